Background: an optimization exercise with open tools, aiming at small area, a short achievable clock period and few clock cycles. Do not read the settings as production practice. At most, simulation tests tie the RTL to the original design; equivalence was not proved. The runs stand in the order in which they began. Some may have run side by side, so a run need not build on the results above it, and the first need not be the original design. Some runs may be left out. An edit can pass the tests and still lose a function that they never use. The RTL of runs 3 to 5, 8, 9, 16, 17, 22 and 23 was laid out without a check of its function.

**design/flow/run.sh**
```bash
#!/bin/bash
# synth_recipe.tcl (not shown) runs the flow's synth.tcl, then flattens the netlist and writes it again
# the make line also repeats each setting of config.mk as NAME=value (left out here)
make -C /OpenROAD-flow-scripts/flow DESIGN_CONFIG=/design/flow/config.mk WORK_HOME=/design/flow/orfs CLKGATE_MAP_FILE= SYNTH_SCRIPT=/design/flow/synth_recipe.tcl finish
```
**design/flow/config.mk**
```make
export PLATFORM = sky130hd
export DESIGN_NAME = least_squares_parabola_fit_unit
export DESIGN_NICKNAME = least_squares_parabola_fit_unit
export VERILOG_FILES = /design/flow/design.v
export SDC_FILE = /design/flow/constraint.sdc
export NUM_CORES = 8
export LEC_CHECK = 0
export CAP_MARGIN = 20
export CORE_MARGIN = 2
export CORE_UTILIZATION = 30
export SLEW_MARGIN = 20
```
**design/flow/constraint.sdc**
```tcl
create_clock -name core_clock -period 10.0 [get_ports {clk}]
set_input_delay 2.0000 -clock core_clock [delete_from_list [all_inputs] [get_ports {clk}]]
set_output_delay 2.0000 -clock core_clock [all_outputs]
set_load 0.01 [all_outputs]
```
**design/flow/design.v**
```verilog
package lsq_pkg;
  localparam int MaxPoints = 1024;
  localparam int CntW      = 11;
  localparam int XW        = 12;
  localparam int SxW       = 22;
  localparam int Sx2W      = 34;
  localparam int Sx3W      = 46;
  localparam int Sx4W      = 58;
  localparam int CoefW     = 32;
  localparam int W         = 192;
  localparam int BW        = 64;
  localparam int DivCntW   = 8;
  localparam int StepW     = 6;
  localparam logic [StepW-1:0] EndStep = 6'd60;
  typedef enum logic [2:0] {
    ST_IDLE, ST_PT1, ST_PT2, ST_EXEC, ST_MWAIT, ST_DWAIT
  } state_t;
  typedef enum logic [3:0] {
    OP_CLR, OP_MAC, OP_MSB, OP_STC, OP_STD, OP_CHK, OP_STN, OP_DIV, OP_END
  } op_t;
  typedef enum logic [3:0] {
    S_N, S_SX, S_SX2, S_SX3, S_SX4, S_SY, S_SXY, S_SX2Y, S_COF
  } src_t;
  typedef struct packed {
    op_t        op;
    src_t       a_src;
    src_t       b_src;
    logic [3:0] idx;
  } instr_t;
  typedef struct packed {
    logic       pt_load;
    logic       pt_mul;
    logic       pt_acc;
    logic       clr_sums;
    logic       acc_clr;
    logic       mac_start;
    logic       mac_sub;
    src_t       a_src;
    src_t       b_src;
    logic [3:0] idx;
    logic       st_cof;
    logic       st_det;
    logic       st_num;
    logic       div_start;
    logic       out_load;
  } cmd_t;
  typedef struct packed {
    logic mac_busy;
    logic div_busy;
    logic det_nonpos;
  } sts_t;
endpackage
module lsq_ctrl (
  input  logic          clk,
  input  logic          rst_n,
  input  logic          in_valid,
  input  logic          in_last_point,
  output logic          in_ready,
  output logic          out_valid,
  input  logic          out_ready,
  output lsq_pkg::cmd_t cmd,
  input  lsq_pkg::sts_t sts
);
  function automatic logic [1:0] inc3(input logic [1:0] v);
    inc3 = (v == 2'd2) ? 2'd0 : v + 2'd1;
  endfunction
  function automatic lsq_pkg::src_t msrc(input logic [1:0] r, input logic [1:0] c);
    logic [2:0] s;
    s = {1'b0, r} + {1'b0, c};
    case (s)
      3'd0:    msrc = lsq_pkg::S_SX4;
      3'd1:    msrc = lsq_pkg::S_SX3;
      3'd2:    msrc = lsq_pkg::S_SX2;
      3'd3:    msrc = lsq_pkg::S_SX;
      default: msrc = lsq_pkg::S_N;
    endcase
  endfunction
  function automatic lsq_pkg::src_t rsrc(input logic [1:0] j);
    case (j)
      2'd0:    rsrc = lsq_pkg::S_SX2Y;
      2'd1:    rsrc = lsq_pkg::S_SXY;
      default: rsrc = lsq_pkg::S_SY;
    endcase
  endfunction
  function automatic lsq_pkg::instr_t prog(input logic [lsq_pkg::StepW-1:0] step);
    logic [3:0] k;
    logic [3:0] jj;
    logic [1:0] i;
    logic [1:0] j;
    logic [1:0] i1;
    logic [1:0] i2;
    logic [1:0] j1;
    logic [1:0] j2;
    logic [5:0] n;
    logic [5:0] five_i;
    logic [2:0] ph;
    logic [3:0] t;
    lsq_pkg::instr_t     r;
    r.op    = lsq_pkg::OP_END;
    r.a_src = lsq_pkg::S_N;
    r.b_src = lsq_pkg::S_N;
    r.idx   = 4'd0;
    if (step < 6'd36) begin
      k  = step[5:2];
      i  = (k >= 4'd6) ? 2'd2 : ((k >= 4'd3) ? 2'd1 : 2'd0);
      jj = k - {1'b0, i, 1'b0} - {2'b0, i};
      j  = jj[1:0];
      i1 = inc3(i);
      i2 = inc3(i1);
      j1 = inc3(j);
      j2 = inc3(j1);
      r.idx = k;
      case (step[1:0])
        2'd0: r.op = lsq_pkg::OP_CLR;
        2'd1: begin
          r.op    = lsq_pkg::OP_MAC;
          r.a_src = msrc(i1, j1);
          r.b_src = msrc(i2, j2);
        end
        2'd2: begin
          r.op    = lsq_pkg::OP_MSB;
          r.a_src = msrc(i1, j2);
          r.b_src = msrc(i2, j1);
        end
        default: r.op = lsq_pkg::OP_STC;
      endcase
    end else if (step == 6'd36) begin
      r.op = lsq_pkg::OP_CLR;
    end else if (step < 6'd40) begin
      n          = step - 6'd37;
      r.op    = lsq_pkg::OP_MAC;
      r.a_src = lsq_pkg::S_COF;
      r.idx   = n[3:0];
      r.b_src = msrc(2'd0, n[1:0]);
    end else if (step == 6'd40) begin
      r.op = lsq_pkg::OP_STD;
    end else if (step == 6'd41) begin
      r.op = lsq_pkg::OP_CHK;
    end else if (step < 6'd57) begin
      n      = step - 6'd42;
      i      = (n >= 6'd10) ? 2'd2 : ((n >= 6'd5) ? 2'd1 : 2'd0);
      five_i = {2'b0, i, 2'b0} + {4'b0, i};
      ph     = 3'(n - five_i);
      t      = {1'b0, i, 1'b0} + {2'b0, i} + {1'b0, ph} - 4'd1;
      if (ph == 3'd0) begin
        r.op = lsq_pkg::OP_CLR;
      end else if (ph == 3'd4) begin
        r.op  = lsq_pkg::OP_STN;
        r.idx = {2'b0, i};
      end else begin
        r.op    = lsq_pkg::OP_MAC;
        r.a_src = lsq_pkg::S_COF;
        r.idx   = t;
        r.b_src = rsrc(2'(ph - 3'd1));
      end
    end else if (step < 6'd60) begin
      n        = step - 6'd57;
      r.op  = lsq_pkg::OP_DIV;
      r.idx = n[3:0];
    end
    prog = r;
  endfunction
  lsq_pkg::state_t              state_r, state_nxt;
  logic [lsq_pkg::StepW-1:0]    step_r, step_nxt;
  logic                         last_r, last_nxt;
  logic                         out_valid_r, out_valid_nxt;
  lsq_pkg::instr_t              instr;
  logic                         accept;
  logic                         emit;
  assign instr  = prog(step_r);
  assign accept = in_valid && (state_r == lsq_pkg::ST_IDLE);
  assign emit   = (state_r == lsq_pkg::ST_EXEC) && (instr.op == lsq_pkg::OP_END) &&
                  (!out_valid_r || out_ready);
  always_ff @(posedge clk) begin
    if (!rst_n) begin
      state_r     <= lsq_pkg::ST_IDLE;
      step_r      <= '0;
      last_r      <= 1'b0;
      out_valid_r <= 1'b0;
    end else begin
      state_r     <= state_nxt;
      step_r      <= step_nxt;
      last_r      <= last_nxt;
      out_valid_r <= out_valid_nxt;
    end
  end
  always_comb begin
    state_nxt     = state_r;
    step_nxt      = step_r;
    last_nxt      = last_r;
    out_valid_nxt = emit ? 1'b1 : (out_ready ? 1'b0 : out_valid_r);
    unique case (state_r)
      lsq_pkg::ST_IDLE: begin
        if (accept) begin
          last_nxt  = in_last_point;
          state_nxt = lsq_pkg::ST_PT1;
        end
      end
      lsq_pkg::ST_PT1: state_nxt = lsq_pkg::ST_PT2;
      lsq_pkg::ST_PT2: begin
        if (last_r) begin
          step_nxt  = '0;
          state_nxt = lsq_pkg::ST_EXEC;
        end else begin
          state_nxt = lsq_pkg::ST_IDLE;
        end
      end
      lsq_pkg::ST_EXEC: begin
        case (instr.op)
          lsq_pkg::OP_MAC, lsq_pkg::OP_MSB: state_nxt = lsq_pkg::ST_MWAIT;
          lsq_pkg::OP_DIV: state_nxt = lsq_pkg::ST_DWAIT;
          lsq_pkg::OP_CHK: step_nxt = sts.det_nonpos ? lsq_pkg::EndStep : step_r + 6'd1;
          lsq_pkg::OP_END: begin
            if (emit) state_nxt = lsq_pkg::ST_IDLE;
          end
          default: step_nxt = step_r + 6'd1;
        endcase
      end
      lsq_pkg::ST_MWAIT: begin
        if (!sts.mac_busy) begin
          step_nxt  = step_r + 6'd1;
          state_nxt = lsq_pkg::ST_EXEC;
        end
      end
      lsq_pkg::ST_DWAIT: begin
        if (!sts.div_busy) begin
          step_nxt  = step_r + 6'd1;
          state_nxt = lsq_pkg::ST_EXEC;
        end
      end
      default: state_nxt = lsq_pkg::ST_IDLE;
    endcase
  end
  always_comb begin
    cmd         = '0;
    cmd.a_src   = instr.a_src;
    cmd.b_src   = instr.b_src;
    cmd.idx     = instr.idx;
    cmd.pt_load = accept;
    cmd.pt_mul  = (state_r == lsq_pkg::ST_PT1);
    cmd.pt_acc  = (state_r == lsq_pkg::ST_PT2);
    if (state_r == lsq_pkg::ST_EXEC) begin
      case (instr.op)
        lsq_pkg::OP_CLR: cmd.acc_clr = 1'b1;
        lsq_pkg::OP_MAC: cmd.mac_start = 1'b1;
        lsq_pkg::OP_MSB: begin
          cmd.mac_start = 1'b1;
          cmd.mac_sub   = 1'b1;
        end
        lsq_pkg::OP_STC: cmd.st_cof = 1'b1;
        lsq_pkg::OP_STD: cmd.st_det = 1'b1;
        lsq_pkg::OP_STN: cmd.st_num = 1'b1;
        lsq_pkg::OP_DIV: cmd.div_start = 1'b1;
        lsq_pkg::OP_END: begin
          cmd.out_load = emit;
          cmd.clr_sums = emit;
        end
        default: cmd.acc_clr = 1'b0;
      endcase
    end
  end
  assign in_ready  = (state_r == lsq_pkg::ST_IDLE);
  assign out_valid = out_valid_r;
endmodule
module lsq_dp (
  input  logic                              clk,
  input  logic                              rst_n,
  input  logic signed [lsq_pkg::XW-1:0]     in_point_x,
  input  logic signed [lsq_pkg::XW-1:0]     in_point_y,
  input  lsq_pkg::cmd_t                     cmd,
  output lsq_pkg::sts_t                     sts,
  output logic signed [lsq_pkg::CoefW-1:0]  out_coef_a,
  output logic signed [lsq_pkg::CoefW-1:0]  out_coef_b,
  output logic signed [lsq_pkg::CoefW-1:0]  out_coef_c,
  output logic                              out_singular
);
  localparam int W  = lsq_pkg::W;
  localparam int BW = lsq_pkg::BW;
  localparam int CW = lsq_pkg::CoefW;
  logic signed [lsq_pkg::XW-1:0]     x_r, y_r;
  logic signed [2*lsq_pkg::XW-1:0]   x2_r, xy_r;
  logic signed [2*lsq_pkg::XW-1:0]   x2_w, xy_w;
  logic signed [3*lsq_pkg::XW-1:0]   x3_w, x2y_w;
  logic signed [4*lsq_pkg::XW-1:0]   x4_w;
  logic [lsq_pkg::CntW-1:0]          cnt_r;
  logic signed [lsq_pkg::SxW-1:0]    sx_r, sy_r;
  logic signed [lsq_pkg::Sx2W-1:0]   sx2_r, sxy_r;
  logic signed [lsq_pkg::Sx3W-1:0]   sx3_r, sx2y_r;
  logic signed [lsq_pkg::Sx4W-1:0]   sx4_r;
  logic signed [W-1:0]  a_val;
  logic signed [BW-1:0] b_val;
  logic signed [W-1:0]  cof_r [9];
  logic signed [W-1:0]  num_r [3];
  logic signed [W-1:0]  det_r;
  logic signed [CW-1:0] coef_r [3];
  logic                 mac_busy_r, mac_neg_r;
  logic signed [W-1:0]  ma_r, acc_r;
  logic [BW-1:0]        mb_r;
  logic                 dv_prep_r, dv_run_r, dv_fin_r;
  logic [W-1:0]         dv_n_r, dv_d_r, dv_rem_r;
  logic [CW-1:0]        dv_q_r;
  logic                 dv_big_r, dv_neg_r;
  logic [1:0]           dv_idx_r;
  logic [lsq_pkg::DivCntW-1:0] dv_cnt_r;
  logic signed [W-1:0]  dv_sel;
  logic [W-1:0]         dv_shift;
  logic [W:0]           rem_w, rem_sub;
  logic                 rem_ge;
  logic [CW-1:0]        lim, mag;
  logic                 det_nonpos;
  assign x2_w  = (2*lsq_pkg::XW)'(x_r) * (2*lsq_pkg::XW)'(x_r);
  assign xy_w  = (2*lsq_pkg::XW)'(x_r) * (2*lsq_pkg::XW)'(y_r);
  assign x3_w  = (3*lsq_pkg::XW)'(x2_r) * (3*lsq_pkg::XW)'(x_r);
  assign x2y_w = (3*lsq_pkg::XW)'(x2_r) * (3*lsq_pkg::XW)'(y_r);
  assign x4_w  = (4*lsq_pkg::XW)'(x2_r) * (4*lsq_pkg::XW)'(x2_r);
  always_ff @(posedge clk) begin
    if (cmd.pt_load) begin
      x_r <= in_point_x;
      y_r <= in_point_y;
    end
    if (cmd.pt_mul) begin
      x2_r <= x2_w;
      xy_r <= xy_w;
    end
  end
  always_ff @(posedge clk) begin
    if (!rst_n || cmd.clr_sums) begin
      cnt_r  <= '0;
      sx_r   <= '0;
      sx2_r  <= '0;
      sx3_r  <= '0;
      sx4_r  <= '0;
      sy_r   <= '0;
      sxy_r  <= '0;
      sx2y_r <= '0;
    end else if (cmd.pt_acc && (cnt_r < lsq_pkg::CntW'(lsq_pkg::MaxPoints))) begin
      cnt_r  <= cnt_r + 1'b1;
      sx_r   <= sx_r + lsq_pkg::SxW'(x_r);
      sy_r   <= sy_r + lsq_pkg::SxW'(y_r);
      sx2_r  <= sx2_r + lsq_pkg::Sx2W'(x2_r);
      sxy_r  <= sxy_r + lsq_pkg::Sx2W'(xy_r);
      sx3_r  <= sx3_r + lsq_pkg::Sx3W'(x3_w);
      sx2y_r <= sx2y_r + lsq_pkg::Sx3W'(x2y_w);
      sx4_r  <= sx4_r + lsq_pkg::Sx4W'(x4_w);
    end
  end
  always_comb begin
    case (cmd.a_src)
      lsq_pkg::S_N:    a_val = W'(cnt_r);
      lsq_pkg::S_SX:   a_val = W'(sx_r);
      lsq_pkg::S_SX2:  a_val = W'(sx2_r);
      lsq_pkg::S_SX3:  a_val = W'(sx3_r);
      lsq_pkg::S_SX4:  a_val = W'(sx4_r);
      lsq_pkg::S_SY:   a_val = W'(sy_r);
      lsq_pkg::S_SXY:  a_val = W'(sxy_r);
      lsq_pkg::S_SX2Y: a_val = W'(sx2y_r);
      lsq_pkg::S_COF:  a_val = cof_r[cmd.idx];
      default:         a_val = '0;
    endcase
  end
  always_comb begin
    case (cmd.b_src)
      lsq_pkg::S_N:    b_val = BW'(cnt_r);
      lsq_pkg::S_SX:   b_val = BW'(sx_r);
      lsq_pkg::S_SX2:  b_val = BW'(sx2_r);
      lsq_pkg::S_SX3:  b_val = BW'(sx3_r);
      lsq_pkg::S_SX4:  b_val = BW'(sx4_r);
      lsq_pkg::S_SY:   b_val = BW'(sy_r);
      lsq_pkg::S_SXY:  b_val = BW'(sxy_r);
      lsq_pkg::S_SX2Y: b_val = BW'(sx2y_r);
      default:         b_val = '0;
    endcase
  end
  always_ff @(posedge clk) begin
    if (!rst_n) begin
      mac_busy_r <= 1'b0;
    end else if (cmd.mac_start) begin
      mac_busy_r <= 1'b1;
    end else if (mac_busy_r && (mb_r == '0)) begin
      mac_busy_r <= 1'b0;
    end
  end
  always_ff @(posedge clk) begin
    if (cmd.acc_clr) begin
      acc_r <= '0;
    end else if (cmd.mac_start) begin
      ma_r      <= a_val;
      mb_r      <= b_val[BW-1] ? BW'(-b_val) : BW'(b_val);
      mac_neg_r <= b_val[BW-1] ^ cmd.mac_sub;
    end else if (mac_busy_r && (mb_r != '0)) begin
      if (mb_r[0]) acc_r <= mac_neg_r ? acc_r - ma_r : acc_r + ma_r;
      ma_r <= ma_r <<< 1;
      mb_r <= mb_r >> 1;
    end
  end
  always_ff @(posedge clk) begin
    if (cmd.st_cof) cof_r[cmd.idx] <= acc_r;
    if (cmd.st_num) num_r[cmd.idx[1:0]] <= acc_r;
    if (cmd.st_det) det_r <= acc_r;
  end
  assign det_nonpos = det_r[W-1] || (det_r == '0);
  assign dv_sel     = num_r[cmd.idx[1:0]];
  always_comb begin
    unique case (dv_idx_r)
      2'd0:    dv_shift = dv_n_r << 21;
      2'd1:    dv_shift = dv_n_r << 17;
      default: dv_shift = dv_n_r << 13;
    endcase
  end
  assign rem_w   = {dv_rem_r, dv_n_r[W-1]};
  assign rem_ge  = rem_w >= {1'b0, dv_d_r};
  assign rem_sub = rem_w - {1'b0, dv_d_r};
  assign lim     = dv_neg_r ? {1'b1, {(CW-1){1'b0}}} : {1'b0, {(CW-1){1'b1}}};
  assign mag     = (dv_big_r || (dv_q_r > lim)) ? lim : dv_q_r;
  always_ff @(posedge clk) begin
    if (!rst_n) begin
      dv_prep_r <= 1'b0;
      dv_run_r  <= 1'b0;
      dv_fin_r  <= 1'b0;
    end else begin
      dv_prep_r <= cmd.div_start;
      if (dv_prep_r) dv_run_r <= 1'b1;
      else if (dv_run_r && (dv_cnt_r == lsq_pkg::DivCntW'(W - 1))) dv_run_r <= 1'b0;
      dv_fin_r <= dv_run_r && (dv_cnt_r == lsq_pkg::DivCntW'(W - 1));
    end
  end
  always_ff @(posedge clk) begin
    if (cmd.div_start) begin
      dv_neg_r <= dv_sel[W-1];
      dv_n_r   <= dv_sel[W-1] ? W'(-dv_sel) : W'(dv_sel);
      dv_idx_r <= cmd.idx[1:0];
      dv_d_r   <= W'(det_r) << 1;
      dv_rem_r <= '0;
      dv_q_r   <= '0;
      dv_big_r <= 1'b0;
      dv_cnt_r <= '0;
    end else if (dv_prep_r) begin
      dv_n_r <= dv_shift + W'(det_r);
    end else if (dv_run_r) begin
      dv_rem_r <= rem_ge ? rem_sub[W-1:0] : rem_w[W-1:0];
      dv_q_r   <= {dv_q_r[CW-2:0], rem_ge};
      dv_big_r <= dv_big_r | dv_q_r[CW-1];
      dv_n_r   <= dv_n_r << 1;
      dv_cnt_r <= dv_cnt_r + 1'b1;
    end else if (dv_fin_r) begin
      coef_r[dv_idx_r] <= dv_neg_r ? CW'(-mag) : mag;
    end
  end
  always_ff @(posedge clk) begin
    if (cmd.out_load) begin
      out_singular <= det_nonpos;
      out_coef_a   <= det_nonpos ? '0 : coef_r[0];
      out_coef_b   <= det_nonpos ? '0 : coef_r[1];
      out_coef_c   <= det_nonpos ? '0 : coef_r[2];
    end
  end
  assign sts.mac_busy   = mac_busy_r;
  assign sts.div_busy   = dv_prep_r | dv_run_r | dv_fin_r;
  assign sts.det_nonpos = det_nonpos;
endmodule
module least_squares_parabola_fit_unit (
  input  logic                              clk,
  input  logic                              rst_n,
  input  logic                              in_valid,
  output logic                              in_ready,
  input  logic signed [lsq_pkg::XW-1:0]     in_point_x,
  input  logic signed [lsq_pkg::XW-1:0]     in_point_y,
  input  logic                              in_last_point,
  output logic                              out_valid,
  input  logic                              out_ready,
  output logic signed [lsq_pkg::CoefW-1:0]  out_coef_a,
  output logic signed [lsq_pkg::CoefW-1:0]  out_coef_b,
  output logic signed [lsq_pkg::CoefW-1:0]  out_coef_c,
  output logic                              out_singular
);
  lsq_pkg::cmd_t cmd;
  lsq_pkg::sts_t sts;
  lsq_ctrl u_ctrl (
    .clk           (clk),
    .rst_n         (rst_n),
    .in_valid      (in_valid),
    .in_last_point (in_last_point),
    .in_ready      (in_ready),
    .out_valid     (out_valid),
    .out_ready     (out_ready),
    .cmd           (cmd),
    .sts           (sts)
  );
  lsq_dp u_dp (
    .clk          (clk),
    .rst_n        (rst_n),
    .in_point_x   (in_point_x),
    .in_point_y   (in_point_y),
    .cmd          (cmd),
    .sts          (sts),
    .out_coef_a   (out_coef_a),
    .out_coef_b   (out_coef_b),
    .out_coef_c   (out_coef_c),
    .out_singular (out_singular)
  );
endmodule
```
==> results of run 1 <==
## metrics by stage
step	util	cells	setup TNS, ps	hold slack (ps)
finish	0.336	40076	0	466
global route	0.336	40067	0	497
CTS	0.336	40057	0	434
detailed placement	0.319	39206	0	467
global placement	0.319	39203	0	457
floorplan	-	27948	-2037180	446
## worst max path at each step
stage / endpoint / start / slack [ps]
3_3_place_gp: u_dp.dv_n_r[175] / u_ctrl.step_r[0] / 140
5_1_grt: u_dp.sx4_r[56] / u_dp.x2_r[23] / 10
3_5_place_dp: u_dp.dv_n_r[175] / u_ctrl.step_r[0] / 630
6_report: u_dp.dv_n_r[175] / u_ctrl.step_r[0] / 360
2_1_floorplan: u_dp.det_r[0] / u_ctrl.step_r[0] / -2400
4_1_cts: u_dp.sx4_r[56] / u_dp.x2_r[23] / 610
## tightest hold or removal path: stages, from the launching register on
cell	delay [ps]
dfxtp_1	320
nor2_1	100
a21oi_1	60
## layer usage
metal	vias to the layer above	global-route usage
met5	-	0
met4	6	0.0507
met3	1191	0.0269
met2	8571	0.290
met1	107878	0.285
li1	97735	-
## registers in the layout (all words and copies together) (netlist names), 32 cells and up
| signal | flops |
|---|---|
| u_dp.cof_r | 1728 |
| u_dp.num_r | 576 |
| u_dp.acc_r | 192 |
| u_dp.det_r | 192 |
| u_dp.dv_n_r | 192 |
| u_dp.dv_rem_r | 192 |
| u_dp.ma_r | 192 |
| u_dp.dv_d_r | 191 |
| u_dp.coef_r | 96 |
| u_dp.mb_r | 64 |
| u_dp.sx4_r | 58 |
| u_dp.sx2y_r | 46 |
| u_dp.sx3_r | 46 |
| u_dp.sx2_r | 34 |
| u_dp.sxy_r | 34 |
| out_coef_a | 32 |
| out_coef_b | 32 |
| out_coef_c | 32 |
| u_dp.dv_q_r | 32 |
## layout by cell type (no fill, tap or decap), types with 440 or more instances in the layout
master / instances
nor2_1: 1696
o21ai_0: 1302
a21oi_1: 2085
a31oi_1: 440
nand2_1: 4445
a21o_1: 498
edfxtp_1: 3403
xnor2_1: 858
ha_1: 1300
dfxtp_1: 704
buf_4: 481
and2_1: 501
mux2i_1: 468
clkbuf_16: 458
inv_1: 1932
fa_1: 1540
nand3_1: 672
## logic make-up (layout without fill, tap and decap cells)
family / count (synthesis) / in the layout / share of synthesized area
other: 2 / 30 / 0.0000273
adders and majority gates: 2842 / 2842 / 0.171
AOI/OAI and AO/OA: 6357 / 6357 / 0.145
and+or+nand+nor: 9317 / 9317 / 0.153
buffers and inverters: 3561 / 3493 / 0.0491
DFF: 4116 / 4116 / 0.423
xor gates and xnor gates: 1232 / 1232 / 0.0392
muxes: 511 / 511 / 0.0190
## cell type report
class | count | share of cell area
diodes | 18 | 0.000147
clock buffers | 569 | 0.0395
clock inverters | 282 | 0.0105
inverters | 1949 | 0.0240
multi-input cells | 20271 | 0.475
flip-flops and latches | 4116 | 0.380
well taps | 12178 | 0.0497
repair buffers | 693 | 0.0214
==> impl_metrics.ini, run 1 <==
[timing]
layout_setup_ws_ps = 356
hold_violations = 0
fmax_mhz = 104
worst_pin_slew_ps = 1200
period_needed_ps = 9640
drv_slew = 0
relSlewSlack = 0.199
rsz0062_at_grt = false
setup_viol = 0
period_share = 0.964
skew_ps = 202

[critical_path]
arrival_ps = 10430
r2r_start = u_ctrl.step_r[0]
crit_fanout = 97
cp.required_ps = 10780
end_kind = register
worstSetupStartpointType = register
critPathMostFrequentCell = ha_1
crit_family = simple AND/OR/NAND/NOR gates
crit_cells = 25
r2r_slack_ps = 360
criticalPathCategory = reg2reg
rr_endpoint = u_dp.dv_n_r[175]
reg2regPathDepth = 25
cp_num_buf_inv = 3
crit_path_max_incr_delay_ps = 720
slowest_stage = nor4_2

[clocking]
cts_hold_buffers = 0
postCtsSetupRepairBufs = 0
root_buffer = clkbuf_16
cts.htree.levels = 5
cts_tree = built
cts_buffers = 452
path_clk_slew_ps = 70
clock_latency_ps = 1170
cts_resized = 0
cts_sinks = 4116
cts_buffer_depth = 4

[drt]
wl_per_cell_um = 23.0
via_count = 215381
dr_wl_met2_mm = 399
drt-vias-per-instance = 5.37
drc = 0
top_layer_used = met5
wl_met3_mm = 74.4
routed_wl_mm = 921
ant_nets = 0
drt_first_iter_violations = 22753
wirelength_met1_mm = 420
first_pass_iters = 6

[min_path]
min_path_cells = 2
whs_endpoint = u_dp.dv_rem_r[156]
min_path_type = reg2reg
min_from = u_dp.dv_rem_r[155]

[global_routing]
first_global_vias = 207427
antenna_found_initial = 53
grt_overflow = 0
grt_max_degree = 168
grtUsageTotal = 0.191
grt_pass1_wl_mm = 1370

[synth]
synth_common_cells = nand2_1 (4449), edfxtp_1 (3403), a21oi_1 (2090)
yosysMostFrequentCell = nand2_1
synth.area.top_cells = edfxtp_1 (37%), fa_1 (11%), nand2_1 (6.1%), ha_1 (5.9%), dfxtp_1 (5.2%)
postSynthAreaPerCell_um2 = 9.85
syn_inst = 27938
ys_ff_latch = 4116
ys.warnings.count = 2
synth.cell_area_um2 = 275000
synth-async-reset-ratio = 0
yosysUniqueCellTypes = 112
yosysSeqAreaShare = 0.423
yosysTopAreaCell = edfxtp_1
synth_edf_count = 3403
synth_top_area_share = 0.371
synth_flop_cell = edfxtp_1

[layout]
final_area_um2 = 307000
syn_to_final_growth_pct = 11.5
multi_input_area_um2 = 146000
layout-drive-gt1-share = 0.0560
fill_cells = 92106
nets = 30354
ff_latch_area_um2 = 116000

[placed_design]
gp_congestion = 0.951
place_ws_ps = 632
place_area_um2 = 291000
portBuffers = 127
dpl.hpwl_mm = 683

[floorplan]
die_x_um = 962
die-area_um2 = 925000
rows = 351
pin_count = 128
core-area_um2 = 914000
initial_utilization = 0.301
fp.dieH_um = 962

[run_status]
outcome = no timing/DRC/antenna violations

[job]
maxCapViolCount = 0
Testbench counts, summed over its fixed seeds: cycles 238,261.
Power of run 1 is left out: the tool's default activity adds up to more than one toggle a clock period on the data nets, which glitch-free logic cannot reach.
--- run 2: outline of the changes from run 1 ---
design/flow/design.v: 501 -> 5187 lines; modules unchanged: 0
  lsq_ucode: new, 54 lines
  lsq_div: new, 67 lines
  lsq_mac: new, 3015 lines, shown in part
  lsq_sq12: new, 164 lines
  lsq_mxy: new, 300 lines, not shown
  lsq_mux: new, 512 lines, not shown
  lsq_muu: new, 768 lines, not shown
  least_squares_parabola_fit_unit: edited, 41 -> 264 lines, not shown
  removed: lsq_ctrl, lsq_dp
  code outside the modules changed too, not shown
==> module lsq_ucode as of run 2 <==
module lsq_ucode (
  input  logic [5:0] step,
  output logic [1:0] mode,
  output logic [3:0] wsel,
  output logic [3:0] nsel,
  output logic       sub,
  output logic [3:0] st
);
  always_comb begin
    mode = lsq_pkg::M_ADD;
    wsel = lsq_pkg::W_SX2;
    nsel = lsq_pkg::N_N;
    sub  = 1'b0;
    st   = lsq_pkg::S_NONE;
    case (step)
      6'd0:  begin mode = lsq_pkg::M_LOAD;  wsel = lsq_pkg::W_SX2; nsel = lsq_pkg::N_SX2H; sub = 1'b1; end
      6'd1:  begin mode = lsq_pkg::M_SHADD; wsel = lsq_pkg::W_SX2; nsel = lsq_pkg::N_SX2L; sub = 1'b1; end
      6'd2:  begin mode = lsq_pkg::M_ADD;   wsel = lsq_pkg::W_SX4; nsel = lsq_pkg::N_N;    end
      6'd3:  begin mode = lsq_pkg::M_ADD;   wsel = lsq_pkg::W_SX4; nsel = lsq_pkg::N_N;    sub = 1'b1; st = lsq_pkg::S_C11; end
      6'd4:  begin mode = lsq_pkg::M_ADD;   wsel = lsq_pkg::W_SX3; nsel = lsq_pkg::N_SX;   end
      6'd5:  begin mode = lsq_pkg::M_LOAD;  wsel = lsq_pkg::W_SX3; nsel = lsq_pkg::N_SX2H; st = lsq_pkg::S_C02; end
      6'd6:  begin mode = lsq_pkg::M_SHADD; wsel = lsq_pkg::W_SX3; nsel = lsq_pkg::N_SX2L; end
      6'd7:  begin mode = lsq_pkg::M_ADD;   wsel = lsq_pkg::W_SX4; nsel = lsq_pkg::N_SX;   sub = 1'b1; end
      6'd8:  begin mode = lsq_pkg::M_LOAD;  wsel = lsq_pkg::W_SX4; nsel = lsq_pkg::N_SX2H; st = lsq_pkg::S_C12; end
      6'd9:  begin mode = lsq_pkg::M_ADD;   wsel = lsq_pkg::W_SX3; nsel = lsq_pkg::N_SX3H; sub = 1'b1; end
      6'd10: begin mode = lsq_pkg::M_SHADD; wsel = lsq_pkg::W_SX4; nsel = lsq_pkg::N_SX2L; end
      6'd11: begin mode = lsq_pkg::M_ADD;   wsel = lsq_pkg::W_SX3; nsel = lsq_pkg::N_SX3L; sub = 1'b1; end
      6'd12: begin mode = lsq_pkg::M_LOAD;  wsel = lsq_pkg::W_SX2; nsel = lsq_pkg::N_N;    st = lsq_pkg::S_C22; end
      6'd13: begin mode = lsq_pkg::M_ADD;   wsel = lsq_pkg::W_SX;  nsel = lsq_pkg::N_SX;   sub = 1'b1; end
      6'd14: begin mode = lsq_pkg::M_LOAD;  wsel = lsq_pkg::W_SX2; nsel = lsq_pkg::N_SX;   st = lsq_pkg::S_C00; end
      6'd15: begin mode = lsq_pkg::M_ADD;   wsel = lsq_pkg::W_SX3; nsel = lsq_pkg::N_N;    sub = 1'b1; end
      6'd16: begin mode = lsq_pkg::M_LOAD;  wsel = lsq_pkg::W_C02; nsel = lsq_pkg::N_SX2H; st = lsq_pkg::S_C01; end
      6'd17: begin mode = lsq_pkg::M_SHADD; wsel = lsq_pkg::W_C02; nsel = lsq_pkg::N_SX2L; end
      6'd18: begin mode = lsq_pkg::M_ADD;   wsel = lsq_pkg::W_C12; nsel = lsq_pkg::N_SX;   end
      6'd19: begin mode = lsq_pkg::M_ADD;   wsel = lsq_pkg::W_C22; nsel = lsq_pkg::N_N;    end
      6'd20: begin mode = lsq_pkg::M_LOAD;  wsel = lsq_pkg::W_C00; nsel = lsq_pkg::N_SX2YH; st = lsq_pkg::S_D; end
      6'd21: begin mode = lsq_pkg::M_ADD;   wsel = lsq_pkg::W_C01; nsel = lsq_pkg::N_SXYH;  end
      6'd22: begin mode = lsq_pkg::M_SHADD; wsel = lsq_pkg::W_C00; nsel = lsq_pkg::N_SX2YL; end
      6'd23: begin mode = lsq_pkg::M_ADD;   wsel = lsq_pkg::W_C01; nsel = lsq_pkg::N_SXYL;  end
      6'd24: begin mode = lsq_pkg::M_ADD;   wsel = lsq_pkg::W_C02; nsel = lsq_pkg::N_SY;    end
      6'd25: begin mode = lsq_pkg::M_LOAD;  wsel = lsq_pkg::W_C01; nsel = lsq_pkg::N_SX2YH; st = lsq_pkg::S_N0; end
      6'd26: begin mode = lsq_pkg::M_ADD;   wsel = lsq_pkg::W_C11; nsel = lsq_pkg::N_SXYH;  end
      6'd27: begin mode = lsq_pkg::M_SHADD; wsel = lsq_pkg::W_C01; nsel = lsq_pkg::N_SX2YL; end
      6'd28: begin mode = lsq_pkg::M_ADD;   wsel = lsq_pkg::W_C11; nsel = lsq_pkg::N_SXYL;  end
      6'd29: begin mode = lsq_pkg::M_ADD;   wsel = lsq_pkg::W_C12; nsel = lsq_pkg::N_SY;    end
      6'd30: begin mode = lsq_pkg::M_LOAD;  wsel = lsq_pkg::W_C02; nsel = lsq_pkg::N_SX2YH; st = lsq_pkg::S_N1; end
      6'd31: begin mode = lsq_pkg::M_ADD;   wsel = lsq_pkg::W_C12; nsel = lsq_pkg::N_SXYH;  end
      6'd32: begin mode = lsq_pkg::M_SHADD; wsel = lsq_pkg::W_C02; nsel = lsq_pkg::N_SX2YL; end
      6'd33: begin mode = lsq_pkg::M_ADD;   wsel = lsq_pkg::W_C12; nsel = lsq_pkg::N_SXYL;  end
      6'd34: begin mode = lsq_pkg::M_ADD;   wsel = lsq_pkg::W_C22; nsel = lsq_pkg::N_SY;    end
      default: ;
    endcase
  end
endmodule
==> module lsq_div as of run 2 <==
module lsq_div #(
  parameter int SH = 20
) (
  input  logic         clk,
  input  logic         rst_n,
  input  logic         load,
  input  logic [109:0] mag,
  input  logic         neg_in,
  input  logic         sel_in,
  input  logic         sing_in,
  input  logic [96:0]  d0,
  input  logic [96:0]  d1,
  input  logic         wr,
  output logic         run,
  output logic         done,
  output logic         sel,
  output logic         sing,
  output logic [31:0]  res
);
  logic [95:0]  r;
  logic [31:0]  q;
  logic [5:0]   cnt;
  logic         ovf, neg;
  logic [127:0] v;
  logic [96:0]  d;
  logic [97:0]  t;
  logic         ge;
  logic [31:0]  ax, val;
  assign v  = {18'b0, mag} << SH;
  assign d  = sel ? d1 : d0;
  assign t  = {1'b0, r, q[31]} - {1'b0, d};
  assign ge = ~t[97];
  always_ff @(posedge clk) begin
    if (!rst_n) begin
      run  <= 1'b0;
      done <= 1'b0;
    end else begin
      if (load) begin
        run <= 1'b1;
      end else if (run && cnt == 6'd32) begin
        run  <= 1'b0;
        done <= 1'b1;
      end
      if (wr) done <= 1'b0;
    end
  end
  always_ff @(posedge clk) begin
    if (load) begin
      r    <= v[127:32];
      q    <= v[31:0];
      cnt  <= 6'd0;
      neg  <= neg_in;
      sel  <= sel_in;
      sing <= sing_in;
    end else if (run) begin
      r   <= ge ? t[95:0] : {r[94:0], q[31]};
      q   <= {q[30:0], ge & (cnt != 6'd0)};
      cnt <= cnt + 6'd1;
      if (cnt == 6'd0) ovf <= ge;
    end
  end
  assign ax  = {1'b0, q[31:1]} ^ {32{neg}};
  assign val = ax + {31'b0, q[0] ^ neg};
  assign res = sing ? 32'd0 :
               neg  ? (ovf ? 32'h8000_0000 : val) :
                      ((ovf | val[31]) ? 32'h7fff_ffff : val);
endmodule
==> module lsq_mac as of run 2, first 32 of 3015 lines <==
module lsq_mac (
  input  logic [87:0]  w,
  input  logic [21:0]  c,
  input  logic ov,
  input  logic sub,
  input  logic [109:0] ai,
  output logic [109:0] y
);
  wire m_b0_one = ov ^ c[0];
  wire m_b0_two = (ov & c[0] & ~c[1]) | (~ov & ~c[0] & c[1]);
  wire m_b0_ng0 = c[1] & ~(c[0] & ov);
  wire m_b0_neg = (m_b0_ng0 ^ sub) & (m_b0_one | m_b0_two);
  wire m_b0_p0 = (m_b0_one & w[0]) ^ m_b0_neg;
  wire m_b0_p1 = ((m_b0_one & w[1]) | (m_b0_two & w[0])) ^ m_b0_neg;
  wire m_b0_p2 = ((m_b0_one & w[2]) | (m_b0_two & w[1])) ^ m_b0_neg;
  wire m_b0_p3 = ((m_b0_one & w[3]) | (m_b0_two & w[2])) ^ m_b0_neg;
  wire m_b0_p4 = ((m_b0_one & w[4]) | (m_b0_two & w[3])) ^ m_b0_neg;
  wire m_b0_p5 = ((m_b0_one & w[5]) | (m_b0_two & w[4])) ^ m_b0_neg;
  wire m_b0_p6 = ((m_b0_one & w[6]) | (m_b0_two & w[5])) ^ m_b0_neg;
  wire m_b0_p7 = ((m_b0_one & w[7]) | (m_b0_two & w[6])) ^ m_b0_neg;
  wire m_b0_p8 = ((m_b0_one & w[8]) | (m_b0_two & w[7])) ^ m_b0_neg;
  wire m_b0_p9 = ((m_b0_one & w[9]) | (m_b0_two & w[8])) ^ m_b0_neg;
  wire m_b0_p10 = ((m_b0_one & w[10]) | (m_b0_two & w[9])) ^ m_b0_neg;
  wire m_b0_p11 = ((m_b0_one & w[11]) | (m_b0_two & w[10])) ^ m_b0_neg;
  wire m_b0_p12 = ((m_b0_one & w[12]) | (m_b0_two & w[11])) ^ m_b0_neg;
  wire m_b0_p13 = ((m_b0_one & w[13]) | (m_b0_two & w[12])) ^ m_b0_neg;
  wire m_b0_p14 = ((m_b0_one & w[14]) | (m_b0_two & w[13])) ^ m_b0_neg;
  wire m_b0_p15 = ((m_b0_one & w[15]) | (m_b0_two & w[14])) ^ m_b0_neg;
  wire m_b0_p16 = ((m_b0_one & w[16]) | (m_b0_two & w[15])) ^ m_b0_neg;
  wire m_b0_p17 = ((m_b0_one & w[17]) | (m_b0_two & w[16])) ^ m_b0_neg;
  wire m_b0_p18 = ((m_b0_one & w[18]) | (m_b0_two & w[17])) ^ m_b0_neg;
  wire m_b0_p19 = ((m_b0_one & w[19]) | (m_b0_two & w[18])) ^ m_b0_neg;
==> module lsq_sq12 as of run 2 <==
module lsq_sq12 (
  input  logic [11:0] x,
  output logic [22:0] y
);
  wire q_0 = x[0] & x[1];
  wire q_1 = x[0] & x[2];
  wire q_2 = x[0] & x[3];
  wire q_3 = x[0] & x[4];
  wire q_4 = x[0] & x[5];
  wire q_5 = x[0] & x[6];
  wire q_6 = x[0] & x[7];
  wire q_7 = x[0] & x[8];
  wire q_8 = x[0] & x[9];
  wire q_9 = x[0] & x[10];
  wire q_10 = x[0] & x[11];
  wire q_11 = x[1] & x[2];
  wire q_12 = x[1] & x[3];
  wire q_13 = x[1] & x[4];
  wire q_14 = x[1] & x[5];
  wire q_15 = x[1] & x[6];
  wire q_16 = x[1] & x[7];
  wire q_17 = x[1] & x[8];
  wire q_18 = x[1] & x[9];
  wire q_19 = x[1] & x[10];
  wire q_20 = x[1] & x[11];
  wire q_21 = x[2] & x[3];
  wire q_22 = x[2] & x[4];
  wire q_23 = x[2] & x[5];
  wire q_24 = x[2] & x[6];
  wire q_25 = x[2] & x[7];
  wire q_26 = x[2] & x[8];
  wire q_27 = x[2] & x[9];
  wire q_28 = x[2] & x[10];
  wire q_29 = x[2] & x[11];
  wire q_30 = x[3] & x[4];
  wire q_31 = x[3] & x[5];
  wire q_32 = x[3] & x[6];
  wire q_33 = x[3] & x[7];
  wire q_34 = x[3] & x[8];
  wire q_35 = x[3] & x[9];
  wire q_36 = x[3] & x[10];
  wire q_37 = x[3] & x[11];
  wire q_38 = x[4] & x[5];
  wire q_39 = x[4] & x[6];
  wire q_40 = x[4] & x[7];
  wire q_41 = x[4] & x[8];
  wire q_42 = x[4] & x[9];
  wire q_43 = x[4] & x[10];
  wire q_44 = x[4] & x[11];
  wire q_45 = x[5] & x[6];
  wire q_46 = x[5] & x[7];
  wire q_47 = x[5] & x[8];
  wire q_48 = x[5] & x[9];
  wire q_49 = x[5] & x[10];
  wire q_50 = x[5] & x[11];
  wire q_51 = x[6] & x[7];
  wire q_52 = x[6] & x[8];
  wire q_53 = x[6] & x[9];
  wire q_54 = x[6] & x[10];
  wire q_55 = x[6] & x[11];
  wire q_56 = x[7] & x[8];
  wire q_57 = x[7] & x[9];
  wire q_58 = x[7] & x[10];
  wire q_59 = x[7] & x[11];
  wire q_60 = x[8] & x[9];
  wire q_61 = x[8] & x[10];
  wire q_62 = x[8] & x[11];
  wire q_63 = x[9] & x[10];
  wire q_64 = x[9] & x[11];
  wire q_65 = x[10] & x[11];
  wire q_66 = ~q_10 ^ q_19 ^ q_27;
  wire q_67 = (~q_10 & q_19) | (~q_10 & q_27) | (q_19 & q_27);
  wire q_68 = q_6 ^ q_15;
  wire q_69 = q_6 & q_15;
  wire q_70 = q_7 ^ q_16;
  wire q_71 = q_7 & q_16;
  wire q_72 = q_8 ^ q_17 ^ q_25;
  wire q_73 = (q_8 & q_17) | (q_8 & q_25) | (q_17 & q_25);
  wire q_74 = q_32 ^ q_38;
  wire q_75 = q_32 & q_38;
  wire q_76 = q_9 ^ q_18 ^ q_26;
  wire q_77 = (q_9 & q_18) | (q_9 & q_26) | (q_18 & q_26);
  wire q_78 = q_33 ^ q_39;
  wire q_79 = q_33 & q_39;
  wire q_80 = q_66 ^ q_34 ^ q_40;
  wire q_81 = (q_66 & q_34) | (q_66 & q_40) | (q_34 & q_40);
  wire q_82 = q_45 ^ x[6] ^ 1'b1;
  wire q_83 = (q_45 & x[6]) | (q_45 & 1'b1) | (x[6] & 1'b1);
  wire q_84 = q_67 ^ ~q_20 ^ q_28;
  wire q_85 = (q_67 & ~q_20) | (q_67 & q_28) | (~q_20 & q_28);
  wire q_86 = q_35 ^ q_41 ^ q_46;
  wire q_87 = (q_35 & q_41) | (q_35 & q_46) | (q_41 & q_46);
  wire q_88 = ~q_29 ^ q_36 ^ q_42;
  wire q_89 = (~q_29 & q_36) | (~q_29 & q_42) | (q_36 & q_42);
  wire q_90 = q_47 ^ q_51 ^ x[7];
  wire q_91 = (q_47 & q_51) | (q_47 & x[7]) | (q_51 & x[7]);
  wire q_92 = ~q_37 ^ q_43 ^ q_48;
  wire q_93 = (~q_37 & q_43) | (~q_37 & q_48) | (q_43 & q_48);
  wire q_94 = ~q_44 ^ q_49 ^ q_53;
  wire q_95 = (~q_44 & q_49) | (~q_44 & q_53) | (q_49 & q_53);
  wire q_96 = q_4 ^ q_13;
  wire q_97 = q_4 & q_13;
  wire q_98 = q_5 ^ q_14;
  wire q_99 = q_5 & q_14;
  wire q_100 = q_68 ^ q_23 ^ q_30;
  wire q_101 = (q_68 & q_23) | (q_68 & q_30) | (q_23 & q_30);
  wire q_102 = q_69 ^ q_70 ^ q_24;
  wire q_103 = (q_69 & q_70) | (q_69 & q_24) | (q_70 & q_24);
  wire q_104 = q_71 ^ q_72 ^ q_74;
  wire q_105 = (q_71 & q_72) | (q_71 & q_74) | (q_72 & q_74);
  wire q_106 = q_73 ^ q_75 ^ q_76;
  wire q_107 = (q_73 & q_75) | (q_73 & q_76) | (q_75 & q_76);
  wire q_108 = q_77 ^ q_79 ^ q_80;
  wire q_109 = (q_77 & q_79) | (q_77 & q_80) | (q_79 & q_80);
  wire q_110 = q_81 ^ q_83 ^ q_84;
  wire q_111 = (q_81 & q_83) | (q_81 & q_84) | (q_83 & q_84);
  wire q_112 = q_85 ^ q_87 ^ q_88;
  wire q_113 = (q_85 & q_87) | (q_85 & q_88) | (q_87 & q_88);
  wire q_114 = q_89 ^ q_91 ^ q_92;
  wire q_115 = (q_89 & q_91) | (q_89 & q_92) | (q_91 & q_92);
  wire q_116 = q_93 ^ q_94 ^ q_56;
  wire q_117 = (q_93 & q_94) | (q_93 & q_56) | (q_94 & q_56);
  wire q_118 = q_95 ^ ~q_50 ^ q_54;
  wire q_119 = (q_95 & ~q_50) | (q_95 & q_54) | (~q_50 & q_54);
  wire q_120 = ~q_55 ^ q_58 ^ q_60;
  wire q_121 = (~q_55 & q_58) | (~q_55 & q_60) | (q_58 & q_60);
  wire q_122 = q_2 ^ q_11;
  wire q_123 = q_2 & q_11;
  wire q_124 = q_3 ^ q_12;
  wire q_125 = q_3 & q_12;
  wire q_126 = q_96 ^ q_21 ^ x[3];
  wire q_127 = (q_96 & q_21) | (q_96 & x[3]) | (q_21 & x[3]);
  wire q_128 = q_97 ^ q_98 ^ q_22;
  wire q_129 = (q_97 & q_98) | (q_97 & q_22) | (q_98 & q_22);
  wire q_130 = q_99 ^ q_100 ^ x[4];
  wire q_131 = (q_99 & q_100) | (q_99 & x[4]) | (q_100 & x[4]);
  wire q_132 = q_101 ^ q_102 ^ q_31;
  wire q_133 = (q_101 & q_102) | (q_101 & q_31) | (q_102 & q_31);
  wire q_134 = q_103 ^ q_104 ^ x[5];
  wire q_135 = (q_103 & q_104) | (q_103 & x[5]) | (q_104 & x[5]);
  wire q_136 = q_105 ^ q_106 ^ q_78;
  wire q_137 = (q_105 & q_106) | (q_105 & q_78) | (q_106 & q_78);
  wire q_138 = q_107 ^ q_108 ^ q_82;
  wire q_139 = (q_107 & q_108) | (q_107 & q_82) | (q_108 & q_82);
  wire q_140 = q_109 ^ q_110 ^ q_86;
  wire q_141 = (q_109 & q_110) | (q_109 & q_86) | (q_110 & q_86);
  wire q_142 = q_111 ^ q_112 ^ q_90;
  wire q_143 = (q_111 & q_112) | (q_111 & q_90) | (q_112 & q_90);
  wire q_144 = q_113 ^ q_114 ^ q_52;
  wire q_145 = (q_113 & q_114) | (q_113 & q_52) | (q_114 & q_52);
  wire q_146 = q_115 ^ q_116 ^ x[8];
  wire q_147 = (q_115 & q_116) | (q_115 & x[8]) | (q_116 & x[8]);
  wire q_148 = q_117 ^ q_118 ^ q_57;
  wire q_149 = (q_117 & q_118) | (q_117 & q_57) | (q_118 & q_57);
  wire q_150 = q_119 ^ q_120 ^ x[9];
  wire q_151 = (q_119 & q_120) | (q_119 & x[9]) | (q_120 & x[9]);
  wire q_152 = q_121 ^ ~q_59 ^ q_61;
  wire q_153 = (q_121 & ~q_59) | (q_121 & q_61) | (~q_59 & q_61);
  wire q_154 = ~q_62 ^ q_63 ^ x[10];
  wire q_155 = (~q_62 & q_63) | (~q_62 & x[10]) | (q_63 & x[10]);
  wire [22:0] q_ra = {~q_65, q_155, q_153, q_151, q_149, q_147, q_145, q_143, q_141, q_139, q_137, q_135, q_133, q_131, q_129, q_127, q_125, q_123, q_122, q_1, q_0, 1'b0, x[0]};
  wire [22:0] q_rb = {x[11], ~q_64, q_154, q_152, q_150, q_148, q_146, q_144, q_142, q_140, q_138, q_136, q_134, q_132, q_130, q_128, q_126, q_124, x[2], 1'b0, x[1], 1'b0, 1'b0};
  assign y = q_ra + q_rb;
endmodule
==> run 2 against run 1 <==
Highest routed layer unchanged. Utilization increased by 0.99 points. Die area shrank 32%. Critical path type unchanged. Still clean. Largest cell class unchanged. Register-to-register slack worse by 160 ps. Clock skew is 100 ps lower.
==> impl_metrics.ini, run 2 <==
[clocking]
cts_buffers = 203
cts_buffer_depth = 4
clock_latency_ps = 1030
root_buffer = clkbuf_16
cts_hold_buffers = 0
cts.htree.levels = 4
cts_tree = built
path_clk_slew_ps = 60
cts_sinks = 1851

[layout]
multi_input_area_um2 = 123000
fill_cells = 63493
largest-register = acc
syn_to_final_growth_pct = 14.7
mostFrequentLayoutCell = o21ai_0
layout-drive-gt1-share = 0.0992
ff_latch_area_um2 = 51400
nets = 23980
largest_reg_flops = 110
final_cell_mix = o21ai_0 (2229), inv_1 (1989), nand2_1 (1800), a21oi_1 (1500), edfxtp_1 (1429)

[critical_path]
cp_num_buf_inv = 16
end_kind = register
rr_endpoint = acc[103]
crit_fanout = 13
cp.required_ps = 10750
arrival_ps = 10540
r2r_slack_ps = 200
worstSetupStartpointType = register
critPathMostFrequentCell = buf_4
crit_path_max_incr_delay_ps = 540
slowest_stage = fa_1
reg2regPathDepth = 47
crit_family = adder cells
criticalPathCategory = reg2reg
r2r_start = nsel[3]

[min_path]
min_path_cells = 2
min_path_type = reg2reg
min_from = a_req
whs_endpoint = a_req

[run_status]
outcome = no timing/DRC/antenna violations

[drt]
via_count = 170655
routed_wl_mm = 774
drt-vias-per-instance = 5.68
first_pass_iters = 10
ant_nets = 0
wl_per_cell_um = 25.7
drc = 0
drt_first_iter_violations = 20033

[timing]
period_share = 0.980
fmax_mhz = 102
whs_ps = 489
setup_viol = 0
skew_ps = 98.9
layout_setup_ws_ps = 201
hold_violations = 0
relSlewSlack = 0.193
period_needed_ps = 9800
worst_pin_slew_ps = 1200
drv_slew = 0

[synth]
yosysMostFrequentCell = o21ai_0
synth-async-reset-ratio = 0
postSynthAreaPerCell_um2 = 8.69
synth_edf_count = 1429
yosysSeqAreaShare = 0.275
yosysTopAreaCell = edfxtp_1
synth.area.top_cells = edfxtp_1 (23%), fa_1 (15%), ha_1 (6.4%), o21ai_0 (6.2%), dfxtp_1 (4.5%)
syn_inst = 21485
synth_common_cells = o21ai_0 (2297), inv_1 (1995), nand2_1 (1809)
ys_ff_latch = 1851
synth_top_area_share = 0.230
yosysUniqueCellTypes = 89
synth.cell_area_um2 = 187000
synth_flop_cell = edfxtp_1
ys.warnings.count = 5

[floorplan]
pin_count = 128
rows = 289
die_x_um = 793
initial_utilization = 0.301
core-area_um2 = 620000
die-area_um2 = 629000
fp.dieH_um = 793

[global_routing]
grt_overflow = 0
grt_pass1_wl_mm = 1120
grtUsageTotal = 0.235
antenna_found_initial = 51
first_global_vias = 163497
grt_max_degree = 99

[placed_design]
portBuffers = 127
dpl.hpwl_mm = 599
gp_congestion = 1.02
place_ws_ps = -265

[job]
maxCapViolCount = 0
==> run 2: cell types whose count changed after synthesis, sizes merged, moves of 291 or more <==
cell    before   now
nand2     4450  1809
edfxtp    3403  1429
o21ai     1321  2325
a22oi       66   810
a21oi     2090  1505
nand3      673   197
nor2      1707  1292
ha        1301   961
dfxtp      713   422
==> run 2: cells by family after synthesis <==
group | synth area share
multiplexers | 0.0222
flip-flops | 0.275
buffers and inverters | 0.0743
AND/OR/NAND/NOR | 0.117
adder cells (fa/ha/maj) | 0.215
AO/OA/AOI/OAI | 0.233
XOR/XNOR | 0.0637
==> run 2: layout make-up <==
type | instances | share of cell area
clock buffers | 252 | 0.0254
multi-input cells | 15944 | 0.574
inverters | 1998 | 0.0351
flip-flops and latches | 1851 | 0.240
repair buffers | 1592 | 0.0710
well taps | 8293 | 0.0484
diodes | 9 | 0.000105
clock inverters | 119 | 0.00595
==> run 2: worst max path at each step <==
stage / from / to / slack (ps) / depth (start not counted)
finish: nsel[3] / acc[103] / 200 / 47
global route: nsel[3] / acc[93] / -40 / 47
CTS: nsel[3] / acc[80] / 20 / 41
detailed placement: nsel[3] / acc[80] / -270 / 40
global placement: nsel[1] / acc[102] / -260 / 41
floorplan: nsel[1] / acc[93] / 420 / 41
==> run 2: through the flow <==
step / std cells / area, um^2 / util / TNS (ps)
2_1_floorplan: 21485 / 187000 / - / 0
3_3_place_gp: 29643 / 206000 / 0.333 / -1090
3_5_place_dp: 29643 / 206000 / 0.333 / -837
4_1_cts: 30016 / 213000 / 0.344 / 0
5_1_grt: 30053 / 214000 / 0.346 / -49.9
6_report: 30058 / 214000 / 0.346 / 0
==> run 2: repair_timing <==
action / in CTS / in global routing
setup endpoints to repair: 6 / 36
resized for setup: 12 / 157
cloned: 1 / 10
setup buffers: 1 / 21
pin swaps: 3 / 32
==> run 2: per-layer routing <==
metal / global-route usage / wire length, um / up-vias
met3: 0.0491 / 76900 / 1894
met2: 0.362 / 333000 / 9433
li1: - / - / 75736
met1: 0.309 / 312000 / 83580
met5: 0 / 137 / -
met4: 0.130 / 51900 / 12
==> run 2: worst min-delay path: cells and delay by family, from the launching register on <==
family / cells / cell delay (ps)
simple gates: 2 / 140
flops: 1 / 310
Testbench counts for the RTL of run 2, summed over its fixed seeds: cycles 7,428.
Power of run 2 is left out for the same reason.
--- run 3: outline of the changes from run 2 ---
design/flow/design.v: 5187 -> 8404 lines; modules unchanged: 1
  lsq_ucode: edited, 54 -> 55 lines
  lsq_div: edited, 67 -> 65 lines
  lsq_mac: edited, 3015 -> 3192 lines, shown in part
  lsq_mxy: edited, 300 -> 347 lines, not shown
  lsq_mux: edited, 512 -> 579 lines, not shown
  lsq_muu: edited, 768 -> 879 lines, not shown
  lsq_add110: new, 644 lines, not shown
  lsq_add55: new, 316 lines, not shown
  lsq_add34: new, 196 lines
  lsq_add44: new, 254 lines, not shown
  lsq_dsub: new, 1308 lines, not shown
  least_squares_parabola_fit_unit: edited, 264 -> 359 lines, not shown
  code outside the modules changed too, not shown
==> module lsq_ucode as of run 3 <==
module lsq_ucode (
  input  logic [5:0]  step,
  output logic [9:0]  wsel,
  output logic [10:0] nsel,
  output logic [2:0]  mode,
  output logic        sub,
  output logic [3:0]  st
);
  always_comb begin
    wsel = '0;
    nsel = '0;
    mode = 3'b010;
    sub  = 1'b0;
    st   = 4'd0;
    case (step)
      6'd0: begin wsel = 10'b0000000001; nsel = 11'b00000000010; mode = 3'b001; sub = 1'b1; st = 4'd0; end
      6'd1: begin wsel = 10'b0000000010; nsel = 11'b00000000001; mode = 3'b010; sub = 1'b0; st = 4'd0; end
      6'd2: begin wsel = 10'b0000000010; nsel = 11'b00000000010; mode = 3'b001; sub = 1'b0; st = 4'd1; end
      6'd3: begin wsel = 10'b0000000100; nsel = 11'b00000000001; mode = 3'b010; sub = 1'b1; st = 4'd0; end
      6'd4: begin wsel = 10'b0000000010; nsel = 11'b00000010000; mode = 3'b001; sub = 1'b1; st = 4'd2; end
      6'd5: begin wsel = 10'b0000000010; nsel = 11'b00000001000; mode = 3'b100; sub = 1'b1; st = 4'd0; end
      6'd6: begin wsel = 10'b0000001000; nsel = 11'b00000000001; mode = 3'b010; sub = 1'b0; st = 4'd0; end
      6'd7: begin wsel = 10'b0000001000; nsel = 11'b00000000001; mode = 3'b010; sub = 1'b1; st = 4'd4; end
      6'd8: begin wsel = 10'b0000000100; nsel = 11'b00000000010; mode = 3'b010; sub = 1'b0; st = 4'd0; end
      6'd9: begin wsel = 10'b0000000100; nsel = 11'b00000010000; mode = 3'b001; sub = 1'b0; st = 4'd3; end
      6'd10: begin wsel = 10'b0000000100; nsel = 11'b00000001000; mode = 3'b100; sub = 1'b0; st = 4'd0; end
      6'd11: begin wsel = 10'b0000001000; nsel = 11'b00000000010; mode = 3'b010; sub = 1'b1; st = 4'd0; end
      6'd12: begin wsel = 10'b0000001000; nsel = 11'b00000010000; mode = 3'b001; sub = 1'b0; st = 4'd5; end
      6'd13: begin wsel = 10'b0000000100; nsel = 11'b00001000000; mode = 3'b010; sub = 1'b1; st = 4'd0; end
      6'd14: begin wsel = 10'b0000001000; nsel = 11'b00000001000; mode = 3'b100; sub = 1'b0; st = 4'd0; end
      6'd15: begin wsel = 10'b0000000100; nsel = 11'b00000100000; mode = 3'b010; sub = 1'b1; st = 4'd0; end
      6'd16: begin wsel = 10'b0001000000; nsel = 11'b00000010000; mode = 3'b001; sub = 1'b0; st = 4'd6; end
      6'd17: begin wsel = 10'b0001000000; nsel = 11'b00000001000; mode = 3'b100; sub = 1'b0; st = 4'd0; end
      6'd18: begin wsel = 10'b0100000000; nsel = 11'b00000000010; mode = 3'b010; sub = 1'b0; st = 4'd0; end
      6'd19: begin wsel = 10'b1000000000; nsel = 11'b00000000001; mode = 3'b010; sub = 1'b0; st = 4'd0; end
      6'd20: begin wsel = 10'b0000010000; nsel = 11'b10000000000; mode = 3'b001; sub = 1'b0; st = 4'd7; end
      6'd21: begin wsel = 10'b0000100000; nsel = 11'b00100000000; mode = 3'b010; sub = 1'b0; st = 4'd0; end
      6'd22: begin wsel = 10'b0000010000; nsel = 11'b01000000000; mode = 3'b100; sub = 1'b0; st = 4'd0; end
      6'd23: begin wsel = 10'b0000100000; nsel = 11'b00010000000; mode = 3'b010; sub = 1'b0; st = 4'd0; end
      6'd24: begin wsel = 10'b0001000000; nsel = 11'b00000000100; mode = 3'b010; sub = 1'b0; st = 4'd0; end
      6'd25: begin wsel = 10'b0000100000; nsel = 11'b10000000000; mode = 3'b001; sub = 1'b0; st = 4'd8; end
      6'd26: begin wsel = 10'b0010000000; nsel = 11'b00100000000; mode = 3'b010; sub = 1'b0; st = 4'd0; end
      6'd27: begin wsel = 10'b0000100000; nsel = 11'b01000000000; mode = 3'b100; sub = 1'b0; st = 4'd0; end
      6'd28: begin wsel = 10'b0010000000; nsel = 11'b00010000000; mode = 3'b010; sub = 1'b0; st = 4'd0; end
      6'd29: begin wsel = 10'b0100000000; nsel = 11'b00000000100; mode = 3'b010; sub = 1'b0; st = 4'd0; end
      6'd30: begin wsel = 10'b0001000000; nsel = 11'b10000000000; mode = 3'b001; sub = 1'b0; st = 4'd9; end
      6'd31: begin wsel = 10'b0100000000; nsel = 11'b00100000000; mode = 3'b010; sub = 1'b0; st = 4'd0; end
      6'd32: begin wsel = 10'b0001000000; nsel = 11'b01000000000; mode = 3'b100; sub = 1'b0; st = 4'd0; end
      6'd33: begin wsel = 10'b0100000000; nsel = 11'b00010000000; mode = 3'b010; sub = 1'b0; st = 4'd0; end
      6'd34: begin wsel = 10'b1000000000; nsel = 11'b00000000100; mode = 3'b010; sub = 1'b0; st = 4'd0; end
      6'd35: begin wsel = 10'b0000000000; nsel = 11'b00000000000; mode = 3'b010; sub = 1'b0; st = 4'd10; end
      default: ;
    endcase
  end
endmodule
==> module lsq_div, changes in run 3 <==
@@ -22,14 +22,12 @@
   logic [5:0]   cnt;
   logic         ovf, neg;
   logic [127:0] v;
-  logic [96:0]  d;
-  logic [97:0]  t;
+  logic [96:0]  d, t;
   logic         ge;
   logic [31:0]  ax, val;
-  assign v  = {18'b0, mag} << SH;
-  assign d  = sel ? d1 : d0;
-  assign t  = {1'b0, r, q[31]} - {1'b0, d};
-  assign ge = ~t[97];
+  assign v = {18'b0, mag} << SH;
+  assign d = sel ? d1 : d0;
+  lsq_dsub u_sub (.a({r, q[31]}), .d(d), .t(t), .ge(ge));
   always_ff @(posedge clk) begin
     if (!rst_n) begin
       run  <= 1'b0;
==> module lsq_mac, changes in run 3, first 37 of 6204 lines <==
@@ -1,3015 +1,3192 @@
 module lsq_mac (
   input  logic [87:0]  w,
-  input  logic [21:0]  c,
-  input  logic ov,
-  input  logic sub,
-  input  logic [109:0] ai,
-  output logic [109:0] y
+  input  logic [10:0]  one,
+  input  logic [10:0]  two,
+  input  logic [10:0]  neg,
+  input  logic [109:0] as_,
+  input  logic [109:0] ac,
+  output logic [109:0] ys,
+  output logic [109:0] yc
 );
-  wire m_b0_one = ov ^ c[0];
-  wire m_b0_two = (ov & c[0] & ~c[1]) | (~ov & ~c[0] & c[1]);
-  wire m_b0_ng0 = c[1] & ~(c[0] & ov);
-  wire m_b0_neg = (m_b0_ng0 ^ sub) & (m_b0_one | m_b0_two);
-  wire m_b0_p0 = (m_b0_one & w[0]) ^ m_b0_neg;
-  wire m_b0_p1 = ((m_b0_one & w[1]) | (m_b0_two & w[0])) ^ m_b0_neg;
-  wire m_b0_p2 = ((m_b0_one & w[2]) | (m_b0_two & w[1])) ^ m_b0_neg;
-  wire m_b0_p3 = ((m_b0_one & w[3]) | (m_b0_two & w[2])) ^ m_b0_neg;
-  wire m_b0_p4 = ((m_b0_one & w[4]) | (m_b0_two & w[3])) ^ m_b0_neg;
-  wire m_b0_p5 = ((m_b0_one & w[5]) | (m_b0_two & w[4])) ^ m_b0_neg;
-  wire m_b0_p6 = ((m_b0_one & w[6]) | (m_b0_two & w[5])) ^ m_b0_neg;
-  wire m_b0_p7 = ((m_b0_one & w[7]) | (m_b0_two & w[6])) ^ m_b0_neg;
-  wire m_b0_p8 = ((m_b0_one & w[8]) | (m_b0_two & w[7])) ^ m_b0_neg;
-  wire m_b0_p9 = ((m_b0_one & w[9]) | (m_b0_two & w[8])) ^ m_b0_neg;
-  wire m_b0_p10 = ((m_b0_one & w[10]) | (m_b0_two & w[9])) ^ m_b0_neg;
-  wire m_b0_p11 = ((m_b0_one & w[11]) | (m_b0_two & w[10])) ^ m_b0_neg;
-  wire m_b0_p12 = ((m_b0_one & w[12]) | (m_b0_two & w[11])) ^ m_b0_neg;
-  wire m_b0_p13 = ((m_b0_one & w[13]) | (m_b0_two & w[12])) ^ m_b0_neg;
-  wire m_b0_p14 = ((m_b0_one & w[14]) | (m_b0_two & w[13])) ^ m_b0_neg;
-  wire m_b0_p15 = ((m_b0_one & w[15]) | (m_b0_two & w[14])) ^ m_b0_neg;
-  wire m_b0_p16 = ((m_b0_one & w[16]) | (m_b0_two & w[15])) ^ m_b0_neg;
==> module lsq_add34 as of run 3 <==
module lsq_add34 (
  input  logic [33:0] a,
  input  logic [33:0] b,
  output logic [33:0] s
);
  wire a_g0_0 = a[0] & b[0];
  wire a_p0_0 = a[0] ^ b[0];
  wire a_g1_0 = a[1] & b[1];
  wire a_p1_0 = a[1] ^ b[1];
  wire a_g2_0 = a[2] & b[2];
  wire a_p2_0 = a[2] ^ b[2];
  wire a_g3_0 = a[3] & b[3];
  wire a_p3_0 = a[3] ^ b[3];
  wire a_g4_0 = a[4] & b[4];
  wire a_p4_0 = a[4] ^ b[4];
  wire a_g5_0 = a[5] & b[5];
  wire a_p5_0 = a[5] ^ b[5];
  wire a_g6_0 = a[6] & b[6];
  wire a_p6_0 = a[6] ^ b[6];
  wire a_g7_0 = a[7] & b[7];
  wire a_p7_0 = a[7] ^ b[7];
  wire a_g8_0 = a[8] & b[8];
  wire a_p8_0 = a[8] ^ b[8];
  wire a_g9_0 = a[9] & b[9];
  wire a_p9_0 = a[9] ^ b[9];
  wire a_g10_0 = a[10] & b[10];
  wire a_p10_0 = a[10] ^ b[10];
  wire a_g11_0 = a[11] & b[11];
  wire a_p11_0 = a[11] ^ b[11];
  wire a_g12_0 = a[12] & b[12];
  wire a_p12_0 = a[12] ^ b[12];
  wire a_g13_0 = a[13] & b[13];
  wire a_p13_0 = a[13] ^ b[13];
  wire a_g14_0 = a[14] & b[14];
  wire a_p14_0 = a[14] ^ b[14];
  wire a_g15_0 = a[15] & b[15];
  wire a_p15_0 = a[15] ^ b[15];
  wire a_g16_0 = a[16] & b[16];
  wire a_p16_0 = a[16] ^ b[16];
  wire a_g17_0 = a[17] & b[17];
  wire a_p17_0 = a[17] ^ b[17];
  wire a_g18_0 = a[18] & b[18];
  wire a_p18_0 = a[18] ^ b[18];
  wire a_g19_0 = a[19] & b[19];
  wire a_p19_0 = a[19] ^ b[19];
  wire a_g20_0 = a[20] & b[20];
  wire a_p20_0 = a[20] ^ b[20];
  wire a_g21_0 = a[21] & b[21];
  wire a_p21_0 = a[21] ^ b[21];
  wire a_g22_0 = a[22] & b[22];
  wire a_p22_0 = a[22] ^ b[22];
  wire a_g23_0 = a[23] & b[23];
  wire a_p23_0 = a[23] ^ b[23];
  wire a_g24_0 = a[24] & b[24];
  wire a_p24_0 = a[24] ^ b[24];
  wire a_g25_0 = a[25] & b[25];
  wire a_p25_0 = a[25] ^ b[25];
  wire a_g26_0 = a[26] & b[26];
  wire a_p26_0 = a[26] ^ b[26];
  wire a_g27_0 = a[27] & b[27];
  wire a_p27_0 = a[27] ^ b[27];
  wire a_g28_0 = a[28] & b[28];
  wire a_p28_0 = a[28] ^ b[28];
  wire a_g29_0 = a[29] & b[29];
  wire a_p29_0 = a[29] ^ b[29];
  wire a_g30_0 = a[30] & b[30];
  wire a_p30_0 = a[30] ^ b[30];
  wire a_g31_0 = a[31] & b[31];
  wire a_p31_0 = a[31] ^ b[31];
  wire a_g32_0 = a[32] & b[32];
  wire a_p32_0 = a[32] ^ b[32];
  wire a_g33_0 = a[33] & b[33];
  wire a_p33_0 = a[33] ^ b[33];
  wire a_G0 = a_g0_0 | (a_p0_0 & 1'b0);
  wire a_x1 = a_g1_0 | (a_p1_0 & a_G0);
  wire a_x2 = a_g3_0 | (a_p3_0 & a_g2_0);
  wire a_y2 = a_p3_0 & a_p2_0;
  wire a_x3 = a_g5_0 | (a_p5_0 & a_g4_0);
  wire a_y3 = a_p5_0 & a_p4_0;
  wire a_x4 = a_g7_0 | (a_p7_0 & a_g6_0);
  wire a_y4 = a_p7_0 & a_p6_0;
  wire a_x5 = a_g9_0 | (a_p9_0 & a_g8_0);
  wire a_y5 = a_p9_0 & a_p8_0;
  wire a_x6 = a_g11_0 | (a_p11_0 & a_g10_0);
  wire a_y6 = a_p11_0 & a_p10_0;
  wire a_x7 = a_g13_0 | (a_p13_0 & a_g12_0);
  wire a_y7 = a_p13_0 & a_p12_0;
  wire a_x8 = a_g15_0 | (a_p15_0 & a_g14_0);
  wire a_y8 = a_p15_0 & a_p14_0;
  wire a_x9 = a_g17_0 | (a_p17_0 & a_g16_0);
  wire a_y9 = a_p17_0 & a_p16_0;
  wire a_x10 = a_g19_0 | (a_p19_0 & a_g18_0);
  wire a_y10 = a_p19_0 & a_p18_0;
  wire a_x11 = a_g21_0 | (a_p21_0 & a_g20_0);
  wire a_y11 = a_p21_0 & a_p20_0;
  wire a_x12 = a_g23_0 | (a_p23_0 & a_g22_0);
  wire a_y12 = a_p23_0 & a_p22_0;
  wire a_x13 = a_g25_0 | (a_p25_0 & a_g24_0);
  wire a_y13 = a_p25_0 & a_p24_0;
  wire a_x14 = a_g27_0 | (a_p27_0 & a_g26_0);
  wire a_y14 = a_p27_0 & a_p26_0;
  wire a_x15 = a_g29_0 | (a_p29_0 & a_g28_0);
  wire a_y15 = a_p29_0 & a_p28_0;
  wire a_x16 = a_g31_0 | (a_p31_0 & a_g30_0);
  wire a_y16 = a_p31_0 & a_p30_0;
  wire a_x17 = a_g33_0 | (a_p33_0 & a_g32_0);
  wire a_y17 = a_p33_0 & a_p32_0;
  wire a_x18 = a_x2 | (a_y2 & a_x1);
  wire a_x19 = a_x4 | (a_y4 & a_x3);
  wire a_y19 = a_y4 & a_y3;
  wire a_x20 = a_x6 | (a_y6 & a_x5);
  wire a_y20 = a_y6 & a_y5;
  wire a_x21 = a_x8 | (a_y8 & a_x7);
  wire a_y21 = a_y8 & a_y7;
  wire a_x22 = a_x10 | (a_y10 & a_x9);
  wire a_y22 = a_y10 & a_y9;
  wire a_x23 = a_x12 | (a_y12 & a_x11);
  wire a_y23 = a_y12 & a_y11;
  wire a_x24 = a_x14 | (a_y14 & a_x13);
  wire a_y24 = a_y14 & a_y13;
  wire a_x25 = a_x16 | (a_y16 & a_x15);
  wire a_y25 = a_y16 & a_y15;
  wire a_x26 = a_x19 | (a_y19 & a_x18);
  wire a_x27 = a_x21 | (a_y21 & a_x20);
  wire a_y27 = a_y21 & a_y20;
  wire a_x28 = a_x23 | (a_y23 & a_x22);
  wire a_y28 = a_y23 & a_y22;
  wire a_x29 = a_x25 | (a_y25 & a_x24);
  wire a_y29 = a_y25 & a_y24;
  wire a_x30 = a_x27 | (a_y27 & a_x26);
  wire a_x31 = a_x29 | (a_y29 & a_x28);
  wire a_y31 = a_y29 & a_y28;
  wire a_x32 = a_x31 | (a_y31 & a_x30);
  wire a_x33 = a_x28 | (a_y28 & a_x30);
  wire a_x34 = a_x20 | (a_y20 & a_x26);
  wire a_x35 = a_x22 | (a_y22 & a_x30);
  wire a_x36 = a_x24 | (a_y24 & a_x33);
  wire a_x37 = a_x3 | (a_y3 & a_x18);
  wire a_x38 = a_x5 | (a_y5 & a_x26);
  wire a_x39 = a_x7 | (a_y7 & a_x34);
  wire a_x40 = a_x9 | (a_y9 & a_x30);
  wire a_x41 = a_x11 | (a_y11 & a_x35);
  wire a_x42 = a_x13 | (a_y13 & a_x33);
  wire a_x43 = a_x15 | (a_y15 & a_x36);
  wire a_x44 = a_x17 | (a_y17 & a_x32);
  wire a_x45 = a_g2_0 | (a_p2_0 & a_x1);
  wire a_x46 = a_g4_0 | (a_p4_0 & a_x18);
  wire a_x47 = a_g6_0 | (a_p6_0 & a_x37);
  wire a_x48 = a_g8_0 | (a_p8_0 & a_x26);
  wire a_x49 = a_g10_0 | (a_p10_0 & a_x38);
  wire a_x50 = a_g12_0 | (a_p12_0 & a_x34);
  wire a_x51 = a_g14_0 | (a_p14_0 & a_x39);
  wire a_x52 = a_g16_0 | (a_p16_0 & a_x30);
  wire a_x53 = a_g18_0 | (a_p18_0 & a_x40);
  wire a_x54 = a_g20_0 | (a_p20_0 & a_x35);
  wire a_x55 = a_g22_0 | (a_p22_0 & a_x41);
  wire a_x56 = a_g24_0 | (a_p24_0 & a_x33);
  wire a_x57 = a_g26_0 | (a_p26_0 & a_x42);
  wire a_x58 = a_g28_0 | (a_p28_0 & a_x36);
  wire a_x59 = a_g30_0 | (a_p30_0 & a_x43);
  wire a_x60 = a_g32_0 | (a_p32_0 & a_x32);
  assign s[0] = a_p0_0 ^ 1'b0;
  assign s[1] = a_p1_0 ^ a_G0;
  assign s[2] = a_p2_0 ^ a_x1;
  assign s[3] = a_p3_0 ^ a_x45;
  assign s[4] = a_p4_0 ^ a_x18;
  assign s[5] = a_p5_0 ^ a_x46;
  assign s[6] = a_p6_0 ^ a_x37;
  assign s[7] = a_p7_0 ^ a_x47;
  assign s[8] = a_p8_0 ^ a_x26;
  assign s[9] = a_p9_0 ^ a_x48;
  assign s[10] = a_p10_0 ^ a_x38;
  assign s[11] = a_p11_0 ^ a_x49;
  assign s[12] = a_p12_0 ^ a_x34;
  assign s[13] = a_p13_0 ^ a_x50;
  assign s[14] = a_p14_0 ^ a_x39;
  assign s[15] = a_p15_0 ^ a_x51;
  assign s[16] = a_p16_0 ^ a_x30;
  assign s[17] = a_p17_0 ^ a_x52;
  assign s[18] = a_p18_0 ^ a_x40;
  assign s[19] = a_p19_0 ^ a_x53;
  assign s[20] = a_p20_0 ^ a_x35;
  assign s[21] = a_p21_0 ^ a_x54;
  assign s[22] = a_p22_0 ^ a_x41;
  assign s[23] = a_p23_0 ^ a_x55;
  assign s[24] = a_p24_0 ^ a_x33;
  assign s[25] = a_p25_0 ^ a_x56;
  assign s[26] = a_p26_0 ^ a_x42;
  assign s[27] = a_p27_0 ^ a_x57;
  assign s[28] = a_p28_0 ^ a_x36;
  assign s[29] = a_p29_0 ^ a_x58;
  assign s[30] = a_p30_0 ^ a_x43;
  assign s[31] = a_p31_0 ^ a_x59;
  assign s[32] = a_p32_0 ^ a_x32;
  assign s[33] = a_p33_0 ^ a_x60;
endmodule
==> run 3 against run 2 <==
Still clean on timing, DRC and antenna. Utilization down 1.4 points. Setup slack improved by 2300 ps. Wire length is 8.4% lower.
==> impl_metrics.ini, run 3 <==
[synth]
ys_ff_latch = 2409
synth_adder_area_share = 0.241
yosysMostFrequentCell = inv_1
synth.area.top_cells = edfxtp_1 (26%), fa_1 (18%), dfxtp_1 (6.3%), ha_1 (6.2%), a22oi_1 (5.7%)
synthMuxAreaShare = 0.0178
synth_comb_area_leader = adder cells
synth_top_area_share = 0.265
yosysTopAreaCell = edfxtp_1
synth_edf_count = 1774
ys.warnings.count = 5
synth_common_cells = inv_1 (2529), fa_1 (1804), edfxtp_1 (1774)
synth_xor_area_frac = 0.0898
synthSimpleGateAreaFrac = 0.102
syn_inst = 20005
synth-async-reset-ratio = 0
postSynthAreaPerCell_um2 = 10.1
yosysSeqAreaShare = 0.328
synth.cell_area_um2 = 201000
synth_compound_area_frac = 0.148
yosysUniqueCellTypes = 109
synth_flop_cell = edfxtp_1

[critical_path]
criticalPathCategory = reg2reg
reg2regPathDepth = 17
crit_fanout = 45
r2r_slack_ps = 2520
arrival_ps = 8300
crit_family = compound AO/OA/AOI/OAI gates
endpoint = u_div0.r[46]
end_kind = register
worstSetupStartpointType = register
rr_endpoint = u_div0.r[46]
crit_start = u_div0.sel
crit_chain = buf_4 > mux2i_1 > ha_1 > nand2_1 > or4_1 > or4b_1 > a31oi_1 > o211ai_1 > a211oi_1 > o21ai_1 > a31o_2 > a21oi_1 > a211oi_4 > clkinv_2 > buf_4 > nand2_1 > a31oi_1
crit_path_max_incr_delay_ps = 800
cp.required_ps = 10820
r2r_start = u_div0.sel
cp_num_buf_inv = 3
slowest_stage = a31oi_1
crit_cells = 17

[timing]
period_needed_ps = 7480
setup_viol = 0
fmax_mhz = 134
hold_violations = 0
skew_ps = 79.6
drv_slew = 0
period_share = 0.748
whs_ps = 381
layout_setup_ws_ps = 2520
worst_pin_slew_ps = 1240
rsz0062_at_grt = false
fin_tns_setup_ps = 0
relSlewSlack = 0.174

[drt]
via_count = 155524
drt_first_iter_violations = 17647
first_pass_iters = 8
drt-vias-per-instance = 5.44
wl_per_cell_um = 24.8
routed_wl_mm = 709
drc = 0
ant_nets = 0

[layout]
fill_cells = 67489
nets = 22235
final_area_um2 = 221000
mostFrequentLayoutCell = inv_1
layout-drive-gt1-share = 0.0518
final_cell_mix = inv_1 (2523), fa_1 (1804), edfxtp_1 (1774), a22oi_1 (1540), xnor2_1 (1083)
syn_to_final_growth_pct = 9.98

[floorplan]
initial_utilization = 0.301
die_x_um = 823
rows = 300
die-area_um2 = 677000
core-area_um2 = 668000
pin_count = 128
fp.dieH_um = 823

[global_routing]
grt_pass1_wl_mm = 1040
grt_max_degree = 175
antenna_found_initial = 46
grtUsageTotal = 0.203
first_global_vias = 157083
grt_overflow = 0

[clocking]
cts_buffers = 282
cts.htree.levels = 5
cts_buffer_depth = 4
cts_resized = 0
postCtsSetupRepairBufs = 0
cts_tree = built
root_buffer = clkbuf_16
clock_latency_ps = 1010
cts_sinks = 2409
path_clk_slew_ps = 60
cts_hold_buffers = 0

[placed_design]
place_area_um2 = 212000
gp_congestion = 0.953
dpl.hpwl_mm = 491
place_ws_ps = 2640
portBuffers = 127

[min_path]
min_path_type = reg2reg

[job]
maxCapViolCount = 0

[run_status]
outcome = no timing/DRC/antenna violations
-- run 3: cell type report --
type / count / area, um^2 / area share
clock inverters: 157 / 1740 / 0.00785
multi-input cells: 13659 / 121000 / 0.545
diodes: 26 / 65.1 / 0.000294
repair buffers: 520 / 4530 / 0.0205
flip-flops and latches: 2409 / 66100 / 0.299
well taps: 8909 / 11100 / 0.0504
inverters: 2539 / 9550 / 0.0432
clock buffers: 355 / 7650 / 0.0346
-- run 3: through the flow --
| stage | instances | utilization |
|---|---|---|
| detailed placement | 28035 | 0.317 |
| finish | 28574 | 0.331 |
| global placement | 28035 | 0.317 |
| CTS | 28547 | 0.331 |
| floorplan | 20005 | - |
| global route | 28549 | 0.331 |
-- run 3: layer usage --
metal / wire [um] / share of wire / vias to the layer above / track usage
li1: - / - / 67177 / -
met1: 278000 / 0.39 / 78004 / 0.260
met2: 317000 / 0.45 / 8355 / 0.321
met3: 74900 / 0.11 / 1962 / 0.0504
met4: 38900 / 0.055 / 26 / 0.0961
met5: 173 / 0.00024 / - / 0
-- run 3: worst min-delay path by stage --
stage / startpoint / end / slack, ps / cells past startpoint
4_1_cts: mode_r[2] / e_mode[2] / 390 / 0
6_report: mode_r[2] / e_mode[2] / 380 / 0
3_3_place_gp: mode_r[1] / e_mode[1] / 390 / 0
3_5_place_dp: mode_r[1] / e_mode[1] / 390 / 0
5_1_grt: mode_r[2] / e_mode[2] / 400 / 0
2_1_floorplan: mode_r[1] / e_mode[1] / 390 / 0
-- run 3: cells by family after synthesis --
kind of cell | count (synthesis)
AOI/OAI and AO/OA | 4337
and+or+nand+nor | 4107
buffers and inverters | 3937
adders and majority gates | 2796
DFF | 2409
xor gates and xnor gates | 2064
muxes | 355
Power of run 3 is left out for the same reason.
==> run 4, diff against run 3 <==
--- a/design/flow/config.mk
+++ b/design/flow/config.mk
@@ -7,5 +7,6 @@
 export LEC_CHECK = 0
 export CAP_MARGIN = 20
 export CORE_MARGIN = 2
-export CORE_UTILIZATION = 30
+export CORE_UTILIZATION = 45
+export SETUP_SLACK_MARGIN = 5
 export SLEW_MARGIN = 20
==> run 4 against run 3 <==
Fmax up 45%. Die area down 33%. Via count increased by 1.2%. First-iteration DRC count decreased by 6.4%. Critical path depth is 4 higher.
==> impl_metrics.ini, run 4 <==
[min_path]
min_from = mode_r[1]
min_path_type = reg2reg

[clocking]
root_buffer = clkbuf_16
path_clk_slew_ps = 60
cts_hold_buffers = 0
cts.htree.levels = 5
cts_tree = built
cts_buffers = 295
cts_sinks = 2409
cts_buffer_depth = 4
clock_latency_ps = 990

[synth]
synth_compound_area_frac = 0.148
synthSimpleGateAreaFrac = 0.102
synth_comb_area_leader = adder cells
synth_adder_area_share = 0.241
yosysSeqAreaShare = 0.328
ys.warnings.count = 5
yosysUniqueCellTypes = 109
synth.cell_area_um2 = 201000
synth.area.top_cells = edfxtp_1 (26%), fa_1 (18%), dfxtp_1 (6.3%), ha_1 (6.2%), a22oi_1 (5.7%)
synth-async-reset-ratio = 0
yosysTopAreaCell = edfxtp_1
synth_top_area_share = 0.265
synth_flop_cell = edfxtp_1
synthMuxAreaShare = 0.0178
yosysMostFrequentCell = inv_1
ys_ff_latch = 2409
syn_inst = 20005
postSynthAreaPerCell_um2 = 10.1
synth_edf_count = 1774
synth_xor_area_frac = 0.0898
synth_common_cells = inv_1 (2529), fa_1 (1804), edfxtp_1 (1774)

[drt]
wl_per_cell_um = 28.5
drt_first_iter_violations = 16524
via_count = 157318
first_pass_iters = 8
ant_nets = 0
drt-vias-per-instance = 6.08
routed_wl_mm = 737
drc = 0

[layout]
post-route-util = 0.503
layout-drive-gt1-share = 0.0822
fin_cells = 25854
final_cell_mix = inv_1 (2520), fa_1 (1803), edfxtp_1 (1774), a22oi_1 (1539), xnor2_1 (1081)
nets = 22483
mostFrequentLayoutCell = inv_1
fill_cells = 40349
syn_to_final_growth_pct = 11.4

[floorplan]
pin_count = 128
core-area_um2 = 445000
rows = 245
die-area_um2 = 453000
die_x_um = 673
fp.dieH_um = 673
initial_utilization = 0.452

[critical_path]
cp.required_ps = 10680
crit_start = u_div0.sel
worstSetupStartpointType = register
criticalPathCategory = reg2reg
arrival_ps = 5840
end_kind = register
r2r_start = u_div0.sel
crit_fanout = 7

[timing]
fin_tns_setup_ps = 0
drv_slew = 0
fmax_mhz = 194
skew_ps = 70.7
period_share = 0.515
period_needed_ps = 5150
relSlewSlack = 0.145
hold_violations = 0
rsz0062_at_grt = true
worst_pin_slew_ps = 1280
setup_viol = 0

[job]
maxCapViolCount = 0

[placed_design]
gp_congestion = 0.961
dpl.hpwl_mm = 492
dpl.cell_count = 25041
portBuffers = 127

[global_routing]
grt_overflow = 0
grt_pass1_wl_mm = 1050
grtUsageTotal = 0.312
first_global_vias = 157302
grt_max_degree = 147
antenna_found_initial = 37

[run_status]
outcome = no timing/DRC/antenna violations
run 4: cell counts after synthesis:
No cell type changed its count.
run 4: critical path, cell delays in order (launching register included):
cell,delay [ps]
edfxtp_1,410
buf_6,180
buf_12,160
mux2i_4,200
ha_4,290
nand2_2,70
or4_4,550
or4b_4,520
a31oi_4,320
o211ai_1,120
buf_4,210
a211oi_4,330
o21ai_2,130
a31o_4,270
a21oi_4,150
a211oi_4,70
buf_12,160
buf_16,160
buf_4,160
buf_6,160
nand3_1,90
o211ai_1,90
run 4: timing repair:
item	CTS	global route
pin swaps	53	214
setup endpoints to repair	559	451
gates resized for setup	213	471
hold endpoints to repair	0	0
cloned	17	51
setup buffers	76	102
run 4: per-layer routing:
metal,vias to the layer above,wire (um),track usage
li1,67702,-,-
met1,78648,274000,0.384
met2,8562,337000,0.506
met3,2390,70400,0.0613
met4,16,56400,0.194
met5,-,96,0
run 4: cell type report:
class / instances / area (um^2) / share of cell area
Tap cell: 5928 / 7420 / 0.0331
Clock inverter: 167 / 1930 / 0.00862
Sequential cell: 2409 / 66100 / 0.295
Clock buffer: 372 / 8010 / 0.0357
Timing Repair Buffer: 751 / 8190 / 0.0365
Antenna cell: 25 / 62.6 / 0.000279
Multi-Input combinational cell: 13660 / 123000 / 0.548
Inverter: 2539 / 9590 / 0.0428
Timing Repair inverter: 3 / 50.0 / 0.000223
run 4: cells by family (layout without fill, tap and decap cells):
| kind of cell | count (synthesis) | count (layout) |
|---|---|---|
| adders and majority gates | 2796 | 2796 |
| buffers and inverters | 3937 | 3832 |
| AOI/OAI and AO/OA | 4337 | 4338 |
| and+or+nand+nor | 4107 | 4107 |
| muxes | 355 | 355 |
| xor gates and xnor gates | 2064 | 2064 |
| other | 0 | 25 |
| DFF | 2409 | 2409 |
run 4: through the flow:
| step | setup slack [ps] | hold WS [ps] | instance area [um^2] |
|---|---|---|---|
| finish | 4850 | 387 | 224000 |
| CTS | 4980 | 379 | 220000 |
| floorplan | 3260 | 386 | 201000 |
| global placement | 2310 | 391 | 208000 |
| global route | 4780 | 399 | 224000 |
| detailed placement | 2300 | 391 | 208000 |
run 4: final timing paths:
kind,depth (start not counted),slack [ps],endpoint
max,21,4850,u_div0.r[43]
max reg2reg,21,4850,u_div0.r[43]
min reg2reg,0,390,e_mode[1]
min,0,390,e_mode[1]
Power of run 4 is left out for the same reason.
==> run 5, diff against run 4 <==
--- a/design/flow/design.v
+++ b/design/flow/design.v
@@ -41,13 +41,14 @@
   localparam logic [3:0] S_N0   = 4'd8;
   localparam logic [3:0] S_N1   = 4'd9;
   localparam logic [3:0] S_N2   = 4'd10;
-  localparam logic [5:0] LastRead = 6'd34;   
+  localparam logic [5:0] LastRead = 6'd15;   
+  localparam logic [5:0] LastMul  = 6'd34;   
   localparam logic [5:0] LastStep = 6'd35;   
 endpackage
 module lsq_ucode (
   input  logic [5:0]  step,
   output logic [9:0]  wsel,
-  output logic [10:0] nsel,
+  output logic [14:0] nsel,
   output logic [2:0]  mode,
   output logic        sub,
   output logic [3:0]  st
@@ -59,42 +60,42 @@
     sub  = 1'b0;
     st   = 4'd0;
     case (step)
-      6'd0: begin wsel = 10'b0000000001; nsel = 11'b00000000010; mode = 3'b001; sub = 1'b1; st = 4'd0; end
-      6'd1: begin wsel = 10'b0000000010; nsel = 11'b00000000001; mode = 3'b010; sub = 1'b0; st = 4'd0; end
-      6'd2: begin wsel = 10'b0000000010; nsel = 11'b00000000010; mode = 3'b001; sub = 1'b0; st = 4'd1; end
-      6'd3: begin wsel = 10'b0000000100; nsel = 11'b00000000001; mode = 3'b010; sub = 1'b1; st = 4'd0; end
-      6'd4: begin wsel = 10'b0000000010; nsel = 11'b00000010000; mode = 3'b001; sub = 1'b1; st = 4'd2; end
-      6'd5: begin wsel = 10'b0000000010; nsel = 11'b00000001000; mode = 3'b100; sub = 1'b1; st = 4'd0; end
-      6'd6: begin wsel = 10'b0000001000; nsel = 11'b00000000001; mode = 3'b010; sub = 1'b0; st = 4'd0; end
-      6'd7: begin wsel = 10'b0000001000; nsel = 11'b00000000001; mode = 3'b010; sub = 1'b1; st = 4'd4; end
-      6'd8: begin wsel = 10'b0000000100; nsel = 11'b00000000010; mode = 3'b010; sub = 1'b0; st = 4'd0; end
-      6'd9: begin wsel = 10'b0000000100; nsel = 11'b00000010000; mode = 3'b001; sub = 1'b0; st = 4'd3; end
-      6'd10: begin wsel = 10'b0000000100; nsel = 11'b00000001000; mode = 3'b100; sub = 1'b0; st = 4'd0; end
-      6'd11: begin wsel = 10'b0000001000; nsel = 11'b00000000010; mode = 3'b010; sub = 1'b1; st = 4'd0; end
-      6'd12: begin wsel = 10'b0000001000; nsel = 11'b00000010000; mode = 3'b001; sub = 1'b0; st = 4'd5; end
-      6'd13: begin wsel = 10'b0000000100; nsel = 11'b00001000000; mode = 3'b010; sub = 1'b1; st = 4'd0; end
-      6'd14: begin wsel = 10'b0000001000; nsel = 11'b00000001000; mode = 3'b100; sub = 1'b0; st = 4'd0; end
-      6'd15: begin wsel = 10'b0000000100; nsel = 11'b00000100000; mode = 3'b010; sub = 1'b1; st = 4'd0; end
-      6'd16: begin wsel = 10'b0001000000; nsel = 11'b00000010000; mode = 3'b001; sub = 1'b0; st = 4'd6; end
-      6'd17: begin wsel = 10'b0001000000; nsel = 11'b00000001000; mode = 3'b100; sub = 1'b0; st = 4'd0; end
-      6'd18: begin wsel = 10'b0100000000; nsel = 11'b00000000010; mode = 3'b010; sub = 1'b0; st = 4'd0; end
-      6'd19: begin wsel = 10'b1000000000; nsel = 11'b00000000001; mode = 3'b010; sub = 1'b0; st = 4'd0; end
-      6'd20: begin wsel = 10'b0000010000; nsel = 11'b10000000000; mode = 3'b001; sub = 1'b0; st = 4'd7; end
-      6'd21: begin wsel = 10'b0000100000; nsel = 11'b00100000000; mode = 3'b010; sub = 1'b0; st = 4'd0; end
-      6'd22: begin wsel = 10'b0000010000; nsel = 11'b01000000000; mode = 3'b100; sub = 1'b0; st = 4'd0; end
-      6'd23: begin wsel = 10'b0000100000; nsel = 11'b00010000000; mode = 3'b010; sub = 1'b0; st = 4'd0; end
-      6'd24: begin wsel = 10'b0001000000; nsel = 11'b00000000100; mode = 3'b010; sub = 1'b0; st = 4'd0; end
-      6'd25: begin wsel = 10'b0000100000; nsel = 11'b10000000000; mode = 3'b001; sub = 1'b0; st = 4'd8; end
-      6'd26: begin wsel = 10'b0010000000; nsel = 11'b00100000000; mode = 3'b010; sub = 1'b0; st = 4'd0; end
-      6'd27: begin wsel = 10'b0000100000; nsel = 11'b01000000000; mode = 3'b100; sub = 1'b0; st = 4'd0; end
-      6'd28: begin wsel = 10'b0010000000; nsel = 11'b00010000000; mode = 3'b010; sub = 1'b0; st = 4'd0; end
-      6'd29: begin wsel = 10'b0100000000; nsel = 11'b00000000100; mode = 3'b010; sub = 1'b0; st = 4'd0; end
-      6'd30: begin wsel = 10'b0001000000; nsel = 11'b10000000000; mode = 3'b001; sub = 1'b0; st = 4'd9; end
-      6'd31: begin wsel = 10'b0100000000; nsel = 11'b00100000000; mode = 3'b010; sub = 1'b0; st = 4'd0; end
-      6'd32: begin wsel = 10'b0001000000; nsel = 11'b01000000000; mode = 3'b100; sub = 1'b0; st = 4'd0; end
-      6'd33: begin wsel = 10'b0100000000; nsel = 11'b00010000000; mode = 3'b010; sub = 1'b0; st = 4'd0; end
-      6'd34: begin wsel = 10'b1000000000; nsel = 11'b00000000100; mode = 3'b010; sub = 1'b0; st = 4'd0; end
-      6'd35: begin wsel = 10'b0000000000; nsel = 11'b00000000000; mode = 3'b010; sub = 1'b0; st = 4'd10; end
+      6'd0: begin wsel = 10'b0000000001; nsel = 15'b000000000000010; mode = 3'b001; sub = 1'b1; st = 4'd0; end
+      6'd1: begin wsel = 10'b0000000010; nsel = 15'b000000000000001; mode = 3'b010; sub = 1'b0; st = 4'd0; end
+      6'd2: begin wsel = 10'b0000000010; nsel = 15'b000000000000010; mode = 3'b001; sub = 1'b0; st = 4'd1; end
+      6'd3: begin wsel = 10'b0000000100; nsel = 15'b000000000000001; mode = 3'b010; sub = 1'b1; st = 4'd0; end
+      6'd4: begin wsel = 10'b0000000010; nsel = 15'b000000000001000; mode = 3'b001; sub = 1'b1; st = 4'd2; end
+      6'd5: begin wsel = 10'b0000000010; nsel = 15'b000000000000100; mode = 3'b100; sub = 1'b1; st = 4'd0; end
+      6'd6: begin wsel = 10'b0000001000; nsel = 15'b000000000000001; mode = 3'b010; sub = 1'b0; st = 4'd0; end
+      6'd7: begin wsel = 10'b0000001000; nsel = 15'b000000000000001; mode = 3'b010; sub = 1'b1; st = 4'd4; end
+      6'd8: begin wsel = 10'b0000000100; nsel = 15'b000000000000010; mode = 3'b010; sub = 1'b0; st = 4'd0; end
+      6'd9: begin wsel = 10'b0000000100; nsel = 15'b000000000001000; mode = 3'b001; sub = 1'b0; st = 4'd3; end
+      6'd10: begin wsel = 10'b0000000100; nsel = 15'b000000000000100; mode = 3'b100; sub = 1'b0; st = 4'd0; end
+      6'd11: begin wsel = 10'b0000001000; nsel = 15'b000000000000010; mode = 3'b010; sub = 1'b1; st = 4'd0; end
+      6'd12: begin wsel = 10'b0000001000; nsel = 15'b000000000001000; mode = 3'b001; sub = 1'b0; st = 4'd5; end
+      6'd13: begin wsel = 10'b0000000100; nsel = 15'b000000000100000; mode = 3'b010; sub = 1'b1; st = 4'd0; end
+      6'd14: begin wsel = 10'b0000001000; nsel = 15'b000000000000100; mode = 3'b100; sub = 1'b0; st = 4'd0; end
+      6'd15: begin wsel = 10'b0000000100; nsel = 15'b000000000010000; mode = 3'b010; sub = 1'b1; st = 4'd0; end
+      6'd16: begin wsel = 10'b0001000000; nsel = 15'b000001000000000; mode = 3'b001; sub = 1'b0; st = 4'd6; end
+      6'd17: begin wsel = 10'b0001000000; nsel = 15'b000000100000000; mode = 3'b100; sub = 1'b0; st = 4'd0; end
+      6'd18: begin wsel = 10'b0100000000; nsel = 15'b000000010000000; mode = 3'b010; sub = 1'b0; st = 4'd0; end
+      6'd19: begin wsel = 10'b1000000000; nsel = 15'b000000001000000; mode = 3'b010; sub = 1'b0; st = 4'd0; end
+      6'd20: begin wsel = 10'b0000010000; nsel = 15'b100000000000000; mode = 3'b001; sub = 1'b0; st = 4'd7; end
+      6'd21: begin wsel = 10'b0000100000; nsel = 15'b001000000000000; mode = 3'b010; sub = 1'b0; st = 4'd0; end
+      6'd22: begin wsel = 10'b0000010000; nsel = 15'b010000000000000; mode = 3'b100; sub = 1'b0; st = 4'd0; end
+      6'd23: begin wsel = 10'b0000100000; nsel = 15'b000100000000000; mode = 3'b010; sub = 1'b0; st = 4'd0; end
+      6'd24: begin wsel = 10'b0001000000; nsel = 15'b000010000000000; mode = 3'b010; sub = 1'b0; st = 4'd0; end
+      6'd25: begin wsel = 10'b0000100000; nsel = 15'b100000000000000; mode = 3'b001; sub = 1'b0; st = 4'd8; end
+      6'd26: begin wsel = 10'b0010000000; nsel = 15'b001000000000000; mode = 3'b010; sub = 1'b0; st = 4'd0; end
+      6'd27: begin wsel = 10'b0000100000; nsel = 15'b010000000000000; mode = 3'b100; sub = 1'b0; st = 4'd0; end
+      6'd28: begin wsel = 10'b0010000000; nsel = 15'b000100000000000; mode = 3'b010; sub = 1'b0; st = 4'd0; end
+      6'd29: begin wsel = 10'b0100000000; nsel = 15'b000010000000000; mode = 3'b010; sub = 1'b0; st = 4'd0; end
+      6'd30: begin wsel = 10'b0001000000; nsel = 15'b100000000000000; mode = 3'b001; sub = 1'b0; st = 4'd9; end
+      6'd31: begin wsel = 10'b0100000000; nsel = 15'b001000000000000; mode = 3'b010; sub = 1'b0; st = 4'd0; end
+      6'd32: begin wsel = 10'b0001000000; nsel = 15'b010000000000000; mode = 3'b100; sub = 1'b0; st = 4'd0; end
+      6'd33: begin wsel = 10'b0100000000; nsel = 15'b000100000000000; mode = 3'b010; sub = 1'b0; st = 4'd0; end
+      6'd34: begin wsel = 10'b1000000000; nsel = 15'b000010000000000; mode = 3'b010; sub = 1'b0; st = 4'd0; end
+      6'd35: begin wsel = 10'b0000000000; nsel = 15'b000000000000000; mode = 3'b010; sub = 1'b0; st = 4'd10; end
       default: ;
     endcase
   end
@@ -8203,7 +8204,13 @@
   logic         p_run, e_run, a_req, p_par, e_par;
   logic [5:0]   p_step, p_step_nx;
   logic [9:0]   wsel_nx, wsel_r;
-  logic [10:0]  nsel_nx, nsel_r;
+  logic [14:0]  nsel_nx, nsel_r;
+  logic         n2tag, e_n2tag;
+  logic [10:0]  b_n;
+  logic [21:0]  b_sx, b_sy;
+  logic [32:0]  b_sx2;
+  logic [33:0]  b_sxy;
+  logic [43:0]  b_sx2y;
   logic [2:0]   mode_nx, mode_r, e_mode;
   logic [3:0]   st_nx, st_r, e_st;
   logic         sub_nx, sub_r;
@@ -8237,17 +8244,21 @@
         ({88{wsel_r[9]}} & c22);
     ch = ({22{nsel_r[0]}}  & {11'd0, n_s}) |
          ({22{nsel_r[1]}}  & sx_s) |
-         ({22{nsel_r[2]}}  & sy_s) |
-         ({22{nsel_r[3]}}  & sx2_s[21:0]) |
-         ({22{nsel_r[4]}}  & {11'd0, sx2_s[32:22]}) |
-         ({22{nsel_r[5]}}  & sx3_s[21:0]) |
-         ({22{nsel_r[6]}}  & sx3_s[43:22]) |
-         ({22{nsel_r[7]}}  & sxy_s[21:0]) |
-         ({22{nsel_r[8]}}  & {{10{sxy_s[33]}}, sxy_s[33:22]}) |
-         ({22{nsel_r[9]}}  & sx2y_s[21:0]) |
-         ({22{nsel_r[10]}} & sx2y_s[43:22]);
-    ov = (nsel_r[4] & sx2_s[21]) | (nsel_r[6] & sx3_s[21]) | (nsel_r[8] & sxy_s[21]) |
-         (nsel_r[10] & sx2y_s[21]);
+         ({22{nsel_r[2]}}  & sx2_s[21:0]) |
+         ({22{nsel_r[3]}}  & {11'd0, sx2_s[32:22]}) |
+         ({22{nsel_r[4]}}  & sx3_s[21:0]) |
+         ({22{nsel_r[5]}}  & sx3_s[43:22]) |
+         ({22{nsel_r[6]}}  & {11'd0, b_n}) |
+         ({22{nsel_r[7]}}  & b_sx) |
+         ({22{nsel_r[8]}}  & b_sx2[21:0]) |
+         ({22{nsel_r[9]}}  & {11'd0, b_sx2[32:22]}) |
+         ({22{nsel_r[10]}} & b_sy) |
+         ({22{nsel_r[11]}} & b_sxy[21:0]) |
+         ({22{nsel_r[12]}} & {{10{b_sxy[33]}}, b_sxy[33:22]}) |
+         ({22{nsel_r[13]}} & b_sx2y[21:0]) |
+         ({22{nsel_r[14]}} & b_sx2y[43:22]);
+    ov = (nsel_r[3] & sx2_s[21]) | (nsel_r[5] & sx3_s[21]) | (nsel_r[9] & b_sx2[21]) |
+         (nsel_r[12] & b_sxy[21]) | (nsel_r[14] & b_sx2y[21]);
   end
   assign chb = {ch, ov};
   for (genvar i = 0; i < 11; i++) begin : g_menc
@@ -8278,14 +8289,14 @@
   assign ld2       = pn2 && !(run2 || done2);
   assign store_now = e_run && !stall && (e_st != 4'd0);
   assign e_run_nx  = stall ? e_run : p_run;
-  assign e_st_nx   = stall ? e_st : (p_run ? st_r : 4'd0);
+  assign e_st_nx   = stall ? e_st : !p_run ? 4'd0 : n2tag ? 4'd10 : st_r;
   assign pd_nx     = (store_now && e_st == 4'd7)  || (pd  && !dst);
   assign pn0_nx    = (store_now && e_st == 4'd8)  || (pn0 && !ld0);
   assign pn1_nx    = (store_now && e_st == 4'd9)  || (pn1 && !ld1);
   assign pn2_nx    = (store_now && e_st == 4'd10) || (pn2 && !ld2);
   assign mag       = nreg[109] ? (~nreg + 110'd1) : nreg;
   assign sing_n    = npar ? dz1 : dz0;
-  assign m0_free = !p_run || (p_step == lsq_pkg::LastStep && !stall);
+  assign m0_free = !p_run || ((p_step == lsq_pkg::LastMul || p_step == lsq_pkg::LastStep) && !stall);
   assign a_start = (a_req || last0) && m0_free;
   always_ff @(posedge clk) begin
     if (!rst_n) begin
@@ -8300,6 +8311,7 @@
       pn1       <= 1'b0;
       pn2       <= 1'b0;
       stall     <= 1'b0;
+      n2tag     <= 1'b0;
     end else begin
       stall <= e_run_nx && (e_st_nx != 4'd0) && (pd_nx || pn0_nx || pn1_nx || pn2_nx);
       if (last0) snap_lock <= 1'b1;
@@ -8309,6 +8321,8 @@
         if (p_run && p_step == lsq_pkg::LastRead) snap_lock <= 1'b0;
         if (p_run && p_step == lsq_pkg::LastStep) p_run <= 1'b0;
       end
+      if (a_start) n2tag <= p_run && p_step == lsq_pkg::LastMul;
+      else if (!stall) n2tag <= 1'b0;
       if (a_start) begin
         p_run <= 1'b1;
         p_par <= ~p_par;
@@ -8333,7 +8347,8 @@
       e_bt   <= bt;
       e_bn   <= bn;
       e_mode <= mode_r;
-      e_st   <= p_run ? st_r : 4'd0;
+      e_st   <= !p_run ? 4'd0 : n2tag ? 4'd10 : st_r;
+      e_n2tag <= n2tag;
       e_par  <= p_par;
     end
     if (e_run && !stall) begin
@@ -8342,7 +8357,15 @@
     end
     if (store_now) begin
       nreg <= acc_sum;
-      npar <= e_par;
+      npar <= e_par ^ e_n2tag;    
+    end
+    if (p_run && p_step == lsq_pkg::LastRead && !stall) begin
+      b_n    <= n_s;
+      b_sx   <= sx_s;
+      b_sy   <= sy_s;
+      b_sx2  <= sx2_s;
+      b_sxy  <= sxy_s;
+      b_sx2y <= sx2y_s;
     end
     if (cst[0]) c00 <= nreg[43:0];
     if (cst[1]) c01 <= nreg[54:0];
==> run 5 against run 4 <==
Register-to-register slack worse by 130 ps. Critical path type unchanged. Highest routed layer unchanged. Global-route usage is 1.1 points higher. Fmax shrank 2.5%. Still clean on timing, DRC and antenna. Sequential share of layout area rose by 1.6 points. Largest cell class unchanged.
==> impl_metrics.ini, run 5 <==
[run_status]
outcome = no timing/DRC/antenna violations

[floorplan]
initial_utilization = 0.452
rows = 248
core-area_um2 = 457000
die-area_um2 = 465000
die_x_um = 682
fp.dieH_um = 682
pin_count = 128

[synth]
ys.warnings.count = 5
synth.area.top_cells = edfxtp_1 (28%), fa_1 (17%), dfxtp_1 (6.2%), ha_1 (6.0%), a22oi_1 (5.7%)
yosysTopAreaCell = edfxtp_1
yosysSeqAreaShare = 0.344
ys_ff_latch = 2581
synth_common_cells = inv_1 (2506), edfxtp_1 (1941), fa_1 (1804)
synth-async-reset-ratio = 0
postSynthAreaPerCell_um2 = 10.2
synth_top_area_share = 0.282
synth_edf_count = 1941
yosysMostFrequentCell = inv_1
yosysUniqueCellTypes = 93
syn_inst = 20223
synth.cell_area_um2 = 207000
synth_flop_cell = edfxtp_1

[critical_path]
slowest_stage = o211ai_1
end_kind = register
crit_path_max_incr_delay_ps = 540
arrival_ps = 5940
crit_chain = buf_6 > buf_12 > mux2i_4 > ha_1 > nor2b_4 > o31a_1 > o31a_1 > o221ai_4 > a21oi_4 > o211ai_1 > nand3_2 > a21o_4 > and2_4 > a31oi_4 > buf_12 > inv_16 > clkbuf_16 > o21ai_0 > a21oi_1
cp.required_ps = 10650
crit_fanout = 54
worstSetupStartpointType = register
criticalPathCategory = reg2reg

[layout]
mostFrequentLayoutCell = inv_1
fill_cells = 41601
final_cell_mix = inv_1 (2493), edfxtp_1 (1941), fa_1 (1802), a22oi_1 (1574), nand2_1 (1077)
syn_to_final_growth_pct = 11.0
nets = 22668
layout-drive-gt1-share = 0.0785

[timing]
period_share = 0.528
relSlewSlack = 0.136
layout_setup_ws_ps = 4720
worst_pin_slew_ps = 1290
drv_slew = 0
fmax_mhz = 189
rsz0062_at_grt = true
hold_violations = 0
skew_ps = 96.0
period_needed_ps = 5280
setup_viol = 0
fin_tns_setup_ps = 0

[placed_design]
gp_congestion = 0.961
portBuffers = 127
dpl.hpwl_mm = 518
place_ws_ps = 3220

[clocking]
root_buffer = clkbuf_16
cts_buffer_depth = 4
cts_buffers = 305
cts.htree.levels = 5
clock_latency_ps = 1030
cts_hold_buffers = 0
cts_tree = built
path_clk_slew_ps = 60
cts_sinks = 2581

[min_path]
min_path_type = reg2reg

[global_routing]
grtUsageTotal = 0.324
first_global_vias = 160252
grt_max_degree = 168
grt_pass1_wl_mm = 1110
grt_overflow = 0
antenna_found_initial = 43

[drt]
drc = 0
drt-vias-per-instance = 6.13
via_count = 160804
first_pass_iters = 10
wl_per_cell_um = 29.4
drt_first_iter_violations = 18766
routed_wl_mm = 772
ant_nets = 0

[job]
maxCapViolCount = 0
run 5: changes by cell type after synthesis, moves of 27 or more:
cell / delta
a21oi_1: +54
a31oi_1: -80
o21a_1: -39
nand3_1: -43
a21o_1: +103
mux2i_1: +27
edfxtp_1: +167
nor3b_1: -56
a22oi_1: +36
and2_1: +90
run 5: logic make-up (layout without fill, tap and decap cells):
logic type	count (synthesis)	after routing	share of synthesized area
AND/OR/NAND/NOR	4076	4076	0.0975
adder cells (fa/ha/maj)	2797	2797	0.235
buffers and inverters	3932	3805	0.0716
other	0	25	0
multiplexers	381	381	0.0186
XOR/XNOR	2064	2064	0.0875
AO/OA/AOI/OAI	4392	4392	0.146
flip-flops	2581	2581	0.344
run 5: final timing paths:
kind,startpoint,to,slack (ps),cells after the start
worst min-delay path,sx2y_s[28],b_sx2y[28],410,0
worst max register to register,u_div0.sel,u_div0.r[25],4720,19
worst min register to register,sx2y_s[28],b_sx2y[28],410,0
worst max-delay path,u_div0.sel,u_div0.r[25],4720,19
run 5: through the flow:
stage | utilization | hold WS, ps | std cells | instance area [um^2]
2_1_floorplan | - | 386 | 20223 | 207000
3_3_place_gp | 0.468 | 401 | 25460 | 214000
3_5_place_dp | 0.468 | 406 | 25462 | 214000
4_1_cts | 0.496 | 417 | 26110 | 226000
5_1_grt | 0.502 | 421 | 26223 | 229000
6_report | 0.502 | 413 | 26246 | 229000
run 5: worst max-delay path: cells and delay by family (launching register included):
kind,cells,cell delay (ps)
AOI/OAI and AO/OA,9,2560
adders and majority gates,1,290
buffers and inverters,5,830
DFF,1,430
muxes,1,190
and+or+nand+nor,3,520
run 5: timing repair:
| action | in CTS | in global routing |
|---|---|---|
| cloned | 17 | 30 |
| gates resized for setup | 257 | 440 |
| endpoints found under the setup margin | 540 | 447 |
| pin swaps | 51 | 130 |
| setup buffers | 71 | 79 |
run 5: layer usage:
metal / track usage / up-vias / routed length, um
li1: - / 68428 / -
met1: 0.394 / 80443 / 284000
met2: 0.510 / 9197 / 345000
met3: 0.0751 / 2712 / 77800
met4: 0.223 / 24 / 65300
met5: 0 / - / 162
run 5: final cells by class:
| type | count | area, um^2 | area share |
|---|---|---|---|
| Antenna cell | 25 | 62.6 | 0.000273 |
| Timing Repair inverter | 8 | 128 | 0.000556 |
| Inverter | 2515 | 9540 | 0.0416 |
| Clock inverter | 173 | 2150 | 0.00938 |
| Tap cell | 6125 | 7660 | 0.0334 |
| Multi-Input combinational cell | 13710 | 123000 | 0.536 |
| Clock buffer | 387 | 8230 | 0.0359 |
| Sequential cell | 2581 | 71200 | 0.310 |
| Timing Repair Buffer | 722 | 7450 | 0.0325 |
Power of run 5 is left out for the same reason.
--- run 6: outline of the changes from run 5 ---
design/flow/design.v: 8427 -> 8814 lines; modules unchanged: 5
  lsq_div: edited, 65 -> 62 lines
  lsq_mac: edited, 3192 -> 3195 lines, shown in part
  lsq_add110: edited, 644 -> 942 lines, not shown
  lsq_add55: edited, 316 -> 420 lines, not shown
  lsq_add34: edited, 196 -> 242 lines, not shown
  lsq_add44: edited, 254 -> 320 lines, not shown
  lsq_dsub: edited, 1308 -> 816 lines, not shown
  lsq_add22: new, 142 lines
  lsq_add33: new, 236 lines, not shown
  least_squares_parabola_fit_unit: edited, 381 -> 368 lines
==> module lsq_div as of run 6 <==
module lsq_div #(
  parameter int SH = 20
) (
  input  logic         clk,
  input  logic         rst_n,
  input  logic         load,
  input  logic [109:0] mag,
  input  logic         neg_in,
  input  logic         sing_in,
  input  logic [96:0]  d_in,
  input  logic         wr,
  output logic         run,
  output logic         done,
  output logic         sing,
  output logic [31:0]  res
);
  logic [95:0]  r;
  logic [31:0]  q;
  logic [5:0]   cnt;
  logic         ovf, neg;
  logic [127:0] v;
  logic [96:0]  d, t;
  logic         ge;
  logic [31:0]  ax, val;
  assign v = {18'b0, mag} << SH;
  lsq_dsub u_sub (.a({r, q[31]}), .d(d), .t(t), .ge(ge));
  always_ff @(posedge clk) begin
    if (!rst_n) begin
      run  <= 1'b0;
      done <= 1'b0;
    end else begin
      if (load) begin
        run <= 1'b1;
      end else if (run && cnt == 6'd32) begin
        run  <= 1'b0;
        done <= 1'b1;
      end
      if (wr) done <= 1'b0;
    end
  end
  always_ff @(posedge clk) begin
    r <= load ? v[127:32] : ge ? t[95:0] : {r[94:0], q[31]};
  end
  always_ff @(posedge clk) begin
    if (load) begin
      q    <= v[31:0];
      d    <= d_in;
      cnt  <= 6'd0;
      neg  <= neg_in;
      sing <= sing_in;
    end else if (run) begin
      q   <= {q[30:0], ge & (cnt != 6'd0)};
      cnt <= cnt + 6'd1;
      if (cnt == 6'd0) ovf <= ge;
    end
  end
  assign ax  = {1'b0, q[31:1]} ^ {32{neg}};
  assign val = ax + {31'b0, q[0] ^ neg};
  assign res = sing ? 32'd0 :
               neg  ? (ovf ? 32'h8000_0000 : val) :
                      ((ovf | val[31]) ? 32'h7fff_ffff : val);
endmodule
==> module lsq_mac, changes in run 6, first 34 of 1055 lines <==
@@ -3,6 +3,9 @@
   input  logic [10:0]  one,
   input  logic [10:0]  two,
   input  logic [10:0]  neg,
+  input  logic [10:0]  onen,
+  input  logic [10:0]  twon,
+  input  logic [10:0]  negn,
   input  logic [109:0] as_,
   input  logic [109:0] ac,
   output logic [109:0] ys,
@@ -53,50 +56,50 @@
   wire m_42 = ((one[0] & w[42]) | (two[0] & w[41])) ^ neg[0];
   wire m_43 = ((one[0] & w[43]) | (two[0] & w[42])) ^ neg[0];
   wire m_44 = ((one[0] & w[44]) | (two[0] & w[43])) ^ neg[0];
-  wire m_45 = ((one[0] & w[45]) | (two[0] & w[44])) ^ neg[0];
-  wire m_46 = ((one[0] & w[46]) | (two[0] & w[45])) ^ neg[0];
-  wire m_47 = ((one[0] & w[47]) | (two[0] & w[46])) ^ neg[0];
-  wire m_48 = ((one[0] & w[48]) | (two[0] & w[47])) ^ neg[0];
-  wire m_49 = ((one[0] & w[49]) | (two[0] & w[48])) ^ neg[0];
-  wire m_50 = ((one[0] & w[50]) | (two[0] & w[49])) ^ neg[0];
-  wire m_51 = ((one[0] & w[51]) | (two[0] & w[50])) ^ neg[0];
-  wire m_52 = ((one[0] & w[52]) | (two[0] & w[51])) ^ neg[0];
-  wire m_53 = ((one[0] & w[53]) | (two[0] & w[52])) ^ neg[0];
-  wire m_54 = ((one[0] & w[54]) | (two[0] & w[53])) ^ neg[0];
-  wire m_55 = ((one[0] & w[55]) | (two[0] & w[54])) ^ neg[0];
-  wire m_56 = ((one[0] & w[56]) | (two[0] & w[55])) ^ neg[0];
-  wire m_57 = ((one[0] & w[57]) | (two[0] & w[56])) ^ neg[0];
-  wire m_58 = ((one[0] & w[58]) | (two[0] & w[57])) ^ neg[0];
-  wire m_59 = ((one[0] & w[59]) | (two[0] & w[58])) ^ neg[0];
-  wire m_60 = ((one[0] & w[60]) | (two[0] & w[59])) ^ neg[0];
-  wire m_61 = ((one[0] & w[61]) | (two[0] & w[60])) ^ neg[0];
-  wire m_62 = ((one[0] & w[62]) | (two[0] & w[61])) ^ neg[0];
-  wire m_63 = ((one[0] & w[63]) | (two[0] & w[62])) ^ neg[0];
-  wire m_64 = ((one[0] & w[64]) | (two[0] & w[63])) ^ neg[0];
==> module lsq_add22 as of run 6 <==
module lsq_add22 (
  input  logic [21:0] a,
  input  logic [21:0] b,
  output logic [21:0] s
);
  wire a_g0_0 = a[0] & b[0];
  wire a_p0_0 = a[0] ^ b[0];
  wire a_g1_0 = a[1] & b[1];
  wire a_p1_0 = a[1] ^ b[1];
  wire a_g2_0 = a[2] & b[2];
  wire a_p2_0 = a[2] ^ b[2];
  wire a_g3_0 = a[3] & b[3];
  wire a_p3_0 = a[3] ^ b[3];
  wire a_g4_0 = a[4] & b[4];
  wire a_p4_0 = a[4] ^ b[4];
  wire a_g5_0 = a[5] & b[5];
  wire a_p5_0 = a[5] ^ b[5];
  wire a_g6_0 = a[6] & b[6];
  wire a_p6_0 = a[6] ^ b[6];
  wire a_g7_0 = a[7] & b[7];
  wire a_p7_0 = a[7] ^ b[7];
  wire a_g8_0 = a[8] & b[8];
  wire a_p8_0 = a[8] ^ b[8];
  wire a_g9_0 = a[9] & b[9];
  wire a_p9_0 = a[9] ^ b[9];
  wire a_g10_0 = a[10] & b[10];
  wire a_p10_0 = a[10] ^ b[10];
  wire a_g11_0 = a[11] & b[11];
  wire a_p11_0 = a[11] ^ b[11];
  wire a_g12_0 = a[12] & b[12];
  wire a_p12_0 = a[12] ^ b[12];
  wire a_g13_0 = a[13] & b[13];
  wire a_p13_0 = a[13] ^ b[13];
  wire a_g14_0 = a[14] & b[14];
  wire a_p14_0 = a[14] ^ b[14];
  wire a_g15_0 = a[15] & b[15];
  wire a_p15_0 = a[15] ^ b[15];
  wire a_g16_0 = a[16] & b[16];
  wire a_p16_0 = a[16] ^ b[16];
  wire a_g17_0 = a[17] & b[17];
  wire a_p17_0 = a[17] ^ b[17];
  wire a_g18_0 = a[18] & b[18];
  wire a_p18_0 = a[18] ^ b[18];
  wire a_g19_0 = a[19] & b[19];
  wire a_p19_0 = a[19] ^ b[19];
  wire a_g20_0 = a[20] & b[20];
  wire a_p20_0 = a[20] ^ b[20];
  wire a_g21_0 = a[21] & b[21];
  wire a_p21_0 = a[21] ^ b[21];
  wire a_G0 = a_g0_0 | (a_p0_0 & 1'b0);
  wire a_x1 = a_g1_0 | (a_p1_0 & a_G0);
  wire a_x2 = a_g3_0 | (a_p3_0 & a_g2_0);
  wire a_y2 = a_p3_0 & a_p2_0;
  wire a_x3 = a_g5_0 | (a_p5_0 & a_g4_0);
  wire a_y3 = a_p5_0 & a_p4_0;
  wire a_x4 = a_g7_0 | (a_p7_0 & a_g6_0);
  wire a_y4 = a_p7_0 & a_p6_0;
  wire a_x5 = a_g9_0 | (a_p9_0 & a_g8_0);
  wire a_y5 = a_p9_0 & a_p8_0;
  wire a_x6 = a_g11_0 | (a_p11_0 & a_g10_0);
  wire a_y6 = a_p11_0 & a_p10_0;
  wire a_x7 = a_g13_0 | (a_p13_0 & a_g12_0);
  wire a_y7 = a_p13_0 & a_p12_0;
  wire a_x8 = a_g15_0 | (a_p15_0 & a_g14_0);
  wire a_y8 = a_p15_0 & a_p14_0;
  wire a_x9 = a_g17_0 | (a_p17_0 & a_g16_0);
  wire a_y9 = a_p17_0 & a_p16_0;
  wire a_x10 = a_g19_0 | (a_p19_0 & a_g18_0);
  wire a_y10 = a_p19_0 & a_p18_0;
  wire a_x11 = a_g21_0 | (a_p21_0 & a_g20_0);
  wire a_y11 = a_p21_0 & a_p20_0;
  wire a_x12 = a_g2_0 | (a_p2_0 & a_x1);
  wire a_x13 = a_x2 | (a_y2 & a_x1);
  wire a_x14 = a_g6_0 | (a_p6_0 & a_x3);
  wire a_y14 = a_p6_0 & a_y3;
  wire a_x15 = a_x4 | (a_y4 & a_x3);
  wire a_y15 = a_y4 & a_y3;
  wire a_x16 = a_g10_0 | (a_p10_0 & a_x5);
  wire a_y16 = a_p10_0 & a_y5;
  wire a_x17 = a_x6 | (a_y6 & a_x5);
  wire a_y17 = a_y6 & a_y5;
  wire a_x18 = a_g14_0 | (a_p14_0 & a_x7);
  wire a_y18 = a_p14_0 & a_y7;
  wire a_x19 = a_x8 | (a_y8 & a_x7);
  wire a_y19 = a_y8 & a_y7;
  wire a_x20 = a_g18_0 | (a_p18_0 & a_x9);
  wire a_y20 = a_p18_0 & a_y9;
  wire a_x21 = a_x10 | (a_y10 & a_x9);
  wire a_y21 = a_y10 & a_y9;
  wire a_x22 = a_g4_0 | (a_p4_0 & a_x13);
  wire a_x23 = a_x3 | (a_y3 & a_x13);
  wire a_x24 = a_x14 | (a_y14 & a_x13);
  wire a_x25 = a_x15 | (a_y15 & a_x13);
  wire a_x26 = a_g12_0 | (a_p12_0 & a_x17);
  wire a_y26 = a_p12_0 & a_y17;
  wire a_x27 = a_x7 | (a_y7 & a_x17);
  wire a_y27 = a_y7 & a_y17;
  wire a_x28 = a_x18 | (a_y18 & a_x17);
  wire a_y28 = a_y18 & a_y17;
  wire a_x29 = a_x19 | (a_y19 & a_x17);
  wire a_y29 = a_y19 & a_y17;
  wire a_x30 = a_g20_0 | (a_p20_0 & a_x21);
  wire a_y30 = a_p20_0 & a_y21;
  wire a_x31 = a_x11 | (a_y11 & a_x21);
  wire a_y31 = a_y11 & a_y21;
  wire a_x32 = a_g8_0 | (a_p8_0 & a_x25);
  wire a_x33 = a_x5 | (a_y5 & a_x25);
  wire a_x34 = a_x16 | (a_y16 & a_x25);
  wire a_x35 = a_x17 | (a_y17 & a_x25);
  wire a_x36 = a_x26 | (a_y26 & a_x25);
  wire a_x37 = a_x27 | (a_y27 & a_x25);
  wire a_x38 = a_x28 | (a_y28 & a_x25);
  wire a_x39 = a_x29 | (a_y29 & a_x25);
  wire a_x40 = a_g16_0 | (a_p16_0 & a_x39);
  wire a_x41 = a_x9 | (a_y9 & a_x39);
  wire a_x42 = a_x20 | (a_y20 & a_x39);
  wire a_x43 = a_x21 | (a_y21 & a_x39);
  wire a_x44 = a_x30 | (a_y30 & a_x39);
  wire a_x45 = a_x31 | (a_y31 & a_x39);
  assign s[0] = a_p0_0 ^ 1'b0;
  assign s[1] = a_p1_0 ^ a_G0;
  assign s[2] = a_p2_0 ^ a_x1;
  assign s[3] = a_p3_0 ^ a_x12;
  assign s[4] = a_p4_0 ^ a_x13;
  assign s[5] = a_p5_0 ^ a_x22;
  assign s[6] = a_p6_0 ^ a_x23;
  assign s[7] = a_p7_0 ^ a_x24;
  assign s[8] = a_p8_0 ^ a_x25;
  assign s[9] = a_p9_0 ^ a_x32;
  assign s[10] = a_p10_0 ^ a_x33;
  assign s[11] = a_p11_0 ^ a_x34;
  assign s[12] = a_p12_0 ^ a_x35;
  assign s[13] = a_p13_0 ^ a_x36;
  assign s[14] = a_p14_0 ^ a_x37;
  assign s[15] = a_p15_0 ^ a_x38;
  assign s[16] = a_p16_0 ^ a_x39;
  assign s[17] = a_p17_0 ^ a_x40;
  assign s[18] = a_p18_0 ^ a_x41;
  assign s[19] = a_p19_0 ^ a_x42;
  assign s[20] = a_p20_0 ^ a_x43;
  assign s[21] = a_p21_0 ^ a_x44;
endmodule
==> module least_squares_parabola_fit_unit, changes in run 6 <==
@@ -55,9 +55,9 @@
                    .as_(sxy_is), .ac(sxy_ic), .ys(sxy_ns), .yc(sxy_nc));
   lsq_add34 u_axy (.a(sxy_as), .b(sxy_ac), .s(sxy_fin));
   assign n_nx    = n_a + {10'd0, c0};
-  assign sx_nx   = sx_a + {{10{xg[11]}}, xg};
-  assign sy_nx   = sy_a + {{10{yg[11]}}, yg};
-  assign sx2_nx  = sx2_a + {10'd0, u1};
+  lsq_add22 u_asx (.a(sx_a), .b({{10{xg[11]}}, xg}), .s(sx_nx));
+  lsq_add22 u_asy (.a(sy_a), .b({{10{yg[11]}}, yg}), .s(sy_nx));
+  lsq_add33 u_as2 (.a(sx2_a), .b({10'd0, u1}), .s(sx2_nx));
   assign sx3_is  = l2 ? 44'd0 : sx3_as;
   assign sx3_ic  = l2 ? 44'd0 : sx3_ac;
   assign sx2y_is = l2 ? 44'd0 : sx2y_as;
@@ -155,11 +155,11 @@
       sx4_s  <= sx4_fin;
     end
   end
-  logic         p_run, e_run, a_req, p_par, e_par;
+  logic         p_run, e_run, a_req;
   logic [5:0]   p_step, p_step_nx;
   logic [9:0]   wsel_nx, wsel_r;
   logic [14:0]  nsel_nx, nsel_r;
-  logic         n2tag, e_n2tag;
+  logic         n2tag;
   logic [10:0]  b_n;
   logic [21:0]  b_sx, b_sy;
   logic [32:0]  b_sx2;
@@ -172,7 +172,7 @@
   logic [21:0]  ch;
   logic [22:0]  chb;
   logic         ov;
-  logic [10:0]  bo, bt, bn, e_bo, e_bt, e_bn;
+  logic [10:0]  bo, bt, bn, e_bo, e_bt, e_bn, e_bon, e_btn, e_bnn;
   logic [109:0] acc_s, acc_c, ai_s, ai_c, y_s, y_c, acc_sum;
   logic         stall, m0_free, a_start, store_now;
   logic         e_run_nx, pd_nx, pn0_nx, pn1_nx, pn2_nx;
@@ -220,36 +220,36 @@
     assign bt[i] = (chb[2*i+2] & ~chb[2*i+1] & ~chb[2*i]) | (~chb[2*i+2] & chb[2*i+1] & chb[2*i]);
     assign bn[i] = ((chb[2*i+2] & ~(chb[2*i+1] & chb[2*i])) ^ sub_r) & (bo[i] | bt[i]);
   end
-  assign ai_s = ({110{e_mode[1]}} & acc_s) | ({110{e_mode[2]}} & {acc_s[87:0], 22'd0});
-  assign ai_c = ({110{e_mode[1]}} & acc_c) | ({110{e_mode[2]}} & {acc_c[87:0], 22'd0});
-  lsq_mac    u_mac (.w(e_w), .one(e_bo), .two(e_bt), .neg(e_bn), .as_(ai_s), .ac(ai_c),
-                    .ys(y_s), .yc(y_c));
+  assign ai_s = ({110{e_mode[1] | stall}} & acc_s) |
+                ({110{e_mode[2] & ~stall}} & {acc_s[87:0], 22'd0});
+  assign ai_c = ({110{e_mode[1] | stall}} & acc_c) |
+                ({110{e_mode[2] & ~stall}} & {acc_c[87:0], 22'd0});
+  lsq_mac    u_mac (.w(e_w), .one(e_bo & ~{11{stall}}), .two(e_bt & ~{11{stall}}),
+                    .neg(e_bn & ~{11{stall}}), .onen(e_bon | {11{stall}}),
+                    .twon(e_btn | {11{stall}}), .negn(e_bnn | {11{stall}}),
+                    .as_(ai_s), .ac(ai_c), .ys(y_s), .yc(y_c));
   lsq_add110 u_res (.a(acc_s), .b(acc_c), .s(acc_sum));
   logic [109:0] nreg, mag;
   logic [5:0]   cst;           
-  logic         pd, pn0, pn1, pn2, npar;
-  logic [96:0]  d0, d1;
-  logic         dz0, dz1;
-  logic         d_free, dst;
-  logic         run0, run1, run2, done0, done1, done2, sel0, sel1, sel2;
+  logic         pd, pn0, pn1, pn2;
+  logic [96:0]  dreg;
+  logic         dz;
+  logic         run0, run1, run2, done0, done1, done2;
   logic         ld0, ld1, ld2, wr0, wr1, wr2;
   logic [31:0]  res0, res1, res2;
   logic         sing_n, sing0, sing1, sing2;
-  assign d_free    = !(run0 && sel0 == npar) && !(run1 && sel1 == npar) &&
-                     !(run2 && sel2 == npar);
-  assign dst       = pd && d_free;
   assign ld0       = pn0 && !(run0 || done0);
   assign ld1       = pn1 && !(run1 || done1);
   assign ld2       = pn2 && !(run2 || done2);
   assign store_now = e_run && !stall && (e_st != 4'd0);
   assign e_run_nx  = stall ? e_run : p_run;
   assign e_st_nx   = stall ? e_st : !p_run ? 4'd0 : n2tag ? 4'd10 : st_r;
-  assign pd_nx     = (store_now && e_st == 4'd7)  || (pd  && !dst);
+  assign pd_nx     = store_now && e_st == 4'd7;
   assign pn0_nx    = (store_now && e_st == 4'd8)  || (pn0 && !ld0);
   assign pn1_nx    = (store_now && e_st == 4'd9)  || (pn1 && !ld1);
   assign pn2_nx    = (store_now && e_st == 4'd10) || (pn2 && !ld2);
   assign mag       = nreg[109] ? (~nreg + 110'd1) : nreg;
-  assign sing_n    = npar ? dz1 : dz0;
+  assign sing_n    = dz;
   assign m0_free = !p_run || ((p_step == lsq_pkg::LastMul || p_step == lsq_pkg::LastStep) && !stall);
   assign a_start = (a_req || last0) && m0_free;
   always_ff @(posedge clk) begin
@@ -257,7 +257,6 @@
       p_run     <= 1'b0;
       e_run     <= 1'b0;
       a_req     <= 1'b0;
-      p_par     <= 1'b0;
       snap_lock <= 1'b0;
       cst       <= '0;
       pd        <= 1'b0;
@@ -267,7 +266,7 @@
       stall     <= 1'b0;
       n2tag     <= 1'b0;
     end else begin
-      stall <= e_run_nx && (e_st_nx != 4'd0) && (pd_nx || pn0_nx || pn1_nx || pn2_nx);
+      stall <= e_run_nx && (e_st_nx != 4'd0) && (pn0_nx || pn1_nx || pn2_nx);
       if (last0) snap_lock <= 1'b1;
       a_req <= (a_req || last0) && !a_start;
       if (!stall) begin
@@ -277,10 +276,7 @@
       end
       if (a_start) n2tag <= p_run && p_step == lsq_pkg::LastMul;
       else if (!stall) n2tag <= 1'b0;
-      if (a_start) begin
-        p_run <= 1'b1;
-        p_par <= ~p_par;
-      end
+      if (a_start) p_run <= 1'b1;
       for (int k = 0; k < 6; k++) cst[k] <= store_now && e_st == 4'(k + 1);
       pd  <= pd_nx;
       pn0 <= pn0_nx;
@@ -300,19 +296,15 @@
       e_bo   <= bo;
       e_bt   <= bt;
       e_bn   <= bn;
+      e_bon  <= ~bo;
+      e_btn  <= ~bt;
+      e_bnn  <= ~bn;
       e_mode <= mode_r;
       e_st   <= !p_run ? 4'd0 : n2tag ? 4'd10 : st_r;
-      e_n2tag <= n2tag;
-      e_par  <= p_par;
-    end
-    if (e_run && !stall) begin
-      acc_s <= y_s;
-      acc_c <= y_c;
-    end
-    if (store_now) begin
-      nreg <= acc_sum;
-      npar <= e_par ^ e_n2tag;    
     end
+    acc_s <= y_s;
+    acc_c <= y_c;
+    if (store_now) nreg <= acc_sum;
     if (p_run && p_step == lsq_pkg::LastRead && !stall) begin
       b_n    <= n_s;
       b_sx   <= sx_s;
@@ -327,28 +319,23 @@
     if (cst[3]) c11 <= nreg[65:0];
     if (cst[4]) c12 <= nreg[76:0];
     if (cst[5]) c22 <= nreg[87:0];
-    if (dst) begin
-      if (npar) begin
-        d1  <= nreg[96:0];
-        dz1 <= (nreg[96:0] == '0);
-      end else begin
-        d0  <= nreg[96:0];
-        dz0 <= (nreg[96:0] == '0);
-      end
+    if (pd) begin
+      dreg <= nreg[96:0];
+      dz   <= (nreg[96:0] == '0);
     end
   end
   lsq_div #(.SH(20)) u_div0 (
-    .clk(clk), .rst_n(rst_n), .load(ld0), .mag(mag), .neg_in(nreg[109]), .sel_in(npar),
-    .sing_in(sing_n), .d0(d0), .d1(d1), .wr(wr0), .run(run0), .done(done0), .sel(sel0),
-    .sing(sing0), .res(res0));
+    .clk(clk), .rst_n(rst_n), .load(ld0), .mag(mag), .neg_in(nreg[109]), 
+    .sing_in(sing_n), .d_in(dreg), .wr(wr0), .run(run0), .done(done0), .sing(sing0),
+    .res(res0));
   lsq_div #(.SH(16)) u_div1 (
-    .clk(clk), .rst_n(rst_n), .load(ld1), .mag(mag), .neg_in(nreg[109]), .sel_in(npar),
-    .sing_in(sing_n), .d0(d0), .d1(d1), .wr(wr1), .run(run1), .done(done1), .sel(sel1),
-    .sing(sing1), .res(res1));
+    .clk(clk), .rst_n(rst_n), .load(ld1), .mag(mag), .neg_in(nreg[109]), 
+    .sing_in(sing_n), .d_in(dreg), .wr(wr1), .run(run1), .done(done1), .sing(sing1),
+    .res(res1));
   lsq_div #(.SH(12)) u_div2 (
-    .clk(clk), .rst_n(rst_n), .load(ld2), .mag(mag), .neg_in(nreg[109]), .sel_in(npar),
-    .sing_in(sing_n), .d0(d0), .d1(d1), .wr(wr2), .run(run2), .done(done2), .sel(sel2),
-    .sing(sing2), .res(res2));
+    .clk(clk), .rst_n(rst_n), .load(ld2), .mag(mag), .neg_in(nreg[109]), 
+    .sing_in(sing_n), .d_in(dreg), .wr(wr2), .run(run2), .done(done2), .sing(sing2),
+    .res(res2));
   logic       oval;
   logic [2:0] fill, fill_nx;
   assign wr0     = done0 && !oval && !fill[0];
==> run 6 against run 5 <==
Final cell count decreased by 6.6%. Synthesized area is 4.7% lower. Non-clock buffer count shrank 186. Critical path type unchanged. Critical endpoint is now acc_c[35]. Clock skew decreased by 14 ps.
==> impl_metrics.ini, run 6 <==
[clocking]
cts_buffer_depth = 4
cts.htree.levels = 5
clock_latency_ps = 980
path_clk_slew_ps = 70
cts_buffers = 325
cts_tree = built
root_buffer = clkbuf_16
cts_sinks = 2800

[drt]
ant_nets = 0
wl_met3_mm = 68.8
drt_first_iter_violations = 15994
drc = 0
wl_per_cell_um = 26.3
first_pass_iters = 6
drt-vias-per-instance = 5.88
dr_wl_met2_mm = 276
via_count = 144119
routed_wl_mm = 645
top_layer_used = met5
wirelength_met1_mm = 266

[critical_path]
crit_fanout = 64
slowest_stage = edfxtp_1
crit_path_max_incr_delay_ps = 650
arrival_ps = 5750
end_kind = register
critPathMostFrequentCell = fa_1
crit_chain = or2_4 > buf_6 > buf_8 > a22o_1 > fa_1 > inv_1 > fa_1 > fa_1 > fa_1 > inv_1 > fa_1
crit_family = adder cells
cp_num_buf_inv = 4
worstSetupStartpointType = register
criticalPathCategory = reg2reg
cp.required_ps = 10810

[timing]
period_needed_ps = 4940
setup_viol = 0
skew_ps = 82.3
fin_tns_setup_ps = 0
period_share = 0.494
fmax_mhz = 202
worst_pin_slew_ps = 1220
hold_violations = 0
drv_slew = 0
layout_setup_ws_ps = 5060
relSlewSlack = 0.186
rsz0062_at_grt = true

[global_routing]
grt_max_degree = 176
grtUsageTotal = 0.287
first_global_vias = 144564
antenna_found_initial = 37
grt_overflow = 0
grt_pass1_wl_mm = 956

[synth]
synth_flop_cell = edfxtp_1
synth_common_cells = inv_1 (2262), fa_1 (1722), edfxtp_1 (1661)
synth_adder_area_share = 0.238
yosysMostFrequentCell = inv_1
synth_compound_area_frac = 0.134
synth-async-reset-ratio = 0
synthSimpleGateAreaFrac = 0.0963
synth_comb_area_leader = adder cells
synth.cell_area_um2 = 197000
synth_edf_count = 1661
yosysTopAreaCell = edfxtp_1
synth_top_area_share = 0.253
ys_ff_latch = 2800
yosysUniqueCellTypes = 94
ys.warnings.count = 5
yosysSeqAreaShare = 0.369
postSynthAreaPerCell_um2 = 10.5
synth.area.top_cells = edfxtp_1 (25%), fa_1 (18%), dfxtp_1 (12%), ha_1 (6.3%), a22oi_1 (6.1%)
synthMuxAreaShare = 0.00290
syn_inst = 18818
synth_xor_area_frac = 0.0927

[placed_design]
portBuffers = 127
dpl.cell_count = 23833
gp_congestion = 0.945
place_area_um2 = 204000
place_ws_ps = 2880
dpl.hpwl_mm = 435

[floorplan]
core-area_um2 = 435000
fp.dieH_um = 665
die_x_um = 665
rows = 242
initial_utilization = 0.453
die-area_um2 = 443000
pin_count = 128

[layout]
layout-drive-gt1-share = 0.0661
nets = 21221
final_area_um2 = 217000
syn_to_final_growth_pct = 10.2
fill_cells = 39203
mostFrequentLayoutCell = inv_1
final_cell_mix = inv_1 (2256), fa_1 (1720), edfxtp_1 (1661), a22oi_1 (1601), dfxtp_1 (1090)
fin_cells = 24505

[run_status]
outcome = no timing/DRC/antenna violations

[job]
maxCapViolCount = 0

[min_path]
min_path_type = reg2reg
==> run 6: cell count changes in the layout (fill, tap and decap cells not counted), sizes merged, moves of 47 or more <==
cell	change
a21o	-210
and2	-47
nand2	-224
nand4	-84
dfxtp	+499
a21oi	-67
nor2	+52
mux2i	-322
fa	-82
edfxtp	-280
inv	-237
nor2b	+61
buf	-169
o21ai	-67
==> run 6: path summary, 6_finish.rpt <==
| path | cells past startpoint | from | to | slack (ps) |
|---|---|---|---|---|
| max reg2reg | 11 | e_mode[1] | acc_c[35] | 5060 |
| max | 11 | e_mode[1] | acc_c[35] | 5060 |
| min reg2reg | 0 | sy_s[14] | b_sy[14] | 390 |
| min | 0 | sy_s[14] | b_sy[14] | 390 |
==> run 6: timing repair <==
item	CTS	global route
setup endpoints to repair	534	375
setup buffers	24	20
gates resized for setup	103	90
hold buffers	0	0
pin swaps	15	24
hold endpoints to repair	0	0
cloned	4	5
==> run 6: metal layers <==
| metal | GRT usage | vias to the layer above |
|---|---|---|
| met5 | 0 | - |
| met4 | 0.130 | 24 |
| met3 | 0.0713 | 1887 |
| met2 | 0.431 | 7515 |
| met1 | 0.392 | 71648 |
| li1 | - | 63045 |
==> run 6: stage by stage <==
| step | util | hold slack [ps] |
|---|---|---|
| after CTS | 0.497 | 379 |
| after floorplan | - | 386 |
| after detailed placement | 0.470 | 391 |
| after global routing | 0.499 | 391 |
| final | 0.499 | 389 |
| after global placement | 0.470 | 394 |
==> run 6: layout make-up <==
| cell class | instances | area [um^2] | share of cell area |
|---|---|---|---|
| clock inverters | 202 | 2460 | 0.0114 |
| multi-input cells | 12543 | 112000 | 0.517 |
| well taps | 5734 | 7170 | 0.0331 |
| repair buffers | 536 | 4840 | 0.0223 |
| repair inverters | 1 | 5.00 | 0.0000231 |
| clock buffers | 405 | 8850 | 0.0408 |
| inverters | 2272 | 8600 | 0.0396 |
| flip-flops and latches | 2800 | 72800 | 0.335 |
| diodes | 12 | 30.0 | 0.000138 |
==> run 6: worst reg2reg max path, cell delays in order, from the launching register on <==
cell      delay [ps]
edfxtp_1         650
or2_4            450
buf_6            470
buf_8            460
a22o_1           410
fa_1             420
inv_1            110
fa_1             440
fa_1             410
fa_1             530
inv_1             60
fa_1             430
==> run 6: kinds of logic (layout without fill, tap and decap cells) <==
group	after synthesis	in the layout
flip-flops	2800	2800
AND/OR/NAND/NOR	3813	3815
other	0	12
AO/OA/AOI/OAI	3872	3874
multiplexers	55	55
adder cells (fa/ha/maj)	2715	2715
XOR/XNOR	2084	2084
buffers and inverters	3479	3416
Testbench counts for the RTL of run 6, summed over its fixed seeds: cycles 6,897.
Power of run 6 is left out for the same reason.
==> run 7, diff against run 6 <==
--- a/design/flow/design.v
+++ b/design/flow/design.v
@@ -116,16 +116,18 @@
   output logic         sing,
   output logic [31:0]  res
 );
-  logic [95:0]  r;
+  logic [97:0]  r;
   logic [31:0]  q;
   logic [5:0]   cnt;
   logic         ovf, neg;
   logic [127:0] v;
-  logic [96:0]  d, t;
+  logic [96:0]  d;
+  logic [97:0]  t;
   logic         ge;
   logic [31:0]  ax, val;
   assign v = {18'b0, mag} << SH;
-  lsq_dsub u_sub (.a({r, q[31]}), .d(d), .t(t), .ge(ge));
+  lsq_dsub u_sub (.a({r[96:0], q[31]}), .d(d), .sub(~r[97]), .t(t));
+  assign ge = ~t[97];
   always_ff @(posedge clk) begin
     if (!rst_n) begin
       run  <= 1'b0;
@@ -141,7 +143,7 @@
     end
   end
   always_ff @(posedge clk) begin
-    r <= load ? v[127:32] : ge ? t[95:0] : {r[94:0], q[31]};
+    r <= load ? {2'b00, v[127:32]} : t;
   end
   always_ff @(posedge clk) begin
     if (load) begin
@@ -7251,206 +7253,208 @@
   assign s[43] = a_p43_0 ^ a_x111;
 endmodule
 module lsq_dsub (
-  input  logic [96:0] a,
+  input  logic [97:0] a,
   input  logic [96:0] d,
-  output logic [96:0] t,
-  output logic ge
+  input  logic sub,
+  output logic [97:0] t
 );
-  wire a_g0_0 = a[0] & ~d[0];
-  wire a_p0_0 = a[0] ^ ~d[0];
-  wire a_g1_0 = a[1] & ~d[1];
-  wire a_p1_0 = a[1] ^ ~d[1];
-  wire a_g2_0 = a[2] & ~d[2];
-  wire a_p2_0 = a[2] ^ ~d[2];
-  wire a_g3_0 = a[3] & ~d[3];
-  wire a_p3_0 = a[3] ^ ~d[3];
-  wire a_g4_0 = a[4] & ~d[4];
-  wire a_p4_0 = a[4] ^ ~d[4];
-  wire a_g5_0 = a[5] & ~d[5];
-  wire a_p5_0 = a[5] ^ ~d[5];
-  wire a_g6_0 = a[6] & ~d[6];
-  wire a_p6_0 = a[6] ^ ~d[6];
-  wire a_g7_0 = a[7] & ~d[7];
-  wire a_p7_0 = a[7] ^ ~d[7];
-  wire a_g8_0 = a[8] & ~d[8];
-  wire a_p8_0 = a[8] ^ ~d[8];
-  wire a_g9_0 = a[9] & ~d[9];
-  wire a_p9_0 = a[9] ^ ~d[9];
-  wire a_g10_0 = a[10] & ~d[10];
-  wire a_p10_0 = a[10] ^ ~d[10];
-  wire a_g11_0 = a[11] & ~d[11];
-  wire a_p11_0 = a[11] ^ ~d[11];
-  wire a_g12_0 = a[12] & ~d[12];
-  wire a_p12_0 = a[12] ^ ~d[12];
-  wire a_g13_0 = a[13] & ~d[13];
-  wire a_p13_0 = a[13] ^ ~d[13];
-  wire a_g14_0 = a[14] & ~d[14];
-  wire a_p14_0 = a[14] ^ ~d[14];
-  wire a_g15_0 = a[15] & ~d[15];
-  wire a_p15_0 = a[15] ^ ~d[15];
-  wire a_g16_0 = a[16] & ~d[16];
-  wire a_p16_0 = a[16] ^ ~d[16];
-  wire a_g17_0 = a[17] & ~d[17];
-  wire a_p17_0 = a[17] ^ ~d[17];
-  wire a_g18_0 = a[18] & ~d[18];
-  wire a_p18_0 = a[18] ^ ~d[18];
-  wire a_g19_0 = a[19] & ~d[19];
-  wire a_p19_0 = a[19] ^ ~d[19];
-  wire a_g20_0 = a[20] & ~d[20];
-  wire a_p20_0 = a[20] ^ ~d[20];
-  wire a_g21_0 = a[21] & ~d[21];
-  wire a_p21_0 = a[21] ^ ~d[21];
-  wire a_g22_0 = a[22] & ~d[22];
-  wire a_p22_0 = a[22] ^ ~d[22];
-  wire a_g23_0 = a[23] & ~d[23];
-  wire a_p23_0 = a[23] ^ ~d[23];
-  wire a_g24_0 = a[24] & ~d[24];
-  wire a_p24_0 = a[24] ^ ~d[24];
-  wire a_g25_0 = a[25] & ~d[25];
-  wire a_p25_0 = a[25] ^ ~d[25];
-  wire a_g26_0 = a[26] & ~d[26];
-  wire a_p26_0 = a[26] ^ ~d[26];
-  wire a_g27_0 = a[27] & ~d[27];
-  wire a_p27_0 = a[27] ^ ~d[27];
-  wire a_g28_0 = a[28] & ~d[28];
-  wire a_p28_0 = a[28] ^ ~d[28];
-  wire a_g29_0 = a[29] & ~d[29];
-  wire a_p29_0 = a[29] ^ ~d[29];
-  wire a_g30_0 = a[30] & ~d[30];
-  wire a_p30_0 = a[30] ^ ~d[30];
-  wire a_g31_0 = a[31] & ~d[31];
-  wire a_p31_0 = a[31] ^ ~d[31];
-  wire a_g32_0 = a[32] & ~d[32];
-  wire a_p32_0 = a[32] ^ ~d[32];
-  wire a_g33_0 = a[33] & ~d[33];
-  wire a_p33_0 = a[33] ^ ~d[33];
-  wire a_g34_0 = a[34] & ~d[34];
-  wire a_p34_0 = a[34] ^ ~d[34];
-  wire a_g35_0 = a[35] & ~d[35];
-  wire a_p35_0 = a[35] ^ ~d[35];
-  wire a_g36_0 = a[36] & ~d[36];
-  wire a_p36_0 = a[36] ^ ~d[36];
-  wire a_g37_0 = a[37] & ~d[37];
-  wire a_p37_0 = a[37] ^ ~d[37];
-  wire a_g38_0 = a[38] & ~d[38];
-  wire a_p38_0 = a[38] ^ ~d[38];
-  wire a_g39_0 = a[39] & ~d[39];
-  wire a_p39_0 = a[39] ^ ~d[39];
-  wire a_g40_0 = a[40] & ~d[40];
-  wire a_p40_0 = a[40] ^ ~d[40];
-  wire a_g41_0 = a[41] & ~d[41];
-  wire a_p41_0 = a[41] ^ ~d[41];
-  wire a_g42_0 = a[42] & ~d[42];
-  wire a_p42_0 = a[42] ^ ~d[42];
-  wire a_g43_0 = a[43] & ~d[43];
-  wire a_p43_0 = a[43] ^ ~d[43];
-  wire a_g44_0 = a[44] & ~d[44];
-  wire a_p44_0 = a[44] ^ ~d[44];
-  wire a_g45_0 = a[45] & ~d[45];
-  wire a_p45_0 = a[45] ^ ~d[45];
-  wire a_g46_0 = a[46] & ~d[46];
-  wire a_p46_0 = a[46] ^ ~d[46];
-  wire a_g47_0 = a[47] & ~d[47];
-  wire a_p47_0 = a[47] ^ ~d[47];
-  wire a_g48_0 = a[48] & ~d[48];
-  wire a_p48_0 = a[48] ^ ~d[48];
-  wire a_g49_0 = a[49] & ~d[49];
-  wire a_p49_0 = a[49] ^ ~d[49];
-  wire a_g50_0 = a[50] & ~d[50];
-  wire a_p50_0 = a[50] ^ ~d[50];
-  wire a_g51_0 = a[51] & ~d[51];
-  wire a_p51_0 = a[51] ^ ~d[51];
-  wire a_g52_0 = a[52] & ~d[52];
-  wire a_p52_0 = a[52] ^ ~d[52];
-  wire a_g53_0 = a[53] & ~d[53];
-  wire a_p53_0 = a[53] ^ ~d[53];
-  wire a_g54_0 = a[54] & ~d[54];
-  wire a_p54_0 = a[54] ^ ~d[54];
-  wire a_g55_0 = a[55] & ~d[55];
-  wire a_p55_0 = a[55] ^ ~d[55];
-  wire a_g56_0 = a[56] & ~d[56];
-  wire a_p56_0 = a[56] ^ ~d[56];
-  wire a_g57_0 = a[57] & ~d[57];
-  wire a_p57_0 = a[57] ^ ~d[57];
-  wire a_g58_0 = a[58] & ~d[58];
-  wire a_p58_0 = a[58] ^ ~d[58];
-  wire a_g59_0 = a[59] & ~d[59];
-  wire a_p59_0 = a[59] ^ ~d[59];
-  wire a_g60_0 = a[60] & ~d[60];
-  wire a_p60_0 = a[60] ^ ~d[60];
-  wire a_g61_0 = a[61] & ~d[61];
-  wire a_p61_0 = a[61] ^ ~d[61];
-  wire a_g62_0 = a[62] & ~d[62];
-  wire a_p62_0 = a[62] ^ ~d[62];
-  wire a_g63_0 = a[63] & ~d[63];
-  wire a_p63_0 = a[63] ^ ~d[63];
-  wire a_g64_0 = a[64] & ~d[64];
-  wire a_p64_0 = a[64] ^ ~d[64];
-  wire a_g65_0 = a[65] & ~d[65];
-  wire a_p65_0 = a[65] ^ ~d[65];
-  wire a_g66_0 = a[66] & ~d[66];
-  wire a_p66_0 = a[66] ^ ~d[66];
-  wire a_g67_0 = a[67] & ~d[67];
-  wire a_p67_0 = a[67] ^ ~d[67];
-  wire a_g68_0 = a[68] & ~d[68];
-  wire a_p68_0 = a[68] ^ ~d[68];
-  wire a_g69_0 = a[69] & ~d[69];
-  wire a_p69_0 = a[69] ^ ~d[69];
-  wire a_g70_0 = a[70] & ~d[70];
-  wire a_p70_0 = a[70] ^ ~d[70];
-  wire a_g71_0 = a[71] & ~d[71];
-  wire a_p71_0 = a[71] ^ ~d[71];
-  wire a_g72_0 = a[72] & ~d[72];
-  wire a_p72_0 = a[72] ^ ~d[72];
-  wire a_g73_0 = a[73] & ~d[73];
-  wire a_p73_0 = a[73] ^ ~d[73];
-  wire a_g74_0 = a[74] & ~d[74];
-  wire a_p74_0 = a[74] ^ ~d[74];
-  wire a_g75_0 = a[75] & ~d[75];
-  wire a_p75_0 = a[75] ^ ~d[75];
-  wire a_g76_0 = a[76] & ~d[76];
-  wire a_p76_0 = a[76] ^ ~d[76];
-  wire a_g77_0 = a[77] & ~d[77];
-  wire a_p77_0 = a[77] ^ ~d[77];
-  wire a_g78_0 = a[78] & ~d[78];
-  wire a_p78_0 = a[78] ^ ~d[78];
-  wire a_g79_0 = a[79] & ~d[79];
-  wire a_p79_0 = a[79] ^ ~d[79];
-  wire a_g80_0 = a[80] & ~d[80];
-  wire a_p80_0 = a[80] ^ ~d[80];
-  wire a_g81_0 = a[81] & ~d[81];
-  wire a_p81_0 = a[81] ^ ~d[81];
-  wire a_g82_0 = a[82] & ~d[82];
-  wire a_p82_0 = a[82] ^ ~d[82];
-  wire a_g83_0 = a[83] & ~d[83];
-  wire a_p83_0 = a[83] ^ ~d[83];
-  wire a_g84_0 = a[84] & ~d[84];
-  wire a_p84_0 = a[84] ^ ~d[84];
-  wire a_g85_0 = a[85] & ~d[85];
-  wire a_p85_0 = a[85] ^ ~d[85];
-  wire a_g86_0 = a[86] & ~d[86];
-  wire a_p86_0 = a[86] ^ ~d[86];
-  wire a_g87_0 = a[87] & ~d[87];
-  wire a_p87_0 = a[87] ^ ~d[87];
-  wire a_g88_0 = a[88] & ~d[88];
-  wire a_p88_0 = a[88] ^ ~d[88];
-  wire a_g89_0 = a[89] & ~d[89];
-  wire a_p89_0 = a[89] ^ ~d[89];
-  wire a_g90_0 = a[90] & ~d[90];
-  wire a_p90_0 = a[90] ^ ~d[90];
-  wire a_g91_0 = a[91] & ~d[91];
-  wire a_p91_0 = a[91] ^ ~d[91];
-  wire a_g92_0 = a[92] & ~d[92];
-  wire a_p92_0 = a[92] ^ ~d[92];
-  wire a_g93_0 = a[93] & ~d[93];
-  wire a_p93_0 = a[93] ^ ~d[93];
-  wire a_g94_0 = a[94] & ~d[94];
-  wire a_p94_0 = a[94] ^ ~d[94];
-  wire a_g95_0 = a[95] & ~d[95];
-  wire a_p95_0 = a[95] ^ ~d[95];
-  wire a_g96_0 = a[96] & ~d[96];
-  wire a_p96_0 = a[96] ^ ~d[96];
-  wire a_G0 = a_g0_0 | (a_p0_0 & 1'b1);
+  wire a_g0_0 = a[0] & (d[0] ^ sub);
+  wire a_p0_0 = a[0] ^ (d[0] ^ sub);
+  wire a_g1_0 = a[1] & (d[1] ^ sub);
+  wire a_p1_0 = a[1] ^ (d[1] ^ sub);
+  wire a_g2_0 = a[2] & (d[2] ^ sub);
+  wire a_p2_0 = a[2] ^ (d[2] ^ sub);
+  wire a_g3_0 = a[3] & (d[3] ^ sub);
+  wire a_p3_0 = a[3] ^ (d[3] ^ sub);
+  wire a_g4_0 = a[4] & (d[4] ^ sub);
+  wire a_p4_0 = a[4] ^ (d[4] ^ sub);
+  wire a_g5_0 = a[5] & (d[5] ^ sub);
+  wire a_p5_0 = a[5] ^ (d[5] ^ sub);
+  wire a_g6_0 = a[6] & (d[6] ^ sub);
+  wire a_p6_0 = a[6] ^ (d[6] ^ sub);
+  wire a_g7_0 = a[7] & (d[7] ^ sub);
+  wire a_p7_0 = a[7] ^ (d[7] ^ sub);
+  wire a_g8_0 = a[8] & (d[8] ^ sub);
+  wire a_p8_0 = a[8] ^ (d[8] ^ sub);
+  wire a_g9_0 = a[9] & (d[9] ^ sub);
+  wire a_p9_0 = a[9] ^ (d[9] ^ sub);
+  wire a_g10_0 = a[10] & (d[10] ^ sub);
+  wire a_p10_0 = a[10] ^ (d[10] ^ sub);
+  wire a_g11_0 = a[11] & (d[11] ^ sub);
+  wire a_p11_0 = a[11] ^ (d[11] ^ sub);
+  wire a_g12_0 = a[12] & (d[12] ^ sub);
+  wire a_p12_0 = a[12] ^ (d[12] ^ sub);
+  wire a_g13_0 = a[13] & (d[13] ^ sub);
+  wire a_p13_0 = a[13] ^ (d[13] ^ sub);
+  wire a_g14_0 = a[14] & (d[14] ^ sub);
+  wire a_p14_0 = a[14] ^ (d[14] ^ sub);
+  wire a_g15_0 = a[15] & (d[15] ^ sub);
+  wire a_p15_0 = a[15] ^ (d[15] ^ sub);
+  wire a_g16_0 = a[16] & (d[16] ^ sub);
+  wire a_p16_0 = a[16] ^ (d[16] ^ sub);
+  wire a_g17_0 = a[17] & (d[17] ^ sub);
+  wire a_p17_0 = a[17] ^ (d[17] ^ sub);
+  wire a_g18_0 = a[18] & (d[18] ^ sub);
+  wire a_p18_0 = a[18] ^ (d[18] ^ sub);
+  wire a_g19_0 = a[19] & (d[19] ^ sub);
+  wire a_p19_0 = a[19] ^ (d[19] ^ sub);
+  wire a_g20_0 = a[20] & (d[20] ^ sub);
+  wire a_p20_0 = a[20] ^ (d[20] ^ sub);
+  wire a_g21_0 = a[21] & (d[21] ^ sub);
+  wire a_p21_0 = a[21] ^ (d[21] ^ sub);
+  wire a_g22_0 = a[22] & (d[22] ^ sub);
+  wire a_p22_0 = a[22] ^ (d[22] ^ sub);
+  wire a_g23_0 = a[23] & (d[23] ^ sub);
+  wire a_p23_0 = a[23] ^ (d[23] ^ sub);
+  wire a_g24_0 = a[24] & (d[24] ^ sub);
+  wire a_p24_0 = a[24] ^ (d[24] ^ sub);
+  wire a_g25_0 = a[25] & (d[25] ^ sub);
+  wire a_p25_0 = a[25] ^ (d[25] ^ sub);
+  wire a_g26_0 = a[26] & (d[26] ^ sub);
+  wire a_p26_0 = a[26] ^ (d[26] ^ sub);
+  wire a_g27_0 = a[27] & (d[27] ^ sub);
+  wire a_p27_0 = a[27] ^ (d[27] ^ sub);
+  wire a_g28_0 = a[28] & (d[28] ^ sub);
+  wire a_p28_0 = a[28] ^ (d[28] ^ sub);
+  wire a_g29_0 = a[29] & (d[29] ^ sub);
+  wire a_p29_0 = a[29] ^ (d[29] ^ sub);
+  wire a_g30_0 = a[30] & (d[30] ^ sub);
+  wire a_p30_0 = a[30] ^ (d[30] ^ sub);
+  wire a_g31_0 = a[31] & (d[31] ^ sub);
+  wire a_p31_0 = a[31] ^ (d[31] ^ sub);
+  wire a_g32_0 = a[32] & (d[32] ^ sub);
+  wire a_p32_0 = a[32] ^ (d[32] ^ sub);
+  wire a_g33_0 = a[33] & (d[33] ^ sub);
+  wire a_p33_0 = a[33] ^ (d[33] ^ sub);
+  wire a_g34_0 = a[34] & (d[34] ^ sub);
+  wire a_p34_0 = a[34] ^ (d[34] ^ sub);
+  wire a_g35_0 = a[35] & (d[35] ^ sub);
+  wire a_p35_0 = a[35] ^ (d[35] ^ sub);
+  wire a_g36_0 = a[36] & (d[36] ^ sub);
+  wire a_p36_0 = a[36] ^ (d[36] ^ sub);
+  wire a_g37_0 = a[37] & (d[37] ^ sub);
+  wire a_p37_0 = a[37] ^ (d[37] ^ sub);
+  wire a_g38_0 = a[38] & (d[38] ^ sub);
+  wire a_p38_0 = a[38] ^ (d[38] ^ sub);
+  wire a_g39_0 = a[39] & (d[39] ^ sub);
+  wire a_p39_0 = a[39] ^ (d[39] ^ sub);
+  wire a_g40_0 = a[40] & (d[40] ^ sub);
+  wire a_p40_0 = a[40] ^ (d[40] ^ sub);
+  wire a_g41_0 = a[41] & (d[41] ^ sub);
+  wire a_p41_0 = a[41] ^ (d[41] ^ sub);
+  wire a_g42_0 = a[42] & (d[42] ^ sub);
+  wire a_p42_0 = a[42] ^ (d[42] ^ sub);
+  wire a_g43_0 = a[43] & (d[43] ^ sub);
+  wire a_p43_0 = a[43] ^ (d[43] ^ sub);
+  wire a_g44_0 = a[44] & (d[44] ^ sub);
+  wire a_p44_0 = a[44] ^ (d[44] ^ sub);
+  wire a_g45_0 = a[45] & (d[45] ^ sub);
+  wire a_p45_0 = a[45] ^ (d[45] ^ sub);
+  wire a_g46_0 = a[46] & (d[46] ^ sub);
+  wire a_p46_0 = a[46] ^ (d[46] ^ sub);
+  wire a_g47_0 = a[47] & (d[47] ^ sub);
+  wire a_p47_0 = a[47] ^ (d[47] ^ sub);
+  wire a_g48_0 = a[48] & (d[48] ^ sub);
+  wire a_p48_0 = a[48] ^ (d[48] ^ sub);
+  wire a_g49_0 = a[49] & (d[49] ^ sub);
+  wire a_p49_0 = a[49] ^ (d[49] ^ sub);
+  wire a_g50_0 = a[50] & (d[50] ^ sub);
+  wire a_p50_0 = a[50] ^ (d[50] ^ sub);
+  wire a_g51_0 = a[51] & (d[51] ^ sub);
+  wire a_p51_0 = a[51] ^ (d[51] ^ sub);
+  wire a_g52_0 = a[52] & (d[52] ^ sub);
+  wire a_p52_0 = a[52] ^ (d[52] ^ sub);
+  wire a_g53_0 = a[53] & (d[53] ^ sub);
+  wire a_p53_0 = a[53] ^ (d[53] ^ sub);
+  wire a_g54_0 = a[54] & (d[54] ^ sub);
+  wire a_p54_0 = a[54] ^ (d[54] ^ sub);
+  wire a_g55_0 = a[55] & (d[55] ^ sub);
+  wire a_p55_0 = a[55] ^ (d[55] ^ sub);
+  wire a_g56_0 = a[56] & (d[56] ^ sub);
+  wire a_p56_0 = a[56] ^ (d[56] ^ sub);
+  wire a_g57_0 = a[57] & (d[57] ^ sub);
+  wire a_p57_0 = a[57] ^ (d[57] ^ sub);
+  wire a_g58_0 = a[58] & (d[58] ^ sub);
+  wire a_p58_0 = a[58] ^ (d[58] ^ sub);
+  wire a_g59_0 = a[59] & (d[59] ^ sub);
+  wire a_p59_0 = a[59] ^ (d[59] ^ sub);
+  wire a_g60_0 = a[60] & (d[60] ^ sub);
+  wire a_p60_0 = a[60] ^ (d[60] ^ sub);
+  wire a_g61_0 = a[61] & (d[61] ^ sub);
+  wire a_p61_0 = a[61] ^ (d[61] ^ sub);
+  wire a_g62_0 = a[62] & (d[62] ^ sub);
+  wire a_p62_0 = a[62] ^ (d[62] ^ sub);
+  wire a_g63_0 = a[63] & (d[63] ^ sub);
+  wire a_p63_0 = a[63] ^ (d[63] ^ sub);
+  wire a_g64_0 = a[64] & (d[64] ^ sub);
+  wire a_p64_0 = a[64] ^ (d[64] ^ sub);
+  wire a_g65_0 = a[65] & (d[65] ^ sub);
+  wire a_p65_0 = a[65] ^ (d[65] ^ sub);
+  wire a_g66_0 = a[66] & (d[66] ^ sub);
+  wire a_p66_0 = a[66] ^ (d[66] ^ sub);
+  wire a_g67_0 = a[67] & (d[67] ^ sub);
+  wire a_p67_0 = a[67] ^ (d[67] ^ sub);
+  wire a_g68_0 = a[68] & (d[68] ^ sub);
+  wire a_p68_0 = a[68] ^ (d[68] ^ sub);
+  wire a_g69_0 = a[69] & (d[69] ^ sub);
+  wire a_p69_0 = a[69] ^ (d[69] ^ sub);
+  wire a_g70_0 = a[70] & (d[70] ^ sub);
+  wire a_p70_0 = a[70] ^ (d[70] ^ sub);
+  wire a_g71_0 = a[71] & (d[71] ^ sub);
+  wire a_p71_0 = a[71] ^ (d[71] ^ sub);
+  wire a_g72_0 = a[72] & (d[72] ^ sub);
+  wire a_p72_0 = a[72] ^ (d[72] ^ sub);
+  wire a_g73_0 = a[73] & (d[73] ^ sub);
+  wire a_p73_0 = a[73] ^ (d[73] ^ sub);
+  wire a_g74_0 = a[74] & (d[74] ^ sub);
+  wire a_p74_0 = a[74] ^ (d[74] ^ sub);
+  wire a_g75_0 = a[75] & (d[75] ^ sub);
+  wire a_p75_0 = a[75] ^ (d[75] ^ sub);
+  wire a_g76_0 = a[76] & (d[76] ^ sub);
+  wire a_p76_0 = a[76] ^ (d[76] ^ sub);
+  wire a_g77_0 = a[77] & (d[77] ^ sub);
+  wire a_p77_0 = a[77] ^ (d[77] ^ sub);
+  wire a_g78_0 = a[78] & (d[78] ^ sub);
+  wire a_p78_0 = a[78] ^ (d[78] ^ sub);
+  wire a_g79_0 = a[79] & (d[79] ^ sub);
+  wire a_p79_0 = a[79] ^ (d[79] ^ sub);
+  wire a_g80_0 = a[80] & (d[80] ^ sub);
+  wire a_p80_0 = a[80] ^ (d[80] ^ sub);
+  wire a_g81_0 = a[81] & (d[81] ^ sub);
+  wire a_p81_0 = a[81] ^ (d[81] ^ sub);
+  wire a_g82_0 = a[82] & (d[82] ^ sub);
+  wire a_p82_0 = a[82] ^ (d[82] ^ sub);
+  wire a_g83_0 = a[83] & (d[83] ^ sub);
+  wire a_p83_0 = a[83] ^ (d[83] ^ sub);
+  wire a_g84_0 = a[84] & (d[84] ^ sub);
+  wire a_p84_0 = a[84] ^ (d[84] ^ sub);
+  wire a_g85_0 = a[85] & (d[85] ^ sub);
+  wire a_p85_0 = a[85] ^ (d[85] ^ sub);
+  wire a_g86_0 = a[86] & (d[86] ^ sub);
+  wire a_p86_0 = a[86] ^ (d[86] ^ sub);
+  wire a_g87_0 = a[87] & (d[87] ^ sub);
+  wire a_p87_0 = a[87] ^ (d[87] ^ sub);
+  wire a_g88_0 = a[88] & (d[88] ^ sub);
+  wire a_p88_0 = a[88] ^ (d[88] ^ sub);
+  wire a_g89_0 = a[89] & (d[89] ^ sub);
+  wire a_p89_0 = a[89] ^ (d[89] ^ sub);
+  wire a_g90_0 = a[90] & (d[90] ^ sub);
+  wire a_p90_0 = a[90] ^ (d[90] ^ sub);
+  wire a_g91_0 = a[91] & (d[91] ^ sub);
+  wire a_p91_0 = a[91] ^ (d[91] ^ sub);
+  wire a_g92_0 = a[92] & (d[92] ^ sub);
+  wire a_p92_0 = a[92] ^ (d[92] ^ sub);
+  wire a_g93_0 = a[93] & (d[93] ^ sub);
+  wire a_p93_0 = a[93] ^ (d[93] ^ sub);
+  wire a_g94_0 = a[94] & (d[94] ^ sub);
+  wire a_p94_0 = a[94] ^ (d[94] ^ sub);
+  wire a_g95_0 = a[95] & (d[95] ^ sub);
+  wire a_p95_0 = a[95] ^ (d[95] ^ sub);
+  wire a_g96_0 = a[96] & (d[96] ^ sub);
+  wire a_p96_0 = a[96] ^ (d[96] ^ sub);
+  wire a_g97_0 = a[97] & sub;
+  wire a_p97_0 = a[97] ^ sub;
+  wire a_G0 = a_g0_0 | (a_p0_0 & sub);
   wire a_x1 = a_g1_0 | (a_p1_0 & a_G0);
   wire a_x2 = a_g3_0 | (a_p3_0 & a_g2_0);
   wire a_y2 = a_p3_0 & a_p2_0;
@@ -7546,525 +7550,530 @@
   wire a_y47 = a_p93_0 & a_p92_0;
   wire a_x48 = a_g95_0 | (a_p95_0 & a_g94_0);
   wire a_y48 = a_p95_0 & a_p94_0;
-  wire a_x49 = a_g2_0 | (a_p2_0 & a_x1);
-  wire a_x50 = a_x2 | (a_y2 & a_x1);
-  wire a_x51 = a_g6_0 | (a_p6_0 & a_x3);
-  wire a_y51 = a_p6_0 & a_y3;
-  wire a_x52 = a_x4 | (a_y4 & a_x3);
-  wire a_y52 = a_y4 & a_y3;
-  wire a_x53 = a_g10_0 | (a_p10_0 & a_x5);
-  wire a_y53 = a_p10_0 & a_y5;
-  wire a_x54 = a_x6 | (a_y6 & a_x5);
-  wire a_y54 = a_y6 & a_y5;
-  wire a_x55 = a_g14_0 | (a_p14_0 & a_x7);
-  wire a_y55 = a_p14_0 & a_y7;
-  wire a_x56 = a_x8 | (a_y8 & a_x7);
-  wire a_y56 = a_y8 & a_y7;
-  wire a_x57 = a_g18_0 | (a_p18_0 & a_x9);
-  wire a_y57 = a_p18_0 & a_y9;
-  wire a_x58 = a_x10 | (a_y10 & a_x9);
-  wire a_y58 = a_y10 & a_y9;
-  wire a_x59 = a_g22_0 | (a_p22_0 & a_x11);
-  wire a_y59 = a_p22_0 & a_y11;
-  wire a_x60 = a_x12 | (a_y12 & a_x11);
-  wire a_y60 = a_y12 & a_y11;
-  wire a_x61 = a_g26_0 | (a_p26_0 & a_x13);
-  wire a_y61 = a_p26_0 & a_y13;
-  wire a_x62 = a_x14 | (a_y14 & a_x13);
-  wire a_y62 = a_y14 & a_y13;
-  wire a_x63 = a_g30_0 | (a_p30_0 & a_x15);
-  wire a_y63 = a_p30_0 & a_y15;
-  wire a_x64 = a_x16 | (a_y16 & a_x15);
-  wire a_y64 = a_y16 & a_y15;
-  wire a_x65 = a_g34_0 | (a_p34_0 & a_x17);
-  wire a_y65 = a_p34_0 & a_y17;
-  wire a_x66 = a_x18 | (a_y18 & a_x17);
-  wire a_y66 = a_y18 & a_y17;
-  wire a_x67 = a_g38_0 | (a_p38_0 & a_x19);
-  wire a_y67 = a_p38_0 & a_y19;
-  wire a_x68 = a_x20 | (a_y20 & a_x19);
-  wire a_y68 = a_y20 & a_y19;
-  wire a_x69 = a_g42_0 | (a_p42_0 & a_x21);
-  wire a_y69 = a_p42_0 & a_y21;
-  wire a_x70 = a_x22 | (a_y22 & a_x21);
-  wire a_y70 = a_y22 & a_y21;
-  wire a_x71 = a_g46_0 | (a_p46_0 & a_x23);
-  wire a_y71 = a_p46_0 & a_y23;
-  wire a_x72 = a_x24 | (a_y24 & a_x23);
-  wire a_y72 = a_y24 & a_y23;
-  wire a_x73 = a_g50_0 | (a_p50_0 & a_x25);
-  wire a_y73 = a_p50_0 & a_y25;
-  wire a_x74 = a_x26 | (a_y26 & a_x25);
-  wire a_y74 = a_y26 & a_y25;
-  wire a_x75 = a_g54_0 | (a_p54_0 & a_x27);
-  wire a_y75 = a_p54_0 & a_y27;
-  wire a_x76 = a_x28 | (a_y28 & a_x27);
-  wire a_y76 = a_y28 & a_y27;
-  wire a_x77 = a_g58_0 | (a_p58_0 & a_x29);
-  wire a_y77 = a_p58_0 & a_y29;
-  wire a_x78 = a_x30 | (a_y30 & a_x29);
-  wire a_y78 = a_y30 & a_y29;
-  wire a_x79 = a_g62_0 | (a_p62_0 & a_x31);
-  wire a_y79 = a_p62_0 & a_y31;
-  wire a_x80 = a_x32 | (a_y32 & a_x31);
-  wire a_y80 = a_y32 & a_y31;
-  wire a_x81 = a_g66_0 | (a_p66_0 & a_x33);
-  wire a_y81 = a_p66_0 & a_y33;
-  wire a_x82 = a_x34 | (a_y34 & a_x33);
-  wire a_y82 = a_y34 & a_y33;
-  wire a_x83 = a_g70_0 | (a_p70_0 & a_x35);
-  wire a_y83 = a_p70_0 & a_y35;
-  wire a_x84 = a_x36 | (a_y36 & a_x35);
-  wire a_y84 = a_y36 & a_y35;
-  wire a_x85 = a_g74_0 | (a_p74_0 & a_x37);
-  wire a_y85 = a_p74_0 & a_y37;
-  wire a_x86 = a_x38 | (a_y38 & a_x37);
-  wire a_y86 = a_y38 & a_y37;
-  wire a_x87 = a_g78_0 | (a_p78_0 & a_x39);
-  wire a_y87 = a_p78_0 & a_y39;
-  wire a_x88 = a_x40 | (a_y40 & a_x39);
-  wire a_y88 = a_y40 & a_y39;
-  wire a_x89 = a_g82_0 | (a_p82_0 & a_x41);
-  wire a_y89 = a_p82_0 & a_y41;
-  wire a_x90 = a_x42 | (a_y42 & a_x41);
-  wire a_y90 = a_y42 & a_y41;
-  wire a_x91 = a_g86_0 | (a_p86_0 & a_x43);
-  wire a_y91 = a_p86_0 & a_y43;
-  wire a_x92 = a_x44 | (a_y44 & a_x43);
-  wire a_y92 = a_y44 & a_y43;
-  wire a_x93 = a_g90_0 | (a_p90_0 & a_x45);
-  wire a_y93 = a_p90_0 & a_y45;
-  wire a_x94 = a_x46 | (a_y46 & a_x45);
-  wire a_y94 = a_y46 & a_y45;
-  wire a_x95 = a_g94_0 | (a_p94_0 & a_x47);
-  wire a_y95 = a_p94_0 & a_y47;
-  wire a_x96 = a_x48 | (a_y48 & a_x47);
-  wire a_y96 = a_y48 & a_y47;
-  wire a_x97 = a_g4_0 | (a_p4_0 & a_x50);
-  wire a_x98 = a_x3 | (a_y3 & a_x50);
-  wire a_x99 = a_x51 | (a_y51 & a_x50);
-  wire a_x100 = a_x52 | (a_y52 & a_x50);
-  wire a_x101 = a_g12_0 | (a_p12_0 & a_x54);
-  wire a_y101 = a_p12_0 & a_y54;
-  wire a_x102 = a_x7 | (a_y7 & a_x54);
-  wire a_y102 = a_y7 & a_y54;
-  wire a_x103 = a_x55 | (a_y55 & a_x54);
-  wire a_y103 = a_y55 & a_y54;
-  wire a_x104 = a_x56 | (a_y56 & a_x54);
-  wire a_y104 = a_y56 & a_y54;
-  wire a_x105 = a_g20_0 | (a_p20_0 & a_x58);
-  wire a_y105 = a_p20_0 & a_y58;
-  wire a_x106 = a_x11 | (a_y11 & a_x58);
-  wire a_y106 = a_y11 & a_y58;
-  wire a_x107 = a_x59 | (a_y59 & a_x58);
-  wire a_y107 = a_y59 & a_y58;
-  wire a_x108 = a_x60 | (a_y60 & a_x58);
-  wire a_y108 = a_y60 & a_y58;
-  wire a_x109 = a_g28_0 | (a_p28_0 & a_x62);
-  wire a_y109 = a_p28_0 & a_y62;
-  wire a_x110 = a_x15 | (a_y15 & a_x62);
-  wire a_y110 = a_y15 & a_y62;
-  wire a_x111 = a_x63 | (a_y63 & a_x62);
-  wire a_y111 = a_y63 & a_y62;
-  wire a_x112 = a_x64 | (a_y64 & a_x62);
-  wire a_y112 = a_y64 & a_y62;
-  wire a_x113 = a_g36_0 | (a_p36_0 & a_x66);
-  wire a_y113 = a_p36_0 & a_y66;
-  wire a_x114 = a_x19 | (a_y19 & a_x66);
-  wire a_y114 = a_y19 & a_y66;
-  wire a_x115 = a_x67 | (a_y67 & a_x66);
-  wire a_y115 = a_y67 & a_y66;
-  wire a_x116 = a_x68 | (a_y68 & a_x66);
-  wire a_y116 = a_y68 & a_y66;
-  wire a_x117 = a_g44_0 | (a_p44_0 & a_x70);
-  wire a_y117 = a_p44_0 & a_y70;
-  wire a_x118 = a_x23 | (a_y23 & a_x70);
-  wire a_y118 = a_y23 & a_y70;
-  wire a_x119 = a_x71 | (a_y71 & a_x70);
-  wire a_y119 = a_y71 & a_y70;
-  wire a_x120 = a_x72 | (a_y72 & a_x70);
-  wire a_y120 = a_y72 & a_y70;
-  wire a_x121 = a_g52_0 | (a_p52_0 & a_x74);
-  wire a_y121 = a_p52_0 & a_y74;
-  wire a_x122 = a_x27 | (a_y27 & a_x74);
-  wire a_y122 = a_y27 & a_y74;
-  wire a_x123 = a_x75 | (a_y75 & a_x74);
-  wire a_y123 = a_y75 & a_y74;
-  wire a_x124 = a_x76 | (a_y76 & a_x74);
-  wire a_y124 = a_y76 & a_y74;
-  wire a_x125 = a_g60_0 | (a_p60_0 & a_x78);
-  wire a_y125 = a_p60_0 & a_y78;
-  wire a_x126 = a_x31 | (a_y31 & a_x78);
-  wire a_y126 = a_y31 & a_y78;
-  wire a_x127 = a_x79 | (a_y79 & a_x78);
-  wire a_y127 = a_y79 & a_y78;
-  wire a_x128 = a_x80 | (a_y80 & a_x78);
-  wire a_y128 = a_y80 & a_y78;
-  wire a_x129 = a_g68_0 | (a_p68_0 & a_x82);
-  wire a_y129 = a_p68_0 & a_y82;
-  wire a_x130 = a_x35 | (a_y35 & a_x82);
-  wire a_y130 = a_y35 & a_y82;
-  wire a_x131 = a_x83 | (a_y83 & a_x82);
-  wire a_y131 = a_y83 & a_y82;
-  wire a_x132 = a_x84 | (a_y84 & a_x82);
-  wire a_y132 = a_y84 & a_y82;
-  wire a_x133 = a_g76_0 | (a_p76_0 & a_x86);
-  wire a_y133 = a_p76_0 & a_y86;
-  wire a_x134 = a_x39 | (a_y39 & a_x86);
-  wire a_y134 = a_y39 & a_y86;
-  wire a_x135 = a_x87 | (a_y87 & a_x86);
-  wire a_y135 = a_y87 & a_y86;
-  wire a_x136 = a_x88 | (a_y88 & a_x86);
-  wire a_y136 = a_y88 & a_y86;
-  wire a_x137 = a_g84_0 | (a_p84_0 & a_x90);
-  wire a_y137 = a_p84_0 & a_y90;
-  wire a_x138 = a_x43 | (a_y43 & a_x90);
-  wire a_y138 = a_y43 & a_y90;
-  wire a_x139 = a_x91 | (a_y91 & a_x90);
-  wire a_y139 = a_y91 & a_y90;
-  wire a_x140 = a_x92 | (a_y92 & a_x90);
-  wire a_y140 = a_y92 & a_y90;
-  wire a_x141 = a_g92_0 | (a_p92_0 & a_x94);
-  wire a_y141 = a_p92_0 & a_y94;
-  wire a_x142 = a_x47 | (a_y47 & a_x94);
-  wire a_y142 = a_y47 & a_y94;
-  wire a_x143 = a_x95 | (a_y95 & a_x94);
-  wire a_y143 = a_y95 & a_y94;
-  wire a_x144 = a_x96 | (a_y96 & a_x94);
-  wire a_y144 = a_y96 & a_y94;
-  wire a_x145 = a_g8_0 | (a_p8_0 & a_x100);
-  wire a_x146 = a_x5 | (a_y5 & a_x100);
-  wire a_x147 = a_x53 | (a_y53 & a_x100);
-  wire a_x148 = a_x54 | (a_y54 & a_x100);
-  wire a_x149 = a_x101 | (a_y101 & a_x100);
-  wire a_x150 = a_x102 | (a_y102 & a_x100);
-  wire a_x151 = a_x103 | (a_y103 & a_x100);
-  wire a_x152 = a_x104 | (a_y104 & a_x100);
-  wire a_x153 = a_g24_0 | (a_p24_0 & a_x108);
-  wire a_y153 = a_p24_0 & a_y108;
-  wire a_x154 = a_x13 | (a_y13 & a_x108);
-  wire a_y154 = a_y13 & a_y108;
-  wire a_x155 = a_x61 | (a_y61 & a_x108);
-  wire a_y155 = a_y61 & a_y108;
-  wire a_x156 = a_x62 | (a_y62 & a_x108);
-  wire a_y156 = a_y62 & a_y108;
-  wire a_x157 = a_x109 | (a_y109 & a_x108);
-  wire a_y157 = a_y109 & a_y108;
-  wire a_x158 = a_x110 | (a_y110 & a_x108);
-  wire a_y158 = a_y110 & a_y108;
-  wire a_x159 = a_x111 | (a_y111 & a_x108);
-  wire a_y159 = a_y111 & a_y108;
-  wire a_x160 = a_x112 | (a_y112 & a_x108);
-  wire a_y160 = a_y112 & a_y108;
-  wire a_x161 = a_g40_0 | (a_p40_0 & a_x116);
-  wire a_y161 = a_p40_0 & a_y116;
-  wire a_x162 = a_x21 | (a_y21 & a_x116);
-  wire a_y162 = a_y21 & a_y116;
-  wire a_x163 = a_x69 | (a_y69 & a_x116);
-  wire a_y163 = a_y69 & a_y116;
-  wire a_x164 = a_x70 | (a_y70 & a_x116);
-  wire a_y164 = a_y70 & a_y116;
-  wire a_x165 = a_x117 | (a_y117 & a_x116);
-  wire a_y165 = a_y117 & a_y116;
-  wire a_x166 = a_x118 | (a_y118 & a_x116);
-  wire a_y166 = a_y118 & a_y116;
-  wire a_x167 = a_x119 | (a_y119 & a_x116);
-  wire a_y167 = a_y119 & a_y116;
-  wire a_x168 = a_x120 | (a_y120 & a_x116);
-  wire a_y168 = a_y120 & a_y116;
-  wire a_x169 = a_g56_0 | (a_p56_0 & a_x124);
-  wire a_y169 = a_p56_0 & a_y124;
-  wire a_x170 = a_x29 | (a_y29 & a_x124);
-  wire a_y170 = a_y29 & a_y124;
-  wire a_x171 = a_x77 | (a_y77 & a_x124);
-  wire a_y171 = a_y77 & a_y124;
-  wire a_x172 = a_x78 | (a_y78 & a_x124);
-  wire a_y172 = a_y78 & a_y124;
-  wire a_x173 = a_x125 | (a_y125 & a_x124);
-  wire a_y173 = a_y125 & a_y124;
-  wire a_x174 = a_x126 | (a_y126 & a_x124);
-  wire a_y174 = a_y126 & a_y124;
-  wire a_x175 = a_x127 | (a_y127 & a_x124);
-  wire a_y175 = a_y127 & a_y124;
-  wire a_x176 = a_x128 | (a_y128 & a_x124);
-  wire a_y176 = a_y128 & a_y124;
-  wire a_x177 = a_g72_0 | (a_p72_0 & a_x132);
-  wire a_y177 = a_p72_0 & a_y132;
-  wire a_x178 = a_x37 | (a_y37 & a_x132);
-  wire a_y178 = a_y37 & a_y132;
-  wire a_x179 = a_x85 | (a_y85 & a_x132);
-  wire a_y179 = a_y85 & a_y132;
-  wire a_x180 = a_x86 | (a_y86 & a_x132);
-  wire a_y180 = a_y86 & a_y132;
-  wire a_x181 = a_x133 | (a_y133 & a_x132);
-  wire a_y181 = a_y133 & a_y132;
-  wire a_x182 = a_x134 | (a_y134 & a_x132);
-  wire a_y182 = a_y134 & a_y132;
-  wire a_x183 = a_x135 | (a_y135 & a_x132);
-  wire a_y183 = a_y135 & a_y132;
-  wire a_x184 = a_x136 | (a_y136 & a_x132);
-  wire a_y184 = a_y136 & a_y132;
-  wire a_x185 = a_g88_0 | (a_p88_0 & a_x140);
-  wire a_y185 = a_p88_0 & a_y140;
-  wire a_x186 = a_x45 | (a_y45 & a_x140);
-  wire a_y186 = a_y45 & a_y140;
-  wire a_x187 = a_x93 | (a_y93 & a_x140);
-  wire a_y187 = a_y93 & a_y140;
-  wire a_x188 = a_x94 | (a_y94 & a_x140);
-  wire a_y188 = a_y94 & a_y140;
-  wire a_x189 = a_x141 | (a_y141 & a_x140);
-  wire a_y189 = a_y141 & a_y140;
-  wire a_x190 = a_x142 | (a_y142 & a_x140);
-  wire a_y190 = a_y142 & a_y140;
-  wire a_x191 = a_x143 | (a_y143 & a_x140);
-  wire a_y191 = a_y143 & a_y140;
-  wire a_x192 = a_x144 | (a_y144 & a_x140);
-  wire a_y192 = a_y144 & a_y140;
-  wire a_x193 = a_g16_0 | (a_p16_0 & a_x152);
-  wire a_x194 = a_x9 | (a_y9 & a_x152);
-  wire a_x195 = a_x57 | (a_y57 & a_x152);
-  wire a_x196 = a_x58 | (a_y58 & a_x152);
-  wire a_x197 = a_x105 | (a_y105 & a_x152);
-  wire a_x198 = a_x106 | (a_y106 & a_x152);
-  wire a_x199 = a_x107 | (a_y107 & a_x152);
-  wire a_x200 = a_x108 | (a_y108 & a_x152);
-  wire a_x201 = a_x153 | (a_y153 & a_x152);
-  wire a_x202 = a_x154 | (a_y154 & a_x152);
-  wire a_x203 = a_x155 | (a_y155 & a_x152);
-  wire a_x204 = a_x156 | (a_y156 & a_x152);
-  wire a_x205 = a_x157 | (a_y157 & a_x152);
-  wire a_x206 = a_x158 | (a_y158 & a_x152);
-  wire a_x207 = a_x159 | (a_y159 & a_x152);
-  wire a_x208 = a_x160 | (a_y160 & a_x152);
-  wire a_x209 = a_g48_0 | (a_p48_0 & a_x168);
-  wire a_y209 = a_p48_0 & a_y168;
-  wire a_x210 = a_x25 | (a_y25 & a_x168);
-  wire a_y210 = a_y25 & a_y168;
-  wire a_x211 = a_x73 | (a_y73 & a_x168);
-  wire a_y211 = a_y73 & a_y168;
-  wire a_x212 = a_x74 | (a_y74 & a_x168);
-  wire a_y212 = a_y74 & a_y168;
-  wire a_x213 = a_x121 | (a_y121 & a_x168);
-  wire a_y213 = a_y121 & a_y168;
-  wire a_x214 = a_x122 | (a_y122 & a_x168);
-  wire a_y214 = a_y122 & a_y168;
-  wire a_x215 = a_x123 | (a_y123 & a_x168);
-  wire a_y215 = a_y123 & a_y168;
-  wire a_x216 = a_x124 | (a_y124 & a_x168);
-  wire a_y216 = a_y124 & a_y168;
-  wire a_x217 = a_x169 | (a_y169 & a_x168);
-  wire a_y217 = a_y169 & a_y168;
-  wire a_x218 = a_x170 | (a_y170 & a_x168);
-  wire a_y218 = a_y170 & a_y168;
-  wire a_x219 = a_x171 | (a_y171 & a_x168);
-  wire a_y219 = a_y171 & a_y168;
-  wire a_x220 = a_x172 | (a_y172 & a_x168);
-  wire a_y220 = a_y172 & a_y168;
-  wire a_x221 = a_x173 | (a_y173 & a_x168);
-  wire a_y221 = a_y173 & a_y168;
-  wire a_x222 = a_x174 | (a_y174 & a_x168);
-  wire a_y222 = a_y174 & a_y168;
-  wire a_x223 = a_x175 | (a_y175 & a_x168);
-  wire a_y223 = a_y175 & a_y168;
-  wire a_x224 = a_x176 | (a_y176 & a_x168);
-  wire a_y224 = a_y176 & a_y168;
-  wire a_x225 = a_g80_0 | (a_p80_0 & a_x184);
-  wire a_y225 = a_p80_0 & a_y184;
-  wire a_x226 = a_x41 | (a_y41 & a_x184);
-  wire a_y226 = a_y41 & a_y184;
-  wire a_x227 = a_x89 | (a_y89 & a_x184);
-  wire a_y227 = a_y89 & a_y184;
-  wire a_x228 = a_x90 | (a_y90 & a_x184);
-  wire a_y228 = a_y90 & a_y184;
-  wire a_x229 = a_x137 | (a_y137 & a_x184);
-  wire a_y229 = a_y137 & a_y184;
-  wire a_x230 = a_x138 | (a_y138 & a_x184);
-  wire a_y230 = a_y138 & a_y184;
-  wire a_x231 = a_x139 | (a_y139 & a_x184);
-  wire a_y231 = a_y139 & a_y184;
-  wire a_x232 = a_x140 | (a_y140 & a_x184);
-  wire a_y232 = a_y140 & a_y184;
-  wire a_x233 = a_x185 | (a_y185 & a_x184);
-  wire a_y233 = a_y185 & a_y184;
-  wire a_x234 = a_x186 | (a_y186 & a_x184);
-  wire a_y234 = a_y186 & a_y184;
-  wire a_x235 = a_x187 | (a_y187 & a_x184);
-  wire a_y235 = a_y187 & a_y184;
-  wire a_x236 = a_x188 | (a_y188 & a_x184);
-  wire a_y236 = a_y188 & a_y184;
-  wire a_x237 = a_x189 | (a_y189 & a_x184);
-  wire a_y237 = a_y189 & a_y184;
-  wire a_x238 = a_x190 | (a_y190 & a_x184);
-  wire a_y238 = a_y190 & a_y184;
-  wire a_x239 = a_x191 | (a_y191 & a_x184);
-  wire a_y239 = a_y191 & a_y184;
-  wire a_x240 = a_x192 | (a_y192 & a_x184);
-  wire a_y240 = a_y192 & a_y184;
-  wire a_x241 = a_g32_0 | (a_p32_0 & a_x208);
-  wire a_x242 = a_x17 | (a_y17 & a_x208);
-  wire a_x243 = a_x65 | (a_y65 & a_x208);
-  wire a_x244 = a_x66 | (a_y66 & a_x208);
-  wire a_x245 = a_x113 | (a_y113 & a_x208);
-  wire a_x246 = a_x114 | (a_y114 & a_x208);
-  wire a_x247 = a_x115 | (a_y115 & a_x208);
-  wire a_x248 = a_x116 | (a_y116 & a_x208);
-  wire a_x249 = a_x161 | (a_y161 & a_x208);
-  wire a_x250 = a_x162 | (a_y162 & a_x208);
-  wire a_x251 = a_x163 | (a_y163 & a_x208);
-  wire a_x252 = a_x164 | (a_y164 & a_x208);
-  wire a_x253 = a_x165 | (a_y165 & a_x208);
-  wire a_x254 = a_x166 | (a_y166 & a_x208);
-  wire a_x255 = a_x167 | (a_y167 & a_x208);
-  wire a_x256 = a_x168 | (a_y168 & a_x208);
-  wire a_x257 = a_x209 | (a_y209 & a_x208);
-  wire a_x258 = a_x210 | (a_y210 & a_x208);
-  wire a_x259 = a_x211 | (a_y211 & a_x208);
-  wire a_x260 = a_x212 | (a_y212 & a_x208);
-  wire a_x261 = a_x213 | (a_y213 & a_x208);
-  wire a_x262 = a_x214 | (a_y214 & a_x208);
-  wire a_x263 = a_x215 | (a_y215 & a_x208);
-  wire a_x264 = a_x216 | (a_y216 & a_x208);
-  wire a_x265 = a_x217 | (a_y217 & a_x208);
-  wire a_x266 = a_x218 | (a_y218 & a_x208);
-  wire a_x267 = a_x219 | (a_y219 & a_x208);
-  wire a_x268 = a_x220 | (a_y220 & a_x208);
-  wire a_x269 = a_x221 | (a_y221 & a_x208);
-  wire a_x270 = a_x222 | (a_y222 & a_x208);
-  wire a_x271 = a_x223 | (a_y223 & a_x208);
-  wire a_x272 = a_x224 | (a_y224 & a_x208);
-  wire a_x273 = a_g96_0 | (a_p96_0 & a_x240);
-  wire a_y273 = a_p96_0 & a_y240;
-  wire a_x274 = a_g64_0 | (a_p64_0 & a_x272);
-  wire a_x275 = a_x33 | (a_y33 & a_x272);
-  wire a_x276 = a_x81 | (a_y81 & a_x272);
-  wire a_x277 = a_x82 | (a_y82 & a_x272);
-  wire a_x278 = a_x129 | (a_y129 & a_x272);
-  wire a_x279 = a_x130 | (a_y130 & a_x272);
-  wire a_x280 = a_x131 | (a_y131 & a_x272);
-  wire a_x281 = a_x132 | (a_y132 & a_x272);
-  wire a_x282 = a_x177 | (a_y177 & a_x272);
-  wire a_x283 = a_x178 | (a_y178 & a_x272);
-  wire a_x284 = a_x179 | (a_y179 & a_x272);
-  wire a_x285 = a_x180 | (a_y180 & a_x272);
-  wire a_x286 = a_x181 | (a_y181 & a_x272);
-  wire a_x287 = a_x182 | (a_y182 & a_x272);
-  wire a_x288 = a_x183 | (a_y183 & a_x272);
-  wire a_x289 = a_x184 | (a_y184 & a_x272);
-  wire a_x290 = a_x225 | (a_y225 & a_x272);
-  wire a_x291 = a_x226 | (a_y226 & a_x272);
-  wire a_x292 = a_x227 | (a_y227 & a_x272);
-  wire a_x293 = a_x228 | (a_y228 & a_x272);
-  wire a_x294 = a_x229 | (a_y229 & a_x272);
-  wire a_x295 = a_x230 | (a_y230 & a_x272);
-  wire a_x296 = a_x231 | (a_y231 & a_x272);
-  wire a_x297 = a_x232 | (a_y232 & a_x272);
-  wire a_x298 = a_x233 | (a_y233 & a_x272);
-  wire a_x299 = a_x234 | (a_y234 & a_x272);
-  wire a_x300 = a_x235 | (a_y235 & a_x272);
-  wire a_x301 = a_x236 | (a_y236 & a_x272);
-  wire a_x302 = a_x237 | (a_y237 & a_x272);
-  wire a_x303 = a_x238 | (a_y238 & a_x272);
-  wire a_x304 = a_x239 | (a_y239 & a_x272);
-  wire a_x305 = a_x240 | (a_y240 & a_x272);
-  wire a_x306 = a_x273 | (a_y273 & a_x272);
-  assign t[0] = a_p0_0 ^ 1'b1;
+  wire a_x49 = a_g97_0 | (a_p97_0 & a_g96_0);
+  wire a_y49 = a_p97_0 & a_p96_0;
+  wire a_x50 = a_g2_0 | (a_p2_0 & a_x1);
+  wire a_x51 = a_x2 | (a_y2 & a_x1);
+  wire a_x52 = a_g6_0 | (a_p6_0 & a_x3);
+  wire a_y52 = a_p6_0 & a_y3;
+  wire a_x53 = a_x4 | (a_y4 & a_x3);
+  wire a_y53 = a_y4 & a_y3;
+  wire a_x54 = a_g10_0 | (a_p10_0 & a_x5);
+  wire a_y54 = a_p10_0 & a_y5;
+  wire a_x55 = a_x6 | (a_y6 & a_x5);
+  wire a_y55 = a_y6 & a_y5;
+  wire a_x56 = a_g14_0 | (a_p14_0 & a_x7);
+  wire a_y56 = a_p14_0 & a_y7;
+  wire a_x57 = a_x8 | (a_y8 & a_x7);
+  wire a_y57 = a_y8 & a_y7;
+  wire a_x58 = a_g18_0 | (a_p18_0 & a_x9);
+  wire a_y58 = a_p18_0 & a_y9;
+  wire a_x59 = a_x10 | (a_y10 & a_x9);
+  wire a_y59 = a_y10 & a_y9;
+  wire a_x60 = a_g22_0 | (a_p22_0 & a_x11);
+  wire a_y60 = a_p22_0 & a_y11;
+  wire a_x61 = a_x12 | (a_y12 & a_x11);
+  wire a_y61 = a_y12 & a_y11;
+  wire a_x62 = a_g26_0 | (a_p26_0 & a_x13);
+  wire a_y62 = a_p26_0 & a_y13;
+  wire a_x63 = a_x14 | (a_y14 & a_x13);
+  wire a_y63 = a_y14 & a_y13;
+  wire a_x64 = a_g30_0 | (a_p30_0 & a_x15);
+  wire a_y64 = a_p30_0 & a_y15;
+  wire a_x65 = a_x16 | (a_y16 & a_x15);
+  wire a_y65 = a_y16 & a_y15;
+  wire a_x66 = a_g34_0 | (a_p34_0 & a_x17);
+  wire a_y66 = a_p34_0 & a_y17;
+  wire a_x67 = a_x18 | (a_y18 & a_x17);
+  wire a_y67 = a_y18 & a_y17;
+  wire a_x68 = a_g38_0 | (a_p38_0 & a_x19);
+  wire a_y68 = a_p38_0 & a_y19;
+  wire a_x69 = a_x20 | (a_y20 & a_x19);
+  wire a_y69 = a_y20 & a_y19;
+  wire a_x70 = a_g42_0 | (a_p42_0 & a_x21);
+  wire a_y70 = a_p42_0 & a_y21;
+  wire a_x71 = a_x22 | (a_y22 & a_x21);
+  wire a_y71 = a_y22 & a_y21;
+  wire a_x72 = a_g46_0 | (a_p46_0 & a_x23);
+  wire a_y72 = a_p46_0 & a_y23;
+  wire a_x73 = a_x24 | (a_y24 & a_x23);
+  wire a_y73 = a_y24 & a_y23;
+  wire a_x74 = a_g50_0 | (a_p50_0 & a_x25);
+  wire a_y74 = a_p50_0 & a_y25;
+  wire a_x75 = a_x26 | (a_y26 & a_x25);
+  wire a_y75 = a_y26 & a_y25;
+  wire a_x76 = a_g54_0 | (a_p54_0 & a_x27);
+  wire a_y76 = a_p54_0 & a_y27;
+  wire a_x77 = a_x28 | (a_y28 & a_x27);
+  wire a_y77 = a_y28 & a_y27;
+  wire a_x78 = a_g58_0 | (a_p58_0 & a_x29);
+  wire a_y78 = a_p58_0 & a_y29;
+  wire a_x79 = a_x30 | (a_y30 & a_x29);
+  wire a_y79 = a_y30 & a_y29;
+  wire a_x80 = a_g62_0 | (a_p62_0 & a_x31);
+  wire a_y80 = a_p62_0 & a_y31;
+  wire a_x81 = a_x32 | (a_y32 & a_x31);
+  wire a_y81 = a_y32 & a_y31;
+  wire a_x82 = a_g66_0 | (a_p66_0 & a_x33);
+  wire a_y82 = a_p66_0 & a_y33;
+  wire a_x83 = a_x34 | (a_y34 & a_x33);
+  wire a_y83 = a_y34 & a_y33;
+  wire a_x84 = a_g70_0 | (a_p70_0 & a_x35);
+  wire a_y84 = a_p70_0 & a_y35;
+  wire a_x85 = a_x36 | (a_y36 & a_x35);
+  wire a_y85 = a_y36 & a_y35;
+  wire a_x86 = a_g74_0 | (a_p74_0 & a_x37);
+  wire a_y86 = a_p74_0 & a_y37;
+  wire a_x87 = a_x38 | (a_y38 & a_x37);
+  wire a_y87 = a_y38 & a_y37;
+  wire a_x88 = a_g78_0 | (a_p78_0 & a_x39);
+  wire a_y88 = a_p78_0 & a_y39;
+  wire a_x89 = a_x40 | (a_y40 & a_x39);
+  wire a_y89 = a_y40 & a_y39;
+  wire a_x90 = a_g82_0 | (a_p82_0 & a_x41);
+  wire a_y90 = a_p82_0 & a_y41;
+  wire a_x91 = a_x42 | (a_y42 & a_x41);
+  wire a_y91 = a_y42 & a_y41;
+  wire a_x92 = a_g86_0 | (a_p86_0 & a_x43);
+  wire a_y92 = a_p86_0 & a_y43;
+  wire a_x93 = a_x44 | (a_y44 & a_x43);
+  wire a_y93 = a_y44 & a_y43;
+  wire a_x94 = a_g90_0 | (a_p90_0 & a_x45);
+  wire a_y94 = a_p90_0 & a_y45;
+  wire a_x95 = a_x46 | (a_y46 & a_x45);
+  wire a_y95 = a_y46 & a_y45;
+  wire a_x96 = a_g94_0 | (a_p94_0 & a_x47);
+  wire a_y96 = a_p94_0 & a_y47;
+  wire a_x97 = a_x48 | (a_y48 & a_x47);
+  wire a_y97 = a_y48 & a_y47;
+  wire a_x98 = a_g4_0 | (a_p4_0 & a_x51);
+  wire a_x99 = a_x3 | (a_y3 & a_x51);
+  wire a_x100 = a_x52 | (a_y52 & a_x51);
+  wire a_x101 = a_x53 | (a_y53 & a_x51);
+  wire a_x102 = a_g12_0 | (a_p12_0 & a_x55);
+  wire a_y102 = a_p12_0 & a_y55;
+  wire a_x103 = a_x7 | (a_y7 & a_x55);
+  wire a_y103 = a_y7 & a_y55;
+  wire a_x104 = a_x56 | (a_y56 & a_x55);
+  wire a_y104 = a_y56 & a_y55;
+  wire a_x105 = a_x57 | (a_y57 & a_x55);
+  wire a_y105 = a_y57 & a_y55;
+  wire a_x106 = a_g20_0 | (a_p20_0 & a_x59);
+  wire a_y106 = a_p20_0 & a_y59;
+  wire a_x107 = a_x11 | (a_y11 & a_x59);
+  wire a_y107 = a_y11 & a_y59;
+  wire a_x108 = a_x60 | (a_y60 & a_x59);
+  wire a_y108 = a_y60 & a_y59;
+  wire a_x109 = a_x61 | (a_y61 & a_x59);
+  wire a_y109 = a_y61 & a_y59;
+  wire a_x110 = a_g28_0 | (a_p28_0 & a_x63);
+  wire a_y110 = a_p28_0 & a_y63;
+  wire a_x111 = a_x15 | (a_y15 & a_x63);
+  wire a_y111 = a_y15 & a_y63;
+  wire a_x112 = a_x64 | (a_y64 & a_x63);
+  wire a_y112 = a_y64 & a_y63;
+  wire a_x113 = a_x65 | (a_y65 & a_x63);
+  wire a_y113 = a_y65 & a_y63;
+  wire a_x114 = a_g36_0 | (a_p36_0 & a_x67);
+  wire a_y114 = a_p36_0 & a_y67;
+  wire a_x115 = a_x19 | (a_y19 & a_x67);
+  wire a_y115 = a_y19 & a_y67;
+  wire a_x116 = a_x68 | (a_y68 & a_x67);
+  wire a_y116 = a_y68 & a_y67;
+  wire a_x117 = a_x69 | (a_y69 & a_x67);
+  wire a_y117 = a_y69 & a_y67;
+  wire a_x118 = a_g44_0 | (a_p44_0 & a_x71);
+  wire a_y118 = a_p44_0 & a_y71;
+  wire a_x119 = a_x23 | (a_y23 & a_x71);
+  wire a_y119 = a_y23 & a_y71;
+  wire a_x120 = a_x72 | (a_y72 & a_x71);
+  wire a_y120 = a_y72 & a_y71;
+  wire a_x121 = a_x73 | (a_y73 & a_x71);
+  wire a_y121 = a_y73 & a_y71;
+  wire a_x122 = a_g52_0 | (a_p52_0 & a_x75);
+  wire a_y122 = a_p52_0 & a_y75;
+  wire a_x123 = a_x27 | (a_y27 & a_x75);
+  wire a_y123 = a_y27 & a_y75;
+  wire a_x124 = a_x76 | (a_y76 & a_x75);
+  wire a_y124 = a_y76 & a_y75;
+  wire a_x125 = a_x77 | (a_y77 & a_x75);
+  wire a_y125 = a_y77 & a_y75;
+  wire a_x126 = a_g60_0 | (a_p60_0 & a_x79);
+  wire a_y126 = a_p60_0 & a_y79;
+  wire a_x127 = a_x31 | (a_y31 & a_x79);
+  wire a_y127 = a_y31 & a_y79;
+  wire a_x128 = a_x80 | (a_y80 & a_x79);
+  wire a_y128 = a_y80 & a_y79;
+  wire a_x129 = a_x81 | (a_y81 & a_x79);
+  wire a_y129 = a_y81 & a_y79;
+  wire a_x130 = a_g68_0 | (a_p68_0 & a_x83);
+  wire a_y130 = a_p68_0 & a_y83;
+  wire a_x131 = a_x35 | (a_y35 & a_x83);
+  wire a_y131 = a_y35 & a_y83;
+  wire a_x132 = a_x84 | (a_y84 & a_x83);
+  wire a_y132 = a_y84 & a_y83;
+  wire a_x133 = a_x85 | (a_y85 & a_x83);
+  wire a_y133 = a_y85 & a_y83;
+  wire a_x134 = a_g76_0 | (a_p76_0 & a_x87);
+  wire a_y134 = a_p76_0 & a_y87;
+  wire a_x135 = a_x39 | (a_y39 & a_x87);
+  wire a_y135 = a_y39 & a_y87;
+  wire a_x136 = a_x88 | (a_y88 & a_x87);
+  wire a_y136 = a_y88 & a_y87;
+  wire a_x137 = a_x89 | (a_y89 & a_x87);
+  wire a_y137 = a_y89 & a_y87;
+  wire a_x138 = a_g84_0 | (a_p84_0 & a_x91);
+  wire a_y138 = a_p84_0 & a_y91;
+  wire a_x139 = a_x43 | (a_y43 & a_x91);
+  wire a_y139 = a_y43 & a_y91;
+  wire a_x140 = a_x92 | (a_y92 & a_x91);
+  wire a_y140 = a_y92 & a_y91;
+  wire a_x141 = a_x93 | (a_y93 & a_x91);
+  wire a_y141 = a_y93 & a_y91;
+  wire a_x142 = a_g92_0 | (a_p92_0 & a_x95);
+  wire a_y142 = a_p92_0 & a_y95;
+  wire a_x143 = a_x47 | (a_y47 & a_x95);
+  wire a_y143 = a_y47 & a_y95;
+  wire a_x144 = a_x96 | (a_y96 & a_x95);
+  wire a_y144 = a_y96 & a_y95;
+  wire a_x145 = a_x97 | (a_y97 & a_x95);
+  wire a_y145 = a_y97 & a_y95;
+  wire a_x146 = a_g8_0 | (a_p8_0 & a_x101);
+  wire a_x147 = a_x5 | (a_y5 & a_x101);
+  wire a_x148 = a_x54 | (a_y54 & a_x101);
+  wire a_x149 = a_x55 | (a_y55 & a_x101);
+  wire a_x150 = a_x102 | (a_y102 & a_x101);
+  wire a_x151 = a_x103 | (a_y103 & a_x101);
+  wire a_x152 = a_x104 | (a_y104 & a_x101);
+  wire a_x153 = a_x105 | (a_y105 & a_x101);
+  wire a_x154 = a_g24_0 | (a_p24_0 & a_x109);
+  wire a_y154 = a_p24_0 & a_y109;
+  wire a_x155 = a_x13 | (a_y13 & a_x109);
+  wire a_y155 = a_y13 & a_y109;
+  wire a_x156 = a_x62 | (a_y62 & a_x109);
+  wire a_y156 = a_y62 & a_y109;
+  wire a_x157 = a_x63 | (a_y63 & a_x109);
+  wire a_y157 = a_y63 & a_y109;
+  wire a_x158 = a_x110 | (a_y110 & a_x109);
+  wire a_y158 = a_y110 & a_y109;
+  wire a_x159 = a_x111 | (a_y111 & a_x109);
+  wire a_y159 = a_y111 & a_y109;
+  wire a_x160 = a_x112 | (a_y112 & a_x109);
+  wire a_y160 = a_y112 & a_y109;
+  wire a_x161 = a_x113 | (a_y113 & a_x109);
+  wire a_y161 = a_y113 & a_y109;
+  wire a_x162 = a_g40_0 | (a_p40_0 & a_x117);
+  wire a_y162 = a_p40_0 & a_y117;
+  wire a_x163 = a_x21 | (a_y21 & a_x117);
+  wire a_y163 = a_y21 & a_y117;
+  wire a_x164 = a_x70 | (a_y70 & a_x117);
+  wire a_y164 = a_y70 & a_y117;
+  wire a_x165 = a_x71 | (a_y71 & a_x117);
+  wire a_y165 = a_y71 & a_y117;
+  wire a_x166 = a_x118 | (a_y118 & a_x117);
+  wire a_y166 = a_y118 & a_y117;
+  wire a_x167 = a_x119 | (a_y119 & a_x117);
+  wire a_y167 = a_y119 & a_y117;
+  wire a_x168 = a_x120 | (a_y120 & a_x117);
+  wire a_y168 = a_y120 & a_y117;
+  wire a_x169 = a_x121 | (a_y121 & a_x117);
+  wire a_y169 = a_y121 & a_y117;
+  wire a_x170 = a_g56_0 | (a_p56_0 & a_x125);
+  wire a_y170 = a_p56_0 & a_y125;
+  wire a_x171 = a_x29 | (a_y29 & a_x125);
+  wire a_y171 = a_y29 & a_y125;
+  wire a_x172 = a_x78 | (a_y78 & a_x125);
+  wire a_y172 = a_y78 & a_y125;
+  wire a_x173 = a_x79 | (a_y79 & a_x125);
+  wire a_y173 = a_y79 & a_y125;
+  wire a_x174 = a_x126 | (a_y126 & a_x125);
+  wire a_y174 = a_y126 & a_y125;
+  wire a_x175 = a_x127 | (a_y127 & a_x125);
+  wire a_y175 = a_y127 & a_y125;
+  wire a_x176 = a_x128 | (a_y128 & a_x125);
+  wire a_y176 = a_y128 & a_y125;
+  wire a_x177 = a_x129 | (a_y129 & a_x125);
+  wire a_y177 = a_y129 & a_y125;
+  wire a_x178 = a_g72_0 | (a_p72_0 & a_x133);
+  wire a_y178 = a_p72_0 & a_y133;
+  wire a_x179 = a_x37 | (a_y37 & a_x133);
+  wire a_y179 = a_y37 & a_y133;
+  wire a_x180 = a_x86 | (a_y86 & a_x133);
+  wire a_y180 = a_y86 & a_y133;
+  wire a_x181 = a_x87 | (a_y87 & a_x133);
+  wire a_y181 = a_y87 & a_y133;
+  wire a_x182 = a_x134 | (a_y134 & a_x133);
+  wire a_y182 = a_y134 & a_y133;
+  wire a_x183 = a_x135 | (a_y135 & a_x133);
+  wire a_y183 = a_y135 & a_y133;
+  wire a_x184 = a_x136 | (a_y136 & a_x133);
+  wire a_y184 = a_y136 & a_y133;
+  wire a_x185 = a_x137 | (a_y137 & a_x133);
+  wire a_y185 = a_y137 & a_y133;
+  wire a_x186 = a_g88_0 | (a_p88_0 & a_x141);
+  wire a_y186 = a_p88_0 & a_y141;
+  wire a_x187 = a_x45 | (a_y45 & a_x141);
+  wire a_y187 = a_y45 & a_y141;
+  wire a_x188 = a_x94 | (a_y94 & a_x141);
+  wire a_y188 = a_y94 & a_y141;
+  wire a_x189 = a_x95 | (a_y95 & a_x141);
+  wire a_y189 = a_y95 & a_y141;
+  wire a_x190 = a_x142 | (a_y142 & a_x141);
+  wire a_y190 = a_y142 & a_y141;
+  wire a_x191 = a_x143 | (a_y143 & a_x141);
+  wire a_y191 = a_y143 & a_y141;
+  wire a_x192 = a_x144 | (a_y144 & a_x141);
+  wire a_y192 = a_y144 & a_y141;
+  wire a_x193 = a_x145 | (a_y145 & a_x141);
+  wire a_y193 = a_y145 & a_y141;
+  wire a_x194 = a_g16_0 | (a_p16_0 & a_x153);
+  wire a_x195 = a_x9 | (a_y9 & a_x153);
+  wire a_x196 = a_x58 | (a_y58 & a_x153);
+  wire a_x197 = a_x59 | (a_y59 & a_x153);
+  wire a_x198 = a_x106 | (a_y106 & a_x153);
+  wire a_x199 = a_x107 | (a_y107 & a_x153);
+  wire a_x200 = a_x108 | (a_y108 & a_x153);
+  wire a_x201 = a_x109 | (a_y109 & a_x153);
+  wire a_x202 = a_x154 | (a_y154 & a_x153);
+  wire a_x203 = a_x155 | (a_y155 & a_x153);
+  wire a_x204 = a_x156 | (a_y156 & a_x153);
+  wire a_x205 = a_x157 | (a_y157 & a_x153);
+  wire a_x206 = a_x158 | (a_y158 & a_x153);
+  wire a_x207 = a_x159 | (a_y159 & a_x153);
+  wire a_x208 = a_x160 | (a_y160 & a_x153);
+  wire a_x209 = a_x161 | (a_y161 & a_x153);
+  wire a_x210 = a_g48_0 | (a_p48_0 & a_x169);
+  wire a_y210 = a_p48_0 & a_y169;
+  wire a_x211 = a_x25 | (a_y25 & a_x169);
+  wire a_y211 = a_y25 & a_y169;
+  wire a_x212 = a_x74 | (a_y74 & a_x169);
+  wire a_y212 = a_y74 & a_y169;
+  wire a_x213 = a_x75 | (a_y75 & a_x169);
+  wire a_y213 = a_y75 & a_y169;
+  wire a_x214 = a_x122 | (a_y122 & a_x169);
+  wire a_y214 = a_y122 & a_y169;
+  wire a_x215 = a_x123 | (a_y123 & a_x169);
+  wire a_y215 = a_y123 & a_y169;
+  wire a_x216 = a_x124 | (a_y124 & a_x169);
+  wire a_y216 = a_y124 & a_y169;
+  wire a_x217 = a_x125 | (a_y125 & a_x169);
+  wire a_y217 = a_y125 & a_y169;
+  wire a_x218 = a_x170 | (a_y170 & a_x169);
+  wire a_y218 = a_y170 & a_y169;
+  wire a_x219 = a_x171 | (a_y171 & a_x169);
+  wire a_y219 = a_y171 & a_y169;
+  wire a_x220 = a_x172 | (a_y172 & a_x169);
+  wire a_y220 = a_y172 & a_y169;
+  wire a_x221 = a_x173 | (a_y173 & a_x169);
+  wire a_y221 = a_y173 & a_y169;
+  wire a_x222 = a_x174 | (a_y174 & a_x169);
+  wire a_y222 = a_y174 & a_y169;
+  wire a_x223 = a_x175 | (a_y175 & a_x169);
+  wire a_y223 = a_y175 & a_y169;
+  wire a_x224 = a_x176 | (a_y176 & a_x169);
+  wire a_y224 = a_y176 & a_y169;
+  wire a_x225 = a_x177 | (a_y177 & a_x169);
+  wire a_y225 = a_y177 & a_y169;
+  wire a_x226 = a_g80_0 | (a_p80_0 & a_x185);
+  wire a_y226 = a_p80_0 & a_y185;
+  wire a_x227 = a_x41 | (a_y41 & a_x185);
+  wire a_y227 = a_y41 & a_y185;
+  wire a_x228 = a_x90 | (a_y90 & a_x185);
+  wire a_y228 = a_y90 & a_y185;
+  wire a_x229 = a_x91 | (a_y91 & a_x185);
+  wire a_y229 = a_y91 & a_y185;
+  wire a_x230 = a_x138 | (a_y138 & a_x185);
+  wire a_y230 = a_y138 & a_y185;
+  wire a_x231 = a_x139 | (a_y139 & a_x185);
+  wire a_y231 = a_y139 & a_y185;
+  wire a_x232 = a_x140 | (a_y140 & a_x185);
+  wire a_y232 = a_y140 & a_y185;
+  wire a_x233 = a_x141 | (a_y141 & a_x185);
+  wire a_y233 = a_y141 & a_y185;
+  wire a_x234 = a_x186 | (a_y186 & a_x185);
+  wire a_y234 = a_y186 & a_y185;
+  wire a_x235 = a_x187 | (a_y187 & a_x185);
+  wire a_y235 = a_y187 & a_y185;
+  wire a_x236 = a_x188 | (a_y188 & a_x185);
+  wire a_y236 = a_y188 & a_y185;
+  wire a_x237 = a_x189 | (a_y189 & a_x185);
+  wire a_y237 = a_y189 & a_y185;
+  wire a_x238 = a_x190 | (a_y190 & a_x185);
+  wire a_y238 = a_y190 & a_y185;
+  wire a_x239 = a_x191 | (a_y191 & a_x185);
+  wire a_y239 = a_y191 & a_y185;
+  wire a_x240 = a_x192 | (a_y192 & a_x185);
+  wire a_y240 = a_y192 & a_y185;
+  wire a_x241 = a_x193 | (a_y193 & a_x185);
+  wire a_y241 = a_y193 & a_y185;
+  wire a_x242 = a_g32_0 | (a_p32_0 & a_x209);
+  wire a_x243 = a_x17 | (a_y17 & a_x209);
+  wire a_x244 = a_x66 | (a_y66 & a_x209);
+  wire a_x245 = a_x67 | (a_y67 & a_x209);
+  wire a_x246 = a_x114 | (a_y114 & a_x209);
+  wire a_x247 = a_x115 | (a_y115 & a_x209);
+  wire a_x248 = a_x116 | (a_y116 & a_x209);
+  wire a_x249 = a_x117 | (a_y117 & a_x209);
+  wire a_x250 = a_x162 | (a_y162 & a_x209);
+  wire a_x251 = a_x163 | (a_y163 & a_x209);
+  wire a_x252 = a_x164 | (a_y164 & a_x209);
+  wire a_x253 = a_x165 | (a_y165 & a_x209);
+  wire a_x254 = a_x166 | (a_y166 & a_x209);
+  wire a_x255 = a_x167 | (a_y167 & a_x209);
+  wire a_x256 = a_x168 | (a_y168 & a_x209);
+  wire a_x257 = a_x169 | (a_y169 & a_x209);
+  wire a_x258 = a_x210 | (a_y210 & a_x209);
+  wire a_x259 = a_x211 | (a_y211 & a_x209);
+  wire a_x260 = a_x212 | (a_y212 & a_x209);
+  wire a_x261 = a_x213 | (a_y213 & a_x209);
+  wire a_x262 = a_x214 | (a_y214 & a_x209);
+  wire a_x263 = a_x215 | (a_y215 & a_x209);
+  wire a_x264 = a_x216 | (a_y216 & a_x209);
+  wire a_x265 = a_x217 | (a_y217 & a_x209);
+  wire a_x266 = a_x218 | (a_y218 & a_x209);
+  wire a_x267 = a_x219 | (a_y219 & a_x209);
+  wire a_x268 = a_x220 | (a_y220 & a_x209);
+  wire a_x269 = a_x221 | (a_y221 & a_x209);
+  wire a_x270 = a_x222 | (a_y222 & a_x209);
+  wire a_x271 = a_x223 | (a_y223 & a_x209);
+  wire a_x272 = a_x224 | (a_y224 & a_x209);
+  wire a_x273 = a_x225 | (a_y225 & a_x209);
+  wire a_x274 = a_g96_0 | (a_p96_0 & a_x241);
+  wire a_y274 = a_p96_0 & a_y241;
+  wire a_x275 = a_x49 | (a_y49 & a_x241);
+  wire a_y275 = a_y49 & a_y241;
+  wire a_x276 = a_g64_0 | (a_p64_0 & a_x273);
+  wire a_x277 = a_x33 | (a_y33 & a_x273);
+  wire a_x278 = a_x82 | (a_y82 & a_x273);
+  wire a_x279 = a_x83 | (a_y83 & a_x273);
+  wire a_x280 = a_x130 | (a_y130 & a_x273);
+  wire a_x281 = a_x131 | (a_y131 & a_x273);
+  wire a_x282 = a_x132 | (a_y132 & a_x273);
+  wire a_x283 = a_x133 | (a_y133 & a_x273);
+  wire a_x284 = a_x178 | (a_y178 & a_x273);
+  wire a_x285 = a_x179 | (a_y179 & a_x273);
+  wire a_x286 = a_x180 | (a_y180 & a_x273);
+  wire a_x287 = a_x181 | (a_y181 & a_x273);
+  wire a_x288 = a_x182 | (a_y182 & a_x273);
+  wire a_x289 = a_x183 | (a_y183 & a_x273);
+  wire a_x290 = a_x184 | (a_y184 & a_x273);
+  wire a_x291 = a_x185 | (a_y185 & a_x273);
+  wire a_x292 = a_x226 | (a_y226 & a_x273);
+  wire a_x293 = a_x227 | (a_y227 & a_x273);
+  wire a_x294 = a_x228 | (a_y228 & a_x273);
+  wire a_x295 = a_x229 | (a_y229 & a_x273);
+  wire a_x296 = a_x230 | (a_y230 & a_x273);
+  wire a_x297 = a_x231 | (a_y231 & a_x273);
+  wire a_x298 = a_x232 | (a_y232 & a_x273);
+  wire a_x299 = a_x233 | (a_y233 & a_x273);
+  wire a_x300 = a_x234 | (a_y234 & a_x273);
+  wire a_x301 = a_x235 | (a_y235 & a_x273);
+  wire a_x302 = a_x236 | (a_y236 & a_x273);
+  wire a_x303 = a_x237 | (a_y237 & a_x273);
+  wire a_x304 = a_x238 | (a_y238 & a_x273);
+  wire a_x305 = a_x239 | (a_y239 & a_x273);
+  wire a_x306 = a_x240 | (a_y240 & a_x273);
+  wire a_x307 = a_x241 | (a_y241 & a_x273);
+  wire a_x308 = a_x274 | (a_y274 & a_x273);
+  wire a_x309 = a_x275 | (a_y275 & a_x273);
+  assign t[0] = a_p0_0 ^ sub;
   assign t[1] = a_p1_0 ^ a_G0;
   assign t[2] = a_p2_0 ^ a_x1;
-  assign t[3] = a_p3_0 ^ a_x49;
-  assign t[4] = a_p4_0 ^ a_x50;
-  assign t[5] = a_p5_0 ^ a_x97;
-  assign t[6] = a_p6_0 ^ a_x98;
-  assign t[7] = a_p7_0 ^ a_x99;
-  assign t[8] = a_p8_0 ^ a_x100;
-  assign t[9] = a_p9_0 ^ a_x145;
-  assign t[10] = a_p10_0 ^ a_x146;
-  assign t[11] = a_p11_0 ^ a_x147;
-  assign t[12] = a_p12_0 ^ a_x148;
-  assign t[13] = a_p13_0 ^ a_x149;
-  assign t[14] = a_p14_0 ^ a_x150;
-  assign t[15] = a_p15_0 ^ a_x151;
-  assign t[16] = a_p16_0 ^ a_x152;
-  assign t[17] = a_p17_0 ^ a_x193;
-  assign t[18] = a_p18_0 ^ a_x194;
-  assign t[19] = a_p19_0 ^ a_x195;
-  assign t[20] = a_p20_0 ^ a_x196;
-  assign t[21] = a_p21_0 ^ a_x197;
-  assign t[22] = a_p22_0 ^ a_x198;
-  assign t[23] = a_p23_0 ^ a_x199;
-  assign t[24] = a_p24_0 ^ a_x200;
-  assign t[25] = a_p25_0 ^ a_x201;
-  assign t[26] = a_p26_0 ^ a_x202;
-  assign t[27] = a_p27_0 ^ a_x203;
-  assign t[28] = a_p28_0 ^ a_x204;
-  assign t[29] = a_p29_0 ^ a_x205;
-  assign t[30] = a_p30_0 ^ a_x206;
-  assign t[31] = a_p31_0 ^ a_x207;
-  assign t[32] = a_p32_0 ^ a_x208;
-  assign t[33] = a_p33_0 ^ a_x241;
-  assign t[34] = a_p34_0 ^ a_x242;
-  assign t[35] = a_p35_0 ^ a_x243;
-  assign t[36] = a_p36_0 ^ a_x244;
-  assign t[37] = a_p37_0 ^ a_x245;
-  assign t[38] = a_p38_0 ^ a_x246;
-  assign t[39] = a_p39_0 ^ a_x247;
-  assign t[40] = a_p40_0 ^ a_x248;
-  assign t[41] = a_p41_0 ^ a_x249;
-  assign t[42] = a_p42_0 ^ a_x250;
-  assign t[43] = a_p43_0 ^ a_x251;
-  assign t[44] = a_p44_0 ^ a_x252;
-  assign t[45] = a_p45_0 ^ a_x253;
-  assign t[46] = a_p46_0 ^ a_x254;
-  assign t[47] = a_p47_0 ^ a_x255;
-  assign t[48] = a_p48_0 ^ a_x256;
-  assign t[49] = a_p49_0 ^ a_x257;
-  assign t[50] = a_p50_0 ^ a_x258;
-  assign t[51] = a_p51_0 ^ a_x259;
-  assign t[52] = a_p52_0 ^ a_x260;
-  assign t[53] = a_p53_0 ^ a_x261;
-  assign t[54] = a_p54_0 ^ a_x262;
-  assign t[55] = a_p55_0 ^ a_x263;
-  assign t[56] = a_p56_0 ^ a_x264;
-  assign t[57] = a_p57_0 ^ a_x265;
-  assign t[58] = a_p58_0 ^ a_x266;
-  assign t[59] = a_p59_0 ^ a_x267;
-  assign t[60] = a_p60_0 ^ a_x268;
-  assign t[61] = a_p61_0 ^ a_x269;
-  assign t[62] = a_p62_0 ^ a_x270;
-  assign t[63] = a_p63_0 ^ a_x271;
-  assign t[64] = a_p64_0 ^ a_x272;
-  assign t[65] = a_p65_0 ^ a_x274;
-  assign t[66] = a_p66_0 ^ a_x275;
-  assign t[67] = a_p67_0 ^ a_x276;
-  assign t[68] = a_p68_0 ^ a_x277;
-  assign t[69] = a_p69_0 ^ a_x278;
-  assign t[70] = a_p70_0 ^ a_x279;
-  assign t[71] = a_p71_0 ^ a_x280;
-  assign t[72] = a_p72_0 ^ a_x281;
-  assign t[73] = a_p73_0 ^ a_x282;
-  assign t[74] = a_p74_0 ^ a_x283;
-  assign t[75] = a_p75_0 ^ a_x284;
-  assign t[76] = a_p76_0 ^ a_x285;
-  assign t[77] = a_p77_0 ^ a_x286;
-  assign t[78] = a_p78_0 ^ a_x287;
-  assign t[79] = a_p79_0 ^ a_x288;
-  assign t[80] = a_p80_0 ^ a_x289;
-  assign t[81] = a_p81_0 ^ a_x290;
-  assign t[82] = a_p82_0 ^ a_x291;
-  assign t[83] = a_p83_0 ^ a_x292;
-  assign t[84] = a_p84_0 ^ a_x293;
-  assign t[85] = a_p85_0 ^ a_x294;
-  assign t[86] = a_p86_0 ^ a_x295;
-  assign t[87] = a_p87_0 ^ a_x296;
-  assign t[88] = a_p88_0 ^ a_x297;
-  assign t[89] = a_p89_0 ^ a_x298;
-  assign t[90] = a_p90_0 ^ a_x299;
-  assign t[91] = a_p91_0 ^ a_x300;
-  assign t[92] = a_p92_0 ^ a_x301;
-  assign t[93] = a_p93_0 ^ a_x302;
-  assign t[94] = a_p94_0 ^ a_x303;
-  assign t[95] = a_p95_0 ^ a_x304;
-  assign t[96] = a_p96_0 ^ a_x305;
-  assign ge = a_x306;
+  assign t[3] = a_p3_0 ^ a_x50;
+  assign t[4] = a_p4_0 ^ a_x51;
+  assign t[5] = a_p5_0 ^ a_x98;
+  assign t[6] = a_p6_0 ^ a_x99;
+  assign t[7] = a_p7_0 ^ a_x100;
+  assign t[8] = a_p8_0 ^ a_x101;
+  assign t[9] = a_p9_0 ^ a_x146;
+  assign t[10] = a_p10_0 ^ a_x147;
+  assign t[11] = a_p11_0 ^ a_x148;
+  assign t[12] = a_p12_0 ^ a_x149;
+  assign t[13] = a_p13_0 ^ a_x150;
+  assign t[14] = a_p14_0 ^ a_x151;
+  assign t[15] = a_p15_0 ^ a_x152;
+  assign t[16] = a_p16_0 ^ a_x153;
+  assign t[17] = a_p17_0 ^ a_x194;
+  assign t[18] = a_p18_0 ^ a_x195;
+  assign t[19] = a_p19_0 ^ a_x196;
+  assign t[20] = a_p20_0 ^ a_x197;
+  assign t[21] = a_p21_0 ^ a_x198;
+  assign t[22] = a_p22_0 ^ a_x199;
+  assign t[23] = a_p23_0 ^ a_x200;
+  assign t[24] = a_p24_0 ^ a_x201;
+  assign t[25] = a_p25_0 ^ a_x202;
+  assign t[26] = a_p26_0 ^ a_x203;
+  assign t[27] = a_p27_0 ^ a_x204;
+  assign t[28] = a_p28_0 ^ a_x205;
+  assign t[29] = a_p29_0 ^ a_x206;
+  assign t[30] = a_p30_0 ^ a_x207;
+  assign t[31] = a_p31_0 ^ a_x208;
+  assign t[32] = a_p32_0 ^ a_x209;
+  assign t[33] = a_p33_0 ^ a_x242;
+  assign t[34] = a_p34_0 ^ a_x243;
+  assign t[35] = a_p35_0 ^ a_x244;
+  assign t[36] = a_p36_0 ^ a_x245;
+  assign t[37] = a_p37_0 ^ a_x246;
+  assign t[38] = a_p38_0 ^ a_x247;
+  assign t[39] = a_p39_0 ^ a_x248;
+  assign t[40] = a_p40_0 ^ a_x249;
+  assign t[41] = a_p41_0 ^ a_x250;
+  assign t[42] = a_p42_0 ^ a_x251;
+  assign t[43] = a_p43_0 ^ a_x252;
+  assign t[44] = a_p44_0 ^ a_x253;
+  assign t[45] = a_p45_0 ^ a_x254;
+  assign t[46] = a_p46_0 ^ a_x255;
+  assign t[47] = a_p47_0 ^ a_x256;
+  assign t[48] = a_p48_0 ^ a_x257;
+  assign t[49] = a_p49_0 ^ a_x258;
+  assign t[50] = a_p50_0 ^ a_x259;
+  assign t[51] = a_p51_0 ^ a_x260;
+  assign t[52] = a_p52_0 ^ a_x261;
+  assign t[53] = a_p53_0 ^ a_x262;
+  assign t[54] = a_p54_0 ^ a_x263;
+  assign t[55] = a_p55_0 ^ a_x264;
+  assign t[56] = a_p56_0 ^ a_x265;
+  assign t[57] = a_p57_0 ^ a_x266;
+  assign t[58] = a_p58_0 ^ a_x267;
+  assign t[59] = a_p59_0 ^ a_x268;
+  assign t[60] = a_p60_0 ^ a_x269;
+  assign t[61] = a_p61_0 ^ a_x270;
+  assign t[62] = a_p62_0 ^ a_x271;
+  assign t[63] = a_p63_0 ^ a_x272;
+  assign t[64] = a_p64_0 ^ a_x273;
+  assign t[65] = a_p65_0 ^ a_x276;
+  assign t[66] = a_p66_0 ^ a_x277;
+  assign t[67] = a_p67_0 ^ a_x278;
+  assign t[68] = a_p68_0 ^ a_x279;
+  assign t[69] = a_p69_0 ^ a_x280;
+  assign t[70] = a_p70_0 ^ a_x281;
+  assign t[71] = a_p71_0 ^ a_x282;
+  assign t[72] = a_p72_0 ^ a_x283;
+  assign t[73] = a_p73_0 ^ a_x284;
+  assign t[74] = a_p74_0 ^ a_x285;
+  assign t[75] = a_p75_0 ^ a_x286;
+  assign t[76] = a_p76_0 ^ a_x287;
+  assign t[77] = a_p77_0 ^ a_x288;
+  assign t[78] = a_p78_0 ^ a_x289;
+  assign t[79] = a_p79_0 ^ a_x290;
+  assign t[80] = a_p80_0 ^ a_x291;
+  assign t[81] = a_p81_0 ^ a_x292;
+  assign t[82] = a_p82_0 ^ a_x293;
+  assign t[83] = a_p83_0 ^ a_x294;
+  assign t[84] = a_p84_0 ^ a_x295;
+  assign t[85] = a_p85_0 ^ a_x296;
+  assign t[86] = a_p86_0 ^ a_x297;
+  assign t[87] = a_p87_0 ^ a_x298;
+  assign t[88] = a_p88_0 ^ a_x299;
+  assign t[89] = a_p89_0 ^ a_x300;
+  assign t[90] = a_p90_0 ^ a_x301;
+  assign t[91] = a_p91_0 ^ a_x302;
+  assign t[92] = a_p92_0 ^ a_x303;
+  assign t[93] = a_p93_0 ^ a_x304;
+  assign t[94] = a_p94_0 ^ a_x305;
+  assign t[95] = a_p95_0 ^ a_x306;
+  assign t[96] = a_p96_0 ^ a_x307;
+  assign t[97] = a_p97_0 ^ a_x308;
 endmodule
 module lsq_add22 (
   input  logic [21:0] a,
==> run 7 against run 6 <==
Utilization down 0.20 points. Wire length down 0.20%. Critical path depth down 1. Clock skew up 9.4 ps. Sequential share of layout area up 0.20 points. Global-route usage down 0.12 points. Setup slack worse by 46 ps. Fmax down 0.93%. Flip-flop and latch count up 6. Still clean on timing, DRC and antenna. Via count down 2.2%. Register-to-register slack worse by 50 ps.
==> impl_metrics.ini, run 7 <==
[run_status]
outcome = no timing/DRC/antenna violations

[floorplan]
core-area_um2 = 435000
rows = 242
pin_count = 128
initial_utilization = 0.453
die_x_um = 665
die-area_um2 = 443000
fp.dieH_um = 665

[timing]
worst_pin_slew_ps = 1310
skew_ps = 91.7
fin_tns_setup_ps = 0
hold_violations = 0
period_needed_ps = 4990
relSlewSlack = 0.123
rsz0062_at_grt = true
drv_slew = 0
fmax_mhz = 200
setup_viol = 0
period_share = 0.499

[synth]
postSynthAreaPerCell_um2 = 10.7
yosysMostFrequentCell = inv_1
yosysSeqAreaShare = 0.370
syn_inst = 18397
synth_edf_count = 1661
synth-async-reset-ratio = 0
synth.area.top_cells = edfxtp_1 (25%), fa_1 (18%), dfxtp_1 (12%), ha_1 (6.3%), a22oi_1 (6.0%)
ys.warnings.count = 5
yosysUniqueCellTypes = 113
synth_common_cells = inv_1 (2010), fa_1 (1722), edfxtp_1 (1661)
synth_top_area_share = 0.253
ys_ff_latch = 2806
synth.cell_area_um2 = 197000
yosysTopAreaCell = edfxtp_1
synth_flop_cell = edfxtp_1

[drt]
wl_per_cell_um = 26.7
drt_first_iter_violations = 14914
drt-vias-per-instance = 5.85
via_count = 141015
first_pass_iters = 7
routed_wl_mm = 643
ant_nets = 0
drc = 0

[clocking]
cts_buffers = 321
cts.htree.levels = 5
cts_sinks = 2806
root_buffer = clkbuf_16
cts_buffer_depth = 4
cts_tree = built
clock_latency_ps = 970
path_clk_slew_ps = 60
cts_hold_buffers = 0

[layout]
syn_to_final_growth_pct = 9.78
mostFrequentLayoutCell = inv_1
layout-drive-gt1-share = 0.0657
ff_latch_area_um2 = 72900
nets = 20811
fill_cells = 39125
multi_input_area_um2 = 113000
final_cell_mix = inv_1 (2006), fa_1 (1721), edfxtp_1 (1661), a22oi_1 (1585), xnor2_1 (1308)

[critical_path]
crit_chain = clkbuf_16 > nor2b_4 > buf_4 > xor2_1 > fa_1 > fa_1 > fa_1 > fa_1 > inv_1 > fa_1
endpoint = acc_c[23]
arrival_ps = 5770
rr_endpoint = acc_c[23]
crit_family = adder cells
cp.required_ps = 10780
reg2regPathDepth = 10
crit_start = stall
crit_path_max_incr_delay_ps = 700
end_kind = register
r2r_slack_ps = 5010
criticalPathCategory = reg2reg
slowest_stage = nor2b_4
critPathMostFrequentCell = fa_1
crit_fanout = 23
r2r_start = stall
worstSetupStartpointType = register
cp_num_buf_inv = 3
crit_cells = 10

[placed_design]
dpl.hpwl_mm = 437
gp_congestion = 0.933
portBuffers = 127

[global_routing]
grt_use_met3 = 0.0604
grt.met1_usage = 0.374
first_global_vias = 142454
antenna_found_initial = 33
grt-busiest-layer = met2
grt_max_degree = 168
grt_use_met2 = 0.450
grtUsageTotal = 0.286
grt_pass1_wl_mm = 949
grt_overflow = 0

[min_path]
min_path_type = reg2reg

[job]
maxCapViolCount = 0
-- run 7: changes by cell type in the layout (fill, tap and decap cells not counted), moves of 46 or more --
cell	delta
xnor2_1	+267
nand2b_1	-46
inv_1	-250
nor2_1	-102
o21ai_0	-86
a31oi_1	-59
a21oi_1	-132
-- run 7: how the worst min path moves through the flow --
stage                    start          to  slack, ps  depth (start not counted)
floorplan            mode_r[1]   e_mode[1]        390                          0
global placement     mode_r[2]   e_mode[2]        390                          0
detailed placement   mode_r[2]   e_mode[2]        400                          0
CTS                  mode_r[2]   e_mode[2]        400                          0
global route        sx2y_s[38]  b_sx2y[38]        410                          0
finish               mode_r[2]   e_mode[2]        400                          0
-- run 7: per-stage QoR --
stage          setup slack [ps]  hold WS (ps)   util  cell area [um^2]  std cells
5_1_grt                    4970           413  0.497            216000      24077
3_5_place_dp               3930           397  0.470            204000      23450
4_1_cts                    4930           402  0.496            216000      24052
3_3_place_gp               4060           390  0.470            204000      23450
2_1_floorplan              4760           386      -            197000      18397
6_report                   5010           401  0.497            216000      24087
-- run 7: layout make-up --
type	instances	area share
clock inverters	188	0.0103
flip-flops and latches	2806	0.337
inverters	2018	0.0352
well taps	5734	0.0332
clock buffers	403	0.0403
diodes	13	0.000150
repair buffers	517	0.0211
multi-input cells	12408	0.523
-- run 7: metal layers --
| metal | wire, um | part of all wire |
|---|---|---|
| met2 | 290000 | 0.45 |
| met4 | 37500 | 0.058 |
| met5 | 129 | 0.00020 |
| met1 | 257000 | 0.40 |
| met3 | 59000 | 0.092 |
-- run 7: cell families (layout without fill, tap and decap cells) --
family                     after synthesis  in the layout  synth area share
AOI/OAI and AO/OA                     3614           3614             0.129
xor gates and xnor gates              2373           2373             0.106
muxes                                   92             92           0.00480
other                                    0             13                 0
buffers and inverters                 3188           3126            0.0608
DFF                                   2806           2806             0.370
and+or+nand+nor                       3612           3617            0.0925
adders and majority gates             2712           2712             0.238
-- run 7: worst reg2reg max path: stages, from the launching register on --
cell and delay (ps):
dfxtp_4 440, clkbuf_16 300, nor2b_4 710, buf_4 670, xor2_1 280, fa_1 490
fa_1 460, fa_1 470, fa_1 500, inv_1 60, fa_1 450
-- run 7: repair_timing --
item                       in CTS  in global routing
resized for setup              56                 44
setup buffers                   8                 17
pin swaps                       3                  6
setup endpoints to repair     304                202
cloned                          3                  4
Testbench counts for the RTL of run 7, summed over its fixed seeds: cycles 6,897.
Power of run 7 is left out for the same reason.
--- run 8: outline of the changes from run 7 ---
design/flow/design.v: 8823 -> 9187 lines; modules unchanged: 12
  lsq_mxy: edited, 347 -> 511 lines, not shown
  lsq_mux: edited, 579 -> 801 lines, shown in part
  least_squares_parabola_fit_unit: edited, 368 -> 346 lines
==> module lsq_mux as of run 8, first 35 of 801 lines <==
module lsq_mux (
  input  logic [23:0] u,
  input  logic [5:0] one,
  input  logic [5:0] two,
  input  logic [5:0] neg,
  input  logic [43:0] ai,
  output logic [43:0] s
);
  wire ux_0 = (one[0] & u[0]) ^ neg[0];
  wire ux_1 = ((one[0] & u[1]) | (two[0] & u[0])) ^ neg[0];
  wire ux_2 = ((one[0] & u[2]) | (two[0] & u[1])) ^ neg[0];
  wire ux_3 = ((one[0] & u[3]) | (two[0] & u[2])) ^ neg[0];
  wire ux_4 = ((one[0] & u[4]) | (two[0] & u[3])) ^ neg[0];
  wire ux_5 = ((one[0] & u[5]) | (two[0] & u[4])) ^ neg[0];
  wire ux_6 = ((one[0] & u[6]) | (two[0] & u[5])) ^ neg[0];
  wire ux_7 = ((one[0] & u[7]) | (two[0] & u[6])) ^ neg[0];
  wire ux_8 = ((one[0] & u[8]) | (two[0] & u[7])) ^ neg[0];
  wire ux_9 = ((one[0] & u[9]) | (two[0] & u[8])) ^ neg[0];
  wire ux_10 = ((one[0] & u[10]) | (two[0] & u[9])) ^ neg[0];
  wire ux_11 = ((one[0] & u[11]) | (two[0] & u[10])) ^ neg[0];
  wire ux_12 = ((one[0] & u[12]) | (two[0] & u[11])) ^ neg[0];
  wire ux_13 = ((one[0] & u[13]) | (two[0] & u[12])) ^ neg[0];
  wire ux_14 = ((one[0] & u[14]) | (two[0] & u[13])) ^ neg[0];
  wire ux_15 = ((one[0] & u[15]) | (two[0] & u[14])) ^ neg[0];
  wire ux_16 = ((one[0] & u[16]) | (two[0] & u[15])) ^ neg[0];
  wire ux_17 = ((one[0] & u[17]) | (two[0] & u[16])) ^ neg[0];
  wire ux_18 = ((one[0] & u[18]) | (two[0] & u[17])) ^ neg[0];
  wire ux_19 = ((one[0] & u[19]) | (two[0] & u[18])) ^ neg[0];
  wire ux_20 = ((one[0] & u[20]) | (two[0] & u[19])) ^ neg[0];
  wire ux_21 = ((one[0] & u[21]) | (two[0] & u[20])) ^ neg[0];
  wire ux_22 = ((one[0] & u[22]) | (two[0] & u[21])) ^ neg[0];
  wire ux_23 = ((one[0] & u[23]) | (two[0] & u[22])) ^ neg[0];
  wire ux_24 = ((one[0] & u[23]) | (two[0] & u[23])) ^ neg[0];
  wire ux_25 = (one[1] & u[0]) ^ neg[1];
  wire ux_26 = ((one[1] & u[1]) | (two[1] & u[0])) ^ neg[1];
==> module least_squares_parabola_fit_unit, changes in run 8 <==
@@ -27,9 +27,9 @@
   logic [21:0] sx_a,   sx_s,   sx_nx;
   logic [21:0] sy_a,   sy_s,   sy_nx;
   logic [32:0] sx2_a,  sx2_s,  sx2_nx;
-  logic [33:0] sxy_as, sxy_ac, sxy_s, sxy_ns, sxy_nc, sxy_fin, sxy_is, sxy_ic;
-  logic [43:0] sx3_as, sx3_ac, sx3_s, sx3_ns, sx3_nc, sx3_fin, sx3_is, sx3_ic;
-  logic [43:0] sx2y_as, sx2y_ac, sx2y_s, sx2y_ns, sx2y_nc, sx2y_fin, sx2y_is, sx2y_ic;
+  logic [33:0] sxy_a,  sxy_s,  sxy_nx;
+  logic [43:0] sx3_a,  sx3_s,  sx3_nx;
+  logic [43:0] sx2y_a, sx2y_s, sx2y_nx;
   logic [54:0] sx4_as, sx4_ac, sx4_s, sx4_ns, sx4_nc, sx4_fin, sx4_is, sx4_ic;
   assign in_ready = !v0 || !l0 || !snap_lock;
   assign take     = in_valid && in_ready;
@@ -49,28 +49,17 @@
     assign yn[i] = yb[2*i+2] & ~(yb[2*i+1] & yb[2*i]);
   end
   lsq_sq12  u_sq  (.x(x0), .y(sq));
-  assign sxy_is = l1 ? 34'd0 : sxy_as;
-  assign sxy_ic = l1 ? 34'd0 : sxy_ac;
   lsq_mxy   u_mxy (.x(x0), .one(yo & {6{c0}}), .two(yt & {6{c0}}), .neg(yn & {6{c0}}),
-                   .as_(sxy_is), .ac(sxy_ic), .ys(sxy_ns), .yc(sxy_nc));
-  lsq_add34 u_axy (.a(sxy_as), .b(sxy_ac), .s(sxy_fin));
+                   .ai(sxy_a), .s(sxy_nx));
   assign n_nx    = n_a + {10'd0, c0};
   lsq_add22 u_asx (.a(sx_a), .b({{10{xg[11]}}, xg}), .s(sx_nx));
   lsq_add22 u_asy (.a(sy_a), .b({{10{yg[11]}}, yg}), .s(sy_nx));
   lsq_add33 u_as2 (.a(sx2_a), .b({10'd0, u1}), .s(sx2_nx));
-  assign sx3_is  = l2 ? 44'd0 : sx3_as;
-  assign sx3_ic  = l2 ? 44'd0 : sx3_ac;
-  assign sx2y_is = l2 ? 44'd0 : sx2y_as;
-  assign sx2y_ic = l2 ? 44'd0 : sx2y_ac;
+  lsq_mux   u_mx3  (.u({1'b0, u1}), .one(xo1), .two(xt1), .neg(xn1), .ai(sx3_a),  .s(sx3_nx));
+  lsq_mux   u_mx2y (.u({1'b0, u1}), .one(yo1), .two(yt1), .neg(yn1), .ai(sx2y_a), .s(sx2y_nx));
   assign sx4_is  = l2 ? 55'd0 : sx4_as;
   assign sx4_ic  = l2 ? 55'd0 : sx4_ac;
-  lsq_mux   u_mx3  (.u({1'b0, u1}), .one(xo1), .two(xt1), .neg(xn1), .as_(sx3_is), .ac(sx3_ic),
-                    .ys(sx3_ns), .yc(sx3_nc));
-  lsq_mux   u_mx2y (.u({1'b0, u1}), .one(yo1), .two(yt1), .neg(yn1), .as_(sx2y_is), .ac(sx2y_ic),
-                    .ys(sx2y_ns), .yc(sx2y_nc));
   lsq_muu   u_mx4  (.u(u1), .as_(sx4_is), .ac(sx4_ic), .ys(sx4_ns), .yc(sx4_nc));
-  lsq_add44 u_a3   (.a(sx3_as), .b(sx3_ac), .s(sx3_fin));
-  lsq_add44 u_a2y  (.a(sx2y_as), .b(sx2y_ac), .s(sx2y_fin));
   lsq_add55 u_a4   (.a(sx4_as), .b(sx4_ac), .s(sx4_fin));
   always_ff @(posedge clk) begin
     if (!rst_n) v0 <= 1'b0;
@@ -103,57 +92,46 @@
   end
   always_ff @(posedge clk) begin
     if (!rst_n || last0) begin
-      n_a  <= '0;
-      sx_a <= '0;
-      sy_a <= '0;
+      n_a   <= '0;
+      sx_a  <= '0;
+      sy_a  <= '0;
+      sxy_a <= '0;
     end else begin
-      n_a  <= n_nx;
-      sx_a <= sx_nx;
-      sy_a <= sy_nx;
+      n_a   <= n_nx;
+      sx_a  <= sx_nx;
+      sy_a  <= sy_nx;
+      sxy_a <= sxy_nx;
     end
     if (!rst_n || l1) begin
-      sx2_a <= '0;
+      sx2_a  <= '0;
+      sx3_a  <= '0;
+      sx2y_a <= '0;
     end else begin
-      sx2_a <= sx2_nx;
+      sx2_a  <= sx2_nx;
+      sx3_a  <= sx3_nx;
+      sx2y_a <= sx2y_nx;
     end
     if (!rst_n) begin
-      sxy_as  <= '0;
-      sxy_ac  <= '0;
+      sx4_as <= '0;
+      sx4_ac <= '0;
     end else begin
-      sxy_as  <= sxy_ns;
-      sxy_ac  <= sxy_nc;
-    end
-    if (!rst_n) begin
-      sx3_as  <= '0;
-      sx3_ac  <= '0;
-      sx2y_as <= '0;
-      sx2y_ac <= '0;
-      sx4_as  <= '0;
-      sx4_ac  <= '0;
-    end else begin
-      sx3_as  <= sx3_ns;
-      sx3_ac  <= sx3_nc;
-      sx2y_as <= sx2y_ns;
-      sx2y_ac <= sx2y_nc;
-      sx4_as  <= sx4_ns;
-      sx4_ac  <= sx4_nc;
+      sx4_as <= sx4_ns;
+      sx4_ac <= sx4_nc;
     end
   end
   always_ff @(posedge clk) begin
     if (last0) begin
-      n_s  <= n_nx;
-      sx_s <= sx_nx;
-      sy_s <= sy_nx;
+      n_s   <= n_nx;
+      sx_s  <= sx_nx;
+      sy_s  <= sy_nx;
+      sxy_s <= sxy_nx;
     end
     if (l1) begin
-      sx2_s <= sx2_nx;
-      sxy_s <= sxy_fin;
-    end
-    if (l2) begin
-      sx3_s  <= sx3_fin;
-      sx2y_s <= sx2y_fin;
-      sx4_s  <= sx4_fin;
+      sx2_s  <= sx2_nx;
+      sx3_s  <= sx3_nx;
+      sx2y_s <= sx2y_nx;
     end
+    if (l2) sx4_s <= sx4_fin;
   end
   logic         p_run, e_run, a_req;
   logic [5:0]   p_step, p_step_nx;
==> run 8 against run 7 <==
Synthesized cell count decreased by 1.8%. Global-route usage increased by 1.8 points. First-iteration DRC count increased by 12%. Utilization increased by 1.9 points.
==> impl_metrics.ini, run 8 <==
[global_routing]
grtUsageTotal = 0.304
grt_overflow = 0
grt_max_degree = 168
antenna_found_initial = 38
grt_pass1_wl_mm = 963
first_global_vias = 140379

[critical_path]
slowest_stage = fa_1
cp.required_ps = 10790
crit_start = l0
worstSetupStartpointType = register
critPathMostFrequentCell = fa_1
crit_path_max_incr_delay_ps = 520
arrival_ps = 7580
end_kind = register
crit_fanout = 7
r2r_start = l0
criticalPathCategory = reg2reg

[synth]
synth_flop_cell = edfxtp_1
yosysSeqAreaShare = 0.369
postSynthAreaPerCell_um2 = 10.6
synth.area.top_cells = edfxtp_1 (26%), fa_1 (17%), dfxtp_1 (11%), a22oi_1 (6.2%), ha_1 (6.1%)
yosysMostFrequentCell = inv_1
yosysTopAreaCell = edfxtp_1
ys_ff_latch = 2687
synth.cell_area_um2 = 191000
ys.warnings.count = 5
synth_common_cells = inv_1 (2456), edfxtp_1 (1661), fa_1 (1621)
synth_top_area_share = 0.261
synth_edf_count = 1661
syn_inst = 18065
yosysUniqueCellTypes = 89
synth-async-reset-ratio = 0

[timing]
drv_slew = 0
layout_setup_ws_ps = 3210
fmax_mhz = 147
period_share = 0.679
rsz0062_at_grt = true
skew_ps = 74.0
worst_pin_slew_ps = 1330
fin_tns_setup_ps = 0
setup_viol = 0
relSlewSlack = 0.113
period_needed_ps = 6790
whs_ps = 397
hold_violations = 0

[placed_design]
portBuffers = 127
gp_congestion = 0.947
dpl.hpwl_mm = 436
place_ws_ps = 2000

[clocking]
clock_latency_ps = 1000
cts_buffers = 309
cts_sinks = 2687
cts_buffer_depth = 4
root_buffer = clkbuf_16
cts.htree.levels = 5
cts_hold_buffers = 0
cts_tree = built
path_clk_slew_ps = 60

[floorplan]
pin_count = 128
rows = 239
core-area_um2 = 423000
initial_utilization = 0.451
die-area_um2 = 429000
die_x_um = 655
fp.dieH_um = 655

[layout]
final_cell_mix = inv_1 (2416), edfxtp_1 (1661), fa_1 (1592), a22oi_1 (1547), xnor2_1 (1154)
multi_input_area_um2 = 111000
mostFrequentLayoutCell = inv_1
nets = 20733
post-route-util = 0.516
fill_cells = 37484
layout-drive-gt1-share = 0.106
syn_to_final_growth_pct = 14.4
ff_latch_area_um2 = 70600

[min_path]
min_path_type = reg2reg
min_from = sxy_s[0]

[drt]
drc = 0
via_count = 140832
ant_nets = 0
wl_per_cell_um = 27.5
routed_wl_mm = 664
drt_first_iter_violations = 16748
first_pass_iters = 6
drt-vias-per-instance = 5.84

[run_status]
outcome = no timing/DRC/antenna violations

[job]
maxCapViolCount = 0
==> run 8: path summary, 6_finish.rpt <==
check / end / slack [ps] / cells past startpoint
max reg2reg: sxy_a[33] / 3210 / 31
max: sxy_a[33] / 3210 / 31
min reg2reg: b_sxy[0] / 400 / 0
min: b_sxy[0] / 400 / 0
==> run 8: cells by family after synthesis <==
group / after synthesis / synth area share
xor gates and xnor gates: 2378 / 0.109
AOI/OAI and AO/OA: 3633 / 0.132
and+or+nand+nor: 3097 / 0.0814
adders and majority gates: 2559 / 0.231
muxes: 113 / 0.00614
buffers and inverters: 3598 / 0.0708
DFF: 2687 / 0.369
==> run 8: timing repair <==
item / CTS / global route
gates cloned: 48 / 13
setup buffers: 222 / 118
resized for setup: 600 / 289
setup endpoints to repair: 580 / 489
pin swaps: 168 / 142
==> run 8: area by class of cell <==
| cell class | instances | area share |
|---|---|---|
| inverter | 2466 | 0.0429 |
| multi-input combinational | 11789 | 0.506 |
| clock inverter | 193 | 0.0121 |
| clock buffer | 381 | 0.0381 |
| timing repair inverter | 2 | 0.000115 |
| antenna | 28 | 0.000321 |
| sequential | 2687 | 0.323 |
| tap | 5663 | 0.0324 |
| timing repair buffer | 891 | 0.0444 |
==> run 8: layer usage <==
layer / vias up / global-route usage / wire (um)
li1: 61109 / - / -
met1: 70209 / 0.403 / 261000
met2: 7650 / 0.458 / 287000
met3: 1854 / 0.0709 / 71300
met4: 10 / 0.167 / 44400
met5: - / 0.00560 / 393
==> run 8: metrics by stage <==
stage / instances / cell area, um^2
floorplan: 18065 / 192000
global placement: 23097 / 199000
detailed placement: 23097 / 199000
CTS: 23941 / 216000
global route: 24076 / 218000
finish: 24100 / 218000
==> run 8: critical path, delay by kind of cell (launching register included) <==
| kind | cells | cell delay [ps] |
|---|---|---|
| AO/OA/AOI/OAI | 9 | 1690 |
| adder cells (fa/ha/maj) | 6 | 2420 |
| buffers and inverters | 5 | 580 |
| flip-flops | 1 | 390 |
| XOR/XNOR | 3 | 370 |
| AND/OR/NAND/NOR | 8 | 1130 |
Power of run 8 is left out for the same reason.
==> run 9, diff against run 8 <==
--- a/design/flow/config.mk
+++ b/design/flow/config.mk
@@ -7,6 +7,6 @@
 export LEC_CHECK = 0
 export CAP_MARGIN = 20
 export CORE_MARGIN = 2
-export CORE_UTILIZATION = 45
+export CORE_UTILIZATION = 60
 export SETUP_SLACK_MARGIN = 5
 export SLEW_MARGIN = 20
==> run 9 against run 8 <==
Wire length is 2.3% lower. Still clean on timing, DRC and antenna. Highest routed layer unchanged. Clock skew down 19 ps. Final area is 2.0% lower. Utilization rose by 16 points. Critical path type unchanged. Flip-flop and latch count is the same.
==> impl_metrics.ini, run 9 <==
[timing]
period_needed_ps = 6560
fin_tns_setup_ps = 0
drv_slew = 0
fmax_mhz = 152
layout_setup_ws_ps = 3440
hold_violations = 0
worst_pin_slew_ps = 1410
relSlewSlack = 0.0588
whs_ps = 394
period_share = 0.656
setup_viol = 0
skew_ps = 55.2
rsz0062_at_grt = true

[placed_design]
place_ws_ps = 2340
gp_congestion = 0.943
portBuffers = 127
dpl.hpwl_mm = 429
dpl.cell_count = 21597

[drt]
via_count = 140585
drt-vias-per-instance = 6.24
routed_wl_mm = 648
top_layer_used = met5
wirelength_met1_mm = 245
wl_met3_mm = 66.9
first_pass_iters = 8
drt_first_iter_violations = 16131
ant_nets = 0
dr_wl_met2_mm = 286
wl_per_cell_um = 28.8
drc = 0

[global_routing]
antenna_found_initial = 40
first_global_vias = 139000
grtUsageTotal = 0.396
grt_max_degree = 168
grt_pass1_wl_mm = 940
grt_overflow = 0

[critical_path]
arrival_ps = 7330
slowest_stage = fa_1
cp_num_buf_inv = 5
crit_fanout = 7
criticalPathCategory = reg2reg
crit_path_max_incr_delay_ps = 520
r2r_slack_ps = 3440
reg2regPathDepth = 31
crit_family = adder cells
rr_endpoint = sxy_a[33]
cp.required_ps = 10770
r2r_start = l0
end_kind = register
crit_cells = 31
crit_start = l0
endpoint = sxy_a[33]
worstSetupStartpointType = register

[synth]
synth_comb_area_leader = adder cells
synth_adder_area_share = 0.231
synth.area.top_cells = edfxtp_1 (26%), fa_1 (17%), dfxtp_1 (11%), a22oi_1 (6.2%), ha_1 (6.1%)
synth_compound_area_frac = 0.132
synth-async-reset-ratio = 0
ys_ff_latch = 2687
synth_edf_count = 1661
synth_common_cells = inv_1 (2456), edfxtp_1 (1661), fa_1 (1621)
synthMuxAreaShare = 0.00614
yosysUniqueCellTypes = 89
syn_inst = 18065
synth.cell_area_um2 = 191000
yosysTopAreaCell = edfxtp_1
synthSimpleGateAreaFrac = 0.0814
synth_flop_cell = edfxtp_1
synth_xor_area_frac = 0.109
yosysMostFrequentCell = inv_1
postSynthAreaPerCell_um2 = 10.6
ys.warnings.count = 5
yosysSeqAreaShare = 0.369
synth_top_area_share = 0.261

[floorplan]
initial_utilization = 0.602
pin_count = 128
die_x_um = 568
rows = 207
core-area_um2 = 317000
die-area_um2 = 323000
fp.dieH_um = 568

[clocking]
cts_buffers = 308
path_clk_slew_ps = 60
cts_sinks = 2687
root_buffer = clkbuf_16
cts.htree.levels = 5
cts_tree = built
cts_hold_buffers = 0
cts_buffer_depth = 4
clock_latency_ps = 940

[min_path]
min_path_type = reg2reg

[layout]
ff_latch_area_um2 = 70600
multi_input_area_um2 = 110000
nets = 20643
layout-drive-gt1-share = 0.0987
fill_cells = 24448
syn_to_final_growth_pct = 12.1
fin_cells = 22514
mostFrequentLayoutCell = inv_1
final_cell_mix = inv_1 (2422), edfxtp_1 (1661), fa_1 (1597), a22oi_1 (1551), xnor2_1 (1167)

[job]
maxCapViolCount = 0

[run_status]
outcome = no timing/DRC/antenna violations
## run 9: cell families after synthesis
group           count (synthesis)
compound gates               3633
mux                           113
fa+ha+maj                    2559
buf+inv                      3598
flops                        2687
simple gates                 3097
xor+xnor                     2378
## run 9: worst register-to-register path, delay by kind of cell, from the launching register on
family | cells | cell delay, ps
adders and majority gates | 6 | 2450
AOI/OAI and AO/OA | 9 | 1590
and+or+nand+nor | 8 | 1060
buffers and inverters | 5 | 570
xor gates and xnor gates | 3 | 410
DFF | 1 | 390
## run 9: through the flow
step                utilization  instance area, um^2
detailed placement        0.621               197000
finish                    0.675               214000
floorplan                     -               192000
global route              0.674               214000
CTS                       0.669               212000
global placement          0.621               197000
## run 9: metal layers
metal  GRT usage  vias to the layer above
li1            -                    60948
met1       0.515                    69645
met2       0.603                     7933
met3      0.0851                     2049
met4       0.252                       10
met5           0                        -
## run 9: layout make-up
cell class                 count  area share
sequential                  2687       0.330
tap                         4180      0.0244
multi-input combinational  11784       0.515
timing repair inverter         3    0.000134
inverter                    2466      0.0437
timing repair buffer         806      0.0397
antenna                       17    0.000199
clock buffer                 408      0.0399
clock inverter               163     0.00755
## run 9: what timing repair did
action	4_1_cts	5_1_grt
gates cloned	38	6
endpoints found under the hold margin	0	0
pin swaps	143	131
setup buffers	209	73
endpoints found under the setup margin	549	416
resized for setup	496	234
## run 9: how the worst min path moves through the flow
stage | startpoint | to | slack [ps] | depth (start not counted)
final | sxy_s[4] | b_sxy[4] | 390 | 0
after floorplan | mode_r[1] | e_mode[1] | 390 | 0
after global placement | sxy_s[1] | b_sxy[1] | 400 | 0
after detailed placement | mode_r[2] | e_mode[2] | 400 | 0
after global routing | sxy_s[4] | b_sxy[4] | 420 | 0
after CTS | sxy_s[4] | b_sxy[4] | 400 | 0
Power of run 9 is left out for the same reason.
==> run 10, diff against run 9 <==
==> design/flow/design.v: back to that of run 7 <==
--- a/design/flow/config.mk
+++ b/design/flow/config.mk
@@ -7,6 +7,6 @@
 export LEC_CHECK = 0
 export CAP_MARGIN = 20
 export CORE_MARGIN = 2
-export CORE_UTILIZATION = 60
+export CORE_UTILIZATION = 70
 export SETUP_SLACK_MARGIN = 5
 export SLEW_MARGIN = 20
==> run 10 against run 9 <==
Still clean on timing, DRC and antenna. Global-route usage is 5.6 points higher. Hold slack worse by 8.1 ps. Synthesized cell count is 1.8% higher. Register-to-register slack better by 1500 ps. Setup slack better by 1500 ps. Clock skew is 22 ps higher. Final cell count is 2.0% lower. Synthesized area is 3.1% higher. Sequential share of layout area is 1.1 points higher. Fmax is 30% higher. Critical endpoint is now u_div1.r[83]. Highest routed layer unchanged.
==> impl_metrics.ini, run 10 <==
[job]
maxCapViolCount = 0

[drt]
first_pass_iters = 10
via_count = 145723
wl_per_cell_um = 29.2
routed_wl_mm = 644
drt_first_iter_violations = 18375
drc = 0
drt-vias-per-instance = 6.60
ant_nets = 0

[critical_path]
r2r_start = nreg[7]
cp.required_ps = 10800
criticalPathCategory = reg2reg
end_kind = register
crit_fanout = 10
crit_start = nreg[7]
arrival_ps = 5850
reg2regPathDepth = 12
worstSetupStartpointType = register

[synth]
synth.cell_area_um2 = 197000
synth.area.top_cells = edfxtp_1 (25%), fa_1 (18%), dfxtp_1 (12%), ha_1 (6.3%), a22oi_1 (6.0%)
yosysTopAreaCell = edfxtp_1
synth_top_area_share = 0.253
postSynthAreaPerCell_um2 = 10.7
synth_common_cells = inv_1 (2010), fa_1 (1722), edfxtp_1 (1661)
yosysSeqAreaShare = 0.370
synth_edf_count = 1661
syn_inst = 18397
synth-async-reset-ratio = 0
yosysMostFrequentCell = inv_1
ys_ff_latch = 2806
synth_flop_cell = edfxtp_1
yosysUniqueCellTypes = 113
ys.warnings.count = 5

[clocking]
cts_buffer_depth = 4
cts_buffers = 310
clock_latency_ps = 990
cts_sinks = 2806
cts_tree = built
cts_hold_buffers = 0
cts.htree.levels = 5
path_clk_slew_ps = 60
root_buffer = clkbuf_16

[min_path]
min_from = n_s[7]
min_path_type = reg2reg
min_path_cells = 0

[layout]
nets = 20809
final_cell_mix = inv_1 (2005), fa_1 (1722), edfxtp_1 (1661), a22oi_1 (1584), xnor2_1 (1307)
layout-drive-gt1-share = 0.0648
syn_to_final_growth_pct = 8.51
mostFrequentLayoutCell = inv_1
fin_cells = 22074
post-route-util = 0.764

[timing]
hold_violations = 0
drv_slew = 0
skew_ps = 76.9
fin_tns_setup_ps = 0
whs_ps = 386
setup_viol = 0
fmax_mhz = 198
relSlewSlack = 0.113
period_share = 0.505
period_needed_ps = 5050
rsz0062_at_grt = false
worst_pin_slew_ps = 1320

[floorplan]
core-area_um2 = 280000
pin_count = 128
initial_utilization = 0.704
die_x_um = 534
rows = 194
fp.dieH_um = 534
die-area_um2 = 286000

[global_routing]
grt_pass1_wl_mm = 953
antenna_found_initial = 45
grt_overflow = 0
grt_max_degree = 168
first_global_vias = 147631
grtUsageTotal = 0.451

[placed_design]
dpl.cell_count = 21432
gp_congestion = 0.995
dpl.hpwl_mm = 438
portBuffers = 127

[run_status]
outcome = no timing/DRC/antenna violations
## run 10: timing repair
action                     CTS  global route
setup endpoints to repair  281           191
gates cloned                 1             0
setup buffers               10            33
gates resized for setup     53            51
pin swaps                    6             9
## run 10: routing by layer
metal	part of all wire	vias to the layer above	global-route usage	wire length [um]
met5	0.00035	-	0.000333	226
met2	0.44	9810	0.680	281000
met1	0.34	71184	0.546	220000
li1	-	61849	-	-
met4	0.099	26	0.359	63900
met3	0.12	2854	0.130	79700
## run 10: area by class of cell
type | instances | area (um^2)
timing repair buffer | 530 | 4590
sequential | 2806 | 72900
antenna | 22 | 55.1
clock inverter | 162 | 2280
fill | 18940 | 66000
inverter | 2018 | 7610
clock buffer | 408 | 8500
tap | 3724 | 4660
multi-input combinational | 12404 | 113000
## run 10: final timing paths
kind                       end  slack (ps)
setup / recovery  u_div1.r[83]        4950
hold / removal          b_n[7]         390
setup reg to reg  u_div1.r[83]        4950
hold reg to reg         b_n[7]         390
## run 10: cell families (layout without fill, tap and decap cells)
logic type                 count (synthesis)  after routing  share of synthesized area
AOI/OAI and AO/OA                       3614           3614                      0.129
and+or+nand+nor                         3612           3613                     0.0925
buffers and inverters                   3188           3118                     0.0608
DFF                                     2806           2806                      0.370
adders and majority gates               2712           2712                      0.238
xor gates and xnor gates                2373           2373                      0.106
muxes                                     92             92                    0.00480
other                                      0             22                          0
## run 10: per-stage QoR
step / worst slack, ps / instance area [um^2]
global route: 4960 / 214000
CTS: 4910 / 213000
finish: 4950 / 214000
detailed placement: 3840 / 202000
global placement: 3960 / 202000
floorplan: 4760 / 197000
## run 10: worst max-delay path: stages (launching register included)
cell and delay, ps:
edfxtp_1 800, or4_4 680, nor3_1 210, buf_4 230, nand4_2 310, or4_1 780, nor2_8 240, nand2_2 90
nor3_2 230, nand2_1 240, o41ai_2 370, xor2_1 540, mux2i_1 140
Testbench counts for the RTL of run 10, summed over its fixed seeds: cycles 6,897.
Power of run 10 is left out for the same reason.
==> run 11, diff against run 10 <==
--- a/design/flow/config.mk
+++ b/design/flow/config.mk
@@ -7,6 +7,6 @@
 export LEC_CHECK = 0
 export CAP_MARGIN = 20
 export CORE_MARGIN = 2
-export CORE_UTILIZATION = 70
+export CORE_UTILIZATION = 60
 export SETUP_SLACK_MARGIN = 5
 export SLEW_MARGIN = 20
==> run 11 against run 10 <==
Final cell count grew 3.1%. Wire length rose by 2.8%. Highest routed layer unchanged. First-iteration DRC count down 16%. Synthesized area is the same. Global-route usage is 5.5 points lower. Die area increased by 17%. Register-to-register slack improved by 90 ps. Fmax grew 1.8%. Flip-flop and latch count stayed put. Critical path depth unchanged. Largest cell class unchanged.
==> impl_metrics.ini, run 11 <==
[critical_path]
cp.required_ps = 10810
critPathMostFrequentCell = fa_1
crit_path_max_incr_delay_ps = 660
cp_num_buf_inv = 5
arrival_ps = 5770
crit_chain = buf_12 > buf_12 > or2_4 > buf_16 > a22o_1 > fa_1 > inv_1 > fa_1 > fa_1 > fa_1 > inv_1 > fa_1
criticalPathCategory = reg2reg
slowest_stage = or2_4
crit_family = adder cells
end_kind = register
worstSetupStartpointType = register
crit_fanout = 77

[synth]
syn_inst = 18397
synth.area.top_cells = edfxtp_1 (25%), fa_1 (18%), dfxtp_1 (12%), ha_1 (6.3%), a22oi_1 (6.0%)
synth.cell_area_um2 = 197000
ys.warnings.count = 5
yosysTopAreaCell = edfxtp_1
synth-async-reset-ratio = 0
synth_flop_cell = edfxtp_1
synth_common_cells = inv_1 (2010), fa_1 (1722), edfxtp_1 (1661)
ys_ff_latch = 2806
yosysUniqueCellTypes = 113
yosysSeqAreaShare = 0.370
synth_top_area_share = 0.253
postSynthAreaPerCell_um2 = 10.7
synth_edf_count = 1661
yosysMostFrequentCell = inv_1

[floorplan]
core-area_um2 = 327000
pin_count = 128
rows = 210
die_x_um = 577
initial_utilization = 0.602
fp.dieH_um = 577
die-area_um2 = 333000

[drt]
wl_per_cell_um = 29.1
drt-vias-per-instance = 6.26
drt_first_iter_violations = 15448
ant_nets = 0
first_pass_iters = 8
drc = 0
via_count = 142354
routed_wl_mm = 662

[layout]
layout-drive-gt1-share = 0.0669
final_cell_mix = inv_1 (2003), fa_1 (1722), edfxtp_1 (1661), a22oi_1 (1585), xnor2_1 (1308)
syn_to_final_growth_pct = 9.12
nets = 20846
ff_latch_area_um2 = 72900
mostFrequentLayoutCell = inv_1
fill_cells = 26127
multi_input_area_um2 = 113000

[timing]
fin_tns_setup_ps = 0
setup_viol = 0
worst_pin_slew_ps = 1390
skew_ps = 61.7
period_share = 0.496
rsz0062_at_grt = true
fmax_mhz = 202
relSlewSlack = 0.0713
hold_violations = 0
drv_slew = 0
period_needed_ps = 4960

[global_routing]
first_global_vias = 141532
grt_max_degree = 167
grtUsageTotal = 0.396
antenna_found_initial = 39
grt_overflow = 0
grt_pass1_wl_mm = 965

[clocking]
cts_sinks = 2806
cts.htree.levels = 5
clock_latency_ps = 970
cts_hold_buffers = 0
cts_buffers = 324
path_clk_slew_ps = 60
cts_buffer_depth = 4
cts_tree = built
root_buffer = clkbuf_16

[placed_design]
gp_congestion = 0.977
dpl.hpwl_mm = 456
portBuffers = 127

[min_path]
min_path_type = reg2reg

[run_status]
outcome = no timing/DRC/antenna violations

[job]
maxCapViolCount = 0
[run 11: cell count changes in the layout (fill, tap and decap cells not counted), sizes merged]
| cell | before | now |
|---|---|---|
| clkinv | 90 | 113 |
| bufbuf | 0 | 1 |
| or2 | 31 | 32 |
| diode | 22 | 17 |
| clkinvlp | 19 | 25 |
| buf | 403 | 420 |
| bufinv | 39 | 33 |
| inv | 2032 | 2031 |
| clkbuf | 409 | 424 |
| nor2b | 368 | 369 |
[run 11: worst reg2reg max path, cell delays in order, from the launching register on]
cell and delay (ps):
dfxtp_4 450, buf_12 140, buf_12 290, or2_4 690, buf_16 480, a22o_1 410
fa_1 410, inv_1 90, fa_1 430, fa_1 400, fa_1 510, inv_1 60
fa_1 460
[run 11: layout make-up]
type | instances | share of cell area
clock buffers | 421 | 0.0416
repair inverters | 1 | 0.0000349
multi-input cells | 12406 | 0.526
repair buffers | 550 | 0.0226
flip-flops and latches | 2806 | 0.339
inverters | 2018 | 0.0355
clock inverters | 183 | 0.00957
diodes | 17 | 0.000198
well taps | 4346 | 0.0253
[run 11: path summary, 6_finish.rpt]
path                                 start          to  slack, ps  cells past startpoint
worst min-delay path            sx2y_s[33]  b_sx2y[33]        410                      0
worst max register to register       stall   acc_c[83]       5040                     12
worst min register to register  sx2y_s[33]  b_sx2y[33]        410                      0
worst max-delay path                 stall   acc_c[83]       5040                     12
[run 11: timing repair]
item                                    4_1_cts  5_1_grt
setup buffers                                18       20
endpoints found under the setup margin      331      160
pin swaps                                     5        8
resized for setup                            46       58
cloned                                        5        2
[run 11: routing by layer]
metal / vias up / global-route usage / routed length [um]
li1: 61925 / - / -
met1: 70628 / 0.489 / 244000
met2: 7593 / 0.619 / 295000
met3: 2184 / 0.0903 / 64900
met4: 24 / 0.274 / 57700
met5: - / 0 / 156
[run 11: through the flow]
stage	util	hold WS (ps)	std cells	worst slack [ps]	area, um^2
finish	0.657	412	22748	5040	215000
global route	0.657	422	22739	4900	215000
CTS	0.656	413	22707	4990	214000
detailed placement	0.621	405	22080	3940	203000
floorplan	-	386	18397	4760	197000
global placement	0.620	401	22080	3990	203000
[run 11: cells by family (layout without fill, tap and decap cells)]
group	count (synthesis)	after routing	synth area share
other	0	17	0
DFF	2806	2806	0.370
adders and majority gates	2712	2712	0.238
xor gates and xnor gates	2373	2373	0.106
buffers and inverters	3188	3173	0.0608
and+or+nand+nor	3612	3615	0.0925
AOI/OAI and AO/OA	3614	3614	0.129
muxes	92	92	0.00480
Power of run 11 is left out for the same reason.
==> run 12, diff against run 11 <==
--- a/design/flow/config.mk
+++ b/design/flow/config.mk
@@ -7,6 +7,8 @@
 export LEC_CHECK = 0
 export CAP_MARGIN = 20
 export CORE_MARGIN = 2
-export CORE_UTILIZATION = 60
+export CORE_UTILIZATION = 45
+export CTS_BUF_LIST = sky130_fd_sc_hd__clkbuf_4
+export CTS_CLUSTER_SIZE = 12
 export SETUP_SLACK_MARGIN = 5
 export SLEW_MARGIN = 20
==> run 12 against run 11 <==
Still clean on timing, DRC and antenna. Utilization decreased by 16 points. Synthesized area unchanged. Clock skew rose by 170 ps. Setup slack lost 2.9 ps. Hold slack got worse by 110 ps. Register-to-register slack about the same. Synthesized cell count unchanged. Count of clock-buffer cells in the layout increased by 715. Highest routed layer unchanged.
==> impl_metrics.ini, run 12 <==
[run_status]
outcome = no timing/DRC/antenna violations

[critical_path]
crit_fanout = 38
r2r_start = stall
rr_endpoint = acc_c[94]
crit_start = stall
r2r_slack_ps = 5040
reg2regPathDepth = 11
criticalPathCategory = reg2reg
cp.required_ps = 11470
worstSetupStartpointType = register
end_kind = register
arrival_ps = 6430

[timing]
setup_viol = 0
worst_pin_slew_ps = 1320
period_needed_ps = 4960
skew_ps = 231
period_share = 0.496
rsz0062_at_grt = true
relSlewSlack = 0.121
fmax_mhz = 201
hold_violations = 0
fin_tns_setup_ps = 0
drv_slew = 0

[job]
maxCapViolCount = 0

[global_routing]
grt_overflow = 0
grtUsageTotal = 0.288
antenna_found_initial = 35
grt_pass1_wl_mm = 958
grt_max_degree = 168
first_global_vias = 146688

[clocking]
cts_sinks = 2806
cts_buffers = 758
path_clk_slew_ps = 70
cts_buffer_depth = 4
cts_tree = built
cts_hold_buffers = 0
root_buffer = clkbuf_4
clock_latency_ps = 1720
cts.htree.levels = 6

[min_path]
whs_endpoint = b_sxy[10]
min_from = sxy_s[10]
min_path_type = reg2reg
min_path_cells = 0

[floorplan]
core-area_um2 = 435000
pin_count = 128
fp.dieH_um = 665
die-area_um2 = 443000
initial_utilization = 0.453
die_x_um = 665
rows = 242

[synth]
synth_top_area_share = 0.253
syn_inst = 18397
synth_flop_cell = edfxtp_1
postSynthAreaPerCell_um2 = 10.7
synth.area.top_cells = edfxtp_1 (25%), fa_1 (18%), dfxtp_1 (12%), ha_1 (6.3%), a22oi_1 (6.0%)
synth.cell_area_um2 = 197000
yosysSeqAreaShare = 0.370
yosysTopAreaCell = edfxtp_1
yosysUniqueCellTypes = 113
synth_edf_count = 1661
ys_ff_latch = 2806
yosysMostFrequentCell = inv_1
synth-async-reset-ratio = 0
synth_common_cells = inv_1 (2010), fa_1 (1722), edfxtp_1 (1661)
ys.warnings.count = 5

[layout]
final_cell_mix = inv_1 (2005), fa_1 (1721), edfxtp_1 (1661), a22oi_1 (1585), xnor2_1 (1308)
fill_cells = 39772
mostFrequentLayoutCell = inv_1
nets = 21253
layout-drive-gt1-share = 0.100
fin_cells = 24918
syn_to_final_growth_pct = 9.43

[drt]
ant_nets = 0
drc = 0
via_count = 143825
wl_per_cell_um = 26.0
drt_first_iter_violations = 14516
drt-vias-per-instance = 5.77
routed_wl_mm = 648
first_pass_iters = 10

[placed_design]
dpl.cell_count = 23450
gp_congestion = 0.933
dpl.hpwl_mm = 437
portBuffers = 127
-- run 12: changes by cell type in the layout (fill, tap and decap cells not counted), moves of 8 or more --
| cell | before | now |
|---|---|---|
| buf_4 | 377 | 348 |
| bufinv_16 | 33 | 10 |
| clkbuf_1 | 64 | 0 |
| clkbuf_16 | 338 | 2 |
| clkbuf_4 | 0 | 1136 |
| clkbuf_8 | 22 | 1 |
| clkinv_1 | 39 | 186 |
| clkinv_2 | 55 | 28 |
| clkinvlp_4 | 25 | 10 |
| dfxtp_1 | 1099 | 1091 |
| dfxtp_2 | 29 | 41 |
-- run 12: logic make-up (layout without fill, tap and decap cells) --
family / count (synthesis) / count (layout) / share of synthesized area
AOI/OAI and AO/OA: 3614 / 3614 / 0.129
xor gates and xnor gates: 2373 / 2373 / 0.106
adders and majority gates: 2712 / 2712 / 0.238
buffers and inverters: 3188 / 3947 / 0.0608
DFF: 2806 / 2806 / 0.370
muxes: 92 / 92 / 0.00480
other: 0 / 23 / 0
and+or+nand+nor: 3612 / 3617 / 0.0925
-- run 12: how the worst max path moves through the flow --
stage / endpoint / slack (ps)
floorplan: b_n[0] / 4760
global placement: u_div2.q[0] / 4060
detailed placement: u_div2.q[0] / 3930
CTS: acc_c[25] / 4930
global route: acc_c[22] / 4970
finish: acc_c[94] / 5040
-- run 12: metrics by stage --
| step | worst slack (ps) | instance area [um^2] | hold WS (ps) | utilization |
|---|---|---|---|---|
| 2_1_floorplan | 4760 | 197000 | 386 | - |
| 3_3_place_gp | 4060 | 204000 | 390 | 0.470 |
| 3_5_place_dp | 3930 | 204000 | 397 | 0.470 |
| 4_1_cts | 4930 | 215000 | 323 | 0.494 |
| 5_1_grt | 4970 | 215000 | 366 | 0.495 |
| 6_report | 5040 | 215000 | 307 | 0.495 |
-- run 12: area by class of cell --
class,instances,area (um^2),area share
Clock inverter,271,1590,0.00739
Multi-Input combinational cell,12408,113000,0.524
Clock buffer,1136,8530,0.0396
Inverter,2018,7610,0.0353
Timing Repair Buffer,522,4650,0.0216
Antenna cell,23,57.6,0.000267
Sequential cell,2806,72900,0.338
Tap cell,5734,7170,0.0333
-- run 12: layer usage --
metal,global-route usage,routed length [um],up-vias,share of wire
met3,0.0666,61800,1874,0.095
met2,0.451,291000,7055,0.45
met5,0,151,-,0.00023
met1,0.372,257000,71548,0.40
li1,-,-,63326,-
met4,0.153,38300,22,0.059
-- run 12: what timing repair did --
| action | 4_1_cts | 5_1_grt |
|---|---|---|
| hold endpoints to repair | 0 | 0 |
| gates resized for setup | 64 | 53 |
| cloned | 4 | 3 |
| setup buffers | 7 | 22 |
| pin swaps | 3 | 6 |
| endpoints found under the setup margin | 332 | 224 |
-- run 12: critical path: stages, from the launching register on --
cell and delay, ps:
dfxtp_4 440, clkbuf_16 280, nor2_4 450, buf_4 680, xor2_1 230, fa_1 490
fa_1 550, inv_1 60, fa_1 460, fa_1 510, inv_1 50, fa_1 430
Power of run 12 is left out for the same reason.
==> run 13, diff against run 12 <==
--- a/design/flow/config.mk
+++ b/design/flow/config.mk
@@ -8,7 +8,7 @@
 export CAP_MARGIN = 20
 export CORE_MARGIN = 2
 export CORE_UTILIZATION = 45
-export CTS_BUF_LIST = sky130_fd_sc_hd__clkbuf_4
-export CTS_CLUSTER_SIZE = 12
+export CTS_BUF_LIST = sky130_fd_sc_hd__clkbuf_8
+export CTS_CLUSTER_SIZE = 20
 export SETUP_SLACK_MARGIN = 5
 export SLEW_MARGIN = 20
==> run 13 against run 12 <==
Critical path depth rose by 1. Global-route usage fell by 0.15 points. Critical endpoint is now acc_c[64]. Synthesized cell count did not move. Non-clock buffer count fell by 1. First-iteration DRC count rose by 0.50%. Final cell count fell by 2.1%. Hold slack improved by 71 ps. Wire length fell by 0.42%. Still clean. Count of clock-buffer cells in the layout fell by 611.
==> impl_metrics.ini, run 13 <==
[synth]
synth_top_area_share = 0.253
ys.warnings.count = 5
ys_ff_latch = 2806
syn_inst = 18397
synth_common_cells = inv_1 (2010), fa_1 (1722), edfxtp_1 (1661)
yosysMostFrequentCell = inv_1
synth_edf_count = 1661
yosysUniqueCellTypes = 113
yosysSeqAreaShare = 0.370
synth.cell_area_um2 = 197000
synth_flop_cell = edfxtp_1
synth-async-reset-ratio = 0
yosysTopAreaCell = edfxtp_1
postSynthAreaPerCell_um2 = 10.7
synth.area.top_cells = edfxtp_1 (25%), fa_1 (18%), dfxtp_1 (12%), ha_1 (6.3%), a22oi_1 (6.0%)

[min_path]
min_from = sxy_s[33]
min_path_type = reg2reg

[timing]
drv_slew = 0
rsz0062_at_grt = true
skew_ps = 140
hold_violations = 0
period_share = 0.492
layout_setup_ws_ps = 5080
fin_tns_setup_ps = 0
relSlewSlack = 0.119
setup_viol = 0
fmax_mhz = 203
worst_pin_slew_ps = 1320
period_needed_ps = 4920

[drt]
drt_first_iter_violations = 14589
via_count = 141945
drt-vias-per-instance = 5.82
wl_per_cell_um = 26.4
first_pass_iters = 7
routed_wl_mm = 645
drc = 0
ant_nets = 0

[layout]
fill_cells = 39442
fin_cells = 24400
syn_to_final_growth_pct = 9.25
mostFrequentLayoutCell = inv_1
final_cell_mix = inv_1 (2160), fa_1 (1721), edfxtp_1 (1661), a22oi_1 (1585), xnor2_1 (1308)
final_area_um2 = 215000
nets = 20969
layout-drive-gt1-share = 0.0735
ff_latch_area_um2 = 72900
multi_input_area_um2 = 113000

[global_routing]
grt_overflow = 0
grt_use_met3 = 0.0620
grt_use_met2 = 0.449
first_global_vias = 144037
grt-busiest-layer = met2
antenna_found_initial = 33
grtUsageTotal = 0.287
grt.met1_usage = 0.373
grt_pass1_wl_mm = 953
grt_max_degree = 168

[floorplan]
die_x_um = 665
initial_utilization = 0.453
pin_count = 128
rows = 242
die-area_um2 = 443000
core-area_um2 = 435000
fp.dieH_um = 665

[clocking]
root_buffer = clkbuf_8
cts_sinks = 2806
clock_latency_ps = 1200
path_clk_slew_ps = 60
cts_buffer_depth = 4
cts.htree.levels = 5
cts_buffers = 475
cts_tree = built

[critical_path]
criticalPathCategory = reg2reg
arrival_ps = 5980
r2r_start = stall
worstSetupStartpointType = register
end_kind = register
crit_start = stall
cp.required_ps = 11060
crit_fanout = 25

[placed_design]
dpl.hpwl_mm = 437
dpl.cell_count = 23450
portBuffers = 127
place_ws_ps = 3930
place_area_um2 = 204000
gp_congestion = 0.933

[job]
maxCapViolCount = 0

[run_status]
outcome = no timing/DRC/antenna violations
-- run 13: cell counts after synthesis --
No cell type changed its count.
-- run 13: through the flow --
stage               hold WS, ps   util
floorplan                   386      -
global placement            390  0.470
detailed placement          397  0.470
CTS                         404  0.493
global route                413  0.494
finish                      378  0.494
-- run 13: critical path, stage by stage (launching register included) --
cell and delay (ps):
dfxtp_4 430, bufbuf_16 360, nor2b_4 520, buf_4 500, a22oi_1 150, xor2_1 200
fa_1 520, fa_1 550, inv_1 50, fa_1 420, fa_1 530, inv_1 60
fa_1 450
-- run 13: final timing paths --
check	end	slack, ps	cells after the start
worst max-delay path	acc_c[64]	5080	12
worst min-delay path	b_sxy[33]	380	0
worst max register to register	acc_c[64]	5080	12
worst min register to register	b_sxy[33]	380	0
-- run 13: kinds of logic after synthesis --
family	after synthesis	share of synthesized area
AOI/OAI and AO/OA	3614	0.129
and+or+nand+nor	3612	0.0925
buffers and inverters	3188	0.0608
DFF	2806	0.370
adders and majority gates	2712	0.238
xor gates and xnor gates	2373	0.106
muxes	92	0.00480
-- run 13: metal layers --
| layer | wire length [um] | share of wire |
|---|---|---|
| met2 | 289000 | 0.45 |
| met1 | 258000 | 0.40 |
| met4 | 38500 | 0.060 |
| met3 | 59200 | 0.092 |
| met5 | 154 | 0.00024 |
-- run 13: timing repair --
item	4_1_cts	5_1_grt
cloned	4	3
setup endpoints to repair	314	178
resized for setup	58	49
pin swaps	3	5
hold buffers	0	0
setup buffers	7	21
-- run 13: final cells by class --
type	instances	share of cell area
clock inverters	375	0.0121
multi-input cells	12408	0.525
flip-flops and latches	2806	0.339
repair buffers	521	0.0214
well taps	5734	0.0334
inverters	2018	0.0354
diodes	13	0.000151
clock buffers	525	0.0336
Power of run 13 is left out for the same reason.
==> run 14, diff against run 13 <==
==> design/flow/flow/run.sh (new file) <==
#!/bin/bash
set -euo pipefail
bash standard.sh SETUP_SLACK_MARGIN=6.0 finish > layout.log 2>&1
==> design/flow/standard.sh (new file) <==
#!/bin/bash
# synth_recipe.tcl (not shown) runs the flow's synth.tcl, then flattens the netlist and writes it again
# the make line also repeats each setting of config.mk as NAME=value (left out here)
make -C /OpenROAD-flow-scripts/flow DESIGN_CONFIG=/design/flow/config.mk WORK_HOME=/design/flow/orfs CLKGATE_MAP_FILE= SYNTH_SCRIPT=/design/flow/synth_recipe.tcl "${@:-finish}"
--- a/design/flow/config.mk
+++ b/design/flow/config.mk
@@ -10,5 +10,4 @@
 export CORE_UTILIZATION = 45
 export CTS_BUF_LIST = sky130_fd_sc_hd__clkbuf_8
 export CTS_CLUSTER_SIZE = 20
-export SETUP_SLACK_MARGIN = 5
 export SLEW_MARGIN = 20
removed: design/flow/run.sh
==> run 14 against run 13 <==
Final cell count rose by 3.7%. Synthesized cell count stayed put. Wire length rose by 18%. Final area grew 9.9%. Register-to-register slack improved by 440 ps. Clock skew up 38 ps. Count of clock-buffer cells in the layout grew 23. Flip-flop and latch count is the same. First-iteration DRC count is 30% higher. Die area stayed put. Via count is 8.1% higher. Sequential share of layout area fell by 3.0 points.
==> impl_metrics.ini, run 14 <==
[drt]
wl_per_cell_um = 30.1
via_count = 153506
ant_nets = 0
first_pass_iters = 10
drt_first_iter_violations = 19037
drc = 0
routed_wl_mm = 761
drt-vias-per-instance = 6.07

[global_routing]
grt_pass1_wl_mm = 1030
grt-busiest-layer = met2
grt.met1_usage = 0.386
grtUsageTotal = 0.317
grt_use_met2 = 0.476
antenna_found_initial = 66
grt_max_degree = 168
first_global_vias = 148565
grt_overflow = 0
grt_use_met3 = 0.0938

[critical_path]
worstSetupStartpointType = register
arrival_ps = 5610
critPathMostFrequentCell = fa_2
r2r_start = stall
crit_chain = buf_16 > buf_12 > buf_16 > nor2b_4 > buf_12 > clkbuf_16 > a22oi_1 > xor2_1 > fa_2 > inv_1 > fa_1 > fa_2 > fa_1 > inv_1 > fa_2
reg2regPathDepth = 15
crit_path_max_incr_delay_ps = 600
crit_start = stall
crit_fanout = 8
criticalPathCategory = reg2reg
end_kind = register
cp.required_ps = 11130
slowest_stage = fa_2

[timing]
period_share = 0.448
skew_ps = 179
relSlewSlack = 0.106
rsz0062_at_grt = true
whs_ps = 377
drv_slew = 0
period_needed_ps = 4480
fin_tns_setup_ps = 0
layout_setup_ws_ps = 5520
hold_violations = 0
fmax_mhz = 223
setup_viol = 0
worst_pin_slew_ps = 1340

[floorplan]
initial_utilization = 0.453
fp.dieH_um = 665
die-area_um2 = 443000
die_x_um = 665
pin_count = 128
core-area_um2 = 435000
rows = 242

[clocking]
clock_latency_ps = 1300
root_buffer = clkbuf_8
cts.htree.levels = 5
path_clk_slew_ps = 60
cts_hold_buffers = 0
cts_buffer_depth = 4
cts_sinks = 2806
cts_tree = built
cts_buffers = 482

[synth]
synth_flop_cell = edfxtp_1
ys_ff_latch = 2806
postSynthAreaPerCell_um2 = 10.7
yosysSeqAreaShare = 0.370
synth_edf_count = 1661
syn_inst = 18397
yosysTopAreaCell = edfxtp_1
synth-async-reset-ratio = 0
yosysMostFrequentCell = inv_1
yosysUniqueCellTypes = 113
synth.area.top_cells = edfxtp_1 (25%), fa_1 (18%), dfxtp_1 (12%), ha_1 (6.3%), a22oi_1 (6.0%)
synth_common_cells = inv_1 (2010), fa_1 (1722), edfxtp_1 (1661)
synth.cell_area_um2 = 197000
ys.warnings.count = 5
synth_top_area_share = 0.253

[placed_design]
gp_congestion = 0.941
place_ws_ps = 3970
portBuffers = 127
dpl.hpwl_mm = 452

[min_path]
min_path_cells = 0
min_path_type = reg2reg
min_from = sy_s[20]

[layout]
fill_cells = 37310
final_cell_mix = inv_1 (1931), edfxtp_1 (1661), a22oi_1 (1314), fa_1 (1298), xnor2_1 (1151)
syn_to_final_growth_pct = 20.0
mostFrequentLayoutCell = inv_1
layout-drive-gt1-share = 0.194
nets = 21821

[job]
maxCapViolCount = 0

[run_status]
outcome = no timing/DRC/antenna violations
[run 14: cell counts after synthesis]
No cell type changed its count.
[run 14: final timing paths]
check	endpoint	slack (ps)
max	acc_c[35]	5520
min	b_sy[20]	380
max reg2reg	acc_c[35]	5520
min reg2reg	b_sy[20]	380
[run 14: repair_timing]
action	in CTS	in global routing
setup buffers	385	302
endpoints found under the setup margin	845	548
resized for setup	1311	1169
pin swaps	421	635
gates cloned	94	100
[run 14: stage by stage]
stage | std cells | utilization | instance area, um^2
2_1_floorplan | 18397 | - | 198000
3_3_place_gp | 23443 | 0.472 | 205000
3_5_place_dp | 23446 | 0.472 | 205000
4_1_cts | 24833 | 0.520 | 226000
5_1_grt | 25255 | 0.543 | 236000
6_report | 25304 | 0.543 | 236000
[run 14: final cells by class]
class                   count  area, um^2  share of cell area
inverters                2018        7700              0.0326
well taps                5734        7170              0.0304
clock inverters           360        2500              0.0106
flip-flops and latches   2806       73000               0.309
multi-input cells       12417      121000               0.511
diodes                     64         160            0.000678
repair inverters            1        8.76           0.0000371
repair buffers           1356       17500              0.0742
clock buffers             548        7540              0.0319
[run 14: cells by family after synthesis]
family | synth area share
flip-flops | 0.370
adder cells (fa/ha/maj) | 0.238
multiplexers | 0.00480
XOR/XNOR | 0.106
AND/OR/NAND/NOR | 0.0925
AO/OA/AOI/OAI | 0.129
buffers and inverters | 0.0608
[run 14: critical path, delay by kind of cell, from the launching register on]
family                   cells  cell delay (ps)
AO/OA/AOI/OAI                1              120
XOR/XNOR                     1              200
adder cells (fa/ha/maj)      5             2340
buffers and inverters        7             1120
flip-flops                   1              410
AND/OR/NAND/NOR              1              130
[run 14: layer usage]
metal  up-vias  routed length [um]
met2     10054              318000
met1     75647              273000
met3      3596               94500
met5         -                1440
li1      64131                   -
met4        78               73700
Power of run 14 is left out for the same reason.
==> run 15, diff against run 14 <==
==> design/flow/flow/run.sh (replaced) <==
#!/bin/bash
set -euo pipefail
bash standard.sh SETUP_SLACK_MARGIN=5.4 finish > layout.log 2>&1
==> run 15 against run 14 <==
Count of clock-buffer cells in the layout down 5. First-iteration DRC count fell by 20%. Critical path depth did not move. Register-to-register slack got worse by 160 ps. Final area down 8.1%. Wire length is 13% lower.
==> impl_metrics.ini, run 15 <==
[layout]
final_cell_mix = inv_1 (2155), fa_1 (1718), edfxtp_1 (1661), a22oi_1 (1585), xnor2_1 (1305)
syn_to_final_growth_pct = 10.3
layout-drive-gt1-share = 0.0806
final_area_um2 = 217000
mostFrequentLayoutCell = inv_1
nets = 21050
fin_cells = 24479
fill_cells = 39228

[timing]
relSlewSlack = 0.144
rsz0062_at_grt = true
period_share = 0.464
fin_tns_setup_ps = 0
hold_violations = 0
period_needed_ps = 4640
drv_slew = 0
whs_ps = 417
worst_pin_slew_ps = 1280
fmax_mhz = 216
skew_ps = 150
setup_viol = 0

[floorplan]
core-area_um2 = 435000
pin_count = 128
rows = 242
initial_utilization = 0.453
die-area_um2 = 443000
die_x_um = 665
fp.dieH_um = 665

[critical_path]
r2r_start = acc_s[0]
arrival_ps = 5560
cp.required_ps = 10910
crit_family = compound AO/OA/AOI/OAI gates
crit_path_max_incr_delay_ps = 490
worstSetupStartpointType = register
cp_num_buf_inv = 2
crit_chain = ha_1 > inv_1 > fa_1 > nor2b_1 > o31a_1 > o21ai_2 > a211oi_4 > o21bai_1 > a21oi_1 > a41oi_2 > buf_4 > o31ai_4 > a21boi_1 > o21bai_1 > xor2_1
critPathMostFrequentCell = o21bai_1
slowest_stage = dfxtp_1
criticalPathCategory = reg2reg
crit_start = acc_s[0]
end_kind = register
crit_fanout = 7

[global_routing]
antenna_found_initial = 34
grt_pass1_wl_mm = 966
grt_overflow = 0
grtUsageTotal = 0.292
first_global_vias = 145095
grt_max_degree = 164

[placed_design]
gp_congestion = 0.923
dpl.hpwl_mm = 439
portBuffers = 127
dpl.cell_count = 23447
place_area_um2 = 204000

[run_status]
outcome = no timing/DRC/antenna violations

[min_path]
min_from = mode_r[2]
min_path_type = reg2reg

[synth]
synth-async-reset-ratio = 0
synth_flop_cell = edfxtp_1
yosysUniqueCellTypes = 113
synth_top_area_share = 0.253
synth.area.top_cells = edfxtp_1 (25%), fa_1 (18%), dfxtp_1 (12%), ha_1 (6.3%), a22oi_1 (6.0%)
syn_inst = 18397
synth.cell_area_um2 = 197000
ys.warnings.count = 5
yosysSeqAreaShare = 0.370
postSynthAreaPerCell_um2 = 10.7
synth_common_cells = inv_1 (2010), fa_1 (1722), edfxtp_1 (1661)
yosysMostFrequentCell = inv_1
synth_edf_count = 1661
ys_ff_latch = 2806
yosysTopAreaCell = edfxtp_1

[drt]
ant_nets = 0
drc = 0
wirelength_met1_mm = 257
routed_wl_mm = 661
via_count = 143509
drt_first_iter_violations = 15159
dr_wl_met2_mm = 296
first_pass_iters = 8
drt-vias-per-instance = 5.86
top_layer_used = met5
wl_met3_mm = 65.9
wl_per_cell_um = 27.0

[clocking]
cts_sinks = 2806
root_buffer = clkbuf_8
path_clk_slew_ps = 60
cts.htree.levels = 5
cts_buffer_depth = 4
cts_tree = built
clock_latency_ps = 1240
cts_buffers = 477

[job]
maxCapViolCount = 0
[run 15: cell types whose count changed in the layout (fill, tap and decap cells not counted), sizes merged, moves of 2 or more]
| cell | previous run | this run |
|---|---|---|
| clkdlybuf4s50 | 27 | 126 |
| dlygate4sd2 | 89 | 0 |
| inv | 2174 | 2183 |
| buf | 1131 | 443 |
| diode | 64 | 12 |
| clkdlybuf4s15 | 8 | 0 |
| nor2b | 368 | 371 |
| clkinv | 163 | 152 |
| nand2 | 859 | 853 |
| bufbuf | 23 | 6 |
| nor2 | 894 | 892 |
| clkbuf | 626 | 563 |
[run 15: cell type report]
cell class | count | area (um^2) | share of cell area
diodes | 12 | 30.0 | 0.000138
clock buffers | 543 | 7470 | 0.0344
clock inverters | 358 | 2480 | 0.0114
inverters | 2018 | 7630 | 0.0351
multi-input cells | 12412 | 113000 | 0.522
flip-flops and latches | 2806 | 72900 | 0.336
well taps | 5734 | 7170 | 0.0330
repair buffers | 595 | 6030 | 0.0278
repair inverters | 1 | 7.51 | 0.0000346
[run 15: repair_timing]
action / CTS / global route
hold buffers: 0 / 0
setup buffers: 43 / 48
cloned: 16 / 11
pin swaps: 22 / 37
endpoints found under the setup margin: 484 / 241
gates resized for setup: 160 / 131
[run 15: path summary, 6_finish.rpt]
kind              slack (ps)   endpoint  cells after the start
setup reg to reg        5360   nreg[89]                     15
setup / recovery        5360   nreg[89]                     15
hold reg to reg          420  e_mode[2]                      0
hold / removal           420  e_mode[2]                      0
[run 15: worst reg2reg max path, cell delays in order (launching register included)]
cell	delay, ps
dfxtp_1	490
ha_1	200
inv_1	50
fa_1	390
nor2b_1	160
o31a_1	250
o21ai_2	190
a211oi_4	340
o21bai_1	190
a21oi_1	340
a41oi_2	170
buf_4	240
o31ai_4	400
a21boi_1	270
o21bai_1	260
xor2_1	480
[run 15: cell families (layout without fill, tap and decap cells)]
logic type	Yosys count	after routing	share of synthesized area
AOI/OAI and AO/OA	3614	3614	0.129
xor gates and xnor gates	2373	2373	0.106
adders and majority gates	2712	2712	0.238
buffers and inverters	3188	3515	0.0608
DFF	2806	2806	0.370
muxes	92	92	0.00480
other	0	12	0
and+or+nand+nor	3612	3621	0.0925
[run 15: stage by stage]
| stage | setup WS [ps] | util |
|---|---|---|
| CTS | 5400 | 0.496 |
| finish | 5360 | 0.499 |
| detailed placement | 3920 | 0.470 |
| global route | 5350 | 0.499 |
| floorplan | 4760 | - |
| global placement | 3990 | 0.470 |
[run 15: metal layers]
layer / track usage / vias up
met5: 0.00152 / -
met4: 0.155 / 24
met3: 0.0703 / 2038
met2: 0.459 / 7329
met1: 0.373 / 71686
li1: - / 62432
Power of run 15 is left out for the same reason.
## Run 16: large edit since run 15, in outline
design/flow/design.v: 8823 -> 9395 lines; modules unchanged: 13
  lsq_mac: edited, 3195 -> 3195 lines, shown in part
  lsq_add110: edited, 942 -> 1514 lines, not shown
==> module lsq_mac, changes in run 16, first 39 of 3070 lines <==
@@ -1127,7 +1127,7 @@
   wire m_1113 = m_87 ^ m_174;
   wire m_1114 = m_87 & m_174;
   wire m_1115 = ~m_88 ^ m_175 ^ m_262;
-  wire m_1116 = (~m_88 & m_175) | (~m_88 & m_262) | (m_175 & m_262);
+  wire m_1116 = ~m_88 ? (m_175 | m_262) : (m_175 & m_262);
   wire m_1117 = m_176 ^ m_263;
   wire m_1118 = m_176 & m_263;
   wire m_1119 = m_12 ^ m_99;
@@ -1135,639 +1135,639 @@
   wire m_1121 = m_13 ^ m_100;
   wire m_1122 = m_13 & m_100;
   wire m_1123 = m_14 ^ m_101 ^ m_188;
-  wire m_1124 = (m_14 & m_101) | (m_14 & m_188) | (m_101 & m_188);
+  wire m_1124 = m_14 ? (m_101 | m_188) : (m_101 & m_188);
   wire m_1125 = m_275 ^ m_362;
   wire m_1126 = m_275 & m_362;
   wire m_1127 = m_15 ^ m_102 ^ m_189;
-  wire m_1128 = (m_15 & m_102) | (m_15 & m_189) | (m_102 & m_189);
+  wire m_1128 = m_15 ? (m_102 | m_189) : (m_102 & m_189);
   wire m_1129 = m_276 ^ m_363;
   wire m_1130 = m_276 & m_363;
   wire m_1131 = m_16 ^ m_103 ^ m_190;
-  wire m_1132 = (m_16 & m_103) | (m_16 & m_190) | (m_103 & m_190);
+  wire m_1132 = m_16 ? (m_103 | m_190) : (m_103 & m_190);
   wire m_1133 = m_277 ^ m_364 ^ m_451;
-  wire m_1134 = (m_277 & m_364) | (m_277 & m_451) | (m_364 & m_451);
+  wire m_1134 = m_277 ? (m_364 | m_451) : (m_364 & m_451);
   wire m_1135 = m_538 ^ m_625;
   wire m_1136 = m_538 & m_625;
   wire m_1137 = m_17 ^ m_104 ^ m_191;
-  wire m_1138 = (m_17 & m_104) | (m_17 & m_191) | (m_104 & m_191);
+  wire m_1138 = m_17 ? (m_104 | m_191) : (m_104 & m_191);
   wire m_1139 = m_278 ^ m_365 ^ m_452;
-  wire m_1140 = (m_278 & m_365) | (m_278 & m_452) | (m_365 & m_452);
+  wire m_1140 = m_278 ? (m_365 | m_452) : (m_365 & m_452);
   wire m_1141 = m_539 ^ m_626;
   wire m_1142 = m_539 & m_626;
   wire m_1143 = m_18 ^ m_105 ^ m_192;
==> run 16 against run 15 <==
Hold slack got worse by 13 ps. First-iteration DRC count rose by 16%. Die area up 4.1%. Clock skew decreased by 27 ps. Fmax grew 1.6%. Final area increased by 3.6%. Critical endpoint is now nreg[98]. Utilization decreased by 0.27 points. Wire length up 6.4%. Critical path type unchanged. Sequential share of layout area is 1.2 points lower. Synthesized area increased by 4.1%.
==> impl_metrics.ini, run 16 <==
[synth]
ys_ff_latch = 2806
postSynthAreaPerCell_um2 = 9.83
synth_edf_count = 1661
synth_common_cells = xnor2_1 (3421), edfxtp_1 (1661), a22oi_1 (1649)
yosysTopAreaCell = edfxtp_1
syn_inst = 20849
yosysMostFrequentCell = xnor2_1
synth-async-reset-ratio = 0
synth_flop_cell = edfxtp_1
synth.cell_area_um2 = 205000
synth_top_area_share = 0.243
yosysSeqAreaShare = 0.355
synth.area.top_cells = edfxtp_1 (24%), xnor2_1 (15%), dfxtp_1 (11%), fa_1 (7.1%), a22oi_1 (6.0%)
ys.warnings.count = 5
yosysUniqueCellTypes = 116

[clocking]
cts_buffers = 478
clock_latency_ps = 1240
cts.htree.levels = 5
cts_sinks = 2806
cts_tree = built
cts_hold_buffers = 0
path_clk_slew_ps = 70
cts_buffer_depth = 4
root_buffer = clkbuf_8

[drt]
first_pass_iters = 9
drt-vias-per-instance = 5.87
via_count = 159237
drt_first_iter_violations = 17643
wl_per_cell_um = 25.9
ant_nets = 0
drc = 0
routed_wl_mm = 703

[critical_path]
crit_family = compound AO/OA/AOI/OAI gates
cp.required_ps = 10940
criticalPathCategory = reg2reg
cp_num_buf_inv = 2
worstSetupStartpointType = register
crit_chain = ha_2 > inv_1 > fa_1 > nor2b_2 > o31ai_1 > nand3_1 > a21oi_1 > o41ai_2 > a21oi_2 > o41a_1 > o21ai_4 > a311oi_4 > o31ai_2 > buf_4 > a31oi_2 > o31ai_1 > a21oi_1 > xnor2_1
slowest_stage = o41a_1
end_kind = register
arrival_ps = 5510
crit_fanout = 4
crit_path_max_incr_delay_ps = 600

[timing]
fin_tns_setup_ps = 0
drv_slew = 0
relSlewSlack = 0.161
setup_viol = 0
period_share = 0.457
period_needed_ps = 4570
hold_violations = 0
rsz0062_at_grt = true
worst_pin_slew_ps = 1260
fmax_mhz = 219
skew_ps = 123

[floorplan]
fp.dieH_um = 679
core-area_um2 = 453000
rows = 247
initial_utilization = 0.452
die-area_um2 = 461000
die_x_um = 679
pin_count = 128

[placed_design]
portBuffers = 127
dpl.cell_count = 26099
gp_congestion = 0.966
dpl.hpwl_mm = 476

[layout]
fill_cells = 41800
final_cell_mix = xnor2_1 (3414), edfxtp_1 (1661), a22oi_1 (1648), inv_1 (1395), nand2_1 (1281)
mostFrequentLayoutCell = xnor2_1
layout-drive-gt1-share = 0.0768
fin_cells = 27150
multi_input_area_um2 = 124000
syn_to_final_growth_pct = 9.71
nets = 22478
ff_latch_area_um2 = 72900

[min_path]
min_path_type = reg2reg

[run_status]
outcome = no timing/DRC/antenna violations

[global_routing]
grt_overflow = 0
antenna_found_initial = 47
first_global_vias = 153267
grt_max_degree = 124
grtUsageTotal = 0.294
grt_pass1_wl_mm = 1020

[job]
maxCapViolCount = 0
## run 16: cell types whose count changed after synthesis, moves of 64 or more
cell,change
xnor2_1,+2112
fa_1,-995
inv_1,-740
maj3_1,+529
nand2_1,+444
nor2_1,+403
a21oi_1,+326
o21ai_0,+250
clkbuf_1,-166
buf_2,+163
xor2_1,-162
a22o_1,-67
a22oi_1,+64
## run 16: what timing repair did
action,in CTS,in global routing
setup buffers,58,53
cloned,12,7
pin swaps,29,72
gates resized for setup,133,194
setup endpoints to repair,427,263
## run 16: final timing paths
check | start | depth (start not counted) | slack, ps | endpoint
max | acc_c[0] | 18 | 5430 | nreg[98]
min | sxy_s[27] | 0 | 400 | b_sxy[27]
max reg2reg | acc_c[0] | 18 | 5430 | nreg[98]
min reg2reg | sxy_s[27] | 0 | 400 | b_sxy[27]
## run 16: logic make-up after synthesis
family	synth area share
flops	0.355
simple gates	0.107
mux	0.00348
buf+inv	0.0487
xor+xnor	0.186
compound gates	0.141
fa+ha+maj	0.159
## run 16: layout make-up
class | count | share of cell area
multi-input combinational | 15542 | 0.550
sequential | 2806 | 0.324
clock buffer | 552 | 0.0338
tap | 5976 | 0.0333
timing repair buffer | 621 | 0.0259
inverter | 1285 | 0.0217
clock inverter | 350 | 0.0110
antenna | 18 | 0.000200
## run 16: metrics by stage
stage,setup WS (ps),utilization,area (um^2),hold slack [ps]
floorplan,4220,-,205000,386
global placement,3690,0.468,212000,397
detailed placement,3960,0.468,212000,394
CTS,5310,0.493,223000,413
global route,5330,0.496,225000,418
finish,5430,0.496,225000,404
## run 16: metal layers
layer  track usage  vias up  routed length [um]
li1              -    71746                   -
met3        0.0638     1931               69000
met5             0        -                 151
met1         0.388    77845              286000
met4         0.148       24               40200
met2         0.457     7691              308000
Power of run 16 is left out for the same reason.
==> run 17, diff against run 16 <==
==> design/flow/flow/run.sh (replaced) <==
#!/bin/bash
set -euo pipefail
bash standard.sh SETUP_SLACK_MARGIN=5.8 finish > layout.log 2>&1
==> run 17 against run 16 <==
Still clean on timing, DRC and antenna. Die area unchanged. Critical path depth is the same. Hold slack improved by 5.0 ps. First-iteration DRC count grew 4.0%. Sequential share of layout area shrank 0.98 points. Non-clock buffer count rose by 320. Critical path type unchanged.
==> impl_metrics.ini, run 17 <==
[drt]
wl_per_cell_um = 26.5
ant_nets = 0
first_pass_iters = 7
routed_wl_mm = 727
via_count = 162723
drt-vias-per-instance = 5.92
drc = 0
drt_first_iter_violations = 18355

[critical_path]
r2r_start = x0[1]
r2r_slack_ps = 5420
endpoint = u1[20]
reg2regPathDepth = 18
rr_endpoint = u1[20]
end_kind = register
worstSetupStartpointType = register
crit_fanout = 6
cp.required_ps = 11070
crit_start = x0[1]
arrival_ps = 5640
criticalPathCategory = reg2reg

[synth]
synth_comb_area_leader = XOR/XNOR gates
synthMuxAreaShare = 0.00348
yosysSeqAreaShare = 0.355
yosysMostFrequentCell = xnor2_1
ys.warnings.count = 5
synth.cell_area_um2 = 205000
synth_xor_area_frac = 0.186
syn_inst = 20849
synth-async-reset-ratio = 0
ys_ff_latch = 2806
synth_adder_area_share = 0.159
synthSimpleGateAreaFrac = 0.107
synth_common_cells = xnor2_1 (3421), edfxtp_1 (1661), a22oi_1 (1649)
synth_edf_count = 1661
synth_flop_cell = edfxtp_1
postSynthAreaPerCell_um2 = 9.83
synth_top_area_share = 0.243
yosysUniqueCellTypes = 116
synth.area.top_cells = edfxtp_1 (24%), xnor2_1 (15%), dfxtp_1 (11%), fa_1 (7.1%), a22oi_1 (6.0%)
synth_compound_area_frac = 0.141
yosysTopAreaCell = edfxtp_1

[floorplan]
die_x_um = 679
core-area_um2 = 453000
fp.dieH_um = 679
initial_utilization = 0.452
rows = 247
pin_count = 128
die-area_um2 = 461000

[clocking]
path_clk_slew_ps = 70
root_buffer = clkbuf_8
clock_latency_ps = 1290
cts_buffer_depth = 4
cts_hold_buffers = 0
cts_tree = built
cts.htree.levels = 5
cts_sinks = 2806
cts_buffers = 481

[timing]
rsz0062_at_grt = true
setup_viol = 0
skew_ps = 184
relSlewSlack = 0.145
fin_tns_setup_ps = 0
period_needed_ps = 4580
worst_pin_slew_ps = 1280
period_share = 0.458
drv_slew = 0
fmax_mhz = 218
layout_setup_ws_ps = 5420
hold_violations = 0

[layout]
layout-drive-gt1-share = 0.112
mostFrequentLayoutCell = xnor2_1
multi_input_area_um2 = 127000
fill_cells = 40897
final_cell_mix = xnor2_1 (3317), edfxtp_1 (1661), a22oi_1 (1639), inv_1 (1402), nor2_1 (1268)
syn_to_final_growth_pct = 13.3
ff_latch_area_um2 = 73000
nets = 22808

[global_routing]
grt_overflow = 0
grt_max_degree = 236
grt_pass1_wl_mm = 1040
antenna_found_initial = 57
first_global_vias = 155139
grtUsageTotal = 0.301

[run_status]
outcome = no timing/DRC/antenna violations

[placed_design]
portBuffers = 127
gp_congestion = 0.963
place_ws_ps = 3850
dpl.hpwl_mm = 475

[job]
maxCapViolCount = 0

[min_path]
min_path_type = reg2reg
==> run 17: cells by family (layout without fill, tap and decap cells) <==
group / Yosys count / in the layout
AND/OR/NAND/NOR: 4549 / 4559
XOR/XNOR: 4334 / 4334
AO/OA/AOI/OAI: 4308 / 4308
flip-flops: 2806 / 2806
buffers and inverters: 2506 / 3134
adder cells (fa/ha/maj): 2276 / 2276
multiplexers: 70 / 70
other: 0 / 36
==> run 17: layout make-up <==
type                       instances  area share
sequential                      2806       0.314
multi-input combinational      15547       0.545
tap                             5976      0.0322
clock buffer                     534      0.0317
antenna                           36    0.000388
inverter                        1285      0.0214
timing repair inverter             2   0.0000647
timing repair buffer             941      0.0430
clock inverter                   372      0.0119
==> run 17: worst min-delay path by stage <==
stage / from / to / slack [ps] / depth (start not counted)
2_1_floorplan: mode_r[1] / e_mode[1] / 390 / 0
3_3_place_gp: mode_r[1] / e_mode[1] / 390 / 0
3_5_place_dp: mode_r[2] / e_mode[2] / 390 / 0
4_1_cts: sxy_s[6] / b_sxy[6] / 410 / 0
5_1_grt: sxy_s[7] / b_sxy[7] / 410 / 0
6_report: sxy_s[6] / b_sxy[6] / 410 / 0
==> run 17: critical path, cell delays in order, from the launching register on <==
cell	delay [ps]
edfxtp_1	430
buf_12	160
and2_4	130
fa_1	490
fa_2	560
inv_2	40
fa_2	520
inv_2	40
fa_2	550
ha_4	220
o21ai_4	70
o21ai_2	80
a31oi_2	210
nor2b_1	90
o21a_1	220
o41ai_4	270
buf_4	180
xor2_2	130
nor2_1	50
==> run 17: metal layers <==
metal,global-route usage,part of all wire,vias up
met4,0.153,0.060,56
met3,0.0746,0.10,2228
met2,0.465,0.43,8164
met5,0,0.00068,-
met1,0.390,0.40,79789
li1,-,-,72486
==> run 17: what timing repair did <==
action / 4_1_cts / 5_1_grt
resized for setup: 566 / 698
endpoints found under the setup margin: 658 / 446
gates cloned: 31 / 28
setup buffers: 180 / 212
pin swaps: 194 / 255
==> run 17: per-stage QoR <==
step / hold WS (ps) / utilization / cells / cell area, um^2
after floorplan: 386 / - / 20849 / 205000
after global placement: 392 / 0.468 / 26103 / 212000
after detailed placement: 389 / 0.468 / 26104 / 212000
after CTS: 410 / 0.501 / 27221 / 227000
after global routing: 406 / 0.512 / 27467 / 232000
final: 409 / 0.512 / 27499 / 232000
Power of run 17 is left out for the same reason.
==> run 18, diff against run 17 <==
==> design/flow/design.v: back to that of run 7 <==
==> design/flow/flow/run.sh (replaced) <==
#!/bin/bash
set -euo pipefail
bash standard.sh SETUP_SLACK_MARGIN=5.6 finish > layout.log 2>&1
==> run 18 against run 17 <==
Still clean on timing, DRC and antenna. Final area is 4.2% lower. Non-clock buffer count shrank 152. Wire length shrank 7.5%. Synthesized area is 3.9% lower. Count of clock-buffer cells in the layout shrank 9. Sequential share of layout area increased by 1.3 points. Via count fell by 11%. Critical endpoint is now acc_c[89]. Highest routed layer unchanged.
==> impl_metrics.ini, run 18 <==
[drt]
ant_nets = 0
drt_first_iter_violations = 15877
wl_per_cell_um = 27.2
first_pass_iters = 10
via_count = 145200
routed_wl_mm = 673
drt-vias-per-instance = 5.88
drc = 0

[synth]
synth_top_area_share = 0.253
syn_inst = 18397
yosysTopAreaCell = edfxtp_1
yosysMostFrequentCell = inv_1
synth_common_cells = inv_1 (2010), fa_1 (1722), edfxtp_1 (1661)
ys.warnings.count = 5
ys_ff_latch = 2806
synth.area.top_cells = edfxtp_1 (25%), fa_1 (18%), dfxtp_1 (12%), ha_1 (6.3%), a22oi_1 (6.0%)
synth_edf_count = 1661
yosysUniqueCellTypes = 113
yosysSeqAreaShare = 0.370
synth.cell_area_um2 = 197000
postSynthAreaPerCell_um2 = 10.7
synth-async-reset-ratio = 0
synth_flop_cell = edfxtp_1

[placed_design]
dpl.hpwl_mm = 433
place_ws_ps = 3950
gp_congestion = 0.906
portBuffers = 127

[clocking]
cts_hold_buffers = 0
root_buffer = clkbuf_8
cts_buffer_depth = 4
cts_tree = built
cts_sinks = 2806
clock_latency_ps = 1220
cts_buffers = 476
path_clk_slew_ps = 70
cts.htree.levels = 5

[critical_path]
cp_num_buf_inv = 9
criticalPathCategory = reg2reg
critPathMostFrequentCell = fa_2
cp.required_ps = 11150
crit_chain = buf_16 > buf_12 > buf_12 > buf_8 > nor2_4 > buf_12 > buf_12 > a22oi_2 > xor2_1 > fa_2 > inv_2 > fa_2 > fa_2 > inv_2 > fa_2 > fa_1 > inv_1 > fa_2
end_kind = register
slowest_stage = fa_2
crit_family = adder cells
crit_fanout = 4
crit_path_max_incr_delay_ps = 540
worstSetupStartpointType = register
arrival_ps = 5710

[global_routing]
grt_max_degree = 168
grtUsageTotal = 0.294
grt_pass1_wl_mm = 971
grt_overflow = 0
antenna_found_initial = 41
first_global_vias = 145319

[layout]
nets = 21240
syn_to_final_growth_pct = 12.9
fill_cells = 38624
layout-drive-gt1-share = 0.116
final_cell_mix = inv_1 (2059), edfxtp_1 (1661), fa_1 (1515), a22oi_1 (1474), xnor2_1 (1286)
mostFrequentLayoutCell = inv_1

[timing]
rsz0062_at_grt = true
setup_viol = 0
drv_slew = 0
fin_tns_setup_ps = 0
worst_pin_slew_ps = 1230
layout_setup_ws_ps = 5440
period_share = 0.456
period_needed_ps = 4560
skew_ps = 139
fmax_mhz = 219
relSlewSlack = 0.173
hold_violations = 0

[run_status]
outcome = no timing/DRC/antenna violations

[floorplan]
die_x_um = 665
rows = 242
initial_utilization = 0.453
pin_count = 128
core-area_um2 = 435000
die-area_um2 = 443000
fp.dieH_um = 665

[job]
maxCapViolCount = 0

[min_path]
min_path_type = reg2reg
[run 18: cell types whose count changed after synthesis, moves of 64 or more]
| cell | delta |
|---|---|
| xnor2_1 | -2112 |
| clkbuf_1 | +166 |
| xor2_1 | +162 |
| fa_1 | +995 |
| inv_1 | +740 |
| nor2_1 | -403 |
| buf_2 | -163 |
| maj3_1 | -529 |
| o21ai_0 | -250 |
| a22o_1 | +67 |
| a22oi_1 | -64 |
| a21oi_1 | -326 |
| nand2_1 | -444 |
[run 18: stage by stage]
step	instances	hold WS [ps]	utilization	cell area (um^2)
final	24686	341	0.511	222000
after global routing	24662	342	0.511	222000
after CTS	24516	349	0.503	219000
after detailed placement	23449	390	0.470	205000
after global placement	23449	390	0.470	205000
after floorplan	18397	386	-	198000
[run 18: cell families (layout without fill, tap and decap cells)]
group | Yosys count | in the layout | share of synthesized area
and+or+nand+nor | 3612 | 3619 | 0.0925
adders and majority gates | 2712 | 2712 | 0.238
other | 0 | 25 | 0
xor gates and xnor gates | 2373 | 2373 | 0.106
DFF | 2806 | 2806 | 0.370
muxes | 92 | 92 | 0.00480
AOI/OAI and AO/OA | 3614 | 3614 | 0.129
buffers and inverters | 3188 | 3711 | 0.0608
[run 18: area by class of cell]
type,instances,area (um^2),area share
multi-input combinational,12410,115000,0.517
sequential,2806,72900,0.328
timing repair buffer,789,9800,0.0441
inverter,2018,7640,0.0344
clock buffer,525,7230,0.0325
tap,5734,7170,0.0323
clock inverter,379,2490,0.0112
antenna,25,62.6,0.000281
[run 18: timing repair]
action / 4_1_cts / 5_1_grt
setup buffers: 110 / 113
resized for setup: 490 / 498
pin swaps: 235 / 534
gates cloned: 53 / 32
setup endpoints to repair: 502 / 355
[run 18: final timing paths]
check | start | endpoint | slack, ps | depth (start not counted)
hold reg to reg | sxy_s[11] | b_sxy[11] | 340 | 0
setup / recovery | stall | acc_c[89] | 5440 | 18
hold / removal | sxy_s[11] | b_sxy[11] | 340 | 0
setup reg to reg | stall | acc_c[89] | 5440 | 18
[run 18: metal layers]
layer,routed length [um],track usage,vias up
met5,157,0.000977,-
met4,43400,0.160,22
met3,70100,0.0681,2227
met2,297000,0.457,7867
met1,262000,0.379,72220
li1,-,-,62864
Testbench counts for the RTL of run 18, summed over its fixed seeds: cycles 6,897.
Power of run 18 is left out for the same reason.
==> run 19, diff against run 18 <==
==> design/flow/flow/run.sh (replaced) <==
#!/bin/bash
set -euo pipefail
bash standard.sh SETUP_SLACK_MARGIN=5.5 finish > layout.log 2>&1
==> run 19 against run 18 <==
Non-clock buffer count down 133. Fmax about the same. Final cell count shrank 0.53%. Final area decreased by 1.4%. Setup slack improved by 3.5 ps. Synthesized cell count unchanged. Utilization shrank 0.70 points.
==> impl_metrics.ini, run 19 <==
[critical_path]
crit_fanout = 7
crit_chain = buf_6 > buf_6 > nor2_4 > buf_12 > clkbuf_16 > a22oi_1 > xnor2_1 > ha_1 > fa_1 > fa_1 > inv_1 > fa_1 > fa_1 > inv_1 > fa_1
end_kind = register
crit_family = adder cells
arrival_ps = 5640
critPathMostFrequentCell = fa_1
worstSetupStartpointType = register
slowest_stage = fa_1
crit_path_max_incr_delay_ps = 510
cp_num_buf_inv = 6
cp.required_ps = 11090
criticalPathCategory = reg2reg

[synth]
synth-async-reset-ratio = 0
synth_flop_cell = edfxtp_1
yosysSeqAreaShare = 0.370
synth.area.top_cells = edfxtp_1 (25%), fa_1 (18%), dfxtp_1 (12%), ha_1 (6.3%), a22oi_1 (6.0%)
syn_inst = 18397
yosysMostFrequentCell = inv_1
synth_common_cells = inv_1 (2010), fa_1 (1722), edfxtp_1 (1661)
ys.warnings.count = 5
synth.cell_area_um2 = 197000
synth_edf_count = 1661
yosysTopAreaCell = edfxtp_1
yosysUniqueCellTypes = 113
postSynthAreaPerCell_um2 = 10.7
synth_top_area_share = 0.253
ys_ff_latch = 2806

[clocking]
root_buffer = clkbuf_8
cts.htree.levels = 5
path_clk_slew_ps = 60
cts_tree = built
cts_buffer_depth = 4
cts_hold_buffers = 0
clock_latency_ps = 1230
cts_sinks = 2806
cts_buffers = 480

[timing]
drv_slew = 0
skew_ps = 167
period_needed_ps = 4560
fin_tns_setup_ps = 0
setup_viol = 0
relSlewSlack = 0.158
worst_pin_slew_ps = 1260
rsz0062_at_grt = true
fmax_mhz = 219
period_share = 0.456
hold_violations = 0
whs_ps = 324

[min_path]
min_path_type = reg2reg

[layout]
layout-drive-gt1-share = 0.0913
nets = 21112
syn_to_final_growth_pct = 11.4
final_cell_mix = inv_1 (2124), fa_1 (1665), edfxtp_1 (1661), a22oi_1 (1561), xnor2_1 (1296)
post-route-util = 0.504
final_area_um2 = 219000
mostFrequentLayoutCell = inv_1

[drt]
drt-vias-per-instance = 5.87
drc = 0
drt_first_iter_violations = 15625
routed_wl_mm = 661
via_count = 144036
first_pass_iters = 8
ant_nets = 0
wl_per_cell_um = 26.9

[floorplan]
die-area_um2 = 443000
rows = 242
pin_count = 128
initial_utilization = 0.453
core-area_um2 = 435000
die_x_um = 665
fp.dieH_um = 665

[run_status]
outcome = no timing/DRC/antenna violations

[global_routing]
first_global_vias = 145107
grt_max_degree = 193
grt_pass1_wl_mm = 957
grt_overflow = 0
antenna_found_initial = 34
grtUsageTotal = 0.288

[placed_design]
portBuffers = 127
place_area_um2 = 204000
gp_congestion = 0.916
dpl.hpwl_mm = 433

[job]
maxCapViolCount = 0
## run 19: repair_timing
action / 4_1_cts / 5_1_grt
pin swaps: 27 / 172
setup endpoints to repair: 485 / 323
cloned: 14 / 39
gates resized for setup: 234 / 323
setup buffers: 70 / 76
## run 19: worst reg2reg max path, cell delays in order (launching register included)
cell	delay, ps
dfxtp_4	410
buf_6	160
buf_6	110
nor2_4	220
buf_12	170
clkbuf_16	180
a22oi_1	100
xnor2_1	290
ha_1	340
fa_1	500
fa_1	510
inv_1	60
fa_1	410
fa_1	510
inv_1	50
fa_1	470
## run 19: kinds of logic after synthesis
family                     synth area share
buffers and inverters                0.0608
muxes                               0.00480
adders and majority gates             0.238
DFF                                   0.370
xor gates and xnor gates              0.106
and+or+nand+nor                      0.0925
AOI/OAI and AO/OA                     0.129
## run 19: worst paths after layout
path / start / to / slack [ps] / cells after the start
worst min register to register: sxy_s[17] / b_sxy[17] / 320 / 0
worst max register to register: stall / acc_c[48] / 5440 / 15
worst max-delay path: stall / acc_c[48] / 5440 / 15
worst min-delay path: sxy_s[17] / b_sxy[17] / 320 / 0
## run 19: stage by stage
stage	worst slack [ps]	cells
finish	5440	24556
detailed placement	4100	23422
floorplan	4760	18397
global placement	4150	23422
CTS	5490	24415
global route	5360	24536
## run 19: final cells by class
type	count	area [um^2]
clock inverters	363	2540
repair buffers	656	7480
flip-flops and latches	2806	72900
well taps	5734	7170
diodes	22	55.1
multi-input cells	12410	114000
fillers	39025	216000
inverters	2018	7660
repair inverters	1	11.3
clock buffers	546	7510
## run 19: routing by layer
layer / global-route usage / wire length (um) / vias up
met4: 0.147 / 41300 / 12
met5: 0.000543 / 81 / -
met1: 0.367 / 260000 / 71880
met2: 0.459 / 298000 / 7427
met3: 0.0649 / 62600 / 2148
li1: - / - / 62569
Power of run 19 is left out for the same reason.
==> run 20, diff against run 19 <==
--- a/design/flow/config.mk
+++ b/design/flow/config.mk
@@ -8,6 +8,6 @@
 export CAP_MARGIN = 20
 export CORE_MARGIN = 2
 export CORE_UTILIZATION = 45
-export CTS_BUF_LIST = sky130_fd_sc_hd__clkbuf_8
-export CTS_CLUSTER_SIZE = 20
+export CTS_BUF_LIST = sky130_fd_sc_hd__clkbuf_4
+export CTS_CLUSTER_SIZE = 12
 export SLEW_MARGIN = 20
==> run 20 against run 19 <==
Count of clock-buffer cells in the layout grew 642. Final area grew 0.44%. Still clean on timing, DRC and antenna. First-iteration DRC count shrank 3.0%. Final cell count grew 2.2%. Critical path type unchanged. Die area is the same.
==> impl_metrics.ini, run 20 <==
[clocking]
path_clk_slew_ps = 70
cts_buffers = 760
cts_buffer_depth = 4
cts.htree.levels = 6
cts_tree = built
root_buffer = clkbuf_4
clock_latency_ps = 1740
cts_sinks = 2806

[critical_path]
r2r_start = acc_c[9]
cp.required_ps = 11390
crit_fanout = 5
reg2regPathDepth = 12
end_kind = register
rr_endpoint = nreg[61]
criticalPathCategory = reg2reg
r2r_slack_ps = 5460
worstSetupStartpointType = register
arrival_ps = 5930

[drt]
via_count = 146243
drt-vias-per-instance = 5.83
drc = 0
ant_nets = 0
first_pass_iters = 9
drt_first_iter_violations = 15158
routed_wl_mm = 670
wl_per_cell_um = 26.7

[layout]
fill_cells = 39248
final_cell_mix = inv_1 (1986), fa_1 (1667), edfxtp_1 (1661), a22oi_1 (1570), xnor2_1 (1295)
mostFrequentLayoutCell = inv_1
multi_input_area_um2 = 114000
ff_latch_area_um2 = 72900
layout-drive-gt1-share = 0.123
nets = 21439
syn_to_final_growth_pct = 11.9

[placed_design]
dpl.hpwl_mm = 433
gp_congestion = 0.916
portBuffers = 127

[job]
maxCapViolCount = 0

[min_path]
min_from = sxy_s[17]
whs_endpoint = b_sxy[17]
min_path_type = reg2reg
min_path_cells = 0

[timing]
hold_violations = 0
worst_pin_slew_ps = 1280
drv_slew = 0
setup_viol = 0
fin_tns_setup_ps = 0
rsz0062_at_grt = true
fmax_mhz = 220
relSlewSlack = 0.136
period_share = 0.454
skew_ps = 202
period_needed_ps = 4540

[floorplan]
core-area_um2 = 435000
fp.dieH_um = 665
rows = 242
initial_utilization = 0.453
die_x_um = 665
die-area_um2 = 443000
pin_count = 128

[global_routing]
grt_max_degree = 193
grt_overflow = 0
first_global_vias = 147920
antenna_found_initial = 31
grtUsageTotal = 0.290
grt_pass1_wl_mm = 964

[run_status]
outcome = no timing/DRC/antenna violations

[synth]
yosysUniqueCellTypes = 113
yosysMostFrequentCell = inv_1
yosysSeqAreaShare = 0.370
synth_edf_count = 1661
ys_ff_latch = 2806
yosysTopAreaCell = edfxtp_1
synth.area.top_cells = edfxtp_1 (25%), fa_1 (18%), dfxtp_1 (12%), ha_1 (6.3%), a22oi_1 (6.0%)
synth-async-reset-ratio = 0
synth.cell_area_um2 = 197000
synth_flop_cell = edfxtp_1
synth_common_cells = inv_1 (2010), fa_1 (1722), edfxtp_1 (1661)
syn_inst = 18397
ys.warnings.count = 5
postSynthAreaPerCell_um2 = 10.7
synth_top_area_share = 0.253
run 20: changes by cell type in the layout (fill, tap and decap cells not counted), sizes merged, moves of 17 or more:
cell           before   now
buf               488   552
bufinv             30    13
clkbuf            582  1235
clkdlybuf4s15       0    46
clkdlybuf4s50     126    27
clkinv            178   160
dlygate4sd2         0    25
inv              2158  2041
run 20: worst max-delay path, cell delays in order, from the launching register on:
cell	delay (ps)
dfxtp_1	520
ha_1	340
a21oi_1	190
o21ai_0	200
a2111oi_2	600
a211oi_2	230
o21bai_1	300
nand2_2	230
a211oi_4	390
o21bai_1	190
a21oi_2	300
o311ai_0	220
xor2_1	650
run 20: repair_timing:
item	in CTS	in global routing
setup endpoints to repair	590	333
gates resized for setup	499	337
pin swaps	29	179
setup buffers	63	109
hold buffers	0	0
gates cloned	16	58
run 20: layout make-up:
class / count / area share
timing repair inverter: 1 / 0.0000511
tap: 5734 / 0.0326
clock buffer: 1188 / 0.0405
multi-input combinational: 12408 / 0.517
inverter: 2018 / 0.0348
sequential: 2806 / 0.331
timing repair buffer: 705 / 0.0374
antenna: 23 / 0.000261
clock inverter: 204 / 0.00620
run 20: worst max path at each step:
stage          depth (start not counted)    startpoint  slack [ps]           to
2_1_floorplan                          4         p_run        4760       b_n[0]
3_3_place_gp                          14  u_div0.r[97]        4150  u_div0.q[0]
3_5_place_dp                          14  u_div0.r[97]        4100  u_div0.q[0]
4_1_cts                               16            l0        5380   sxy_ac[16]
5_1_grt                               15         stall        5380    acc_c[34]
6_report                              12      acc_c[9]        5460     nreg[61]
run 20: stage by stage:
step	hold WS, ps	util	area (um^2)	setup WS [ps]	std cells
detailed placement	395	0.469	204000	4100	23422
floorplan	386	-	197000	4760	18397
global route	327	0.506	220000	5380	25066
CTS	286	0.498	217000	5380	24893
finish	329	0.506	220000	5460	25087
global placement	395	0.469	204000	4150	23422
run 20: logic make-up after synthesis:
| group | count (synthesis) | synth area share |
|---|---|---|
| multiplexers | 92 | 0.00480 |
| adder cells (fa/ha/maj) | 2712 | 0.238 |
| AND/OR/NAND/NOR | 3612 | 0.0925 |
| flip-flops | 2806 | 0.370 |
| buffers and inverters | 3188 | 0.0608 |
| AO/OA/AOI/OAI | 3614 | 0.129 |
| XOR/XNOR | 2373 | 0.106 |
run 20: layer usage:
| layer | part of all wire | track usage | up-vias |
|---|---|---|---|
| met1 | 0.38 | 0.368 | 72536 |
| li1 | - | - | 63671 |
| met4 | 0.065 | 0.154 | 14 |
| met2 | 0.45 | 0.460 | 7820 |
| met3 | 0.10 | 0.0679 | 2202 |
| met5 | 0.00025 | 0.000543 | - |
Power of run 20 is left out for the same reason.
==> run 21, diff against run 20 <==
--- a/design/flow/config.mk
+++ b/design/flow/config.mk
@@ -7,7 +7,7 @@
 export LEC_CHECK = 0
 export CAP_MARGIN = 20
 export CORE_MARGIN = 2
-export CORE_UTILIZATION = 45
-export CTS_BUF_LIST = sky130_fd_sc_hd__clkbuf_4
-export CTS_CLUSTER_SIZE = 12
+export CORE_UTILIZATION = 55
+export CTS_BUF_LIST = sky130_fd_sc_hd__clkbuf_8
+export CTS_CLUSTER_SIZE = 20
 export SLEW_MARGIN = 20
==> run 21 against run 20 <==
Wire length grew 2.1%. Highest routed layer unchanged. Non-clock buffer count shrank 2. Setup slack lost 49 ps. Global-route usage grew 7.9 points. Still clean. Utilization grew 11 points. Die area shrank 18%. Sequential share of layout area grew 0.24 points. Via count shrank 1.5%. Register-to-register slack lost 50 ps. Critical endpoint is now acc_c[89]. First-iteration DRC count grew 4.0%. Flip-flop and latch count is the same.
==> impl_metrics.ini, run 21 <==
[run_status]
outcome = no timing/DRC/antenna violations

[global_routing]
grt_pass1_wl_mm = 984
grt_overflow = 0
antenna_found_initial = 46
grtUsageTotal = 0.369
first_global_vias = 144011
grt_max_degree = 219

[layout]
syn_to_final_growth_pct = 11.1
layout-drive-gt1-share = 0.0949
fill_cells = 29871
final_cell_mix = inv_1 (2138), edfxtp_1 (1661), fa_1 (1658), a22oi_1 (1563), xnor2_1 (1304)
mostFrequentLayoutCell = inv_1
post-route-util = 0.614
multi_input_area_um2 = 114000
ff_latch_area_um2 = 72900
fin_cells = 23638
final_area_um2 = 219000
nets = 21165

[synth]
ys_ff_latch = 2806
postSynthAreaPerCell_um2 = 10.7
yosysUniqueCellTypes = 113
synth_common_cells = inv_1 (2010), fa_1 (1722), edfxtp_1 (1661)
yosysSeqAreaShare = 0.370
synth_adder_area_share = 0.238
synth_xor_area_frac = 0.106
syn_inst = 18397
synthMuxAreaShare = 0.00480
synth_compound_area_frac = 0.129
synth.area.top_cells = edfxtp_1 (25%), fa_1 (18%), dfxtp_1 (12%), ha_1 (6.3%), a22oi_1 (6.0%)
yosysMostFrequentCell = inv_1
synth_comb_area_leader = adder cells
synth_top_area_share = 0.253
synth_flop_cell = edfxtp_1
ys.warnings.count = 5
yosysTopAreaCell = edfxtp_1
synth.cell_area_um2 = 197000
synth_edf_count = 1661
synth-async-reset-ratio = 0
synthSimpleGateAreaFrac = 0.0925

[timing]
skew_ps = 113
period_share = 0.459
period_needed_ps = 4590
setup_viol = 0
rsz0062_at_grt = true
fmax_mhz = 218
drv_slew = 0
relSlewSlack = 0.140
fin_tns_setup_ps = 0
worst_pin_slew_ps = 1290
hold_violations = 0

[min_path]
min_path_type = reg2reg

[placed_design]
place_area_um2 = 203000
dpl.hpwl_mm = 454
dpl.cell_count = 22464
gp_congestion = 0.943
portBuffers = 127

[clocking]
cts_tree = built
cts.htree.levels = 5
clock_latency_ps = 1240
cts_buffers = 484
cts_sinks = 2806
root_buffer = clkbuf_8
cts_buffer_depth = 4
path_clk_slew_ps = 70

[critical_path]
crit_path_max_incr_delay_ps = 600
arrival_ps = 5680
cp.required_ps = 11100
crit_chain = buf_16 > buf_4 > nor2_4 > a22oi_2 > xor2_2 > fa_2 > inv_2 > fa_2 > fa_1 > inv_1 > fa_2 > fa_1 > inv_1 > fa_1
worstSetupStartpointType = register
slowest_stage = fa_2
criticalPathCategory = reg2reg
end_kind = register
crit_fanout = 6

[drt]
via_count = 144088
drc = 0
routed_wl_mm = 684
wl_per_cell_um = 28.9
first_pass_iters = 7
drt-vias-per-instance = 6.10
ant_nets = 0
drt_first_iter_violations = 15760

[floorplan]
die_x_um = 602
rows = 219
core-area_um2 = 356000
fp.dieH_um = 602
die-area_um2 = 363000
pin_count = 128
initial_utilization = 0.553

[job]
maxCapViolCount = 0
-- run 21: changes by cell type in the layout (fill, tap and decap cells not counted), moves of 27 or more --
cell	change
clkbuf_8	+546
buf_2	-27
clkinv_1	-51
clkdlybuf4s15_1	-34
inv_1	+152
clkbuf_4	-1188
clkinv_2	+60
clkdlybuf4s50_1	+97
-- run 21: per-layer routing --
| metal | global-route usage | vias up | share of wire |
|---|---|---|---|
| met5 | 0 | - | 0.00034 |
| met4 | 0.246 | 28 | 0.084 |
| met3 | 0.0820 | 2127 | 0.099 |
| met2 | 0.574 | 7659 | 0.44 |
| met1 | 0.463 | 71581 | 0.37 |
| li1 | - | 62693 | - |
-- run 21: through the flow --
stage,setup slack [ps],hold WS [ps]
after floorplan,4760,386
after global placement,3380,401
after detailed placement,3300,399
after CTS,5450,392
after global routing,5370,396
final,5410,369
-- run 21: worst max-delay path: cells and delay by family (launching register included) --
kind            cells  cell delay, ps
flops               1             450
xor+xnor            1             230
buf+inv             5             420
simple gates        1              50
compound gates      1             430
fa+ha+maj           6            2830
-- run 21: cells by family after synthesis --
group           after synthesis
fa+ha+maj                  2712
flops                      2806
compound gates             3614
mux                          92
buf+inv                    3188
xor+xnor                   2373
simple gates               3612
-- run 21: final timing paths --
check | from | to | slack [ps] | depth (start not counted)
max | stall | acc_c[89] | 5410 | 14
min | mode_r[1] | e_mode[1] | 370 | 0
max reg2reg | stall | acc_c[89] | 5410 | 14
min reg2reg | mode_r[1] | e_mode[1] | 370 | 0
-- run 21: final cells by class --
cell class | count | area share
inverter | 2018 | 0.0350
antenna | 34 | 0.000389
multi-input combinational | 12412 | 0.522
sequential | 2806 | 0.333
timing repair buffer | 703 | 0.0363
timing repair inverter | 1 | 0.0000343
clock inverter | 367 | 0.0119
clock buffer | 546 | 0.0343
tap | 4751 | 0.0272
-- run 21: repair_timing --
action                                  in CTS  in global routing
setup buffers                               95                 70
hold buffers                                 0                  0
endpoints found under the setup margin     538                400
hold endpoints to repair                     0                  0
cloned                                      15                 46
gates resized for setup                    231                385
pin swaps                                   46                154
Power of run 21 is left out for the same reason.
==> run 22, diff against run 21 <==
--- a/design/flow/design.v
+++ b/design/flow/design.v
@@ -41,7 +41,6 @@
   localparam logic [3:0] S_N0   = 4'd8;
   localparam logic [3:0] S_N1   = 4'd9;
   localparam logic [3:0] S_N2   = 4'd10;
-  localparam logic [5:0] LastRead = 6'd15;   
   localparam logic [5:0] LastMul  = 6'd34;   
   localparam logic [5:0] LastStep = 6'd35;   
 endpackage
@@ -8610,7 +8609,7 @@
       sx4_s  <= sx4_fin;
     end
   end
-  logic         p_run, e_run, a_req;
+  logic         p_run, e_run, snap_full;
   logic [5:0]   p_step, p_step_nx;
   logic [9:0]   wsel_nx, wsel_r;
   logic [14:0]  nsel_nx, nsel_r;
@@ -8619,7 +8618,8 @@
   logic [21:0]  b_sx, b_sy;
   logic [32:0]  b_sx2;
   logic [33:0]  b_sxy;
-  logic [43:0]  b_sx2y;
+  logic [43:0]  b_sx2y, b_sx3;
+  logic [54:0]  b_sx4;
   logic [2:0]   mode_nx, mode_r, e_mode;
   logic [3:0]   st_nx, st_r, e_st;
   logic         sub_nx, sub_r;
@@ -8641,22 +8641,22 @@
   lsq_ucode u_uc (.step(p_step_nx), .wsel(wsel_nx), .nsel(nsel_nx), .mode(mode_nx), .sub(sub_nx),
                   .st(st_nx));
   always_comb begin
-    w = ({88{wsel_r[0]}} & {{66{sx_s[21]}}, sx_s}) |
-        ({88{wsel_r[1]}} & {55'd0, sx2_s}) |
-        ({88{wsel_r[2]}} & {{44{sx3_s[43]}}, sx3_s}) |
-        ({88{wsel_r[3]}} & {33'd0, sx4_s}) |
+    w = ({88{wsel_r[0]}} & {{66{b_sx[21]}}, b_sx}) |
+        ({88{wsel_r[1]}} & {55'd0, b_sx2}) |
+        ({88{wsel_r[2]}} & {{44{b_sx3[43]}}, b_sx3}) |
+        ({88{wsel_r[3]}} & {33'd0, b_sx4}) |
         ({88{wsel_r[4]}} & {{44{c00[43]}}, c00}) |
         ({88{wsel_r[5]}} & {{33{c01[54]}}, c01}) |
         ({88{wsel_r[6]}} & {{22{c02[65]}}, c02}) |
         ({88{wsel_r[7]}} & {{22{c11[65]}}, c11}) |
         ({88{wsel_r[8]}} & {{11{c12[76]}}, c12}) |
         ({88{wsel_r[9]}} & c22);
-    ch = ({22{nsel_r[0]}}  & {11'd0, n_s}) |
-         ({22{nsel_r[1]}}  & sx_s) |
-         ({22{nsel_r[2]}}  & sx2_s[21:0]) |
-         ({22{nsel_r[3]}}  & {11'd0, sx2_s[32:22]}) |
-         ({22{nsel_r[4]}}  & sx3_s[21:0]) |
-         ({22{nsel_r[5]}}  & sx3_s[43:22]) |
+    ch = ({22{nsel_r[0]}}  & {11'd0, b_n}) |
+         ({22{nsel_r[1]}}  & b_sx) |
+         ({22{nsel_r[2]}}  & b_sx2[21:0]) |
+         ({22{nsel_r[3]}}  & {11'd0, b_sx2[32:22]}) |
+         ({22{nsel_r[4]}}  & b_sx3[21:0]) |
+         ({22{nsel_r[5]}}  & b_sx3[43:22]) |
          ({22{nsel_r[6]}}  & {11'd0, b_n}) |
          ({22{nsel_r[7]}}  & b_sx) |
          ({22{nsel_r[8]}}  & b_sx2[21:0]) |
@@ -8666,7 +8666,7 @@
          ({22{nsel_r[12]}} & {{10{b_sxy[33]}}, b_sxy[33:22]}) |
          ({22{nsel_r[13]}} & b_sx2y[21:0]) |
          ({22{nsel_r[14]}} & b_sx2y[43:22]);
-    ov = (nsel_r[3] & sx2_s[21]) | (nsel_r[5] & sx3_s[21]) | (nsel_r[9] & b_sx2[21]) |
+    ov = (nsel_r[3] & b_sx2[21]) | (nsel_r[5] & b_sx3[21]) | (nsel_r[9] & b_sx2[21]) |
          (nsel_r[12] & b_sxy[21]) | (nsel_r[14] & b_sx2y[21]);
   end
   assign chb = {ch, ov};
@@ -8706,12 +8706,12 @@
   assign mag       = nreg[109] ? (~nreg + 110'd1) : nreg;
   assign sing_n    = dz;
   assign m0_free = !p_run || ((p_step == lsq_pkg::LastMul || p_step == lsq_pkg::LastStep) && !stall);
-  assign a_start = (a_req || last0) && m0_free;
+  assign a_start = snap_full && m0_free;
   always_ff @(posedge clk) begin
     if (!rst_n) begin
       p_run     <= 1'b0;
       e_run     <= 1'b0;
-      a_req     <= 1'b0;
+      snap_full <= 1'b0;
       snap_lock <= 1'b0;
       cst       <= '0;
       pd        <= 1'b0;
@@ -8723,10 +8723,13 @@
     end else begin
       stall <= e_run_nx && (e_st_nx != 4'd0) && (pn0_nx || pn1_nx || pn2_nx);
       if (last0) snap_lock <= 1'b1;
-      a_req <= (a_req || last0) && !a_start;
+      if (l2) snap_full <= 1'b1;
+      if (a_start) begin
+        snap_full <= 1'b0;
+        snap_lock <= 1'b0;
+      end
       if (!stall) begin
         e_run <= p_run;
-        if (p_run && p_step == lsq_pkg::LastRead) snap_lock <= 1'b0;
         if (p_run && p_step == lsq_pkg::LastStep) p_run <= 1'b0;
       end
       if (a_start) n2tag <= p_run && p_step == lsq_pkg::LastMul;
@@ -8760,7 +8763,9 @@
     acc_s <= y_s;
     acc_c <= y_c;
     if (store_now) nreg <= acc_sum;
-    if (p_run && p_step == lsq_pkg::LastRead && !stall) begin
+    if (a_start) begin
+      b_sx3  <= sx3_s;
+      b_sx4  <= sx4_s;
       b_n    <= n_s;
       b_sx   <= sx_s;
       b_sy   <= sy_s;
--- a/design/flow/config.mk
+++ b/design/flow/config.mk
@@ -7,7 +7,7 @@
 export LEC_CHECK = 0
 export CAP_MARGIN = 20
 export CORE_MARGIN = 2
-export CORE_UTILIZATION = 55
+export CORE_UTILIZATION = 45
 export CTS_BUF_LIST = sky130_fd_sc_hd__clkbuf_8
 export CTS_CLUSTER_SIZE = 20
 export SLEW_MARGIN = 20
==> run 22 against run 21 <==
Final area is 3.5% higher. Critical path depth stayed put. Clock skew is 16 ps higher. Via count is 2.1% higher. Highest routed layer unchanged. Hold slack better by 10 ps.
==> impl_metrics.ini, run 22 <==
[run_status]
outcome = no timing/DRC/antenna violations

[timing]
relSlewSlack = 0.144
fmax_mhz = 214
drv_slew = 0
rsz0062_at_grt = true
skew_ps = 129
period_share = 0.468
hold_violations = 0
setup_viol = 0
worst_pin_slew_ps = 1280
fin_tns_setup_ps = 0
period_needed_ps = 4680

[global_routing]
grt_use_met2 = 0.465
grt_pass1_wl_mm = 973
grt_max_degree = 177
grt-busiest-layer = met2
grtUsageTotal = 0.290
first_global_vias = 145291
grt_use_met3 = 0.0675
grt_overflow = 0
grt.met1_usage = 0.359
antenna_found_initial = 60

[layout]
fill_cells = 39274
multi_input_area_um2 = 115000
fin_cells = 25000
syn_to_final_growth_pct = 13.3
final_cell_mix = inv_1 (2141), edfxtp_1 (1760), fa_1 (1615), a22oi_1 (1459), xnor2_1 (1259)
mostFrequentLayoutCell = inv_1
ff_latch_area_um2 = 75900
final_area_um2 = 226000
layout-drive-gt1-share = 0.108
nets = 21353

[floorplan]
die-area_um2 = 449000
pin_count = 128
core-area_um2 = 442000
initial_utilization = 0.452
rows = 244
fp.dieH_um = 670
die_x_um = 670

[drt]
routed_wl_mm = 696
via_count = 147154
wl_per_cell_um = 27.9
ant_nets = 0
drt-vias-per-instance = 5.89
drt_first_iter_violations = 16305
drc = 0
first_pass_iters = 9

[synth]
yosysTopAreaCell = edfxtp_1
ys.warnings.count = 5
synth_flop_cell = edfxtp_1
syn_inst = 18429
yosysUniqueCellTypes = 98
yosysMostFrequentCell = inv_1
ys_ff_latch = 2905
synth_edf_count = 1760
synth.area.top_cells = edfxtp_1 (26%), fa_1 (17%), dfxtp_1 (11%), ha_1 (6.2%), a22oi_1 (5.8%)
synth-async-reset-ratio = 0
yosysSeqAreaShare = 0.379
synth_top_area_share = 0.265
postSynthAreaPerCell_um2 = 10.8
synth_common_cells = inv_1 (1995), edfxtp_1 (1760), fa_1 (1722)
synth.cell_area_um2 = 200000

[clocking]
cts_buffers = 532
cts_hold_buffers = 0
clock_latency_ps = 1270
cts.htree.levels = 6
path_clk_slew_ps = 60
cts_buffer_depth = 4
root_buffer = clkbuf_8
cts_sinks = 2905
cts_tree = built

[critical_path]
critPathMostFrequentCell = fa_1
slowest_stage = edfxtp_1
end_kind = register
crit_fanout = 6
worstSetupStartpointType = register
cp.required_ps = 11110
arrival_ps = 5790
cp_num_buf_inv = 5
crit_path_max_incr_delay_ps = 620
crit_chain = nor2_4 > buf_6 > buf_12 > clkbuf_16 > a22oi_1 > xnor2_1 > ha_1 > fa_1 > fa_1 > inv_1 > fa_1 > fa_1 > inv_1 > fa_1
criticalPathCategory = reg2reg
crit_family = adder cells

[placed_design]
portBuffers = 127
dpl.hpwl_mm = 443
gp_congestion = 0.929
dpl.cell_count = 23639
place_area_um2 = 207000

[job]
maxCapViolCount = 0

[min_path]
min_path_type = reg2reg
-- run 22: cell type report --
cell class	count	area share
Antenna cell	35	0.000387
Clock buffer	602	0.0366
Clock inverter	379	0.0109
Inverter	2004	0.0336
Multi-Input combinational cell	12357	0.506
Sequential cell	2905	0.335
Tap cell	5904	0.0326
Timing Repair Buffer	812	0.0447
Timing Repair inverter	2	0.0000884
-- run 22: kinds of logic after synthesis --
logic type               after synthesis  share of synthesized area
multiplexers                          92                    0.00479
XOR/XNOR                            2375                      0.104
adder cells (fa/ha/maj)             2712                      0.235
AO/OA/AOI/OAI                       3670                      0.128
buffers and inverters               3175                     0.0597
AND/OR/NAND/NOR                     3500                     0.0893
flip-flops                          2905                      0.379
-- run 22: worst register-to-register path, cell delays in order, from the launching register on --
cell and delay (ps):
edfxtp_1 620, nor2_4 300, buf_6 150, buf_12 170
clkbuf_16 190, a22oi_1 110, xnor2_1 170, ha_1 340
fa_1 530, fa_1 520, inv_1 50, fa_1 420
fa_1 530, inv_1 60, fa_1 440
-- run 22: metal layers --
metal  routed length [um]  vias to the layer above
met3                73800                     2516
li1                     -                    63339
met1               261000                    72911
met2               311000                     8348
met5                  747                        -
met4                50500                       40
-- run 22: path summary, 6_finish.rpt --
path	from	endpoint	slack [ps]	depth (start not counted)
setup / recovery	e_bon[1]	acc_s[71]	5320	14
hold / removal	sx2y_s[14]	b_sx2y[14]	380	0
setup reg to reg	e_bon[1]	acc_s[71]	5320	14
hold reg to reg	sx2y_s[14]	b_sx2y[14]	380	0
-- run 22: timing repair --
item,in CTS,in global routing
gates resized for setup,344,431
setup buffers,78,148
gates cloned,36,82
endpoints found under the setup margin,501,330
pin swaps,52,326
-- run 22: per-stage QoR --
step / utilization / hold slack, ps / setup WS, ps
2_1_floorplan: - / 386 / 5450
3_3_place_gp: 0.470 / 392 / 3340
3_5_place_dp: 0.470 / 389 / 3850
4_1_cts: 0.501 / 377 / 5440
5_1_grt: 0.512 / 383 / 5300
6_report: 0.512 / 380 / 5320
Power of run 22 is left out for the same reason.
==> run 23, diff against run 22 <==
==> design/flow/flow/run.sh (replaced) <==
#!/bin/bash
set -euo pipefail
bash standard.sh SETUP_SLACK_MARGIN=5.4 finish > layout.log 2>&1
==> run 23 against run 22 <==
Utilization decreased by 0.071 points. Wire length decreased by 0.33%. Critical path type unchanged. Largest cell class unchanged. Synthesized cell count unchanged.
==> impl_metrics.ini, run 23 <==
[critical_path]
endpoint = acc_c[69]
end_kind = register
reg2regPathDepth = 16
critPathMostFrequentCell = fa_1
crit_family = adder cells
crit_fanout = 11
cp.required_ps = 11140
worstSetupStartpointType = register
arrival_ps = 5800
slowest_stage = fa_1
criticalPathCategory = reg2reg
r2r_slack_ps = 5340
crit_path_max_incr_delay_ps = 530
crit_cells = 16
r2r_start = stall
cp_num_buf_inv = 7
crit_start = stall
rr_endpoint = acc_c[69]
crit_chain = buf_12 > buf_16 > buf_12 > nor2_4 > buf_6 > buf_8 > a22oi_2 > xnor2_1 > ha_1 > fa_1 > fa_1 > inv_1 > fa_1 > fa_1 > inv_1 > fa_1

[timing]
setup_viol = 0
period_needed_ps = 4660
fmax_mhz = 215
drv_slew = 0
rsz0062_at_grt = true
period_share = 0.466
skew_ps = 102
relSlewSlack = 0.184
hold_violations = 0
worst_pin_slew_ps = 1220
fin_tns_setup_ps = 0

[floorplan]
fp.dieH_um = 670
rows = 244
core-area_um2 = 442000
die-area_um2 = 449000
pin_count = 128
initial_utilization = 0.452
die_x_um = 670

[synth]
synth.cell_area_um2 = 200000
yosysUniqueCellTypes = 98
postSynthAreaPerCell_um2 = 10.8
synth_edf_count = 1760
ys.warnings.count = 5
synth_flop_cell = edfxtp_1
synth_common_cells = inv_1 (1995), edfxtp_1 (1760), fa_1 (1722)
yosysMostFrequentCell = inv_1
synth-async-reset-ratio = 0
ys_ff_latch = 2905
syn_inst = 18429
synth_top_area_share = 0.265
yosysSeqAreaShare = 0.379
synth.area.top_cells = edfxtp_1 (26%), fa_1 (17%), dfxtp_1 (11%), ha_1 (6.2%), a22oi_1 (5.8%)
yosysTopAreaCell = edfxtp_1

[drt]
drc = 0
drt-vias-per-instance = 5.88
wl_per_cell_um = 27.8
ant_nets = 0
first_pass_iters = 7
drt_first_iter_violations = 15656
routed_wl_mm = 694
via_count = 146856

[clocking]
cts_buffer_depth = 4
root_buffer = clkbuf_8
cts_sinks = 2905
clock_latency_ps = 1260
path_clk_slew_ps = 60
cts.htree.levels = 6
cts_tree = built
cts_buffers = 537

[layout]
final_cell_mix = inv_1 (2174), edfxtp_1 (1760), fa_1 (1529), a22oi_1 (1442), xnor2_1 (1274)
syn_to_final_growth_pct = 13.2
nets = 21347
layout-drive-gt1-share = 0.108
mostFrequentLayoutCell = inv_1

[global_routing]
antenna_found_initial = 54
first_global_vias = 145697
grtUsageTotal = 0.287
grt_max_degree = 138
grt_overflow = 0
grt_pass1_wl_mm = 964

[run_status]
outcome = no timing/DRC/antenna violations

[placed_design]
gp_congestion = 0.913
dpl.hpwl_mm = 441
portBuffers = 127

[min_path]
min_from = sx3_s[11]
min_path_type = reg2reg

[job]
maxCapViolCount = 0
[run 23: cell counts after synthesis]
Identical to the previous run, type by type.
[run 23: area by class of cell]
type,instances,area [um^2]
diodes,42,105
multi-input cells,12353,114000
fillers,39298,216000
clock buffers,591,8130
clock inverters,388,2670
well taps,5904,7390
repair inverters,2,20.0
inverters,2004,7610
flip-flops and latches,2905,75900
repair buffers,805,9950
[run 23: through the flow]
step	hold slack, ps	setup slack (ps)	area [um^2]	util	cells
6_report	371	5340	226000	0.512	24994
3_3_place_gp	393	3780	207000	0.470	23647
4_1_cts	356	5390	220000	0.499	24698
3_5_place_dp	401	3770	207000	0.470	23647
2_1_floorplan	386	5400	200000	-	18429
5_1_grt	367	5210	226000	0.511	24962
[run 23: how the worst min path moves through the flow]
stage | to | slack, ps | depth (start not counted)
2_1_floorplan | e_mode[1] | 390 | 0
3_3_place_gp | e_mode[1] | 390 | 0
3_5_place_dp | e_mode[1] | 400 | 0
4_1_cts | b_sx3[11] | 360 | 0
5_1_grt | b_sx3[11] | 370 | 0
6_report | b_sx3[11] | 370 | 0
[run 23: per-layer routing]
layer,wire length [um],global-route usage
met1,259000,0.353
met3,71300,0.0616
met2,311000,0.465
met5,241,0
met4,52800,0.168
[run 23: cell families (layout without fill, tap and decap cells)]
| family | count (synthesis) | count (layout) | synth area share |
|---|---|---|---|
| compound gates | 3670 | 3670 | 0.128 |
| xor+xnor | 2375 | 2375 | 0.104 |
| fa+ha+maj | 2712 | 2712 | 0.235 |
| buf+inv | 3175 | 3790 | 0.0597 |
| flops | 2905 | 2905 | 0.379 |
| mux | 92 | 92 | 0.00479 |
| other cells | 0 | 42 | 0 |
| simple gates | 3500 | 3504 | 0.0893 |
[run 23: repair_timing]
| action | 4_1_cts | 5_1_grt |
|---|---|---|
| setup endpoints to repair | 469 | 297 |
| hold buffers | 0 | 0 |
| setup buffers | 56 | 154 |
| resized for setup | 240 | 569 |
| pin swaps | 36 | 301 |
| gates cloned | 16 | 99 |
Power of run 23 is left out for the same reason.
==> run 24, diff against run 23 <==
==> design/flow/design.v: back to that of run 7 <==
==> design/flow/flow/run.sh (replaced) <==
#!/bin/bash
set -euo pipefail
bash standard.sh SETUP_SLACK_MARGIN=5.5 finish > layout.log 2>&1
--- a/design/flow/config.mk
+++ b/design/flow/config.mk
@@ -8,6 +8,6 @@
 export CAP_MARGIN = 20
 export CORE_MARGIN = 2
 export CORE_UTILIZATION = 45
-export CTS_BUF_LIST = sky130_fd_sc_hd__clkbuf_8
+export CTS_BUF_LIST = sky130_fd_sc_hd__clkbuf_4 sky130_fd_sc_hd__clkbuf_8
 export CTS_CLUSTER_SIZE = 20
 export SLEW_MARGIN = 20
==> run 24 against run 23 <==
Synthesized cell count is 0.17% lower. Global-route usage is 0.14 points higher. First-iteration DRC count is 5.7% lower. Utilization is 0.79 points lower. Flip-flop and latch count is 99 lower. Setup slack better by 97 ps. Critical path depth is 2 lower. Hold slack worse by 45 ps. Sequential share of layout area is 0.30 points lower. Via count is 2.4% lower. Critical endpoint is now acc_c[87].
==> impl_metrics.ini, run 24 <==
[global_routing]
antenna_found_initial = 26
grt_max_degree = 193
grt_pass1_wl_mm = 957
grtUsageTotal = 0.288
first_global_vias = 145139
grt_overflow = 0

[layout]
mostFrequentLayoutCell = inv_1
final_cell_mix = inv_1 (1994), fa_1 (1684), edfxtp_1 (1661), a22oi_1 (1576), xnor2_1 (1297)
layout-drive-gt1-share = 0.0954
syn_to_final_growth_pct = 11.3
nets = 21094
fill_cells = 39022

[timing]
fin_tns_setup_ps = 0
period_needed_ps = 4560
drv_slew = 0
rsz0062_at_grt = true
setup_viol = 0
worst_pin_slew_ps = 1270
whs_ps = 326
fmax_mhz = 219
relSlewSlack = 0.152
skew_ps = 185
hold_violations = 0
period_share = 0.456

[synth]
synth_comb_area_leader = adder cells
synth.cell_area_um2 = 197000
synth_common_cells = inv_1 (2010), fa_1 (1722), edfxtp_1 (1661)
synth_edf_count = 1661
postSynthAreaPerCell_um2 = 10.7
ys.warnings.count = 5
synth_xor_area_frac = 0.106
synth-async-reset-ratio = 0
synth.area.top_cells = edfxtp_1 (25%), fa_1 (18%), dfxtp_1 (12%), ha_1 (6.3%), a22oi_1 (6.0%)
synth_flop_cell = edfxtp_1
synth_compound_area_frac = 0.129
yosysUniqueCellTypes = 113
synth_top_area_share = 0.253
synthSimpleGateAreaFrac = 0.0925
yosysTopAreaCell = edfxtp_1
synth_adder_area_share = 0.238
ys_ff_latch = 2806
yosysMostFrequentCell = inv_1
syn_inst = 18397
synthMuxAreaShare = 0.00480
yosysSeqAreaShare = 0.370

[clocking]
cts_buffer_depth = 4
cts_tree = built
root_buffer = clkbuf_8
cts_buffers = 480
cts_sinks = 2806
cts.htree.levels = 5
cts_hold_buffers = 0
clock_latency_ps = 1250
path_clk_slew_ps = 60

[critical_path]
end_kind = register
criticalPathCategory = reg2reg
r2r_start = stall
cp.required_ps = 11120
crit_fanout = 73
worstSetupStartpointType = register
rr_endpoint = acc_c[87]
r2r_slack_ps = 5440
arrival_ps = 5680
reg2regPathDepth = 14

[floorplan]
die_x_um = 665
rows = 242
pin_count = 128
fp.dieH_um = 665
core-area_um2 = 435000
initial_utilization = 0.453
die-area_um2 = 443000

[drt]
first_pass_iters = 7
via_count = 143372
wl_per_cell_um = 26.8
drc = 0
drt-vias-per-instance = 5.84
drt_first_iter_violations = 14760
ant_nets = 0
routed_wl_mm = 657

[min_path]
whs_endpoint = b_sxy[17]
min_path_type = reg2reg
min_path_cells = 0
min_from = sxy_s[17]

[placed_design]
portBuffers = 127
gp_congestion = 0.916
dpl.hpwl_mm = 433

[run_status]
outcome = no timing/DRC/antenna violations

[job]
maxCapViolCount = 0
run 24: area by class of cell:
cell class,count,area [um^2],share of cell area
Timing Repair Buffer,639,7060,0.0322
Sequential cell,2806,72900,0.333
Multi-Input combinational cell,12409,114000,0.519
Timing Repair inverter,1,11.3,0.0000514
Clock inverter,232,2050,0.00933
Antenna cell,18,45.0,0.000206
Tap cell,5734,7170,0.0327
Clock buffer,677,8500,0.0388
Inverter,2018,7660,0.0350
run 24: cells by family (layout without fill, tap and decap cells):
kind of cell / after synthesis / after routing
other: 0 / 18
AO/OA/AOI/OAI: 3614 / 3614
multiplexers: 92 / 92
XOR/XNOR: 2373 / 2373
AND/OR/NAND/NOR: 3612 / 3618
adder cells (fa/ha/maj): 2712 / 2712
flip-flops: 2806 / 2806
buffers and inverters: 3188 / 3567
run 24: layer usage:
layer / track usage / share of wire
met1: 0.368 / 0.39
met2: 0.460 / 0.45
met3: 0.0640 / 0.095
met4: 0.145 / 0.061
met5: 0.000543 / 0.00010
run 24: through the flow:
step                      area [um^2]  std cells   util  setup WS, ps
after floorplan                197000      18397      -          4760
after global placement         204000      23422  0.469          4150
after detailed placement       204000      23422  0.469          4100
after CTS                      217000      24413  0.498          5490
after global routing           219000      24518  0.504          5370
final                          219000      24534  0.504          5440
run 24: worst max path at each step:
stage	from	end	depth (start not counted)
after floorplan	p_run	b_n[0]	4
after detailed placement	u_div0.r[97]	u_div0.q[0]	14
after global routing	stall	acc_c[44]	14
after global placement	u_div0.r[97]	u_div0.q[0]	14
after CTS	u_div1.r[97]	u_div1.r[97]	15
final	stall	acc_c[87]	14
run 24: timing repair:
item	4_1_cts	5_1_grt
gates cloned	14	30
pin swaps	27	98
setup buffers	68	69
endpoints found under the setup margin	484	322
resized for setup	235	239
run 24: critical path, cell delays in order, from the launching register on:
cell and delay (ps):
dfxtp_4 520, buf_8 170, buf_12 110, buf_4 140, buf_16 200, nor2b_4 80
clkbuf_16 260, a22o_1 330, fa_1 410, fa_1 560, inv_1 60, fa_1 430
fa_1 530, inv_1 60, fa_1 450
Testbench counts for the RTL of run 24, summed over its fixed seeds: cycles 6,897.
Power of run 24 is left out for the same reason.
==> run 25, diff against run 24 <==
--- a/design/flow/config.mk
+++ b/design/flow/config.mk
@@ -8,6 +8,7 @@
 export CAP_MARGIN = 20
 export CORE_MARGIN = 2
 export CORE_UTILIZATION = 45
-export CTS_BUF_LIST = sky130_fd_sc_hd__clkbuf_4 sky130_fd_sc_hd__clkbuf_8
-export CTS_CLUSTER_SIZE = 20
+export CTS_BUF_LIST = sky130_fd_sc_hd__clkbuf_16
+export CTS_CLUSTER_DIAMETER = 90
+export CTS_CLUSTER_SIZE = 24
 export SLEW_MARGIN = 20
==> run 25 against run 24 <==
Still clean. Setup slack worse by 21 ps. Hold slack improved by 69 ps. Via count decreased by 0.11%. Final cell count fell by 2.0%. Largest cell class unchanged. Register-to-register slack worse by 20 ps. Synthesized area stayed put.
==> impl_metrics.ini, run 25 <==
[floorplan]
rows = 242
fp.dieH_um = 665
die_x_um = 665
core-area_um2 = 435000
initial_utilization = 0.453
die-area_um2 = 443000
pin_count = 128

[drt]
wl_per_cell_um = 28.0
first_pass_iters = 9
drt-vias-per-instance = 5.96
via_count = 143214
drc = 0
drt_first_iter_violations = 16358
routed_wl_mm = 674
ant_nets = 0

[synth]
synth_top_area_share = 0.253
yosysTopAreaCell = edfxtp_1
ys_ff_latch = 2806
synth.area.top_cells = edfxtp_1 (25%), fa_1 (18%), dfxtp_1 (12%), ha_1 (6.3%), a22oi_1 (6.0%)
yosysUniqueCellTypes = 113
synth.cell_area_um2 = 197000
synth_edf_count = 1661
postSynthAreaPerCell_um2 = 10.7
synth_flop_cell = edfxtp_1
syn_inst = 18397
ys.warnings.count = 5
synth_common_cells = inv_1 (2010), fa_1 (1722), edfxtp_1 (1661)
yosysSeqAreaShare = 0.370
yosysMostFrequentCell = inv_1
synth-async-reset-ratio = 0

[layout]
fin_cells = 24049
fill_cells = 38899
nets = 20893
syn_to_final_growth_pct = 10.3
final_cell_mix = inv_1 (2035), edfxtp_1 (1661), fa_1 (1612), a22oi_1 (1542), xnor2_1 (1294)
layout-drive-gt1-share = 0.0796
final_area_um2 = 217000
mostFrequentLayoutCell = inv_1
post-route-util = 0.499

[critical_path]
critPathMostFrequentCell = buf_12
crit_chain = buf_12 > buf_12 > nor2_4 > buf_12 > buf_12 > buf_16 > a22oi_2 > xnor2_1 > ha_1 > fa_1 > fa_2 > inv_2 > fa_2 > fa_1 > inv_2 > fa_2
reg2regPathDepth = 16
cp.required_ps = 10910
crit_fanout = 6
crit_path_max_incr_delay_ps = 550
cp_num_buf_inv = 7
criticalPathCategory = reg2reg
end_kind = register
arrival_ps = 5490
worstSetupStartpointType = register
crit_family = adder cells
r2r_start = stall
slowest_stage = fa_2
r2r_slack_ps = 5420
rr_endpoint = acc_c[69]

[timing]
period_share = 0.458
worst_pin_slew_ps = 1210
period_needed_ps = 4580
skew_ps = 83.0
fin_tns_setup_ps = 0
relSlewSlack = 0.185
fmax_mhz = 218
setup_viol = 0
rsz0062_at_grt = true
drv_slew = 0
hold_violations = 0

[clocking]
path_clk_slew_ps = 100
cts_tree = built
clock_latency_ps = 970
cts.htree.levels = 4
cts_buffers = 170
cts_sinks = 2806
root_buffer = clkbuf_16
cts_buffer_depth = 4
cts_hold_buffers = 0

[min_path]
min_path_type = reg2reg
whs_endpoint = b_sxy[17]
min_path_cells = 0
min_from = sxy_s[17]

[placed_design]
portBuffers = 127
gp_congestion = 0.916
place_area_um2 = 204000
dpl.hpwl_mm = 433
dpl.cell_count = 23422

[global_routing]
antenna_found_initial = 36
grt_pass1_wl_mm = 956
grtUsageTotal = 0.289
grt_max_degree = 193
first_global_vias = 142590
grt_overflow = 0

[job]
maxCapViolCount = 0

[run_status]
outcome = no timing/DRC/antenna violations
## run 25: cell count changes in the layout (fill, tap and decap cells not counted), moves of 34 or more
cell,previous run,this run
buf_12,51,134
clkinv_1,88,4
clkinv_2,78,7
clkbuf_16,26,230
a22oi_2,9,43
clkbuf_4,131,0
a22oi_1,1576,1542
inv_1,1994,2035
clkbuf_8,557,1
fa_2,38,110
fa_1,1684,1612
## run 25: how the worst max path moves through the flow
stage	startpoint	depth (start not counted)	end	slack [ps]
floorplan	p_run	4	b_n[0]	4760
CTS	stall	15	acc_c[89]	5440
finish	stall	16	acc_c[69]	5420
global placement	u_div0.r[97]	14	u_div0.q[0]	4150
global route	stall	16	acc_c[52]	5320
detailed placement	u_div0.r[97]	14	u_div0.q[0]	4100
## run 25: per-layer routing
layer  track usage  part of all wire
met5      0.000434           0.00029
met4         0.147             0.068
met3        0.0624              0.10
met2         0.459              0.45
met1         0.372              0.38
## run 25: repair_timing
action,in CTS,in global routing
gates resized for setup,280,427
setup buffers,77,118
setup endpoints to repair,484,330
gates cloned,27,68
pin swaps,42,297
## run 25: final cells by class
cell class	count	area, um^2	area share
multi-input cells	12408	114000	0.526
repair buffers	750	9460	0.0436
clock inverters	137	1260	0.00581
clock buffers	177	4430	0.0204
flip-flops and latches	2806	72900	0.336
well taps	5734	7170	0.0330
inverters	2018	7650	0.0352
diodes	19	47.5	0.000219
## run 25: cells by family after synthesis
logic type,share of synthesized area
compound gates,0.129
flops,0.370
buf+inv,0.0608
xor+xnor,0.106
simple gates,0.0925
fa+ha+maj,0.238
mux,0.00480
## run 25: through the flow
step | worst slack [ps] | hold slack (ps)
3_3_place_gp | 4150 | 395
6_report | 5420 | 395
2_1_floorplan | 4760 | 386
3_5_place_dp | 4100 | 395
5_1_grt | 5320 | 426
4_1_cts | 5440 | 409
Power of run 25 is left out for the same reason.
==> run 26, diff against run 25 <==
--- a/design/flow/config.mk
+++ b/design/flow/config.mk
@@ -9,6 +9,6 @@
 export CORE_MARGIN = 2
 export CORE_UTILIZATION = 45
 export CTS_BUF_LIST = sky130_fd_sc_hd__clkbuf_16
-export CTS_CLUSTER_DIAMETER = 90
-export CTS_CLUSTER_SIZE = 24
+export CTS_CLUSTER_DIAMETER = 100
+export CTS_CLUSTER_SIZE = 20
 export SLEW_MARGIN = 20
==> run 26 against run 25 <==
Still clean. Die area unchanged. Clock skew increased by 11 ps. Final area is 0.72% lower. Critical path depth decreased by 1. Utilization is 0.36 points lower. First-iteration DRC count decreased by 6.2%. Hold slack got worse by 5.4 ps. Setup slack worse by 20 ps. Global-route usage shrank 0.082 points. Count of clock-buffer cells in the layout grew 7. Synthesized area stayed put. Sequential share of layout area up 0.25 points. Critical path type unchanged.
==> impl_metrics.ini, run 26 <==
[min_path]
whs_endpoint = b_sxy[17]
min_path_cells = 0
min_path_type = reg2reg
min_from = sxy_s[17]

[global_routing]
grt_max_degree = 193
antenna_found_initial = 34
grt_use_met3 = 0.0614
grt_overflow = 0
first_global_vias = 142724
grtUsageTotal = 0.288
grt_pass1_wl_mm = 955
grt.met1_usage = 0.371
grt-busiest-layer = met2
grt_use_met2 = 0.458

[critical_path]
reg2regPathDepth = 15
crit_fanout = 7
r2r_start = stall
criticalPathCategory = reg2reg
arrival_ps = 5410
r2r_slack_ps = 5400
cp.required_ps = 10810
crit_path_max_incr_delay_ps = 540
critPathMostFrequentCell = fa_1
end_kind = register
crit_chain = buf_12 > buf_16 > nor2b_4 > buf_4 > clkbuf_16 > a22oi_1 > xor2_1 > ha_1 > fa_1 > fa_1 > inv_1 > fa_1 > fa_1 > inv_1 > fa_1
slowest_stage = fa_1
rr_endpoint = acc_c[34]
worstSetupStartpointType = register

[drt]
routed_wl_mm = 664
wl_per_cell_um = 27.7
drc = 0
first_pass_iters = 9
drt-vias-per-instance = 5.94
drt_first_iter_violations = 15349
via_count = 142545
ant_nets = 0

[floorplan]
die_x_um = 665
core-area_um2 = 435000
initial_utilization = 0.453
die-area_um2 = 443000
fp.dieH_um = 665
pin_count = 128
rows = 242

[clocking]
cts.htree.levels = 4
clock_latency_ps = 990
cts_sinks = 2806
cts_buffers = 183
path_clk_slew_ps = 90
root_buffer = clkbuf_16
cts_tree = built
cts_buffer_depth = 4

[synth]
synth.area.top_cells = edfxtp_1 (25%), fa_1 (18%), dfxtp_1 (12%), ha_1 (6.3%), a22oi_1 (6.0%)
synth_common_cells = inv_1 (2010), fa_1 (1722), edfxtp_1 (1661)
yosysUniqueCellTypes = 113
synth_edf_count = 1661
synth_top_area_share = 0.253
synth_flop_cell = edfxtp_1
synth-async-reset-ratio = 0
yosysTopAreaCell = edfxtp_1
postSynthAreaPerCell_um2 = 10.7
syn_inst = 18397
yosysSeqAreaShare = 0.370
ys.warnings.count = 5
yosysMostFrequentCell = inv_1
synth.cell_area_um2 = 197000
ys_ff_latch = 2806

[timing]
relSlewSlack = 0.170
setup_viol = 0
period_needed_ps = 4600
drv_slew = 0
period_share = 0.460
worst_pin_slew_ps = 1240
fin_tns_setup_ps = 0
skew_ps = 93.5
fmax_mhz = 217
hold_violations = 0
rsz0062_at_grt = true

[layout]
final_cell_mix = inv_1 (2100), fa_1 (1690), edfxtp_1 (1661), a22oi_1 (1566), xnor2_1 (1293)
syn_to_final_growth_pct = 9.47
layout-drive-gt1-share = 0.0688
nets = 20849
mostFrequentLayoutCell = inv_1

[placed_design]
gp_congestion = 0.916
portBuffers = 127
dpl.hpwl_mm = 433

[run_status]
outcome = no timing/DRC/antenna violations

[job]
maxCapViolCount = 0
[run 26: cell counts after synthesis]
Identical to the previous run, type by type.
[run 26: logic make-up (layout without fill, tap and decap cells)]
family	after synthesis	in the layout	synth area share
fa+ha+maj	2712	2712	0.238
xor+xnor	2373	2373	0.106
flops	2806	2806	0.370
buf+inv	3188	3049	0.0608
mux	92	92	0.00480
other cells	0	11	0
simple gates	3612	3617	0.0925
compound gates	3614	3614	0.129
[run 26: cell type report]
cell class | count | area, um^2
antenna | 11 | 27.5
clock buffer | 184 | 4600
clock inverter | 154 | 1010
fill | 39154 | 220000
inverter | 2018 | 7660
multi-input combinational | 12408 | 114000
sequential | 2806 | 72900
tap | 5734 | 7170
timing repair buffer | 693 | 8300
[run 26: worst max path at each step]
stage	slack, ps	end	startpoint	cells past startpoint
after floorplan	4760	b_n[0]	p_run	4
after global placement	4150	u_div0.q[0]	u_div0.r[97]	14
after detailed placement	4100	u_div0.q[0]	u_div0.r[97]	14
after CTS	5430	acc_c[52]	stall	14
after global routing	5310	acc_c[23]	stall	15
final	5400	acc_c[34]	stall	15
[run 26: stage by stage]
stage / worst slack [ps] / std cells / utilization / hold WS (ps) / cell area (um^2)
after floorplan: 4760 / 18397 / - / 386 / 197000
after global placement: 4150 / 23422 / 0.469 / 395 / 204000
after detailed placement: 4100 / 23422 / 0.469 / 395 / 204000
after CTS: 5430 / 23857 / 0.488 / 385 / 212000
after global routing: 5310 / 23998 / 0.495 / 406 / 216000
final: 5400 / 24008 / 0.495 / 390 / 216000
[run 26: routing by layer]
metal / part of all wire / wire [um]
met1: 0.39 / 257000
met2: 0.45 / 297000
met3: 0.10 / 66400
met4: 0.065 / 43200
met5: 0.00028 / 184
[run 26: critical path, delay by kind of cell (launching register included)]
family                     cells  cell delay (ps)
AOI/OAI and AO/OA              1              100
DFF                            1              410
buffers and inverters          6              850
xor gates and xnor gates       1              170
adders and majority gates      6             2760
and+or+nand+nor                1              170
[run 26: repair_timing]
item                       CTS  global route
setup buffers               75            86
hold buffers                 0             0
pin swaps                   34            99
setup endpoints to repair  484           325
gates cloned                22            50
gates resized for setup    243           283
Power of run 26 is left out for the same reason.
==> run 27, diff against run 26 <==
--- a/design/flow/config.mk
+++ b/design/flow/config.mk
@@ -9,6 +9,6 @@
 export CORE_MARGIN = 2
 export CORE_UTILIZATION = 45
 export CTS_BUF_LIST = sky130_fd_sc_hd__clkbuf_16
-export CTS_CLUSTER_DIAMETER = 100
-export CTS_CLUSTER_SIZE = 20
+export CTS_CLUSTER_DIAMETER = 110
+export CTS_CLUSTER_SIZE = 26
 export SLEW_MARGIN = 20
==> run 27 against run 26 <==
Global-route usage up 0.075 points. Sequential share of layout area is 0.11 points higher. Largest cell class unchanged. Still clean on timing, DRC and antenna. Flip-flop and latch count stayed put. Critical path depth rose by 2. Critical path type unchanged. Critical endpoint is now acc_c[52].
==> impl_metrics.ini, run 27 <==
[run_status]
outcome = no timing/DRC/antenna violations

[clocking]
clock_latency_ps = 960
root_buffer = clkbuf_16
path_clk_slew_ps = 100
cts_sinks = 2806
cts_buffers = 150
cts_buffer_depth = 4
cts.htree.levels = 4
cts_tree = built
cts_hold_buffers = 0

[critical_path]
worstSetupStartpointType = register
rr_endpoint = acc_c[52]
crit_chain = buf_12 > buf_12 > nor2_4 > buf_12 > buf_12 > buf_16 > buf_6 > a22oi_2 > xnor2_1 > ha_2 > fa_2 > fa_2 > inv_2 > fa_2 > fa_1 > inv_2 > fa_2
end_kind = register
slowest_stage = fa_2
crit_fanout = 7
cp.required_ps = 10890
r2r_slack_ps = 5510
crit_start = stall
crit_path_max_incr_delay_ps = 540
r2r_start = stall
criticalPathCategory = reg2reg
endpoint = acc_c[52]
reg2regPathDepth = 17
arrival_ps = 5380

[global_routing]
antenna_found_initial = 26
first_global_vias = 142376
grt_max_degree = 193
grt_overflow = 0
grtUsageTotal = 0.289
grt_pass1_wl_mm = 956

[timing]
hold_violations = 0
drv_slew = 0
period_needed_ps = 4490
rsz0062_at_grt = true
skew_ps = 43.2
setup_viol = 0
period_share = 0.449
worst_pin_slew_ps = 1280
relSlewSlack = 0.137
fin_tns_setup_ps = 0
fmax_mhz = 223

[floorplan]
rows = 242
fp.dieH_um = 665
die_x_um = 665
die-area_um2 = 443000
core-area_um2 = 435000
pin_count = 128
initial_utilization = 0.453

[synth]
synth_common_cells = inv_1 (2010), fa_1 (1722), edfxtp_1 (1661)
ys.warnings.count = 5
syn_inst = 18397
synth.cell_area_um2 = 197000
yosysSeqAreaShare = 0.370
synth_top_area_share = 0.253
yosysUniqueCellTypes = 113
postSynthAreaPerCell_um2 = 10.7
synth.area.top_cells = edfxtp_1 (25%), fa_1 (18%), dfxtp_1 (12%), ha_1 (6.3%), a22oi_1 (6.0%)
ys_ff_latch = 2806
yosysTopAreaCell = edfxtp_1
synth_flop_cell = edfxtp_1
synth_edf_count = 1661
yosysMostFrequentCell = inv_1
synth-async-reset-ratio = 0

[drt]
ant_nets = 0
first_pass_iters = 9
via_count = 141673
drt-vias-per-instance = 5.92
drc = 0
routed_wl_mm = 656
wl_per_cell_um = 27.4
drt_first_iter_violations = 15655

[layout]
layout-drive-gt1-share = 0.0741
final_cell_mix = inv_1 (2032), edfxtp_1 (1661), fa_1 (1606), a22oi_1 (1540), xnor2_1 (1294)
fill_cells = 39212
nets = 20790
fin_cells = 23923
syn_to_final_growth_pct = 9.10
mostFrequentLayoutCell = inv_1

[min_path]
min_path_type = reg2reg

[placed_design]
portBuffers = 127
dpl.cell_count = 23422
gp_congestion = 0.916
dpl.hpwl_mm = 433

[job]
maxCapViolCount = 0
==> run 27: cell counts after synthesis <==
No cell type changed its count.
==> run 27: cell type report <==
cell class / instances / area, um^2 / area share
sequential: 2806 / 72900 / 0.339
timing repair buffer: 668 / 8060 / 0.0375
clock inverter: 118 / 953 / 0.00444
timing repair inverter: 1 / 8.76 / 0.0000408
antenna: 19 / 47.5 / 0.000221
clock buffer: 153 / 3830 / 0.0178
tap: 5734 / 7170 / 0.0334
multi-input combinational: 12406 / 114000 / 0.532
inverter: 2018 / 7650 / 0.0356
==> run 27: cell families (layout without fill, tap and decap cells) <==
| group | Yosys count | count (layout) | share of synthesized area |
|---|---|---|---|
| xor gates and xnor gates | 2373 | 2373 | 0.106 |
| and+or+nand+nor | 3612 | 3615 | 0.0925 |
| muxes | 92 | 92 | 0.00480 |
| DFF | 2806 | 2806 | 0.370 |
| buffers and inverters | 3188 | 2958 | 0.0608 |
| other | 0 | 19 | 0 |
| adders and majority gates | 2712 | 2712 | 0.238 |
| AOI/OAI and AO/OA | 3614 | 3614 | 0.129 |
==> run 27: layer usage <==
| layer | global-route usage | vias up | share of wire | wire [um] |
|---|---|---|---|---|
| met5 | 0.000651 | - | 0.00017 | 109 |
| met4 | 0.145 | 12 | 0.062 | 40900 |
| met1 | 0.373 | 71127 | 0.39 | 258000 |
| met2 | 0.458 | 6947 | 0.45 | 296000 |
| met3 | 0.0641 | 1950 | 0.094 | 61400 |
| li1 | - | 61637 | - | - |
==> run 27: worst min path at each step <==
| stage | startpoint | end | slack, ps | cells past startpoint |
|---|---|---|---|---|
| finish | sx2y_s[7] | b_sx2y[7] | 420 | 0 |
| global route | sx2y_s[20] | b_sx2y[20] | 430 | 0 |
| CTS | mode_r[2] | e_mode[2] | 420 | 0 |
| detailed placement | mode_r[2] | e_mode[2] | 400 | 0 |
| global placement | mode_r[1] | e_mode[1] | 390 | 0 |
| floorplan | mode_r[1] | e_mode[1] | 390 | 0 |
==> run 27: critical path: cells and delay by family (launching register included) <==
family	cells	cell delay [ps]
adders and majority gates	6	2680
buffers and inverters	8	900
and+or+nand+nor	1	160
AOI/OAI and AO/OA	1	50
xor gates and xnor gates	1	230
DFF	1	380
==> run 27: through the flow <==
step                      hold slack [ps]  utilization  setup slack, ps  cell area (um^2)
after CTS                             422        0.487             5440            212000
after floorplan                       386            -             4760            197000
final                                 419        0.494             5510            215000
after global placement                395        0.469             4150            204000
after global routing                  431        0.494             5390            215000
after detailed placement              395        0.469             4100            204000
==> run 27: repair_timing <==
item	in CTS	in global routing
hold endpoints to repair	0	0
setup buffers	74	73
gates cloned	32	28
resized for setup	295	384
setup endpoints to repair	489	322
pin swaps	60	369
Power of run 27 is left out for the same reason.
==> run 28, diff against run 27 <==
--- a/design/flow/config.mk
+++ b/design/flow/config.mk
@@ -10,5 +10,5 @@
 export CORE_UTILIZATION = 45
 export CTS_BUF_LIST = sky130_fd_sc_hd__clkbuf_16
 export CTS_CLUSTER_DIAMETER = 110
-export CTS_CLUSTER_SIZE = 26
+export CTS_CLUSTER_SIZE = 28
 export SLEW_MARGIN = 20
==> run 28 against run 27 <==
Hold slack got worse by 9.3 ps. Fmax is 2.7% lower. Via count up 0.56%. Still clean. Wire length rose by 1.4%. Critical path type unchanged.
==> impl_metrics.ini, run 28 <==
[min_path]
min_path_cells = 0
min_path_type = reg2reg

[synth]
synth_flop_cell = edfxtp_1
synth.cell_area_um2 = 197000
synth_edf_count = 1661
postSynthAreaPerCell_um2 = 10.7
synth-async-reset-ratio = 0
synth_top_area_share = 0.253
yosysMostFrequentCell = inv_1
yosysTopAreaCell = edfxtp_1
synth.area.top_cells = edfxtp_1 (25%), fa_1 (18%), dfxtp_1 (12%), ha_1 (6.3%), a22oi_1 (6.0%)
syn_inst = 18397
ys.warnings.count = 5
yosysSeqAreaShare = 0.370
ys_ff_latch = 2806
synth_common_cells = inv_1 (2010), fa_1 (1722), edfxtp_1 (1661)
yosysUniqueCellTypes = 113

[global_routing]
grt_overflow = 0
grtUsageTotal = 0.288
grt_pass1_wl_mm = 953
first_global_vias = 142259
antenna_found_initial = 44
grt_max_degree = 193

[clocking]
path_clk_slew_ps = 110
clock_latency_ps = 960
cts_sinks = 2806
cts.htree.levels = 4
cts_hold_buffers = 0
cts_buffer_depth = 4
cts_tree = built
cts_buffers = 144
root_buffer = clkbuf_16

[critical_path]
r2r_slack_ps = 5380
arrival_ps = 5420
end_kind = register
crit_chain = buf_8 > buf_16 > nor2b_4 > buf_6 > clkbuf_16 > buf_4 > a22oi_1 > xor2_1 > ha_1 > fa_1 > fa_1 > inv_1 > fa_2 > fa_1 > inv_1 > fa_1
critPathMostFrequentCell = fa_1
criticalPathCategory = reg2reg
worstSetupStartpointType = register
reg2regPathDepth = 16
crit_fanout = 7
cp.required_ps = 10800
crit_path_max_incr_delay_ps = 530
slowest_stage = fa_1

[drt]
ant_nets = 0
drt-vias-per-instance = 5.94
drt_first_iter_violations = 16369
via_count = 142466
first_pass_iters = 7
routed_wl_mm = 665
drc = 0
wl_per_cell_um = 27.8

[timing]
drv_slew = 0
layout_setup_ws_ps = 5380
fmax_mhz = 217
period_needed_ps = 4620
rsz0062_at_grt = true
skew_ps = 94.6
relSlewSlack = 0.169
period_share = 0.462
worst_pin_slew_ps = 1240
setup_viol = 0
hold_violations = 0
fin_tns_setup_ps = 0

[floorplan]
die-area_um2 = 443000
fp.dieH_um = 665
rows = 242
die_x_um = 665
pin_count = 128
core-area_um2 = 435000
initial_utilization = 0.453

[layout]
mostFrequentLayoutCell = inv_1
layout-drive-gt1-share = 0.0763
syn_to_final_growth_pct = 9.52
fill_cells = 39053
multi_input_area_um2 = 114000
final_cell_mix = inv_1 (2034), edfxtp_1 (1661), fa_1 (1610), a22oi_1 (1533), xnor2_1 (1294)
nets = 20833
ff_latch_area_um2 = 72900

[job]
maxCapViolCount = 0

[placed_design]
gp_congestion = 0.916
portBuffers = 127
dpl.hpwl_mm = 433
place_ws_ps = 4100

[run_status]
outcome = no timing/DRC/antenna violations
[run 28: cell counts after synthesis]
Identical to the previous run, type by type.
[run 28: worst paths after layout]
check             from   endpoint
max              stall  acc_c[33]
min reg2reg  sxy_s[17]  b_sxy[17]
max reg2reg      stall  acc_c[33]
min          sxy_s[17]  b_sxy[17]
[run 28: routing by layer]
| metal | share of wire | track usage | vias up |
|---|---|---|---|
| li1 | - | - | 61764 |
| met5 | 0.00039 | 0.00174 | - |
| met4 | 0.066 | 0.143 | 22 |
| met1 | 0.39 | 0.371 | 71236 |
| met2 | 0.45 | 0.457 | 7317 |
| met3 | 0.097 | 0.0627 | 2127 |
[run 28: kinds of logic after synthesis]
group,Yosys count,share of synthesized area
adder cells (fa/ha/maj),2712,0.238
buffers and inverters,3188,0.0608
AND/OR/NAND/NOR,3612,0.0925
XOR/XNOR,2373,0.106
AO/OA/AOI/OAI,3614,0.129
multiplexers,92,0.00480
flip-flops,2806,0.370
[run 28: layout make-up]
cell class              count  area share
multi-input cells       12408       0.530
clock inverters           112     0.00440
well taps                5734      0.0333
inverters                2018      0.0355
clock buffers             149      0.0173
diodes                     22    0.000255
flip-flops and latches   2806       0.338
repair buffers            716      0.0413
[run 28: through the flow]
step,cells,instance area (um^2),hold slack (ps),util
after floorplan,18397,197000,386,-
after global placement,23422,204000,395,0.469
after detailed placement,23422,204000,395,0.469
after CTS,23781,211000,410,0.486
after global routing,23946,216000,423,0.495
final,23965,216000,410,0.496
[run 28: worst max-delay path, delay by kind of cell, from the launching register on]
| family | cells | cell delay (ps) |
|---|---|---|
| xor gates and xnor gates | 1 | 170 |
| DFF | 1 | 390 |
| buffers and inverters | 7 | 920 |
| AOI/OAI and AO/OA | 1 | 80 |
| adders and majority gates | 6 | 2690 |
| and+or+nand+nor | 1 | 190 |
[run 28: repair_timing]
| item | CTS | global route |
|---|---|---|
| pin swaps | 35 | 354 |
| gates cloned | 23 | 60 |
| resized for setup | 252 | 444 |
| setup endpoints to repair | 489 | 339 |
| setup buffers | 75 | 98 |
Power of run 28 is left out for the same reason.
==> run 29, diff against run 28 <==
==> design/flow/flow/run.sh (replaced) <==
#!/bin/bash
set -euo pipefail
bash standard.sh SETUP_SLACK_MARGIN=5.6 finish > layout.log 2>&1
--- a/design/flow/config.mk
+++ b/design/flow/config.mk
@@ -10,5 +10,5 @@
 export CORE_UTILIZATION = 45
 export CTS_BUF_LIST = sky130_fd_sc_hd__clkbuf_16
 export CTS_CLUSTER_DIAMETER = 110
-export CTS_CLUSTER_SIZE = 28
+export CTS_CLUSTER_SIZE = 26
 export SLEW_MARGIN = 20
==> run 29 against run 28 <==
Wire length decreased by 1.2%. Count of clock-buffer cells in the layout unchanged. Synthesized cell count stayed put. Clock skew fell by 7.1 ps. Final cell count about the same. Utilization decreased by 0.25 points. Sequential share of layout area increased by 0.17 points. Fmax up 2.6%. Final area is 0.50% lower. Register-to-register slack better by 120 ps. Non-clock buffer count is 19 lower. Flip-flop and latch count did not move.
==> impl_metrics.ini, run 29 <==
[drt]
first_pass_iters = 9
drt-vias-per-instance = 5.93
via_count = 141972
wl_per_cell_um = 27.5
drc = 0
ant_nets = 0
drt_first_iter_violations = 15682
routed_wl_mm = 658

[critical_path]
reg2regPathDepth = 14
end_kind = register
criticalPathCategory = reg2reg
crit_fanout = 45
worstSetupStartpointType = register
arrival_ps = 5300
cp.required_ps = 10800

[floorplan]
rows = 242
fp.dieH_um = 665
die-area_um2 = 443000
pin_count = 128
initial_utilization = 0.453
die_x_um = 665
core-area_um2 = 435000

[clocking]
cts_buffer_depth = 4
cts_sinks = 2806
cts_hold_buffers = 0
cts.htree.levels = 4
root_buffer = clkbuf_16
path_clk_slew_ps = 100
cts_tree = built
clock_latency_ps = 950
cts_buffers = 145

[layout]
multi_input_area_um2 = 114000
mostFrequentLayoutCell = inv_1
final_area_um2 = 215000
syn_to_final_growth_pct = 8.97
layout-drive-gt1-share = 0.0696
final_cell_mix = inv_1 (2071), fa_1 (1689), edfxtp_1 (1661), a22oi_1 (1537), xnor2_1 (1291)
ff_latch_area_um2 = 72900
nets = 20818
post-route-util = 0.493
fill_cells = 39219

[placed_design]
dpl.hpwl_mm = 433
portBuffers = 127
place_area_um2 = 205000
gp_congestion = 0.906

[timing]
skew_ps = 87.5
relSlewSlack = 0.192
whs_ps = 413
period_needed_ps = 4500
fin_tns_setup_ps = 0
fmax_mhz = 222
hold_violations = 0
worst_pin_slew_ps = 1210
drv_slew = 0
setup_viol = 0
period_share = 0.450
rsz0062_at_grt = true

[global_routing]
grtUsageTotal = 0.286
antenna_found_initial = 32
first_global_vias = 140930
grt_overflow = 0
grt_pass1_wl_mm = 948
grt_max_degree = 168

[synth]
postSynthAreaPerCell_um2 = 10.7
synth.cell_area_um2 = 197000
synth_common_cells = inv_1 (2010), fa_1 (1722), edfxtp_1 (1661)
yosysMostFrequentCell = inv_1
synth_flop_cell = edfxtp_1
yosysTopAreaCell = edfxtp_1
yosysSeqAreaShare = 0.370
yosysUniqueCellTypes = 113
synth_top_area_share = 0.253
ys_ff_latch = 2806
synth.area.top_cells = edfxtp_1 (25%), fa_1 (18%), dfxtp_1 (12%), ha_1 (6.3%), a22oi_1 (6.0%)
synth_edf_count = 1661
syn_inst = 18397
synth-async-reset-ratio = 0
ys.warnings.count = 5

[run_status]
outcome = no timing/DRC/antenna violations

[min_path]
min_path_cells = 0
min_path_type = reg2reg

[job]
maxCapViolCount = 0
## run 29: cell counts after synthesis
Identical to the previous run, type by type.
## run 29: logic make-up (layout without fill, tap and decap cells)
family                     Yosys count  after routing  synth area share
other                                0             22                 0
xor gates and xnor gates          2373           2373             0.106
and+or+nand+nor                   3612           3620            0.0925
buffers and inverters             3188           2979            0.0608
muxes                               92             92           0.00480
AOI/OAI and AO/OA                 3614           3614             0.129
adders and majority gates         2712           2712             0.238
DFF                               2806           2806             0.370
## run 29: worst paths after layout
| check | startpoint | endpoint | slack, ps |
|---|---|---|---|
| setup / recovery | stall | acc_c[39] | 5500 |
| hold / removal | sy_s[14] | b_sy[14] | 410 |
| setup reg to reg | stall | acc_c[39] | 5500 |
| hold reg to reg | sy_s[14] | b_sy[14] | 410 |
## run 29: what timing repair did
item / in CTS / in global routing
resized for setup: 322 / 243
setup endpoints to repair: 503 / 350
pin swaps: 46 / 85
gates cloned: 22 / 40
setup buffers: 68 / 87
## run 29: layout make-up
class	instances	share of cell area
multi-input cells	12411	0.532
flip-flops and latches	2806	0.340
repair buffers	697	0.0373
inverters	2018	0.0357
well taps	5734	0.0334
clock buffers	149	0.0174
clock inverters	115	0.00374
diodes	22	0.000257
## run 29: layer usage
| metal | part of all wire | GRT usage | wire length (um) |
|---|---|---|---|
| met1 | 0.39 | 0.374 | 259000 |
| met2 | 0.45 | 0.452 | 293000 |
| met3 | 0.098 | 0.0595 | 64200 |
| met4 | 0.062 | 0.141 | 40700 |
| met5 | 0.00053 | 0.00206 | 346 |
## run 29: worst max-delay path: stages (launching register included)
cell,delay [ps]
dfxtp_4,540
buf_4,260
buf_16,210
buf_4,150
nor2b_4,40
buf_16,220
xor2_1,260
fa_1,550
inv_1,60
fa_1,470
inv_1,50
fa_1,420
fa_1,510
inv_1,50
fa_1,440
## run 29: metrics by stage
stage	setup slack (ps)	std cells
after floorplan	4760	18397
final	5500	23952
after CTS	5520	23803
after global routing	5430	23932
after detailed placement	3950	23449
after global placement	4010	23449
Power of run 29 is left out for the same reason.

==> what the ideal ports hide <==
The flow's constraints put no driver on any port. The routed layouts listed below were extracted and timed again, unchanged, in two steps.
Step 1: set_driving_cell puts a clkbuf_16 on clk and a buf_2 on each other input, an assumption about the parent block.
Step 2 moves the port delays by t, midway between the first and last clock arrival at a register: inputs arrive t later, outputs are due t later. That takes back most of the time a late clock gives input paths.
Slacks: no drivers / after step 1 / after step 2; pairs: no drivers / after step 1.
run | t, ns | setup slack, ns | worst setup path after step 2 | clock arrival spread, ns | worst slew at a driven data input, ns
run 1 | 1.216 | 0.356 / 0.356 / 0.356 | register to register | 0.203 / 0.203 | 0.09
run 2 | 1.098 | 0.201 / 0.201 / -0.069 | input to register | 0.099 / 0.100 | 0.17
run 3 | 1.116 | 2.520 / 2.520 / 2.520 | register to register | 0.094 / 0.094 | 0.04
run 4 | 1.070 | 4.849 / 4.849 / 4.849 | register to register | 0.071 / 0.071 | 0.05
run 5 | 1.102 | 4.716 / 4.716 / 4.716 | register to register | 0.101 / 0.102 | 0.11
run 6 | 1.045 | 5.056 / 5.056 / 5.056 | register to register | 0.088 / 0.088 | 0.11
run 7 | 1.044 | 5.010 / 5.010 / 5.010 | register to register | 0.099 / 0.100 | 0.08
run 8 | 1.085 | 3.213 / 3.213 / 3.213 | register to register | 0.090 / 0.089 | 0.11
run 9 | 1.039 | 3.442 / 3.442 / 3.442 | register to register | 0.056 / 0.057 | 0.09
run 10 | 1.055 | 4.950 / 4.950 / 4.950 | register to register | 0.086 / 0.085 | 0.24
run 11 | 1.060 | 5.039 / 5.039 / 5.039 | register to register | 0.066 / 0.066 | 0.22
run 12 | 1.712 | 5.036 / 5.036 / 5.036 | register to register | 0.231 / 0.231 | 0.08
run 13 | 1.246 | 5.076 / 5.076 / 5.076 | register to register | 0.149 / 0.149 | 0.08
run 14 | 1.323 | 5.515 / 5.515 / 5.515 | register to register | 0.190 / 0.191 | 0.15
run 15 | 1.280 | 5.360 / 5.360 / 5.360 | register to register | 0.158 / 0.157 | 0.11
run 16 | 1.285 | 5.432 / 5.432 / 5.406 | input to register | 0.124 / 0.124 | 0.08
run 17 | 1.335 | 5.422 / 5.422 / 5.365 | input to register | 0.189 / 0.189 | 0.08
run 18 | 1.264 | 5.439 / 5.439 / 5.042 | input to register | 0.145 / 0.145 | 0.08
run 19 | 1.252 | 5.442 / 5.442 / 5.442 | register to register | 0.171 / 0.171 | 0.10
run 20 | 1.753 | 5.460 / 5.413 / 5.460 | register to register | 0.221 / 0.222 | 0.10
run 21 | 1.307 | 5.411 / 5.411 / 5.411 | register to register | 0.142 / 0.142 | 0.19
run 22 | 1.334 | 5.323 / 5.323 / 5.288 | input to register | 0.139 / 0.139 | 0.06
run 23 | 1.320 | 5.344 / 5.344 / 5.344 | register to register | 0.114 / 0.114 | 0.06
run 24 | 1.265 | 5.441 / 5.441 / 5.441 | register to register | 0.191 / 0.190 | 0.11
run 25 | 1.042 | 5.420 / 5.420 / 5.420 | register to register | 0.089 / 0.089 | 0.11
run 26 | 1.057 | 5.400 / 5.400 / 5.400 | register to register | 0.104 / 0.104 | 0.11
run 27 | 1.046 | 5.508 / 5.508 / 5.476 | input to register | 0.058 / 0.058 | 0.11
run 28 | 1.046 | 5.384 / 5.384 / 5.384 | register to register | 0.114 / 0.114 | 0.10
run 29 | 1.026 | 5.503 / 5.503 / 5.102 | input to register | 0.113 / 0.113 | 0.08
With both steps, setup timing fails in run 2, where it was met with ideal ports. The setup slack of run 29, which loses most, moves by 0.000 ns with the drivers and by -0.401 ns with both steps.
